What follows belongs to an exercise in optimizing a design on an open flow for small area, a short achievable clock period and few clock cycles; a production flow would make more cautious choices. RTL that was checked went through simulation tests only; none was proved equivalent to the original. Runs are listed by start time; runs that overlapped did not see each other's results, and the first one shown may already differ from the original design. Some runs may be left out. An edit can pass the tests and still lose a function that they never use. For runs 5, 7 to 9, 11 to 16, 23 and 24, only the layout was checked, not whether the RTL still works. No activity file was given, so power comes from the tool's default toggle rates.

<file path="flow/design.v">
package isotp_rx_pkg;
	localparam logic [1:0] OP_ARM   = 2'd0;
	localparam logic [1:0] OP_FRAME = 2'd1;
	localparam logic [1:0] OP_ABORT = 2'd2;
	localparam logic [1:0] KIND_BYTE  = 2'd0;
	localparam logic [1:0] KIND_FLOW  = 2'd1;
	localparam logic [1:0] KIND_ERROR = 2'd2;
	localparam logic [2:0] ERR_SINGLE = 3'd0;
	localparam logic [2:0] ERR_FIRST  = 3'd1;
	localparam logic [2:0] ERR_SEQ    = 3'd2;
	localparam logic [2:0] ERR_SHORT  = 3'd3;
	localparam logic [2:0] ERR_TYPE   = 3'd4;
	localparam logic [3:0] PCI_SINGLE = 4'h0;
	localparam logic [3:0] PCI_FIRST  = 4'h1;
	localparam logic [3:0] PCI_CONSEC = 4'h2;
	localparam logic [3:0] FRAME_BYTES = 4'd8;
	localparam logic [3:0] SF_MAX_LEN  = 4'd7;
	localparam logic [2:0] FF_BYTES    = 3'd6;
	localparam logic [2:0] CF_MAX      = 3'd7;
	localparam int QUEUE_DEPTH = 4;
	localparam int CMD_BITS = 64;
	typedef logic [1:0] fin_t;
	localparam fin_t FIN_NONE   = 2'd0;
	localparam fin_t FIN_FLOW   = 2'd1;
	localparam fin_t FIN_ERROR  = 2'd2;
	localparam fin_t FIN_STREAM = 2'd3;
	typedef struct packed {
		fin_t            fin;
		logic [2:0]      code;
		logic [2:0]      count;
		logic [6:0][7:0] bytes;
	} cmd_t;
	typedef logic [2:0] back_state_t;
	localparam back_state_t B_IDLE   = 3'd0;
	localparam back_state_t B_WRITE  = 3'd1;
	localparam back_state_t B_FINISH = 3'd2;
	localparam back_state_t B_READ   = 3'd3;
	localparam back_state_t B_EMIT   = 3'd4;
endpackage
import isotp_rx_pkg::*;
module isotp_rx_front #(
	parameter int MAX_MESSAGE_BYTES = 64,
	parameter int AW = 6,
	parameter int CW = 7
) (
	input  logic          clk,
	input  logic          arst_n,
	input  logic          accept,
	input  logic [1:0]    op,
	input  logic [3:0]    dlc,
	input  logic [7:0]    byte_0,
	input  logic [7:0]    byte_1,
	input  logic [7:0]    byte_2,
	input  logic [7:0]    byte_3,
	input  logic [7:0]    byte_4,
	input  logic [7:0]    byte_5,
	input  logic [7:0]    byte_6,
	input  logic [7:0]    byte_7,
	output logic          push,
	output isotp_rx_pkg::cmd_t cmd,
	output logic [AW-1:0] cmd_base,
	output logic [CW-1:0] cmd_len
);
	localparam logic [12:0] MAX_TOTAL = 13'(MAX_MESSAGE_BYTES);
	logic          awaiting_q, awaiting_d;
	logic          in_multi_q, in_multi_d;
	logic [CW-1:0] stored_q, stored_d;
	logic [CW-1:0] expected_q, expected_d;
	logic [3:0]    next_seq_q, next_seq_d;
	logic [7:0][7:0] b;
	logic [3:0]      dlc_eff;
	logic [3:0]      dlc_m1;
	logic [3:0]      ftype;
	logic [3:0]      nib;
	logic [11:0]     total;
	logic [CW-1:0]   remaining;
	logic [2:0]      copy;
	logic [CW-1:0]   sum;
	assign b         = {byte_7, byte_6, byte_5, byte_4, byte_3, byte_2, byte_1, byte_0};
	assign dlc_eff   = (dlc > FRAME_BYTES) ? FRAME_BYTES : dlc;
	assign dlc_m1    = dlc_eff - 4'd1;
	assign ftype     = byte_0[7:4];
	assign nib       = byte_0[3:0];
	assign total     = {nib, byte_1};
	assign remaining = expected_q - stored_q;
	assign copy      = (remaining > CW'(CF_MAX)) ? CF_MAX : remaining[2:0];
	assign sum       = stored_q + CW'(copy);
	always_comb begin
		awaiting_d = awaiting_q;
		in_multi_d = in_multi_q;
		stored_d   = stored_q;
		expected_d = expected_q;
		next_seq_d = next_seq_q;
		push       = 1'b0;
		cmd        = '0;
		cmd_base   = '0;
		cmd_len    = '0;
		if (accept) begin
			case (op)
				OP_ARM: begin
					awaiting_d = 1'b1;
					in_multi_d = 1'b0;
					stored_d   = '0;
					expected_d = '0;
					next_seq_d = '0;
				end
				OP_ABORT: begin
					awaiting_d = 1'b0;
					in_multi_d = 1'b0;
					stored_d   = '0;
					expected_d = '0;
				end
				OP_FRAME: begin
					if (awaiting_q && dlc != 4'd0) begin
						push = 1'b1;
						if (ftype == PCI_SINGLE) begin
							if (nib == 4'd0 || nib > SF_MAX_LEN || nib > dlc_m1) begin
								cmd.fin  = FIN_ERROR;
								cmd.code = ERR_SINGLE;
							end else begin
								cmd.fin    = FIN_STREAM;
								cmd.count  = nib[2:0];
								cmd.bytes  = b[7:1];
								cmd_len    = CW'(nib);
								awaiting_d = 1'b0;
								in_multi_d = 1'b0;
								stored_d   = '0;
								expected_d = '0;
							end
						end else if (ftype == PCI_FIRST && dlc_eff == FRAME_BYTES) begin
							if (total <= 12'd7 || {1'b0, total} > MAX_TOTAL) begin
								cmd.fin  = FIN_ERROR;
								cmd.code = ERR_FIRST;
							end else begin
								cmd.fin    = FIN_FLOW;
								cmd.count  = FF_BYTES;
								cmd.bytes  = {8'h00, b[7:2]};
								expected_d = total[CW-1:0];
								stored_d   = CW'(FF_BYTES);
								next_seq_d = 4'd1;
								in_multi_d = 1'b1;
							end
						end else if (ftype == PCI_CONSEC && in_multi_q) begin
							if (nib != next_seq_q) begin
								cmd.fin    = FIN_ERROR;
								cmd.code   = ERR_SEQ;
								in_multi_d = 1'b0;
							end else if ({1'b0, copy} > dlc_m1) begin
								cmd.fin  = FIN_ERROR;
								cmd.code = ERR_SHORT;
							end else begin
								cmd.count  = copy;
								cmd.bytes  = b[7:1];
								cmd_base   = stored_q[AW-1:0];
								next_seq_d = next_seq_q + 4'd1;
								if (sum >= expected_q) begin
									cmd.fin    = FIN_STREAM;
									cmd_len    = expected_q;
									awaiting_d = 1'b0;
									in_multi_d = 1'b0;
									stored_d   = '0;
									expected_d = '0;
								end else begin
									cmd.fin  = FIN_NONE;
									stored_d = sum;
								end
							end
						end else begin
							cmd.fin  = FIN_ERROR;
							cmd.code = ERR_TYPE;
						end
					end
				end
				default: begin
				end
			endcase
		end
	end
	always_ff @(posedge clk or negedge arst_n) begin
		if (!arst_n) begin
			awaiting_q <= 1'b0;
			in_multi_q <= 1'b0;
			stored_q   <= '0;
			expected_q <= '0;
			next_seq_q <= '0;
		end else begin
			awaiting_q <= awaiting_d;
			in_multi_q <= in_multi_d;
			stored_q   <= stored_d;
			expected_q <= expected_d;
			next_seq_q <= next_seq_d;
		end
	end
endmodule
import isotp_rx_pkg::*;
module isotp_rx_queue #(
	parameter int WIDTH = 64
) (
	input  logic             clk,
	input  logic             arst_n,
	input  logic             push,
	input  logic [WIDTH-1:0] push_data,
	output logic             full,
	input  logic             pop,
	output logic [WIDTH-1:0] pop_data,
	output logic             empty
);
	localparam int PW = $clog2(QUEUE_DEPTH);
	localparam int NW = $clog2(QUEUE_DEPTH + 1);
	logic [WIDTH-1:0] entry_q [QUEUE_DEPTH];
	logic [PW-1:0]    wr_ptr_q;
	logic [PW-1:0]    rd_ptr_q;
	logic [NW-1:0]    count_q;
	logic             do_push;
	logic             do_pop;
	assign full     = (count_q == NW'(QUEUE_DEPTH));
	assign empty    = (count_q == '0);
	assign do_push  = push && !full;
	assign do_pop   = pop && !empty;
	assign pop_data = entry_q[rd_ptr_q];
	always_ff @(posedge clk) begin
		if (do_push) begin
			entry_q[wr_ptr_q] <= push_data;
		end
	end
	always_ff @(posedge clk or negedge arst_n) begin
		if (!arst_n) begin
			wr_ptr_q <= '0;
			rd_ptr_q <= '0;
			count_q  <= '0;
		end else begin
			if (do_push) begin
				wr_ptr_q <= wr_ptr_q + PW'(1);
			end
			if (do_pop) begin
				rd_ptr_q <= rd_ptr_q + PW'(1);
			end
			case ({do_push, do_pop})
				2'b10:   count_q <= count_q + NW'(1);
				2'b01:   count_q <= count_q - NW'(1);
				default: count_q <= count_q;
			endcase
		end
	end
endmodule
import isotp_rx_pkg::*;
module isotp_rx_back #(
	parameter int MAX_MESSAGE_BYTES = 64,
	parameter int AW = 6,
	parameter int CW = 7
) (
	input  logic          clk,
	input  logic          arst_n,
	input  logic          q_empty,
	output logic          pop,
	input  isotp_rx_pkg::cmd_t q_cmd,
	input  logic [AW-1:0] q_base,
	input  logic [CW-1:0] q_len,
	output logic          out_valid,
	input  logic          out_ready,
	output logic [1:0]    kind,
	output logic [7:0]    data_byte,
	output logic [5:0]    byte_index,
	output logic [6:0]    msg_length,
	output logic [2:0]    error_code,
	output logic          last
);
	isotp_rx_pkg::back_state_t state_q;
	isotp_rx_pkg::back_state_t state_d;
	isotp_rx_pkg::cmd_t cmd_q;
	logic [AW-1:0] base_q;
	logic [CW-1:0] len_q;
	logic [2:0]    cnt_q, cnt_d;
	logic [AW-1:0] idx_q, idx_d;
	logic [7:0]    mem [MAX_MESSAGE_BYTES];
	logic [7:0]    rd_data_q;
	logic          we;
	logic [AW-1:0] waddr;
	logic          out_free;
	logic          is_last;
	logic          out_load;
	logic [1:0]    load_kind;
	logic [7:0]    load_data;
	logic [5:0]    load_idx;
	logic [6:0]    load_len;
	logic [2:0]    load_code;
	logic          load_last;
	logic [AW+5:0] idx_ext;
	logic [CW+6:0] len_ext;
	logic          out_valid_q;
	logic [1:0]    kind_q;
	logic [7:0]    data_q;
	logic [5:0]    out_idx_q;
	logic [6:0]    out_len_q;
	logic [2:0]    code_q;
	logic          last_q;
	assign out_free = !out_valid_q || out_ready;
	assign waddr    = base_q + AW'(cnt_q);
	assign is_last  = (CW'(idx_q) + CW'(1)) == len_q;
	assign idx_ext  = {6'b0, idx_q};
	assign len_ext  = {7'b0, len_q};
	always_comb begin
		state_d   = state_q;
		cnt_d     = cnt_q;
		idx_d     = idx_q;
		pop       = 1'b0;
		we        = 1'b0;
		out_load  = 1'b0;
		load_kind = KIND_BYTE;
		load_data = '0;
		load_idx  = '0;
		load_len  = '0;
		load_code = '0;
		load_last = 1'b1;
		case (state_q)
			B_IDLE: begin
				if (!q_empty) begin
					pop     = 1'b1;
					cnt_d   = '0;
					state_d = (q_cmd.count != 3'd0) ? B_WRITE : B_FINISH;
				end
			end
			B_WRITE: begin
				we = 1'b1;
				if (cnt_q == cmd_q.count - 3'd1) begin
					state_d = B_FINISH;
				end else begin
					cnt_d = cnt_q + 3'd1;
				end
			end
			B_FINISH: begin
				case (cmd_q.fin)
					FIN_NONE: begin
						state_d = B_IDLE;
					end
					FIN_FLOW: begin
						if (out_free) begin
							out_load  = 1'b1;
							load_kind = KIND_FLOW;
							state_d   = B_IDLE;
						end
					end
					FIN_ERROR: begin
						if (out_free) begin
							out_load  = 1'b1;
							load_kind = KIND_ERROR;
							load_code = cmd_q.code;
							state_d   = B_IDLE;
						end
					end
					FIN_STREAM: begin
						idx_d   = '0;
						state_d = B_READ;
					end
					default: begin
						state_d = B_IDLE;
					end
				endcase
			end
			B_READ: begin
				state_d = B_EMIT;
			end
			B_EMIT: begin
				if (out_free) begin
					out_load  = 1'b1;
					load_kind = KIND_BYTE;
					load_data = rd_data_q;
					load_idx  = idx_ext[5:0];
					load_len  = len_ext[6:0];
					load_last = is_last;
					if (is_last) begin
						state_d = B_IDLE;
					end else begin
						idx_d   = idx_q + AW'(1);
						state_d = B_READ;
					end
				end
			end
			default: begin
				state_d = B_IDLE;
			end
		endcase
	end
	always_ff @(posedge clk or negedge arst_n) begin
		if (!arst_n) begin
			state_q <= B_IDLE;
			cnt_q   <= '0;
			idx_q   <= '0;
		end else begin
			state_q <= state_d;
			cnt_q   <= cnt_d;
			idx_q   <= idx_d;
		end
	end
	always_ff @(posedge clk) begin
		if (pop) begin
			cmd_q  <= q_cmd;
			base_q <= q_base;
			len_q  <= q_len;
		end
	end
	always_ff @(posedge clk) begin
		if (we) begin
			mem[waddr] <= cmd_q.bytes[cnt_q];
		end
		rd_data_q <= mem[idx_q];
	end
	always_ff @(posedge clk or negedge arst_n) begin
		if (!arst_n) begin
			out_valid_q <= 1'b0;
		end else if (out_load) begin
			out_valid_q <= 1'b1;
		end else if (out_ready) begin
			out_valid_q <= 1'b0;
		end
	end
	always_ff @(posedge clk) begin
		if (out_load) begin
			kind_q    <= load_kind;
			data_q    <= load_data;
			out_idx_q <= load_idx;
			out_len_q <= load_len;
			code_q    <= load_code;
			last_q    <= load_last;
		end
	end
	assign out_valid  = out_valid_q;
	assign kind       = kind_q;
	assign data_byte  = data_q;
	assign byte_index = out_idx_q;
	assign msg_length = out_len_q;
	assign error_code = code_q;
	assign last       = last_q;
endmodule
import isotp_rx_pkg::*;
module isotp_receive_reassembler #(
	parameter int MAX_MESSAGE_BYTES = 64
) (
	input  logic       clk,
	input  logic       arst_n,
	input  logic       in_valid,
	output logic       in_ready,
	input  logic [1:0] op,
	input  logic [3:0] dlc,
	input  logic [7:0] byte_0,
	input  logic [7:0] byte_1,
	input  logic [7:0] byte_2,
	input  logic [7:0] byte_3,
	input  logic [7:0] byte_4,
	input  logic [7:0] byte_5,
	input  logic [7:0] byte_6,
	input  logic [7:0] byte_7,
	output logic       out_valid,
	input  logic       out_ready,
	output logic [1:0] kind,
	output logic [7:0] data_byte,
	output logic [5:0] byte_index,
	output logic [6:0] msg_length,
	output logic [2:0] error_code,
	output logic       last
);
	localparam int AW = $clog2(MAX_MESSAGE_BYTES);
	localparam int CW = $clog2(MAX_MESSAGE_BYTES + 1);
	localparam int QW = CMD_BITS + AW + CW;
	logic          accept;
	logic          f_push;
	isotp_rx_pkg::cmd_t f_cmd;
	logic [AW-1:0] f_base;
	logic [CW-1:0] f_len;
	logic          q_full;
	logic          q_empty;
	logic          q_pop;
	logic [QW-1:0] q_data;
	isotp_rx_pkg::cmd_t b_cmd;
	logic [AW-1:0] b_base;
	logic [CW-1:0] b_len;
	assign in_ready = !q_full;
	assign accept   = in_valid && in_ready;
	assign {b_cmd, b_base, b_len} = q_data;
	isotp_rx_front #(
		.MAX_MESSAGE_BYTES(MAX_MESSAGE_BYTES),
		.AW(AW),
		.CW(CW)
	) u_front (
		.clk      (clk),
		.arst_n   (arst_n),
		.accept   (accept),
		.op       (op),
		.dlc      (dlc),
		.byte_0   (byte_0),
		.byte_1   (byte_1),
		.byte_2   (byte_2),
		.byte_3   (byte_3),
		.byte_4   (byte_4),
		.byte_5   (byte_5),
		.byte_6   (byte_6),
		.byte_7   (byte_7),
		.push     (f_push),
		.cmd      (f_cmd),
		.cmd_base (f_base),
		.cmd_len  (f_len)
	);
	isotp_rx_queue #(
		.WIDTH(QW)
	) u_queue (
		.clk       (clk),
		.arst_n    (arst_n),
		.push      (f_push),
		.push_data ({f_cmd, f_base, f_len}),
		.full      (q_full),
		.pop       (q_pop),
		.pop_data  (q_data),
		.empty     (q_empty)
	);
	isotp_rx_back #(
		.MAX_MESSAGE_BYTES(MAX_MESSAGE_BYTES),
		.AW(AW),
		.CW(CW)
	) u_back (
		.clk        (clk),
		.arst_n     (arst_n),
		.q_empty    (q_empty),
		.pop        (q_pop),
		.q_cmd      (b_cmd),
		.q_base     (b_base),
		.q_len      (b_len),
		.out_valid  (out_valid),
		.out_ready  (out_ready),
		.kind       (kind),
		.data_byte  (data_byte),
		.byte_index (byte_index),
		.msg_length (msg_length),
		.error_code (error_code),
		.last       (last)
	);
endmodule
</file>
<file path="flow/run.sh">
#!/bin/bash
# synth_recipe.tcl (not shown) runs the flow's synth.tcl, then flattens the netlist and writes it again
# the make line also repeats each setting of config.mk as NAME=value (left out here)
make -C /OpenROAD-flow-scripts/flow DESIGN_CONFIG=/design/flow/config.mk WORK_HOME=/design/flow/orfs CLKGATE_MAP_FILE= SYNTH_SCRIPT=/design/flow/synth_recipe.tcl finish
</file>
<file path="flow/config.mk">
export PLATFORM = sky130hd
export DESIGN_NAME = isotp_receive_reassembler
export DESIGN_NICKNAME = isotp_receive_reassembler
export VERILOG_FILES = /design/flow/design.v
export SDC_FILE = /design/flow/constraint.sdc
export NUM_CORES = 4
export LEC_CHECK = 0
export CAP_MARGIN = 20
export CORE_MARGIN = 2
export CORE_UTILIZATION = 40
export SLEW_MARGIN = 20
</file>
<file path="flow/constraint.sdc">
create_clock -name core_clock -period 7.0 [get_ports {clk}]
set_input_delay 1.4000 -clock core_clock [delete_from_list [all_inputs] [get_ports {clk}]]
set_output_delay 1.4000 -clock core_clock [all_outputs]
set_load 0.01 [all_outputs]
</file>
==> qor.txt, run 1 <==
Outcome -> timing/DRC/antenna clean
Grt ovf -> 0
# Max-Cap Violations -> 0
Vias -> 19403
WL final -> 88000 um
Clock skew -> 21.6 ps
Max FO, Critical Path -> 8
Final Max Tran Viols -> 0
Port bufs -> 102
Cells along the critical path -> inv_1 > ha_1 > fa_1 > nor2b_1 > o31a_1 > or4_1 > o311a_1 > nand2_1 > o21ai_0 > fa_1 > inv_1 > a21oi_1 > nor2_1 > nand3_1 > xnor2_1 > ha_1 > and3_1 > a221o_1 > a31oi_1 > and2_1 > o2111ai_1 > a2111o_1 > o211ai_1
Hold buffer count at cts -> 0
Hold WS -> 495 ps
Largest net degree at the start of global routing -> 116
Share of layout cells above drive strength 1 -> 20.9%
Seq/Total Area, Yosys -> 73.7%
Slew @ Worst Pin -> 1030 ps
Crit start category -> flip-flop
EDFF count, synth -> 924
Dpl ws -> 1320 ps
Fmax -> 172 MHz
PnR worst setup slack -> 1190 ps
DIE WIDTH -> 317 um
GRT Total Usage -> 17.6%
Yosys reg bits -> 972
Worst-Skew Late Latency -> 660 ps
Worst-path clk slew -> 60 ps
Buf/Inv on CP -> 2
Post-route antenna net violation count -> 0
CP endpoint kind -> flip-flop
CTS tree -> built
Vias per inst -> 5.54
H-tree depth -> 3
Starting Density -> 40.5%
First-pass GRT wire length -> 131000 um
Die area -> 0.101 mm^2
Relative slew slack -> 31.3%
Setup TNS -> 0 ps
Hold_sp -> u_queue.count_q[2]$_DFFE_PN0P_
Hold depth -> 1
PD cells -> 445 mW/mm^2
Post-DP HPWL -> 54000 um
DRT iter0 DRCs -> 1905
Final Core Density -> 46.6%
PostCTS Resize Cnt -> 0
Worst r2r path cells -> 23
Synth async-reset ratio -> 4.12%
Initial antenna violation count -> 1
Layout Nets -> 2264
R2r endpoint -> u_front.stored_q[5]$_DFFE_PN0P_
Synth cell types -> 64
Number of global-route vias before repair -> 20188
FF-to-FF Start -> u_front.expected_q[0]$_DFFE_PN0P_
Worst R2R Setup Slack -> 1190 ps
IO Pins -> 103
Synthesized area per cell -> 19.6 um^2
Cell family with most CP delay -> compound AO/OA/AOI/OAI gates
Critical Path RT -> 7560 ps
Hold Vio Cnt, Final -> 0
Unrepaired setup endpoints after global routing -> false
Hold Path End -> u_queue.count_q[2]$_DFFE_PN0P_
Post-Syn Nets -> 2119
Final setup violation count -> 0
Main synth FF type -> edfxtp_1
CTS buffer count -> 101
Sink Count -> 972
Post-CTS Setup Inserts -> 0
Slowest cell delay on critical path -> 550 ps
Drt pass-1 iters -> 5
Core area -> 0.0969 mm^2
Standard-cell rows -> 114
VDD IR-drop max -> 0.493 mV
Crit path max-delay cell type -> a31oi_1
Area Overhead vs Synth -> 15.0%
Die Height -> 317 um
GPL Wtd Cong -> 0.846
Clk buf depth -> 3
Clock root buffer master -> clkbuf_16
DRC Markers -> 0
Synth Instances -> 1996
Fin crit period -> 5810 ps
Period utilisation layout -> 83.0%
Mapped cell area -> 0.0392 mm^2
Kind of critical path -> reg -> reg
Leak -> 0.0144 uW
YS warnings -> 3
HP Class -> reg -> reg
Critical Path AT -> 6370 ps
Drt wl/cell -> 25.1 um
ANT cells -> 0
state kept, by name (all words and copies together), names as in the netlist, 3 cells and up:
register	flops
u_back.mem	512
u_queue.entry_q	308
u_back.cmd_q	64
u_back.data_q	8
u_back.rd_data_q	8
u_back.len_q	7
u_back.out_len_q	7
u_front.expected_q	7
u_front.stored_q	7
u_back.base_q	6
u_back.idx_q	6
u_back.out_idx_q	6
u_front.next_seq_q	4
u_back.cnt_q	3
u_back.code_q	3
u_back.state_q	3
u_queue.count_q	3
routing by layer:
| metal | global-route usage (%) | part of all wire (%) | vias to the layer above |
|---|---|---|---|
| met5 | 0 | 0 | - |
| met4 | 4.82 | 2.3 | 0 |
| met3 | 2.42 | 5.1 | 135 |
| met1 | 24.4 | 43 | 10220 |
| met2 | 29.3 | 50 | 644 |
| li1 | - | - | 8404 |
synthesized netlist by cell type, types with 2 or more instances:
library cell  count  area (um^2)
fa_1              4         80.1
ha_1             45          563
nand3_1          18         90.1
a22oi_1          48          360
or4_1             4         30.0
inv_1            33          124
dfrtp_1          40         1000
a21o_1            5         37.5
nor4_1            3         18.8
xor2_1           22          193
mux2i_1          23          230
nand4_1           3         18.8
xnor2_1          20          175
dfxtp_1           8          160
buf_6             5         56.3
buf_4             5         37.5
buf_1            13         48.8
nand2b_1         10         62.6
nor3_1           11         55.1
a21oi_1          41          205
o211ai_1          3         22.5
and4_1            2         17.5
a31oi_1           8         50.1
mux4_2          253         5700
nor2b_1          14         87.6
o21ai_1           5         25.0
nor2_1          164          616
edfxtp_1        924        27700
o21ai_0          13         65.1
nor3b_1           4         30.0
o2111ai_1         2         17.5
clkbuf_1         52          195
and3_1           34          213
nand3b_1          2         15.0
nand2_1          68          255
a211oi_1          3         22.5
o31ai_1           5         37.5
o21a_1            6         45.0
and2_1           29          181
buf_2            20          100
layout make-up:
class	count	area, um^2
inverters	34	128
clock buffers	136	2750
well taps	1276	1600
fillers	7962	51700
clock inverters	53	528
multi-input cells	895	9860
flip-flops and latches	972	28900
repair buffers	137	1320
per-stage QoR:
step	total power (uW)	instances	area, um^2
2_1_floorplan	12700	1996	39200
3_3_place_gp	14900	3313	41800
3_5_place_dp	15000	3313	41800
4_1_cts	20300	3502	45100
5_1_grt	21000	3503	45100
6_report	20100	3503	45100
cells by family after synthesis:
| logic type | synth area share (%) |
|---|---|
| mux | 15.1 |
| fa+ha+maj | 1.64 |
| buf+inv | 1.44 |
| flops | 73.7 |
| simple gates | 4.41 |
| compound gates | 2.64 |
| xor+xnor | 0.996 |
worst max path at each step:
stage / cells after the start / to / slack, ps / startpoint
after global placement: 22 / u_front.expected_q[0]$_DFFE_PN0P_ / 1530 / u_front.expected_q[0]$_DFFE_PN0P_
after global routing: 23 / u_front.stored_q[5]$_DFFE_PN0P_ / 940 / u_front.expected_q[0]$_DFFE_PN0P_
after CTS: 23 / u_front.stored_q[5]$_DFFE_PN0P_ / 1310 / u_front.expected_q[0]$_DFFE_PN0P_
final: 23 / u_front.stored_q[5]$_DFFE_PN0P_ / 1190 / u_front.expected_q[0]$_DFFE_PN0P_
after detailed placement: 23 / u_front.stored_q[5]$_DFFE_PN0P_ / 1320 / u_front.expected_q[0]$_DFFE_PN0P_
after floorplan: 23 / u_front.stored_q[5]$_DFFE_PN0P_ / 2080 / u_front.expected_q[0]$_DFFE_PN0P_
placed cells by master, fill, tap and decap left out, drive strengths merged, types with 3 or more instances in the layout:
cell type	count
a211oi	3
a21o	5
a21oi	42
a22oi	48
a31oi	8
and2	29
and3	34
buf	36
bufinv	7
clkbuf	136
clkdlybuf4s50	101
clkinv	34
clkinvlp	5
dfrtp	40
dfxtp	8
edfxtp	924
fa	4
ha	45
inv	41
mux2i	23
mux4	253
nand2	68
nand2b	10
nand3	18
nand4	3
nor2	164
nor2b	14
nor3	11
nor3b	4
nor4	3
o211ai	3
o21a	6
o21ai	18
o31ai	5
or4	4
xnor2	20
xor2	22
report_power, final:
group,internal [uW],switching [uW]
Clock,3040,2230
Combinational,2260,3750
Sequential,8310,501
Testbench counts, summed over its fixed seeds: cycles 48,291.
==> run 2, diff against run 1 <==
==> flow/design.v (replaced) <==
package isotp_rx_pkg;
	localparam logic [1:0] OP_ARM   = 2'd0;
	localparam logic [1:0] OP_FRAME = 2'd1;
	localparam logic [1:0] OP_ABORT = 2'd2;
	localparam logic [1:0] KIND_BYTE  = 2'd0;
	localparam logic [1:0] KIND_FLOW  = 2'd1;
	localparam logic [1:0] KIND_ERROR = 2'd2;
	localparam logic [2:0] ERR_SINGLE = 3'd0;
	localparam logic [2:0] ERR_FIRST  = 3'd1;
	localparam logic [2:0] ERR_SEQ    = 3'd2;
	localparam logic [2:0] ERR_SHORT  = 3'd3;
	localparam logic [2:0] ERR_TYPE   = 3'd4;
endpackage
import isotp_rx_pkg::*;
module isotp_receive_reassembler #(
	parameter int MAX_MESSAGE_BYTES = 64
) (
	input  logic       clk,
	input  logic       arst_n,
	input  logic       in_valid,
	output logic       in_ready,
	input  logic [1:0] op,
	input  logic [3:0] dlc,
	input  logic [7:0] byte_0,
	input  logic [7:0] byte_1,
	input  logic [7:0] byte_2,
	input  logic [7:0] byte_3,
	input  logic [7:0] byte_4,
	input  logic [7:0] byte_5,
	input  logic [7:0] byte_6,
	input  logic [7:0] byte_7,
	output logic       out_valid,
	input  logic       out_ready,
	output logic [1:0] kind,
	output logic [7:0] data_byte,
	output logic [5:0] byte_index,
	output logic [6:0] msg_length,
	output logic [2:0] error_code,
	output logic       last
);
	logic       armed_q, multi_q;
	logic [3:0] seq_q;
	logic [6:0] total_q;
	logic [5:0] rem_q;       
	logic [3:0] ck_q;        
	logic [1:0] qcnt_q;      
	logic [8:0] qe0_q, qe1_q;
	logic       ov_q;
	logic [1:0] kind_q;
	logic [7:0] data_q;
	logic [5:0] idx_q;
	logic [6:0] len_q;
	logic [2:0] code_q;
	logic       last_q;
	logic       active_q;    
	logic [5:0] r_q;         
	logic [511:0] st;        
	logic       qs;
	logic [6:0] a_ck, b_ck;
	logic       safe0, safec;
	assign qs = (qcnt_q != 2'd0 && qe0_q[8:7] == KIND_BYTE) ||
	            (qcnt_q == 2'd2 && qe1_q[8:7] == KIND_BYTE);
	always_comb begin
		a_ck = 7'd0;
		b_ck = 7'd0;
		case (ck_q)
			4'd1: begin a_ck = 7'd6;  b_ck = 7'd12; end
			4'd2: begin a_ck = 7'd13; b_ck = 7'd19; end
			4'd3: begin a_ck = 7'd20; b_ck = 7'd26; end
			4'd4: begin a_ck = 7'd27; b_ck = 7'd33; end
			4'd5: begin a_ck = 7'd34; b_ck = 7'd40; end
			4'd6: begin a_ck = 7'd41; b_ck = 7'd47; end
			4'd7: begin a_ck = 7'd48; b_ck = 7'd54; end
			4'd8: begin a_ck = 7'd55; b_ck = 7'd61; end
			default: begin a_ck = 7'd62; b_ck = 7'd68; end
		endcase
	end
	assign safe0 = !qs && (!active_q || r_q >= 6'd7);
	assign safec = !qs && (!active_q || {1'b0, r_q} > b_ck || len_q <= a_ck);
	assign in_ready = (qcnt_q != 2'd2) && (!armed_q || safe0) && (!multi_q || safec);
	logic       acc;
	logic [3:0] pci, nib;
	logic       frame, sf, ff, cf;
	logic       sf_ok, ff_len_ok, cf_seq_ok, cf_len_ok, cf_last;
	logic [2:0] copy;
	logic       sf_good, ff_good, cf_good;
	logic       push;
	logic [8:0] push_e;
	assign acc   = in_valid && in_ready;
	assign pci   = byte_0[7:4];
	assign nib   = byte_0[3:0];
	assign frame = acc && op == OP_FRAME && armed_q && dlc != 4'd0;
	assign sf    = frame && pci == 4'h0;
	assign ff    = frame && pci == 4'h1;
	assign cf    = frame && pci == 4'h2;
	assign sf_ok     = nib != 4'd0 && !nib[3] && (dlc[3] || nib < dlc);
	assign ff_len_ok = nib == 4'd0 && byte_1 >= 8'd8 && byte_1 <= 8'(MAX_MESSAGE_BYTES);
	assign cf_last   = rem_q[5:3] == 3'd0;
	assign copy      = cf_last ? rem_q[2:0] : 3'd7;
	assign cf_seq_ok = nib == seq_q;
	assign cf_len_ok = dlc[3] || copy < dlc[2:0];
	assign sf_good = sf && sf_ok;
	assign ff_good = ff && dlc[3] && ff_len_ok;
	assign cf_good = cf && multi_q && cf_seq_ok && cf_len_ok;
	assign push = frame && !(cf_good && !cf_last);
	always_comb begin
		push_e = {KIND_ERROR, 4'd0, ERR_TYPE};
		if (sf) begin
			if (sf_ok) push_e = {KIND_BYTE, 3'd0, nib};
			else       push_e = {KIND_ERROR, 4'd0, ERR_SINGLE};
		end else if (ff) begin
			if (!dlc[3])        push_e = {KIND_ERROR, 4'd0, ERR_TYPE};
			else if (ff_len_ok) push_e = {KIND_FLOW, 7'd0};
			else                push_e = {KIND_ERROR, 4'd0, ERR_FIRST};
		end else if (cf && multi_q) begin
			if (!cf_seq_ok)      push_e = {KIND_ERROR, 4'd0, ERR_SEQ};
			else if (!cf_len_ok) push_e = {KIND_ERROR, 4'd0, ERR_SHORT};
			else                 push_e = {KIND_BYTE, total_q};
		end
	end
	always_ff @(posedge clk or negedge arst_n) begin
		if (!arst_n) begin
			armed_q <= 1'b0;
			multi_q <= 1'b0;
		end else if (acc) begin
			if (op == OP_ARM) begin
				armed_q <= 1'b1;
				multi_q <= 1'b0;
			end else if (op == OP_ABORT) begin
				armed_q <= 1'b0;
				multi_q <= 1'b0;
			end else if (sf_good || (cf_good && cf_last)) begin
				armed_q <= 1'b0;
				multi_q <= 1'b0;
			end else if (ff_good) begin
				multi_q <= 1'b1;
			end else if (cf && !cf_seq_ok) begin
				multi_q <= 1'b0;
			end
		end
	end
	always_ff @(posedge clk) begin
		if (ff_good) begin
			seq_q   <= 4'd1;
			ck_q    <= 4'd1;
			total_q <= byte_1[6:0];
			rem_q   <= byte_1[5:0] - 6'd6;
		end else if (cf_good) begin
			seq_q <= seq_q + 4'd1;
			ck_q  <= ck_q + 4'd1;
			rem_q <= rem_q - 6'd7;
		end
	end
	logic [7:0][7:0] b;
	assign b = {byte_7, byte_6, byte_5, byte_4, byte_3, byte_2, byte_1, byte_0};
	for (genvar i = 0; i < 6; i++) begin : g_c0
		always_ff @(posedge clk) begin
			if (sf_good || ff_good) st[8*i +: 8] <= byte_0[4] ? b[i + 2] : b[i + 1];
		end
	end
	always_ff @(posedge clk) begin
		if (sf_good || (cf_good && ck_q == 4'd1)) st[48 +: 8] <= byte_0[5] ? byte_1 : byte_7;
	end
	for (genvar i = 7; i < MAX_MESSAGE_BYTES; i++) begin : g_cf
		always_ff @(posedge clk) begin
			if (cf_good && ck_q == 4'((i + 1) / 7)) st[8*i +: 8] <= b[(i + 1) % 7 + 1];
		end
	end
	logic       out_free, pop, load_byte;
	logic [1:0] h_kind;
	logic [6:0] h_val;
	assign out_free = !ov_q || out_ready;
	assign h_kind   = qe0_q[8:7];
	assign h_val    = qe0_q[6:0];
	assign pop      = out_free && !active_q && qcnt_q != 2'd0;
	always_ff @(posedge clk or negedge arst_n) begin
		if (!arst_n) begin
			qcnt_q <= 2'd0;
		end else begin
			qcnt_q <= qcnt_q + 2'(push) - 2'(pop);
		end
	end
	always_ff @(posedge clk) begin
		if (pop) qe0_q <= qe1_q;
		if (push) begin
			if (qcnt_q == 2'd0 || (qcnt_q == 2'd1 && pop)) qe0_q <= push_e;
			else qe1_q <= push_e;
		end
	end
	logic [7:0] rd;
	logic       s_last;
	assign rd        = st[8*r_q +: 8];
	assign load_byte = active_q || h_kind == KIND_BYTE;
	assign s_last    = active_q ? ({1'b0, r_q} + 7'd1 == len_q) : (h_val == 7'd1);
	always_ff @(posedge clk or negedge arst_n) begin
		if (!arst_n) begin
			ov_q     <= 1'b0;
			active_q <= 1'b0;
			r_q      <= 6'd0;
		end else if (out_free) begin
			ov_q <= active_q || qcnt_q != 2'd0;
			if (active_q || pop) begin
				if (load_byte && !s_last) begin
					active_q <= 1'b1;
					r_q      <= r_q + 6'd1;
				end else begin
					active_q <= 1'b0;
					r_q      <= 6'd0;
				end
			end
		end
	end
	always_ff @(posedge clk) begin
		if (out_free && (active_q || pop)) begin
			kind_q <= active_q ? KIND_BYTE : h_kind;
			data_q <= load_byte ? rd : 8'd0;
			idx_q  <= r_q;
			if (!active_q) len_q <= (h_kind == KIND_BYTE) ? h_val : 7'd0;
			code_q <= (!active_q && h_kind == KIND_ERROR) ? h_val[2:0] : 3'd0;
			last_q <= load_byte ? s_last : 1'b1;
		end
	end
	assign out_valid  = ov_q;
	assign kind       = kind_q;
	assign data_byte  = data_q;
	assign byte_index = idx_q;
	assign msg_length = len_q;
	assign error_code = code_q;
	assign last       = last_q;
endmodule
==> run 2 against run 1 <==
  * Still clean on timing, DRC and antenna
  * Global-route usage is 0.48 points higher
  * Die area is 36% lower
  * Critical path depth is 15 lower
  * Largest cell class unchanged
  * Largest power group unchanged
  * Highest routed layer unchanged
==> qor.txt, run 2 <==
Synth cell types -> 75 (+17%)
Period utilisation layout -> 71.7% (-11 points)
Synthesized area per cell -> 19.7 um^2 (+0.26%)
Core area -> 0.0617 mm^2 (-36%)
GRT Total Usage -> 18.1% (+0.48 points)
Sw Pwr -> 2380 uW (-63%)
Multi-input gate area -> 0.00687 mm^2 (-30%)
CTS buffer count -> 61 (-40%)
Drt wl/cell -> 24.9 um (-0.68%)
Comb pwr share -> 19.4% (-11 points)
H-tree depth -> 2 (-1)
Sink Count -> 602 (-38%)
Number of global-route vias before repair -> 12965 (-36%)
CP Launch Point -> byte_0[5]
Clk pwr share -> 35.6% (+9.4 points)
Critical Path Sink -> st[288]$_DFFE_PP_
Port bufs -> 102 (unchanged)
PnR worst setup slack -> 1980 ps (+795 ps)
CTS tree -> built
Die area -> 0.0645 mm^2 (-36%)
Most flop-heavy register -> st
Most frequent cells in the layout -> edfxtp_1, mux4_2, clkdlybuf4s50_1, clkbuf_16, mux2_2
Fillcell total -> 5205 (-35%)
IO Pins -> 103 (unchanged)
Dpl ws -> 1340 ps (+14.0 ps)
Initial antenna violation count -> 1 (unchanged)
Hold Vio Cnt, Final -> 0 (unchanged)
Synth Instances -> 1269 (-36%)
Post-synth top cells -> edfxtp_1, mux4_2, mux2_2
Layout Nets -> 1510 (-33%)
First-pass GRT wire length -> 85400 um (-35%)
Drt pass-1 iters -> 7 (+2)
Seq pwr share -> 45.0% (+1.1 points)
Fmax -> 199 MHz (+16%)
Cells taking the most area after synthesis -> edfxtp_1, mux4_2, mux2_2
Post-Syn Nets -> 1377 (-35%)
DRC Markers -> 0 (unchanged)
Sequential cell area -> 0.0177 mm^2 (-39%)
Share of layout cells above drive strength 1 -> 25.7% (+4.8 points)
HP Class -> reg -> reg
Main synth FF type -> edfxtp_1
Most frequent cell after synthesis -> edfxtp_1
Critical Path RT -> 7250 ps (-310 ps)
Post-synth top area share -> 67.4% (-3.4 points)
Int Pwr -> 6930 uW (-49%)
Synth async-reset ratio -> 1.99% (-2.1 points)
Flip-flop count of the largest register after layout -> 512 (unchanged)
Max FO, Critical Path -> 33 (+25)
Final Core Density -> 47.1% (+0.58 points)
# Max-Cap Violations -> 0 (unchanged)
Starting Density -> 40.5% (about the same)
Hold buffer count at cts -> 0 (unchanged)
Worst r2r path cells -> 10 (-57%)
Clk buf depth -> 3 (unchanged)
Fin area -> 0.0291 mm^2 (-35%)
Clock root buffer master -> clkbuf_16
Synth area leader -> edfxtp_1
Largest regs -> st (512), qe0_q (9), qe1_q (9)
Area Overhead vs Synth -> 16.4%
Relative slew slack -> 30.3% (-1.0 points)
Worst R2R Setup Slack -> 2570 ps (+1380 ps)
YS warnings -> 1 (-2)
DIE WIDTH -> 254 um (-20%)
Standard-cell rows -> 91 (-20%)
Crit start category -> input pin
Setup TNS -> 0 ps (unchanged)
Area after DPL -> 0.0271 mm^2 (-35%)
Post-CTS Setup Inserts -> 0 (unchanged)
Slew @ Worst Pin -> 1040 ps (+12.1 ps)
DRT iter0 DRCs -> 967 (-49%)
Worst-Skew Late Latency -> 620 ps (-40 ps)
PostCTS Resize Cnt -> 0 (unchanged)
Outcome -> timing/DRC/antenna clean
Worst-path clk slew -> 60 ps (about the same)
Final Max Tran Viols -> 0 (unchanged)
WL final -> 57100 um (-35%)
Critical Path AT -> 5270 ps (-1100 ps)
Post-DP HPWL -> 33900 um (-37%)
Unrepaired setup endpoints after global routing -> false
Leak -> 0.00942 uW (-35%)
Kind of critical path -> in -> reg
PD cells -> 320 mW/mm^2 (-28%)
Commonest non-fill, non-tap cell in the layout -> edfxtp_1
FF-to-FF Start -> rem_q[3]$_DFFE_PP_
Sw Ratio -> 25.6% (-6.7 points)
EDFF count, synth -> 561 (-39%)
Post-route antenna net violation count -> 0 (unchanged)
Largest net degree at the start of global routing -> 111 (-4.3%)
Final setup violation count -> 0 (unchanged)
Die Height -> 254 um (-20%)
Yosys reg bits -> 602 (-38%)
VDD IR-drop max -> 0.242 mV (-51%)
Total design power -> 9310 uW (-54%)
Seq/Total Area, Yosys -> 70.9% (-2.8 points)
Vias per inst -> 5.46 (-1.3%)
CP endpoint kind -> flip-flop
Fin crit period -> 5020 ps (-795 ps)
Mapped cell area -> 0.0250 mm^2 (-36%)
Vias -> 12514 (-36%)
Clock skew -> 18.1 ps (-3.45 ps)
GPL Wtd Cong -> 0.820 (-3.1%)
R2r endpoint -> st[288]$_DFFE_PP_
Grt ovf -> 0 (unchanged)
run 2: cell count changes after synthesis, moves of 32 or more:
cell	delta
mux4_2	-92
mux2_2	+55
edfxtp_1	-363
nand2_1	-35
and3_1	-32
a22oi_1	-46
nor2_1	-133
run 2: final cells by class:
class	count	area share (%)
flip-flops and latches	602	61.0
multi-input cells	569	23.6
clock buffers	70	5.36
repair buffers	131	4.37
well taps	837	3.60
clock inverters	43	1.62
inverters	37	0.477
diodes	1	0.00860
run 2: cell families after synthesis:
| group | Yosys count | share of synthesized area (%) |
|---|---|---|
| xor gates and xnor gates | 27 | 0.946 |
| adders and majority gates | 34 | 1.70 |
| and+or+nand+nor | 173 | 3.88 |
| DFF | 602 | 70.9 |
| AOI/OAI and AO/OA | 100 | 3.09 |
| muxes | 235 | 17.8 |
| buffers and inverters | 98 | 1.67 |
run 2: power by group through the flow:
stage | registers [uW] | clock network [uW] | logic [uW]
final | 4190 | 3310 | 1810
after floorplan | 4180 | 0 | 1290
after CTS | 4200 | 3380 | 1840
after detailed placement | 4270 | 0 | 1830
after global routing | 4210 | 3520 | 1940
after global placement | 4270 | 0 | 1830
run 2: through the flow:
step / std cells / hold WS (ps)
after floorplan: 1269 / 448
final: 2290 / 516
after global placement: 2176 / 494
after detailed placement: 2176 / 506
after global routing: 2290 / 540
after CTS: 2289 / 523
run 2: worst min path at each step:
stage,slack [ps],depth (start not counted),end,startpoint
floorplan,450,0,idx_q[0]$_DFFE_PP_,r_q[0]$_DFFE_PN0P_
global placement,490,2,qe0_q[3]$_DFF_P_,qe1_q[3]$_DFFE_PP_
detailed placement,510,2,qe0_q[3]$_DFF_P_,qe1_q[3]$_DFFE_PP_
CTS,520,2,qe0_q[3]$_DFF_P_,qe1_q[3]$_DFFE_PP_
global route,540,2,qe0_q[3]$_DFF_P_,qe1_q[3]$_DFFE_PP_
finish,520,2,qe0_q[2]$_DFF_P_,qe1_q[2]$_DFFE_PP_
run 2: worst max-delay path, stage by stage:
cell	delay, ps
clkdlybuf4s50_1	1020
nor4b_2	430
a21boi_0	230
nand4_1	190
a211o_1	380
nor3b_1	440
and2_2	640
buf_4	510
run 2: per-layer routing:
layer	vias up	GRT usage (%)	share of wire (%)
met1	6649	26.0	45
met2	320	29.1	48
li1	5476	-	-
met4	0	4.69	2.0
met3	69	2.46	4.6
met5	-	0	0
Testbench counts for the RTL of run 2, summed over its fixed seeds: cycles 15,925.
==> run 3, diff against run 2 <==
--- a/flow/config.mk
+++ b/flow/config.mk
@@ -7,2 +7,3 @@
 export LEC_CHECK = 0
+export ABC_CLOCK_PERIOD_IN_PS = 3000
 export CAP_MARGIN = 20
@@ -10,2 +11,3 @@
 export CORE_UTILIZATION = 40
+export SETUP_SLACK_MARGIN = 4.0
 export SLEW_MARGIN = 20
==> run 3 against run 2 <==
  * Sequential power decreased by 2%
  * Critical path type is now reg -> out
  * Synthesized cell count is the same
  * Design area up 13%
  * Largest cell class unchanged
  * Die area is the same
  * Setup slack better by 1200 ps
  * Global-route usage rose by 4.7 points
  * Hold slack about the same
  * Count of clock-buffer cells in the layout rose by 7
  * Area after synthesis stayed put
  * Flip-flop and latch count stayed put
==> qor.txt, run 3 <==
Number of global-route vias before repair -> 14805 (+14%)
Kind of critical path -> reg -> out
Clk buf depth -> 3 (unchanged)
Die Height -> 254 um (unchanged)
Standard-cell rows -> 91 (unchanged)
Port bufs -> 102 (unchanged)
Relative slew slack -> 32.1% (+1.8 points)
# Max-Cap Violations -> 0 (unchanged)
EDFF count, synth -> 561 (unchanged)
Final setup violation count -> 0 (unchanged)
Critical Path RT -> 5600 ps (-1650 ps)
Drt wl/cell -> 29.2 um (+17%)
Post-synth top cells -> edfxtp_1, mux4_2, mux2_2
CTS tree -> built
Flip-flop count of the largest register after layout -> 512 (unchanged)
Crit start category -> flip-flop
Hold WS -> 516 ps (+0.225 ps)
Slew @ Worst Pin -> 1020 ps (-21.5 ps)
Post-DP HPWL -> 32800 um (-3.2%)
Critical Path AT -> 2410 ps (-2860 ps)
Hold depth -> 2 (unchanged)
Worst-path clk slew -> 60 ps (about the same)
Main synth FF type -> edfxtp_1
Final Max Tran Viols -> 0 (unchanged)
DIE WIDTH -> 254 um (unchanged)
PD cells -> 301 mW/mm^2 (-5.9%)
ANT cells -> 0 (-1)
CTS buffer count -> 66 (+8.2%)
Sw Ratio -> 26.5% (+0.91 points)
Synth area leader -> edfxtp_1
Post-route antenna net violation count -> 0 (unchanged)
Most flop-heavy register -> st
Fmax -> 262 MHz (+32%)
DRT iter0 DRCs -> 1450 (+50%)
Fin area -> 0.0329 mm^2 (+13%)
Setup TNS -> 0 ps (unchanged)
CP endpoint kind -> output pin
Post-synth top area share -> 67.4% (unchanged)
Initial antenna violation count -> 2 (+1)
Largest net degree at the start of global routing -> 57 (-49%)
Synthesized area per cell -> 19.7 um^2 (unchanged)
Sw Pwr -> 2630 uW (+10%)
YS warnings -> 1 (unchanged)
Commonest non-fill, non-tap cell in the layout -> edfxtp_1
Layout Nets -> 1722 (+14%)
Cells taking the most area after synthesis -> edfxtp_1, mux4_2, mux2_2
Comb pwr share -> 22.0% (+2.6 points)
Synth Instances -> 1269 (unchanged)
Drt pass-1 iters -> 7 (unchanged)
Largest regs -> st (512), qe0_q (9), qe1_q (9)
Clock root buffer master -> clkbuf_16
Most frequent cell after synthesis -> edfxtp_1
Synth cell types -> 75 (unchanged)
WL final -> 73000 um (+28%)
Post-Syn Nets -> 1377 (unchanged)
Clock skew -> 25.4 ps (+7.23 ps)
Fin crit period -> 3810 ps (-1210 ps)
Unrepaired setup endpoints after global routing -> true
Leak -> 0.0111 uW (+17%)
Share of layout cells above drive strength 1 -> 41.5% (+16 points)
Sink Count -> 602 (unchanged)
Area after DPL -> 0.0273 mm^2 (+0.87%)
Vias per inst -> 5.78 (+5.8%)
First-pass GRT wire length -> 104000 um (+22%)
Yosys reg bits -> 602 (unchanged)
Mapped cell area -> 0.0250 mm^2 (unchanged)
Period utilisation layout -> 54.5% (-17 points)
Area Overhead vs Synth -> 31.6%
Seq pwr share -> 41.6% (-3.4 points)
Seq/Total Area, Yosys -> 70.9% (unchanged)
IO Pins -> 103 (unchanged)
Int Pwr -> 7290 uW (+5.1%)
HP Class -> reg -> reg
Vias -> 14468 (+16%)
Worst-Skew Late Latency -> 610 ps (about the same)
Hold Vio Cnt, Final -> 0 (unchanged)
Starting Density -> 40.5% (unchanged)
Die area -> 0.0645 mm^2 (unchanged)
Max FO, Critical Path -> 2 (-94%)
VDD IR-drop max -> 0.230 mV (-4.9%)
Fillcell total -> 4829 (-7.2%)
Most frequent cells in the layout -> edfxtp_1, mux4_2, buf_4, clkbuf_16
GPL Wtd Cong -> 0.804 (-1.9%)
Worst R2R Setup Slack -> 3730 ps (+1160 ps)
Grt ovf -> 0 (unchanged)
H-tree depth -> 3 (+1)
Core area -> 0.0617 mm^2 (unchanged)
Outcome -> timing/DRC/antenna clean
GRT Total Usage -> 22.8% (+4.7 points)
Clk pwr share -> 36.4% (+0.8 points)
DRC Markers -> 0 (unchanged)
Synth async-reset ratio -> 1.99% (unchanged)
Worst r2r path cells -> 14 (+4)
## run 3: changes by cell type in the layout (fill, tap and decap cells not counted), sizes merged, moves of 5 or more
cell           previous run  this run
buf                      30       204
clkdlybuf4s50           101        68
and2                     22        54
clkbuf                   70        83
dlygate4sd2               0        10
nand2                    34        41
clkinv                   28        23
## run 3: cell families after synthesis
kind of cell             synth area share (%)
AO/OA/AOI/OAI                            3.09
XOR/XNOR                                0.946
adder cells (fa/ha/maj)                  1.70
buffers and inverters                    1.67
flip-flops                               70.9
multiplexers                             17.8
AND/OR/NAND/NOR                          3.88
## run 3: routing by layer
metal / track usage [%] / routed length, um
met3: 4.52 / 6080
met2: 37.0 / 35700
met1: 31.6 / 29400
met5: 0 / 0
met4: 5.97 / 1800
## run 3: critical path, cell delays in order (launching register included)
cell,delay (ps)
dfrtp_2,420
buf_12,130
ha_4,220
a211oi_4,250
nor2_2,80
o311ai_4,290
a31oi_1,140
buf_4,170
buf_6,110
## run 3: worst paths after layout
kind                               startpoint                  to
min in group asynchronous              arst_n  r_q[4]$_DFFE_PN0P_
setup / recovery           r_q[4]$_DFFE_PN0P_            in_ready
hold reg to reg            qe1_q[5]$_DFFE_PP_    qe0_q[5]$_DFF_P_
max in group asynchronous              arst_n  r_q[0]$_DFFE_PN0P_
hold / removal             qe1_q[5]$_DFFE_PP_    qe0_q[5]$_DFF_P_
setup reg to reg           rem_q[5]$_DFFE_PP_   st[244]$_DFFE_PP_
## run 3: power groups by stage
stage / registers (uW) / clock network [uW] / logic, uW
after floorplan: 4180 / 0 / 1320
after detailed placement: 4260 / 0 / 1850
after global placement: 4260 / 0 / 1840
after global routing: 4130 / 3790 / 2310
final: 4120 / 3610 / 2180
after CTS: 4120 / 3650 / 2170
## run 3: through the flow
step	instances	util, %	total power [uW]	worst slack, ps
2_1_floorplan	1269	-	5500	3270
6_report	2503	53.3	9910	3190
4_1_cts	2472	52.5	9940	3150
5_1_grt	2503	53.3	10200	3100
3_3_place_gp	2164	44.2	6100	1820
3_5_place_dp	2164	44.2	6110	1680
## run 3: final cells by class
| cell class | count | area [um^2] | share of cell area [%] |
|---|---|---|---|
| Clock buffer | 77 | 1760 | 5.34 |
| Tap cell | 837 | 1050 | 3.18 |
| Sequential cell | 602 | 17700 | 53.9 |
| Clock inverter | 43 | 494 | 1.50 |
| Timing Repair Buffer | 293 | 3720 | 11.3 |
| Inverter | 37 | 169 | 0.513 |
| Multi-Input combinational cell | 614 | 7970 | 24.2 |
## run 3: repair_timing
| item | CTS | global route |
|---|---|---|
| setup buffers | 133 | 28 |
| gates cloned | 55 | 3 |
| endpoints found under the setup margin | 601 | 560 |
| hold buffers | 0 | 0 |
| pin swaps | 56 | 33 |
| resized for setup | 239 | 59 |
==> run 4, diff against run 3 <==
--- a/flow/config.mk
+++ b/flow/config.mk
@@ -7,3 +7,2 @@
 export LEC_CHECK = 0
-export ABC_CLOCK_PERIOD_IN_PS = 3000
 export CAP_MARGIN = 20
@@ -11,3 +10,3 @@
 export CORE_UTILIZATION = 40
-export SETUP_SLACK_MARGIN = 4.0
+export SETUP_SLACK_MARGIN = 3.5
 export SLEW_MARGIN = 20
==> run 4 against run 3 <==
  * Via count down 8.8%
  * Still clean on timing, DRC and antenna
  * Clock skew is 5.5 ps lower
  * Core utilization decreased by 4.4 points
  * Critical path depth is 1 higher
  * Synthesized cell count unchanged
  * Sequential power about the same
  * Area after synthesis is the same
  * Count of clock-buffer cells in the layout is 2 lower
  * Hold slack gained 6.6 ps
  * Flip-flop and latch count is the same
  * Global-route usage shrank 2.6 points
  * Non-clock buffer count decreased by 108
==> qor.txt, run 4 <==
Outcome -> timing/DRC/antenna clean
Leak -> 0.00992 uW (-10%)
Die area -> 0.0645 mm^2 (unchanged)
Setup TNS -> 0 ps (unchanged)
Flip-flop count of the largest register after layout -> 512 (unchanged)
HP Class -> reg -> reg
Worst-Skew Late Latency -> 630 ps (+20 ps)
Sw Ratio -> 26.5% (-0.030 points)
Post-Syn Nets -> 1377 (unchanged)
Fin crit period -> 3850 ps (+40.0 ps)
Most flop-heavy register -> st
Final setup violation count -> 0 (unchanged)
DIE WIDTH -> 254 um (unchanged)
Final cell count without fillers -> 2362 (-5.6%)
Yosys reg bits -> 602 (unchanged)
Post-route antenna net violation count -> 0 (unchanged)
CTS buffer count -> 61 (-7.6%)
EDFF count, synth -> 561 (unchanged)
H-tree depth -> 2 (-1)
Int Pwr -> 6840 uW (-6.1%)
Port bufs -> 102 (unchanged)
Seq/Total Area, Yosys -> 70.9% (unchanged)
Most frequent cell after synthesis -> edfxtp_1
Slowest cell delay on critical path -> 520 ps (+100 ps)
YS warnings -> 1 (unchanged)
Hold Vio Cnt, Final -> 0 (unchanged)
Hold buffer count at cts -> 0 (unchanged)
Crit path max-delay cell type -> dfrtp_4
Clock skew -> 19.8 ps (-5.55 ps)
Sink Count -> 602 (unchanged)
VDD IR-drop max -> 0.209 mV (-9.4%)
WL final -> 64300 um (-12%)
Area Overhead vs Synth -> 20.7%
Largest net degree at the start of global routing -> 56 (-1.8%)
Initial antenna violation count -> 0 (-2)
Hold depth -> 2 (unchanged)
DRC Markers -> 0 (unchanged)
Post-DP HPWL -> 32400 um (-1.3%)
Worst r2r path cells -> 11 (-3)
Multi-input gate area -> 0.00737 mm^2 (-7.5%)
Vias per inst -> 5.58 (-3.4%)
Share of layout cells above drive strength 1 -> 31.5% (-10 points)
Comb pwr share -> 22.5% (+0.5 points)
Critical Path AT -> 2450 ps (+40 ps)
Period utilisation layout -> 55.0% (+0.57 points)
Fmax -> 260 MHz (-1.0%)
Vias -> 13188 (-8.8%)
Critical Path RT -> 5600 ps (about the same)
Clk buf depth -> 3 (unchanged)
Main synth FF type -> edfxtp_1
Cells along the critical path -> buf_16 > inv_6 > ha_4 > nor2b_1 > o21a_1 > o311ai_4 > a31oi_1 > buf_4 > buf_6
Fin area -> 0.0302 mm^2 (-8.3%)
Final Max Tran Viols -> 0 (unchanged)
Sequential cell area -> 0.0177 mm^2 (unchanged)
Core area -> 0.0617 mm^2 (unchanged)
Placed cells -> 2167 (+0.14%)
Starting Density -> 40.5% (unchanged)
First-pass GRT wire length -> 93000 um (-11%)
Drt pass-1 iters -> 7 (unchanged)
Largest regs -> st (512), qe0_q (9), qe1_q (9)
CP endpoint kind -> output pin
Drt wl/cell -> 27.2 um (-6.7%)
Kind of critical path -> reg -> out
Post-synth top cells -> edfxtp_1, mux4_2, mux2_2
Slew @ Worst Pin -> 920 ps (-98.1 ps)
Unrepaired setup endpoints after global routing -> true
Number of global-route vias before repair -> 13577 (-8.3%)
Most frequent cells in the layout -> edfxtp_1, mux4_2, clkdlybuf4s50_1, clkbuf_16, buf_4
Area after DPL -> 0.0271 mm^2 (-0.72%)
Commonest non-fill, non-tap cell in the layout -> edfxtp_1
Fillcell total -> 5128 (+6.2%)
# Max-Cap Violations -> 0 (unchanged)
Synth async-reset ratio -> 1.99% (unchanged)
Post-synth top area share -> 67.4% (unchanged)
Mapped cell area -> 0.0250 mm^2 (unchanged)
Clock root buffer master -> clkbuf_16
Buf/Inv on CP -> 4 (+1)
PD cells -> 308 mW/mm^2 (+2.4%)
Cell family with most CP delay -> compound AO/OA/AOI/OAI gates
Cells taking the most area after synthesis -> edfxtp_1, mux4_2, mux2_2
Max FO, Critical Path -> 4 (+2)
CTS tree -> built
Worst-path clk slew -> 60 ps (about the same)
Relative slew slack -> 38.2% (+6.1 points)
Die Height -> 254 um (unchanged)
Clk pwr share -> 33.2% (-3.2 points)
Synth Instances -> 1269 (unchanged)
Grt ovf -> 0 (unchanged)
Sw Pwr -> 2460 uW (-6.2%)
ANT cells -> 0 (unchanged)
Standard-cell rows -> 91 (unchanged)
Synthesized area per cell -> 19.7 um^2 (unchanged)
Final Core Density -> 48.9% (-4.4 points)
Synth area leader -> edfxtp_1
Hold WS -> 522 ps (+6.56 ps)
CP Depth -> 9 (+1)
Crit start category -> flip-flop
GRT Total Usage -> 20.2% (-2.6 points)
Layout Nets -> 1583 (-8.1%)
Synth cell types -> 75 (unchanged)
DRT iter0 DRCs -> 1060 (-27%)
IO Pins -> 103 (unchanged)
Seq pwr share -> 44.3% (+2.7 points)
GPL Wtd Cong -> 0.835 (+3.9%)
run 4: cell types whose count changed in the layout (fill, tap and decap cells not counted), moves of 6 or more:
cell,previous run,this run
buf_12,68,13
buf_6,32,5
buf_4,79,56
and2_4,42,21
buf_16,13,3
clkdlybuf4s50_1,68,78
clkinv_1,11,19
bufinv_16,9,3
clkbuf_16,70,64
ha_1,21,27
ha_4,12,6
inv_1,25,31
run 4: timing repair:
| item | CTS | global route |
|---|---|---|
| setup buffers | 49 | 9 |
| setup endpoints to repair | 569 | 219 |
| pin swaps | 29 | 16 |
| gates cloned | 23 | 1 |
| resized for setup | 95 | 38 |
run 4: through the flow:
step                total power, uW  worst slack (ps)
floorplan                      5490              3270
global placement               6080              1910
detailed placement             6100              1800
CTS                            9330              3110
global route                   9640              3080
finish                         9300              3150
run 4: final cells by class:
class | instances | area share (%)
Clock buffer | 75 | 5.38
Clock inverter | 38 | 0.834
Inverter | 37 | 0.527
Timing Repair Buffer | 185 | 6.53
Multi-Input combinational cell | 588 | 24.4
Tap cell | 837 | 3.47
Sequential cell | 602 | 58.8
run 4: cells by family (layout without fill, tap and decap cells):
| group | Yosys count | count (layout) | synth area share, % |
|---|---|---|---|
| multiplexers | 235 | 235 | 17.8 |
| AO/OA/AOI/OAI | 100 | 100 | 3.09 |
| adder cells (fa/ha/maj) | 34 | 34 | 1.70 |
| XOR/XNOR | 27 | 27 | 0.946 |
| AND/OR/NAND/NOR | 173 | 192 | 3.88 |
| flip-flops | 602 | 602 | 70.9 |
| buffers and inverters | 98 | 335 | 1.67 |
run 4: power groups by stage:
| stage | Combinational [uW] | Sequential [uW] | Clock, uW |
|---|---|---|---|
| floorplan | 1310 | 4180 | 0 |
| global placement | 1870 | 4220 | 0 |
| detailed placement | 1880 | 4220 | 0 |
| CTS | 2070 | 4120 | 3140 |
| global route | 2230 | 4130 | 3270 |
| finish | 2090 | 4120 | 3090 |
run 4: metal layers:
metal | part of all wire (%) | wire, um | track usage (%) | up-vias
li1 | - | - | - | 5648
met1 | 43 | 27400 | 27.7 | 6981
met2 | 47 | 30200 | 31.9 | 458
met3 | 7.4 | 4780 | 4.88 | 101
met4 | 2.9 | 1860 | 6.57 | 0
met5 | 0 | 0 | 0 | -
run 4: tightest hold or removal path, cell delays in order, from the launching register on:
cell,delay [ps]
edfxtp_1,320
mux2i_1,60
o21ai_1,110
run 4: path summary, 6_finish.rpt:
kind | endpoint | startpoint | slack (ps)
max in group asynchronous | r_q[0]$_DFFE_PN0P_ | arst_n | 5270
worst max-delay path | in_ready | r_q[0]$_DFFE_PN0P_ | 3150
worst min-delay path | qe0_q[3]$_DFF_P_ | qe1_q[3]$_DFFE_PP_ | 520
min in group asynchronous | active_q$_DFFE_PN0P_ | arst_n | 1200
worst max register to register | st[391]$_DFFE_PP_ | rem_q[4]$_DFFE_PP_ | 3640
worst min register to register | qe0_q[3]$_DFF_P_ | qe1_q[3]$_DFFE_PP_ | 520
==> run 5, diff against run 4 <==
--- a/flow/design.v
+++ b/flow/design.v
@@ -57,25 +57,7 @@
 	logic [511:0] st;        
-	logic       qs;
-	logic [6:0] a_ck, b_ck;
-	logic       safe0, safec;
-	assign qs = (qcnt_q != 2'd0 && qe0_q[8:7] == KIND_BYTE) ||
-	            (qcnt_q == 2'd2 && qe1_q[8:7] == KIND_BYTE);
-	always_comb begin
-		a_ck = 7'd0;
-		b_ck = 7'd0;
-		case (ck_q)
-			4'd1: begin a_ck = 7'd6;  b_ck = 7'd12; end
-			4'd2: begin a_ck = 7'd13; b_ck = 7'd19; end
-			4'd3: begin a_ck = 7'd20; b_ck = 7'd26; end
-			4'd4: begin a_ck = 7'd27; b_ck = 7'd33; end
-			4'd5: begin a_ck = 7'd34; b_ck = 7'd40; end
-			4'd6: begin a_ck = 7'd41; b_ck = 7'd47; end
-			4'd7: begin a_ck = 7'd48; b_ck = 7'd54; end
-			4'd8: begin a_ck = 7'd55; b_ck = 7'd61; end
-			default: begin a_ck = 7'd62; b_ck = 7'd68; end
-		endcase
-	end
-	assign safe0 = !qs && (!active_q || r_q >= 6'd7);
-	assign safec = !qs && (!active_q || {1'b0, r_q} > b_ck || len_q <= a_ck);
-	assign in_ready = (qcnt_q != 2'd2) && (!armed_q || safe0) && (!multi_q || safec);
+	logic       out_free, pop, load_byte;
+	logic [1:0] h_kind;
+	logic [6:0] h_val;
+	logic [7:0] rd;
+	logic       s_last;
 	logic       acc;
@@ -88,2 +70,41 @@
 	logic [8:0] push_e;
+	logic       in_ready_q;
+	logic       armed_d, multi_d;
+	logic       qs, qs_d, room_d, active_d, x0, xc;
+	logic [1:0] qcnt_d;
+	logic [6:0] lx;
+	logic       p_same, p_next, p_one;
+	function automatic logic [6:0] chunk_a(input logic [3:0] c);
+		case (c)
+			4'd1:    chunk_a = 7'd6;
+			4'd2:    chunk_a = 7'd13;
+			4'd3:    chunk_a = 7'd20;
+			4'd4:    chunk_a = 7'd27;
+			4'd5:    chunk_a = 7'd34;
+			4'd6:    chunk_a = 7'd41;
+			4'd7:    chunk_a = 7'd48;
+			4'd8:    chunk_a = 7'd55;
+			default: chunk_a = 7'd62;
+		endcase
+	endfunction
+	assign lx     = active_q ? len_q : h_val;
+	assign p_same = {1'b0, r_q} > chunk_a(ck_q) + 7'd6 || lx <= chunk_a(ck_q);
+	assign p_next = {1'b0, r_q} > chunk_a(ck_q) + 7'd13 || lx <= chunk_a(ck_q) + 7'd7;
+	assign p_one  = r_q > 6'd12 || lx <= 7'd6;
+	assign qs = (qcnt_q != 2'd0 && qe0_q[8:7] == KIND_BYTE) ||
+	            (qcnt_q == 2'd2 && qe1_q[8:7] == KIND_BYTE);
+	assign qs_d = (pop ? (qcnt_q == 2'd2 && qe1_q[8:7] == KIND_BYTE) : qs) ||
+	              (push && push_e[8:7] == KIND_BYTE);
+	assign qcnt_d   = qcnt_q + 2'(push) - 2'(pop);
+	assign room_d   = qcnt_d != 2'd2;
+	assign active_d = !out_free ? active_q :
+	                  active_q  ? !s_last :
+	                  (pop && h_kind == KIND_BYTE && h_val != 7'd1);
+	assign x0 = !active_d || r_q >= 6'd7;
+	assign xc = !active_d || (ff_good ? p_one : cf_good ? p_next : p_same);
+	assign in_ready = in_ready_q;
+	always_ff @(posedge clk or negedge arst_n) begin
+		if (!arst_n) in_ready_q <= 1'b1;
+		else in_ready_q <= room_d && (!armed_d || (!qs_d && x0)) && (!multi_d || (!qs_d && xc));
+	end
 	assign acc   = in_valid && in_ready;
@@ -120,2 +141,22 @@
 	end
+	always_comb begin
+		armed_d = armed_q;
+		multi_d = multi_q;
+		if (acc) begin
+			if (op == OP_ARM) begin
+				armed_d = 1'b1;
+				multi_d = 1'b0;
+			end else if (op == OP_ABORT) begin
+				armed_d = 1'b0;
+				multi_d = 1'b0;
+			end else if (sf_good || (cf_good && cf_last)) begin
+				armed_d = 1'b0;
+				multi_d = 1'b0;
+			end else if (ff_good) begin
+				multi_d = 1'b1;
+			end else if (cf && !cf_seq_ok) begin
+				multi_d = 1'b0;
+			end
+		end
+	end
 	always_ff @(posedge clk or negedge arst_n) begin
@@ -124,17 +165,5 @@
 			multi_q <= 1'b0;
-		end else if (acc) begin
-			if (op == OP_ARM) begin
-				armed_q <= 1'b1;
-				multi_q <= 1'b0;
-			end else if (op == OP_ABORT) begin
-				armed_q <= 1'b0;
-				multi_q <= 1'b0;
-			end else if (sf_good || (cf_good && cf_last)) begin
-				armed_q <= 1'b0;
-				multi_q <= 1'b0;
-			end else if (ff_good) begin
-				multi_q <= 1'b1;
-			end else if (cf && !cf_seq_ok) begin
-				multi_q <= 1'b0;
-			end
+		end else begin
+			armed_q <= armed_d;
+			multi_q <= multi_d;
 		end
@@ -168,5 +197,2 @@
 	end
-	logic       out_free, pop, load_byte;
-	logic [1:0] h_kind;
-	logic [6:0] h_val;
 	assign out_free = !ov_q || out_ready;
@@ -189,4 +215,2 @@
 	end
-	logic [7:0] rd;
-	logic       s_last;
 	assign rd        = st[8*r_q +: 8];
--- a/flow/config.mk
+++ b/flow/config.mk
@@ -10,3 +10,3 @@
 export CORE_UTILIZATION = 40
-export SETUP_SLACK_MARGIN = 3.5
+export SETUP_SLACK_MARGIN = 4.5
 export SLEW_MARGIN = 20
==> run 5 against run 4 <==
  * Design area is 8.9% higher
  * Sequential power hardly changed
  * Sequential share of layout area is 5.1 points lower
  * Core utilization is 3.5 points higher
  * Combinational power hardly changed
  * Flip-flop and latch count is 5 lower
  * Highest routed layer unchanged
  * Via count is 12% higher
  * Still clean on timing, DRC and antenna
  * Largest power group unchanged
  * Total power is 0.57% higher
  * Area after synthesis is 0.89% higher
  * Critical path depth is 4 higher
  * Count of clock-buffer cells in the layout is 3 lower
  * Hold slack worse by 0.50 ps
==> qor.txt, run 5 <==
Number of global-route vias before repair -> 15308 (+13%)
DRT iter0 DRCs -> 1468 (+38%)
Kind of critical path -> in -> reg
Most frequent cell after synthesis -> edfxtp_1
Cells taking the most area after synthesis -> edfxtp_1, mux4_2, mux2_2
Mapped cell area -> 0.0252 mm^2 (+0.89%)
Worst-path clk slew -> 60 ps (about the same)
Synth Instances -> 1310 (+3.2%)
Area Overhead vs Synth -> 30.2%
# Max-Cap Violations -> 0 (unchanged)
Setup TNS -> 0 ps (unchanged)
EDFF count, synth -> 561 (unchanged)
Multi-input gate area -> 0.00829 mm^2 (+12%)
First-pass GRT wire length -> 108000 um (+16%)
Most frequent cells in the layout -> edfxtp_1, mux4_2, clkbuf_16, buf_4, mux2_2
Fin crit period -> 3400 ps (-456 ps)
VDD IR-drop max -> 0.197 mV (-5.5%)
Yosys reg bits -> 597 (-0.83%)
Hold Vio Cnt, Final -> 0 (unchanged)
Sequential cell area -> 0.0176 mm^2 (-0.52%)
Fmax -> 294 MHz (+13%)
Vias -> 14816 (+12%)
Main synth FF type -> edfxtp_1
Synth cell types -> 64 (-15%)
Die area -> 0.0651 mm^2 (+0.87%)
Layout Nets -> 1783 (+13%)
Post-Syn Nets -> 1434 (+4.1%)
Synth area leader -> edfxtp_1
Relative slew slack -> 31.1% (-7.1 points)
CTS buffer count -> 60 (-1.6%)
Share of layout cells above drive strength 1 -> 42.0% (+10 points)
HP Class -> reg -> reg
DIE WIDTH -> 255 um (+0.44%)
Synth async-reset ratio -> 2.18% (+0.18 points)
Largest net degree at the start of global routing -> 52 (-7.1%)
Port bufs -> 102 (unchanged)
Critical Path AT -> 3730 ps (+1280 ps)
CTS tree -> built
Period utilisation layout -> 48.5% (-6.5 points)
Leak -> 0.0112 uW (+12%)
Largest regs -> st (512), qe0_q (9), qe1_q (9)
Sink Count -> 597 (-0.83%)
Worst-Skew Late Latency -> 640 ps (about the same)
Max FO, Critical Path -> 7 (+3)
Final setup violation count -> 0 (unchanged)
Clock root buffer master -> clkbuf_16
Final Max Tran Viols -> 0 (unchanged)
Vias per inst -> 5.81 (+4.0%)
Drt pass-1 iters -> 5 (-2)
Placed cells -> 2211 (+2.0%)
Most flop-heavy register -> st
Post-synth top area share -> 66.8% (-0.59 points)
Die Height -> 255 um (+0.44%)
CP endpoint kind -> flip-flop
Seq/Total Area, Yosys -> 69.9% (-1.0 points)
YS warnings -> 1 (unchanged)
Standard-cell rows -> 92 (+1.1%)
Grt ovf -> 0 (unchanged)
Critical Path RT -> 7330 ps (+1730 ps)
PD cells -> 285 mW/mm^2 (-7.6%)
Initial antenna violation count -> 0 (unchanged)
IO Pins -> 103 (unchanged)
Post-route antenna net violation count -> 0 (unchanged)
WL final -> 76400 um (+19%)
Post-DP HPWL -> 33500 um (+3.5%)
Flip-flop count of the largest register after layout -> 512 (unchanged)
Clock skew -> 22.2 ps (+2.34 ps)
Core area -> 0.0627 mm^2 (+1.7%)
Final Core Density -> 52.3% (+3.5 points)
GPL Wtd Cong -> 0.801 (-4.1%)
Slew @ Worst Pin -> 1030 ps (+114 ps)
Starting Density -> 40.2% (-0.31 points)
Crit start category -> input pin
DRC Markers -> 0 (unchanged)
GRT Total Usage -> 23.5% (+3.4 points)
Commonest non-fill, non-tap cell in the layout -> edfxtp_1
Fillcell total -> 4829 (-5.8%)
Unrepaired setup endpoints after global routing -> true
Final cell count without fillers -> 2551 (+8.0%)
Drt wl/cell -> 29.9 um (+10%)
H-tree depth -> 2 (unchanged)
Clk buf depth -> 3 (unchanged)
Total design power -> 9360 uW (+0.57%)
Post-synth top cells -> edfxtp_1, mux4_2, mux2_2
Synthesized area per cell -> 19.2 um^2 (-2.3%)
Outcome -> timing/DRC/antenna clean
==> run 5: metal layers <==
metal,global-route usage [%],share of wire (%),wire [um]
met4,9.84,4.4,3360
met1,31.1,39,30100
met3,4.29,7.5,5710
met5,0,0,0
met2,38.6,49,37200
==> run 5: worst max-delay path: stages <==
cell and delay [ps]:
buf_12 100, buf_12 110, or4b_4 520, nor4_4 280, and2_4 240, nand2_8 80
buf_4 140, nor3_4 150, buf_12 160, buf_12 110, buf_4 100, buf_6 90
and2_4 220
==> run 5: final timing paths <==
path                               startpoint                    to  slack [ps]  cells after the start
setup / recovery                    byte_0[4]     st[120]$_DFFE_PP_        3600                     13
max in group asynchronous              arst_n    r_q[0]$_DFFE_PN0P_        5250                      1
hold / removal             qe1_q[6]$_DFFE_PP_      qe0_q[6]$_DFF_P_         520                      2
min in group asynchronous              arst_n      ov_q$_DFFE_PN0N_        1200                      1
hold reg to reg            qe1_q[6]$_DFFE_PP_      qe0_q[6]$_DFF_P_         520                      2
setup reg to reg           rem_q[5]$_DFFE_PP_  in_ready_q$_DFF_PN1_        3810                     16
==> run 5: logic make-up (layout without fill, tap and decap cells) <==
logic type	Yosys count	in the layout	synth area share, %
multiplexers	241	241	18.2
adder cells (fa/ha/maj)	50	50	2.48
other	0	1	0
buffers and inverters	93	438	1.55
XOR/XNOR	37	37	1.29
AO/OA/AOI/OAI	98	99	2.38
flip-flops	597	597	69.9
AND/OR/NAND/NOR	194	242	4.17
==> run 5: per-stage QoR <==
| stage | hold WS (ps) | cell area [um^2] | setup slack, ps |
|---|---|---|---|
| after floorplan | 473 | 25700 | 3280 |
| final | 522 | 32800 | 3600 |
| after global routing | 549 | 32800 | 3540 |
| after global placement | 495 | 27400 | 2170 |
| after detailed placement | 506 | 27400 | 2070 |
| after CTS | 513 | 32000 | 3660 |
==> run 5: cell type report <==
class / instances / area share, %
repair buffers: 296 / 11.5
clock inverters: 35 / 0.991
well taps: 846 / 3.22
flip-flops and latches: 597 / 53.7
inverters: 33 / 0.465
diodes: 1 / 0.00762
multi-input cells: 669 / 25.2
clock buffers: 72 / 4.77
repair inverters: 2 / 0.0724
==> run 5: power by group <==
part | leakage (uW) | switching [uW] | internal (uW) | total (uW)
combinational | 0.00483 | 957 | 1120 | 2080
clock | 0.000924 | 1370 | 1800 | 3170
sequential | 0.00540 | 108 | 4000 | 4110
total | 0.0112 | 2430 | 6930 | 9360
==> run 5: what timing repair did <==
action,CTS,global route
hold buffers,0,0
hold endpoints to repair,0,0
endpoints found under the setup margin,642,616
setup buffers,118,38
cloned,70,6
pin swaps,46,19
gates resized for setup,376,102
==> run 6, diff against run 5 <==
==> flow/design.v (replaced) <==
package isotp_rx_pkg;
	localparam logic [1:0] OP_ARM   = 2'd0;
	localparam logic [1:0] OP_FRAME = 2'd1;
	localparam logic [1:0] OP_ABORT = 2'd2;
	localparam logic [1:0] KIND_BYTE  = 2'd0;
	localparam logic [1:0] KIND_FLOW  = 2'd1;
	localparam logic [1:0] KIND_ERROR = 2'd2;
	localparam logic [2:0] ERR_SINGLE = 3'd0;
	localparam logic [2:0] ERR_FIRST  = 3'd1;
	localparam logic [2:0] ERR_SEQ    = 3'd2;
	localparam logic [2:0] ERR_SHORT  = 3'd3;
	localparam logic [2:0] ERR_TYPE   = 3'd4;
endpackage
import isotp_rx_pkg::*;
module isotp_receive_reassembler #(
	parameter int MAX_MESSAGE_BYTES = 64
) (
	input  logic       clk,
	input  logic       arst_n,
	input  logic       in_valid,
	output logic       in_ready,
	input  logic [1:0] op,
	input  logic [3:0] dlc,
	input  logic [7:0] byte_0,
	input  logic [7:0] byte_1,
	input  logic [7:0] byte_2,
	input  logic [7:0] byte_3,
	input  logic [7:0] byte_4,
	input  logic [7:0] byte_5,
	input  logic [7:0] byte_6,
	input  logic [7:0] byte_7,
	output logic       out_valid,
	input  logic       out_ready,
	output logic [1:0] kind,
	output logic [7:0] data_byte,
	output logic [5:0] byte_index,
	output logic [6:0] msg_length,
	output logic [2:0] error_code,
	output logic       last
);
	logic       in_ready_q;
	logic       armed_q, multi_q;
	logic [3:0] seq_q;
	logic [6:0] total_q;
	logic [5:0] rem_q;       
	logic [3:0] ck_q;        
	logic [9:1] wk_q;        
	logic       w0_q;        
	logic [1:0] qcnt_q;      
	logic [8:0] qe0_q, qe1_q;
	logic       ov_q;
	logic [1:0] kind_q;
	logic [7:0] data_q;
	logic [5:0] idx_q;
	logic [6:0] len_q;
	logic [2:0] code_q;
	logic       last_q;
	logic       active_q;    
	logic [5:0] r_q;         
	logic [511:0] st;        
	logic       acc, frame;
	logic [3:0] pci, nib;
	logic       sf_ok, ff_ok, cf_seq_ok, cf_len_ok, cf_last;
	logic [2:0] copy;
	logic       sf_good, ff_good, cf_good, cf_mid, cf_end, seq_err;
	logic       push, push_stream;
	logic [8:0] push_e;
	assign acc   = in_valid && in_ready_q;
	assign pci   = byte_0[7:4];
	assign nib   = byte_0[3:0];
	assign frame = acc && op == OP_FRAME && armed_q && dlc != 4'd0;
	assign sf_ok     = nib != 4'd0 && !nib[3] && (dlc[3] || nib < dlc);
	assign ff_ok     = dlc[3] && nib == 4'd0 && byte_1 >= 8'd8 && byte_1 <= 8'(MAX_MESSAGE_BYTES);
	assign cf_last   = rem_q[5:3] == 3'd0;
	assign copy      = cf_last ? rem_q[2:0] : 3'd7;
	assign cf_seq_ok = nib == seq_q;
	assign cf_len_ok = dlc[3] || copy < dlc[2:0];
	assign sf_good = frame && pci == 4'h0 && sf_ok;
	assign ff_good = frame && pci == 4'h1 && ff_ok;
	assign cf_good = frame && pci == 4'h2 && multi_q && cf_seq_ok && cf_len_ok;
	assign cf_mid  = cf_good && !cf_last;
	assign cf_end  = cf_good && cf_last;
	assign seq_err = frame && pci == 4'h2 && multi_q && !cf_seq_ok;
	assign push        = frame && !cf_mid;
	assign push_stream = sf_good || cf_end;
	always_comb begin
		push_e = {KIND_ERROR, 4'd0, ERR_TYPE};
		if (pci == 4'h0) begin
			if (sf_ok) push_e = {KIND_BYTE, 3'd0, nib};
			else       push_e = {KIND_ERROR, 4'd0, ERR_SINGLE};
		end else if (pci == 4'h1) begin
			if (!dlc[3])    push_e = {KIND_ERROR, 4'd0, ERR_TYPE};
			else if (ff_ok) push_e = {KIND_FLOW, 7'd0};
			else            push_e = {KIND_ERROR, 4'd0, ERR_FIRST};
		end else if (pci == 4'h2 && multi_q) begin
			if (!cf_seq_ok)      push_e = {KIND_ERROR, 4'd0, ERR_SEQ};
			else if (!cf_len_ok) push_e = {KIND_ERROR, 4'd0, ERR_SHORT};
			else                 push_e = {KIND_BYTE, total_q};
		end
	end
	logic armed_d, multi_d;
	logic [3:0] ck_d;
	always_comb begin
		armed_d = armed_q;
		multi_d = multi_q;
		if (acc && op == OP_ARM) begin
			armed_d = 1'b1;
			multi_d = 1'b0;
		end else if (acc && op == OP_ABORT) begin
			armed_d = 1'b0;
			multi_d = 1'b0;
		end else if (sf_good || cf_end) begin
			armed_d = 1'b0;
			multi_d = 1'b0;
		end else if (ff_good) begin
			multi_d = 1'b1;
		end else if (seq_err) begin
			multi_d = 1'b0;
		end
	end
	assign ck_d = ff_good ? 4'd1 : cf_good ? ck_q + 4'd1 : ck_q;
	always_ff @(posedge clk or negedge arst_n) begin
		if (!arst_n) begin
			armed_q <= 1'b0;
			multi_q <= 1'b0;
		end else begin
			armed_q <= armed_d;
			multi_q <= multi_d;
		end
	end
	always_ff @(posedge clk) begin
		ck_q <= ck_d;
		if (ff_good) begin
			seq_q   <= 4'd1;
			total_q <= byte_1[6:0];
			rem_q   <= byte_1[5:0] - 6'd6;
		end else if (cf_good) begin
			seq_q <= seq_q + 4'd1;
			rem_q <= rem_q - 6'd7;
		end
	end
	logic       out_free, pop, load_byte, s_last;
	logic [1:0] h_kind;
	logic [6:0] h_val;
	logic [7:0] rd;
	assign out_free  = !ov_q || out_ready;
	assign h_kind    = qe0_q[8:7];
	assign h_val     = qe0_q[6:0];
	assign pop       = out_free && !active_q && qcnt_q != 2'd0;
	assign rd        = st[8*r_q +: 8];
	assign load_byte = active_q || h_kind == KIND_BYTE;
	assign s_last    = active_q ? ({1'b0, r_q} + 7'd1 == len_q) : (h_val == 7'd1);
	logic [6:0] a_same, a_next;
	logic [6:0] lx;
	logic       p_same, p_next, p_one;
	logic       qs, qs_np, active_d, x0, room_np, room_p;
	logic       t_none, t_arm, t_abort, t_err, t_seq, t_done, t_ff, t_mid, ir_d;
	always_comb begin
		case (ck_q)
			4'd1:    a_same = 7'd6;
			4'd2:    a_same = 7'd13;
			4'd3:    a_same = 7'd20;
			4'd4:    a_same = 7'd27;
			4'd5:    a_same = 7'd34;
			4'd6:    a_same = 7'd41;
			4'd7:    a_same = 7'd48;
			4'd8:    a_same = 7'd55;
			default: a_same = 7'd62;
		endcase
	end
	assign a_next = a_same + 7'd7;
	assign lx     = active_q ? len_q : h_val;
	assign p_same = {1'b0, r_q} > a_same + 7'd6 || lx <= a_same;
	assign p_next = {1'b0, r_q} > a_next + 7'd6 || lx <= a_next;
	assign p_one  = r_q > 6'd12 || lx <= 7'd6;
	assign qs = (qcnt_q != 2'd0 && qe0_q[8:7] == KIND_BYTE) ||
	            (qcnt_q == 2'd2 && qe1_q[8:7] == KIND_BYTE);
	assign qs_np    = pop ? (qcnt_q == 2'd2 && qe1_q[8:7] == KIND_BYTE) : qs;
	assign room_np  = qcnt_q != 2'd2 || pop;
	assign room_p   = qcnt_q == 2'd0 || (qcnt_q == 2'd1 && pop);
	assign active_d = !out_free ? active_q :
	                  active_q  ? !s_last :
	                  (pop && h_kind == KIND_BYTE && h_val != 7'd1);
	assign x0 = !active_d || r_q >= 6'd7;
	assign t_none  = room_np && (!armed_q || (!qs_np && x0)) &&
	                 (!multi_q || (!qs_np && (!active_d || p_same)));
	assign t_arm   = room_np && !qs_np && x0;
	assign t_abort = room_np;
	assign t_err   = room_p && (!armed_q || (!qs_np && x0)) &&
	                 (!multi_q || (!qs_np && (!active_d || p_same)));
	assign t_seq   = room_p && !qs_np && x0;
	assign t_done  = room_p;
	assign t_ff    = room_p && !qs_np && x0 && (!active_d || p_one);
	assign t_mid   = room_np && !qs_np && x0 && (!active_d || p_next);
	always_comb begin
		ir_d = t_none;
		if (acc) begin
			if (op == OP_ARM) ir_d = t_arm;
			else if (op == OP_ABORT) ir_d = t_abort;
			else if (frame) begin
				if (sf_good || cf_end) ir_d = t_done;
				else if (ff_good) ir_d = t_ff;
				else if (cf_mid) ir_d = t_mid;
				else if (seq_err) ir_d = t_seq;
				else ir_d = t_err;
			end
		end
	end
	always_ff @(posedge clk or negedge arst_n) begin
		if (!arst_n) begin
			in_ready_q <= 1'b1;
			w0_q       <= 1'b0;
			wk_q       <= '0;
		end else begin
			in_ready_q <= ir_d;
			w0_q       <= ir_d && armed_d;
			for (int k = 1; k <= 9; k++) wk_q[k] <= ir_d && multi_d && ck_d == 4'(k);
		end
	end
	assign in_ready = in_ready_q;
	logic [7:0][7:0] b;
	logic            we0;
	assign b   = {byte_7, byte_6, byte_5, byte_4, byte_3, byte_2, byte_1, byte_0};
	assign we0 = in_valid && w0_q &&
	             (!multi_q || (op == OP_FRAME && (pci == 4'h0 ? sf_ok : pci == 4'h1 && ff_ok)));
	for (genvar i = 0; i < 6; i++) begin : g_c0
		always_ff @(posedge clk) begin
			if (we0) st[8*i +: 8] <= byte_0[4] ? b[i + 2] : b[i + 1];
		end
	end
	always_ff @(posedge clk) begin
		if ((we0 && !byte_0[4]) || (in_valid && wk_q[1])) st[48 +: 8] <= byte_0[5] ? byte_1 : byte_7;
	end
	for (genvar i = 7; i < MAX_MESSAGE_BYTES; i++) begin : g_cf
		always_ff @(posedge clk) begin
			if (in_valid && wk_q[(i + 1) / 7]) st[8*i +: 8] <= b[(i + 1) % 7 + 1];
		end
	end
	always_ff @(posedge clk or negedge arst_n) begin
		if (!arst_n) begin
			qcnt_q <= 2'd0;
		end else begin
			qcnt_q <= qcnt_q + 2'(push) - 2'(pop);
		end
	end
	always_ff @(posedge clk) begin
		if (pop) qe0_q <= qe1_q;
		if (push) begin
			if (qcnt_q == 2'd0 || (qcnt_q == 2'd1 && pop)) qe0_q <= push_e;
			else qe1_q <= push_e;
		end
	end
	always_ff @(posedge clk or negedge arst_n) begin
		if (!arst_n) begin
			ov_q     <= 1'b0;
			active_q <= 1'b0;
			r_q      <= 6'd0;
		end else if (out_free) begin
			ov_q <= active_q || qcnt_q != 2'd0;
			if (active_q || pop) begin
				if (load_byte && !s_last) begin
					active_q <= 1'b1;
					r_q      <= r_q + 6'd1;
				end else begin
					active_q <= 1'b0;
					r_q      <= 6'd0;
				end
			end
		end
	end
	always_ff @(posedge clk) begin
		if (out_free && (active_q || pop)) begin
			kind_q <= active_q ? KIND_BYTE : h_kind;
			data_q <= load_byte ? rd : 8'd0;
			idx_q  <= r_q;
			if (!active_q) len_q <= (h_kind == KIND_BYTE) ? h_val : 7'd0;
			code_q <= (!active_q && h_kind == KIND_ERROR) ? h_val[2:0] : 3'd0;
			last_q <= load_byte ? s_last : 1'b1;
		end
	end
	assign out_valid  = ov_q;
	assign kind       = kind_q;
	assign data_byte  = data_q;
	assign byte_index = idx_q;
	assign msg_length = len_q;
	assign error_code = code_q;
	assign last       = last_q;
endmodule
--- a/flow/config.mk
+++ b/flow/config.mk
@@ -10,3 +10,3 @@
 export CORE_UTILIZATION = 40
-export SETUP_SLACK_MARGIN = 4.5
+export SETUP_SLACK_MARGIN = 4.4
 export SLEW_MARGIN = 20
==> run 6 against run 5 <==
  * Setup slack gained 230 ps
  * Routed wire length decreased by 9.2%
  * Sequential share of layout area is 0.43 points higher
  * First-iteration DRC count shrank 13%
  * Clock skew grew 7.1 ps
==> qor.txt, run 6 <==
Outcome -> timing/DRC/antenna clean
Crit start category -> input pin
PnR worst setup slack -> 3830 ps (+230 ps)
Fillcell total -> 5101 (+5.6%)
Starting Density -> 40.3% (+0.069 points)
Sink Count -> 607 (+1.7%)
Slowest cell delay on critical path -> 490 ps (-30 ps)
Seq/Total Area, Yosys -> 69.2% (-0.78 points)
Sequential cell area -> 0.0179 mm^2 (+1.5%)
Synth async-reset ratio -> 3.79% (+1.6 points)
Multi-input gate area -> 0.00854 mm^2 (+3.0%)
Worst R2R Setup Slack -> 3840 ps (+30 ps)
Share of layout cells above drive strength 1 -> 41.7% (-0.29 points)
Standard-cell rows -> 93 (+1.1%)
Port bufs -> 102 (unchanged)
DRC Markers -> 0 (unchanged)
Cells along the critical path -> clkdlybuf4s50_1 > nor2b_2 > nor3_2 > buf_6 > nand3_1 > and4b_1 > a211oi_2 > o211ai_2 > o21ai_4 > inv_2 > and3_4
Drt pass-1 iters -> 5 (unchanged)
Placed cells -> 2292 (+3.7%)
Area Overhead vs Synth -> 27.8%
Drt wl/cell -> 26.8 um (-10%)
Synth Instances -> 1375 (+5.0%)
Main synth FF type -> edfxtp_1
CP endpoint kind -> flip-flop
Yosys reg bits -> 607 (+1.7%)
Cells taking the most area after synthesis -> edfxtp_1, mux4_2, mux2_2
Final cell count without fillers -> 2585 (+1.3%)
VDD IR-drop max -> 0.222 mV (+13%)
Post-DP HPWL -> 35600 um (+6.1%)
Most frequent cell after synthesis -> edfxtp_1
EDFF count, synth -> 561 (unchanged)
IO Pins -> 103 (unchanged)
H-tree depth -> 3 (+1)
Fin crit period -> 3170 ps (-230 ps)
Hold Vio Cnt, Final -> 0 (unchanged)
Fmax -> 316 MHz (+7.3%)
DRT iter0 DRCs -> 1270 (-13%)
Largest net degree at the start of global routing -> 57 (+9.6%)
Vias -> 14491 (-2.2%)
Core area -> 0.0642 mm^2 (+2.4%)
Leak -> 0.0111 uW (about the same)
Critical Path RT -> 7500 ps (+170 ps)
Synthesized area per cell -> 18.8 um^2 (-2.3%)
Synth area leader -> edfxtp_1
Clock root buffer master -> clkbuf_16
CTS buffer count -> 67 (+12%)
HP Class -> reg -> reg
Post-Syn Nets -> 1496 (+4.3%)
Synth cell types -> 72 (+13%)
Hold_sp -> qe1_q[2]$_DFFE_PP_
CTS tree -> built
Unrepaired setup endpoints after global routing -> true
Buf/Inv on CP -> 3 (-4)
FF-to-FF Start -> a_same[2]$_SDFF_PP1_
Flip-flop count of the largest register after layout -> 512 (unchanged)
Period utilisation layout -> 45.2% (-3.3 points)
Clk buf depth -> 3 (unchanged)
Clock skew -> 29.2 ps (+7.06 ps)
YS warnings -> 1 (unchanged)
Layout Nets -> 1797 (+0.79%)
Commonest non-fill, non-tap cell in the layout -> edfxtp_1
Most flop-heavy register -> st
# Max-Cap Violations -> 0 (unchanged)
PD cells -> 331 mW/mm^2 (+16%)
Vias per inst -> 5.61 (-3.5%)
Final Max Tran Viols -> 0 (unchanged)
Dpl ws -> 2080 ps (+10.1 ps)
First-pass GRT wire length -> 98900 um (-8.6%)
Cell family with most CP delay -> simple AND/OR/NAND/NOR gates
Hold buffer count at cts -> 0 (unchanged)
Worst-Skew Late Latency -> 610 ps (-30 ps)
Total design power -> 10900 uW (+17%)
WL final -> 69400 um (-9.2%)
Hold WS -> 520 ps (-1.41 ps)
Critical Path AT -> 3660 ps (-70 ps)
Post-synth top area share -> 65.1% (-1.7 points)
Crit path max-delay cell type -> clkdlybuf4s50_1
DIE WIDTH -> 258 um (+1.3%)
Number of global-route vias before repair -> 14827 (-3.1%)
Post-route antenna net violation count -> 0 (unchanged)
Grt ovf -> 0 (unchanged)
Kind of critical path -> in -> reg
Worst-path clk slew -> 70 ps (about the same)
Most frequent cells in the layout -> edfxtp_1, mux4_2, buf_4, clkbuf_16, mux2_2
Die area -> 0.0667 mm^2 (+2.5%)
Relative slew slack -> 35.0% (+3.9 points)
Slew @ Worst Pin -> 975 ps (-58.8 ps)
Post-synth top cells -> edfxtp_1, mux4_2, mux2_2
Final setup violation count -> 0 (unchanged)
GRT Total Usage -> 20.3% (-3.3 points)
Setup TNS -> 0 ps (unchanged)
CP Launch Point -> out_ready
Initial antenna violation count -> 6 (+6)
Die Height -> 258 um (+1.3%)
Mapped cell area -> 0.0259 mm^2 (+2.6%)
Max FO, Critical Path -> 13 (+6)
GPL Wtd Cong -> 0.834 (+4.1%)
==> run 6: cell types whose count changed in the layout (fill, tap and decap cells not counted), moves of 9 or more <==
cell,before,now
and2_4,46,9
nor2_1,17,35
buf_12,46,22
inv_1,23,14
ha_1,43,30
o21ai_0,11,21
buf_4,65,97
==> run 6: what timing repair did <==
| action | CTS | global route |
|---|---|---|
| hold endpoints to repair | 0 | 0 |
| gates cloned | 20 | 8 |
| resized for setup | 377 | 93 |
| setup buffers | 94 | 48 |
| pin swaps | 59 | 44 |
| setup endpoints to repair | 621 | 143 |
==> run 6: report_power, final <==
group	internal, uW	leakage [uW]	switching, uW
clock	1930	0.00101	1450
sequential	4140	0.00556	128
combinational	1770	0.00459	1520
total	7840	0.0111	3100
==> run 6: path summary, 6_finish.rpt <==
| path | end | cells past startpoint |
|---|---|---|
| worst max-delay path | wk_q[5]$_DFF_PN0_ | 11 |
| worst min-delay path | qe0_q[2]$_DFF_P_ | 2 |
| worst max register to register | wk_q[5]$_DFF_PN0_ | 16 |
| worst min register to register | qe0_q[2]$_DFF_P_ | 2 |
| max in group asynchronous | in_ready_q$_DFF_PN1_ | 2 |
| min in group asynchronous | qcnt_q[0]$_DFF_PN0_ | 2 |
==> run 6: cell type report <==
class,instances,area share (%)
Sequential cell,607,54.2
Multi-Input combinational cell,681,25.8
Timing Repair Buffer,288,9.96
Clock buffer,85,5.28
Tap cell,855,3.24
Clock inverter,36,1.01
Inverter,30,0.454
Timing Repair inverter,1,0.0492
Antenna cell,2,0.0151
==> run 6: per-layer routing <==
metal / routed length [um] / GRT usage [%]
met5: 52 / 0
met1: 29100 / 27.1
met3: 4060 / 4.03
met4: 1790 / 6.23
met2: 34300 / 33.7
==> run 6: logic make-up (layout without fill, tap and decap cells) <==
group / after synthesis / after routing / synth area share, %
fa+ha+maj: 47 / 47 / 2.27
mux: 241 / 241 / 17.7
simple gates: 229 / 229 / 4.72
other cells: 0 / 2 / 0
xor+xnor: 37 / 37 / 1.28
compound gates: 126 / 127 / 3.21
flops: 607 / 607 / 69.2
buf+inv: 88 / 440 / 1.62
==> run 6: worst min-delay path: stages, from the launching register on <==
cell and delay, ps:
edfxtp_1 320, mux2i_1 60, o21ai_1 100
==> run 6: through the flow <==
step / util, % / area (um^2)
6_report: 51.5 / 33100
5_1_grt: 51.5 / 33100
4_1_cts: 50.0 / 32100
3_5_place_dp: 43.7 / 28100
3_3_place_gp: 43.7 / 28100
2_1_floorplan: - / 26200
Testbench counts for the RTL of run 6, summed over its fixed seeds: cycles 15,949.
==> run 7, diff against run 6 <==
--- a/flow/design.v
+++ b/flow/design.v
@@ -40,2 +40,4 @@
 );
+	localparam int QD = 2;           
+	localparam int EW = 12;          
 	logic       in_ready_q;
@@ -46,6 +48,11 @@
 	logic [3:0] ck_q;        
-	logic [9:1] wk_q;        
+	logic [2:0] wp_q;        
+	logic [2:0] ms_q;        
+	logic [9:0] pend_q;      
+	logic [9:0] busy_q;      
 	logic       w0_q;        
-	logic [1:0] qcnt_q;      
-	logic [8:0] qe0_q, qe1_q;
+	logic [7:0] ws_q;        
+	logic       w9_q;        
+	logic [1:0]    qcnt_q;
+	logic [EW-1:0] qe_q [QD];
 	logic       ov_q;
@@ -59,2 +66,8 @@
 	logic [5:0] r_q;         
+	logic [5:0] pa_q;        
+	logic [2:0] m7_q;        
+	logic       cz_q;        
+	logic       c9_q;        
+	logic [2:0] ci_q;        
+	logic [2:0] rs_q;        
 	logic [511:0] st;        
@@ -65,4 +78,4 @@
 	logic       sf_good, ff_good, cf_good, cf_mid, cf_end, seq_err;
-	logic       push, push_stream;
-	logic [8:0] push_e;
+	logic       push;
+	logic [EW-1:0] push_e;
 	assign acc   = in_valid && in_ready_q;
@@ -83,21 +96,22 @@
 	assign seq_err = frame && pci == 4'h2 && multi_q && !cf_seq_ok;
-	assign push        = frame && !cf_mid;
-	assign push_stream = sf_good || cf_end;
+	assign push = frame && !cf_mid;
 	always_comb begin
-		push_e = {KIND_ERROR, 4'd0, ERR_TYPE};
+		push_e = {KIND_ERROR, 4'd0, ERR_TYPE, 3'd0};
 		if (pci == 4'h0) begin
-			if (sf_ok) push_e = {KIND_BYTE, 3'd0, nib};
-			else       push_e = {KIND_ERROR, 4'd0, ERR_SINGLE};
+			if (sf_ok) push_e = {KIND_BYTE, 3'd0, nib, wp_q};
+			else       push_e = {KIND_ERROR, 4'd0, ERR_SINGLE, 3'd0};
 		end else if (pci == 4'h1) begin
-			if (!dlc[3])    push_e = {KIND_ERROR, 4'd0, ERR_TYPE};
-			else if (ff_ok) push_e = {KIND_FLOW, 7'd0};
-			else            push_e = {KIND_ERROR, 4'd0, ERR_FIRST};
+			if (!dlc[3])    push_e = {KIND_ERROR, 4'd0, ERR_TYPE, 3'd0};
+			else if (ff_ok) push_e = {KIND_FLOW, 7'd0, 3'd0};
+			else            push_e = {KIND_ERROR, 4'd0, ERR_FIRST, 3'd0};
 		end else if (pci == 4'h2 && multi_q) begin
-			if (!cf_seq_ok)      push_e = {KIND_ERROR, 4'd0, ERR_SEQ};
-			else if (!cf_len_ok) push_e = {KIND_ERROR, 4'd0, ERR_SHORT};
-			else                 push_e = {KIND_BYTE, total_q};
+			if (!cf_seq_ok)      push_e = {KIND_ERROR, 4'd0, ERR_SEQ, 3'd0};
+			else if (!cf_len_ok) push_e = {KIND_ERROR, 4'd0, ERR_SHORT, 3'd0};
+			else                 push_e = {KIND_BYTE, total_q, ms_q};
 		end
 	end
-	logic armed_d, multi_d;
+	logic       armed_d, multi_d, adv;
 	logic [3:0] ck_d;
+	logic [2:0] wp_d;
+	logic [9:0] wr_slot;     
 	always_comb begin
@@ -120,3 +134,6 @@
 	end
+	assign adv  = sf_good || (cf_good && ck_q != 4'd9);
 	assign ck_d = ff_good ? 4'd1 : cf_good ? ck_q + 4'd1 : ck_q;
+	assign wp_d = wp_q + 3'(adv);
+	assign wr_slot = (ck_q == 4'd9 && !sf_good) ? 10'b10_0000_0000 : {1'b0, 8'(1) << wp_q, 1'b0};
 	always_ff @(posedge clk or negedge arst_n) begin
@@ -125,2 +142,3 @@
 			multi_q <= 1'b0;
+			wp_q    <= 3'd0;
 		end else begin
@@ -128,2 +146,3 @@
 			multi_q <= multi_d;
+			wp_q    <= wp_d;
 		end
@@ -136,60 +155,55 @@
 			rem_q   <= byte_1[5:0] - 6'd6;
+			ms_q    <= wp_q;
+			pend_q  <= 10'b1;
 		end else if (cf_good) begin
-			seq_q <= seq_q + 4'd1;
-			rem_q <= rem_q - 6'd7;
+			seq_q  <= seq_q + 4'd1;
+			rem_q  <= rem_q - 6'd7;
+			pend_q <= pend_q | wr_slot;
 		end
 	end
-	logic       out_free, pop, load_byte, s_last;
-	logic [1:0] h_kind;
-	logic [6:0] h_val;
-	logic [7:0] rd;
+	logic          out_free, pop, load_byte, s_last, h_multi, load, sl_end;
+	logic [1:0]    h_kind;
+	logic [6:0]    h_val;
+	logic [2:0]    h_sl;
+	logic [EW-1:0] nh;
+	logic [5:0]    nh_pa;
+	logic [9:0]    clr;
+	logic [7:0]    rd;
 	assign out_free  = !ov_q || out_ready;
-	assign h_kind    = qe0_q[8:7];
-	assign h_val     = qe0_q[6:0];
+	assign h_kind    = qe_q[0][11:10];
+	assign h_val     = qe_q[0][9:3];
+	assign h_sl      = qe_q[0][2:0];
+	assign h_multi   = h_val[6:3] != 4'd0;
 	assign pop       = out_free && !active_q && qcnt_q != 2'd0;
-	assign rd        = st[8*r_q +: 8];
+	assign rd        = st[8*pa_q +: 8];
 	assign load_byte = active_q || h_kind == KIND_BYTE;
+	assign load      = out_free && (active_q || (pop && h_kind == KIND_BYTE));
 	assign s_last    = active_q ? ({1'b0, r_q} + 7'd1 == len_q) : (h_val == 7'd1);
-	logic [6:0] a_same, a_next;
-	logic [6:0] lx;
-	logic       p_same, p_next, p_one;
-	logic       qs, qs_np, active_d, x0, room_np, room_p;
-	logic       t_none, t_arm, t_abort, t_err, t_seq, t_done, t_ff, t_mid, ir_d;
+	assign sl_end    = active_q && len_q[6:3] != 4'd0 && m7_q == 3'd5;
+	assign nh    = (pop && qcnt_q == 2'd2) ? qe_q[1] :
+	               ((pop && qcnt_q == 2'd1) || qcnt_q == 2'd0) ? push_e : qe_q[0];
+	assign nh_pa = (nh[9:6] != 4'd0) ? 6'd0 : {3'd0, nh[2:0]} * 6'd7 + 6'd6;
 	always_comb begin
-		case (ck_q)
-			4'd1:    a_same = 7'd6;
-			4'd2:    a_same = 7'd13;
-			4'd3:    a_same = 7'd20;
-			4'd4:    a_same = 7'd27;
-			4'd5:    a_same = 7'd34;
-			4'd6:    a_same = 7'd41;
-			4'd7:    a_same = 7'd48;
-			4'd8:    a_same = 7'd55;
-			default: a_same = 7'd62;
-		endcase
-	end
-	assign a_next = a_same + 7'd7;
-	assign lx     = active_q ? len_q : h_val;
-	assign p_same = {1'b0, r_q} > a_same + 7'd6 || lx <= a_same;
-	assign p_next = {1'b0, r_q} > a_next + 7'd6 || lx <= a_next;
-	assign p_one  = r_q > 6'd12 || lx <= 7'd6;
-	assign qs = (qcnt_q != 2'd0 && qe0_q[8:7] == KIND_BYTE) ||
-	            (qcnt_q == 2'd2 && qe1_q[8:7] == KIND_BYTE);
-	assign qs_np    = pop ? (qcnt_q == 2'd2 && qe1_q[8:7] == KIND_BYTE) : qs;
-	assign room_np  = qcnt_q != 2'd2 || pop;
-	assign room_p   = qcnt_q == 2'd0 || (qcnt_q == 2'd1 && pop);
-	assign active_d = !out_free ? active_q :
-	                  active_q  ? !s_last :
-	                  (pop && h_kind == KIND_BYTE && h_val != 7'd1);
-	assign x0 = !active_d || r_q >= 6'd7;
-	assign t_none  = room_np && (!armed_q || (!qs_np && x0)) &&
-	                 (!multi_q || (!qs_np && (!active_d || p_same)));
-	assign t_arm   = room_np && !qs_np && x0;
-	assign t_abort = room_np;
-	assign t_err   = room_p && (!armed_q || (!qs_np && x0)) &&
-	                 (!multi_q || (!qs_np && (!active_d || p_same)));
-	assign t_seq   = room_p && !qs_np && x0;
-	assign t_done  = room_p;
-	assign t_ff    = room_p && !qs_np && x0 && (!active_d || p_one);
-	assign t_mid   = room_np && !qs_np && x0 && (!active_d || p_next);
+		clr = '0;
+		if (load && (s_last || sl_end)) begin
+			if (!active_q)  clr[h_sl + 1] = 1'b1;
+			else if (cz_q)  clr[0] = 1'b1;
+			else if (c9_q)  clr[9] = 1'b1;
+			else            clr[ci_q + 1] = 1'b1;
+		end
+	end
+	logic [2:0] wp1;
+	logic qroom_np, qroom_p, b0, bw, bw1, t_none, t_arm, t_err, t_seq, t_ff, t_mid, ir_d;
+	assign qroom_np = qcnt_q != 2'(QD) || pop;
+	assign qroom_p  = qcnt_q < 2'(QD - 1) || (qcnt_q == 2'(QD - 1) && pop);
+	assign b0  = busy_q[0];
+	assign bw  = busy_q[wp_q + 1];
+	assign wp1 = wp_q + 3'd1;
+	assign bw1 = busy_q[wp1 + 1];
+	assign t_none = qroom_np && (!armed_q || (!b0 && (!bw && !(multi_q && ck_q == 4'd9 && busy_q[9]))));
+	assign t_arm  = qroom_np && !b0 && !bw;
+	assign t_err  = qroom_p && (!armed_q || (!b0 && (!bw && !(multi_q && ck_q == 4'd9 && busy_q[9]))));
+	assign t_seq  = qroom_p && !b0 && !bw;
+	assign t_ff   = qroom_p && !b0 && !bw;
+	assign t_mid  = qroom_np && !b0 && !bw1 && !(ck_q == 4'd8 && busy_q[9]);
 	always_comb begin
@@ -198,5 +212,5 @@
 			if (op == OP_ARM) ir_d = t_arm;
-			else if (op == OP_ABORT) ir_d = t_abort;
+			else if (op == OP_ABORT) ir_d = qroom_np;
 			else if (frame) begin
-				if (sf_good || cf_end) ir_d = t_done;
+				if (sf_good || cf_end) ir_d = qroom_p;
 				else if (ff_good) ir_d = t_ff;
@@ -212,3 +226,5 @@
 			w0_q       <= 1'b0;
-			wk_q       <= '0;
+			ws_q       <= '0;
+			w9_q       <= 1'b0;
+			busy_q     <= '0;
 		end else begin
@@ -216,3 +232,7 @@
 			w0_q       <= ir_d && armed_d;
-			for (int k = 1; k <= 9; k++) wk_q[k] <= ir_d && multi_d && ck_d == 4'(k);
+			w9_q       <= ir_d && multi_d && ck_d == 4'd9;
+			ws_q       <= (ir_d && armed_d && !(multi_d && ck_d == 4'd9)) ? 8'(1) << wp_d : 8'd0;
+			busy_q     <= (busy_q & ~clr) |
+			              (sf_good ? wr_slot : 10'd0) |
+			              (cf_end ? (pend_q | wr_slot) : 10'd0);
 		end
@@ -223,15 +243,18 @@
 	assign b   = {byte_7, byte_6, byte_5, byte_4, byte_3, byte_2, byte_1, byte_0};
-	assign we0 = in_valid && w0_q &&
-	             (!multi_q || (op == OP_FRAME && (pci == 4'h0 ? sf_ok : pci == 4'h1 && ff_ok)));
-	for (genvar i = 0; i < 6; i++) begin : g_c0
+	assign we0 = in_valid && w0_q && (!multi_q || (op == OP_FRAME && pci == 4'h1 && ff_ok));
+	for (genvar i = 0; i < 6; i++) begin : g_s0
 		always_ff @(posedge clk) begin
-			if (we0) st[8*i +: 8] <= byte_0[4] ? b[i + 2] : b[i + 1];
+			if (we0) st[8*i +: 8] <= b[i + 2];
 		end
 	end
-	always_ff @(posedge clk) begin
-		if ((we0 && !byte_0[4]) || (in_valid && wk_q[1])) st[48 +: 8] <= byte_0[5] ? byte_1 : byte_7;
+	logic [7:0] wr;
+	assign wr = ws_q | ((w9_q && op == OP_FRAME && pci == 4'h0 && sf_ok) ? 8'(1) << wp_q : 8'd0);
+	for (genvar i = 6; i < 62; i++) begin : g_ring
+		always_ff @(posedge clk) begin
+			if (in_valid && wr[(i + 1) / 7 - 1]) st[8*i +: 8] <= b[(i + 1) % 7 + 1];
+		end
 	end
-	for (genvar i = 7; i < MAX_MESSAGE_BYTES; i++) begin : g_cf
+	for (genvar i = 62; i < 64; i++) begin : g_s9
 		always_ff @(posedge clk) begin
-			if (in_valid && wk_q[(i + 1) / 7]) st[8*i +: 8] <= b[(i + 1) % 7 + 1];
+			if (in_valid && w9_q) st[8*i +: 8] <= b[i - 61];
 		end
@@ -246,6 +269,5 @@
 	always_ff @(posedge clk) begin
-		if (pop) qe0_q <= qe1_q;
-		if (push) begin
-			if (qcnt_q == 2'd0 || (qcnt_q == 2'd1 && pop)) qe0_q <= push_e;
-			else qe1_q <= push_e;
+		for (int i = 0; i < QD; i++) begin
+			if (push && 2'(i) == qcnt_q - 2'(pop)) qe_q[i] <= push_e;
+			else if (pop && i < QD - 1) qe_q[i] <= qe_q[i + 1];
 		end
@@ -269,2 +291,32 @@
 		end
+	end
+	always_ff @(posedge clk) begin
+		if (load && !s_last) begin
+			if (!active_q) begin
+				pa_q <= pa_q + 6'd1;
+				m7_q <= 3'd1;
+				cz_q <= h_multi;
+				c9_q <= 1'b0;
+				ci_q <= h_sl;
+				rs_q <= h_sl;
+			end else if (sl_end) begin
+				m7_q <= 3'd6;
+				if (cz_q) begin
+					pa_q <= {3'd0, rs_q} * 6'd7 + 6'd6;
+					ci_q <= rs_q;
+					cz_q <= 1'b0;
+				end else if (r_q == 6'd61) begin
+					pa_q <= 6'd62;
+					c9_q <= 1'b1;
+				end else begin
+					pa_q <= {3'd0, ci_q + 3'd1} * 6'd7 + 6'd6;
+					ci_q <= ci_q + 3'd1;
+				end
+			end else begin
+				pa_q <= pa_q + 6'd1;
+				m7_q <= (m7_q == 3'd6) ? 3'd0 : m7_q + 3'd1;
+			end
+		end else if (!active_q || (out_free && s_last)) begin
+			pa_q <= nh_pa;
+		end
 	end
--- a/flow/config.mk
+++ b/flow/config.mk
@@ -10,3 +10,3 @@
 export CORE_UTILIZATION = 40
-export SETUP_SLACK_MARGIN = 4.4
+export SETUP_SLACK_MARGIN = 4.0
 export SLEW_MARGIN = 20
==> run 7 against run 6 <==
  * Combinational power grew 18%
  * Flip-flop and latch count up 42
  * Fmax shrank 12%
  * Critical path type is now reg -> reg
  * Largest power group unchanged
==> qor.txt, run 7 <==
Outcome -> timing/DRC/antenna clean
Number of global-route vias before repair -> 16031 (+8.1%)
Crit start category -> flip-flop
Largest net degree at the start of global routing -> 65 (+14%)
YS warnings -> 2 (+1)
Synth async-reset ratio -> 5.55% (+1.8 points)
Post-route antenna net violation count -> 0 (unchanged)
Leak -> 0.0121 uW (+8.9%)
Clock skew -> 31.8 ps (+2.54 ps)
Worst-Skew Late Latency -> 640 ps (+30 ps)
R2r endpoint -> pa_q[3]$_DFFE_PP_
Post-synth top cells -> edfxtp_1, mux4_2, nand2_1
Area Overhead vs Synth -> 31.5%
Period utilisation layout -> 51.1% (+5.9 points)
Vias per inst -> 5.80 (+3.4%)
Max FO, Critical Path -> 4 (-9)
Area fraction in and, or, nand and nor cells after synthesis -> 5.48% (+0.76 points)
Post-synthesis xor/xnor area fraction -> 1.48% (+0.20 points)
Most frequent cells in the layout -> edfxtp_1, mux4_2, clkbuf_16, clkdlybuf4s50_1, buf_4
Starting Density -> 40.4% (+0.14 points)
Drt pass-1 iters -> 5 (unchanged)
Hold_sp -> pend_q[8]$_SDFFE_PN0N_
Die Height -> 265 um (+2.5%)
Port bufs -> 102 (unchanged)
Synth cell types -> 73 (+1.4%)
Post-synthesis mux area share -> 14.5% (-3.2 points)
PnR worst setup slack -> 3420 ps (-414 ps)
Comb pwr share -> 30.9% (+0.9 points)
Fin crit period -> 3580 ps (+414 ps)
PD cells -> 350 mW/mm^2 (+5.7%)
Worst-path clk slew -> 60 ps (about the same)
Share of layout cells above drive strength 1 -> 36.5% (-5.2 points)
Most flop-heavy register -> st
Largest family of logic cells by synthesized area -> multiplexers
Flip-flop count of the largest register after layout -> 512 (unchanged)
Largest regs -> st (512), qe_q (24), busy_q (10)
EDFF count, synth -> 596 (+6.2%)
Most frequent cell after synthesis -> edfxtp_1
Standard-cell rows -> 95 (+2.2%)
GPL Wtd Cong -> 0.830 (-0.53%)
FF-to-FF Start -> rem_q[3]$_DFFE_PP_
Layout Nets -> 1946 (+8.3%)
DRT iter0 DRCs -> 1768 (+39%)
H-tree depth -> 3 (unchanged)
Relative slew slack -> 27.3% (-7.7 points)
Kind of critical path -> reg -> reg
DRC Markers -> 0 (unchanged)
Clk pwr share -> 30.5% (-0.5 points)
Final Max Tran Viols -> 0 (unchanged)
Total design power -> 12500 uW (+14%)
Final setup violation count -> 0 (unchanged)
GRT Total Usage -> 21.9% (+1.6 points)
Fmax -> 279 MHz (-12%)
Critical Path RT -> 7360 ps (-140 ps)
Yosys reg bits -> 649 (+6.9%)
Slew @ Worst Pin -> 1090 ps (+115 ps)
Synth Instances -> 1486 (+8.1%)
Commonest non-fill, non-tap cell in the layout -> edfxtp_1
Met1 Usage GRT -> 29.0% (+1.8 points)
Worst R2R Setup Slack -> 3420 ps (-420 ps)
CTS buffer count -> 71 (+6.0%)
Drt wl/cell -> 28.1 um (+4.8%)
Sink Count -> 649 (+6.9%)
ANT cells -> 0 (-2)
CTS tree -> built
Seq pwr share -> 38.5% (-0.5 points)
Main synth FF type -> edfxtp_1
Hold Vio Cnt, Final -> 0 (unchanged)
Clk buf depth -> 3 (unchanged)
GRT busiest layer -> met2
Seq/Total Area, Yosys -> 70.4% (+1.3 points)
Grt ovf -> 0 (unchanged)
# Max-Cap Violations -> 0 (unchanged)
Met3 GRT Util -> 5.30% (+1.3 points)
Sw Pwr -> 3760 uW (+21%)
WL final -> 77400 um (+12%)
CP endpoint kind -> flip-flop
Adder-Cell Fraction of Synth Area -> 2.41% (+0.14 points)
DIE WIDTH -> 265 um (+2.5%)
Post-DP HPWL -> 38000 um (+6.8%)
Sw Ratio -> 30.1% (+1.7 points)
Core area -> 0.0673 mm^2 (+4.7%)
Int Pwr -> 8740 uW (+11%)
Dpl ws -> 1910 ps (-167 ps)
Worst r2r path cells -> 17 (+1)
Unrepaired setup endpoints after global routing -> true
Hold Path End -> pend_q[8]$_SDFFE_PN0N_
HP Class -> reg -> reg
Initial antenna violation count -> 1 (-5)
Setup TNS -> 0 ps (unchanged)
Compound-Gate Fraction of Synth Area -> 4.08% (+0.87 points)
Hold buffer count at cts -> 0 (unchanged)
Post-synth top area share -> 65.9% (+0.71 points)
VDD IR-drop max -> 0.276 mV (+24%)
Die area -> 0.0700 mm^2 (+5.0%)
Mapped cell area -> 0.0272 mm^2 (+5.1%)
Post-Syn Nets -> 1611 (+7.7%)
Clock root buffer master -> clkbuf_16
Synthesized area per cell -> 18.3 um^2 (-2.8%)
Hold depth -> 2 (unchanged)
Synth area leader -> edfxtp_1
IO Pins -> 103 (unchanged)
First-pass GRT wire length -> 111000 um (+12%)
Critical Path AT -> 3940 ps (+280 ps)
Vias -> 15957 (+10%)
Cells taking the most area after synthesis -> edfxtp_1, mux4_2, dfrtp_1
Met2 Use GR -> 35.6% (+1.9 points)
-- run 7: changes by cell type after synthesis, sizes merged, moves of 13 or more --
| cell | previous run | this run |
|---|---|---|
| a211oi | 5 | 18 |
| mux2 | 60 | 12 |
| dfrtp | 22 | 35 |
| nand2 | 52 | 78 |
| edfxtp | 561 | 596 |
| inv | 30 | 44 |
-- run 7: layout make-up --
cell class | count | area, um^2
Timing Repair inverter | 1 | 7.51
Fill cell | 5199 | 31500
Clock buffer | 88 | 1860
Timing Repair Buffer | 297 | 3820
Multi-Input combinational cell | 756 | 9090
Clock inverter | 43 | 536
Inverter | 45 | 191
Sequential cell | 649 | 19100
Tap cell | 873 | 1090
-- run 7: routing by layer --
metal	vias to the layer above	share of wire, %
met1	8314	40
met5	-	0
met3	155	8.2
met4	0	3.9
met2	769	48
li1	6719	-
-- run 7: per-stage QoR --
step	std cells	cell area, um^2	hold WS [ps]	utilization (%)
after floorplan	1486	27700	423	-
after global placement	2416	29700	447	44.2
after detailed placement	2416	29700	453	44.2
after CTS	2722	35100	467	52.2
after global routing	2752	35700	504	53.1
final	2752	35700	469	53.1
-- run 7: worst max-delay path, cell delays in order (launching register included) --
cell,delay (ps)
edfxtp_1,440
nor3_4,250
or2b_1,280
ha_4,250
nand2_4,70
a311oi_4,40
buf_12,150
nor4_4,320
buf_4,180
nor3_4,40
nor3_4,320
ha_4,210
inv_4,40
ha_4,150
xor2_2,160
xnor2_1,180
xnor2_1,130
o22ai_1,90
-- run 7: what timing repair did --
item,CTS,global route
setup endpoints to repair,637,582
pin swaps,79,50
cloned,42,8
resized for setup,273,77
setup buffers,133,22
-- run 7: power groups by stage --
stage          clock network [uW]  registers [uW]  logic, uW
3_3_place_gp                    0            4900       3220
3_5_place_dp                    0            4910       3260
2_1_floorplan                   0            4830       2300
6_report                     3810            4820       3870
5_1_grt                      4040            4840       4110
4_1_cts                      3860            4820       3760
-- run 7: how the worst max path moves through the flow --
stage	startpoint	to	slack (ps)	cells past startpoint
floorplan	byte_0[1]	st[216]$_DFFE_PP_	2920	6
global placement	dlc[3]	st[442]$_DFFE_PP_	1970	9
detailed placement	byte_0[3]	pa_q[3]$_DFFE_PP_	1910	13
CTS	rem_q[4]$_DFFE_PP_	pa_q[3]$_DFFE_PP_	3400	17
global route	rem_q[3]$_DFFE_PP_	pa_q[3]$_DFFE_PP_	3270	17
finish	rem_q[3]$_DFFE_PP_	pa_q[3]$_DFFE_PP_	3420	17
-- run 7: logic make-up (layout without fill, tap and decap cells) --
| group | after synthesis | count (layout) |
|---|---|---|
| muxes | 188 | 188 |
| adders and majority gates | 52 | 52 |
| and+or+nand+nor | 281 | 283 |
| AOI/OAI and AO/OA | 161 | 187 |
| xor gates and xnor gates | 46 | 46 |
| DFF | 649 | 649 |
| buffers and inverters | 109 | 474 |
==> run 8, diff against run 7 <==
--- a/flow/design.v
+++ b/flow/design.v
@@ -40,3 +40,3 @@
 );
-	localparam int QD = 2;           
+	localparam int QD = 3;           
 	localparam int EW = 12;          
@@ -52,5 +52,2 @@
 	logic [9:0] busy_q;      
-	logic       w0_q;        
-	logic [7:0] ws_q;        
-	logic       w9_q;        
 	logic [1:0]    qcnt_q;
@@ -182,5 +179,17 @@
 	assign sl_end    = active_q && len_q[6:3] != 4'd0 && m7_q == 3'd5;
-	assign nh    = (pop && qcnt_q == 2'd2) ? qe_q[1] :
+	function automatic logic [5:0] ring_pa(input logic [2:0] x);
+		case (x)
+			3'd0:    ring_pa = 6'd6;
+			3'd1:    ring_pa = 6'd13;
+			3'd2:    ring_pa = 6'd20;
+			3'd3:    ring_pa = 6'd27;
+			3'd4:    ring_pa = 6'd34;
+			3'd5:    ring_pa = 6'd41;
+			3'd6:    ring_pa = 6'd48;
+			default: ring_pa = 6'd55;
+		endcase
+	endfunction
+	assign nh    = (pop && qcnt_q >= 2'd2) ? qe_q[1] :
 	               ((pop && qcnt_q == 2'd1) || qcnt_q == 2'd0) ? push_e : qe_q[0];
-	assign nh_pa = (nh[9:6] != 4'd0) ? 6'd0 : {3'd0, nh[2:0]} * 6'd7 + 6'd6;
+	assign nh_pa = (nh[9:6] != 4'd0) ? 6'd0 : ring_pa(nh[2:0]);
 	always_comb begin
@@ -195,29 +204,8 @@
 	logic [2:0] wp1;
-	logic qroom_np, qroom_p, b0, bw, bw1, t_none, t_arm, t_err, t_seq, t_ff, t_mid, ir_d;
-	assign qroom_np = qcnt_q != 2'(QD) || pop;
+	logic       qroom_p, slots_ok, ir_d;
+	assign wp1      = wp_q + 3'd1;
 	assign qroom_p  = qcnt_q < 2'(QD - 1) || (qcnt_q == 2'(QD - 1) && pop);
-	assign b0  = busy_q[0];
-	assign bw  = busy_q[wp_q + 1];
-	assign wp1 = wp_q + 3'd1;
-	assign bw1 = busy_q[wp1 + 1];
-	assign t_none = qroom_np && (!armed_q || (!b0 && (!bw && !(multi_q && ck_q == 4'd9 && busy_q[9]))));
-	assign t_arm  = qroom_np && !b0 && !bw;
-	assign t_err  = qroom_p && (!armed_q || (!b0 && (!bw && !(multi_q && ck_q == 4'd9 && busy_q[9]))));
-	assign t_seq  = qroom_p && !b0 && !bw;
-	assign t_ff   = qroom_p && !b0 && !bw;
-	assign t_mid  = qroom_np && !b0 && !bw1 && !(ck_q == 4'd8 && busy_q[9]);
-	always_comb begin
-		ir_d = t_none;
-		if (acc) begin
-			if (op == OP_ARM) ir_d = t_arm;
-			else if (op == OP_ABORT) ir_d = qroom_np;
-			else if (frame) begin
-				if (sf_good || cf_end) ir_d = qroom_p;
-				else if (ff_good) ir_d = t_ff;
-				else if (cf_mid) ir_d = t_mid;
-				else if (seq_err) ir_d = t_seq;
-				else ir_d = t_err;
-			end
-		end
-	end
+	assign slots_ok = !busy_q[0] && !busy_q[wp_q + 1] && !busy_q[wp1 + 1] &&
+	                  !(busy_q[9] && multi_q && ck_q[3]);
+	assign ir_d     = qroom_p && (slots_ok || !(armed_q || (acc && op == OP_ARM)));
 	always_ff @(posedge clk or negedge arst_n) begin
@@ -225,5 +213,2 @@
 			in_ready_q <= 1'b1;
-			w0_q       <= 1'b0;
-			ws_q       <= '0;
-			w9_q       <= 1'b0;
 			busy_q     <= '0;
@@ -231,5 +216,2 @@
 			in_ready_q <= ir_d;
-			w0_q       <= ir_d && armed_d;
-			w9_q       <= ir_d && multi_d && ck_d == 4'd9;
-			ws_q       <= (ir_d && armed_d && !(multi_d && ck_d == 4'd9)) ? 8'(1) << wp_d : 8'd0;
 			busy_q     <= (busy_q & ~clr) |
@@ -243,3 +225,8 @@
 	assign b   = {byte_7, byte_6, byte_5, byte_4, byte_3, byte_2, byte_1, byte_0};
-	assign we0 = in_valid && w0_q && (!multi_q || (op == OP_FRAME && pci == 4'h1 && ff_ok));
+	logic       rdy_armed, m9;
+	logic [7:0] wr;
+	assign rdy_armed = in_valid && in_ready_q && armed_q;
+	assign m9  = multi_q && ck_q == 4'd9;
+	assign we0 = rdy_armed && (!multi_q || (op == OP_FRAME && pci == 4'h1 && ff_ok));
+	assign wr  = (rdy_armed && (!m9 || (op == OP_FRAME && pci == 4'h0 && sf_ok))) ? 8'(1) << wp_q : 8'd0;
 	for (genvar i = 0; i < 6; i++) begin : g_s0
@@ -249,4 +236,2 @@
 	end
-	logic [7:0] wr;
-	assign wr = ws_q | ((w9_q && op == OP_FRAME && pci == 4'h0 && sf_ok) ? 8'(1) << wp_q : 8'd0);
 	for (genvar i = 6; i < 62; i++) begin : g_ring
@@ -258,3 +243,3 @@
 		always_ff @(posedge clk) begin
-			if (in_valid && w9_q) st[8*i +: 8] <= b[i - 61];
+			if (in_valid && in_ready_q && m9) st[8*i +: 8] <= b[i - 61];
 		end
@@ -304,3 +289,3 @@
 				if (cz_q) begin
-					pa_q <= {3'd0, rs_q} * 6'd7 + 6'd6;
+					pa_q <= ring_pa(rs_q);
 					ci_q <= rs_q;
@@ -311,3 +296,3 @@
 				end else begin
-					pa_q <= {3'd0, ci_q + 3'd1} * 6'd7 + 6'd6;
+					pa_q <= ring_pa(ci_q + 3'd1);
 					ci_q <= ci_q + 3'd1;
==> run 8 against run 7 <==
  * Fmax up 7.6%
  * Routed wire length decreased by 1.9%
  * Clock skew decreased by 11 ps
  * Synthesized cell count grew 2.6%
  * Hold slack got worse by 0.70 ps
  * Register-to-register slack improved by 310 ps
  * Area after synthesis down 0.25%
  * Via count rose by 0.25%
  * Largest cell class unchanged
==> qor.txt, run 8 <==
Post-synth top area share -> 67.3% (+1.5 points)
Clk buf depth -> 3 (unchanged)
Die Height -> 264 um (-0.12%)
Hold Vio Cnt, Final -> 0 (unchanged)
CP endpoint kind -> flip-flop
Worst-Skew Late Latency -> 610 ps (-30 ps)
Unrepaired setup endpoints after global routing -> true
Critical Path Sink -> st[300]$_DFFE_PP_
Vias per inst -> 5.73 (-1.2%)
Die area -> 0.0699 mm^2 (-0.25%)
Layout Nets -> 1985 (+2.0%)
Synth Instances -> 1525 (+2.6%)
DRC Markers -> 0 (unchanged)
Critical Path AT -> 3640 ps (-300 ps)
Final Max Tran Viols -> 0 (unchanged)
Crit path max-delay cell type -> a2111o_1
Commonest non-fill, non-tap cell in the layout -> edfxtp_1
Cells along the critical path -> buf_8 > inv_8 > ha_4 > a2111o_1 > a21oi_4 > nand2_2 > a31o_4 > buf_8 > buf_6 > buf_6 > nor2_4 > buf_12 > buf_12 > buf_16
HP Class -> reg -> reg
Worst r2r path cells -> 11 (-6)
Most frequent cell after synthesis -> edfxtp_1
Synth cell types -> 70 (-4.1%)
Leak -> 0.0122 uW (+0.78%)
Initial antenna violation count -> 2 (+1)
Synth async-reset ratio -> 3.99% (-1.6 points)
DRT iter0 DRCs -> 1612 (-8.8%)
Synth area leader -> edfxtp_1
Post-synth top cells -> edfxtp_1, mux4_2, nor2_1
Number of global-route vias before repair -> 16280 (+1.6%)
Port bufs -> 102 (unchanged)
Share of layout cells above drive strength 1 -> 32.2% (-4.3 points)
Slowest cell delay on critical path -> 420 ps (-20 ps)
YS warnings -> 2 (unchanged)
Setup TNS -> 0 ps (unchanged)
Worst R2R Setup Slack -> 3730 ps (+310 ps)
Kind of critical path -> in -> reg
Critical Path RT -> 7310 ps (-50 ps)
Seq/Total Area, Yosys -> 71.0% (+0.58 points)
Worst-path clk slew -> 60 ps (about the same)
Flip-flop count of the largest register after layout -> 512 (unchanged)
Fmax -> 301 MHz (+7.6%)
Clock root buffer master -> clkbuf_16
Outcome -> timing/DRC/antenna clean
# Max-Cap Violations -> 0 (unchanged)
Most frequent cells in the layout -> edfxtp_1, mux4_2, clkbuf_16, clkdlybuf4s50_1, nor2_1
Total design power -> 12200 uW (-2.4%)
Fillcell total -> 5137 (-1.2%)
Drt wl/cell -> 27.2 um (-3.3%)
Final Core Density -> 53.4% (+0.26 points)
GPL Wtd Cong -> 0.812 (-2.2%)
Period utilisation layout -> 47.5% (-3.6 points)
Synthesized area per cell -> 17.8 um^2 (-2.8%)
Largest net degree at the start of global routing -> 62 (-4.6%)
Starting Density -> 40.4% (about the same)
Clock skew -> 21.2 ps (-10.6 ps)
Mapped cell area -> 0.0271 mm^2 (-0.25%)
CP Launch Point -> dlc[1]
Area after DPL -> 0.0295 mm^2 (-0.76%)
Yosys reg bits -> 651 (+0.31%)
H-tree depth -> 3 (unchanged)
Standard-cell rows -> 95 (unchanged)
Sink Count -> 651 (+0.31%)
Post-Syn Nets -> 1643 (+2.0%)
IO Pins -> 103 (unchanged)
Most flop-heavy register -> st
Grt ovf -> 0 (unchanged)
Drt pass-1 iters -> 7 (+2)
FF-to-FF Start -> rem_q[3]$_DFFE_PP_
Area Overhead vs Synth -> 32.2%
Vias -> 15997 (+0.25%)
Core area -> 0.0672 mm^2 (-0.18%)
Largest regs -> st (512), qe_q (36), busy_q (10)
Final setup violation count -> 0 (unchanged)
Post-DP HPWL -> 37500 um (-1.4%)
WL final -> 75900 um (-1.9%)
Relative slew slack -> 36.8% (+9.5 points)
EDFF count, synth -> 608 (+2.0%)
Cells taking the most area after synthesis -> edfxtp_1, mux4_2, dfrtp_1
First-pass GRT wire length -> 109000 um (-1.3%)
DIE WIDTH -> 264 um (-0.12%)
Max FO, Critical Path -> 8 (+4)
Fin area -> 0.0358 mm^2 (+0.31%)
R2r endpoint -> pa_q[2]$_DFFE_PP_
Main synth FF type -> edfxtp_1
CTS buffer count -> 71 (unchanged)
PD cells -> 340 mW/mm^2 (-2.7%)
GRT Total Usage -> 21.3% (-0.64 points)
ANT cells -> 0 (unchanged)
Post-route antenna net violation count -> 0 (unchanged)
Slew @ Worst Pin -> 949 ps (-142 ps)
CTS tree -> built
VDD IR-drop max -> 0.265 mV (-4.0%)
Fin crit period -> 3330 ps (-252 ps)
Crit start category -> input pin
## run 8: cell types whose count changed in the layout (fill, tap and decap cells not counted), moves of 11 or more
cell / delta
buf_16: +35
o21a_4: -30
edfxtp_1: +12
mux2i_1: +11
mux4_2: -16
inv_1: +17
o21ai_0: +17
a221o_1: +16
nor2_1: +29
a21oi_1: +25
## run 8: critical path, delay by kind of cell
family / cells / cell delay, ps
buffers and inverters: 8 / 940
AO/OA/AOI/OAI: 3 / 890
AND/OR/NAND/NOR: 2 / 190
adder cells (fa/ha/maj): 1 / 180
## run 8: area by class of cell
cell class              count  area [um^2]  area share, %
well taps                 873         1090           3.05
repair buffers            329         4880           13.6
repair inverters            1         8.76         0.0244
multi-input cells         754         8110           22.6
flip-flops and latches    651        19200           53.7
clock inverters            34          309          0.862
inverters                  59          259          0.723
clock buffers              91         1940           5.40
## run 8: worst min path at each step
stage	start	to	slack (ps)	cells past startpoint
floorplan	r_q[2]$_DFFE_PN0P_	idx_q[2]$_DFFE_PP_	420	0
global placement	pend_q[3]$_SDFFE_PP0P_	pend_q[3]$_SDFFE_PP0P_	450	2
detailed placement	pend_q[7]$_SDFFE_PP0P_	pend_q[7]$_SDFFE_PP0P_	460	2
CTS	pend_q[7]$_SDFFE_PP0P_	pend_q[7]$_SDFFE_PP0P_	470	2
global route	pend_q[2]$_SDFFE_PP0P_	pend_q[2]$_SDFFE_PP0P_	510	2
finish	pend_q[7]$_SDFFE_PP0P_	pend_q[7]$_SDFFE_PP0P_	470	2
## run 8: kinds of logic after synthesis
logic type,share of synthesized area [%]
adder cells (fa/ha/maj),2.03
AND/OR/NAND/NOR,5.33
flip-flops,71.0
XOR/XNOR,1.03
AO/OA/AOI/OAI,5.09
multiplexers,13.6
buffers and inverters,1.95
## run 8: through the flow
step / hold WS (ps) / setup slack (ps) / cells
global route: 509 / 3580 / 2792
finish: 468 / 3670 / 2792
global placement: 451 / 1880 / 2460
CTS: 472 / 3690 / 2740
detailed placement: 460 / 1820 / 2461
floorplan: 420 / 2410 / 1525
## run 8: repair_timing
item                                    4_1_cts  5_1_grt
gates resized for setup                     288       87
endpoints found under the hold margin         0        0
setup buffers                               108       30
pin swaps                                    54       26
cloned                                       46       22
hold buffers                                  0        0
endpoints found under the setup margin      650      614
## run 8: metal layers
layer	vias up	share of wire, %	track usage (%)
li1	6846	-	-
met1	8411	41	29.2
met2	637	50	35.6
met3	103	6.5	3.24
met4	0	2.0	5.76
met5	-	0	0
## run 8: where the power goes
part	switching (uW)	leakage, uW	total [uW]	internal, uW
Clock	1510	0.00110	3650	2140
Sequential	223	0.00601	4840	4620
Combinational	1890	0.00514	3710	1820
Total	3620	0.0122	12200	8570
==> run 9, diff against run 8 <==
==> flow/design.v (replaced) <==
package isotp_rx_pkg;
	localparam logic [1:0] OP_ARM   = 2'd0;
	localparam logic [1:0] OP_FRAME = 2'd1;
	localparam logic [1:0] OP_ABORT = 2'd2;
	localparam logic [1:0] KIND_BYTE  = 2'd0;
	localparam logic [1:0] KIND_FLOW  = 2'd1;
	localparam logic [1:0] KIND_ERROR = 2'd2;
	localparam logic [2:0] ERR_SINGLE = 3'd0;
	localparam logic [2:0] ERR_FIRST  = 3'd1;
	localparam logic [2:0] ERR_SEQ    = 3'd2;
	localparam logic [2:0] ERR_SHORT  = 3'd3;
	localparam logic [2:0] ERR_TYPE   = 3'd4;
endpackage
import isotp_rx_pkg::*;
module isotp_receive_reassembler #(
	parameter int MAX_MESSAGE_BYTES = 64
) (
	input  logic       clk,
	input  logic       arst_n,
	input  logic       in_valid,
	output logic       in_ready,
	input  logic [1:0] op,
	input  logic [3:0] dlc,
	input  logic [7:0] byte_0,
	input  logic [7:0] byte_1,
	input  logic [7:0] byte_2,
	input  logic [7:0] byte_3,
	input  logic [7:0] byte_4,
	input  logic [7:0] byte_5,
	input  logic [7:0] byte_6,
	input  logic [7:0] byte_7,
	output logic       out_valid,
	input  logic       out_ready,
	output logic [1:0] kind,
	output logic [7:0] data_byte,
	output logic [5:0] byte_index,
	output logic [6:0] msg_length,
	output logic [2:0] error_code,
	output logic       last
);
	logic       in_ready_q;
	logic       armed_q, multi_q;
	logic [3:0] seq_q;
	logic [6:0] total_q;
	logic [5:0] rem_q;       
	logic [3:0] ck_q;        
	logic [1:0] qcnt_q;      
	logic [8:0] qe0_q, qe1_q;
	logic       ov_q;
	logic [1:0] kind_q;
	logic [7:0] data_q;
	logic [5:0] idx_q;
	logic [6:0] len_q;
	logic [2:0] code_q;
	logic       last_q;
	logic       active_q;    
	logic [5:0] r_q;         
	logic [511:0] st;        
	logic       acc, frame;
	logic [3:0] pci, nib;
	logic       sf_ok, ff_ok, cf_seq_ok, cf_len_ok, cf_last;
	logic [2:0] copy;
	logic       sf_good, ff_good, cf_good, cf_mid, cf_end, seq_err;
	logic       push, push_stream;
	logic [8:0] push_e;
	assign acc   = in_valid && in_ready_q;
	assign pci   = byte_0[7:4];
	assign nib   = byte_0[3:0];
	assign frame = acc && op == OP_FRAME && armed_q && dlc != 4'd0;
	assign sf_ok     = nib != 4'd0 && !nib[3] && (dlc[3] || nib < dlc);
	assign ff_ok     = dlc[3] && nib == 4'd0 && byte_1 >= 8'd8 && byte_1 <= 8'(MAX_MESSAGE_BYTES);
	assign cf_last   = rem_q[5:3] == 3'd0;
	assign copy      = cf_last ? rem_q[2:0] : 3'd7;
	assign cf_seq_ok = nib == seq_q;
	assign cf_len_ok = dlc[3] || copy < dlc[2:0];
	assign sf_good = frame && pci == 4'h0 && sf_ok;
	assign ff_good = frame && pci == 4'h1 && ff_ok;
	assign cf_good = frame && pci == 4'h2 && multi_q && cf_seq_ok && cf_len_ok;
	assign cf_mid  = cf_good && !cf_last;
	assign cf_end  = cf_good && cf_last;
	assign seq_err = frame && pci == 4'h2 && multi_q && !cf_seq_ok;
	assign push        = frame && !cf_mid;
	assign push_stream = sf_good || cf_end;
	always_comb begin
		push_e = {KIND_ERROR, 4'd0, ERR_TYPE};
		if (pci == 4'h0) begin
			if (sf_ok) push_e = {KIND_BYTE, 3'd0, nib};
			else       push_e = {KIND_ERROR, 4'd0, ERR_SINGLE};
		end else if (pci == 4'h1) begin
			if (!dlc[3])    push_e = {KIND_ERROR, 4'd0, ERR_TYPE};
			else if (ff_ok) push_e = {KIND_FLOW, 7'd0};
			else            push_e = {KIND_ERROR, 4'd0, ERR_FIRST};
		end else if (pci == 4'h2 && multi_q) begin
			if (!cf_seq_ok)      push_e = {KIND_ERROR, 4'd0, ERR_SEQ};
			else if (!cf_len_ok) push_e = {KIND_ERROR, 4'd0, ERR_SHORT};
			else                 push_e = {KIND_BYTE, total_q};
		end
	end
	logic armed_d, multi_d;
	logic [3:0] ck_d;
	always_comb begin
		armed_d = armed_q;
		multi_d = multi_q;
		if (acc && op == OP_ARM) begin
			armed_d = 1'b1;
			multi_d = 1'b0;
		end else if (acc && op == OP_ABORT) begin
			armed_d = 1'b0;
			multi_d = 1'b0;
		end else if (sf_good || cf_end) begin
			armed_d = 1'b0;
			multi_d = 1'b0;
		end else if (ff_good) begin
			multi_d = 1'b1;
		end else if (seq_err) begin
			multi_d = 1'b0;
		end
	end
	assign ck_d = ff_good ? 4'd1 : cf_good ? ck_q + 4'd1 : ck_q;
	always_ff @(posedge clk or negedge arst_n) begin
		if (!arst_n) begin
			armed_q <= 1'b0;
			multi_q <= 1'b0;
		end else begin
			armed_q <= armed_d;
			multi_q <= multi_d;
		end
	end
	always_ff @(posedge clk) begin
		ck_q <= ck_d;
		if (ff_good) begin
			seq_q   <= 4'd1;
			total_q <= byte_1[6:0];
			rem_q   <= byte_1[5:0] - 6'd6;
		end else if (cf_good) begin
			seq_q <= seq_q + 4'd1;
			rem_q <= rem_q - 6'd7;
		end
	end
	logic       out_free, pop, load_byte, s_last;
	logic [1:0] h_kind;
	logic [6:0] h_val;
	logic [7:0] rd;
	assign out_free  = !ov_q || out_ready;
	assign h_kind    = qe0_q[8:7];
	assign h_val     = qe0_q[6:0];
	assign pop       = out_free && !active_q && qcnt_q != 2'd0;
	assign rd        = st[8*r_q +: 8];
	assign load_byte = active_q || h_kind == KIND_BYTE;
	assign s_last    = active_q ? ({1'b0, r_q} + 7'd1 == len_q) : (h_val == 7'd1);
	logic [6:0] a_ck;
	logic       qs, qroom_p, p0, p1, pc, pc1, ir_d;
	always_comb begin
		case (ck_q)
			4'd1:    a_ck = 7'd6;
			4'd2:    a_ck = 7'd13;
			4'd3:    a_ck = 7'd20;
			4'd4:    a_ck = 7'd27;
			4'd5:    a_ck = 7'd34;
			4'd6:    a_ck = 7'd41;
			4'd7:    a_ck = 7'd48;
			4'd8:    a_ck = 7'd55;
			default: a_ck = 7'd62;
		endcase
	end
	assign p0  = r_q >= 6'd7;
	assign p1  = r_q > 6'd12 || len_q <= 7'd6;
	assign pc  = {1'b0, r_q} > a_ck + 7'd6 || len_q <= a_ck;
	assign pc1 = {1'b0, r_q} > a_ck + 7'd13 || len_q <= a_ck + 7'd7;
	assign qs = (qcnt_q != 2'd0 && qe0_q[8:7] == KIND_BYTE) ||
	            (qcnt_q == 2'd2 && qe1_q[8:7] == KIND_BYTE);
	assign qroom_p = push ? (qcnt_q == 2'd0 || (qcnt_q == 2'd1 && pop)) : (qcnt_q != 2'd2 || pop);
	assign ir_d = qroom_p && (!(armed_q || (acc && op == OP_ARM)) ||
	              (!qs && (!(active_q && !(out_free && s_last)) || (p0 && p1 && (!multi_q || (pc && pc1))))));
	always_ff @(posedge clk or negedge arst_n) begin
		if (!arst_n) in_ready_q <= 1'b1;
		else in_ready_q <= ir_d;
	end
	assign in_ready = in_ready_q;
	logic [7:0][7:0] b;
	logic            we0;
	assign b   = {byte_7, byte_6, byte_5, byte_4, byte_3, byte_2, byte_1, byte_0};
	logic rdy;
	assign rdy = in_valid && in_ready_q;
	assign we0 = rdy && armed_q &&
	             (!multi_q || (op == OP_FRAME && (pci == 4'h0 ? sf_ok : pci == 4'h1 && ff_ok)));
	for (genvar i = 0; i < 6; i++) begin : g_c0
		always_ff @(posedge clk) begin
			if (we0) st[8*i +: 8] <= byte_0[4] ? b[i + 2] : b[i + 1];
		end
	end
	always_ff @(posedge clk) begin
		if ((we0 && !byte_0[4]) || (rdy && multi_q && ck_q == 4'd1)) st[48 +: 8] <= byte_0[5] ? byte_1 : byte_7;
	end
	for (genvar i = 7; i < MAX_MESSAGE_BYTES; i++) begin : g_cf
		always_ff @(posedge clk) begin
			if (rdy && multi_q && ck_q == 4'((i + 1) / 7)) st[8*i +: 8] <= b[(i + 1) % 7 + 1];
		end
	end
	always_ff @(posedge clk or negedge arst_n) begin
		if (!arst_n) begin
			qcnt_q <= 2'd0;
		end else begin
			qcnt_q <= qcnt_q + 2'(push) - 2'(pop);
		end
	end
	always_ff @(posedge clk) begin
		if (pop) qe0_q <= qe1_q;
		if (push) begin
			if (qcnt_q == 2'd0 || (qcnt_q == 2'd1 && pop)) qe0_q <= push_e;
			else qe1_q <= push_e;
		end
	end
	always_ff @(posedge clk or negedge arst_n) begin
		if (!arst_n) begin
			ov_q     <= 1'b0;
			active_q <= 1'b0;
			r_q      <= 6'd0;
		end else if (out_free) begin
			ov_q <= active_q || qcnt_q != 2'd0;
			if (active_q || pop) begin
				if (load_byte && !s_last) begin
					active_q <= 1'b1;
					r_q      <= r_q + 6'd1;
				end else begin
					active_q <= 1'b0;
					r_q      <= 6'd0;
				end
			end
		end
	end
	always_ff @(posedge clk) begin
		if (out_free && (active_q || pop)) begin
			kind_q <= active_q ? KIND_BYTE : h_kind;
			data_q <= load_byte ? rd : 8'd0;
			idx_q  <= r_q;
			if (!active_q) len_q <= (h_kind == KIND_BYTE) ? h_val : 7'd0;
			code_q <= (!active_q && h_kind == KIND_ERROR) ? h_val[2:0] : 3'd0;
			last_q <= load_byte ? s_last : 1'b1;
		end
	end
	assign out_valid  = ov_q;
	assign kind       = kind_q;
	assign data_byte  = data_q;
	assign byte_index = idx_q;
	assign msg_length = len_q;
	assign error_code = code_q;
	assign last       = last_q;
endmodule
==> run 9 against run 8 <==
  * Register-to-register slack gained 360 ps
  * Global-route usage shrank 2.0 points
  * Core utilization shrank 4.7 points
  * Count of clock-buffer cells in the layout shrank 6
==> qor.txt, run 9 <==
Outcome -> timing/DRC/antenna clean
PD cells -> 321 mW/mm^2 (-5.6%)
First-pass GRT wire length -> 90600 um (-17%)
WL final -> 62900 um (-17%)
Synth Instances -> 1314 (-14%)
GRT Total Usage -> 19.3% (-2.0 points)
DRC Markers -> 0 (unchanged)
Cells taking the most area after synthesis -> edfxtp_1, mux4_2, mux2_2
Critical Path RT -> 7500 ps (+190 ps)
Most frequent cell after synthesis -> edfxtp_1
Post-synth top area share -> 66.8% (-0.52 points)
Period utilisation layout -> 42.9% (-4.7 points)
Sw Pwr -> 2660 uW (-27%)
YS warnings -> 1 (-1)
Main synth FF type -> edfxtp_1
Clk pwr share -> 34.2% (+4.3 points)
Slew @ Worst Pin -> 1190 ps (+237 ps)
Most frequent cells in the layout -> edfxtp_1, mux4_2, clkbuf_16, clkdlybuf4s50_1
VDD IR-drop max -> 0.221 mV (-16%)
Post-synth top cells -> edfxtp_1, mux4_2, mux2_2
Final cell count without fillers -> 2417 (-13%)
Drt pass-1 iters -> 6 (-1)
Die area -> 0.0651 mm^2 (-6.9%)
Port bufs -> 102 (unchanged)
Post-Syn Nets -> 1438 (-12%)
EDFF count, synth -> 561 (-7.7%)
Synth async-reset ratio -> 2.18% (-1.8 points)
Seq pwr share -> 43.6% (+3.9 points)
Fillcell total -> 5130 (-0.14%)
H-tree depth -> 3 (unchanged)
Vias per inst -> 5.57 (-2.9%)
DRT iter0 DRCs -> 1064 (-34%)
Die Height -> 255 um (-3.5%)
Commonest non-fill, non-tap cell in the layout -> edfxtp_1
Sink Count -> 597 (-8.3%)
Worst-Skew Late Latency -> 610 ps (about the same)
Clk buf depth -> 3 (unchanged)
Final setup violation count -> 0 (unchanged)
Vias -> 13453 (-16%)
Largest regs -> st (512), qe0_q (9), qe1_q (9)
Sequential cell area -> 0.0176 mm^2 (-8.3%)
Post-route antenna net violation count -> 0 (unchanged)
GPL Wtd Cong -> 0.799 (-1.5%)
Sw Ratio -> 27.1% (-2.6 points)
Hold buffer count at cts -> 0 (unchanged)
HP Class -> reg -> reg
Most flop-heavy register -> st
Fin area -> 0.0305 mm^2 (-15%)
Seq/Total Area, Yosys -> 69.9% (-1.1 points)
CTS buffer count -> 66 (-7.0%)
Synthesized area per cell -> 19.2 um^2 (+7.9%)
CP endpoint kind -> flip-flop
Synth cell types -> 74 (+5.7%)
Core area -> 0.0627 mm^2 (-6.6%)
Slowest cell delay on critical path -> 350 ps (-70 ps)
CTS tree -> built
Final Max Tran Viols -> 0 (unchanged)
DIE WIDTH -> 255 um (-3.5%)
Cell family with most CP delay -> buffers and inverters
Most used cell, CP -> buf_4
Leak -> 0.0103 uW (-16%)
Standard-cell rows -> 92 (-3.2%)
Clock skew -> 24.8 ps (+3.65 ps)
Area after DPL -> 0.0275 mm^2 (-6.8%)
Mapped cell area -> 0.0252 mm^2 (-7.0%)
Crit path max-delay cell type -> nor4_4
Largest net degree at the start of global routing -> 57 (-8.1%)
IO Pins -> 103 (unchanged)
Share of layout cells above drive strength 1 -> 32.2% (+0.077 points)
Starting Density -> 40.2% (-0.18 points)
Hold Vio Cnt, Final -> 0 (unchanged)
Comb pwr share -> 22.2% (-8.2 points)
Kind of critical path -> in -> reg
Clock root buffer master -> clkbuf_16
Fmax -> 333 MHz (+11%)
Initial antenna violation count -> 7 (+5)
Area Overhead vs Synth -> 21.1%
Yosys reg bits -> 597 (-8.3%)
Flip-flop count of the largest register after layout -> 512 (unchanged)
Drt wl/cell -> 26.0 um (-4.2%)
Grt ovf -> 0 (unchanged)
Unrepaired setup endpoints after global routing -> true
# Max-Cap Violations -> 0 (unchanged)
Relative slew slack -> 20.8% (-16 points)
Critical Path AT -> 3500 ps (-140 ps)
Buf/Inv on CP -> 7 (-1)
Max FO, Critical Path -> 4 (-4)
Placed cells -> 2230 (-9.4%)
Setup TNS -> 0 ps (unchanged)
Fin crit period -> 3000 ps (-327 ps)
Total design power -> 9810 uW (-20%)
Post-DP HPWL -> 34600 um (-7.7%)
Int Pwr -> 7150 uW (-17%)
Layout Nets -> 1644 (-17%)
Cells along the critical path -> buf_12 > buf_12 > nor4b_4 > buf_4 > nand2_4 > nor4_4 > inv_1 > o21ai_4 > buf_4 > buf_6 > buf_4 > o21ai_1 > a221oi_2
Worst-path clk slew -> 60 ps (about the same)
Multi-input gate area -> 0.00762 mm^2 (-5.9%)
Synth area leader -> edfxtp_1
Number of global-route vias before repair -> 13765 (-15%)
Crit start category -> input pin
## run 9: repair_timing
| item | in CTS | in global routing |
|---|---|---|
| cloned | 4 | 4 |
| setup buffers | 37 | 23 |
| gates resized for setup | 109 | 45 |
| pin swaps | 23 | 21 |
| endpoints found under the setup margin | 351 | 87 |
## run 9: routing by layer
metal,GRT usage [%],wire length (um),vias to the layer above
met5,0,69,-
met4,5.50,1470,10
met3,4.13,3840,108
met2,31.3,30500,423
met1,26.4,27000,7130
li1,-,-,5782
## run 9: per-stage QoR
stage / setup WS [ps] / hold WS (ps) / utilization [%]
global placement: 2260 / 509 / 43.8
CTS: 4000 / 532 / 48.1
floorplan: 2970 / 451 / -
finish: 4000 / 533 / 48.7
global route: 3870 / 542 / 48.7
detailed placement: 2160 / 524 / 43.8
## run 9: tightest hold or removal path, stage by stage, from the launching register on
cell     delay (ps)
dfxtp_1         350
nand2_1          70
a21oi_1          60
## run 9: logic make-up after synthesis
| family | after synthesis | share of synthesized area (%) |
|---|---|---|
| DFF | 597 | 69.9 |
| muxes | 251 | 18.0 |
| and+or+nand+nor | 173 | 3.83 |
| AOI/OAI and AO/OA | 113 | 2.92 |
| buffers and inverters | 92 | 1.50 |
| adders and majority gates | 50 | 2.48 |
| xor gates and xnor gates | 38 | 1.32 |
## run 9: final cells by class
| type | instances | area share [%] |
|---|---|---|
| Sequential cell | 597 | 57.8 |
| Multi-Input combinational cell | 626 | 25.0 |
| Timing Repair Buffer | 194 | 6.41 |
| Clock buffer | 85 | 5.88 |
| Tap cell | 846 | 3.47 |
| Clock inverter | 33 | 0.943 |
| Inverter | 34 | 0.471 |
| Timing Repair inverter | 1 | 0.0287 |
| Antenna cell | 1 | 0.00820 |
## run 9: final timing paths
check | startpoint | end | slack (ps) | depth (start not counted)
max | byte_0[4] | in_ready_q$_DFF_PN1_ | 4000 | 13
min | seq_q[1]$_SDFFE_PP0P_ | seq_q[1]$_SDFFE_PP0P_ | 530 | 2
max reg2reg | rem_q[4]$_DFFE_PP_ | a_ck[3]$_DFF_P_ | 4090 | 15
min reg2reg | seq_q[1]$_SDFFE_PP0P_ | seq_q[1]$_SDFFE_PP0P_ | 530 | 2
max in group asynchronous | arst_n | r_q[0]$_DFFE_PN0P_ | 5220 | 1
min in group asynchronous | arst_n | r_q[1]$_DFFE_PN0P_ | 1240 | 1
## run 9: power groups by stage
stage,clock network [uW],registers (uW),logic (uW)
5_1_grt,3550,4300,2330
3_5_place_dp,0,4400,1990
6_report,3350,4280,2170
3_3_place_gp,0,4400,1970
2_1_floorplan,0,4220,1460
4_1_cts,3420,4300,2140
==> run 10, diff against run 9 <==
==> flow/design.v: back to that of run 6 <==
==> run 10 against run 9 <==
  * Clock skew down 4.1 ps
  * Total power up 7.1%
  * Flip-flop and latch count up 10
  * Via count up 4.9%
  * Register-to-register slack worse by 270 ps
  * Routed wire length up 2.6%
  * Still clean on timing, DRC and antenna
  * Largest cell class unchanged
  * Largest power group unchanged
  * Count of clock-buffer cells in the layout down 10
  * First-iteration DRC count up 29%
  * Die area up 2.5%
  * Sequential share of layout area down 1.5 points
==> qor.txt, run 10 <==
Slew @ Worst Pin -> 997 ps (-188 ps)
Die area -> 0.0667 mm^2 (+2.5%)
Setup TNS -> 0 ps (unchanged)
Final Core Density -> 49.5% (+0.88 points)
R2r endpoint -> wk_q[1]$_DFF_PN0_
Sink Count -> 607 (+1.7%)
GRT Total Usage -> 19.3% (about the same)
Post-route antenna net violation count -> 0 (unchanged)
Synthesized area per cell -> 18.8 um^2 (-2.0%)
CTS buffer count -> 61 (-7.6%)
Share of layout cells above drive strength 1 -> 35.3% (+3.0 points)
Layout Nets -> 1724 (+4.9%)
Final Max Tran Viols -> 0 (unchanged)
Number of global-route vias before repair -> 14427 (+4.8%)
PD cells -> 330 mW/mm^2 (+2.7%)
Area Overhead vs Synth -> 23.0%
Critical Path AT -> 3710 ps (+210 ps)
Vias per inst -> 5.62 (+0.92%)
Placed cells -> 2301 (+3.2%)
Synth area leader -> edfxtp_1
GPL Wtd Cong -> 0.826 (+3.3%)
Hold_sp -> qe1_q[5]$_DFFE_PP_
PnR worst setup slack -> 3820 ps (-178 ps)
Drt pass-1 iters -> 5 (-1)
Drt wl/cell -> 25.7 um (-1.3%)
Flip-flop count of the largest register after layout -> 512 (unchanged)
Leak -> 0.0105 uW (+2.1%)
Crit start category -> flip-flop
Vias -> 14111 (+4.9%)
Post-synthesis xor/xnor area fraction -> 1.28% (-0.038 points)
Post-synthesis mux area share -> 17.7% (-0.25 points)
Hold depth -> 2 (unchanged)
Final cell count without fillers -> 2512 (+3.9%)
Final setup violation count -> 0 (unchanged)
Starting Density -> 40.3% (+0.075 points)
Worst-path clk slew -> 70 ps (about the same)
Max FO, Critical Path -> 5 (+1)
Dpl ws -> 2200 ps (+38.2 ps)
H-tree depth -> 2 (-1)
Die Height -> 258 um (+1.3%)
Synth async-reset ratio -> 3.79% (+1.6 points)
Core area -> 0.0642 mm^2 (+2.4%)
Clk buf depth -> 3 (unchanged)
Worst r2r path cells -> 16 (+1)
DIE WIDTH -> 258 um (+1.3%)
Period utilisation layout -> 45.4% (+2.5 points)
Clock root buffer master -> clkbuf_16
Kind of critical path -> reg -> reg
Largest net degree at the start of global routing -> 57 (unchanged)
Fmax -> 315 MHz (-5.6%)
EDFF count, synth -> 561 (unchanged)
Adder-Cell Fraction of Synth Area -> 2.27% (-0.21 points)
DRC Markers -> 0 (unchanged)
Cells taking the most area after synthesis -> edfxtp_1, mux4_2, mux2_2
Relative slew slack -> 33.0% (+12 points)
Most flop-heavy register -> st
Post-Syn Nets -> 1496 (+4.0%)
Synth Instances -> 1375 (+4.6%)
HP Class -> reg -> reg
YS warnings -> 1 (unchanged)
IO Pins -> 103 (unchanged)
Post-DP HPWL -> 34600 um (about the same)
Seq/Total Area, Yosys -> 69.2% (-0.79 points)
Hold WS -> 526 ps (-6.69 ps)
Post-synth top area share -> 65.1% (-1.7 points)
Commonest non-fill, non-tap cell in the layout -> edfxtp_1
CTS tree -> built
Post-synth top cells -> edfxtp_1, mux4_2, mux2_2
# Max-Cap Violations -> 0 (unchanged)
Hold Path End -> qe0_q[5]$_DFF_P_
First-pass GRT wire length -> 95100 um (+4.9%)
Compound-Gate Fraction of Synth Area -> 3.21% (+0.28 points)
Worst-Skew Late Latency -> 650 ps (+40 ps)
Port bufs -> 102 (unchanged)
FF-to-FF Start -> a_same[2]$_SDFF_PP1_
Area fraction in and, or, nand and nor cells after synthesis -> 4.72% (+0.89 points)
Initial antenna violation count -> 4 (-3)
Main synth FF type -> edfxtp_1
Yosys reg bits -> 607 (+1.7%)
Most frequent cell after synthesis -> edfxtp_1
DRT iter0 DRCs -> 1374 (+29%)
Outcome -> timing/DRC/antenna clean
Critical Path RT -> 7530 ps (+30 ps)
Most frequent cells in the layout -> edfxtp_1, mux4_2, buf_4, clkdlybuf4s50_1, clkbuf_16
WL final -> 64600 um (+2.6%)
Fin crit period -> 3180 ps (+178 ps)
VDD IR-drop max -> 0.208 mV (-5.9%)
Clock skew -> 20.7 ps (-4.12 ps)
CP endpoint kind -> flip-flop
Synth cell types -> 72 (-2.7%)
Mapped cell area -> 0.0259 mm^2 (+2.6%)
Unrepaired setup endpoints after global routing -> true
Worst R2R Setup Slack -> 3820 ps (-270 ps)
Standard-cell rows -> 93 (+1.1%)
Hold Vio Cnt, Final -> 0 (unchanged)
Grt ovf -> 0 (unchanged)
Largest family of logic cells by synthesized area -> multiplexers
-- run 10: cell families after synthesis --
family,Yosys count
AND/OR/NAND/NOR,229
multiplexers,241
XOR/XNOR,37
AO/OA/AOI/OAI,126
buffers and inverters,88
flip-flops,607
adder cells (fa/ha/maj),47
-- run 10: stage by stage --
step,total power (uW),instance area (um^2)
floorplan,6080,26100
global placement,6760,28100
detailed placement,6780,28100
CTS,10600,31500
global route,10900,31800
finish,10500,31800
-- run 10: worst max-delay path by stage --
stage / start / end / slack, ps / depth (start not counted)
4_1_cts: a_same[1]$_SDFF_PP1_ / wk_q[1]$_DFF_PN0_ / 3860 / 16
5_1_grt: a_same[1]$_SDFF_PP1_ / wk_q[1]$_DFF_PN0_ / 3680 / 17
6_report: a_same[2]$_SDFF_PP1_ / wk_q[1]$_DFF_PN0_ / 3820 / 16
3_3_place_gp: byte_1[2] / st[18]$_DFFE_PP_ / 2210 / 10
3_5_place_dp: byte_1[2] / st[10]$_DFFE_PP_ / 2200 / 10
2_1_floorplan: byte_0[1] / st[48]$_DFFE_PP_ / 3220 / 7
-- run 10: where the power goes --
group / switching [uW] / total [uW] / internal [uW] / leakage [uW]
Combinational: 1320 / 2760 / 1440 / 0.00387
Clock: 1440 / 3460 / 2020 / 0.00104
Sequential: 136 / 4280 / 4150 / 0.00556
Total: 2890 / 10500 / 7610 / 0.0105
-- run 10: area by class of cell --
cell class	instances	area [um^2]
multi-input combinational	681	8230
tap	855	1070
fill	5314	32400
timing repair buffer	221	2300
inverter	30	149
clock buffer	75	1680
clock inverter	41	469
sequential	607	17900
timing repair inverter	1	6.26
antenna	1	2.50
-- run 10: critical path: stages (launching register included) --
cell and delay, ps:
dfxtp_4 350, inv_4 80, ha_4 140, a21boi_4 200, xnor2_2 120, buf_4 160
nor3_4 170, xor2_1 170, ha_1 270, o21a_1 110, o211ai_1 190, o32ai_2 140
a221oi_2 320, o211ai_2 150, o21ai_4 230, inv_2 100, and3_4 170
-- run 10: per-layer routing --
layer	GRT usage, %	vias up	part of all wire [%]
met1	26.6	7561	43
met2	32.2	400	50
met3	2.79	91	5.0
li1	-	6053	-
met5	0	-	0.063
met4	5.48	6	2.2
-- run 10: timing repair --
action	in CTS	in global routing
pin swaps	37	25
gates cloned	8	0
hold buffers	0	0
resized for setup	151	57
setup buffers	70	16
setup endpoints to repair	150	84
Testbench counts for the RTL of run 10, summed over its fixed seeds: cycles 15,949.
==> run 11, diff against run 10 <==
==> flow/design.v: back to that of run 9 <==
--- a/flow/config.mk
+++ b/flow/config.mk
@@ -10,3 +10,3 @@
 export CORE_UTILIZATION = 40
-export SETUP_SLACK_MARGIN = 4.0
+export SETUP_SLACK_MARGIN = 4.3
 export SLEW_MARGIN = 20
==> run 11 against run 10 <==
  * Largest cell class unchanged
  * Count of clock-buffer cells in the layout decreased by 6
  * Combinational power is 14% lower
  * Still clean
  * Synthesized cell count decreased by 4.4%
  * Sequential share of layout area rose by 0.56 points
==> qor.txt, run 11 <==
Sw Pwr -> 2690 uW (-7.2%)
H-tree depth -> 2 (unchanged)
GRT Total Usage -> 19.7% (+0.35 points)
Drt pass-1 iters -> 5 (unchanged)
Comb pwr share -> 24.4% (-1.9 points)
ANT cells -> 0 (-1)
Hold WS -> 543 ps (+17.2 ps)
Vias per inst -> 5.55 (-1.3%)
Relative slew slack -> 31.5% (-1.5 points)
Drt wl/cell -> 25.6 um (-0.32%)
Main synth FF type -> edfxtp_1
Post-route antenna net violation count -> 0 (unchanged)
YS warnings -> 1 (unchanged)
Clock skew -> 37.0 ps (+16.3 ps)
Clk pwr share -> 32.4% (-0.5 points)
Final Max Tran Viols -> 0 (unchanged)
Post-synth top area share -> 66.8% (+1.7 points)
Initial antenna violation count -> 4 (unchanged)
Vias -> 13583 (-3.7%)
Multi-input gate area -> 0.00776 mm^2 (-5.7%)
Kind of critical path -> in -> reg
Most flop-heavy register -> st
DRT iter0 DRCs -> 1258 (-8.4%)
Final setup violation count -> 0 (unchanged)
Leak -> 0.0105 uW (-0.16%)
Unrepaired setup endpoints after global routing -> true
Critical Path AT -> 3350 ps (-360 ps)
Fillcell total -> 5089 (-4.2%)
DRC Markers -> 0 (unchanged)
Clock root buffer master -> clkbuf_16
Share of layout cells above drive strength 1 -> 36.2% (+0.98 points)
CTS tree -> built
Commonest non-fill, non-tap cell in the layout -> edfxtp_1
Most frequent cell after synthesis -> edfxtp_1
Yosys reg bits -> 597 (-1.6%)
Crit start category -> input pin
Hold buffer count at cts -> 0 (unchanged)
Post-Syn Nets -> 1438 (-3.9%)
CTS buffer count -> 61 (unchanged)
Grt ovf -> 0 (unchanged)
Synth async-reset ratio -> 2.18% (-1.6 points)
Seq pwr share -> 43.3% (+2.5 points)
# Max-Cap Violations -> 0 (unchanged)
First-pass GRT wire length -> 93300 um (-1.9%)
Max FO, Critical Path -> 6 (+1)
Core area -> 0.0627 mm^2 (-2.3%)
Worst-path clk slew -> 60 ps (about the same)
Cells taking the most area after synthesis -> edfxtp_1, mux4_2, mux2_2
Die Height -> 255 um (-1.2%)
Largest regs -> st (512), qe0_q (9), qe1_q (9)
Seq/Total Area, Yosys -> 69.9% (+0.79 points)
Synth Instances -> 1314 (-4.4%)
HP Class -> reg -> reg
Slew @ Worst Pin -> 1030 ps (+30.5 ps)
Post-synth top cells -> edfxtp_1, mux4_2, mux2_2
Sequential cell area -> 0.0177 mm^2 (-1.4%)
Worst-Skew Late Latency -> 650 ps (about the same)
Post-DP HPWL -> 34100 um (-1.4%)
Fin crit period -> 2980 ps (-199 ps)
Total design power -> 9790 uW (-6.8%)
Critical Path RT -> 7370 ps (-160 ps)
Most frequent cells in the layout -> edfxtp_1, mux4_2, buf_4, mux2_2, clkbuf_16
Period utilisation layout -> 42.6% (-2.8 points)
EDFF count, synth -> 561 (unchanged)
CP endpoint kind -> flip-flop
Layout Nets -> 1675 (-2.8%)
Starting Density -> 40.2% (-0.075 points)
Hold Vio Cnt, Final -> 0 (unchanged)
Synth area leader -> edfxtp_1
Sink Count -> 597 (-1.6%)
Synthesized area per cell -> 19.2 um^2 (+2.0%)
Flip-flop count of the largest register after layout -> 512 (unchanged)
PD cells -> 315 mW/mm^2 (-4.5%)
Int Pwr -> 7100 uW (-6.6%)
Standard-cell rows -> 92 (-1.1%)
Synth cell types -> 74 (+2.8%)
Clk buf depth -> 3 (unchanged)
Port bufs -> 102 (unchanged)
Setup TNS -> 0 ps (unchanged)
Largest net degree at the start of global routing -> 62 (+8.8%)
VDD IR-drop max -> 0.260 mV (+25%)
Fmax -> 336 MHz (+6.7%)
Outcome -> timing/DRC/antenna clean
Area Overhead vs Synth -> 23.2%
Number of global-route vias before repair -> 14085 (-2.4%)
GPL Wtd Cong -> 0.834 (+0.97%)
Mapped cell area -> 0.0252 mm^2 (-2.5%)
Die area -> 0.0651 mm^2 (-2.5%)
Sw Ratio -> 27.4% (-0.12 points)
DIE WIDTH -> 255 um (-1.2%)
WL final -> 62800 um (-2.8%)
IO Pins -> 103 (unchanged)
run 11: changes by cell type after synthesis, sizes merged, moves of 8 or more:
cell / before / now
dfrtp: 22 / 12
nor2: 45 / 26
and2: 27 / 18
nor2b: 19 / 9
o21ai: 44 / 31
nand3: 21 / 10
mux2i: 13 / 21
mux2: 60 / 76
mux4: 168 / 154
o22ai: 3 / 12
run 11: layout make-up:
| class | count | area share [%] |
|---|---|---|
| flip-flops and latches | 597 | 56.9 |
| multi-input cells | 629 | 25.0 |
| repair buffers | 227 | 7.91 |
| clock buffers | 69 | 5.01 |
| well taps | 846 | 3.41 |
| clock inverters | 46 | 1.28 |
| inverters | 34 | 0.512 |
| repair inverters | 1 | 0.0282 |
run 11: power groups by stage:
stage,clock (uW),combinational [uW],sequential [uW]
6_report,3170,2380,4230
4_1_cts,3230,2340,4250
3_3_place_gp,0,1960,4410
3_5_place_dp,0,1980,4410
2_1_floorplan,0,1470,4220
5_1_grt,3380,2550,4250
run 11: critical path, cell delays in order:
cell     delay (ps)
buf_8           100
or3_4           380
or3_4           350
nor3_4          230
buf_6           140
o21ai_4          50
a21oi_4         150
buf_12          160
buf_12          150
buf_12          110
buf_16          100
run 11: path summary, 6_finish.rpt:
check | startpoint | to | slack [ps] | depth (start not counted)
setup / recovery | byte_0[2] | st[3]$_DFFE_PP_ | 4020 | 11
hold / removal | qcnt_q[1]$_DFF_PN0_ | in_ready_q$_DFF_PN1_ | 540 | 1
setup reg to reg | rem_q[3]$_DFFE_PP_ | a_ck[3]$_DFF_P_ | 4080 | 15
hold reg to reg | qcnt_q[1]$_DFF_PN0_ | in_ready_q$_DFF_PN1_ | 540 | 1
max in group asynchronous | arst_n | r_q[0]$_DFFE_PN0P_ | 5280 | 1
min in group asynchronous | arst_n | r_q[1]$_DFFE_PN0P_ | 1200 | 1
run 11: cell families after synthesis:
family / after synthesis / share of synthesized area [%]
adders and majority gates: 50 / 2.48
muxes: 251 / 18.0
buffers and inverters: 92 / 1.50
AOI/OAI and AO/OA: 113 / 2.92
and+or+nand+nor: 173 / 3.83
DFF: 597 / 69.9
xor gates and xnor gates: 38 / 1.32
run 11: repair_timing:
item,4_1_cts,5_1_grt
resized for setup,242,57
setup endpoints to repair,569,146
cloned,14,1
pin swaps,29,21
setup buffers,66,25
run 11: per-stage QoR:
step	cells	area (um^2)	setup WS (ps)	utilization, %
after floorplan	1314	25500	2970	-
after global placement	2227	27500	2390	43.8
after detailed placement	2227	27500	2320	43.8
after CTS	2422	30700	4050	48.9
after global routing	2449	31100	3980	49.5
final	2449	31100	4020	49.5
run 11: routing by layer:
| metal | GRT usage (%) | vias up | part of all wire (%) |
|---|---|---|---|
| li1 | - | 5863 | - |
| met1 | 27.2 | 7266 | 43 |
| met2 | 32.8 | 359 | 50 |
| met3 | 3.42 | 89 | 5.3 |
| met4 | 4.06 | 6 | 1.7 |
| met5 | 0 | - | 0.056 |
==> run 12, diff against run 11 <==
--- a/flow/config.mk
+++ b/flow/config.mk
@@ -10,3 +10,3 @@
 export CORE_UTILIZATION = 40
-export SETUP_SLACK_MARGIN = 4.3
+export SETUP_SLACK_MARGIN = 4.6
 export SLEW_MARGIN = 20
==> run 12 against run 11 <==
  * Core utilization increased by 2.3 points
  * Setup slack got worse by 45 ps
  * Count of clock-buffer cells in the layout decreased by 1
  * Clock power increased by 4%
  * Synthesized cell count unchanged
  * Combinational power increased by 16%
  * Register-to-register slack got worse by 60 ps
  * First-iteration DRC count increased by 4.5%
  * Final cell count increased by 2.7%
==> qor.txt, run 12 <==
Outcome -> timing/DRC/antenna clean
Die Height -> 255 um (unchanged)
Relative slew slack -> 28.5% (-3.0 points)
Unrepaired setup endpoints after global routing -> true
Initial antenna violation count -> 5 (+1)
Largest regs -> st (512), qe0_q (9), qe1_q (9)
Fillcell total -> 4882 (-4.1%)
Synth async-reset ratio -> 2.18% (unchanged)
CTS buffer count -> 61 (unchanged)
# Max-Cap Violations -> 0 (unchanged)
Seq/Total Area, Yosys -> 69.9% (unchanged)
Main synth FF type -> edfxtp_1
Die area -> 0.0651 mm^2 (unchanged)
Leak -> 0.0110 uW (+5.7%)
Area Overhead vs Synth -> 28.9%
Layout Nets -> 1745 (+4.2%)
Fin crit period -> 3020 ps (+44.8 ps)
VDD IR-drop max -> 0.208 mV (-20%)
Slew @ Worst Pin -> 1070 ps (+44.3 ps)
Drt pass-1 iters -> 5 (unchanged)
Port bufs -> 102 (unchanged)
Post-DP HPWL -> 33900 um (-0.62%)
Largest net degree at the start of global routing -> 60 (-3.2%)
CTS tree -> built
Fmax -> 331 MHz (-1.5%)
PD cells -> 315 mW/mm^2 (about the same)
Cell family with most CP delay -> simple AND/OR/NAND/NOR gates
Number of global-route vias before repair -> 14682 (+4.2%)
Most frequent cells in the layout -> edfxtp_1, mux4_2, buf_4, clkbuf_16, mux2_2
CP Launch Point -> op[1]
Sink Count -> 597 (unchanged)
Crit start category -> input pin
Post-Syn Nets -> 1438 (unchanged)
Final Core Density -> 51.8% (+2.3 points)
H-tree depth -> 2 (unchanged)
Commonest non-fill, non-tap cell in the layout -> edfxtp_1
DRC Markers -> 0 (unchanged)
PnR worst setup slack -> 3980 ps (-44.8 ps)
Vias -> 14319 (+5.4%)
Worst-Skew Late Latency -> 650 ps (about the same)
Period utilisation layout -> 43.2% (+0.64 points)
Critical Path RT -> 7520 ps (+150 ps)
Worst-path clk slew -> 60 ps (about the same)
Yosys reg bits -> 597 (unchanged)
Synthesized area per cell -> 19.2 um^2 (unchanged)
Critical Path AT -> 3540 ps (+190 ps)
Clk buf depth -> 3 (unchanged)
Slowest cell delay on critical path -> 400 ps (+20 ps)
WL final -> 71200 um (+13%)
Post-synth top area share -> 66.8% (unchanged)
Post-route antenna net violation count -> 0 (unchanged)
DRT iter0 DRCs -> 1315 (+4.5%)
Hold_sp -> seq_q[3]$_SDFFE_PP0P_
Cells taking the most area after synthesis -> edfxtp_1, mux4_2, mux2_2
YS warnings -> 1 (unchanged)
Hold buffer count at cts -> 0 (unchanged)
Hold Vio Cnt, Final -> 0 (unchanged)
Most flop-heavy register -> st
Vias per inst -> 5.69 (+2.7%)
Grt ovf -> 0 (unchanged)
Cells along the critical path -> dlygate4sd2_1 > nor2b_4 > or3b_4 > nor4_4 > buf_6 > nand4_4 > xnor2_2 > or2_4 > mux2_4
DIE WIDTH -> 255 um (unchanged)
Synth area leader -> edfxtp_1
Max FO, Critical Path -> 5 (-1)
GRT Total Usage -> 21.7% (+2.1 points)
EDFF count, synth -> 561 (unchanged)
Synth Instances -> 1314 (unchanged)
Clock root buffer master -> clkbuf_16
Standard-cell rows -> 92 (unchanged)
Clock skew -> 31.0 ps (-5.96 ps)
Starting Density -> 40.2% (unchanged)
IO Pins -> 103 (unchanged)
Final setup violation count -> 0 (unchanged)
HP Class -> reg -> reg
CP endpoint kind -> flip-flop
Core area -> 0.0627 mm^2 (unchanged)
Final Max Tran Viols -> 0 (unchanged)
GPL Wtd Cong -> 0.813 (-2.5%)
Setup TNS -> 0 ps (unchanged)
FF-to-FF Start -> rem_q[5]$_DFFE_PP_
Most frequent cell after synthesis -> edfxtp_1
Post-synth top cells -> edfxtp_1, mux4_2, mux2_2
Kind of critical path -> in -> reg
Mapped cell area -> 0.0252 mm^2 (unchanged)
Drt wl/cell -> 28.3 um (+10%)
Share of layout cells above drive strength 1 -> 42.2% (+6.0 points)
Crit path max-delay cell type -> or3b_4
First-pass GRT wire length -> 101000 um (+8.0%)
Buf/Inv on CP -> 2 (-4)
Flip-flop count of the largest register after layout -> 512 (unchanged)
Dpl ws -> 2100 ps (-230 ps)
Synth cell types -> 74 (unchanged)
## run 12: tightest hold or removal path: cells and delay by family, from the launching register on
family | cells | cell delay [ps]
AND/OR/NAND/NOR | 1 | 70
XOR/XNOR | 1 | 90
flip-flops | 1 | 360
## run 12: what timing repair did
action / CTS / global route
pin swaps: 44 / 41
gates resized for setup: 373 / 61
cloned: 33 / 7
hold endpoints to repair: 0 / 0
setup endpoints to repair: 649 / 489
setup buffers: 93 / 46
## run 12: cell type report
type	count	area [um^2]	share of cell area, %
well taps	846	1060	3.26
clock inverters	41	429	1.32
diodes	2	5.00	0.0154
clock buffers	68	1570	4.85
multi-input cells	641	8200	25.2
repair buffers	283	3370	10.4
flip-flops and latches	597	17700	54.4
inverters	34	175	0.539
repair inverters	3	25.0	0.0770
## run 12: final timing paths
path,endpoint,slack [ps],depth (start not counted)
setup / recovery,a_ck[3]$_DFF_P_,3980,9
setup reg to reg,a_ck[3]$_DFF_P_,4020,13
max in group asynchronous,r_q[0]$_DFFE_PN0P_,5220,1
hold reg to reg,seq_q[3]$_SDFFE_PP0P_,550,2
min in group asynchronous,r_q[2]$_DFFE_PN0P_,1220,1
hold / removal,seq_q[3]$_SDFFE_PP0P_,550,2
## run 12: per-layer routing
layer	track usage, %	routed length, um	vias up
met3	4.94	5190	104
met2	35.3	34800	537
li1	-	-	6011
met1	29.0	29300	7661
met5	0	42	-
met4	7.44	1880	6
## run 12: where the power goes
part / switching [uW] / internal, uW / total [uW]
registers: 126 / 4070 / 4200
clock network: 1390 / 1910 / 3300
logic: 1340 / 1410 / 2750
## run 12: cell families after synthesis
family,Yosys count,share of synthesized area (%)
DFF,597,69.9
buffers and inverters,92,1.50
muxes,251,18.0
AOI/OAI and AO/OA,113,2.92
adders and majority gates,50,2.48
xor gates and xnor gates,38,1.32
and+or+nand+nor,173,3.83
## run 12: stage by stage
| stage | hold WS, ps | area, um^2 | total power, uW | std cells |
|---|---|---|---|---|
| 5_1_grt | 570 | 32500 | 10600 | 2513 |
| 3_3_place_gp | 527 | 27600 | 6390 | 2225 |
| 6_report | 548 | 32500 | 10200 | 2515 |
| 4_1_cts | 516 | 31600 | 10200 | 2460 |
| 3_5_place_dp | 516 | 27600 | 6400 | 2225 |
| 2_1_floorplan | 452 | 25700 | 5710 | 1314 |
==> run 13, diff against run 12 <==
--- a/flow/config.mk
+++ b/flow/config.mk
@@ -7,2 +7,3 @@
 export LEC_CHECK = 0
+export ABC_CLOCK_PERIOD_IN_PS = 2800
 export CAP_MARGIN = 20
@@ -10,3 +11,3 @@
 export CORE_UTILIZATION = 40
-export SETUP_SLACK_MARGIN = 4.6
+export SETUP_SLACK_MARGIN = 4.3
 export SLEW_MARGIN = 20
==> run 13 against run 12 <==
  * Area after synthesis stayed put
  * Largest cell class unchanged
  * Largest power group unchanged
  * Count of clock-buffer cells in the layout rose by 1
  * Die area stayed put
  * Critical endpoint is now st[3]$_DFFE_PP_
  * Sequential power about the same
  * Still clean on timing, DRC and antenna
  * Global-route usage is 2.1 points lower
==> qor.txt, run 13 <==
Area Overhead vs Synth -> 23.2%
Starting Density -> 40.2% (unchanged)
Outcome -> timing/DRC/antenna clean
Die area -> 0.0651 mm^2 (unchanged)
Post-DP HPWL -> 34100 um (+0.62%)
Drt wl/cell -> 25.6 um (-9.5%)
Post-synthesis mux area share -> 18.0% (unchanged)
Seq/Total Area, Yosys -> 69.9% (unchanged)
Kind of critical path -> in -> reg
IO Pins -> 103 (unchanged)
Sink Count -> 597 (unchanged)
First-pass GRT wire length -> 93300 um (-7.4%)
Multi-input gate area -> 0.00776 mm^2 (-5.3%)
Clock root buffer master -> clkbuf_16
Critical Path AT -> 3350 ps (-190 ps)
DRT iter0 DRCs -> 1258 (-4.3%)
Max FO, Critical Path -> 6 (+1)
Mapped cell area -> 0.0252 mm^2 (unchanged)
Most frequent cells in the layout -> edfxtp_1, mux4_2, buf_4, mux2_2, clkbuf_16
EDFF count, synth -> 561 (unchanged)
CTS buffer count -> 61 (unchanged)
Largest family of logic cells by synthesized area -> multiplexers
Fmax -> 336 MHz (+1.5%)
Adder-Cell Fraction of Synth Area -> 2.48% (unchanged)
Core area -> 0.0627 mm^2 (unchanged)
Period utilisation layout -> 42.6% (-0.64 points)
Die Height -> 255 um (unchanged)
Sequential cell area -> 0.0177 mm^2 (unchanged)
Final setup violation count -> 0 (unchanged)
Compound-Gate Fraction of Synth Area -> 2.92% (unchanged)
DRC Markers -> 0 (unchanged)
Post-route antenna net violation count -> 0 (unchanged)
VDD IR-drop max -> 0.260 mV (+25%)
Unrepaired setup endpoints after global routing -> true
Drt pass-1 iters -> 5 (unchanged)
Vias -> 13583 (-5.1%)
Synthesized area per cell -> 19.2 um^2 (unchanged)
WL final -> 62800 um (-12%)
Fillcell total -> 5089 (+4.2%)
Setup TNS -> 0 ps (unchanged)
Synth Instances -> 1314 (unchanged)
Worst-Skew Late Latency -> 650 ps (about the same)
Yosys reg bits -> 597 (unchanged)
Synth async-reset ratio -> 2.18% (unchanged)
Most flop-heavy register -> st
Commonest non-fill, non-tap cell in the layout -> edfxtp_1
Main synth FF type -> edfxtp_1
Flip-flop count of the largest register after layout -> 512 (unchanged)
YS warnings -> 1 (unchanged)
Initial antenna violation count -> 4 (-1)
HP Class -> reg -> reg
Final Core Density -> 49.5% (-2.3 points)
Vias per inst -> 5.55 (-2.6%)
Slew @ Worst Pin -> 1030 ps (-44.3 ps)
Leak -> 0.0105 uW (-5.4%)
CTS tree -> built
Synth cell types -> 74 (unchanged)
Clk buf depth -> 3 (unchanged)
Area fraction in and, or, nand and nor cells after synthesis -> 3.83% (unchanged)
GPL Wtd Cong -> 0.834 (+2.6%)
DIE WIDTH -> 255 um (unchanged)
Relative slew slack -> 31.5% (+3.0 points)
Layout Nets -> 1675 (-4.0%)
Worst R2R Setup Slack -> 4080 ps (+60 ps)
H-tree depth -> 2 (unchanged)
Final Max Tran Viols -> 0 (unchanged)
Grt ovf -> 0 (unchanged)
# Max-Cap Violations -> 0 (unchanged)
Total design power -> 9790 uW (-4.5%)
Crit start category -> input pin
Hold Vio Cnt, Final -> 0 (unchanged)
ANT cells -> 0 (-2)
Synth area leader -> edfxtp_1
Clock skew -> 37.0 ps (+5.96 ps)
GRT Total Usage -> 19.7% (-2.1 points)
Post-synth top area share -> 66.8% (unchanged)
Number of global-route vias before repair -> 14085 (-4.1%)
Share of layout cells above drive strength 1 -> 36.2% (-6.0 points)
Worst-path clk slew -> 60 ps (about the same)
Post-synthesis xor/xnor area fraction -> 1.32% (unchanged)
Largest net degree at the start of global routing -> 62 (+3.3%)
Most frequent cell after synthesis -> edfxtp_1
Largest regs -> st (512), qe0_q (9), qe1_q (9)
Standard-cell rows -> 92 (unchanged)
Fin crit period -> 2980 ps (-44.8 ps)
PD cells -> 315 mW/mm^2 (about the same)
Cells taking the most area after synthesis -> edfxtp_1, mux4_2, mux2_2
Post-synth top cells -> edfxtp_1, mux4_2, mux2_2
Post-Syn Nets -> 1438 (unchanged)
CP endpoint kind -> flip-flop
Critical Path RT -> 7370 ps (-150 ps)
Port bufs -> 102 (unchanged)
run 13: stage by stage:
stage                     hold WS, ps  std cells  worst slack [ps]  instance area [um^2]
after floorplan                   451       1314              2970                 25500
after global placement            512       2227              2390                 27500
after detailed placement          525       2227              2320                 27500
after CTS                         534       2422              4050                 30700
after global routing              567       2449              3980                 31100
final                             543       2449              4020                 31100
run 13: final timing paths:
| path | cells past startpoint | to | startpoint |
|---|---|---|---|
| max | 11 | st[3]$_DFFE_PP_ | byte_0[2] |
| min | 1 | in_ready_q$_DFF_PN1_ | qcnt_q[1]$_DFF_PN0_ |
| max reg2reg | 15 | a_ck[3]$_DFF_P_ | rem_q[3]$_DFFE_PP_ |
| min reg2reg | 1 | in_ready_q$_DFF_PN1_ | qcnt_q[1]$_DFF_PN0_ |
| max in group asynchronous | 1 | r_q[0]$_DFFE_PN0P_ | arst_n |
| min in group asynchronous | 1 | r_q[1]$_DFFE_PN0P_ | arst_n |
run 13: layout make-up:
| class | instances | area share [%] |
|---|---|---|
| clock buffers | 69 | 5.01 |
| clock inverters | 46 | 1.28 |
| inverters | 34 | 0.512 |
| multi-input cells | 629 | 25.0 |
| flip-flops and latches | 597 | 56.9 |
| well taps | 846 | 3.41 |
| repair buffers | 227 | 7.91 |
| repair inverters | 1 | 0.0282 |
run 13: kinds of logic (layout without fill, tap and decap cells):
| kind of cell | Yosys count | after routing |
|---|---|---|
| flip-flops | 597 | 597 |
| multiplexers | 251 | 251 |
| AND/OR/NAND/NOR | 173 | 177 |
| AO/OA/AOI/OAI | 113 | 113 |
| buffers and inverters | 92 | 377 |
| adder cells (fa/ha/maj) | 50 | 50 |
| XOR/XNOR | 38 | 38 |
run 13: what timing repair did:
item / 4_1_cts / 5_1_grt
endpoints found under the setup margin: 569 / 146
endpoints found under the hold margin: 0 / 0
pin swaps: 29 / 21
cloned: 14 / 1
hold buffers: 0 / 0
setup buffers: 66 / 25
resized for setup: 242 / 57
run 13: critical path, cell delays in order:
cell and delay [ps]:
buf_8 100, or3_4 380, or3_4 350, nor3_4 230, buf_6 140, o21ai_4 50
a21oi_4 150, buf_12 160, buf_12 150, buf_12 110, buf_16 100
run 13: power breakdown:
| group | switching (uW) | internal [uW] |
|---|---|---|
| clock | 1390 | 1780 |
| combinational | 1140 | 1240 |
| sequential | 158 | 4070 |
| total | 2690 | 7100 |
run 13: metal layers:
| metal | routed length, um | vias to the layer above | global-route usage, % |
|---|---|---|---|
| met5 | 35 | - | 0 |
| met4 | 1050 | 6 | 4.06 |
| met3 | 3330 | 89 | 3.42 |
| met2 | 31200 | 359 | 32.8 |
| met1 | 27200 | 7266 | 27.2 |
| li1 | - | 5863 | - |
==> run 14, diff against run 13 <==
--- a/flow/design.v
+++ b/flow/design.v
@@ -46,3 +46,4 @@
 	logic [3:0] ck_q;        
-	logic [1:0] qcnt_q;      
+	logic [6:0] ach_q;       
+	logic       v0_q, v1_q;  
 	logic [8:0] qe0_q, qe1_q;
@@ -130,2 +131,4 @@
 		ck_q <= ck_d;
+		if (ff_good) ach_q <= 7'd6;
+		else if (cf_good) ach_q <= ach_q + 7'd7;
 		if (ff_good) begin
@@ -146,3 +149,3 @@
 	assign h_val     = qe0_q[6:0];
-	assign pop       = out_free && !active_q && qcnt_q != 2'd0;
+	assign pop       = out_free && !active_q && v0_q;
 	assign rd        = st[8*r_q +: 8];
@@ -150,24 +153,9 @@
 	assign s_last    = active_q ? ({1'b0, r_q} + 7'd1 == len_q) : (h_val == 7'd1);
-	logic [6:0] a_ck;
 	logic       qs, qroom_p, p0, p1, pc, pc1, ir_d;
-	always_comb begin
-		case (ck_q)
-			4'd1:    a_ck = 7'd6;
-			4'd2:    a_ck = 7'd13;
-			4'd3:    a_ck = 7'd20;
-			4'd4:    a_ck = 7'd27;
-			4'd5:    a_ck = 7'd34;
-			4'd6:    a_ck = 7'd41;
-			4'd7:    a_ck = 7'd48;
-			4'd8:    a_ck = 7'd55;
-			default: a_ck = 7'd62;
-		endcase
-	end
 	assign p0  = r_q >= 6'd7;
 	assign p1  = r_q > 6'd12 || len_q <= 7'd6;
-	assign pc  = {1'b0, r_q} > a_ck + 7'd6 || len_q <= a_ck;
-	assign pc1 = {1'b0, r_q} > a_ck + 7'd13 || len_q <= a_ck + 7'd7;
-	assign qs = (qcnt_q != 2'd0 && qe0_q[8:7] == KIND_BYTE) ||
-	            (qcnt_q == 2'd2 && qe1_q[8:7] == KIND_BYTE);
-	assign qroom_p = push ? (qcnt_q == 2'd0 || (qcnt_q == 2'd1 && pop)) : (qcnt_q != 2'd2 || pop);
+	assign pc  = {1'b0, r_q} > ach_q + 7'd6 || len_q <= ach_q;
+	assign pc1 = {1'b0, r_q} > ach_q + 7'd13 || len_q <= ach_q + 7'd7;
+	assign qs = (v0_q && qe0_q[8:7] == KIND_BYTE) || (v1_q && qe1_q[8:7] == KIND_BYTE);
+	assign qroom_p = push ? (!v0_q || (!v1_q && pop)) : (!v1_q || pop);
 	assign ir_d = qroom_p && (!(armed_q || (acc && op == OP_ARM)) ||
@@ -201,5 +189,7 @@
 		if (!arst_n) begin
-			qcnt_q <= 2'd0;
+			v0_q <= 1'b0;
+			v1_q <= 1'b0;
 		end else begin
-			qcnt_q <= qcnt_q + 2'(push) - 2'(pop);
+			v0_q <= v1_q || (v0_q && !pop) || push;
+			v1_q <= (v1_q && (!pop || push)) || (v0_q && !pop && push);
 		end
@@ -209,3 +199,3 @@
 		if (push) begin
-			if (qcnt_q == 2'd0 || (qcnt_q == 2'd1 && pop)) qe0_q <= push_e;
+			if (!v0_q || (!v1_q && pop)) qe0_q <= push_e;
 			else qe1_q <= push_e;
@@ -219,3 +209,3 @@
 		end else if (out_free) begin
-			ov_q <= active_q || qcnt_q != 2'd0;
+			ov_q <= active_q || v0_q;
 			if (active_q || pop) begin
--- a/flow/config.mk
+++ b/flow/config.mk
@@ -7,3 +7,2 @@
 export LEC_CHECK = 0
-export ABC_CLOCK_PERIOD_IN_PS = 2800
 export CAP_MARGIN = 20
@@ -11,3 +10,3 @@
 export CORE_UTILIZATION = 40
-export SETUP_SLACK_MARGIN = 4.3
+export SETUP_SLACK_MARGIN = 4.0
 export SLEW_MARGIN = 20
==> run 14 against run 13 <==
  * Sequential power about the same
  * Critical path type unchanged
  * Still clean on timing, DRC and antenna
  * Largest cell class unchanged
  * Register-to-register slack about the same
  * Design area down 2.1%
  * First-iteration DRC count decreased by 13%
  * Clock power increased by 6.6%
==> qor.txt, run 14 <==
Slew @ Worst Pin -> 1110 ps (+82.2 ps)
R2r endpoint -> qe0_q[3]$_DFF_P_
CTS tree -> built
Hold buffer count at cts -> 0 (unchanged)
Crit path max-delay cell type -> dlygate4sd2_1
Commonest non-fill, non-tap cell in the layout -> edfxtp_1
Most frequent cell after synthesis -> edfxtp_1
# Max-Cap Violations -> 0 (unchanged)
Max FO, Critical Path -> 4 (-2)
Mapped cell area -> 0.0252 mm^2 (about the same)
Synth async-reset ratio -> 2.17% (-0.0036 points)
Share of layout cells above drive strength 1 -> 30.4% (-5.8 points)
Crit start category -> input pin
Leak -> 0.00996 uW (-4.7%)
WL final -> 62900 um (+0.23%)
Synth area leader -> edfxtp_1
Period utilisation layout -> 43.2% (+0.60 points)
Critical Path AT -> 3510 ps (+160 ps)
Most used cell, CP -> buf_4
Post-DP HPWL -> 34800 um (+2.1%)
Worst R2R Setup Slack -> 4070 ps (about the same)
Post-route antenna net violation count -> 0 (unchanged)
Seq/Total Area, Yosys -> 70.0% (+0.076 points)
Hold Vio Cnt, Final -> 0 (unchanged)
Drt pass-1 iters -> 5 (unchanged)
Most flop-heavy register -> st
DRC Markers -> 0 (unchanged)
Unrepaired setup endpoints after global routing -> true
Synthesized area per cell -> 19.0 um^2 (-0.83%)
Setup TNS -> 0 ps (unchanged)
Met3 wire length -> 4370 um (+31%)
Final setup violation count -> 0 (unchanged)
Buf/Inv on CP -> 8 (+2)
FF-to-FF Start -> rem_q[4]$_DFFE_PP_
Hold WS -> 516 ps (-27.4 ps)
PD cells -> 320 mW/mm^2 (+1.5%)
DR WL met2 -> 31000 um (-0.45%)
H-tree depth -> 3 (+1)
Final Max Tran Viols -> 0 (unchanged)
DIE WIDTH -> 255 um (about the same)
DRT iter0 DRCs -> 1100 (-13%)
Port bufs -> 102 (unchanged)
Clock root buffer master -> clkbuf_16
Hold depth -> 2 (+1)
First-pass GRT wire length -> 90700 um (-2.8%)
Dpl ws -> 2050 ps (-270 ps)
Cells along the critical path -> dlygate4sd2_1 > nor3_2 > nand2_1 > a21oi_2 > buf_4 > buf_4 > buf_4 > buf_4 > buf_4 > buf_4 > buf_6 > o32ai_4 > a21o_1 > mux2_4
Hold Path End -> ck_q[1]$_SDFFE_PP0P_
Post-Route M1 WL -> 26100 um (-4.0%)
Core area -> 0.0627 mm^2 (unchanged)
Post-Syn Nets -> 1445 (+0.49%)
DR top layer -> met5
GRT Total Usage -> 19.3% (-0.37 points)
Cells taking the most area after synthesis -> edfxtp_1, mux4_2, mux2_2
VDD IR-drop max -> 0.211 mV (-19%)
Synth Instances -> 1325 (+0.84%)
Standard-cell rows -> 92 (unchanged)
Worst-path clk slew -> 60 ps (about the same)
Critical Path RT -> 7490 ps (+120 ps)
Area Overhead vs Synth -> 20.6%
Synth cell types -> 73 (-1.4%)
Layout Nets -> 1639 (-2.1%)
Initial antenna violation count -> 7 (+3)
YS warnings -> 1 (unchanged)
Slowest cell delay on critical path -> 300 ps (-80 ps)
Fin crit period -> 3020 ps (+41.7 ps)
Vias per inst -> 5.57 (+0.40%)
EDFF count, synth -> 561 (unchanged)
Clk buf depth -> 3 (unchanged)
Clock skew -> 24.6 ps (-12.3 ps)
Kind of critical path -> in -> reg
Die area -> 0.0651 mm^2 (about the same)
Cell family with most CP delay -> buffers and inverters
CTS buffer count -> 66 (+8.2%)
Vias -> 13443 (-1.0%)
Most frequent cells in the layout -> edfxtp_1, mux4_2, clkdlybuf4s50_1, clkbuf_16, mux2_2
Post-synth top cells -> edfxtp_1, mux4_2, mux2_2
Starting Density -> 40.2% (about the same)
Worst-Skew Late Latency -> 620 ps (-30 ps)
Flip-flop count of the largest register after layout -> 512 (unchanged)
Largest regs -> st (512), qe0_q (9), qe1_q (9)
Yosys reg bits -> 598 (+0.17%)
Worst r2r path cells -> 13 (-2)
Drt wl/cell -> 26.1 um (+1.7%)
GPL Wtd Cong -> 0.805 (-3.4%)
IO Pins -> 103 (unchanged)
Post-synth top area share -> 66.8% (about the same)
Hold_sp -> ck_q[1]$_SDFFE_PP0P_
Relative slew slack -> 25.9% (-5.6 points)
Largest net degree at the start of global routing -> 82 (+32%)
Number of global-route vias before repair -> 13992 (-0.66%)
Sink Count -> 598 (+0.17%)
Outcome -> timing/DRC/antenna clean
HP Class -> reg -> reg
CP endpoint kind -> flip-flop
Main synth FF type -> edfxtp_1
Fmax -> 331 MHz (-1.4%)
Die Height -> 255 um (about the same)
PnR worst setup slack -> 3980 ps (-41.7 ps)
Total design power -> 9730 uW (-0.60%)
Grt ovf -> 0 (unchanged)
[run 14: changes by cell type after synthesis, moves of 7 or more]
cell,before,now
inv_1,31,23
o21ai_0,30,38
mux2_4,1,9
a22oi_1,0,7
mux2_2,74,64
o22ai_1,12,2
nor2_1,26,35
[run 14: power by group]
part | leakage, uW | switching, uW | internal [uW]
Combinational | 0.00351 | 1050 | 1090
Sequential | 0.00543 | 108 | 4090
Clock | 0.00102 | 1430 | 1950
[run 14: stage by stage]
| step | instances | instance area, um^2 | utilization (%) |
|---|---|---|---|
| after floorplan | 1325 | 25400 | - |
| after detailed placement | 2239 | 27400 | 43.6 |
| final | 2414 | 30400 | 48.4 |
| after global routing | 2414 | 30400 | 48.4 |
| after CTS | 2396 | 30100 | 48.0 |
| after global placement | 2239 | 27400 | 43.6 |
[run 14: kinds of logic after synthesis]
family,share of synthesized area (%)
flip-flops,70.0
multiplexers,17.7
AND/OR/NAND/NOR,3.91
AO/OA/AOI/OAI,3.20
buffers and inverters,1.48
adder cells (fa/ha/maj),2.28
XOR/XNOR,1.42
[run 14: layer usage]
layer  vias to the layer above  GRT usage, %
li1                       5797             -
met3                       112          4.79
met2                       429          32.0
met4                        10          5.35
met1                      7095          25.3
met5                         -             0
[run 14: tightest hold or removal path: stages (launching register included)]
cell and delay (ps):
dfxtp_1 350, nand2_1 70, a21oi_1 50
[run 14: worst max-delay path by stage]
stage,from,endpoint,slack (ps),cells after the start
after floorplan,in_valid,st[48]$_DFFE_PP_,3380,4
after global placement,byte_1[6],st[43]$_DFFE_PP_,2090,8
after detailed placement,byte_1[6],st[43]$_DFFE_PP_,2050,8
after CTS,byte_0[1],st[6]$_DFFE_PP_,3900,10
after global routing,byte_0[2],qe0_q[0]$_DFF_P_,3910,14
final,byte_0[2],qe0_q[0]$_DFF_P_,3980,14
[run 14: final cells by class]
class                      instances  area (um^2)
clock buffer                      79         1710
tap                              846         1060
multi-input combinational        641         7470
antenna                            1         2.50
inverter                          26          110
fill                            5138        32300
sequential                       598        17700
clock inverter                    37          384
timing repair buffer             186         1990
[run 14: what timing repair did]
item	in CTS	in global routing
pin swaps	9	9
setup buffers	37	12
resized for setup	90	56
gates cloned	4	5
endpoints found under the hold margin	0	0
setup endpoints to repair	417	344
==> run 15, diff against run 14 <==
--- a/flow/config.mk
+++ b/flow/config.mk
@@ -7,2 +7,3 @@
 export LEC_CHECK = 0
+export ABC_AREA = 1
 export CAP_MARGIN = 20
==> run 15 against run 14 <==
  * Synthesized cell count rose by 72%
  * Combinational power increased by 29%
  * Core utilization down 0.78 points
  * Largest cell class unchanged
  * Largest power group unchanged
==> qor.txt, run 15 <==
Outcome -> timing/DRC/antenna clean
Synth Instances -> 2284 (+72%)
Max FO, Critical Path -> 6 (+2)
Port bufs -> 102 (unchanged)
Critical Path RT -> 7360 ps (-130 ps)
Seq pwr share -> 40.3% (-2.9 points)
Area Overhead vs Synth -> 18.2%
Largest family of logic cells by synthesized area -> simple AND/OR/NAND/NOR gates
Grt ovf -> 0 (unchanged)
EDFF count, synth -> 561 (unchanged)
H-tree depth -> 2 (-1)
Post-synthesis mux area share -> 0% (-18 points)
Adder-Cell Fraction of Synth Area -> 2.22% (-0.061 points)
Fmax -> 337 MHz (+1.9%)
# Max-Cap Violations -> 0 (unchanged)
GRT Total Usage -> 21.2% (+2.0 points)
Most used cell, CP -> nor2_4
VDD IR-drop max -> 0.213 mV (+1.0%)
Post-synth top cells -> edfxtp_1, nor2_1, nand2_1
Setup TNS -> 0 ps (unchanged)
Sink Count -> 598 (unchanged)
Initial antenna violation count -> 1 (-6)
Post-synth top area share -> 65.0% (-1.8 points)
Worst-path clk slew -> 60 ps (about the same)
Drt pass-1 iters -> 6 (+1)
Post-synthesis xor/xnor area fraction -> 0.811% (-0.61 points)
Layout Nets -> 2526 (+54%)
Buf/Inv on CP -> 6 (-2)
Core area -> 0.0642 mm^2 (+2.4%)
Most flop-heavy register -> st
Post-Syn Nets -> 2404 (+66%)
Synth async-reset ratio -> 2.17% (unchanged)
Die Height -> 258 um (+1.3%)
Largest regs -> st (512), qe0_q (9), qe1_q (9)
DIE WIDTH -> 258 um (+1.3%)
Final Core Density -> 47.7% (-0.78 points)
Compound-Gate Fraction of Synth Area -> 11.4% (+8.2 points)
Number of global-route vias before repair -> 17670 (+26%)
Cells along the critical path -> clkdlybuf4s50_1 > or2_4 > nor2_4 > inv_4 > nor2_4 > inv_2 > o21ai_2 > nand3b_1 > buf_6 > a21oi_4 > buf_12 > clkbuf_16
DRT iter0 DRCs -> 1733 (+58%)
Main synth FF type -> edfxtp_1
Drt wl/cell -> 22.0 um (-16%)
YS warnings -> 1 (unchanged)
Clock skew -> 21.7 ps (-2.91 ps)
Share of layout cells above drive strength 1 -> 11.0% (-19 points)
Sw Ratio -> 32.8% (+6.2 points)
Crit path max-delay cell type -> clkdlybuf4s50_1
Clk pwr share -> 32.7% (-2.1 points)
Vias per inst -> 5.53 (-0.61%)
First-pass GRT wire length -> 108000 um (+19%)
Unrepaired setup endpoints after global routing -> false
ANT cells -> 0 (-1)
Worst-Skew Late Latency -> 640 ps (+20 ps)
Hold Vio Cnt, Final -> 0 (unchanged)
Mapped cell area -> 0.0259 mm^2 (+2.7%)
Cell family with most CP delay -> buffers and inverters
Kind of critical path -> in -> reg
Largest net degree at the start of global routing -> 104 (+27%)
CP endpoint kind -> flip-flop
Relative slew slack -> 30.4% (+4.4 points)
Comb pwr share -> 27.1% (+5.0 points)
Synth cell types -> 47 (-36%)
Slew @ Worst Pin -> 1040 ps (-69.1 ps)
Vias -> 18331 (+36%)
Final cell count without fillers -> 3312 (+37%)
Synthesized area per cell -> 11.3 um^2 (-40%)
Most frequent cell after synthesis -> edfxtp_1
Seq/Total Area, Yosys -> 68.1% (-1.9 points)
CTS tree -> built
Flip-flop count of the largest register after layout -> 512 (unchanged)
Clk buf depth -> 3 (unchanged)
Critical Path AT -> 3330 ps (-180 ps)
PD cells -> 335 mW/mm^2 (+4.8%)
Clock root buffer master -> clkbuf_16
IO Pins -> 103 (unchanged)
Most frequent cells in the layout -> edfxtp_1, nor2_1, nand2_1, o21ai_0, nand3_1
Synth area leader -> edfxtp_1
Commonest non-fill, non-tap cell in the layout -> edfxtp_1
Final Max Tran Viols -> 0 (unchanged)
Int Pwr -> 6900 uW (-3.3%)
Die area -> 0.0668 mm^2 (+2.7%)
Slowest cell delay on critical path -> 400 ps (+100 ps)
Hold buffer count at cts -> 0 (unchanged)
WL final -> 72800 um (+16%)
Post-route antenna net violation count -> 0 (unchanged)
CTS buffer count -> 60 (-9.1%)
Starting Density -> 40.3% (+0.14 points)
Fin crit period -> 2970 ps (-56.1 ps)
Yosys reg bits -> 598 (unchanged)
DRC Markers -> 0 (unchanged)
Standard-cell rows -> 93 (+1.1%)
Post-DP HPWL -> 41500 um (+19%)
Area fraction in and, or, nand and nor cells after synthesis -> 13.5% (+9.6 points)
Final setup violation count -> 0 (unchanged)
Crit start category -> input pin
Hold WS -> 515 ps (-1.20 ps)
Placed cells -> 3154 (+41%)
Sw Pwr -> 3370 uW (+30%)
Cells taking the most area after synthesis -> edfxtp_1, o21ai_0, nor2_1
GPL Wtd Cong -> 0.816 (+1.3%)
HP Class -> reg -> reg
Period utilisation layout -> 42.4% (-0.80 points)
Leak -> 0.0109 uW (+9.8%)
-- run 15: changes by cell type after synthesis, moves of 61 or more --
| cell | change |
|---|---|
| o22ai_1 | +72 |
| mux4_2 | -152 |
| nand3_1 | +82 |
| nand2_1 | +294 |
| inv_1 | +61 |
| nor2_1 | +335 |
| mux2_2 | -64 |
| o21ai_0 | +272 |
-- run 15: worst paths after layout --
path | slack [ps] | to | depth (start not counted) | start
worst max-delay path | 4030 | st[46]$_DFFE_PP_ | 12 | byte_0[7]
worst min-delay path | 510 | ck_q[0]$_SDFFE_PP1P_ | 1 | ck_q[0]$_SDFFE_PP1P_
worst max register to register | 4160 | data_q[5]$_SDFFCE_PN0P_ | 10 | r_q[1]$_DFFE_PN0P_
worst min register to register | 510 | ck_q[0]$_SDFFE_PP1P_ | 1 | ck_q[0]$_SDFFE_PP1P_
max in group asynchronous | 5310 | r_q[0]$_DFFE_PN0P_ | 1 | arst_n
min in group asynchronous | 1180 | r_q[1]$_DFFE_PN0P_ | 1 | arst_n
-- run 15: repair_timing --
item,4_1_cts,5_1_grt
setup buffers,21,18
gates cloned,2,4
resized for setup,62,78
setup endpoints to repair,319,146
pin swaps,10,13
-- run 15: cell type report --
type | instances | area, um^2
Multi-Input combinational cell | 1459 | 7520
Inverter | 105 | 444
Clock inverter | 35 | 432
Timing Repair Buffer | 182 | 1860
Clock buffer | 78 | 1630
Sequential cell | 598 | 17700
Tap cell | 855 | 1070
Fill cell | 5737 | 33600
-- run 15: metrics by stage --
step / total power [uW] / cell area (um^2) / setup slack (ps)
5_1_grt: 10700 / 30600 / 3960
2_1_floorplan: 5930 / 26100 / 3320
3_3_place_gp: 6810 / 27900 / 2160
6_report: 10300 / 30600 / 4030
3_5_place_dp: 6850 / 27900 / 2070
4_1_cts: 10200 / 30200 / 3960
-- run 15: worst register-to-register path, cell delays in order (launching register included) --
cell,delay (ps)
dfrtp_4,510
clkinv_2,490
buf_8,470
o21ai_1,190
o22ai_1,90
o211ai_1,240
nand3_1,100
nand2_1,70
nand2_1,50
nor2_1,200
nor2_1,140
-- run 15: logic make-up (layout without fill, tap and decap cells) --
group | Yosys count | in the layout
AND/OR/NAND/NOR | 858 | 858
flip-flops | 598 | 598
AO/OA/AOI/OAI | 530 | 531
buffers and inverters | 228 | 400
adder cells (fa/ha/maj) | 46 | 46
XOR/XNOR | 24 | 24
-- run 15: power by group through the flow --
stage          clock network (uW)  registers [uW]  logic (uW)
2_1_floorplan                   0            4190        1740
3_3_place_gp                    0            4240        2580
3_5_place_dp                    0            4240        2610
4_1_cts                      3410            4150        2690
5_1_grt                      3530            4150        3060
6_report                     3350            4140        2780
-- run 15: per-layer routing --
| layer | vias to the layer above | global-route usage [%] | wire length, um |
|---|---|---|---|
| met4 | 2 | 6.45 | 1780 |
| met1 | 9142 | 28.9 | 31000 |
| met5 | - | 0 | 13 |
| met3 | 117 | 2.48 | 4350 |
| met2 | 662 | 35.9 | 35600 |
| li1 | 8408 | - | - |
==> run 16, diff against run 15 <==
--- a/flow/config.mk
+++ b/flow/config.mk
@@ -7,3 +7,2 @@
 export LEC_CHECK = 0
-export ABC_AREA = 1
 export CAP_MARGIN = 20
@@ -11,2 +10,3 @@
 export CORE_UTILIZATION = 40
+export CTS_CLUSTER_SIZE = 24
 export SETUP_SLACK_MARGIN = 4.0
==> run 16 against run 15 <==
  * Sequential power rose by 1%
  * Synthesized cell count fell by 42%
  * Clock skew rose by 2.9 ps
  * Hold slack improved by 1.2 ps
  * Non-clock buffer count rose by 4
  * Via count fell by 27%
  * Fmax fell by 1.9%
  * Final cell count fell by 27%
  * Combinational power fell by 23%
  * Still clean on timing, DRC and antenna
  * Routed wire length fell by 14%
  * Critical path type unchanged
  * Highest routed layer unchanged
==> qor.txt, run 16 <==
Slew @ Worst Pin -> 1110 ps (+69.1 ps)
Drt pass-1 iters -> 5 (-1)
Synthesized area per cell -> 19.0 um^2 (+68%)
Layout Nets -> 1639 (-35%)
Crit path max-delay cell type -> dlygate4sd2_1
YS warnings -> 1 (unchanged)
CP endpoint kind -> flip-flop
Vias per inst -> 5.57 (+0.62%)
Hold WS -> 516 ps (+1.20 ps)
Largest net degree at the start of global routing -> 82 (-21%)
Largest regs -> st (512), qe0_q (9), qe1_q (9)
Seq/Total Area, Yosys -> 70.0% (+1.9 points)
Core area -> 0.0627 mm^2 (-2.3%)
Sink Count -> 598 (unchanged)
Outcome -> timing/DRC/antenna clean
Clk buf depth -> 3 (unchanged)
Hold buffer count at cts -> 0 (unchanged)
DIE WIDTH -> 255 um (-1.3%)
Unrepaired setup endpoints after global routing -> true
PD cells -> 320 mW/mm^2 (-4.5%)
CTS buffer count -> 66 (+10%)
Fillcell total -> 5138 (-10%)
First-pass GRT wire length -> 90700 um (-16%)
VDD IR-drop max -> 0.211 mV (-1.0%)
Kind of critical path -> in -> reg
Slowest cell delay on critical path -> 300 ps (-100 ps)
Final setup violation count -> 0 (unchanged)
Clk pwr share -> 34.8% (+2.1 points)
Most frequent cells in the layout -> edfxtp_1, mux4_2, clkdlybuf4s50_1, clkbuf_16, mux2_2
Crit start category -> input pin
Cells along the critical path -> dlygate4sd2_1 > nor3_2 > nand2_1 > a21oi_2 > buf_4 > buf_4 > buf_4 > buf_4 > buf_4 > buf_4 > buf_6 > o32ai_4 > a21o_1 > mux2_4
Area Overhead vs Synth -> 20.6%
Standard-cell rows -> 92 (-1.1%)
Drt wl/cell -> 26.1 um (+19%)
Most used cell, CP -> buf_4
Synth cell types -> 73 (+55%)
Post-synth top area share -> 66.8% (+1.8 points)
Flip-flop count of the largest register after layout -> 512 (unchanged)
Most frequent cell after synthesis -> edfxtp_1
Seq pwr share -> 43.2% (+2.9 points)
Cells taking the most area after synthesis -> edfxtp_1, mux4_2, mux2_2
Share of layout cells above drive strength 1 -> 30.4% (+19 points)
WL final -> 62900 um (-14%)
IO Pins -> 103 (unchanged)
Sw Pwr -> 2590 uW (-23%)
HP Class -> reg -> reg
Max FO, Critical Path -> 4 (-2)
Sw Ratio -> 26.6% (-6.2 points)
Worst-path clk slew -> 60 ps (about the same)
Starting Density -> 40.2% (-0.14 points)
Period utilisation layout -> 43.2% (+0.80 points)
Synth Instances -> 1325 (-42%)
Fin crit period -> 3020 ps (+56.1 ps)
Critical Path RT -> 7490 ps (+130 ps)
# Max-Cap Violations -> 0 (unchanged)
Commonest non-fill, non-tap cell in the layout -> edfxtp_1
Worst-Skew Late Latency -> 620 ps (-20 ps)
Leak -> 0.00996 uW (-8.9%)
Hold Vio Cnt, Final -> 0 (unchanged)
Post-route antenna net violation count -> 0 (unchanged)
Post-DP HPWL -> 34800 um (-16%)
Fmax -> 331 MHz (-1.9%)
DRT iter0 DRCs -> 1100 (-37%)
Clock skew -> 24.6 ps (+2.91 ps)
Comb pwr share -> 22.1% (-5.0 points)
Post-synth top cells -> edfxtp_1, mux4_2, mux2_2
Synth async-reset ratio -> 2.17% (unchanged)
Final Max Tran Viols -> 0 (unchanged)
GPL Wtd Cong -> 0.805 (-1.3%)
Cell family with most CP delay -> buffers and inverters
Clock root buffer master -> clkbuf_16
CTS tree -> built
Relative slew slack -> 25.9% (-4.4 points)
Int Pwr -> 7140 uW (+3.4%)
Vias -> 13443 (-27%)
EDFF count, synth -> 561 (unchanged)
Die area -> 0.0651 mm^2 (-2.6%)
Yosys reg bits -> 598 (unchanged)
Die Height -> 255 um (-1.3%)
Setup TNS -> 0 ps (unchanged)
Post-Syn Nets -> 1445 (-40%)
Port bufs -> 102 (unchanged)
Buf/Inv on CP -> 8 (+2)
Mapped cell area -> 0.0252 mm^2 (-2.7%)
Number of global-route vias before repair -> 13992 (-21%)
Main synth FF type -> edfxtp_1
Critical Path AT -> 3510 ps (+180 ps)
H-tree depth -> 3 (+1)
Synth area leader -> edfxtp_1
Most flop-heavy register -> st
GRT Total Usage -> 19.3% (-2.0 points)
DRC Markers -> 0 (unchanged)
Grt ovf -> 0 (unchanged)
Initial antenna violation count -> 7 (+6)
==> run 16: kinds of logic (layout without fill, tap and decap cells) <==
family                     Yosys count  count (layout)  share of synthesized area [%]
xor gates and xnor gates            41              41                           1.42
buffers and inverters               87             328                           1.48
muxes                              243             243                           17.7
DFF                                598             598                           70.0
adders and majority gates           46              46                           2.28
AOI/OAI and AO/OA                  125             126                           3.20
other                                0               1                              0
and+or+nand+nor                    185             185                           3.91
==> run 16: path summary, 6_finish.rpt <==
kind                                      start                   end  slack, ps  cells after the start
max                                   byte_0[2]      qe0_q[0]$_DFF_P_       3980                     14
min                        ck_q[1]$_SDFFE_PP0P_  ck_q[1]$_SDFFE_PP0P_        520                      2
max reg2reg                  rem_q[4]$_DFFE_PP_      qe0_q[3]$_DFF_P_       4070                     13
min reg2reg                ck_q[1]$_SDFFE_PP0P_  ck_q[1]$_SDFFE_PP0P_        520                      2
max in group asynchronous                arst_n    r_q[2]$_DFFE_PN0P_       5310                      1
min in group asynchronous                arst_n    r_q[5]$_DFFE_PN0P_       1200                      1
==> run 16: power by group through the flow <==
stage	Clock (uW)	Sequential, uW	Combinational [uW]
5_1_grt	3580	4210	2300
4_1_cts	3440	4220	2090
3_5_place_dp	0	4310	1960
6_report	3380	4200	2150
3_3_place_gp	0	4310	1950
2_1_floorplan	0	4240	1380
==> run 16: stage by stage <==
| step | std cells | power (uW) | cell area, um^2 | util, % | setup slack [ps] |
|---|---|---|---|---|---|
| floorplan | 1325 | 5620 | 25400 | - | 3380 |
| global placement | 2239 | 6260 | 27400 | 43.6 | 2090 |
| detailed placement | 2239 | 6280 | 27400 | 43.6 | 2050 |
| CTS | 2396 | 9750 | 30100 | 48.0 | 3900 |
| global route | 2414 | 10100 | 30400 | 48.4 | 3910 |
| finish | 2414 | 9730 | 30400 | 48.4 | 3980 |
==> run 16: final cells by class <==
type,instances,area [um^2],share of cell area (%)
Antenna cell,1,2.50,0.00823
Clock inverter,37,384,1.26
Multi-Input combinational cell,641,7470,24.6
Tap cell,846,1060,3.48
Clock buffer,79,1710,5.63
Timing Repair Buffer,186,1990,6.55
Sequential cell,598,17700,58.1
Inverter,26,110,0.362
==> run 16: timing repair <==
action / CTS / global route
setup buffers: 37 / 12
resized for setup: 90 / 56
pin swaps: 9 / 9
gates cloned: 4 / 5
endpoints found under the setup margin: 417 / 344
==> run 16: metal layers <==
layer	wire (um)	part of all wire, %	vias to the layer above	track usage (%)
met4	1350	2.1	10	5.35
li1	-	-	5797	-
met3	4370	7.0	112	4.79
met5	65	0.10	-	0
met2	31000	49	429	32.0
met1	26100	41	7095	25.3
==> run 16: tightest hold or removal path: cells and delay by family, from the launching register on <==
family / cells / cell delay, ps
simple gates: 1 / 70
flops: 1 / 350
compound gates: 1 / 50
==> run 17, diff against run 16 <==
--- a/flow/design.v
+++ b/flow/design.v
@@ -59,3 +59,24 @@
 	logic [511:0] st;        
-	logic       acc, frame;
+	logic       acc, proc, ibv_q, ok_q;
+	logic [1:0] ib_op;
+	logic [3:0] ib_dlc;
+	logic [7:0] ib_byte_0, ib_byte_1, ib_byte_2, ib_byte_3;
+	logic [7:0] ib_byte_4, ib_byte_5, ib_byte_6, ib_byte_7;
+	assign acc  = in_valid && in_ready_q;
+	assign proc = ibv_q && ok_q;
+	always_ff @(posedge clk) begin
+		if (acc) begin
+			ib_op     <= op;
+			ib_dlc    <= dlc;
+			ib_byte_0 <= byte_0;
+			ib_byte_1 <= byte_1;
+			ib_byte_2 <= byte_2;
+			ib_byte_3 <= byte_3;
+			ib_byte_4 <= byte_4;
+			ib_byte_5 <= byte_5;
+			ib_byte_6 <= byte_6;
+			ib_byte_7 <= byte_7;
+		end
+	end
+	logic       frame;
 	logic [3:0] pci, nib;
@@ -66,8 +87,7 @@
 	logic [8:0] push_e;
-	assign acc   = in_valid && in_ready_q;
-	assign pci   = byte_0[7:4];
-	assign nib   = byte_0[3:0];
-	assign frame = acc && op == OP_FRAME && armed_q && dlc != 4'd0;
-	assign sf_ok     = nib != 4'd0 && !nib[3] && (dlc[3] || nib < dlc);
-	assign ff_ok     = dlc[3] && nib == 4'd0 && byte_1 >= 8'd8 && byte_1 <= 8'(MAX_MESSAGE_BYTES);
+	assign pci   = ib_byte_0[7:4];
+	assign nib   = ib_byte_0[3:0];
+	assign frame = proc && ib_op == OP_FRAME && armed_q && ib_dlc != 4'd0;
+	assign sf_ok     = nib != 4'd0 && !nib[3] && (ib_dlc[3] || nib < ib_dlc);
+	assign ff_ok     = ib_dlc[3] && nib == 4'd0 && ib_byte_1 >= 8'd8 && ib_byte_1 <= 8'(MAX_MESSAGE_BYTES);
 	assign cf_last   = rem_q[5:3] == 3'd0;
@@ -75,3 +95,3 @@
 	assign cf_seq_ok = nib == seq_q;
-	assign cf_len_ok = dlc[3] || copy < dlc[2:0];
+	assign cf_len_ok = ib_dlc[3] || copy < ib_dlc[2:0];
 	assign sf_good = frame && pci == 4'h0 && sf_ok;
@@ -90,3 +110,3 @@
 		end else if (pci == 4'h1) begin
-			if (!dlc[3])    push_e = {KIND_ERROR, 4'd0, ERR_TYPE};
+			if (!ib_dlc[3])    push_e = {KIND_ERROR, 4'd0, ERR_TYPE};
 			else if (ff_ok) push_e = {KIND_FLOW, 7'd0};
@@ -104,6 +124,6 @@
 		multi_d = multi_q;
-		if (acc && op == OP_ARM) begin
+		if (proc && ib_op == OP_ARM) begin
 			armed_d = 1'b1;
 			multi_d = 1'b0;
-		end else if (acc && op == OP_ABORT) begin
+		end else if (proc && ib_op == OP_ABORT) begin
 			armed_d = 1'b0;
@@ -135,4 +155,4 @@
 			seq_q   <= 4'd1;
-			total_q <= byte_1[6:0];
-			rem_q   <= byte_1[5:0] - 6'd6;
+			total_q <= ib_byte_1[6:0];
+			rem_q   <= ib_byte_1[5:0] - 6'd6;
 		end else if (cf_good) begin
@@ -160,7 +180,14 @@
 	assign qroom_p = push ? (!v0_q || (!v1_q && pop)) : (!v1_q || pop);
-	assign ir_d = qroom_p && (!(armed_q || (acc && op == OP_ARM)) ||
+	assign ir_d = qroom_p && (!(armed_q || (proc && ib_op == OP_ARM)) ||
 	              (!qs && (!(active_q && !(out_free && s_last)) || (p0 && p1 && (!multi_q || (pc && pc1))))));
 	always_ff @(posedge clk or negedge arst_n) begin
-		if (!arst_n) in_ready_q <= 1'b1;
-		else in_ready_q <= ir_d;
+		if (!arst_n) begin
+			ibv_q      <= 1'b0;
+			ok_q       <= 1'b1;
+			in_ready_q <= 1'b1;
+		end else begin
+			ibv_q      <= acc || (ibv_q && !proc);
+			ok_q       <= ir_d;
+			in_ready_q <= !(acc || (ibv_q && !proc)) || ir_d;
+		end
 	end
@@ -169,14 +196,12 @@
 	logic            we0;
-	assign b   = {byte_7, byte_6, byte_5, byte_4, byte_3, byte_2, byte_1, byte_0};
-	logic rdy;
-	assign rdy = in_valid && in_ready_q;
-	assign we0 = rdy && armed_q &&
-	             (!multi_q || (op == OP_FRAME && (pci == 4'h0 ? sf_ok : pci == 4'h1 && ff_ok)));
+	assign b   = {ib_byte_7, ib_byte_6, ib_byte_5, ib_byte_4, ib_byte_3, ib_byte_2, ib_byte_1, ib_byte_0};
+	assign we0 = proc && armed_q &&
+	             (!multi_q || (ib_op == OP_FRAME && (pci == 4'h0 ? sf_ok : pci == 4'h1 && ff_ok)));
 	for (genvar i = 0; i < 6; i++) begin : g_c0
 		always_ff @(posedge clk) begin
-			if (we0) st[8*i +: 8] <= byte_0[4] ? b[i + 2] : b[i + 1];
-		end
-	end
-	always_ff @(posedge clk) begin
-		if ((we0 && !byte_0[4]) || (rdy && multi_q && ck_q == 4'd1)) st[48 +: 8] <= byte_0[5] ? byte_1 : byte_7;
+			if (we0) st[8*i +: 8] <= ib_byte_0[4] ? b[i + 2] : b[i + 1];
+		end
+	end
+	always_ff @(posedge clk) begin
+		if ((we0 && !ib_byte_0[4]) || (proc && multi_q && ck_q == 4'd1)) st[48 +: 8] <= ib_byte_0[5] ? ib_byte_1 : ib_byte_7;
 	end
@@ -184,3 +209,3 @@
 		always_ff @(posedge clk) begin
-			if (rdy && multi_q && ck_q == 4'((i + 1) / 7)) st[8*i +: 8] <= b[(i + 1) % 7 + 1];
+			if (proc && multi_q && ck_q == 4'((i + 1) / 7)) st[8*i +: 8] <= b[(i + 1) % 7 + 1];
 		end
--- a/flow/config.mk
+++ b/flow/config.mk
@@ -7,2 +7,3 @@
 export LEC_CHECK = 0
+export ABC_AREA = 1
 export CAP_MARGIN = 20
@@ -10,4 +11,3 @@
 export CORE_UTILIZATION = 40
-export CTS_CLUSTER_SIZE = 24
-export SETUP_SLACK_MARGIN = 4.0
+export SETUP_SLACK_MARGIN = 4.4
 export SLEW_MARGIN = 20
==> run 17 against run 16 <==
  * Still clean on timing, DRC and antenna
  * First-iteration DRC count grew 74%
  * Via count grew 42%
  * Global-route usage grew 1.9 points
  * Critical path depth shrank 13
  * Flip-flop and latch count grew 72
  * Routed wire length grew 23%
  * Non-clock buffer count grew 1
  * Synthesized cell count grew 74%
  * Largest power group unchanged
==> qor.txt, run 17 <==
Outcome -> timing/DRC/antenna clean
Number of global-route vias before repair -> 18625 (+33%)
DIE WIDTH -> 268 um (+5.2%)
Hold Vio Cnt, Final -> 0 (unchanged)
Post-DP HPWL -> 41000 um (+18%)
Most frequent cells in the layout -> edfxtp_1, nor2_1, o21ai_0, nand2_1, nand3_1
Area Overhead vs Synth -> 18.7%
Synthesized area per cell -> 12.1 um^2 (-36%)
Most frequent cell after synthesis -> edfxtp_1
Share of layout cells above drive strength 1 -> 13.6% (-17 points)
EDFF count, synth -> 631 (+12%)
Leak -> 0.0117 uW (+17%)
Die Height -> 268 um (+5.2%)
Cells taking the most area after synthesis -> edfxtp_1, o21ai_0, nor2_1
WL final -> 77500 um (+23%)
Crit path max-delay cell type -> edfxtp_1
Starting Density -> 40.6% (+0.37 points)
Comb pwr share -> 23.6% (+1.5 points)
Mapped cell area -> 0.0280 mm^2 (+11%)
GRT Total Usage -> 21.2% (+1.9 points)
Clk buf depth -> 3 (unchanged)
Relative slew slack -> 30.7% (+4.8 points)
Hold buffer count at cts -> 0 (unchanged)
Synth async-reset ratio -> 2.24% (+0.065 points)
Fmax -> 370 MHz (+12%)
Largest regs -> st (512), qe0_q (9), qe1_q (9)
Slew @ Worst Pin -> 1040 ps (-71.7 ps)
DRT iter0 DRCs -> 1914 (+74%)
Total design power -> 11400 uW (+17%)
Synth cell types -> 51 (-30%)
Max FO, Critical Path -> 1 (-3)
Area after DPL -> 0.0299 mm^2 (+9.4%)
# Max-Cap Violations -> 0 (unchanged)
Critical Path RT -> 5600 ps (-1890 ps)
CTS buffer count -> 74 (+12%)
Clk pwr share -> 33.4% (-1.4 points)
Sw Ratio -> 31.7% (+5.0 points)
Flip-flop count of the largest register after layout -> 512 (unchanged)
DRC Markers -> 0 (unchanged)
Buf/Inv on CP -> 1 (-7)
Die area -> 0.0720 mm^2 (+11%)
Port bufs -> 102 (unchanged)
Post-synth top cells -> edfxtp_1, nor2_1, nand2_1
Drt pass-1 iters -> 6 (+1)
Drt wl/cell -> 22.6 um (-13%)
Unrepaired setup endpoints after global routing -> true
Cells along the critical path -> buf_2
Hold WS -> 480 ps (-35.5 ps)
Final setup violation count -> 0 (unchanged)
Post-synth top area share -> 67.8% (+0.95 points)
Cell family with most CP delay -> flip-flops
First-pass GRT wire length -> 114000 um (+26%)
Grt ovf -> 0 (unchanged)
Initial antenna violation count -> 2 (-5)
Main synth FF type -> edfxtp_1
Vias per inst -> 5.55 (-0.36%)
YS warnings -> 1 (unchanged)
Layout Nets -> 2573 (+57%)
H-tree depth -> 3 (unchanged)
Vias -> 19060 (+42%)
Standard-cell rows -> 96 (+4.3%)
Period utilisation layout -> 38.6% (-4.6 points)
Largest net degree at the start of global routing -> 107 (+30%)
HP Class -> reg -> reg
Clock root buffer master -> clkbuf_16
Kind of critical path -> reg -> out
Post-Syn Nets -> 2426 (+68%)
Critical Path AT -> 1300 ps (-2210 ps)
CTS tree -> built
PD cells -> 343 mW/mm^2 (+7.0%)
Fin area -> 0.0332 mm^2 (+9.2%)
Synth Instances -> 2306 (+74%)
IO Pins -> 103 (unchanged)
Setup TNS -> 0 ps (unchanged)
Seq/Total Area, Yosys -> 70.8% (+0.81 points)
Sw Pwr -> 3600 uW (+39%)
Post-route antenna net violation count -> 0 (unchanged)
Commonest non-fill, non-tap cell in the layout -> edfxtp_1
Int Pwr -> 7770 uW (+8.8%)
Final Max Tran Viols -> 0 (unchanged)
Clock skew -> 19.0 ps (-5.64 ps)
Most flop-heavy register -> st
VDD IR-drop max -> 0.201 mV (-4.7%)
Yosys reg bits -> 670 (+12%)
Sink Count -> 670 (+12%)
Seq pwr share -> 43.0% (-0.2 points)
Crit start category -> flip-flop
CP endpoint kind -> output pin
Core area -> 0.0689 mm^2 (+9.9%)
Synth area leader -> edfxtp_1
Fin crit period -> 2700 ps (-322 ps)
Slowest cell delay on critical path -> 500 ps (+200 ps)
Worst-Skew Late Latency -> 620 ps (about the same)
Worst-path clk slew -> 60 ps (about the same)
GPL Wtd Cong -> 0.827 (+2.7%)
-- run 17: area by class of cell --
cell class / instances / area [um^2]
Antenna cell: 1 / 2.50
Clock buffer: 94 / 2030
Clock inverter: 32 / 312
Fill cell: 6024 / 35800
Inverter: 117 / 518
Multi-Input combinational cell: 1400 / 7560
Sequential cell: 670 / 19800
Tap cell: 931 / 1160
Timing Repair Buffer: 187 / 1740
Timing Repair inverter: 3 / 23.8
-- run 17: power groups by stage --
| stage | clock network, uW | logic, uW | registers, uW |
|---|---|---|---|
| floorplan | 0 | 1650 | 4870 |
| finish | 3800 | 2680 | 4890 |
| global route | 4010 | 2930 | 4910 |
| global placement | 0 | 2290 | 5060 |
| CTS | 3860 | 2550 | 4920 |
| detailed placement | 0 | 2340 | 5060 |
-- run 17: worst paths after layout --
check | start | end | slack, ps | depth (start not counted)
max reg2reg | rem_q[3]$_DFFE_PP_ | ach_q[6]$_SDFFE_PP0P_ | 4460 | 14
max in group asynchronous | arst_n | r_q[1]$_DFFE_PN0P_ | 5100 | 1
min | seq_q[3]$_SDFFE_PP0P_ | seq_q[3]$_SDFFE_PP0P_ | 480 | 1
min reg2reg | seq_q[3]$_SDFFE_PP0P_ | seq_q[3]$_SDFFE_PP0P_ | 480 | 1
min in group asynchronous | arst_n | ov_q$_DFFE_PN0N_ | 1280 | 1
max | data_q[1]$_SDFFCE_PN0P_ | data_byte[1] | 4300 | 1
-- run 17: kinds of logic (layout without fill, tap and decap cells) --
kind of cell / count (synthesis) / in the layout / share of synthesized area (%)
compound gates: 541 / 541 / 11.0
xor+xnor: 24 / 24 / 0.752
fa+ha+maj: 46 / 46 / 2.06
buf+inv: 238 / 433 / 3.72
flops: 670 / 670 / 70.8
other cells: 0 / 1 / 0
simple gates: 787 / 789 / 11.6
-- run 17: metrics by stage --
stage	setup slack, ps	instances	util, %
final	4300	3435	48.1
after global routing	4310	3435	48.1
after CTS	4300	3412	47.4
after detailed placement	3060	3250	43.4
after global placement	3180	3250	43.4
after floorplan	4160	2306	-
-- run 17: what timing repair did --
item,4_1_cts,5_1_grt
gates resized for setup,178,66
gates cloned,4,3
setup buffers,32,19
pin swaps,10,23
endpoints found under the setup margin,214,126
-- run 17: per-layer routing --
layer	vias up	GRT usage [%]	part of all wire (%)
met4	0	6.43	2.4
met5	-	0	0
met2	784	35.8	49
met3	127	2.93	7.1
li1	8635	-	-
met1	9514	28.4	41
Testbench counts for the RTL of run 17, summed over its fixed seeds: cycles 16,083.
==> run 18, diff against run 17 <==
--- a/flow/config.mk
+++ b/flow/config.mk
@@ -7,3 +7,2 @@
 export LEC_CHECK = 0
-export ABC_AREA = 1
 export CAP_MARGIN = 20
@@ -11,3 +10,3 @@
 export CORE_UTILIZATION = 40
-export SETUP_SLACK_MARGIN = 4.4
+export SETUP_SLACK_MARGIN = 4.6
 export SLEW_MARGIN = 20
==> run 18 against run 17 <==
  * Count of clock-buffer cells in the layout shrank 5
  * Largest cell class unchanged
  * Clock power down 2%
  * Largest power group unchanged
  * Global-route usage shrank 1.2 points
  * Final cell count fell by 23%
  * Die area shrank 1.7%
  * Area after synthesis shrank 1.7%
  * Total power increased by 4.3%
==> qor.txt, run 18 <==
Post-synth top cells -> edfxtp_1, mux4_2, mux2_2
Slew @ Worst Pin -> 894 ps (-144 ps)
Unrepaired setup endpoints after global routing -> true
Most frequent cells in the layout -> edfxtp_1, mux4_2, clkbuf_16, clkdlybuf4s50_1, buf_4
Post-route antenna net violation count -> 0 (unchanged)
IO Pins -> 103 (unchanged)
Final setup violation count -> 0 (unchanged)
Clock root buffer master -> clkbuf_16
Cell family with most CP delay -> flip-flops
Largest regs -> st (512), qe0_q (9), qe1_q (9)
Final Max Tran Viols -> 0 (unchanged)
R2r endpoint -> ach_q[4]$_SDFFE_PP0P_
H-tree depth -> 3 (unchanged)
CP Launch Point -> data_q[3]$_SDFFCE_PN0P_
Worst r2r path cells -> 10 (-4)
EDFF count, synth -> 631 (unchanged)
Share of layout cells above drive strength 1 -> 34.4% (+21 points)
Relative slew slack -> 40.4% (+9.7 points)
Clock skew -> 25.7 ps (+6.73 ps)
CTS buffer count -> 73 (-1.4%)
Flip-flop count of the largest register after layout -> 512 (unchanged)
Post-synthesis xor/xnor area fraction -> 1.40% (+0.65 points)
GRT Total Usage -> 20.0% (-1.2 points)
GPL Wtd Cong -> 0.827 (about the same)
Largest family of logic cells by synthesized area -> multiplexers
Most frequent cell after synthesis -> edfxtp_1
VDD IR-drop max -> 0.186 mV (-7.2%)
Worst-Skew Late Latency -> 620 ps (about the same)
YS warnings -> 1 (unchanged)
Worst R2R Setup Slack -> 4460 ps (about the same)
Fmax -> 374 MHz (+0.86%)
Crit path max-delay cell type -> edfxtp_1
Hold WS -> 452 ps (-28.5 ps)
Yosys reg bits -> 670 (unchanged)
Die area -> 0.0708 mm^2 (-1.7%)
Synth area leader -> edfxtp_1
CP Depth -> 1 (unchanged)
Hold depth -> 0 (-1)
Drt pass-1 iters -> 5 (-1)
Crit start category -> flip-flop
Mapped cell area -> 0.0275 mm^2 (-1.7%)
Port bufs -> 102 (unchanged)
Most flop-heavy register -> st
Critical Path RT -> 5600 ps (about the same)
Post-DP HPWL -> 36200 um (-12%)
Adder-Cell Fraction of Synth Area -> 2.09% (+0.036 points)
Period utilisation layout -> 38.2% (-0.33 points)
WL final -> 70300 um (-9.4%)
Post-Syn Nets -> 1562 (-36%)
Hold Path End -> idx_q[3]$_DFFE_PP_
Post-synthesis mux area share -> 15.7% (+16 points)
Fin crit period -> 2680 ps (-23.0 ps)
Slowest cell delay on critical path -> 480 ps (-20 ps)
Largest net degree at the start of global routing -> 57 (-47%)
PD cells -> 348 mW/mm^2 (+1.7%)
Leak -> 0.0114 uW (-2.6%)
Area Overhead vs Synth -> 23.9%
Die Height -> 266 um (-0.85%)
Synth async-reset ratio -> 2.24% (unchanged)
Kind of critical path -> reg -> out
Grt ovf -> 0 (unchanged)
Hold buffer count at cts -> 0 (unchanged)
Clk buf depth -> 3 (unchanged)
Initial antenna violation count -> 1 (-1)
Critical Path AT -> 1280 ps (-20 ps)
Area fraction in and, or, nand and nor cells after synthesis -> 4.26% (-7.4 points)
Commonest non-fill, non-tap cell in the layout -> edfxtp_1
Worst-path clk slew -> 60 ps (about the same)
Drt wl/cell -> 26.7 um (+18%)
Synthesized area per cell -> 19.1 um^2 (+57%)
CP endpoint kind -> output pin
Vias -> 14735 (-23%)
Seq/Total Area, Yosys -> 72.1% (+1.2 points)
HP Class -> reg -> reg
DRC Markers -> 0 (unchanged)
Layout Nets -> 1811 (-30%)
Synth cell types -> 68 (+33%)
Cells along the critical path -> buf_2
Synth Instances -> 1442 (-37%)
Core area -> 0.0683 mm^2 (-0.87%)
Buf/Inv on CP -> 1 (unchanged)
Hold_sp -> r_q[3]$_DFFE_PN0P_
Main synth FF type -> edfxtp_1
First-pass GRT wire length -> 103000 um (-10%)
Standard-cell rows -> 96 (unchanged)
FF-to-FF Start -> rem_q[4]$_DFFE_PP_
Setup TNS -> 0 ps (unchanged)
DIE WIDTH -> 266 um (-0.85%)
Cells taking the most area after synthesis -> edfxtp_1, mux4_2, mux2_2
ANT cells -> 0 (-1)
Sink Count -> 670 (unchanged)
Compound-Gate Fraction of Synth Area -> 2.98% (-8.0 points)
DRT iter0 DRCs -> 1312 (-31%)
Number of global-route vias before repair -> 15426 (-17%)
Outcome -> timing/DRC/antenna clean
Max FO, Critical Path -> 1 (unchanged)
Vias per inst -> 5.60 (+0.89%)
CTS tree -> built
Hold Vio Cnt, Final -> 0 (unchanged)
Post-synth top area share -> 69.0% (+1.2 points)
# Max-Cap Violations -> 0 (unchanged)
Starting Density -> 40.2% (-0.35 points)
run 18: cell count changes after synthesis, sizes merged, moves of 26 or more:
| cell | change |
|---|---|
| a21oi | -35 |
| clkbuf | -37 |
| inv | -86 |
| mux2 | +73 |
| mux4 | +148 |
| nand2 | -263 |
| nand3 | -65 |
| nor2 | -299 |
| o21ai | -289 |
| o221ai | -49 |
| o22ai | -74 |
| xnor2 | +26 |
run 18: cells by family (layout without fill, tap and decap cells):
| group | count (synthesis) | count (layout) |
|---|---|---|
| compound gates | 123 | 123 |
| xor+xnor | 44 | 44 |
| fa+ha+maj | 46 | 46 |
| buf+inv | 94 | 400 |
| flops | 670 | 670 |
| mux | 236 | 236 |
| simple gates | 229 | 231 |
run 18: how the worst max path moves through the flow:
stage	slack (ps)	to
floorplan	4320	qe0_q[3]$_DFF_P_
global placement	3420	data_q[3]$_SDFFCE_PN0P_
finish	4320	data_byte[3]
CTS	4270	in_ready
detailed placement	3350	r_q[2]$_DFFE_PN0P_
global route	4280	in_ready
run 18: area by class of cell:
type	instances	area, um^2
well taps	882	1100
repair buffers	237	2790
clock buffers	89	1910
repair inverters	1	7.51
flip-flops and latches	670	19800
inverters	28	133
multi-input cells	680	7860
clock inverters	45	408
fillers	5473	34300
run 18: metal layers:
layer  share of wire, %  GRT usage (%)  vias up  routed length, um
met4                1.8           5.34        0               1290
li1                   -              -     6369                  -
met1                 42           27.1     7799              29200
met5                  0              0        -                  0
met2                 50           33.7      477              35400
met3                6.2           3.11       90               4350
run 18: what timing repair did:
action                     4_1_cts  5_1_grt
setup endpoints to repair      389      252
pin swaps                       20       21
cloned                          19        7
gates resized for setup        224       52
setup buffers                   65       20
run 18: per-stage QoR:
| step | setup slack (ps) | instances | total power, uW | util (%) | instance area (um^2) |
|---|---|---|---|---|---|
| 3_3_place_gp | 3420 | 2387 | 7500 | 43.5 | 29700 |
| 6_report | 4320 | 2632 | 11900 | 49.8 | 34000 |
| 3_5_place_dp | 3350 | 2387 | 7550 | 43.5 | 29700 |
| 4_1_cts | 4270 | 2605 | 11800 | 49.0 | 33500 |
| 5_1_grt | 4280 | 2632 | 12300 | 49.8 | 34000 |
| 2_1_floorplan | 4320 | 1442 | 6700 | - | 27700 |
run 18: report_power, final:
| part | switching (uW) | internal (uW) |
|---|---|---|
| sequential | 310 | 4780 |
| combinational | 1480 | 1550 |
| clock | 1570 | 2170 |
==> run 19, diff against run 18 <==
--- a/flow/config.mk
+++ b/flow/config.mk
@@ -10,3 +10,3 @@
 export CORE_UTILIZATION = 40
-export SETUP_SLACK_MARGIN = 4.6
+export SETUP_SLACK_MARGIN = 4.8
 export SLEW_MARGIN = 20
==> run 19 against run 18 <==
  * Die area stayed put
  * Non-clock buffer count is 69 higher
  * First-iteration DRC count is 11% higher
  * Final cell count is 2.6% higher
  * Setup slack better by 5.4 ps
  * Design area is 3.8% higher
  * Via count is 3.6% higher
  * Global-route usage is 0.44 points higher
  * Largest cell class unchanged
==> qor.txt, run 19 <==
Drt pass-1 iters -> 5 (unchanged)
Number of global-route vias before repair -> 15781 (+2.3%)
DIE WIDTH -> 266 um (unchanged)
Worst R2R Setup Slack -> 4340 ps (-120 ps)
PD cells -> 345 mW/mm^2 (-1.1%)
Cells along the critical path -> buf_6
Area after DPL -> 0.0298 mm^2 (+0.23%)
Multi-input gate area -> 0.00822 mm^2 (+4.6%)
Outcome -> timing/DRC/antenna clean
IO Pins -> 103 (unchanged)
Crit path max-delay cell type -> dfstp_2
Vias per inst -> 5.65 (+0.91%)
Slew @ Worst Pin -> 854 ps (-39.8 ps)
GPL Wtd Cong -> 0.820 (-0.87%)
CP endpoint kind -> output pin
Worst-path clk slew -> 60 ps (about the same)
Layout Nets -> 1884 (+4.0%)
# Max-Cap Violations -> 0 (unchanged)
Comb pwr share -> 26.2% (+0.6 points)
Standard-cell rows -> 96 (unchanged)
Critical Path RT -> 5600 ps (about the same)
ANT cells -> 0 (unchanged)
Post-route antenna net violation count -> 0 (unchanged)
Commonest non-fill, non-tap cell in the layout -> edfxtp_1
Largest regs -> st (512), qe0_q (9), qe1_q (9)
Vias -> 15259 (+3.6%)
WL final -> 73000 um (+4.0%)
Synth async-reset ratio -> 2.24% (unchanged)
Period utilisation layout -> 38.2% (-0.077 points)
Dpl ws -> 3190 ps (-153 ps)
Hold Vio Cnt, Final -> 0 (unchanged)
Area Overhead vs Synth -> 28.6%
Core area -> 0.0683 mm^2 (unchanged)
Post-synth top cells -> edfxtp_1, mux4_2, mux2_2
Clk pwr share -> 31.7% (+0.2 points)
Most frequent cells in the layout -> edfxtp_1, mux4_2, buf_4, clkbuf_16, clkdlybuf4s50_1
Die Height -> 266 um (unchanged)
Largest net degree at the start of global routing -> 57 (unchanged)
GRT Total Usage -> 20.4% (+0.44 points)
Flip-flop count of the largest register after layout -> 512 (unchanged)
VDD IR-drop max -> 0.179 mV (-4.1%)
YS warnings -> 1 (unchanged)
Share of layout cells above drive strength 1 -> 39.0% (+4.6 points)
Initial antenna violation count -> 0 (-1)
Sw Ratio -> 28.2% (-0.12 points)
Worst-Skew Late Latency -> 630 ps (about the same)
PnR worst setup slack -> 4330 ps (+5.41 ps)
Relative slew slack -> 42.9% (+2.5 points)
Synthesized area per cell -> 19.1 um^2 (unchanged)
Critical Path AT -> 1270 ps (about the same)
Grt ovf -> 0 (unchanged)
Unrepaired setup endpoints after global routing -> true
Port bufs -> 102 (unchanged)
Fmax -> 374 MHz (+0.20%)
CTS tree -> built
Post-synth top area share -> 69.0% (unchanged)
Setup TNS -> 0 ps (unchanged)
Leak -> 0.0120 uW (+5.6%)
Hold buffer count at cts -> 0 (unchanged)
Synth Instances -> 1442 (unchanged)
Most frequent cell after synthesis -> edfxtp_1
Fin crit period -> 2670 ps (-5.41 ps)
CTS buffer count -> 73 (unchanged)
First-pass GRT wire length -> 105000 um (+1.7%)
Final Max Tran Viols -> 0 (unchanged)
Seq/Total Area, Yosys -> 72.1% (unchanged)
Cells taking the most area after synthesis -> edfxtp_1, mux4_2, mux2_2
Seq pwr share -> 42.1% (-0.8 points)
H-tree depth -> 3 (unchanged)
Starting Density -> 40.2% (unchanged)
Yosys reg bits -> 670 (unchanged)
Crit start category -> flip-flop
Sw Pwr -> 3430 uW (+2.2%)
Fin area -> 0.0353 mm^2 (+3.8%)
Fillcell total -> 5285 (-3.4%)
Int Pwr -> 8740 uW (+2.8%)
Final setup violation count -> 0 (unchanged)
DRC Markers -> 0 (unchanged)
Slowest cell delay on critical path -> 550 ps (+70 ps)
Clk buf depth -> 3 (unchanged)
Most flop-heavy register -> st
Cell family with most CP delay -> flip-flops
EDFF count, synth -> 631 (unchanged)
Die area -> 0.0708 mm^2 (unchanged)
Synth area leader -> edfxtp_1
Buf/Inv on CP -> 1 (unchanged)
DRT iter0 DRCs -> 1454 (+11%)
Sequential cell area -> 0.0198 mm^2 (about the same)
Sink Count -> 670 (unchanged)
Synth cell types -> 68 (unchanged)
Post-DP HPWL -> 35400 um (-2.3%)
HP Class -> reg -> reg
Mapped cell area -> 0.0275 mm^2 (unchanged)
Clock root buffer master -> clkbuf_16
Main synth FF type -> edfxtp_1
Kind of critical path -> reg -> out
Drt wl/cell -> 27.0 um (+1.3%)
Max FO, Critical Path -> 2 (+1)
Post-Syn Nets -> 1562 (unchanged)
Clock skew -> 32.6 ps (+6.89 ps)
==> run 19: layout make-up <==
class,instances,area share (%)
repair inverters,3,0.0850
flip-flops and latches,670,56.1
clock inverters,36,1.24
repair buffers,306,10.2
well taps,882,3.12
clock buffers,94,5.45
inverters,28,0.460
multi-input cells,682,23.3
==> run 19: power groups by stage <==
stage	clock network, uW	logic [uW]	registers [uW]
4_1_cts	3930	3050	5130
3_5_place_dp	0	2210	5350
2_1_floorplan	0	1760	5030
5_1_grt	4080	3380	5160
3_3_place_gp	0	2190	5340
6_report	3860	3190	5120
==> run 19: kinds of logic (layout without fill, tap and decap cells) <==
group                    count (synthesis)  after routing  synth area share (%)
AO/OA/AOI/OAI                          123            123                  2.98
XOR/XNOR                                44             44                  1.40
adder cells (fa/ha/maj)                 46             46                  2.09
buffers and inverters                   94            467                  1.52
AND/OR/NAND/NOR                        229            233                  4.26
flip-flops                             670            670                  72.1
multiplexers                           236            236                  15.7
==> run 19: final timing paths <==
path | from | end | cells past startpoint
worst max-delay path | in_ready_q$_DFF_PN1_ | in_ready | 1
worst max register to register | rem_q[3]$_DFFE_PP_ | qe1_q[5]$_DFFE_PP_ | 14
max in group asynchronous | arst_n | r_q[0]$_DFFE_PN0P_ | 1
min in group asynchronous | arst_n | r_q[3]$_DFFE_PN0P_ | 1
worst min-delay path | ck_q[1]$_SDFFE_PP0P_ | ck_q[1]$_SDFFE_PP0P_ | 2
worst min register to register | ck_q[1]$_SDFFE_PP0P_ | ck_q[1]$_SDFFE_PP0P_ | 2
==> run 19: stage by stage <==
stage,cells,hold WS (ps),total power (uW),utilization [%]
after floorplan,1442,473,6790,-
after global placement,2385,499,7530,43.6
after detailed placement,2385,515,7550,43.6
after CTS,2652,521,12100,50.5
after global routing,2701,549,12600,51.7
final,2701,515,12200,51.7
==> run 19: worst min-delay path: cells and delay by family, from the launching register on <==
family	cells	cell delay, ps
DFF	1	340
and+or+nand+nor	1	70
AOI/OAI and AO/OA	1	50
==> run 19: routing by layer <==
layer	vias up	GRT usage (%)	share of wire, %
li1	6532	-	-
met1	8054	26.2	40
met2	537	34.5	51
met3	136	3.84	6.1
met4	0	7.73	3.3
met5	-	0	0
==> run 19: repair_timing <==
| item | CTS | global route |
|---|---|---|
| setup buffers | 112 | 42 |
| cloned | 25 | 7 |
| pin swaps | 49 | 32 |
| setup endpoints to repair | 518 | 461 |
| resized for setup | 315 | 86 |
==> run 20, diff against run 19 <==
--- a/flow/config.mk
+++ b/flow/config.mk
@@ -10,3 +10,3 @@
 export CORE_UTILIZATION = 40
-export SETUP_SLACK_MARGIN = 4.8
+export SETUP_SLACK_MARGIN = 4.4
 export SLEW_MARGIN = 20
==> run 20 against run 19 <==
  * Sequential power about the same
  * Final cell count fell by 4.7%
  * First-iteration DRC count is 24% lower
  * Routed wire length fell by 10%
  * Die area stayed put
  * Core utilization is 3.6 points lower
  * Clock power down 6.2%
  * Count of clock-buffer cells in the layout shrank 14
  * Critical path type unchanged
==> qor.txt, run 20 <==
H-tree depth -> 3 (unchanged)
CTS buffer count -> 70 (-4.1%)
Drt pass-1 iters -> 5 (unchanged)
Synth async-reset ratio -> 2.24% (unchanged)
Worst R2R Setup Slack -> 4430 ps (+90 ps)
Mapped cell area -> 0.0275 mm^2 (unchanged)
Flip-flop count of the largest register after layout -> 512 (unchanged)
Most flop-heavy register -> st
Core area -> 0.0683 mm^2 (unchanged)
Largest regs -> st (512), qe0_q (9), qe1_q (9)
Cells taking the most area after synthesis -> edfxtp_1, mux4_2, mux2_2
Drt wl/cell -> 25.5 um (-5.8%)
Comb pwr share -> 22.9% (-3.3 points)
Fmax -> 378 MHz (+0.97%)
Vias per inst -> 5.58 (-1.1%)
Share of layout cells above drive strength 1 -> 30.9% (-8.1 points)
Post-Syn Nets -> 1562 (unchanged)
Hold Vio Cnt, Final -> 0 (unchanged)
Relative slew slack -> 28.5% (-14 points)
Port bufs -> 102 (unchanged)
EDFF count, synth -> 631 (unchanged)
Most frequent cells in the layout -> edfxtp_1, mux4_2, clkdlybuf4s50_1, clkbuf_16, mux2_2
Synth cell types -> 68 (unchanged)
Seq/Total Area, Yosys -> 72.1% (unchanged)
Int Pwr -> 8200 uW (-6.2%)
YS warnings -> 1 (unchanged)
Layout Nets -> 1761 (-6.5%)
Starting Density -> 40.2% (unchanged)
GRT Total Usage -> 18.7% (-1.7 points)
Synthesized area per cell -> 19.1 um^2 (unchanged)
WL final -> 65600 um (-10%)
Cells along the critical path -> buf_6
Hold depth -> 2 (unchanged)
Synth area leader -> edfxtp_1
PD cells -> 345 mW/mm^2 (about the same)
IO Pins -> 103 (unchanged)
Seq pwr share -> 45.1% (+3.0 points)
Initial antenna violation count -> 1 (+1)
Synth Instances -> 1442 (unchanged)
Clk buf depth -> 3 (unchanged)
Sw Pwr -> 3120 uW (-9.0%)
Critical Path RT -> 5600 ps (about the same)
FF-to-FF Start -> rem_q[3]$_DFFE_PP_
Outcome -> timing/DRC/antenna clean
Dpl ws -> 3180 ps (-8.92 ps)
Slowest cell delay on critical path -> 550 ps (about the same)
Sink Count -> 670 (unchanged)
Buf/Inv on CP -> 1 (unchanged)
Yosys reg bits -> 670 (unchanged)
Hold_sp -> ck_q[1]$_SDFFE_PP0P_
Crit path max-delay cell type -> dfstp_2
Clock skew -> 11.6 ps (-21.0 ps)
Post-synth top area share -> 69.0% (unchanged)
Setup TNS -> 0 ps (unchanged)
Post-route antenna net violation count -> 0 (unchanged)
DIE WIDTH -> 266 um (unchanged)
R2r endpoint -> qe1_q[8]$_DFFE_PP_
CP Launch Point -> in_ready_q$_DFF_PN1_
Clk pwr share -> 32.0% (+0.3 points)
Post-synth top cells -> edfxtp_1, mux4_2, mux2_2
DRT iter0 DRCs -> 1107 (-24%)
Grt ovf -> 0 (unchanged)
First-pass GRT wire length -> 97100 um (-7.1%)
DRC Markers -> 0 (unchanged)
CTS tree -> built
HP Class -> reg -> reg
Post-DP HPWL -> 35700 um (+0.98%)
Standard-cell rows -> 96 (unchanged)
Kind of critical path -> reg -> out
VDD IR-drop max -> 0.209 mV (+17%)
Worst-Skew Late Latency -> 590 ps (-40 ps)
Max FO, Critical Path -> 2 (unchanged)
Worst r2r path cells -> 9 (-5)
Vias -> 14381 (-5.8%)
Hold buffer count at cts -> 0 (unchanged)
Commonest non-fill, non-tap cell in the layout -> edfxtp_1
Die Height -> 266 um (unchanged)
Main synth FF type -> edfxtp_1
Area Overhead vs Synth -> 19.5%
Unrepaired setup endpoints after global routing -> true
Die area -> 0.0708 mm^2 (unchanged)
Final Core Density -> 48.1% (-3.6 points)
Fin crit period -> 2650 ps (-25.7 ps)
Sw Ratio -> 27.6% (-0.61 points)
Leak -> 0.0109 uW (-9.1%)
GPL Wtd Cong -> 0.793 (-3.3%)
PnR worst setup slack -> 4350 ps (+25.7 ps)
Hold Path End -> ck_q[1]$_SDFFE_PP0P_
Number of global-route vias before repair -> 14955 (-5.2%)
Final Max Tran Viols -> 0 (unchanged)
Critical Path AT -> 1250 ps (-20 ps)
CP endpoint kind -> output pin
Worst-path clk slew -> 60 ps (about the same)
Final setup violation count -> 0 (unchanged)
Clock root buffer master -> clkbuf_16
# Max-Cap Violations -> 0 (unchanged)
Most frequent cell after synthesis -> edfxtp_1
Cell family with most CP delay -> flip-flops
Period utilisation layout -> 37.8% (-0.37 points)
Largest net degree at the start of global routing -> 57 (unchanged)
Crit start category -> flip-flop
Slew @ Worst Pin -> 1070 ps (+217 ps)
run 20: cell families after synthesis:
family / after synthesis / share of synthesized area [%]
DFF: 670 / 72.1
muxes: 236 / 15.7
xor gates and xnor gates: 44 / 1.40
and+or+nand+nor: 229 / 4.26
AOI/OAI and AO/OA: 123 / 2.98
adders and majority gates: 46 / 2.09
buffers and inverters: 94 / 1.52
run 20: routing by layer:
layer | part of all wire, % | vias to the layer above | GRT usage [%]
met4 | 2.3 | 2 | 6.04
met2 | 51 | 485 | 31.7
met1 | 42 | 7547 | 24.7
li1 | - | 6248 | -
met3 | 5.6 | 99 | 3.22
met5 | 0.012 | - | 0
run 20: how the worst max path moves through the flow:
stage | endpoint | slack [ps] | cells past startpoint
2_1_floorplan | qe0_q[4]$_DFF_P_ | 4320 | 5
3_3_place_gp | r_q[1]$_DFFE_PN0P_ | 3290 | 6
3_5_place_dp | r_q[1]$_DFFE_PN0P_ | 3180 | 5
4_1_cts | data_byte[5] | 4310 | 1
5_1_grt | ok_q$_DFF_PN1_ | 4300 | 12
6_report | in_ready | 4350 | 1
run 20: power groups by stage:
stage	logic (uW)	clock network (uW)	registers, uW
2_1_floorplan	1660	0	5020
5_1_grt	2770	3850	5140
4_1_cts	2590	3700	5110
3_5_place_dp	2230	0	5280
3_3_place_gp	2200	0	5280
6_report	2590	3620	5110
run 20: area by class of cell:
class,count,area (um^2)
inverter,28,124
fill,5566,35500
tap,882,1100
clock inverter,43,390
timing repair buffer,190,1930
timing repair inverter,1,7.51
clock buffer,80,1810
sequential,670,19800
multi-input combinational,680,7640
antenna,1,2.50
run 20: repair_timing:
| action | in CTS | in global routing |
|---|---|---|
| gates cloned | 8 | 2 |
| endpoints found under the setup margin | 256 | 171 |
| hold endpoints to repair | 0 | 0 |
| pin swaps | 12 | 11 |
| setup buffers | 42 | 11 |
| resized for setup | 180 | 37 |
run 20: tightest hold or removal path, cell delays in order, from the launching register on:
cell and delay [ps]:
dfxtp_1 350, nand2_1 70, a21oi_1 60
run 20: stage by stage:
stage               instances  hold slack (ps)  power, uW  cell area (um^2)
floorplan                1442              448       6680             27600
global placement         2388              484       7480             29700
detailed placement       2388              500       7510             29700
CTS                      2561              508      11400             32600
global route             2574              551      11800             32800
finish                   2575              518      11300             32800
==> run 21, diff against run 20 <==
--- a/flow/config.mk
+++ b/flow/config.mk
@@ -10,2 +10,4 @@
 export CORE_UTILIZATION = 40
+export CTS_CLUSTER_DIAMETER = 100
+export CTS_CLUSTER_SIZE = 26
 export SETUP_SLACK_MARGIN = 4.4
==> run 21 against run 20 <==
  * Area after synthesis did not move
  * Largest cell class unchanged
  * Count of clock-buffer cells in the layout fell by 40
  * Sequential power barely moved
  * Critical path depth did not move
  * Still clean on timing, DRC and antenna
  * Design area fell by 3.8%
  * Sequential share of layout area rose by 2.4 points
  * Total power fell by 14%
  * Largest power group unchanged
  * Non-clock buffer count rose by 3
  * Core utilization fell by 1.8 points
  * Combinational power rose by 2%
==> qor.txt, run 21 <==
Met3 GRT Util -> 1.84% (-1.4 points)
Area fraction in and, or, nand and nor cells after synthesis -> 4.26% (unchanged)
Cells along the critical path -> buf_6
Post-Syn Nets -> 1562 (unchanged)
Standard-cell rows -> 96 (unchanged)
Total design power -> 9740 uW (-14%)
Post-synthesis xor/xnor area fraction -> 1.40% (unchanged)
Adder-Cell Fraction of Synth Area -> 2.09% (unchanged)
DRC Markers -> 0 (unchanged)
ANT cells -> 0 (-1)
Worst-Skew Late Latency -> 620 ps (+30 ps)
DIE WIDTH -> 266 um (unchanged)
Critical Path AT -> 1280 ps (+30 ps)
Cell family with most CP delay -> flip-flops
Hold depth -> 2 (unchanged)
Port bufs -> 102 (unchanged)
Worst-path clk slew -> 100 ps (+40 ps)
Multi-input gate area -> 0.00767 mm^2 (+0.46%)
Compound-Gate Fraction of Synth Area -> 2.98% (unchanged)
Final setup violation count -> 0 (unchanged)
Largest family of logic cells by synthesized area -> multiplexers
Vias per inst -> 5.63 (+0.84%)
Drt wl/cell -> 25.7 um (+0.74%)
First-pass GRT wire length -> 94500 um (-2.7%)
Buf/Inv on CP -> 1 (unchanged)
Critical Path RT -> 5600 ps (about the same)
# Max-Cap Violations -> 0 (unchanged)
Final Max Tran Viols -> 0 (unchanged)
Commonest non-fill, non-tap cell in the layout -> edfxtp_1
Cells taking the most area after synthesis -> edfxtp_1, mux4_2, mux2_2
Die Height -> 266 um (unchanged)
Synth async-reset ratio -> 2.24% (unchanged)
Grt ovf -> 0 (unchanged)
Fmax -> 373 MHz (-1.5%)
Met1 Usage GRT -> 24.6% (-0.16 points)
Dpl ws -> 3180 ps (unchanged)
Fillcell total -> 5700 (+2.4%)
HP Class -> reg -> reg
Hold Vio Cnt, Final -> 0 (unchanged)
Starting Density -> 40.2% (unchanged)
Clock root buffer master -> clkbuf_16
Outcome -> timing/DRC/antenna clean
Sequential cell area -> 0.0198 mm^2 (about the same)
PD cells -> 308 mW/mm^2 (-11%)
Mapped cell area -> 0.0275 mm^2 (unchanged)
CP Depth -> 1 (unchanged)
Synth cell types -> 68 (unchanged)
Most frequent cell after synthesis -> edfxtp_1
Post-route antenna net violation count -> 0 (unchanged)
GPL Wtd Cong -> 0.793 (unchanged)
Relative slew slack -> 32.1% (+3.6 points)
GRT busiest layer -> met2
Most flop-heavy register -> st
Clock skew -> 14.3 ps (+2.75 ps)
CTS tree -> built
PnR worst setup slack -> 4320 ps (-39.4 ps)
Unrepaired setup endpoints after global routing -> true
Largest regs -> st (512), qe0_q (9), qe1_q (9)
IO Pins -> 103 (unchanged)
Largest net degree at the start of global routing -> 57 (unchanged)
Synth Instances -> 1442 (unchanged)
Leak -> 0.0103 uW (-5.9%)
Setup TNS -> 0 ps (unchanged)
Post-synth top area share -> 69.0% (unchanged)
Hold buffer count at cts -> 0 (unchanged)
Period utilisation layout -> 38.4% (+0.56 points)
Synthesized area per cell -> 19.1 um^2 (unchanged)
Sink Count -> 670 (unchanged)
Kind of critical path -> reg -> out
Post-synthesis mux area share -> 15.7% (unchanged)
Crit start category -> flip-flop
CP endpoint kind -> output pin
Post-DP HPWL -> 35700 um (unchanged)
Flip-flop count of the largest register after layout -> 512 (unchanged)
Vias -> 14080 (-2.1%)
Met2 Use GR -> 30.9% (-0.75 points)
WL final -> 64200 um (-2.2%)
Final Core Density -> 46.2% (-1.8 points)
H-tree depth -> 1 (-2)
Initial antenna violation count -> 0 (-1)
Core area -> 0.0683 mm^2 (unchanged)
Crit path max-delay cell type -> dfstp_2
Most frequent cells in the layout -> edfxtp_1, mux4_2, clkdlybuf4s50_1, mux2_2, nand2_1
Synth area leader -> edfxtp_1
GRT Total Usage -> 18.0% (-0.73 points)
YS warnings -> 1 (unchanged)
EDFF count, synth -> 631 (unchanged)
Fin crit period -> 2680 ps (+39.4 ps)
Post-synth top cells -> edfxtp_1, mux4_2, mux2_2
Yosys reg bits -> 670 (unchanged)
Clk buf depth -> 3 (unchanged)
VDD IR-drop max -> 0.195 mV (-6.7%)
Die area -> 0.0708 mm^2 (unchanged)
Number of global-route vias before repair -> 14556 (-2.7%)
DRT iter0 DRCs -> 1103 (-0.36%)
Seq/Total Area, Yosys -> 72.1% (unchanged)
Worst r2r path cells -> 10 (+1)
Slowest cell delay on critical path -> 570 ps (+20 ps)
CTS buffer count -> 30 (-57%)
Drt pass-1 iters -> 5 (unchanged)
Main synth FF type -> edfxtp_1
Share of layout cells above drive strength 1 -> 29.0% (-1.9 points)
Slew @ Worst Pin -> 1010 ps (-56.4 ps)
Area Overhead vs Synth -> 15.0%
Max FO, Critical Path -> 2 (unchanged)
Layout Nets -> 1725 (-2.0%)
-- run 21: path summary, 6_finish.rpt --
check	from	endpoint	slack, ps
min reg2reg	ck_q[1]$_SDFFE_PP0P_	ck_q[1]$_SDFFE_PP0P_	520
min in group asynchronous	arst_n	r_q[2]$_DFFE_PN0P_	1250
max reg2reg	rem_q[3]$_DFFE_PP_	qe1_q[5]$_DFFE_PP_	4380
max in group asynchronous	arst_n	r_q[1]$_DFFE_PN0P_	5150
max	in_ready_q$_DFF_PN1_	in_ready	4320
min	ck_q[1]$_SDFFE_PP0P_	ck_q[1]$_SDFFE_PP0P_	520
-- run 21: layout make-up --
type	count	share of cell area (%)
inverters	28	0.392
clock buffers	40	2.53
repair inverters	1	0.0238
multi-input cells	681	24.3
well taps	882	3.49
repair buffers	193	6.34
clock inverters	5	0.162
flip-flops and latches	670	62.8
-- run 21: cells by family after synthesis --
logic type | Yosys count
AOI/OAI and AO/OA | 123
muxes | 236
adders and majority gates | 46
buffers and inverters | 94
xor gates and xnor gates | 44
DFF | 670
and+or+nand+nor | 229
-- run 21: timing repair --
item / CTS / global route
resized for setup: 184 / 40
hold endpoints to repair: 0 / 0
setup endpoints to repair: 256 / 178
pin swaps: 10 / 15
setup buffers: 39 / 16
gates cloned: 7 / 5
-- run 21: routing by layer --
metal  wire length (um)  vias up
met1              26900     7438
met2              32600      421
met4               1540        0
li1                   -     6134
met3               3150       87
met5                  0        -
-- run 21: power breakdown --
part	internal (uW)	switching [uW]
clock	814	1210
sequential	4770	320
combinational	1330	1290
total	6920	2820
-- run 21: per-stage QoR --
step / hold WS (ps) / std cells / area, um^2
after floorplan: 448 / 1442 / 27600
after global placement: 484 / 2388 / 29700
after detailed placement: 500 / 2388 / 29700
after CTS: 514 / 2479 / 31200
after global routing: 557 / 2500 / 31600
final: 524 / 2500 / 31600
==> run 22, diff against run 21 <==
--- a/flow/config.mk
+++ b/flow/config.mk
@@ -11,4 +11,4 @@
 export CTS_CLUSTER_DIAMETER = 100
-export CTS_CLUSTER_SIZE = 26
-export SETUP_SLACK_MARGIN = 4.4
+export CTS_CLUSTER_SIZE = 30
+export SETUP_SLACK_MARGIN = 4.2
 export SLEW_MARGIN = 20
==> run 22 against run 21 <==
  * First-iteration DRC count rose by 7.9%
  * Core utilization down 0.84 points
  * Final cell count shrank 1.2%
  * Combinational power decreased by 9.1%
  * Highest routed layer unchanged
  * Critical endpoint is now in_ready_q$_DFF_PN1_
  * Total power decreased by 2.3%
  * Hold slack about the same
  * Design area is 1.8% lower
==> qor.txt, run 22 <==
IO Pins -> 103 (unchanged)
Post-route antenna net violation count -> 0 (unchanged)
Critical Path AT -> 3300 ps (+2020 ps)
Drt wl/cell -> 25.7 um (+0.30%)
Largest family of logic cells by synthesized area -> multiplexers
Yosys reg bits -> 670 (unchanged)
Number of global-route vias before repair -> 14670 (+0.78%)
Final setup violation count -> 0 (unchanged)
Setup TNS -> 0 ps (unchanged)
Seq/Total Area, Yosys -> 72.1% (unchanged)
Flip-flop count of the largest register after layout -> 512 (unchanged)
Commonest non-fill, non-tap cell in the layout -> edfxtp_1
Synth Instances -> 1442 (unchanged)
FF-to-FF Start -> ach_q[1]$_SDFFE_PP1P_
Die Height -> 266 um (unchanged)
Area fraction in and, or, nand and nor cells after synthesis -> 4.26% (unchanged)
R2r endpoint -> in_ready_q$_DFF_PN1_
H-tree depth -> 1 (unchanged)
Grt ovf -> 0 (unchanged)
Critical Path Sink -> in_ready_q$_DFF_PN1_
DRC Markers -> 0 (unchanged)
Worst R2R Setup Slack -> 4210 ps (-170 ps)
Fmax -> 359 MHz (-3.7%)
DRT iter0 DRCs -> 1190 (+7.9%)
DIE WIDTH -> 266 um (unchanged)
Hold WS -> 523 ps (-0.363 ps)
Starting Density -> 40.2% (unchanged)
Adder-Cell Fraction of Synth Area -> 2.09% (unchanged)
Vias -> 13989 (-0.65%)
# Max-Cap Violations -> 0 (unchanged)
Hold buffer count at cts -> 0 (unchanged)
CP Launch Point -> ach_q[1]$_SDFFE_PP1P_
Layout Nets -> 1700 (-1.4%)
Worst r2r path cells -> 12 (+2)
Main synth FF type -> edfxtp_1
Fillcell total -> 5750 (+0.88%)
Hold Vio Cnt, Final -> 0 (unchanged)
Compound-Gate Fraction of Synth Area -> 2.98% (unchanged)
CP endpoint kind -> flip-flop
Post-synthesis mux area share -> 15.7% (unchanged)
Core area -> 0.0683 mm^2 (unchanged)
Critical Path RT -> 7520 ps (+1920 ps)
CTS buffer count -> 28 (-6.7%)
Vias per inst -> 5.66 (+0.52%)
Post-synthesis xor/xnor area fraction -> 1.40% (unchanged)
Post-synth top cells -> edfxtp_1, mux4_2, mux2_2
Synth area leader -> edfxtp_1
Leak -> 0.0100 uW (-2.6%)
Seq pwr share -> 53.7% (+1.4 points)
Final Core Density -> 45.4% (-0.84 points)
Most frequent cells in the layout -> edfxtp_1, mux4_2, mux2_2, clkdlybuf4s50_1, nand2_1
Synthesized area per cell -> 19.1 um^2 (unchanged)
ANT cells -> 0 (unchanged)
Kind of critical path -> reg -> reg
Largest net degree at the start of global routing -> 57 (unchanged)
Synth async-reset ratio -> 2.24% (unchanged)
Unrepaired setup endpoints after global routing -> true
GRT Total Usage -> 18.0% (about the same)
Share of layout cells above drive strength 1 -> 24.8% (-4.2 points)
Max FO, Critical Path -> 4 (+2)
Clk pwr share -> 21.2% (+0.4 points)
Clock root buffer master -> clkbuf_16
Post-Syn Nets -> 1562 (unchanged)
Int Pwr -> 6720 uW (-2.8%)
Final Max Tran Viols -> 0 (unchanged)
Synth cell types -> 68 (unchanged)
GPL Wtd Cong -> 0.801 (+1.1%)
Worst-Skew Late Latency -> 620 ps (about the same)
Relative slew slack -> 39.7% (+7.6 points)
PD cells -> 307 mW/mm^2 (-0.53%)
EDFF count, synth -> 631 (unchanged)
First-pass GRT wire length -> 94900 um (+0.45%)
Largest regs -> st (512), qe0_q (9), qe1_q (9)
Fin area -> 0.0310 mm^2 (-1.8%)
Area after DPL -> 0.0296 mm^2 (-0.31%)
Worst-path clk slew -> 110 ps (about the same)
Port bufs -> 102 (unchanged)
HP Class -> reg -> reg
Crit start category -> flip-flop
Standard-cell rows -> 96 (unchanged)
WL final -> 63600 um (-0.86%)
Initial antenna violation count -> 1 (+1)
Cells taking the most area after synthesis -> edfxtp_1, mux4_2, mux2_2
Sw Ratio -> 29.3% (+0.36 points)
Most frequent cell after synthesis -> edfxtp_1
Clk buf depth -> 3 (unchanged)
Mapped cell area -> 0.0275 mm^2 (unchanged)
CTS tree -> built
VDD IR-drop max -> 0.239 mV (+23%)
Drt pass-1 iters -> 5 (unchanged)
Outcome -> timing/DRC/antenna clean
Comb pwr share -> 25.1% (-1.9 points)
Post-synth top area share -> 69.0% (unchanged)
Sw Pwr -> 2790 uW (-1.1%)
Most flop-heavy register -> st
Fin crit period -> 2790 ps (+102 ps)
Sink Count -> 670 (unchanged)
Post-DP HPWL -> 35600 um (-0.50%)
Period utilisation layout -> 39.8% (+1.5 points)
Die area -> 0.0708 mm^2 (unchanged)
Slew @ Worst Pin -> 904 ps (-110 ps)
Area Overhead vs Synth -> 12.9%
YS warnings -> 1 (unchanged)
Clock skew -> 23.7 ps (+9.38 ps)
## run 22: cell counts after synthesis
No cell type changed its count.
## run 22: kinds of logic (layout without fill, tap and decap cells)
logic type,count (synthesis),after routing
xor gates and xnor gates,44,44
and+or+nand+nor,229,229
muxes,236,236
AOI/OAI and AO/OA,123,123
adders and majority gates,46,46
DFF,670,670
buffers and inverters,94,241
## run 22: worst max-delay path: stages, from the launching register on
cell and delay (ps):
dfxtp_4 380, buf_4 150, ha_1 210, a21oi_2 180, a21oi_1 100, xnor2_1 130, ha_1 300, nand3_1 110
a21o_1 190, a211oi_2 220, nor3_1 90, o221a_2 290, o41ai_2 340
## run 22: worst min path at each step
| stage | start | slack (ps) | to | cells past startpoint |
|---|---|---|---|---|
| global placement | ck_q[1]$_SDFFE_PP0P_ | 500 | ck_q[1]$_SDFFE_PP0P_ | 2 |
| CTS | ck_q[1]$_SDFFE_PP0P_ | 520 | ck_q[1]$_SDFFE_PP0P_ | 2 |
| detailed placement | ck_q[1]$_SDFFE_PP0P_ | 510 | ck_q[1]$_SDFFE_PP0P_ | 2 |
| floorplan | r_q[0]$_DFFE_PN0P_ | 450 | idx_q[0]$_DFFE_PP_ | 0 |
| finish | ck_q[1]$_SDFFE_PP0P_ | 520 | ck_q[1]$_SDFFE_PP0P_ | 2 |
| global route | seq_q[1]$_SDFFE_PP0P_ | 560 | seq_q[1]$_SDFFE_PP0P_ | 2 |
## run 22: timing repair
action	4_1_cts	5_1_grt
pin swaps	3	2
setup buffers	25	16
gates cloned	2	0
setup endpoints to repair	153	169
gates resized for setup	82	32
## run 22: layout make-up
class                   count  area, um^2  share of cell area (%)
flip-flops and latches    670       19800                    63.9
multi-input cells         678        7430                    24.0
repair buffers            174        1700                    5.48
well taps                 882        1100                    3.56
clock buffers              30         729                    2.35
inverters                  28         119                   0.383
clock inverters             9         104                   0.335
## run 22: power groups by stage
stage          Clock (uW)  Sequential, uW  Combinational, uW
3_3_place_gp            0            5300               2180
2_1_floorplan           0            5020               1630
4_1_cts              2070            5140               2380
6_report             2020            5110               2390
3_5_place_dp            0            5310               2200
5_1_grt              2200            5160               2570
## run 22: stage by stage
| step | setup slack [ps] | cells | total power [uW] |
|---|---|---|---|
| finish | 4210 | 2471 | 9510 |
| global route | 4060 | 2471 | 9920 |
| CTS | 4110 | 2455 | 9580 |
| detailed placement | 3420 | 2389 | 7510 |
| global placement | 3420 | 2389 | 7480 |
| floorplan | 4220 | 1442 | 6660 |
## run 22: metal layers
layer | vias up | wire length [um] | GRT usage (%) | part of all wire, %
met3 | 61 | 2690 | 1.63 | 4.2
met4 | 0 | 1080 | 3.45 | 1.7
met2 | 372 | 32800 | 32.0 | 52
met5 | - | 0 | 0 | 0
li1 | 6074 | - | - | -
met1 | 7482 | 27000 | 24.4 | 42
==> run 23, diff against run 22 <==
--- a/flow/design.v
+++ b/flow/design.v
@@ -180,4 +180,5 @@
 	assign qroom_p = push ? (!v0_q || (!v1_q && pop)) : (!v1_q || pop);
-	assign ir_d = qroom_p && (!(armed_q || (proc && ib_op == OP_ARM)) ||
-	              (!qs && (!(active_q && !(out_free && s_last)) || (p0 && p1 && (!multi_q || (pc && pc1))))));
+	assign ir_d = qroom_p && (!armed_d ||
+	              (!qs && (!(active_q && !(out_free && s_last)) ||
+	                       (p0 && (!multi_d || (ff_good ? p1 : cf_good ? pc1 : pc))))));
 	always_ff @(posedge clk or negedge arst_n) begin
--- a/flow/config.mk
+++ b/flow/config.mk
@@ -11,4 +11,4 @@
 export CTS_CLUSTER_DIAMETER = 100
-export CTS_CLUSTER_SIZE = 30
-export SETUP_SLACK_MARGIN = 4.2
+export CTS_CLUSTER_SIZE = 26
+export SETUP_SLACK_MARGIN = 4.4
 export SLEW_MARGIN = 20
==> run 23 against run 22 <==
  * Clock power grew 5%
  * Hold slack lost 3.0 ps
  * Routed wire length grew 5.1%
  * Register-to-register slack lost 30 ps
  * Count of clock-buffer cells in the layout grew 10
  * Non-clock buffer count grew 61
  * Sequential share of layout area shrank 2.2 points
  * Clock skew shrank 11 ps
  * Setup slack lost 34 ps
  * Die area shrank 0.51%
  * Critical path type unchanged
  * Largest power group unchanged
==> qor.txt, run 23 <==
Seq pwr share -> 51.6% (-2.1 points)
Worst r2r path cells -> 7 (-5)
Main synth FF type -> edfxtp_1
Outcome -> timing/DRC/antenna clean
VDD IR-drop max -> 0.241 mV (+0.58%)
Hold_sp -> seq_q[1]$_SDFFE_PN0N_
Seq/Total Area, Yosys -> 72.5% (+0.38 points)
R2r endpoint -> data_q[1]$_SDFFCE_PN0P_
Area Overhead vs Synth -> 17.5%
Share of layout cells above drive strength 1 -> 32.1% (+7.3 points)
Slew @ Worst Pin -> 955 ps (+50.4 ps)
Initial antenna violation count -> 2 (+1)
First-pass GRT wire length -> 97100 um (+2.3%)
Final setup violation count -> 0 (unchanged)
Synthesized area per cell -> 19.7 um^2 (+3.3%)
Sink Count -> 670 (unchanged)
Final Core Density -> 47.7% (+2.3 points)
Max FO, Critical Path -> 7 (+3)
Post-synth top area share -> 69.3% (+0.36 points)
PD cells -> 307 mW/mm^2 (+0.15%)
GRT Total Usage -> 18.9% (+0.88 points)
H-tree depth -> 1 (unchanged)
Synth cell types -> 57 (-16%)
Grt ovf -> 0 (unchanged)
Vias per inst -> 5.60 (-1.1%)
Post-Syn Nets -> 1508 (-3.5%)
Fillcell total -> 5455 (-5.1%)
Largest regs -> st (512), qe0_q (9), qe1_q (9)
Sw Ratio -> 28.0% (-1.3 points)
DRT iter0 DRCs -> 1197 (+0.59%)
Setup TNS -> 0 ps (unchanged)
Final cell count without fillers -> 2489 (+0.73%)
YS warnings -> 1 (unchanged)
CTS buffer count -> 30 (+7.1%)
CP endpoint kind -> flip-flop
Die Height -> 265 um (-0.26%)
Layout Nets -> 1721 (+1.2%)
Number of global-route vias before repair -> 14162 (-3.5%)
Crit start category -> flip-flop
Synth area leader -> edfxtp_1
Int Pwr -> 7100 uW (+5.7%)
CTS tree -> built
Vias -> 13932 (-0.41%)
Period utilisation layout -> 40.3% (+0.49 points)
Most flop-heavy register -> st
Comb pwr share -> 26.8% (+1.7 points)
Clk buf depth -> 3 (unchanged)
Critical Path AT -> 3190 ps (-110 ps)
CP Launch Point -> r_q[0]$_DFFE_PN0P_
Clock skew -> 12.7 ps (-11.0 ps)
Hold WS -> 520 ps (-3.00 ps)
Most frequent cell after synthesis -> edfxtp_1
Leak -> 0.0103 uW (+3.1%)
Fmax -> 355 MHz (-1.2%)
Largest net degree at the start of global routing -> 64 (+12%)
Post-route antenna net violation count -> 0 (unchanged)
Post-DP HPWL -> 35400 um (-0.32%)
Mapped cell area -> 0.0273 mm^2 (-0.52%)
HP Class -> reg -> reg
Synth async-reset ratio -> 2.24% (unchanged)
Placed cells -> 2326 (-2.6%)
Worst-path clk slew -> 110 ps (about the same)
Drt pass-1 iters -> 5 (unchanged)
Critical Path Sink -> data_q[1]$_SDFFCE_PN0P_
GPL Wtd Cong -> 0.808 (+0.81%)
Kind of critical path -> reg -> reg
DIE WIDTH -> 265 um (-0.26%)
Drt wl/cell -> 26.9 um (+4.3%)
WL final -> 66800 um (+5.1%)
Worst R2R Setup Slack -> 4180 ps (-30 ps)
# Max-Cap Violations -> 0 (unchanged)
Clk pwr share -> 21.6% (+0.4 points)
DRC Markers -> 0 (unchanged)
Sw Pwr -> 2760 uW (-0.98%)
Most frequent cells in the layout -> edfxtp_1, mux4_2, buf_4, clkdlybuf4s50_1, mux2_2
Cells taking the most area after synthesis -> edfxtp_1, mux4_2, mux2_2
Port bufs -> 102 (unchanged)
Flip-flop count of the largest register after layout -> 512 (unchanged)
Final Max Tran Viols -> 0 (unchanged)
Unrepaired setup endpoints after global routing -> true
Die area -> 0.0704 mm^2 (-0.51%)
Synth Instances -> 1388 (-3.7%)
Post-synth top cells -> edfxtp_1, mux4_2, mux2_2
Hold buffer count at cts -> 0 (unchanged)
Standard-cell rows -> 95 (-1.0%)
EDFF count, synth -> 631 (unchanged)
Yosys reg bits -> 670 (unchanged)
Starting Density -> 40.6% (+0.35 points)
Fin crit period -> 2820 ps (+34.0 ps)
Relative slew slack -> 36.3% (-3.4 points)
Hold Vio Cnt, Final -> 0 (unchanged)
Worst-Skew Late Latency -> 630 ps (about the same)
IO Pins -> 103 (unchanged)
Commonest non-fill, non-tap cell in the layout -> edfxtp_1
ANT cells -> 0 (unchanged)
Core area -> 0.0674 mm^2 (-1.4%)
Clock root buffer master -> clkbuf_16
Critical Path RT -> 7370 ps (-150 ps)
FF-to-FF Start -> r_q[0]$_DFFE_PN0P_
run 23: cell count changes in the layout (fill, tap and decap cells not counted), sizes merged, moves of 8 or more:
cell	delta
nor2	+8
dlygate4sd2	-15
and3	-10
nand2	-22
mux2	-17
nand3	-19
buf	+84
mux4	+20
clkbuf	+8
run 23: logic make-up (layout without fill, tap and decap cells):
group / count (synthesis) / after routing / share of synthesized area, %
buffers and inverters: 89 / 315 / 1.38
adders and majority gates: 46 / 46 / 2.11
xor gates and xnor gates: 40 / 40 / 1.28
AOI/OAI and AO/OA: 107 / 107 / 2.39
and+or+nand+nor: 198 / 200 / 3.73
DFF: 670 / 670 / 72.5
muxes: 238 / 238 / 16.7
run 23: power groups by stage:
stage | Combinational (uW) | Clock [uW] | Sequential [uW]
detailed placement | 1840 | 0 | 5330
CTS | 2530 | 2190 | 5100
global route | 2810 | 2310 | 5130
finish | 2640 | 2130 | 5100
global placement | 1820 | 0 | 5320
floorplan | 1410 | 0 | 5080
run 23: routing by layer:
layer / up-vias / global-route usage [%] / wire (um)
li1: 6036 / - / -
met5: - / 0 / 0
met2: 397 / 31.2 / 32800
met4: 0 / 5.24 / 1620
met3: 68 / 2.60 / 3330
met1: 7431 / 26.4 / 29000
run 23: worst max-delay path, stage by stage (launching register included):
cell and delay [ps]:
dfrtp_4 440, buf_12 150, buf_12 150, buf_16 160
mux4_2 520, mux4_2 510, mux4_2 460, nor2b_1 140
run 23: worst min path at each step:
stage,end,slack (ps),depth (start not counted)
floorplan,idx_q[0]$_DFFE_PP_,450,0
global placement,seq_q[1]$_SDFFE_PN0N_,500,2
detailed placement,seq_q[1]$_SDFFE_PN0N_,510,2
CTS,seq_q[1]$_SDFFE_PN0N_,520,2
global route,seq_q[1]$_SDFFE_PN0N_,550,2
finish,seq_q[1]$_SDFFE_PN0N_,520,2
run 23: metrics by stage:
| stage | total power [uW] | instance area (um^2) | worst slack, ps |
|---|---|---|---|
| finish | 9870 | 32100 | 4180 |
| detailed placement | 7170 | 29400 | 2800 |
| CTS | 9820 | 31500 | 4070 |
| floorplan | 6490 | 27500 | 3930 |
| global route | 10200 | 32100 | 4120 |
| global placement | 7140 | 29400 | 2840 |
run 23: layout make-up:
type	count	area, um^2	share of cell area (%)
Inverter	31	128	0.397
Tap cell	873	1090	3.40
Clock buffer	40	788	2.45
Clock inverter	7	133	0.413
Multi-Input combinational cell	631	7610	23.7
Timing Repair Buffer	235	2530	7.88
Sequential cell	670	19800	61.7
Timing Repair inverter	2	12.5	0.0389
run 23: repair_timing:
action                                  4_1_cts  5_1_grt
gates cloned                                 17        3
pin swaps                                    17       24
endpoints found under the setup margin      411      269
setup buffers                                59       37
gates resized for setup                     206       67
==> run 24, diff against run 23 <==
--- a/flow/config.mk
+++ b/flow/config.mk
@@ -11,4 +11,4 @@
 export CTS_CLUSTER_DIAMETER = 100
-export CTS_CLUSTER_SIZE = 26
-export SETUP_SLACK_MARGIN = 4.4
+export CTS_CLUSTER_SIZE = 30
+export SETUP_SLACK_MARGIN = 4.5
 export SLEW_MARGIN = 20
==> run 24 against run 23 <==
  * Clock power fell by 7%
  * Count of clock-buffer cells in the layout decreased by 6
  * Critical path depth stayed put
  * Sequential power about the same
  * Global-route usage decreased by 0.45 points
  * Clock skew is 27 ps higher
  * Design area up 0.68%
  * Synthesized cell count stayed put
  * Largest cell class unchanged
  * Flip-flop and latch count is the same
  * Register-to-register slack got worse by 50 ps
==> qor.txt, run 24 <==
Max FO, Critical Path -> 8 (+1)
Slew @ Worst Pin -> 874 ps (-80.5 ps)
Vias -> 14130 (+1.4%)
Relative slew slack -> 41.7% (+5.4 points)
Yosys reg bits -> 670 (unchanged)
Post-synth top area share -> 69.3% (unchanged)
Worst-path clk slew -> 120 ps (about the same)
Synth Instances -> 1388 (unchanged)
Clock skew -> 39.6 ps (+26.9 ps)
Drt wl/cell -> 27.3 um (+1.5%)
GRT Total Usage -> 18.4% (-0.45 points)
Unrepaired setup endpoints after global routing -> true
IO Pins -> 103 (unchanged)
Critical Path RT -> 7350 ps (-20 ps)
VDD IR-drop max -> 0.178 mV (-26%)
Post-synth top cells -> edfxtp_1, mux4_2, mux2_2
Vias per inst -> 5.66 (+1.2%)
Most frequent cells in the layout -> edfxtp_1, mux4_2, clkdlybuf4s50_1, buf_4, mux2_2
Met3 wire length -> 3300 um (-0.93%)
Kind of critical path -> reg -> reg
Area after DPL -> 0.0295 mm^2 (+0.22%)
Cells taking the most area after synthesis -> edfxtp_1, mux4_2, mux2_2
ANT cells -> 0 (unchanged)
Outcome -> timing/DRC/antenna clean
DR top layer -> met4
Final cell count without fillers -> 2495 (+0.24%)
Synth area leader -> edfxtp_1
Hold buffer count at cts -> 0 (unchanged)
Post-Route M1 WL -> 29800 um (+2.6%)
Sink Count -> 670 (unchanged)
Number of global-route vias before repair -> 14365 (+1.4%)
Commonest non-fill, non-tap cell in the layout -> edfxtp_1
Post-DP HPWL -> 35600 um (+0.32%)
Crit start category -> flip-flop
CP endpoint kind -> flip-flop
Post-Syn Nets -> 1508 (unchanged)
Fin area -> 0.0323 mm^2 (+0.68%)
DIE WIDTH -> 265 um (unchanged)
Largest net degree at the start of global routing -> 57 (-11%)
Die area -> 0.0704 mm^2 (unchanged)
Fillcell total -> 5459 (+0.073%)
Core area -> 0.0674 mm^2 (unchanged)
Share of layout cells above drive strength 1 -> 32.9% (+0.87 points)
Drt pass-1 iters -> 5 (unchanged)
Port bufs -> 102 (unchanged)
Synth cell types -> 57 (unchanged)
Final setup violation count -> 0 (unchanged)
Placed cells -> 2328 (+0.086%)
Synth async-reset ratio -> 2.24% (unchanged)
Final Core Density -> 48.0% (+0.32 points)
H-tree depth -> 1 (unchanged)
Fmax -> 349 MHz (-1.6%)
Most frequent cell after synthesis -> edfxtp_1
Largest regs -> st (512), qe0_q (9), qe1_q (9)
Mapped cell area -> 0.0273 mm^2 (unchanged)
WL final -> 68000 um (+1.7%)
DRC Markers -> 0 (unchanged)
YS warnings -> 1 (unchanged)
Clk buf depth -> 3 (unchanged)
Flip-flop count of the largest register after layout -> 512 (unchanged)
CTS buffer count -> 27 (-10%)
DR WL met2 -> 33600 um (+2.2%)
Seq/Total Area, Yosys -> 72.5% (unchanged)
Final Max Tran Viols -> 0 (unchanged)
Worst-Skew Late Latency -> 620 ps (about the same)
Grt ovf -> 0 (unchanged)
Initial antenna violation count -> 1 (-1)
HP Class -> reg -> reg
Synthesized area per cell -> 19.7 um^2 (unchanged)
Area Overhead vs Synth -> 18.3%
DRT iter0 DRCs -> 1458 (+22%)
PD cells -> 302 mW/mm^2 (-1.6%)
EDFF count, synth -> 631 (unchanged)
Clock root buffer master -> clkbuf_16
Setup TNS -> 0 ps (unchanged)
Total design power -> 9780 uW (-0.88%)
Most flop-heavy register -> st
GPL Wtd Cong -> 0.794 (-1.7%)
Leak -> 0.0104 uW (+0.75%)
Starting Density -> 40.6% (unchanged)
First-pass GRT wire length -> 95500 um (-1.6%)
Post-route antenna net violation count -> 0 (unchanged)
Period utilisation layout -> 40.9% (+0.64 points)
# Max-Cap Violations -> 0 (unchanged)
CTS tree -> built
Hold Vio Cnt, Final -> 0 (unchanged)
Critical Path AT -> 3210 ps (+20 ps)
Main synth FF type -> edfxtp_1
Fin crit period -> 2870 ps (+45.0 ps)
Die Height -> 265 um (unchanged)
Standard-cell rows -> 95 (unchanged)
Layout Nets -> 1731 (+0.58%)
==> run 24: cell counts after synthesis <==
No cell type changed its count.
==> run 24: cell families after synthesis <==
group	count (synthesis)	synth area share (%)
AO/OA/AOI/OAI	107	2.39
XOR/XNOR	40	1.28
adder cells (fa/ha/maj)	46	2.11
buffers and inverters	89	1.38
flip-flops	670	72.5
multiplexers	238	16.7
AND/OR/NAND/NOR	198	3.73
==> run 24: report_power, final <==
part	internal (uW)	switching [uW]	leakage [uW]
sequential	4810	305	0.00612
clock	799	1190	0.000401
combinational	1420	1260	0.00389
==> run 24: what timing repair did <==
item                       CTS  global route
setup endpoints to repair  391           438
gates resized for setup    200            84
cloned                      13            18
pin swaps                   13            30
hold endpoints to repair     0             0
setup buffers               60            36
==> run 24: per-stage QoR <==
step                      setup WS [ps]  hold slack [ps]
after floorplan                    3930              473
after global placement             3200              496
after detailed placement           3140              514
after CTS                          4170              530
after global routing               4110              561
final                              4130              526
==> run 24: critical path, cell delays in order (launching register included) <==
cell	delay [ps]
dfrtp_4	470
buf_12	130
buf_16	190
clkbuf_16	200
mux4_2	500
mux4_2	490
mux4_2	460
nor2b_1	140
==> run 24: layout make-up <==
| cell class | instances | area [um^2] | area share [%] |
|---|---|---|---|
| clock buffer | 34 | 737 | 2.28 |
| multi-input combinational | 636 | 7700 | 23.8 |
| timing repair buffer | 243 | 2760 | 8.53 |
| clock inverter | 6 | 82.6 | 0.255 |
| inverter | 31 | 124 | 0.383 |
| tap | 873 | 1090 | 3.38 |
| timing repair inverter | 2 | 15.0 | 0.0464 |
| sequential | 670 | 19800 | 61.3 |
==> run 24: routing by layer <==
layer / track usage, % / vias to the layer above
met5: 0 / -
met1: 25.9 / 7615
met4: 4.28 / 0
li1: - / 6053
met3: 2.22 / 60
met2: 31.0 / 402
==> run 24: final timing paths <==
| kind | depth (start not counted) | start | slack, ps | to |
|---|---|---|---|---|
| setup / recovery | 7 | r_q[0]$_DFFE_PN0P_ | 4130 | data_q[5]$_SDFFCE_PN0P_ |
| hold / removal | 2 | seq_q[1]$_SDFFE_PN0N_ | 530 | seq_q[1]$_SDFFE_PN0N_ |
| setup reg to reg | 7 | r_q[0]$_DFFE_PN0P_ | 4130 | data_q[5]$_SDFFCE_PN0P_ |
| hold reg to reg | 2 | seq_q[1]$_SDFFE_PN0N_ | 530 | seq_q[1]$_SDFFE_PN0N_ |
| max in group asynchronous | 1 | arst_n | 5240 | r_q[1]$_DFFE_PN0P_ |
| min in group asynchronous | 1 | arst_n | 1210 | ibv_q$_DFF_PN0_ |
==> run 25, diff against run 24 <==
--- a/flow/design.v
+++ b/flow/design.v
@@ -180,5 +180,4 @@
 	assign qroom_p = push ? (!v0_q || (!v1_q && pop)) : (!v1_q || pop);
-	assign ir_d = qroom_p && (!armed_d ||
-	              (!qs && (!(active_q && !(out_free && s_last)) ||
-	                       (p0 && (!multi_d || (ff_good ? p1 : cf_good ? pc1 : pc))))));
+	assign ir_d = qroom_p && (!(armed_q || (proc && ib_op == OP_ARM)) ||
+	              (!qs && (!(active_q && !(out_free && s_last)) || (p0 && p1 && (!multi_q || (pc && pc1))))));
 	always_ff @(posedge clk or negedge arst_n) begin
--- a/flow/config.mk
+++ b/flow/config.mk
@@ -12,3 +12,3 @@
 export CTS_CLUSTER_SIZE = 30
-export SETUP_SLACK_MARGIN = 4.5
+export SETUP_SLACK_MARGIN = 4.4
 export SLEW_MARGIN = 20
==> run 25 against run 24 <==
  * First-iteration DRC count decreased by 22%
  * Clock power decreased by 3%
  * Largest cell class unchanged
  * Sequential share of layout area increased by 1.7 points
  * Highest routed layer unchanged
  * Design area decreased by 2.7%
  * Die area increased by 0.52%
  * Clock skew decreased by 4.8 ps
  * Flip-flop and latch count unchanged
  * Largest power group unchanged
==> qor.txt, run 25 <==
Clk pwr share -> 20.1% (-0.3 points)
Sequential cell area -> 0.0198 mm^2 (about the same)
Layout Nets -> 1721 (-0.58%)
DRT iter0 DRCs -> 1130 (-22%)
GPL Wtd Cong -> 0.793 (-0.16%)
CTS tree -> built
Share of layout cells above drive strength 1 -> 28.4% (-4.5 points)
First-pass GRT wire length -> 94200 um (-1.4%)
Multi-input gate area -> 0.00761 mm^2 (-1.2%)
YS warnings -> 1 (unchanged)
Most frequent cell after synthesis -> edfxtp_1
Clock skew -> 34.8 ps (-4.83 ps)
Outcome -> timing/DRC/antenna clean
Crit start category -> flip-flop
Commonest non-fill, non-tap cell in the layout -> edfxtp_1
DIE WIDTH -> 266 um (+0.26%)
Cells taking the most area after synthesis -> edfxtp_1, mux4_2, mux2_2
H-tree depth -> 1 (unchanged)
Port bufs -> 102 (unchanged)
Int Pwr -> 6840 uW (-2.6%)
Synth async-reset ratio -> 2.24% (unchanged)
HP Class -> reg -> reg
IO Pins -> 103 (unchanged)
WL final -> 64100 um (-5.7%)
Flip-flop count of the largest register after layout -> 512 (unchanged)
Post-synth top cells -> edfxtp_1, mux4_2, mux2_2
Crit path max-delay cell type -> dfstp_2
Cell family with most CP delay -> flip-flops
Core area -> 0.0683 mm^2 (+1.4%)
Number of global-route vias before repair -> 14431 (+0.46%)
Kind of critical path -> reg -> out
Most frequent cells in the layout -> edfxtp_1, mux4_2, clkdlybuf4s50_1, mux2_2, buf_4
Main synth FF type -> edfxtp_1
Dpl ws -> 3180 ps (+48.4 ps)
Vias -> 14062 (-0.48%)
Hold buffer count at cts -> 0 (unchanged)
Sink Count -> 670 (unchanged)
GRT Total Usage -> 17.9% (-0.49 points)
Yosys reg bits -> 670 (unchanged)
Buf/Inv on CP -> 1 (-2)
Drt pass-1 iters -> 5 (unchanged)
Vias per inst -> 5.63 (-0.52%)
Synthesized area per cell -> 19.1 um^2 (-3.2%)
PD cells -> 307 mW/mm^2 (+1.5%)
Post-Syn Nets -> 1562 (+3.6%)
Final setup violation count -> 0 (unchanged)
VDD IR-drop max -> 0.202 mV (+13%)
Post-synth top area share -> 69.0% (-0.36 points)
PnR worst setup slack -> 4310 ps (+176 ps)
ANT cells -> 0 (unchanged)
Final Max Tran Viols -> 0 (unchanged)
Critical Path AT -> 1290 ps (-1920 ps)
Critical Path RT -> 5600 ps (-1750 ps)
Starting Density -> 40.2% (-0.35 points)
Final cell count without fillers -> 2496 (+0.040%)
Post-DP HPWL -> 35700 um (+0.50%)
Die area -> 0.0708 mm^2 (+0.52%)
EDFF count, synth -> 631 (unchanged)
Standard-cell rows -> 96 (+1.1%)
Synth area leader -> edfxtp_1
Fmax -> 372 MHz (+6.5%)
Initial antenna violation count -> 0 (-1)
Worst-path clk slew -> 120 ps (about the same)
Relative slew slack -> 24.2% (-18 points)
Slew @ Worst Pin -> 1130 ps (+261 ps)
Unrepaired setup endpoints after global routing -> true
Comb pwr share -> 27.2% (about the same)
Most flop-heavy register -> st
DRC Markers -> 0 (unchanged)
Mapped cell area -> 0.0275 mm^2 (+0.53%)
Fillcell total -> 5716 (+4.7%)
Slowest cell delay on critical path -> 570 ps (+70 ps)
Fin area -> 0.0315 mm^2 (-2.7%)
Largest net degree at the start of global routing -> 57 (unchanged)
CP endpoint kind -> output pin
Area after DPL -> 0.0297 mm^2 (+0.63%)
Clk buf depth -> 3 (unchanged)
Sw Ratio -> 29.2% (+1.0 points)
Post-route antenna net violation count -> 0 (unchanged)
Setup TNS -> 0 ps (unchanged)
Worst-Skew Late Latency -> 620 ps (about the same)
Cells along the critical path -> buf_6
Leak -> 0.0102 uW (-1.6%)
Largest regs -> st (512), qe0_q (9), qe1_q (9)
Drt wl/cell -> 25.7 um (-5.8%)
Period utilisation layout -> 38.4% (-2.5 points)
Seq/Total Area, Yosys -> 72.1% (-0.38 points)
Placed cells -> 2388 (+2.6%)
Area Overhead vs Synth -> 14.5%
Seq pwr share -> 52.7% (+0.4 points)
Synth Instances -> 1442 (+3.9%)
# Max-Cap Violations -> 0 (unchanged)
Sw Pwr -> 2820 uW (+2.4%)
Clock root buffer master -> clkbuf_16
Hold Vio Cnt, Final -> 0 (unchanged)
Max FO, Critical Path -> 2 (-6)
Grt ovf -> 0 (unchanged)
CTS buffer count -> 27 (unchanged)
Die Height -> 266 um (+0.26%)
Synth cell types -> 68 (+19%)
Fin crit period -> 2690 ps (-176 ps)
==> run 25: routing by layer <==
| metal | GRT usage [%] | up-vias | share of wire (%) |
|---|---|---|---|
| met5 | 0 | - | 0 |
| met4 | 4.15 | 0 | 1.9 |
| met3 | 1.64 | 68 | 4.6 |
| met2 | 30.9 | 407 | 51 |
| met1 | 24.8 | 7471 | 43 |
| li1 | - | 6116 | - |
==> run 25: per-stage QoR <==
stage,utilization (%),hold slack [ps],power [uW]
2_1_floorplan,-,448,6680
3_3_place_gp,43.4,484,7480
3_5_place_dp,43.4,500,7510
4_1_cts,45.5,516,9650
5_1_grt,46.1,560,10100
6_report,46.1,523,9660
==> run 25: cell type report <==
class	instances	area share [%]
clock buffer	35	2.24
clock inverter	7	0.246
inverter	28	0.394
multi-input combinational	679	24.2
sequential	670	63.0
tap	882	3.51
timing repair buffer	194	6.38
timing repair inverter	1	0.0239
==> run 25: power groups by stage <==
stage,Sequential [uW],Clock [uW],Combinational (uW)
2_1_floorplan,5020,0,1660
3_3_place_gp,5280,0,2200
3_5_place_dp,5280,0,2230
4_1_cts,5130,1980,2540
5_1_grt,5140,2120,2810
6_report,5090,1940,2630
==> run 25: final timing paths <==
| path | start | endpoint | slack [ps] | cells after the start |
|---|---|---|---|---|
| hold reg to reg | ck_q[1]$_SDFFE_PP0P_ | ck_q[1]$_SDFFE_PP0P_ | 520 | 2 |
| hold / removal | ck_q[1]$_SDFFE_PP0P_ | ck_q[1]$_SDFFE_PP0P_ | 520 | 2 |
| setup / recovery | in_ready_q$_DFF_PN1_ | in_ready | 4310 | 1 |
| setup reg to reg | r_q[0]$_DFFE_PN0P_ | data_q[2]$_SDFFCE_PN0P_ | 4400 | 7 |
| max in group asynchronous | arst_n | r_q[1]$_DFFE_PN0P_ | 5190 | 1 |
| min in group asynchronous | arst_n | armed_q$_DFFE_PN0P_ | 1230 | 1 |
==> run 25: logic make-up (layout without fill, tap and decap cells) <==
| family | Yosys count | in the layout | synth area share [%] |
|---|---|---|---|
| buffers and inverters | 94 | 265 | 1.52 |
| xor gates and xnor gates | 44 | 44 | 1.40 |
| adders and majority gates | 46 | 46 | 2.09 |
| AOI/OAI and AO/OA | 123 | 123 | 2.98 |
| DFF | 670 | 670 | 72.1 |
| and+or+nand+nor | 229 | 230 | 4.26 |
| muxes | 236 | 236 | 15.7 |
==> run 25: timing repair <==
item                       in CTS  in global routing
setup buffers                  39                 17
resized for setup             182                 31
setup endpoints to repair     256                152
pin swaps                       7                 13
gates cloned                    7                  3
Testbench counts for the RTL of run 25, summed over its fixed seeds: cycles 16,083.
==> run 26, diff against run 25 <==
--- a/flow/config.mk
+++ b/flow/config.mk
@@ -9,3 +9,3 @@
 export CORE_MARGIN = 2
-export CORE_UTILIZATION = 40
+export CORE_UTILIZATION = 60
 export CTS_CLUSTER_DIAMETER = 100
==> run 26 against run 25 <==
  * Still clean on timing, DRC and antenna
  * Clock skew decreased by 7.2 ps
  * Design area down 1.0%
  * Critical endpoint unchanged
  * Largest cell class unchanged
  * Sequential share of layout area is 0.62 points higher
  * Fmax is 0.89% higher
  * Flip-flop and latch count unchanged
  * Sequential power about the same
  * Combinational power is essentially flat
  * Global-route usage grew 8.3 points
  * Final cell count decreased by 11%
  * Setup slack gained 24 ps
  * Routed wire length is 3.7% lower
  * Clock power shrank 3%
==> qor.txt, run 26 <==
Die Height -> 218 um (-18%)
Seq/Total Area, Yosys -> 72.1% (unchanged)
Vias -> 14149 (+0.62%)
GRT Total Usage -> 26.2% (+8.3 points)
Period utilisation layout -> 38.1% (-0.34 points)
# Max-Cap Violations -> 0 (unchanged)
Clk pwr share -> 19.7% (-0.4 points)
Starting Density -> 60.7% (+20 points)
Die area -> 0.0475 mm^2 (-33%)
Unrepaired setup endpoints after global routing -> true
IO Pins -> 103 (unchanged)
H-tree depth -> 1 (unchanged)
DRT iter0 DRCs -> 1369 (+21%)
Hold depth -> 2 (unchanged)
Most flop-heavy register -> st
Most frequent cells in the layout -> edfxtp_1, mux4_2, clkdlybuf4s50_1, buf_4, mux2_2
YS warnings -> 1 (unchanged)
Standard-cell rows -> 78 (-19%)
Final Max Tran Viols -> 0 (unchanged)
Clock skew -> 27.6 ps (-7.20 ps)
Outcome -> timing/DRC/antenna clean
Main synth FF type -> edfxtp_1
GPL Wtd Cong -> 0.831 (+4.8%)
Cell family with most CP delay -> flip-flops
HP Class -> reg -> reg
Core area -> 0.0453 mm^2 (-34%)
Crit path max-delay cell type -> dfstp_2
Synthesized area per cell -> 19.1 um^2 (unchanged)
Grt ovf -> 0 (unchanged)
Sink Count -> 670 (unchanged)
Kind of critical path -> reg -> out
PD cells -> 307 mW/mm^2 (+0.14%)
Post-Syn Nets -> 1562 (unchanged)
Critical Path AT -> 1270 ps (-20 ps)
Mapped cell area -> 0.0275 mm^2 (unchanged)
Sw Ratio -> 28.9% (-0.35 points)
Largest net degree at the start of global routing -> 64 (+12%)
EDFF count, synth -> 631 (unchanged)
Comb pwr share -> 27.3% (about the same)
Number of global-route vias before repair -> 14366 (-0.45%)
Slew @ Worst Pin -> 898 ps (-237 ps)
Post-synth top cells -> edfxtp_1, mux4_2, mux2_2
DRC Markers -> 0 (unchanged)
Post-synth top area share -> 69.0% (unchanged)
Drt pass-1 iters -> 5 (unchanged)
Area Overhead vs Synth -> 13.4%
Fmax -> 375 MHz (+0.89%)
Dpl ws -> 3300 ps (+112 ps)
PnR worst setup slack -> 4330 ps (+23.7 ps)
Worst r2r path cells -> 10 (+3)
Post-route antenna net violation count -> 0 (unchanged)
Hold buffer count at cts -> 0 (unchanged)
Drt wl/cell -> 27.7 um (+8.1%)
Worst R2R Setup Slack -> 4340 ps (-60 ps)
Post-DP HPWL -> 34600 um (-3.0%)
Largest regs -> st (512), qe0_q (9), qe1_q (9)
Cells along the critical path -> buf_6
Hold Vio Cnt, Final -> 0 (unchanged)
CP Depth -> 1 (unchanged)
Port bufs -> 102 (unchanged)
Synth Instances -> 1442 (unchanged)
CTS buffer count -> 26 (-3.7%)
Worst-Skew Late Latency -> 610 ps (about the same)
WL final -> 61700 um (-3.7%)
CP endpoint kind -> output pin
Cells taking the most area after synthesis -> edfxtp_1, mux4_2, mux2_2
DIE WIDTH -> 218 um (-18%)
Yosys reg bits -> 670 (unchanged)
Seq pwr share -> 53.0% (+0.3 points)
Final setup violation count -> 0 (unchanged)
Setup TNS -> 0 ps (unchanged)
Vias per inst -> 6.36 (+13%)
Slowest cell delay on critical path -> 560 ps (about the same)
Synth cell types -> 68 (unchanged)
Synth async-reset ratio -> 2.24% (unchanged)
Fin crit period -> 2670 ps (-23.7 ps)
Most frequent cell after synthesis -> edfxtp_1
ANT cells -> 0 (unchanged)
Worst-path clk slew -> 110 ps (about the same)
Layout Nets -> 1725 (+0.23%)
Max FO, Critical Path -> 2 (unchanged)
Critical Path RT -> 5600 ps (about the same)
Sw Pwr -> 2760 uW (-2.0%)
Clk buf depth -> 3 (unchanged)
Commonest non-fill, non-tap cell in the layout -> edfxtp_1
CTS tree -> built
Leak -> 0.0102 uW (-0.48%)
Buf/Inv on CP -> 1 (unchanged)
VDD IR-drop max -> 0.364 mV (+81%)
Int Pwr -> 6810 uW (-0.38%)
Share of layout cells above drive strength 1 -> 28.9% (+0.48 points)
Relative slew slack -> 40.2% (+16 points)
First-pass GRT wire length -> 90800 um (-3.6%)
Flip-flop count of the largest register after layout -> 512 (unchanged)
Initial antenna violation count -> 0 (unchanged)
Clock root buffer master -> clkbuf_16
Crit start category -> flip-flop
Synth area leader -> edfxtp_1
==> run 26: cells by family after synthesis <==
kind of cell	count (synthesis)	synth area share, %
AO/OA/AOI/OAI	123	2.98
XOR/XNOR	44	1.40
adder cells (fa/ha/maj)	46	2.09
buffers and inverters	94	1.52
flip-flops	670	72.1
multiplexers	236	15.7
AND/OR/NAND/NOR	229	4.26
==> run 26: power by group through the flow <==
stage	combinational [uW]	sequential [uW]	clock [uW]
6_report	2610	5070	1890
5_1_grt	2790	5110	2030
4_1_cts	2470	5110	1910
3_5_place_dp	2210	5270	0
3_3_place_gp	2180	5270	0
2_1_floorplan	1660	5020	0
==> run 26: final timing paths <==
path                                              end                   from
worst min-delay path            seq_q[1]$_SDFFE_PP0P_  seq_q[1]$_SDFFE_PP0P_
worst max register to register   in_ready_q$_DFF_PN1_  ach_q[2]$_SDFFE_PP1P_
worst max-delay path                         in_ready   in_ready_q$_DFF_PN1_
max in group asynchronous          r_q[2]$_DFFE_PN0P_                 arst_n
worst min register to register  seq_q[1]$_SDFFE_PP0P_  seq_q[1]$_SDFFE_PP0P_
min in group asynchronous          r_q[0]$_DFFE_PN0P_                 arst_n
==> run 26: per-stage QoR <==
step                      total power (uW)  cells  cell area (um^2)  hold slack [ps]  utilization [%]
after floorplan                       6680   1442             27600              448                -
after global placement                7440   2103             29300              494             64.7
after detailed placement              7480   2103             29300              501             64.7
after CTS                             9490   2194             30600              517             67.7
after global routing                  9930   2225             31200              546             68.8
final                                 9580   2225             31200              527             68.8
==> run 26: area by class of cell <==
| type | instances | area [um^2] |
|---|---|---|
| clock buffers | 46 | 747 |
| clock inverters | 2 | 25.0 |
| fillers | 3004 | 14100 |
| inverters | 28 | 140 |
| multi-input cells | 678 | 7670 |
| flip-flops and latches | 670 | 19800 |
| well taps | 600 | 751 |
| repair buffers | 200 | 1980 |
| repair inverters | 1 | 7.51 |
==> run 26: tightest hold or removal path: cells and delay by family, from the launching register on <==
family,cells,cell delay (ps)
flip-flops,1,370
AND/OR/NAND/NOR,1,70
AO/OA/AOI/OAI,1,60
==> run 26: repair_timing <==
action	CTS	global route
endpoints found under the hold margin	0	0
setup buffers	38	29
gates resized for setup	174	48
pin swaps	6	18
gates cloned	5	2
setup endpoints to repair	276	232
==> run 26: per-layer routing <==
metal  vias up  global-route usage (%)  wire, um
li1       6131                       -         -
met1      7461                    37.5     26000
met2       471                    44.3     30800
met3        86                    3.25      3640
met4         0                    5.40      1290
met5         -                       0         0

[what the ideal ports hide]
How much do the figures lean on ideal ports? The routed layouts below were timed once more, with nothing changed but the port constraints. Step 1, drivers: a clkbuf_16 drives clk and a buf_2 each remaining input, both assumed. Step 2, shift: input delay + t, output delay - t, t = (earliest + latest rising clock arrival at the registers) / 2. This alone moves slack from input paths to output paths. Slacks: ideal ports / drivers / drivers and shift; pairs: ideal ports / drivers.
run | t, ns | setup WS [ns] | worst setup path after step 2 | pins driven straight from the clock port
run 1 | 0.721 | 1.188 / 1.188 / 1.188 | register to register | 1
run 2 | 0.670 | 1.983 / 2.012 / 1.342 | input to register | 1
run 3 | 0.663 | 3.188 / 3.126 / 3.039 | input to register | 1
run 4 | 0.679 | 3.148 / 3.087 / 2.887 | input to register | 1
run 5 | 0.688 | 3.604 / 3.614 / 2.926 | input to register | 1
run 6 | 0.657 | 3.834 / 3.840 / 3.185 | input to register | 1
run 7 | 0.674 | 3.420 / 3.420 / 2.768 | input to register | 1
run 8 | 0.653 | 3.673 / 3.692 / 3.039 | input to register | 1
run 9 | 0.653 | 4.000 / 4.013 / 3.360 | input to register | 1
run 10 | 0.697 | 3.822 / 3.822 / 3.190 | input to register | 1
run 11 | 0.693 | 4.020 / 4.039 / 3.347 | input to register | 1
run 12 | 0.689 | 3.976 / 4.015 / 3.327 | input to register | 1
run 13 | 0.693 | 4.020 / 4.039 / 3.347 | input to register | 1
run 14 | 0.661 | 3.979 / 4.009 / 3.348 | input to register | 1
run 15 | 0.696 | 4.035 / 3.991 / 3.376 | input to register | 1
run 16 | 0.661 | 3.979 / 4.009 / 3.348 | input to register | 1
run 17 | 0.668 | 4.301 / 4.239 / 3.823 | input to register | 1
run 18 | 0.664 | 4.324 / 4.264 / 3.967 | input to register | 1
run 19 | 0.671 | 4.329 / 4.270 / 3.861 | input to register | 1
run 20 | 0.649 | 4.355 / 4.293 / 3.827 | input to register | 1
run 21 | 0.676 | 4.315 / 4.256 / 3.800 | input to register | 1
run 22 | 0.663 | 4.213 / 4.200 / 3.638 | input to register | 1
run 23 | 0.687 | 4.179 / 4.179 / 3.793 | input to register | 1
run 24 | 0.665 | 4.134 / 4.130 / 3.800 | input to register | 1
run 25 | 0.657 | 4.310 / 4.250 / 3.845 | input to register | 1
run 26 | 0.651 | 4.334 / 4.275 / 3.823 | input to register | 1
After both steps setup and hold are still met in every run listed. For run 5, which loses most, drivers alone change the setup slack by +0.010 ns; drivers and shift together by -0.678 ns.
